This is an optimization exercise on Yosys and OpenROAD, whose aim is small area and a short achievable clock period, not a production implementation. Where RTL was checked, it was by simulation tests only, not by an equivalence proof against the original. The runs stand in the order in which they began. Some may have run side by side, so a run need not build on the results above it, and the first need not be the original design. Not every run is shown, and edits may drop behaviour that the tests do not exercise. No functional check of the RTL was part of runs 1, 5 to 9, 12 to 16, 18 to 23 and 30. No activity file was given, so power comes from the tool's default toggle rates.

File: design.v
package cmd_pkg;
  typedef enum logic [2:0] {
    op_set_mode   = 3'd0,
    op_set_period = 3'd1,
    op_set_duty   = 3'd2,
    op_sample     = 3'd3,
    op_reset_time = 3'd4
  } cmd_op_e;
  typedef struct packed {
    logic [31:0] exec_time;
    logic [3:0]  pin;
    cmd_op_e     op;
    logic [15:0] value;
  } cmd_t;
  typedef struct packed {
    logic        en;
    logic [3:0]  pin;
    cmd_op_e     op;
    logic [15:0] value;
  } cmd_bus_t;
endpackage
package pin_pkg;
  typedef enum logic [1:0] {
    mode_low  = 2'd0,
    mode_high = 2'd1,
    mode_pwm  = 2'd2
  } pin_mode_e;
  typedef struct packed {
    logic [11:0] stamp;
    logic [2:0]  pin;
    logic        level;
  } sample_t;
endpackage
`timescale 1ns/1ns
module cmd_fifo #(
  parameter int DEPTH = 16,
  parameter int WIDTH = 16
) (
  input  logic  sys_clk,
  input  logic  global_clock_reset,
  input  logic  push,
  input  logic [WIDTH-1:0] din,
  input  logic  pop,
  output logic [WIDTH-1:0] dout,
  output logic  valid,
  output logic  full,
  output logic  empty
);
  localparam int AW = $clog2(DEPTH);
  logic [WIDTH-1:0] mem [DEPTH];
  logic [AW-1:0]  wr_ptr;
  logic [AW-1:0]  rd_ptr;
  logic [AW:0]    count;
  logic           do_push;
  logic           do_pop;
  assign do_push = push && !full;
  assign do_pop  = pop && !empty;
  assign full  = (count == (AW+1)'(DEPTH));
  assign empty = (count == '0);
  assign valid = !empty;
  assign dout  = mem[rd_ptr];
  always_ff @(posedge sys_clk) begin
    if (do_push) begin
      mem[wr_ptr] <= din;
    end
  end
  always_ff @(posedge sys_clk) begin
    if (global_clock_reset) begin
      wr_ptr <= '0;
      rd_ptr <= '0;
      count  <= '0;
    end else begin
      if (do_push) begin
        wr_ptr <= (wr_ptr == AW'(DEPTH - 1)) ? '0 : wr_ptr + 1'b1;
      end
      if (do_pop) begin
        rd_ptr <= (rd_ptr == AW'(DEPTH - 1)) ? '0 : rd_ptr + 1'b1;
      end
      case ({do_push, do_pop})
        2'b10:   count <= count + 1'b1;
        2'b01:   count <= count - 1'b1;
        default: count <= count;
      endcase
    end
  end
endmodule
`timescale 1ns/1ns
module host_bus
(
  input  logic             sys_clk,
  input  logic             global_clock_reset,
  input  logic             host_cs,
  input  logic             host_wr,
  input  logic [7:0]       host_addr,
  input  logic [15:0]      host_wdata,
  output logic [15:0]      host_rdata,
  output logic             cmd_push,
  output cmd_pkg::cmd_t    cmd,
  input  logic             cmd_full,
  input  logic             cmd_empty,
  input  logic             sample_valid,
  input  pin_pkg::sample_t sample,
  input  logic             sample_overflow,
  output logic             sample_pop
);
  logic [15:0] time_lo;
  logic [15:0] time_hi;
  logic [3:0]  pin_q;
  cmd_pkg::cmd_op_e     op_q;
  logic [15:0] value_q;
  logic        cmd_overflow;
  logic        wr_access;
  logic        rd_access;
  assign wr_access = host_cs && host_wr;
  assign rd_access = host_cs && !host_wr;
  assign cmd = {time_hi, time_lo, pin_q, op_q, value_q};
  assign sample_pop = rd_access && (host_addr == 8'd9) && sample_valid;
  always_ff @(posedge sys_clk) begin
    if (wr_access) begin
      case (host_addr)
        8'd0: time_lo <= host_wdata;
        8'd1: time_hi <= host_wdata;
        8'd2:     pin_q   <= host_wdata[3:0];
        8'd3:  op_q    <= cmd_pkg::cmd_op_e'(host_wdata[2:0]);
        8'd4:   value_q <= host_wdata;
        default: ;
      endcase
    end
  end
  always_ff @(posedge sys_clk) begin
    if (global_clock_reset) begin
      cmd_push     <= 1'b0;
      cmd_overflow <= 1'b0;
    end else begin
      cmd_push <= wr_access && (host_addr == 8'd5);
      if (cmd_push && cmd_full) begin
        cmd_overflow <= 1'b1;
      end
    end
  end
  always_ff @(posedge sys_clk) begin
    if (rd_access) begin
      case (host_addr)
        8'd0: host_rdata <= time_lo;
        8'd1: host_rdata <= time_hi;
        8'd2:     host_rdata <= {12'd0, pin_q};
        8'd3:  host_rdata <= {13'd0, op_q};
        8'd4:   host_rdata <= value_q;
        8'd8:
          host_rdata <= {11'd0, sample_overflow, sample_valid, cmd_overflow, cmd_full, cmd_empty};
        8'd9:  host_rdata <= sample_valid ? sample : 16'd0;
        default:              host_rdata <= 16'd0;
      endcase
    end
  end
endmodule
`timescale 1ns/1ns
module scheduler
(
  input  logic              sys_clk,
  input  logic              global_clock_reset,
  input  cmd_pkg::cmd_t     head,
  input  logic              head_valid,
  output logic              head_pop,
  output cmd_pkg::cmd_bus_t cmd_bus,
  output logic [31:0]       global_time
);
  logic        bus_en;
  logic [3:0]  bus_pin;
  cmd_pkg::cmd_op_e     bus_op;
  logic [15:0] bus_value;
  logic        time_clear;
  assign head_pop = head_valid && (global_time >= head.exec_time);
  assign time_clear = head_pop && (head.op == cmd_pkg::op_reset_time);
  assign cmd_bus = {bus_en, bus_pin, bus_op, bus_value};
  always_ff @(posedge sys_clk) begin
    if (global_clock_reset) begin
      global_time <= '0;
    end else if (time_clear) begin
      global_time <= '0;
    end else begin
      global_time <= global_time + 32'd1;
    end
  end
  always_ff @(posedge sys_clk) begin
    if (global_clock_reset) begin
      bus_en <= 1'b0;
    end else begin
      bus_en <= head_pop && !time_clear;
    end
  end
  always_ff @(posedge sys_clk) begin
    if (head_pop) begin
      bus_pin   <= head.pin;
      bus_op    <= head.op;
      bus_value <= head.value;
    end
  end
endmodule
`timescale 1ns/1ns
module pin_control
#(
  parameter int pin_index = 0
) (
  input  logic              sys_clk,
  input  logic              global_clock_reset,
  input  cmd_pkg::cmd_bus_t cmd_bus,
  output logic              pin
);
  pin_pkg::pin_mode_e   mode;
  logic [15:0] period;
  logic [15:0] duty;
  logic [15:0] pwm_cnt;
  logic        hit;
  assign hit = cmd_bus.en && (cmd_bus.pin == 4'(pin_index));
  always_ff @(posedge sys_clk) begin
    if (global_clock_reset) begin
      mode    <= pin_pkg::mode_low;
      period  <= '0;
      duty    <= '0;
      pwm_cnt <= '0;
    end else begin
      if (mode == pin_pkg::mode_pwm) begin
        if (pwm_cnt + 16'd1 >= period) begin
          pwm_cnt <= '0;
        end else begin
          pwm_cnt <= pwm_cnt + 16'd1;
        end
      end else begin
        pwm_cnt <= '0;
      end
      if (hit) begin
        case (cmd_bus.op)
          cmd_pkg::op_set_mode:   mode <= pin_pkg::pin_mode_e'(cmd_bus.value[1:0]);
          cmd_pkg::op_set_period: begin
            period  <= cmd_bus.value;
            pwm_cnt <= '0;
          end
          cmd_pkg::op_set_duty:   duty <= cmd_bus.value;
          default: ;
        endcase
      end
    end
  end
  always_comb begin
    case (mode)
      pin_pkg::mode_high: pin = 1'b1;
      pin_pkg::mode_pwm:  pin = (pwm_cnt < duty);
      default:   pin = 1'b0;
    endcase
  end
endmodule
`timescale 1ns/1ns
module sample_collector
(
  input  logic                         sys_clk,
  input  logic                         global_clock_reset,
  input  cmd_pkg::cmd_bus_t            cmd_bus,
  input  logic [8-1:0]  pins,
  input  logic [31:0]                  global_time,
  input  logic                         sample_pop,
  output pin_pkg::sample_t             sample,
  output logic                         sample_valid,
  output logic                         sample_overflow
);
  pin_pkg::sample_t capture;
  logic    capture_push;
  logic    fifo_full;
  assign capture_push = cmd_bus.en && (cmd_bus.op == cmd_pkg::op_sample);
  assign capture = {
    global_time[11:0],   
    cmd_bus.pin[2:0],    
    pins[cmd_bus.pin[2:0]]   
  };
  cmd_fifo #(
    .DEPTH  (16),
    .WIDTH  (16)   
  ) i_sample_fifo (
    .sys_clk            (sys_clk),
    .global_clock_reset (global_clock_reset),
    .push               (capture_push),
    .din                (capture),
    .pop                (sample_pop),
    .dout               (sample),
    .valid              (sample_valid),
    .full               (fifo_full),
    .empty              ()
  );
  always_ff @(posedge sys_clk) begin
    if (global_clock_reset) begin
      sample_overflow <= 1'b0;
    end else if (capture_push && fifo_full) begin
      sample_overflow <= 1'b1;
    end
  end
endmodule
`timescale 1ns/1ns
module mecobo_core
(
  input  logic                        sys_clk,
  input  logic                        global_clock_reset,
  input  logic                        host_cs,
  input  logic                        host_wr,
  input  logic [7:0]                  host_addr,
  input  logic [15:0]                 host_wdata,
  output logic [15:0]                 host_rdata,
  output logic [8-1:0] pins
);
  cmd_pkg::cmd_t        cmd_in;
  logic        cmd_push;
  logic        cmd_full;
  logic        cmd_empty;
  cmd_pkg::cmd_t        cmd_head;
  logic        cmd_valid;
  logic        cmd_pop;
  cmd_pkg::cmd_bus_t    cmd_bus;
  logic [31:0] global_time;
  pin_pkg::sample_t     sample;
  logic        sample_valid;
  logic        sample_pop;
  logic        sample_overflow;
  host_bus i_host_bus (
    .sys_clk            (sys_clk),
    .global_clock_reset (global_clock_reset),
    .host_cs            (host_cs),
    .host_wr            (host_wr),
    .host_addr          (host_addr),
    .host_wdata         (host_wdata),
    .host_rdata         (host_rdata),
    .cmd_push           (cmd_push),
    .cmd                (cmd_in),
    .cmd_full           (cmd_full),
    .cmd_empty          (cmd_empty),
    .sample_valid       (sample_valid),
    .sample             (sample),
    .sample_overflow    (sample_overflow),
    .sample_pop         (sample_pop)
  );
  cmd_fifo #(
    .DEPTH  (16),
    .WIDTH  (55)   
  ) i_cmd_fifo (
    .sys_clk            (sys_clk),
    .global_clock_reset (global_clock_reset),
    .push               (cmd_push),
    .din                (cmd_in),
    .pop                (cmd_pop),
    .dout               (cmd_head),
    .valid              (cmd_valid),
    .full               (cmd_full),
    .empty              (cmd_empty)
  );
  scheduler i_scheduler (
    .sys_clk            (sys_clk),
    .global_clock_reset (global_clock_reset),
    .head               (cmd_head),
    .head_valid         (cmd_valid),
    .head_pop           (cmd_pop),
    .cmd_bus            (cmd_bus),
    .global_time        (global_time)
  );
  for (genvar i = 0; i < 8; i++) begin : g_pin
    pin_control #(
      .pin_index (i)
    ) i_pin_control (
      .sys_clk            (sys_clk),
      .global_clock_reset (global_clock_reset),
      .cmd_bus            (cmd_bus),
      .pin                (pins[i])
    );
  end
  sample_collector i_sample_collector (
    .sys_clk            (sys_clk),
    .global_clock_reset (global_clock_reset),
    .cmd_bus            (cmd_bus),
    .pins               (pins),
    .global_time        (global_time),
    .sample_pop         (sample_pop),
    .sample             (sample),
    .sample_valid       (sample_valid),
    .sample_overflow    (sample_overflow)
  );
endmodule
File: constraint.sdc
create_clock -name core_clock -period 6.0 [get_ports {sys_clk}]
set_input_delay 1.2000 -clock core_clock [delete_from_list [all_inputs] [get_ports {sys_clk}]]
set_output_delay 1.2000 -clock core_clock [all_outputs]
set_load 0.01 [all_outputs]
File: run.sh
#!/bin/bash
# synth_recipe.tcl (not shown) runs the flow's synth.tcl, then flattens the netlist and writes it again
# the make line also repeats each setting of config.mk as NAME=value (left out here)
make -C /OpenROAD-flow-scripts/flow DESIGN_CONFIG=/design/flow/config.mk WORK_HOME=/design/flow/orfs CLKGATE_MAP_FILE= SYNTH_SCRIPT=/design/flow/synth_recipe.tcl finish
File: config.mk
export PLATFORM = sky130hd
export DESIGN_NAME = mecobo_core
export DESIGN_NICKNAME = mecobo_core
export VERILOG_FILES = /design/flow/design.v
export SDC_FILE = /design/flow/constraint.sdc
export NUM_CORES = 4
export LEC_CHECK = 0
export CAP_MARGIN = 20
export CORE_MARGIN = 2
export CORE_UTILIZATION = 40
export PLACE_DENSITY = 0.6
export SLEW_MARGIN = 20
==> flow_metrics.tcl, run 1 <==
set metrics [dict create \
    status "complete, no violations" \
    initial_core_util_pct 40.2 \
    row_count 155 \
    dp_cells 7346 \
    yosys_register_bits 1700 \
    synthesis.area_um2 71700 \
    final_common_cell "edfxtp_1" \
    die-area_um2 183000 \
    cts_setup_buffers 0 \
    drtIter0Drc 4059 \
    slew_headroom_pct 21.8 \
    cts_made_buffers 177 \
    portBuffers 51 \
    n_fill_cell 15486 \
    core_area_um2 178000 \
    clk_latency_ns 0.85 \
    grt_max_degree 108 \
    yosys.area.top_type "edfxtp_1" \
    crit_path_max_fanout 52 \
    gr-total-overflow 0 \
    grtUsageTotal_pct 19.0 \
    fmax_ghz 0.194 \
    drc_errors 0 \
    cts_tree "done" \
    via_per_inst 5.36 \
    finalHoldViolations 0 \
    worstPathRequired_ns 6.74 \
    fin_ws_ns 0.842 \
    grt_pass1_wl_mm 259 \
    fin_crit_ns 5.16 \
    path_cells "buf_12 > mux4_2 > mux4_2 > inv_1 > ha_1 > a21oi_1 > o21ai_0 > a221o_1 > a211o_1 > and2_1 > a31oi_4 > inv_1 > ha_1 > ha_1 > a21oi_1 > a21oi_1 > nor4b_1 > mux2_2" \
    cap_violations 0 \
    htreeDepth 4 \
    antenna_left 0 \
    die_height_um 427 \
    maxSlewViolCount 0 \
    crit_arrival_ns 5.90 \
    cts-root-buf "clkbuf_16" \
    cp-end-kind "flip-flop" \
    synthMuxAreaShare_pct 11.3 \
    synth_compound_area_share_pct 4.86 \
    grt_pass1_vias 40791 \
    setup_viol 0 \
    synth_edf_count 1230 \
    synth_fa_ha_area_share_pct 5.66 \
    fin_util_pct 45.7 \
    synth_comb_area_leader "multiplexers" \
    ioPinCount 52 \
    hp-class "flip-flop to flip-flop" \
    clkTransAtPathRegs_ns 0.07 \
    rsz0062_at_grt "false" \
    syn2layout_area_growth_pct 13.5 \
    synth_cell_types 79 \
    dp_slack_ns 0.795 \
    cts_sinks 1700 \
    synthSimpleGateAreaFrac_pct 8.53 \
    slowest_stage "mux4_2" \
    vias 41157 \
    gp_congestion 0.829 \
    final-instance-count-excl-fill 7683 \
    post-route-period-util_pct 86.0 \
    synth_top_area_share_pct 51.5 \
    dominantRegCellSynth "edfxtp_1" \
    netlist_top_cells_area "edfxtp_1 (52%), dfxtp_1 (13%), mux4_2 (11%)" \
    wl_per_cell_um 22.5 \
    synth_xor_area_share_pct 1.89 \
    dp_hpwl_mm 104 \
    drive_above_1_share_pct 14.8 \
    ys_warn_count 13 \
    cts_resized 0 \
    path_class "flip-flop to flip-flop" \
    start_kind "flip-flop" \
    cts.path.max_buffers 3 \
    postSynthCellCount 5057 \
    die_w_um 427 \
    wirelength_mm 173 \
    async_reset_ff_share_pct 0 \
    syn_nets 5408 \
    layout_common_cells "edfxtp_1 (1230), nand2_1 (657), dfxtp_1 (463)" \
    nets 5522 \
    clock_skew_ns 0.0806 \
    slowest_delay_ns 0.56 \
    setup_tns_ns 0 \
    cts_hold_buf 0 \
    avgSynthCellArea_um2 14.2 \
    worstMarginPinSlew_ns 1.16 \
    antenna_found_initial 6 \
    seq_area_frac_synth_pct 64.6 \
    firstDrtPassIters 6 \
]
## cell usage after synthesis, drive strengths merged, types with 56 or more instances
cell	n
buf	57
a21oi	364
inv	334
dfxtp	470
clkbuf	177
edfxtp	1230
nor2b	136
xor2	73
nand2	660
nor2	213
ha	321
xnor2	82
mux4	343
nand4	56
o21ai	77
nand3	89
## worst paths after layout
| kind | depth (start not counted) | slack, ns | startpoint | to |
|---|---|---|---|---|
| worst max-delay path | 18 | 0.84 | flip-flop | i_cmd_fifo.count[3] |
| worst min-delay path | 2 | 0.45 | g_pin[4].i_pin_control.duty[0] | g_pin[4].i_pin_control.duty[0] |
| worst max register to register | 18 | 0.84 | flip-flop | i_cmd_fifo.count[3] |
| worst min register to register | 2 | 0.45 | g_pin[4].i_pin_control.duty[0] | g_pin[4].i_pin_control.duty[0] |
## metrics by stage
| step | hold slack (ns) | instance area, µm² |
|---|---|---|
| floorplan | 0.432 | 71700 |
| global placement | 0.442 | 75400 |
| detailed placement | 0.444 | 75400 |
| CTS | 0.452 | 81300 |
| global route | 0.467 | 81400 |
| finish | 0.449 | 81400 |
## layout make-up
cell class                 count  area, µm²  share of cell area [%]
sequential                  1700      46400                    57.0
multi-input combinational   2788      23300                    28.6
clock buffer                 232       4770                    5.86
tap                         2355       2950                    3.62
timing repair buffer         169       1540                    1.90
inverter                     335       1260                    1.55
clock inverter               100       1180                    1.45
antenna                        4       10.0                  0.0123
## layer usage
layer / up-vias / wire length (µm) / global-route usage, %
li1: 18898 / - / -
met1: 20922 / 76300 / 26.5
met2: 1099 / 82200 / 31.1
met3: 238 / 10200 / 2.83
met4: 0 / 3970 / 5.08
met5: - / 0 / 0
## registers in the layout, indices dropped and copies added (netlist names), 5 cells and up, named ones only
name                                    count
i_cmd_fifo.mem                            880
i_host_bus.time_hi                         16
i_cmd_fifo.count                            5
g_pin.i_pin_control.pwm_cnt               128
i_host_bus.host_rdata                      16
i_host_bus.time_lo                         16
g_pin.i_pin_control.period                128
g_pin.i_pin_control.mode                   16
i_scheduler.bus_value                      16
i_scheduler.global_time                    32
i_host_bus.value_q                         16
i_sample_collector.i_sample_fifo.mem      256
i_sample_collector.i_sample_fifo.count      5
g_pin.i_pin_control.duty                  128
## cell families (layout without fill, tap and decap cells)
logic type,count (synthesis),count (layout)
adder cells (fa/ha/maj),323,323
AO/OA/AOI/OAI,598,598
XOR/XNOR,155,155
multiplexers,378,378
other,0,4
AND/OR/NAND/NOR,1334,1334
buffers and inverters,569,836
flip-flops,1700,1700
## worst max-delay path: cells and delay by family (launching register included)
| family | cells | cell delay, ns |
|---|---|---|
| AND/OR/NAND/NOR | 2 | 0.57 |
| buffers and inverters | 3 | 0.46 |
| adder cells (fa/ha/maj) | 3 | 0.68 |
| multiplexers | 3 | 1.41 |
| AO/OA/AOI/OAI | 7 | 1.48 |
| flip-flops | 1 | 0.39 |
Power of run 1 is not shown: the default activity estimate is doubtful for this run.
==> run 2: changes to the inputs <==
==> design.v (replaced) <==
package cmd_pkg;
  typedef enum logic [2:0] {
    op_set_mode   = 3'd0,
    op_set_period = 3'd1,
    op_set_duty   = 3'd2,
    op_sample     = 3'd3,
    op_reset_time = 3'd4
  } cmd_op_e;
  typedef struct packed {
    logic [31:0] exec_time;
    logic [3:0]  pin;
    cmd_op_e     op;
    logic [15:0] value;
  } cmd_t;
  typedef struct packed {
    logic        en;
    logic [3:0]  pin;
    cmd_op_e     op;
    logic [15:0] value;
  } cmd_bus_t;
endpackage
package pin_pkg;
  typedef enum logic [1:0] {
    mode_low  = 2'd0,
    mode_high = 2'd1,
    mode_pwm  = 2'd2
  } pin_mode_e;
  typedef struct packed {
    logic [11:0] stamp;
    logic [2:0]  pin;
    logic        level;
  } sample_t;
endpackage
`timescale 1ns/1ns
module cmd_fifo #(
  parameter int DEPTH = 16,
  parameter int WIDTH = 16
) (
  input  logic             sys_clk,
  input  logic             global_clock_reset,
  input  logic             push,
  input  logic [WIDTH-1:0] din,
  input  logic             pop,
  output logic [WIDTH-1:0] dout,
  output logic             valid,
  output logic             full
);
  localparam int AW = $clog2(DEPTH);
  logic [WIDTH-1:0] mem [DEPTH];
  logic [AW-1:0]    wr_ptr;
  logic [AW-1:0]    rd_ptr;
  logic [AW:0]      count;
  logic             do_push;
  logic             do_pop;
  assign full    = count[AW];
  assign valid   = (count != '0);
  assign do_push = push && !full;
  assign do_pop  = pop && valid;
  assign dout    = mem[rd_ptr];
  always_ff @(posedge sys_clk) begin
    if (do_push) mem[wr_ptr] <= din;
  end
  always_ff @(posedge sys_clk) begin
    if (global_clock_reset) begin
      wr_ptr <= '0;
      rd_ptr <= '0;
      count  <= '0;
    end else begin
      if (do_push) wr_ptr <= wr_ptr + 1'b1;
      if (do_pop)  rd_ptr <= rd_ptr + 1'b1;
      count <= count + {{AW{1'b0}}, do_push} - {{AW{1'b0}}, do_pop};
    end
  end
endmodule
`timescale 1ns/1ns
module host_bus
(
  input  logic        sys_clk,
  input  logic        global_clock_reset,
  input  logic        host_cs,
  input  logic        host_wr,
  input  logic [7:0]  host_addr,
  input  logic [15:0] host_wdata,
  output logic [15:0] host_rdata,
  output logic        cmd_push,
  output logic [52:0] cmd,
  input  logic        cmd_full,
  input  logic        cmd_empty,
  input  logic        sample_valid,
  input  logic [15:0] sample,
  input  logic        sample_overflow,
  output logic        sample_pop
);
  logic [15:0] time_lo;
  logic [15:0] time_hi;
  logic [3:0]  pin_q;
  logic [2:0]  op_q;
  logic [15:0] value_q;
  logic        cmd_overflow;
  logic        wr_access;
  logic        rd_access;
  logic        pd;
  logic [1:0]  kind;
  assign wr_access = host_cs && host_wr;
  assign rd_access = host_cs && !host_wr;
  assign pd   = (op_q == 3'd1 || op_q == 3'd2) && !pin_q[3];
  assign kind = (op_q == 3'd0 && !pin_q[3]) ? 2'd1 :
                (op_q == 3'd3) ? 2'd2 :
                (op_q == 3'd4) ? 2'd3 : 2'd0;
  assign cmd = {time_hi, time_lo, pd, op_q[1], pin_q[2:0], value_q[15:4],
                pd ? value_q[3:2] : kind, value_q[1:0]};
  assign sample_pop = rd_access && (host_addr == 8'd9) && sample_valid;
  always_ff @(posedge sys_clk) begin
    if (wr_access) begin
      case (host_addr)
        8'd0: time_lo <= host_wdata;
        8'd1: time_hi <= host_wdata;
        8'd2:     pin_q   <= host_wdata[3:0];
        8'd3:  op_q    <= host_wdata[2:0];
        8'd4:   value_q <= host_wdata;
        default: ;
      endcase
    end
  end
  always_ff @(posedge sys_clk) begin
    if (global_clock_reset) begin
      cmd_push     <= 1'b0;
      cmd_overflow <= 1'b0;
    end else begin
      cmd_push <= wr_access && (host_addr == 8'd5);
      if (cmd_push && cmd_full) cmd_overflow <= 1'b1;
    end
  end
  always_ff @(posedge sys_clk) begin
    case (host_addr)
      8'd0: host_rdata <= time_lo;
      8'd1: host_rdata <= time_hi;
      8'd2:     host_rdata <= {12'd0, pin_q};
      8'd3:  host_rdata <= {13'd0, op_q};
      8'd4:   host_rdata <= value_q;
      8'd8:
        host_rdata <= {11'd0, sample_overflow, sample_valid, cmd_overflow, cmd_full, cmd_empty};
      8'd9:  host_rdata <= sample_valid ? sample : 16'd0;
      default:              host_rdata <= 16'd0;
    endcase
  end
endmodule
`timescale 1ns/1ns
module scheduler
(
  input  logic        sys_clk,
  input  logic        global_clock_reset,
  input  logic        cmd_push,
  input  logic [52:0] cmd_in,
  output logic        cmd_full,
  output logic        cmd_empty,
  output logic        bus_en,
  output logic [20:0] bus_p,
  output logic [31:0] global_time
);
  logic [52:0] mem [15];
  logic [52:0] head;
  logic [3:0]  rd_ptr;
  logic [3:0]  wr_ptr;
  logic [4:0]  count;
  logic        nz;
  logic        one;
  logic        push_ok;
  logic        due;
  logic        is_rst;
  assign nz        = (count != 5'd0);
  assign one       = (count == 5'd1);
  assign cmd_full  = count[4];
  assign cmd_empty = !nz;
  assign push_ok   = cmd_push && !count[4];
  assign is_rst    = !head[20] && head[3] && head[2];
  assign due       = nz && (global_time >= head[52:21]);
  always_ff @(posedge sys_clk) begin
    if (push_ok && nz) mem[wr_ptr] <= cmd_in;
  end
  always_ff @(posedge sys_clk) begin
    head <= due ? (one ? cmd_in : mem[rd_ptr]) : (nz ? head : cmd_in);
  end
  always_ff @(posedge sys_clk) begin
    if (global_clock_reset) begin
      count  <= '0;
      rd_ptr <= '0;
      wr_ptr <= '0;
    end else begin
      count <= count + {4'd0, push_ok} - {4'd0, due};
      if (push_ok && nz) wr_ptr <= (wr_ptr == 4'd14) ? 4'd0 : wr_ptr + 4'd1;
      if (due && (!one || push_ok)) rd_ptr <= (rd_ptr == 4'd14) ? 4'd0 : rd_ptr + 4'd1;
    end
  end
  always_ff @(posedge sys_clk) begin
    if (global_clock_reset) begin
      global_time <= '0;
      bus_en      <= 1'b0;
    end else begin
      global_time <= (due && is_rst) ? 32'd0 : global_time + 32'd1;
      bus_en      <= due && !is_rst;
    end
  end
  always_ff @(posedge sys_clk) begin
    bus_p <= head[20:0];
  end
endmodule
`timescale 1ns/1ns
module pin_control
#(
  parameter int pin_index = 0
) (
  input  logic        sys_clk,
  input  logic        global_clock_reset,
  input  logic        bus_en,
  input  logic [20:0] bus_p,
  input  logic [15:0] value_m1,
  output logic        pin
);
  logic        is_high;
  logic        is_pwm;
  logic [15:0] pm1;       
  logic [15:0] duty;
  logic [15:0] cnt;
  logic        hit;
  logic        set_mode;
  logic        set_period;
  logic        set_duty;
  logic        high_n;
  logic        pwm_n;
  logic [15:0] duty_n;
  logic [15:0] cnt_inc;
  logic        step;
  assign hit        = bus_en && (bus_p[18:16] == 3'(pin_index));
  assign set_period = hit && bus_p[20] && !bus_p[19];
  assign set_duty   = hit && bus_p[20] && bus_p[19];
  assign set_mode   = hit && !bus_p[20] && (bus_p[3:2] == 2'd1);
  assign high_n  = set_mode ? (bus_p[1:0] == 2'd1) : is_high;
  assign pwm_n   = set_mode ? (bus_p[1:0] == 2'd2) : is_pwm;
  assign duty_n  = set_duty ? bus_p[15:0] : duty;
  assign cnt_inc = cnt + 16'd1;
  assign step    = is_pwm && (cnt != pm1) && !set_period;
  always_ff @(posedge sys_clk) begin
    if (global_clock_reset) begin
      is_high <= 1'b0;
      is_pwm  <= 1'b0;
      pm1     <= '0;
      duty    <= '0;
      cnt     <= '0;
      pin     <= 1'b0;
    end else begin
      is_high <= high_n;
      is_pwm  <= pwm_n;
      if (set_period) pm1 <= value_m1;
      if (set_duty) duty <= bus_p[15:0];
      cnt <= step ? cnt_inc : 16'd0;
      pin <= high_n || (pwm_n && (step ? (cnt_inc < duty_n) : (duty_n != 16'd0)));
    end
  end
endmodule
`timescale 1ns/1ns
module sample_collector
(
  input  logic                         sys_clk,
  input  logic                         global_clock_reset,
  input  logic                         bus_en,
  input  logic [20:0]                  bus_p,
  input  logic [8-1:0]  pins,
  input  logic [11:0]                  stamp,
  input  logic                         sample_pop,
  output logic [15:0]                  sample,
  output logic                         sample_valid,
  output logic                         sample_overflow
);
  logic capture_push;
  logic fifo_full;
  assign capture_push = bus_en && !bus_p[20] && (bus_p[3:2] == 2'd2);
  cmd_fifo #(
    .DEPTH (16),
    .WIDTH (16)
  ) i_sample_fifo (
    .sys_clk            (sys_clk),
    .global_clock_reset (global_clock_reset),
    .push               (capture_push),
    .din                ({stamp, bus_p[18:16], pins[bus_p[18:16]]}),
    .pop                (sample_pop),
    .dout               (sample),
    .valid              (sample_valid),
    .full               (fifo_full)
  );
  always_ff @(posedge sys_clk) begin
    if (global_clock_reset) begin
      sample_overflow <= 1'b0;
    end else if (capture_push && fifo_full) begin
      sample_overflow <= 1'b1;
    end
  end
endmodule
`timescale 1ns/1ns
module mecobo_core
(
  input  logic                        sys_clk,
  input  logic                        global_clock_reset,
  input  logic                        host_cs,
  input  logic                        host_wr,
  input  logic [7:0]                  host_addr,
  input  logic [15:0]                 host_wdata,
  output logic [15:0]                 host_rdata,
  output logic [8-1:0] pins
);
  logic [52:0] cmd_in;
  logic        cmd_push;
  logic        cmd_full;
  logic        cmd_empty;
  logic        bus_en;
  logic [20:0] bus_p;
  logic [15:0] value_m1;
  logic [31:0] global_time;
  logic [15:0] sample;
  logic        sample_valid;
  logic        sample_pop;
  logic        sample_overflow;
  host_bus i_host_bus (
    .sys_clk            (sys_clk),
    .global_clock_reset (global_clock_reset),
    .host_cs            (host_cs),
    .host_wr            (host_wr),
    .host_addr          (host_addr),
    .host_wdata         (host_wdata),
    .host_rdata         (host_rdata),
    .cmd_push           (cmd_push),
    .cmd                (cmd_in),
    .cmd_full           (cmd_full),
    .cmd_empty          (cmd_empty),
    .sample_valid       (sample_valid),
    .sample             (sample),
    .sample_overflow    (sample_overflow),
    .sample_pop         (sample_pop)
  );
  scheduler i_scheduler (
    .sys_clk            (sys_clk),
    .global_clock_reset (global_clock_reset),
    .cmd_push           (cmd_push),
    .cmd_in             (cmd_in),
    .cmd_full           (cmd_full),
    .cmd_empty          (cmd_empty),
    .bus_en             (bus_en),
    .bus_p              (bus_p),
    .global_time        (global_time)
  );
  assign value_m1 = (bus_p[15:0] == 16'd0) ? 16'd0 : bus_p[15:0] - 16'd1;
  for (genvar i = 0; i < 8; i++) begin : g_pin
    pin_control #(
      .pin_index (i)
    ) i_pin_control (
      .sys_clk            (sys_clk),
      .global_clock_reset (global_clock_reset),
      .bus_en             (bus_en),
      .bus_p              (bus_p),
      .value_m1           (value_m1),
      .pin                (pins[i])
    );
  end
  sample_collector i_sample_collector (
    .sys_clk            (sys_clk),
    .global_clock_reset (global_clock_reset),
    .bus_en             (bus_en),
    .bus_p              (bus_p),
    .pins               (pins),
    .stamp              (global_time[11:0]),
    .sample_pop         (sample_pop),
    .sample             (sample),
    .sample_valid       (sample_valid),
    .sample_overflow    (sample_overflow)
  );
endmodule
==> run 2 against run 1 <==
  * Critical path type unchanged
  * Still clean on timing, DRC and antenna
  * Core utilization up 0.073 points
  * Highest routed layer is now met5
  * Largest cell class unchanged
  * Design area shrank 3.5%
  * Synthesized cell count fell by 4.2%
  * Setup slack improved by 0.75 ns
  * Global-route usage is 1.5 points higher
  * Clock skew fell by 0.011 ns
==> flow_metrics.tcl, run 2 <==
set metrics [dict create \
    diodes 0 \
    layout_common_cells "edfxtp_1 (1159), dfxtp_1 (505), nor2_1 (460)" \
    syn_nets 5058 \
    wl_met2_mm 87.3 \
    ys_warn_count 12 \
    antenna_found_initial 8 \
    dominantRegCellSynth "edfxtp_1" \
    async_reset_ff_share_pct 0 \
    n_fill_cell 14982 \
    fin_hold_ws_ns 0.316 \
    die-area_um2 177000 \
    yosys_register_bits 1674 \
    worstMarginPinSlew_ns 1.10 \
    syn2layout_area_growth_pct 13.4 \
    grt_pass1_vias 39845 \
    top_layer_used "met5" \
    cap_violations 0 \
    crit_path_max_fanout 21 \
    row_count 152 \
    die_w_um 420 \
    drc_errors 0 \
    maxSlewViolCount 0 \
    fin_crit_ns 4.41 \
    drive_above_1_share_pct 13.7 \
    synthesis.area_um2 69300 \
    gr-total-overflow 0 \
    clock_skew_ns 0.0695 \
    yosys.area.top_type "edfxtp_1" \
    grt_max_degree 199 \
    drtIter0Drc 4009 \
    via_per_inst 5.49 \
    core_area_um2 172000 \
    netlist_top_cells_area "edfxtp_1 (50%), dfxtp_1 (15%), mux4_2 (8.1%)" \
    slew_headroom_pct 26.2 \
    cts_tree "done" \
    nets 5138 \
    routed-wl-met3_mm 9.88 \
    htreeDepth 4 \
    clkTransAtPathRegs_ns 0.06 \
    dp_cells 7062 \
    synth_cell_types 77 \
    cts_resized 0 \
    synth_edf_count 1159 \
    finalHoldViolations 0 \
    wl_per_cell_um 24.4 \
    synth_commonest_cells "edfxtp_1 (1159), dfxtp_1 (515), nor2_1 (471), nand2_1 (279), mux4_2 (248)" \
    final_common_cell "edfxtp_1" \
    worstPathRequired_ns 6.75 \
    drt-met1-wl_mm 78.5 \
    path_class "flip-flop to flip-flop" \
    dp_hpwl_mm 109 \
    gp_congestion 0.855 \
    cts-root-buf "clkbuf_16" \
    cts_setup_buffers 0 \
    reg_top3 "i_scheduler.mem: 795 flops, i_sample_collector.i_sample_fifo.mem: 256 flops" \
    largest_reg_flops 795 \
    crit_arrival_ns 5.15 \
    cts_hold_buf 0 \
    die_height_um 420 \
    rsz0062_at_grt "false" \
    cts.path.max_buffers 3 \
    setup_tns_ns 0 \
    start_kind "flip-flop" \
    wirelength_mm 180 \
    grt_pass1_wl_mm 267 \
    final-instance-count-excl-fill 7381 \
    synth_most_common_cell "edfxtp_1" \
    postSynthCellCount 4847 \
    fmax_ghz 0.227 \
    ioPinCount 52 \
    firstDrtPassIters 6 \
    initial_core_util_pct 40.3 \
    vias 40544 \
    synth_top_area_share_pct 50.2 \
    seq_area_frac_synth_pct 65.1 \
    cts_sinks 1674 \
    cts_made_buffers 172 \
    setup_viol 0 \
    grtUsageTotal_pct 20.5 \
    hp-class "flip-flop to flip-flop" \
    clk_latency_ns 0.83 \
    status "complete, no violations" \
    regMostFlops "i_scheduler.mem" \
    portBuffers 51 \
    antenna_left 0 \
    avgSynthCellArea_um2 14.3 \
    post-route-period-util_pct 73.4 \
    cp-end-kind "flip-flop" \
]
-- run 2: cell types whose count changed after synthesis, sizes merged, moves of 57 or more --
| cell | delta |
|---|---|
| ha | -140 |
| inv | -258 |
| edfxtp | -71 |
| and3 | +62 |
| mux4 | -95 |
| mux2 | +57 |
| mux2i | +179 |
| nand2 | -381 |
| xor2 | +135 |
| nor2 | +265 |
| a21oi | -145 |
-- run 2: critical path: stages, from the launching register on --
cell and delay (ns):
dfxtp_1 0.72, inv_1 0.10, ha_1 0.30, nand2b_1 0.14, a211oi_1 0.21, o21ai_0 0.15
a221o_1 0.38, a31oi_2 0.68, nor2_1 0.09, ha_1 0.30, inv_1 0.04, ha_1 0.19
inv_1 0.08, fa_1 0.21, inv_1 0.05, a21oi_1 0.13, nor2_1 0.06, or3_1 0.35
a21oi_1 0.14
-- run 2: final timing paths --
path	startpoint	to	slack (ns)	cells past startpoint
setup / recovery	i_scheduler.global_time[0]	i_scheduler.count[4]	1.59	18
hold / removal	i_scheduler.head[1]	i_scheduler.bus_p[1]	0.32	0
setup reg to reg	i_scheduler.global_time[0]	i_scheduler.count[4]	1.59	18
hold reg to reg	i_scheduler.head[1]	i_scheduler.bus_p[1]	0.32	0
-- run 2: cell type report --
| cell class | instances | area, µm² | share of cell area (%) |
|---|---|---|---|
| inverter | 76 | 285 | 0.363 |
| timing repair buffer | 149 | 1480 | 1.89 |
| multi-input combinational | 2854 | 23000 | 29.3 |
| tap | 2310 | 2890 | 3.68 |
| clock inverter | 90 | 1030 | 1.31 |
| sequential | 1674 | 45100 | 57.5 |
| clock buffer | 228 | 4660 | 5.93 |
-- run 2: cell families after synthesis --
family | Yosys count | synth area share (%)
flops | 1674 | 65.1
simple gates | 1320 | 9.08
compound gates | 540 | 4.77
mux | 519 | 12.1
buf+inv | 319 | 1.89
xor+xnor | 292 | 3.69
fa+ha+maj | 183 | 3.33
-- run 2: layer usage --
layer / GRT usage (%) / vias to the layer above
met1: 28.1 / 20695
met3: 2.88 / 283
li1: - / 18356
met4: 5.94 / 4
met2: 34.0 / 1206
met5: 0 / -
-- run 2: stage by stage --
| step | utilization [%] | worst slack (ns) | area, µm² |
|---|---|---|---|
| after global placement | 42.4 | 0.834 | 72800 |
| after global routing | 45.7 | 1.18 | 78500 |
| after detailed placement | 42.4 | 0.822 | 72800 |
| after CTS | 45.7 | 1.57 | 78500 |
| final | 45.7 | 1.59 | 78500 |
| after floorplan | - | 0.626 | 69300 |
Power of run 2 is not shown: the default activity estimate is doubtful for this run.
==> run 3: changes to the inputs <==
--- a/config.mk
+++ b/config.mk
@@ -5,8 +5,10 @@
 export SDC_FILE = /design/flow/constraint.sdc
 export NUM_CORES = 4
 export LEC_CHECK = 0
+export ABC_CLOCK_PERIOD_IN_PS = 2500
 export CAP_MARGIN = 20
 export CORE_MARGIN = 2
 export CORE_UTILIZATION = 40
 export PLACE_DENSITY = 0.6
+export SETUP_SLACK_MARGIN = 3.4
 export SLEW_MARGIN = 20
==> run 3 against run 2 <==
  * Core utilization up 3.1 points
  * Hold slack worse by 0.016 ns
  * Global-route usage up 0.86 points
  * Fmax up 26%
  * Sequential share of layout area down 3.5 points
  * Area after synthesis unchanged
  * Final cell count up 3.5%
==> flow_metrics.tcl, run 3 <==
set metrics [dict create \
    antenna_found_initial 6 \
    cp.depth 18 \
    clock_skew_ns 0.0758 \
    slowest_stage "edfxtp_1" \
    core_area_um2 172000 \
    drc_errors 0 \
    seq_area_frac_synth_pct 65.1 \
    maxSlewViolCount 0 \
    portBuffers 51 \
    startpoint "i_scheduler.head[36]" \
    r2r_setup_slack_ns 2.51 \
    fmax_ghz 0.286 \
    synth_xor_area_share_pct 3.69 \
    cts_hold_buf 0 \
    die_height_um 420 \
    firstDrtPassIters 9 \
    synth_cell_types 77 \
    synth_compound_area_share_pct 4.77 \
    wirelength_mm 190 \
    cts_made_buffers 172 \
    row_count 152 \
    synthMuxAreaShare_pct 12.1 \
    min_from "i_scheduler.head[19]" \
    synth_most_common_cell "edfxtp_1" \
    cts_sinks 1674 \
    r2r_end "i_scheduler.count[4]" \
    reg_top3 "i_scheduler.mem: 795 flops, i_sample_collector.i_sample_fifo.mem: 256 flops" \
    synth_commonest_cells "edfxtp_1 (1159), dfxtp_1 (515), nor2_1 (471), nand2_1 (279), mux4_2 (248)" \
    avgSynthCellArea_um2 14.3 \
    setup_viol 0 \
    layout_common_cells "edfxtp_1 (1159), nor2_1 (430), dfxtp_1 (426)" \
    dpl_cell_area_um2 73000 \
    yosys_register_bits 1674 \
    postLayoutCellArea_um2 83900 \
    drtIter0Drc 4054 \
    yosys.area.top_type "edfxtp_1" \
    start_kind "flip-flop" \
    rsz0062_at_grt "true" \
    cts_tree "done" \
    slowest_delay_ns 0.38 \
    final_common_cell "edfxtp_1" \
    cp.buffers_inverters 4 \
    nets 5394 \
    syn_nets 5058 \
    worstMarginPinSlew_ns 1.02 \
    die-area_um2 177000 \
    path_cells "inv_2 > ha_4 > a21oi_2 > o21ai_2 > or3_1 > a221o_1 > a31oi_4 > nor2_4 > ha_4 > inv_4 > ha_4 > inv_2 > fa_2 > inv_2 > a21oi_2 > nor2_1 > or3_1 > a21oi_2" \
    timing.rr.start "i_scheduler.head[36]" \
    synthSimpleGateAreaFrac_pct 9.08 \
    dominantRegCellSynth "edfxtp_1" \
    setup_tns_ns 0 \
    drive_above_1_share_pct 25.7 \
    netlist_top_cells_area "edfxtp_1 (50%), dfxtp_1 (15%), mux4_2 (8.1%)" \
    grt_pass1_vias 41825 \
    rr_worst_depth 18 \
    gp_congestion 0.881 \
    syn2layout_area_growth_pct 21.2 \
    synth_edf_count 1159 \
    critPathTopFamily "compound AO/OA/AOI/OAI gates" \
    crit_arrival_ns 4.23 \
    slew_headroom_pct 31.6 \
    grtUsageTotal_pct 21.4 \
    synth_top_area_share_pct 50.2 \
    cts-root-buf "clkbuf_16" \
    crit_path_end "i_scheduler.count[4]" \
    cp-end-kind "flip-flop" \
    largest_reg_flops 795 \
    cts.path.max_buffers 3 \
    finalHoldViolations 0 \
    post-route-period-util_pct 58.2 \
    vias 42294 \
    gr-total-overflow 0 \
    path_class "flip-flop to flip-flop" \
    n_fill_cell 14458 \
    synth_comb_area_leader "multiplexers" \
    clkTransAtPathRegs_ns 0.06 \
    fin_crit_ns 3.49 \
    ioPinCount 52 \
    hp-class "flip-flop to flip-flop" \
    ys_warn_count 12 \
    crit_path_max_fanout 3 \
    synth_fa_ha_area_share_pct 3.33 \
    grt_pass1_wl_mm 278 \
    dp_slack_ns 1.37 \
    worstPathRequired_ns 6.74 \
    antenna_left 0 \
    wl_per_cell_um 24.9 \
    regMostFlops "i_scheduler.mem" \
    fin_util_pct 48.9 \
    via_per_inst 5.54 \
    initial_core_util_pct 40.3 \
    cap_violations 0 \
    clk_latency_ns 0.83 \
    grt_max_degree 165 \
    postSynthCellCount 4847 \
    status "complete, no violations" \
    htreeDepth 4 \
    dp_hpwl_mm 111 \
    fin_ws_ns 2.51 \
    synthesis.area_um2 69300 \
    die_w_um 420 \
    async_reset_ff_share_pct 0 \
]
-- run 3: logic make-up after synthesis --
kind of cell             count (synthesis)
AND/OR/NAND/NOR                       1320
AO/OA/AOI/OAI                          540
adder cells (fa/ha/maj)                183
buffers and inverters                  319
XOR/XNOR                               292
multiplexers                           519
flip-flops                            1674
-- run 3: how the worst min path moves through the flow --
stage,depth (start not counted),end,slack [ns]
3_3_place_gp,0,i_scheduler.bus_p[4],0.33
6_report,0,i_scheduler.bus_p[19],0.30
5_1_grt,0,i_scheduler.bus_p[6],0.31
4_1_cts,0,i_scheduler.bus_p[6],0.31
3_5_place_dp,0,i_scheduler.bus_p[4],0.33
2_1_floorplan,0,i_scheduler.bus_p[16],0.32
-- run 3: cell type report --
cell class	count	area (µm²)	share of cell area [%]
Antenna cell	3	7.51	0.00895
Clock buffer	229	4710	5.61
Clock inverter	90	1030	1.23
Inverter	76	288	0.343
Multi-Input combinational cell	2864	25600	30.5
Sequential cell	1674	45300	54.0
Tap cell	2310	2890	3.44
Timing Repair Buffer	395	4030	4.80
-- run 3: worst reg2reg max path: stages (launching register included) --
cell and delay, ns:
edfxtp_1 0.38, inv_2 0.09, ha_4 0.21, a21oi_2 0.14
o21ai_2 0.10, or3_1 0.35, a221o_1 0.37, a31oi_4 0.31
nor2_4 0.06, ha_4 0.29, inv_4 0.03, ha_4 0.15
inv_2 0.05, fa_2 0.21, inv_2 0.04, a21oi_2 0.11
nor2_1 0.06, or3_1 0.36, a21oi_2 0.12
-- run 3: metal layers --
| layer | vias up | global-route usage [%] | routed length [µm] |
|---|---|---|---|
| met1 | 21731 | 28.9 | 80700 |
| met3 | 297 | 2.95 | 10700 |
| met2 | 1368 | 35.7 | 93700 |
| met4 | 0 | 6.46 | 5090 |
| met5 | - | 0 | 0 |
| li1 | 18898 | - | - |
-- run 3: timing repair --
action                                   CTS  global route
endpoints found under the hold margin      0             0
resized for setup                        504           244
endpoints found under the setup margin  1224           527
cloned                                    19             1
pin swaps                                100           108
setup buffers                            164            74
-- run 3: through the flow --
| step | hold slack, ns | std cells |
|---|---|---|
| 6_report | 0.300 | 7641 |
| 5_1_grt | 0.310 | 7639 |
| 4_1_cts | 0.306 | 7562 |
| 3_5_place_dp | 0.329 | 7060 |
| 3_3_place_gp | 0.326 | 7059 |
| 2_1_floorplan | 0.322 | 4847 |
Power of run 3 is not shown: the default activity estimate is doubtful for this run.
==> run 4: changes to the inputs <==
--- a/config.mk
+++ b/config.mk
@@ -5,7 +5,6 @@
 export SDC_FILE = /design/flow/constraint.sdc
 export NUM_CORES = 4
 export LEC_CHECK = 0
-export ABC_CLOCK_PERIOD_IN_PS = 2500
 export CAP_MARGIN = 20
 export CORE_MARGIN = 2
 export CORE_UTILIZATION = 40
==> run 4 against run 3 <==
  * Non-clock buffer count unchanged
  * Still clean
  * Core utilization is the same
  * Final cell count stayed put
  * First-iteration DRC count unchanged
  * Register-to-register slack barely moved
  * Design area did not move
  * Largest cell class unchanged
==> flow_metrics.tcl, run 4 <==
set metrics [dict create \
    status "complete, no violations" \
    final_common_cell "edfxtp_1" \
    cts_sinks 1674 \
    firstDrtPassIters 9 \
    die-area_um2 177000 \
    cts_tree "done" \
    drive_above_1_share_pct 25.7 \
    critPathTopFamily "compound AO/OA/AOI/OAI gates" \
    cp.buffers_inverters 4 \
    synth_most_common_cell "edfxtp_1" \
    wirelength_mm 190 \
    row_count 152 \
    cp-end-kind "flip-flop" \
    cts-root-buf "clkbuf_16" \
    timing.rr.start "i_scheduler.head[36]" \
    nets 5394 \
    cts.path.max_buffers 3 \
    async_reset_ff_share_pct 0 \
    setup_tns_ns 0 \
    largest_reg_flops 795 \
    path_class "flip-flop to flip-flop" \
    crit_path_max_fanout 3 \
    core_area_um2 172000 \
    grt_max_degree 165 \
    seq_area_frac_synth_pct 65.1 \
    n_fill_cell 14458 \
    cts_hold_buf 0 \
    drtIter0Drc 4054 \
    gr-total-overflow 0 \
    slowest_stage "edfxtp_1" \
    yosys_register_bits 1674 \
    start_kind "flip-flop" \
    antenna_found_initial 6 \
    worstPathRequired_ns 6.74 \
    slew_headroom_pct 31.6 \
    ys_warn_count 12 \
    gp_congestion 0.881 \
    die_w_um 420 \
    clk_latency_ns 0.83 \
    syn_nets 5058 \
    path_cells "inv_2 > ha_4 > a21oi_2 > o21ai_2 > or3_1 > a221o_1 > a31oi_4 > nor2_4 > ha_4 > inv_4 > ha_4 > inv_2 > fa_2 > inv_2 > a21oi_2 > nor2_1 > or3_1 > a21oi_2" \
    synth_edf_count 1159 \
    layout_common_cells "edfxtp_1 (1159), nor2_1 (430), dfxtp_1 (426)" \
    r2r_setup_slack_ns 2.51 \
    reg_top3 "i_scheduler.mem: 795 flops, i_sample_collector.i_sample_fifo.mem: 256 flops" \
    wl_per_cell_um 24.9 \
    vias 42294 \
    dp_hpwl_mm 111 \
    crit_arrival_ns 4.23 \
    ioPinCount 52 \
    worstMarginPinSlew_ns 1.02 \
    synth_cell_types 77 \
    fmax_ghz 0.286 \
    regMostFlops "i_scheduler.mem" \
    drc_errors 0 \
    die_height_um 420 \
    grt_pass1_wl_mm 278 \
    netlist_top_cells_area "edfxtp_1 (50%), dfxtp_1 (15%), mux4_2 (8.1%)" \
    htreeDepth 4 \
    grt_pass1_vias 41825 \
    rr_worst_depth 18 \
    initial_core_util_pct 40.3 \
    postSynthCellCount 4847 \
    syn2layout_area_growth_pct 21.2 \
    post-route-period-util_pct 58.2 \
    portBuffers 51 \
    cap_violations 0 \
    clock_skew_ns 0.0758 \
    maxSlewViolCount 0 \
    cts_made_buffers 172 \
    setup_viol 0 \
    antenna_left 0 \
    clkTransAtPathRegs_ns 0.06 \
    grtUsageTotal_pct 21.4 \
    crit_path_end "i_scheduler.count[4]" \
    min_from "i_scheduler.head[19]" \
    synth_commonest_cells "edfxtp_1 (1159), dfxtp_1 (515), nor2_1 (471), nand2_1 (279), mux4_2 (248)" \
    avgSynthCellArea_um2 14.3 \
    yosys.area.top_type "edfxtp_1" \
    slowest_delay_ns 0.38 \
    rsz0062_at_grt "true" \
    hp-class "flip-flop to flip-flop" \
    cp.depth 18 \
    r2r_end "i_scheduler.count[4]" \
    dominantRegCellSynth "edfxtp_1" \
    synth_top_area_share_pct 50.2 \
    startpoint "i_scheduler.head[36]" \
    fin_crit_ns 3.49 \
    synthesis.area_um2 69300 \
    finalHoldViolations 0 \
    via_per_inst 5.54 \
]
run 4: cell counts after synthesis:
Identical to the previous run, type by type.
run 4: cell type report:
cell class	instances	area [µm²]	area share [%]
timing repair buffer	395	4030	4.80
multi-input combinational	2864	25600	30.5
sequential	1674	45300	54.0
antenna	3	7.51	0.00895
inverter	76	288	0.343
tap	2310	2890	3.44
clock inverter	90	1030	1.23
clock buffer	229	4710	5.61
run 4: kinds of logic (layout without fill, tap and decap cells):
group	after synthesis	after routing	synth area share [%]
flip-flops	1674	1674	65.1
AND/OR/NAND/NOR	1320	1330	9.08
AO/OA/AOI/OAI	540	540	4.77
multiplexers	519	519	12.1
buffers and inverters	319	790	1.89
XOR/XNOR	292	292	3.69
adder cells (fa/ha/maj)	183	183	3.33
other	0	3	0
run 4: worst min-delay path by stage:
stage | end | depth (start not counted)
floorplan | i_scheduler.bus_p[16] | 0
global placement | i_scheduler.bus_p[4] | 0
detailed placement | i_scheduler.bus_p[4] | 0
CTS | i_scheduler.bus_p[6] | 0
global route | i_scheduler.bus_p[6] | 0
finish | i_scheduler.bus_p[19] | 0
run 4: per-layer routing:
| metal | track usage [%] | up-vias | share of wire, % |
|---|---|---|---|
| met5 | 0 | - | 0 |
| met4 | 6.46 | 0 | 2.7 |
| met3 | 2.95 | 297 | 5.6 |
| met2 | 35.7 | 1368 | 49 |
| met1 | 28.9 | 21731 | 42 |
| li1 | - | 18898 | - |
run 4: per-stage QoR:
stage	hold slack, ns	cells	cell area (µm²)	util, %	setup WS (ns)
2_1_floorplan	0.322	4847	69800	-	2.61
3_3_place_gp	0.326	7059	73000	42.5	1.39
3_5_place_dp	0.329	7060	73000	42.5	1.37
4_1_cts	0.306	7562	82000	47.8	2.59
5_1_grt	0.310	7639	83900	48.9	2.36
6_report	0.300	7641	83900	48.9	2.51
run 4: worst reg2reg max path: cells and delay by family (launching register included):
kind            cells  cell delay, ns
flops               1            0.38
buf+inv             4            0.21
simple gates        4            0.83
compound gates      6            1.15
fa+ha+maj           4            0.86
run 4: what timing repair did:
item,in CTS,in global routing
pin swaps,100,108
setup buffers,164,74
cloned,19,1
resized for setup,504,244
setup endpoints to repair,1224,527
endpoints found under the hold margin,0,0
Power of run 4 is not shown: the default activity estimate is doubtful for this run.
==> run 5: changes to the inputs <==
--- a/design.v
+++ b/design.v
@@ -68,7 +68,11 @@
     end else begin
       if (do_push) wr_ptr <= wr_ptr + 1'b1;
       if (do_pop)  rd_ptr <= rd_ptr + 1'b1;
-      count <= count + {{AW{1'b0}}, do_push} - {{AW{1'b0}}, do_pop};
+      case ({do_push, do_pop})
+        2'b10:   count <= count + 1'b1;
+        2'b01:   count <= count - 1'b1;
+        default: count <= count;
+      endcase
     end
   end
 endmodule
@@ -187,7 +191,11 @@
       rd_ptr <= '0;
       wr_ptr <= '0;
     end else begin
-      count <= count + {4'd0, push_ok} - {4'd0, due};
+      case ({push_ok, due})
+        2'b10:   count <= count + 5'd1;
+        2'b01:   count <= count - 5'd1;
+        default: count <= count;
+      endcase
       if (push_ok && nz) wr_ptr <= (wr_ptr == 4'd14) ? 4'd0 : wr_ptr + 4'd1;
       if (due && (!one || push_ok)) rd_ptr <= (rd_ptr == 4'd14) ? 4'd0 : rd_ptr + 4'd1;
     end
==> run 5 against run 4 <==
  * Still clean
  * Synthesized cell count about the same
  * Via count down 0.32%
  * Core utilization grew 0.36 points
  * First-iteration DRC count shrank 1.6%
  * Critical path type is now input port to flip-flop
==> flow_metrics.tcl, run 5 <==
set metrics [dict create \
    status "complete, no violations" \
    synth_edf_count 1159 \
    finalHoldViolations 0 \
    ys_warn_count 12 \
    cts.path.max_buffers 3 \
    grtUsageTotal_pct 21.3 \
    drtIter0Drc 3991 \
    gr-total-overflow 0 \
    die-area_um2 177000 \
    nets 5383 \
    regMostFlops "i_scheduler.mem" \
    row_count 152 \
    dp_hpwl_mm 108 \
    n_fill_cell 14547 \
    htreeDepth 4 \
    setup_viol 0 \
    die_w_um 420 \
    core_area_um2 172000 \
    path_class "input port to flip-flop" \
    cap_violations 0 \
    path_cells "buf_6 > nor4_4 > nand3b_4 > or4b_4 > nor3b_4 > ha_4 > inv_4 > fa_2 > inv_2 > a21o_1 > a21oi_2 > xnor2_2 > or3_1 > a21oi_1" \
    hp-class "flip-flop to flip-flop" \
    wl_per_cell_um 25.0 \
    postSynthCellCount 4850 \
    cts_made_buffers 177 \
    cp-end-kind "flip-flop" \
    startpoint "host_addr[5]" \
    cp.buffers_inverters 3 \
    post-route-period-util_pct 54.4 \
    seq_area_um2 45300 \
    critPathTopFamily "simple AND/OR/NAND/NOR gates" \
    cts_tree "done" \
    die_height_um 420 \
    multi_input_area_um2 25800 \
    antenna_left 0 \
    crit_path_end "i_sample_collector.i_sample_fifo.count[4]" \
    rsz0062_at_grt "true" \
    seq_area_frac_synth_pct 65.1 \
    start_kind "input port" \
    synthesis.area_um2 69300 \
    syn_nets 5056 \
    grt_pass1_wl_mm 278 \
    r2r_end "i_sample_collector.i_sample_fifo.count[4]" \
    fin_crit_ns 3.27 \
    netlist_top_cells_area "edfxtp_1 (50%), dfxtp_1 (15%), mux4_2 (8.2%)" \
    rr_worst_depth 12 \
    cts_hold_buf 0 \
    cp.depth 14 \
    slowest_delay_ns 0.52 \
    async_reset_ff_share_pct 0 \
    cts-root-buf "clkbuf_16" \
    avgSynthCellArea_um2 14.3 \
    portBuffers 51 \
    syn2layout_area_growth_pct 22.1 \
    initial_core_util_pct 40.3 \
    yosys_register_bits 1674 \
    final_common_cell "edfxtp_1" \
    reg_top3 "i_scheduler.mem: 795 flops, i_sample_collector.i_sample_fifo.mem: 256 flops" \
    yosys.area.top_type "edfxtp_1" \
    slowest_stage "or4b_4" \
    hold_depth 0 \
    worstPathRequired_ns 6.77 \
    timing.rr.start "i_sample_collector.i_sample_fifo.count[4]" \
    vias 42158 \
    r2r_setup_slack_ns 3.00 \
    grt_max_degree 97 \
    via_per_inst 5.52 \
    largest_reg_flops 795 \
    maxSlewViolCount 0 \
    drc_errors 0 \
    worstMarginPinSlew_ns 1.06 \
    synth_most_common_cell "edfxtp_1" \
    ioPinCount 52 \
    clk_latency_ns 0.86 \
    slew_headroom_pct 29.1 \
    crit_path_max_fanout 4 \
    gp_congestion 0.873 \
    synth_cell_types 77 \
    firstDrtPassIters 7 \
    clock_skew_ns 0.0756 \
    fmax_ghz 0.306 \
    crit_arrival_ns 4.04 \
    clkTransAtPathRegs_ns 0.06 \
    drive_above_1_share_pct 27.0 \
    grt_pass1_vias 41859 \
    setup_tns_ns 0 \
    cts_sinks 1674 \
    antenna_found_initial 1 \
    dominantRegCellSynth "edfxtp_1" \
    layout_common_cells "edfxtp_1 (1159), dfxtp_1 (426), nor2_1 (415)" \
    synth_commonest_cells "edfxtp_1 (1159), dfxtp_1 (515), nor2_1 (483), nand2_1 (326), mux4_2 (252)" \
    synth_top_area_share_pct 50.2 \
    wirelength_mm 191 \
]
run 5: changes by cell type in the layout (fill, tap and decap cells not counted), moves of 13 or more:
cell	before	now
buf_4	237	186
a211oi_1	56	16
mux2i_1	126	160
a21oi_1	191	160
mux2_1	28	0
buf_6	38	63
nor2b_1	117	92
o21ai_0	101	124
nand2_1	262	283
o21ai_2	4	25
mux2_4	5	24
nor2_1	430	415
buf_2	27	14
nor2_2	18	31
run 5: per-layer routing:
metal	GRT usage [%]	part of all wire, %	up-vias
li1	-	-	18897
met1	28.7	42	21561
met2	35.4	49	1351
met3	3.16	5.7	349
met4	7.27	3.5	0
met5	0	0	-
run 5: worst min path at each step:
| stage | from | end |
|---|---|---|
| 3_3_place_gp | i_scheduler.head[5] | i_scheduler.bus_p[5] |
| 3_5_place_dp | i_scheduler.head[5] | i_scheduler.bus_p[5] |
| 5_1_grt | i_scheduler.head[10] | i_scheduler.bus_p[10] |
| 6_report | i_scheduler.head[10] | i_scheduler.bus_p[10] |
| 2_1_floorplan | i_scheduler.head[18] | i_scheduler.bus_p[18] |
| 4_1_cts | i_scheduler.head[10] | i_scheduler.bus_p[10] |
run 5: stage by stage:
step	setup slack [ns]	instances	hold WS (ns)	util, %	instance area, µm²
2_1_floorplan	2.04	4850	0.322	-	69700
3_3_place_gp	1.13	7069	0.326	42.4	72900
3_5_place_dp	1.13	7069	0.327	42.4	72900
4_1_cts	2.80	7558	0.340	47.8	82200
5_1_grt	2.67	7640	0.350	49.2	84600
6_report	2.73	7642	0.339	49.2	84600
run 5: cell families (layout without fill, tap and decap cells):
kind of cell	count (synthesis)	in the layout	share of synthesized area, %
DFF	1674	1674	65.1
and+or+nand+nor	1352	1360	9.31
muxes	537	537	12.4
AOI/OAI and AO/OA	514	514	4.43
buffers and inverters	302	774	1.79
xor gates and xnor gates	293	293	3.70
adders and majority gates	178	178	3.23
other	0	2	0
run 5: final cells by class:
type,instances,share of cell area [%]
Tap cell,2310,3.42
Clock inverter,106,1.73
Antenna cell,2,0.00591
Multi-Input combinational cell,2882,30.5
Inverter,72,0.322
Clock buffer,226,5.65
Sequential cell,1674,53.6
Timing Repair Buffer,370,4.82
run 5: worst register-to-register path, delay by kind of cell, from the launching register on:
family	cells	cell delay, ns
buffers and inverters	2	0.10
XOR/XNOR	1	0.14
AND/OR/NAND/NOR	4	1.33
adder cells (fa/ha/maj)	2	0.57
AO/OA/AOI/OAI	3	0.34
flip-flops	1	0.45
run 5: what timing repair did:
action                      CTS  global route
cloned                       13             6
setup buffers               144            76
setup endpoints to repair  1268           370
resized for setup           533           389
pin swaps                    97           132
Power of run 5 is not shown: the default activity estimate is doubtful for this run.
==> run 6: changes to the inputs <==
--- a/design.v
+++ b/design.v
@@ -48,7 +48,7 @@
   localparam int AW = $clog2(DEPTH);
   logic [WIDTH-1:0] mem [DEPTH];
   logic [AW-1:0]    wr_ptr;
-  logic [AW-1:0]    rd_ptr;
+  logic [DEPTH-1:0] rd_oh;
   logic [AW:0]      count;
   logic             do_push;
   logic             do_pop;
@@ -56,18 +56,23 @@
   assign valid   = (count != '0);
   assign do_push = push && !full;
   assign do_pop  = pop && valid;
-  assign dout    = mem[rd_ptr];
+  always_comb begin
+    dout = '0;
+    for (int k = 0; k < DEPTH; k++) begin
+      dout = dout | (mem[k] & {WIDTH{rd_oh[k]}});
+    end
+  end
   always_ff @(posedge sys_clk) begin
     if (do_push) mem[wr_ptr] <= din;
   end
   always_ff @(posedge sys_clk) begin
     if (global_clock_reset) begin
       wr_ptr <= '0;
-      rd_ptr <= '0;
+      rd_oh  <= DEPTH'(1);
       count  <= '0;
     end else begin
       if (do_push) wr_ptr <= wr_ptr + 1'b1;
-      if (do_pop)  rd_ptr <= rd_ptr + 1'b1;
+      if (do_pop)  rd_oh <= {rd_oh[DEPTH-2:0], rd_oh[DEPTH-1]};
       case ({do_push, do_pop})
         2'b10:   count <= count + 1'b1;
         2'b01:   count <= count - 1'b1;
@@ -158,111 +163,159 @@
   input  logic [52:0] cmd_in,
   output logic        cmd_full,
   output logic        cmd_empty,
-  output logic        bus_en,
-  output logic [20:0] bus_p,
-  output logic [31:0] global_time
+  output logic [7:0]  bus_hit,       
+  output logic        bus_period,
+  output logic        bus_duty,
+  output logic        bus_mode,
+  output logic        bus_sample,
+  output logic [2:0]  bus_pin,
+  output logic [15:0] bus_value,
+  output logic [11:0] stamp          
 );
-  logic [52:0] mem [15];
-  logic [52:0] head;
-  logic [3:0]  rd_ptr;
-  logic [3:0]  wr_ptr;
-  logic [4:0]  count;
-  logic        nz;
-  logic        one;
-  logic        push_ok;
-  logic        due;
-  logic        is_rst;
-  assign nz        = (count != 5'd0);
-  assign one       = (count == 5'd1);
+  localparam int MD = 14;
+  logic [52:0]   mem [MD];
+  logic [52:0]   head0;
+  logic [52:0]   head1;
+  logic [52:0]   mem_rd;
+  logic [MD-1:0] rd_oh;
+  logic [3:0]    wr_ptr;
+  logic [4:0]    count;
+  logic [31:0]   time_p1;            
+  logic          due;
+  logic          n0, n1, n2, nge2, nge3;
+  logic          push_ok;
+  logic          is_rst;
+  logic          h_pd;
+  logic [1:0]    h_kind;
+  logic          ge_din, z_din, ge_h1, z_h1, eq_h0;
+  logic          due_n;
+  assign n0        = (count == 5'd0);
+  assign n1        = (count == 5'd1);
+  assign n2        = (count == 5'd2);
+  assign nge2      = !n0 && !n1;
+  assign nge3      = nge2 && !n2;
   assign cmd_full  = count[4];
-  assign cmd_empty = !nz;
+  assign cmd_empty = n0;
   assign push_ok   = cmd_push && !count[4];
-  assign is_rst    = !head[20] && head[3] && head[2];
-  assign due       = nz && (global_time >= head[52:21]);
+  assign h_pd   = head0[20];
+  assign h_kind = head0[3:2];
+  assign is_rst = !h_pd && (h_kind == 2'd3);
+  always_comb begin
+    mem_rd = '0;
+    for (int k = 0; k < MD; k++) begin
+      mem_rd = mem_rd | (mem[k] & {53{rd_oh[k]}});
+    end
+  end
+  assign ge_din = (time_p1 >= cmd_in[52:21]);
+  assign z_din  = (cmd_in[52:21] == 32'd0);
+  assign ge_h1  = (time_p1 >= head1[52:21]);
+  assign z_h1   = (head1[52:21] == 32'd0);
+  assign eq_h0  = (time_p1 == head0[52:21]);
+  always_comb begin
+    if (due) begin
+      if (n1)       due_n = push_ok && (is_rst ? z_din : ge_din);
+      else          due_n = is_rst ? z_h1 : ge_h1;
+    end else begin
+      if (n0)       due_n = push_ok && ge_din;
+      else          due_n = eq_h0;
+    end
+  end
   always_ff @(posedge sys_clk) begin
-    if (push_ok && nz) mem[wr_ptr] <= cmd_in;
+    if (push_ok && nge2) mem[wr_ptr] <= cmd_in;
   end
   always_ff @(posedge sys_clk) begin
-    head <= due ? (one ? cmd_in : mem[rd_ptr]) : (nz ? head : cmd_in);
+    head0 <= due ? (n1 ? cmd_in : head1) : (n0 ? cmd_in : head0);
+    head1 <= due ? (nge3 ? mem_rd : cmd_in) : (nge2 ? head1 : cmd_in);
   end
   always_ff @(posedge sys_clk) begin
     if (global_clock_reset) begin
-      count  <= '0;
-      rd_ptr <= '0;
-      wr_ptr <= '0;
+      count   <= '0;
+      rd_oh   <= MD'(1);
+      wr_ptr  <= '0;
+      due     <= 1'b0;
+      time_p1 <= 32'd1;
     end else begin
       case ({push_ok, due})
         2'b10:   count <= count + 5'd1;
         2'b01:   count <= count - 5'd1;
         default: count <= count;
       endcase
-      if (push_ok && nz) wr_ptr <= (wr_ptr == 4'd14) ? 4'd0 : wr_ptr + 4'd1;
-      if (due && (!one || push_ok)) rd_ptr <= (rd_ptr == 4'd14) ? 4'd0 : rd_ptr + 4'd1;
+      if (push_ok && nge2) wr_ptr <= (wr_ptr == 4'(MD - 1)) ? 4'd0 : wr_ptr + 4'd1;
+      if (due && (nge3 || (n2 && push_ok))) rd_oh <= {rd_oh[MD-2:0], rd_oh[MD-1]};
+      due     <= due_n;
+      time_p1 <= (due && is_rst) ? 32'd1 : time_p1 + 32'd1;
     end
   end
+  assign stamp = time_p1[11:0] - 12'd1;
   always_ff @(posedge sys_clk) begin
     if (global_clock_reset) begin
-      global_time <= '0;
-      bus_en      <= 1'b0;
+      bus_hit    <= '0;
+      bus_sample <= 1'b0;
     end else begin
-      global_time <= (due && is_rst) ? 32'd0 : global_time + 32'd1;
-      bus_en      <= due && !is_rst;
+      for (int i = 0; i < 8; i++) begin
+        bus_hit[i] <= due && (h_pd || h_kind == 2'd1) && (head0[18:16] == 3'(i));
+      end
+      bus_sample <= due && !h_pd && (h_kind == 2'd2);
     end
   end
   always_ff @(posedge sys_clk) begin
-    bus_p <= head[20:0];
+    bus_period <= h_pd && !head0[19];
+    bus_duty   <= h_pd && head0[19];
+    bus_mode   <= !h_pd;
+    bus_pin    <= head0[18:16];
+    bus_value  <= head0[15:0];
   end
 endmodule
 `timescale 1ns/1ns
 module pin_control
-#(
-  parameter int pin_index = 0
-) (
+(
   input  logic        sys_clk,
   input  logic        global_clock_reset,
-  input  logic        bus_en,
-  input  logic [20:0] bus_p,
-  input  logic [15:0] value_m1,
+  input  logic        hit,
+  input  logic        bus_period,
+  input  logic        bus_duty,
+  input  logic        bus_mode,
+  input  logic [15:0] bus_value,
+  input  logic [15:0] value_p1,      
+  input  logic        value_nz,      
   output logic        pin
 );
   logic        is_high;
   logic        is_pwm;
-  logic [15:0] pm1;       
+  logic [15:0] per1;
   logic [15:0] duty;
-  logic [15:0] cnt;
-  logic        hit;
+  logic [15:0] cnt1;
   logic        set_mode;
   logic        set_period;
   logic        set_duty;
   logic        high_n;
   logic        pwm_n;
-  logic [15:0] duty_n;
-  logic [15:0] cnt_inc;
   logic        step;
-  assign hit        = bus_en && (bus_p[18:16] == 3'(pin_index));
-  assign set_period = hit && bus_p[20] && !bus_p[19];
-  assign set_duty   = hit && bus_p[20] && bus_p[19];
-  assign set_mode   = hit && !bus_p[20] && (bus_p[3:2] == 2'd1);
-  assign high_n  = set_mode ? (bus_p[1:0] == 2'd1) : is_high;
-  assign pwm_n   = set_mode ? (bus_p[1:0] == 2'd2) : is_pwm;
-  assign duty_n  = set_duty ? bus_p[15:0] : duty;
-  assign cnt_inc = cnt + 16'd1;
-  assign step    = is_pwm && (cnt != pm1) && !set_period;
+  logic        lt_n;
+  logic        nz_n;
+  assign set_period = hit && bus_period;
+  assign set_duty   = hit && bus_duty;
+  assign set_mode   = hit && bus_mode;
+  assign high_n = set_mode ? (bus_value[1:0] == 2'd1) : is_high;
+  assign pwm_n  = set_mode ? (bus_value[1:0] == 2'd2) : is_pwm;
+  assign step   = is_pwm && (cnt1 != per1) && !set_period;
+  assign lt_n   = set_duty ? (cnt1 < bus_value) : (cnt1 < duty);
+  assign nz_n   = set_duty ? value_nz : (duty != 16'd0);
   always_ff @(posedge sys_clk) begin
     if (global_clock_reset) begin
       is_high <= 1'b0;
       is_pwm  <= 1'b0;
-      pm1     <= '0;
+      per1    <= 16'd1;
       duty    <= '0;
-      cnt     <= '0;
+      cnt1    <= 16'd1;
       pin     <= 1'b0;
     end else begin
       is_high <= high_n;
       is_pwm  <= pwm_n;
-      if (set_period) pm1 <= value_m1;
-      if (set_duty) duty <= bus_p[15:0];
-      cnt <= step ? cnt_inc : 16'd0;
-      pin <= high_n || (pwm_n && (step ? (cnt_inc < duty_n) : (duty_n != 16'd0)));
+      if (set_period) per1 <= value_p1;
+      if (set_duty) duty <= bus_value;
+      cnt1 <= step ? cnt1 + 16'd1 : 16'd1;
+      pin  <= high_n || (pwm_n && (step ? lt_n : nz_n));
     end
   end
 endmodule
@@ -271,8 +324,8 @@
 (
   input  logic                         sys_clk,
   input  logic                         global_clock_reset,
-  input  logic                         bus_en,
-  input  logic [20:0]                  bus_p,
+  input  logic                         bus_sample,
+  input  logic [2:0]                   bus_pin,
   input  logic [8-1:0]  pins,
   input  logic [11:0]                  stamp,
   input  logic                         sample_pop,
@@ -280,17 +333,15 @@
   output logic                         sample_valid,
   output logic                         sample_overflow
 );
-  logic capture_push;
   logic fifo_full;
-  assign capture_push = bus_en && !bus_p[20] && (bus_p[3:2] == 2'd2);
   cmd_fifo #(
     .DEPTH (16),
     .WIDTH (16)
   ) i_sample_fifo (
     .sys_clk            (sys_clk),
     .global_clock_reset (global_clock_reset),
-    .push               (capture_push),
-    .din                ({stamp, bus_p[18:16], pins[bus_p[18:16]]}),
+    .push               (bus_sample),
+    .din                ({stamp, bus_pin, pins[bus_pin]}),
     .pop                (sample_pop),
     .dout               (sample),
     .valid              (sample_valid),
@@ -299,7 +350,7 @@
   always_ff @(posedge sys_clk) begin
     if (global_clock_reset) begin
       sample_overflow <= 1'b0;
-    end else if (capture_push && fifo_full) begin
+    end else if (bus_sample && fifo_full) begin
       sample_overflow <= 1'b1;
     end
   end
@@ -320,10 +371,16 @@
   logic        cmd_push;
   logic        cmd_full;
   logic        cmd_empty;
-  logic        bus_en;
-  logic [20:0] bus_p;
-  logic [15:0] value_m1;
-  logic [31:0] global_time;
+  logic [7:0]  bus_hit;
+  logic        bus_period;
+  logic        bus_duty;
+  logic        bus_mode;
+  logic        bus_sample;
+  logic [2:0]  bus_pin;
+  logic [15:0] bus_value;
+  logic [15:0] value_p1;
+  logic        value_nz;
+  logic [11:0] stamp;
   logic [15:0] sample;
   logic        sample_valid;
   logic        sample_pop;
@@ -352,30 +409,38 @@
     .cmd_in             (cmd_in),
     .cmd_full           (cmd_full),
     .cmd_empty          (cmd_empty),
-    .bus_en             (bus_en),
-    .bus_p              (bus_p),
-    .global_time        (global_time)
+    .bus_hit            (bus_hit),
+    .bus_period         (bus_period),
+    .bus_duty           (bus_duty),
+    .bus_mode           (bus_mode),
+    .bus_sample         (bus_sample),
+    .bus_pin            (bus_pin),
+    .bus_value          (bus_value),
+    .stamp              (stamp)
   );
-  assign value_m1 = (bus_p[15:0] == 16'd0) ? 16'd0 : bus_p[15:0] - 16'd1;
+  assign value_nz = (bus_value != 16'd0);
+  assign value_p1 = {bus_value[15:1], bus_value[0] || !value_nz};
   for (genvar i = 0; i < 8; i++) begin : g_pin
-    pin_control #(
-      .pin_index (i)
-    ) i_pin_control (
+    pin_control i_pin_control (
       .sys_clk            (sys_clk),
       .global_clock_reset (global_clock_reset),
-      .bus_en             (bus_en),
-      .bus_p              (bus_p),
-      .value_m1           (value_m1),
+      .hit                (bus_hit[i]),
+      .bus_period         (bus_period),
+      .bus_duty           (bus_duty),
+      .bus_mode           (bus_mode),
+      .bus_value          (bus_value),
+      .value_p1           (value_p1),
+      .value_nz           (value_nz),
       .pin                (pins[i])
     );
   end
   sample_collector i_sample_collector (
     .sys_clk            (sys_clk),
     .global_clock_reset (global_clock_reset),
-    .bus_en             (bus_en),
-    .bus_p              (bus_p),
+    .bus_sample         (bus_sample),
+    .bus_pin            (bus_pin),
     .pins               (pins),
-    .stamp              (global_time[11:0]),
+    .stamp              (stamp),
     .sample_pop         (sample_pop),
     .sample             (sample),
     .sample_valid       (sample_valid),
==> run 6 against run 5 <==
  * Non-clock buffer count shrank 80
  * Final cell count is 11% higher
  * Sequential share of layout area is 2.0 points higher
==> flow_metrics.tcl, run 6 <==
set metrics [dict create \
    reg_top3 "i_scheduler.mem: 742 flops, i_sample_collector.i_sample_fifo.mem: 256 flops" \
    cts_sinks 1698 \
    drtIter0Drc 5327 \
    routed-wl-met3_mm 17.0 \
    yosys.area.top_type "edfxtp_1" \
    path_class "input port to flip-flop" \
    fin_crit_ns 3.19 \
    rsz0062_at_grt "true" \
    n_fill_cell 15751 \
    portBuffers 51 \
    fin_util_pct 46.6 \
    dominantRegCellSynth "edfxtp_1" \
    worstPathRequired_ns 6.76 \
    worstMarginPinSlew_ns 1.19 \
    drc_errors 0 \
    avgSynthCellArea_um2 12.1 \
    wl_per_cell_um 26.0 \
    cts-root-buf "clkbuf_16" \
    core_area_um2 176000 \
    layout_common_cells "edfxtp_1 (1159), nand2_1 (738), dfxtp_1 (485)" \
    fmax_ghz 0.314 \
    syn_nets 6240 \
    cp-end-kind "flip-flop" \
    synth_top_area_share_pct 48.8 \
    clk_latency_ns 0.83 \
    grt_pass1_vias 47099 \
    setup_viol 0 \
    antenna_found_initial 10 \
    async_reset_ff_share_pct 0 \
    wirelength_mm 221 \
    htreeDepth 4 \
    cap_violations 0 \
    synth_commonest_cells "edfxtp_1 (1159), nand2_1 (743), dfxtp_1 (539), a21oi_1 (420), ha_1 (327)" \
    netlist_top_cells_area "edfxtp_1 (49%), dfxtp_1 (15%), ha_1 (5.7%)" \
    row_count 154 \
    setup_tns_ns 0 \
    ioPinCount 52 \
    largest_reg_flops 742 \
    antenna_left 0 \
    clock_skew_ns 0.0513 \
    syn2layout_area_growth_pct 15.5 \
    post-route-period-util_pct 53.1 \
    rr_worst_depth 12 \
    synth_compound_area_share_pct 12.0 \
    dp_slack_ns 1.04 \
    die-area_um2 182000 \
    drive_above_1_share_pct 12.2 \
    hp-class "flip-flop to flip-flop" \
    dp_cells 8065 \
    yosys_register_bits 1698 \
    crit_path_max_fanout 4 \
    cts_tree "done" \
    drt-met1-wl_mm 91.2 \
    top_layer_used "met5" \
    die_height_um 426 \
    vias 49416 \
    ys_warn_count 5 \
    synth_comb_area_leader "compound AO/OA/AOI/OAI gates" \
    synth_edf_count 1159 \
    hold_depth 0 \
    wl_met2_mm 104 \
    synthesis.area_um2 71300 \
    grt_max_degree 163 \
    start_kind "input port" \
    synth_most_common_cell "edfxtp_1" \
    cts_made_buffers 170 \
    maxSlewViolCount 0 \
    firstDrtPassIters 6 \
    cts.path.max_buffers 3 \
    gp_congestion 0.896 \
    slew_headroom_pct 20.7 \
    grt_pass1_wl_mm 320 \
    seq_area_frac_synth_pct 64.0 \
    synthSimpleGateAreaFrac_pct 10.5 \
    dp_hpwl_mm 130 \
    gr-total-overflow 0 \
    final-instance-count-excl-fill 8504 \
    nets 6372 \
    finalHoldViolations 0 \
    synth_xor_area_share_pct 3.92 \
    fin_ws_ns 2.81 \
    synth_cell_types 67 \
    cts_hold_buf 0 \
    postSynthCellCount 5884 \
    synthMuxAreaShare_pct 0.623 \
    regMostFlops "i_scheduler.mem" \
    grtUsageTotal_pct 23.9 \
    initial_core_util_pct 40.4 \
    synth_fa_ha_area_share_pct 5.77 \
    clkTransAtPathRegs_ns 0.06 \
    final_common_cell "edfxtp_1" \
    via_per_inst 5.81 \
    crit_arrival_ns 3.94 \
    die_w_um 426 \
    status "complete, no violations" \
]
[run 6: cell count changes in the layout (fill, tap and decap cells not counted), moves of 49 or more]
cell      previous run  this run
nand2_1            283       738
a221oi_1             1       128
inv_1               59       223
nand3_1             83       174
a22o_1               0       105
a21oi_1            160       416
nor2_1             415       269
xor2_1             196       245
dfxtp_1            426       485
mux4_2             252         2
ha_1               141       321
a22oi_1              2       283
mux2i_1            160        14
nor2b_1             92        25
[run 6: timing repair]
action | 4_1_cts | 5_1_grt
gates resized for setup | 269 | 63
endpoints found under the setup margin | 821 | 483
cloned | 4 | 3
hold endpoints to repair | 0 | 0
pin swaps | 21 | 29
setup buffers | 61 | 51
[run 6: layout make-up]
cell class              instances  area [µm²]  area share [%]
diodes                          1        2.50         0.00304
repair inverters                1        5.00         0.00608
flip-flops and latches       1698       45700            55.5
multi-input cells            3612       24000            29.2
inverters                     243         986            1.20
well taps                    2340        2930            3.56
repair buffers                290        2720            3.30
clock buffers                 226        4680            5.69
clock inverters                93        1230            1.49
[run 6: critical path, stage by stage]
cell	delay (ns)
buf_8	0.10
nor4_4	0.29
nand3b_1	0.16
or3_4	0.35
or3b_4	0.44
clkinv_8	0.07
ha_4	0.15
inv_4	0.04
fa_2	0.34
inv_1	0.06
a21o_1	0.11
a21oi_2	0.06
xnor2_1	0.13
or3_1	0.33
a21oi_2	0.12
[run 6: routing by layer]
| metal | vias to the layer above | track usage (%) |
|---|---|---|
| met2 | 2057 | 38.7 |
| li1 | 22025 | - |
| met1 | 24855 | 31.6 |
| met3 | 477 | 4.26 |
| met4 | 2 | 9.49 |
| met5 | - | 0 |
[run 6: kinds of logic (layout without fill, tap and decap cells)]
kind of cell             Yosys count  count (layout)
AO/OA/AOI/OAI                   1274            1274
XOR/XNOR                         319             319
adder cells (fa/ha/maj)          328             328
buffers and inverters            577             853
flip-flops                      1698            1698
multiplexers                      39              39
other                              0               1
AND/OR/NAND/NOR                 1649            1652
[run 6: metrics by stage]
step           area, µm²  hold slack, ns
2_1_floorplan      71500           0.323
3_3_place_gp       74600           0.325
6_report           82300           0.339
4_1_cts            81500           0.339
3_5_place_dp       74700           0.328
5_1_grt            82300           0.347
[run 6: worst paths after layout]
kind                                               endpoint                                      start  slack [ns]
setup / recovery  i_sample_collector.i_sample_fifo.count[4]                               host_addr[4]        2.81
hold / removal                     i_scheduler.bus_value[4]                       i_scheduler.head0[4]        0.34
setup reg to reg  i_sample_collector.i_sample_fifo.count[4]  i_sample_collector.i_sample_fifo.count[1]        2.97
hold reg to reg                    i_scheduler.bus_value[4]                       i_scheduler.head0[4]        0.34
Power of run 6 is not shown: the default activity estimate is doubtful for this run.
==> run 7: changes to the inputs <==
--- a/config.mk
+++ b/config.mk
@@ -5,6 +5,7 @@
 export SDC_FILE = /design/flow/constraint.sdc
 export NUM_CORES = 4
 export LEC_CHECK = 0
+export ABC_AREA = 1
 export CAP_MARGIN = 20
 export CORE_MARGIN = 2
 export CORE_UTILIZATION = 40
==> run 7 against run 6 <==
  * First-iteration DRC count down 3.0%
  * Critical endpoint unchanged
  * Non-clock buffer count down 36
  * Sequential share of layout area down 0.70 points
  * Die area up 1.8%
  * Core utilization down 0.50 points
  * Flip-flop and latch count unchanged
  * Still clean on timing, DRC and antenna
  * Clock skew down 0.016 ns
  * Largest cell class unchanged
  * Critical path type unchanged
  * Count of clock-buffer cells in the layout up 13
  * Global-route usage down 0.63 points
  * Register-to-register slack better by 0.47 ns
  * Area after synthesis up 1.8%
==> flow_metrics.tcl, run 7 <==
set metrics [dict create \
    grtUsageTotal_pct 23.2 \
    nets 7272 \
    path_class "input port to flip-flop" \
    crit_path_max_fanout 5 \
    synth_cell_types 61 \
    clkTransAtPathRegs_ns 0.06 \
    worstPathRequired_ns 6.69 \
    vias 52093 \
    status "complete, no violations" \
    gp_congestion 0.931 \
    drtIter0Drc 5166 \
    layout_common_cells "nand2_1 (1328), edfxtp_1 (1159), inv_1 (598)" \
    synth_edf_count 1159 \
    reg_top3 "i_scheduler.mem: 742 flops, i_sample_collector.i_sample_fifo.mem: 256 flops" \
    r2r_setup_slack_ns 3.44 \
    cts_tree "done" \
    avgSynthCellArea_um2 10.7 \
    clk_latency_ns 0.82 \
    via_per_inst 5.52 \
    cts_sinks 1698 \
    wirelength_mm 220 \
    start_kind "input port" \
    die_w_um 430 \
    setup_tns_ns 0 \
    synth_commonest_cells "nand2_1 (1341), edfxtp_1 (1159), inv_1 (618), dfxtp_1 (539), a21oi_1 (485)" \
    row_count 156 \
    post-route-period-util_pct 44.3 \
    maxSlewViolCount 0 \
    syn_nets 7111 \
    n_fill_cell 16209 \
    core_area_um2 181000 \
    rsz0062_at_grt "true" \
    yosys_register_bits 1698 \
    netlist_top_cells_area "edfxtp_1 (48%), dfxtp_1 (15%), nand2_1 (6.9%)" \
    firstDrtPassIters 6 \
    postSynthCellCount 6755 \
    grt_pass1_wl_mm 322 \
    synthesis.area_um2 72500 \
    initial_core_util_pct 40.2 \
    async_reset_ff_share_pct 0 \
    antenna_found_initial 6 \
    antenna_left 0 \
    cts-root-buf "clkbuf_16" \
    grt_pass1_vias 49537 \
    fmax_ghz 0.376 \
    wl_per_cell_um 23.3 \
    regMostFlops "i_scheduler.mem" \
    finalHoldViolations 0 \
    htreeDepth 4 \
    yosys.area.top_type "edfxtp_1" \
    die_height_um 430 \
    largest_reg_flops 742 \
    seq_area_frac_synth_pct 62.9 \
    cts_hold_buf 0 \
    ioPinCount 52 \
    fin_crit_ns 2.66 \
    clock_skew_ns 0.0350 \
    setup_viol 0 \
    gr-total-overflow 0 \
    ys_warn_count 5 \
    worstMarginPinSlew_ns 1.16 \
    drc_errors 0 \
    portBuffers 51 \
    synth_most_common_cell "nand2_1" \
    die-area_um2 185000 \
    final_common_cell "nand2_1" \
    slew_headroom_pct 22.4 \
    cts_made_buffers 178 \
    hp-class "flip-flop to flip-flop" \
    syn2layout_area_growth_pct 14.8 \
    crit_arrival_ns 3.35 \
    dp_hpwl_mm 133 \
    cap_violations 0 \
    drive_above_1_share_pct 10.2 \
    dominantRegCellSynth "edfxtp_1" \
    cts.path.max_buffers 3 \
    grt_max_degree 122 \
    cp-end-kind "flip-flop" \
    synth_top_area_share_pct 48.0 \
]
==> run 7: cell types whose count changed after synthesis, moves of 65 or more <==
cell,delta
nand4_1,+84
o21ai_0,+352
a22oi_1,-282
xor2_1,-136
nand2_1,+598
a21oi_1,+65
a21o_1,-66
inv_1,+376
nor2_1,+78
nand3_1,+77
==> run 7: cell families after synthesis <==
| kind of cell | after synthesis | synth area share, % |
|---|---|---|
| AND/OR/NAND/NOR | 2379 | 14.3 |
| flip-flops | 1698 | 62.9 |
| AO/OA/AOI/OAI | 1261 | 10.2 |
| buffers and inverters | 910 | 4.84 |
| adder cells (fa/ha/maj) | 328 | 5.67 |
| XOR/XNOR | 178 | 2.15 |
| multiplexers | 1 | 0.0155 |
==> run 7: path summary, 6_finish.rpt <==
kind | cells after the start | startpoint | to
worst max-delay path | 19 | host_addr[5] | i_sample_collector.i_sample_fifo.count[4]
worst min-delay path | 0 | i_scheduler.head0[8] | i_scheduler.bus_value[8]
worst max register to register | 17 | i_sample_collector.i_sample_fifo.count[2] | i_sample_collector.i_sample_fifo.count[4]
worst min register to register | 0 | i_scheduler.head0[8] | i_scheduler.bus_value[8]
==> run 7: repair_timing <==
| item | CTS | global route |
|---|---|---|
| setup buffers | 47 | 36 |
| pin swaps | 26 | 20 |
| gates resized for setup | 219 | 62 |
| cloned | 6 | 4 |
| setup endpoints to repair | 896 | 525 |
==> run 7: final cells by class <==
class	instances	area, µm²	share of cell area (%)
sequential	1698	45700	54.8
multi-input combinational	4149	23900	28.7
clock buffer	239	4850	5.83
tap	2370	2970	3.56
timing repair buffer	254	2460	2.95
inverter	635	2460	2.95
clock inverter	90	973	1.17
antenna	5	12.5	0.0150
==> run 7: metal layers <==
layer / GRT usage [%] / wire (µm)
met1: 31.7 / 92900
met2: 37.7 / 101000
met3: 3.55 / 17000
met4: 7.84 / 8210
met5: 0 / 0
==> run 7: worst max-delay path, cell delays in order <==
cell and delay [ns]:
buf_6 0.10, nor2_4 0.11, nand2_4 0.06, nor2_4 0.11, inv_2 0.07, nor2_4 0.10
nand2_2 0.07, nor3_4 0.22, buf_12 0.14, ha_4 0.16, ha_1 0.27, nand2_1 0.08
nand2_1 0.06, a31oi_1 0.15, inv_1 0.09, o21ai_2 0.12, a21oi_2 0.05, o21ai_1 0.12
a21oi_1 0.05
==> run 7: metrics by stage <==
stage	hold slack [ns]	area (µm²)	worst slack, ns	util, %	std cells
floorplan	0.323	72700	2.68	-	6755
global placement	0.324	76100	1.50	42.1	9013
detailed placement	0.327	76100	1.54	42.1	9013
CTS	0.323	82700	3.32	45.8	9395
global route	0.340	83300	3.25	46.1	9437
finish	0.316	83300	3.34	46.1	9440
Power of run 7 is not shown: the default activity estimate is doubtful for this run.
==> run 8: changes to the inputs <==
--- a/design.v
+++ b/design.v
@@ -52,6 +52,17 @@
   logic [AW:0]      count;
   logic             do_push;
   logic             do_pop;
+  logic [AW:0]      count_inc;
+  logic [AW:0]      count_dec;
+  for (genvar i = 0; i <= AW; i++) begin : g_cnt
+    if (i == 0) begin : g_lsb
+      assign count_inc[i] = !count[i];
+      assign count_dec[i] = !count[i];
+    end else begin : g_bit
+      assign count_inc[i] = count[i] ^ (&count[i-1:0]);
+      assign count_dec[i] = count[i] ^ !(|count[i-1:0]);
+    end
+  end
   assign full    = count[AW];
   assign valid   = (count != '0);
   assign do_push = push && !full;
@@ -74,8 +85,8 @@
       if (do_push) wr_ptr <= wr_ptr + 1'b1;
       if (do_pop)  rd_oh <= {rd_oh[DEPTH-2:0], rd_oh[DEPTH-1]};
       case ({do_push, do_pop})
-        2'b10:   count <= count + 1'b1;
-        2'b01:   count <= count - 1'b1;
+        2'b10:   count <= count_inc;
+        2'b01:   count <= count_dec;
         default: count <= count;
       endcase
     end
@@ -189,6 +200,17 @@
   logic [1:0]    h_kind;
   logic          ge_din, z_din, ge_h1, z_h1, eq_h0;
   logic          due_n;
+  logic [4:0]    count_inc;
+  logic [4:0]    count_dec;
+  for (genvar i = 0; i < 5; i++) begin : g_cnt
+    if (i == 0) begin : g_lsb
+      assign count_inc[i] = !count[i];
+      assign count_dec[i] = !count[i];
+    end else begin : g_bit
+      assign count_inc[i] = count[i] ^ (&count[i-1:0]);
+      assign count_dec[i] = count[i] ^ !(|count[i-1:0]);
+    end
+  end
   assign n0        = (count == 5'd0);
   assign n1        = (count == 5'd1);
   assign n2        = (count == 5'd2);
@@ -236,8 +258,8 @@
       time_p1 <= 32'd1;
     end else begin
       case ({push_ok, due})
-        2'b10:   count <= count + 5'd1;
-        2'b01:   count <= count - 5'd1;
+        2'b10:   count <= count_inc;
+        2'b01:   count <= count_dec;
         default: count <= count;
       endcase
       if (push_ok && nge2) wr_ptr <= (wr_ptr == 4'(MD - 1)) ? 4'd0 : wr_ptr + 4'd1;
--- a/config.mk
+++ b/config.mk
@@ -5,7 +5,6 @@
 export SDC_FILE = /design/flow/constraint.sdc
 export NUM_CORES = 4
 export LEC_CHECK = 0
-export ABC_AREA = 1
 export CAP_MARGIN = 20
 export CORE_MARGIN = 2
 export CORE_UTILIZATION = 40
==> run 8 against run 7 <==
  * Sequential share of layout area up 1.4 points
  * Clock skew about the same
  * Count of clock-buffer cells in the layout down 10
  * Hold slack better by 0.016 ns
  * Critical path type unchanged
  * Largest cell class unchanged
==> flow_metrics.tcl, run 8 <==
set metrics [dict create \
    yosys.area.top_type "edfxtp_1" \
    cts_tree "done" \
    slowest_delay_ns 0.50 \
    grt_max_degree 90 \
    initial_core_util_pct 40.3 \
    drc_errors 0 \
    synth_commonest_cells "edfxtp_1 (1159), nand2_1 (755), dfxtp_1 (539), a21oi_1 (416), ha_1 (320)" \
    post-route-period-util_pct 43.6 \
    whs_endpoint "i_scheduler.bus_value[1]" \
    worstPathRequired_ns 6.69 \
    path_cells "buf_8 > nor4_4 > nand2_2 > nor2_4 > nand4b_4 > or3b_4 > clkinv_8 > ha_4 > nand4b_1 > mux2i_1 > nand2b_1 > xor2_1 > nor2_1" \
    via_per_inst 5.75 \
    min_from "i_scheduler.head0[1]" \
    syn_nets 6225 \
    grtUsageTotal_pct 23.5 \
    timing.rr.start "i_scheduler.bus_value[4]" \
    slowest_stage "or3b_4" \
    clkTransAtPathRegs_ns 0.06 \
    cp-end-kind "flip-flop" \
    cap_violations 0 \
    dominantRegCellSynth "edfxtp_1" \
    final_common_cell "edfxtp_1" \
    maxSlewViolCount 0 \
    fmax_ghz 0.382 \
    yosys_register_bits 1698 \
    hp-class "flip-flop to flip-flop" \
    nets 6344 \
    status "complete, no violations" \
    crit_arrival_ns 3.31 \
    avgSynthCellArea_um2 12.1 \
    start_kind "input port" \
    postSynthCellCount 5877 \
    cp.buffers_inverters 2 \
    postLayoutCellArea_um2 81300 \
    clock_skew_ns 0.0354 \
    drtIter0Drc 4897 \
    cts-root-buf "clkbuf_16" \
    portBuffers 51 \
    path_class "input port to flip-flop" \
    rsz0062_at_grt "true" \
    dp_cells 8070 \
    setup_viol 0 \
    grt_pass1_wl_mm 315 \
    dpl_cell_area_um2 74700 \
    die_height_um 426 \
    die_w_um 426 \
    drive_above_1_share_pct 11.4 \
    ioPinCount 52 \
    final-instance-count-excl-fill 8477 \
    worstMarginPinSlew_ns 1.14 \
    antenna_left 0 \
    gp_congestion 0.878 \
    synth_most_common_cell "edfxtp_1" \
    netlist_top_cells_area "edfxtp_1 (49%), dfxtp_1 (15%), ha_1 (5.6%)" \
    largest_reg_flops 742 \
    synth_cell_types 74 \
    finalHoldViolations 0 \
    cts.path.max_buffers 3 \
    synthesis.area_um2 71200 \
    slew_headroom_pct 24.0 \
    antenna_found_initial 2 \
    syn2layout_area_growth_pct 14.1 \
    grt_pass1_vias 46310 \
    fin_util_pct 46.1 \
    cts_made_buffers 169 \
    async_reset_ff_share_pct 0 \
    firstDrtPassIters 6 \
    layout_common_cells "edfxtp_1 (1159), nand2_1 (751), dfxtp_1 (488)" \
    die-area_um2 181000 \
    hold_depth 0 \
    core_area_um2 176000 \
    regMostFlops "i_scheduler.mem" \
    cts_sinks 1698 \
    crit_path_max_fanout 5 \
    gr-total-overflow 0 \
    synth_edf_count 1159 \
    ys_warn_count 5 \
    r2r_setup_slack_ns 3.38 \
    critPathTopFamily "simple AND/OR/NAND/NOR gates" \
    reg_top3 "i_scheduler.mem: 742 flops, i_sample_collector.i_sample_fifo.mem: 256 flops" \
    vias 48714 \
    seq_area_frac_synth_pct 64.0 \
    cts_hold_buf 0 \
    fin_crit_ns 2.62 \
    dp_hpwl_mm 130 \
    wirelength_mm 217 \
    row_count 154 \
    synth_top_area_share_pct 48.9 \
    rr_worst_depth 7 \
    htreeDepth 4 \
    r2r_end "g_pin[1].i_pin_control.per1[0]" \
    clk_latency_ns 0.83 \
    setup_tns_ns 0 \
    wl_per_cell_um 25.6 \
]
run 8: changes by cell type after synthesis, moves of 47 or more:
cell / previous run / this run
a21o_1: 2 / 61
a21oi_1: 485 / 416
a22o_1: 50 / 110
a22oi_1: 1 / 276
clkbuf_1: 210 / 257
inv_1: 618 / 243
nand2_1: 1341 / 755
nand3_1: 253 / 184
nand4_1: 171 / 97
nor2_1: 368 / 287
nor4_1: 45 / 107
o21ai_0: 467 / 120
xor2_1: 113 / 242
run 8: worst max path at each step:
stage | from | to | slack, ns | depth (start not counted)
after floorplan | host_addr[6] | i_sample_collector.i_sample_fifo.count[1] | 2.71 | 12
after global placement | host_addr[6] | i_sample_collector.i_sample_fifo.count[4] | 1.24 | 13
after detailed placement | host_addr[6] | i_sample_collector.i_sample_fifo.count[4] | 1.18 | 13
after CTS | i_host_bus.cmd_push | i_scheduler.mem[3][46] | 3.34 | 5
after global routing | host_addr[7] | i_sample_collector.i_sample_fifo.count[4] | 3.37 | 13
final | host_addr[7] | i_sample_collector.i_sample_fifo.count[4] | 3.38 | 13
run 8: final cells by class:
class,instances,area [µm²]
Sequential cell,1698,45700
Antenna cell,3,7.51
Inverter,244,981
Timing Repair inverter,1,5.00
Fill cell,15867,95200
Clock buffer,229,4650
Multi-Input combinational cell,3611,23900
Tap cell,2340,2930
Timing Repair Buffer,271,2320
Clock inverter,80,818
run 8: what timing repair did:
item | in CTS | in global routing
setup buffers | 68 | 24
pin swaps | 17 | 6
endpoints found under the setup margin | 800 | 111
cloned | 3 | 0
resized for setup | 214 | 48
run 8: cell families (layout without fill, tap and decap cells):
family,count (synthesis),in the layout,share of synthesized area (%)
xor+xnor,318,318,3.91
fa+ha+maj,320,320,5.62
flops,1698,1698,64.0
compound gates,1248,1248,11.8
simple gates,1679,1681,10.8
mux,44,44,0.694
buf+inv,570,825,3.15
other cells,0,3,0
run 8: routing by layer:
layer,vias to the layer above,track usage [%],wire length (µm)
met2,1989,39.4,104000
met5,-,0,0
met1,24309,30.6,87800
met3,423,3.75,16700
li1,21993,-,-
met4,0,8.95,8670
run 8: metrics by stage:
step	hold WS [ns]	setup WS, ns
after global routing	0.339	3.37
after floorplan	0.323	2.71
after detailed placement	0.327	1.18
after global placement	0.325	1.24
final	0.332	3.38
after CTS	0.328	3.34
Power of run 8 is not shown: the default activity estimate is doubtful for this run.
==> run 9: changes to the inputs <==
--- a/design.v
+++ b/design.v
@@ -198,8 +198,12 @@
   logic          is_rst;
   logic          h_pd;
   logic [1:0]    h_kind;
-  logic          ge_din, z_din, ge_h1, z_h1, eq_h0;
+  logic [31:0]   cmp_time;
+  logic          cmp_ge;
+  logic          cmp_z;
+  logic          cmp_valid;
   logic          due_n;
+  logic [4:0]    count_n;
   logic [4:0]    count_inc;
   logic [4:0]    count_dec;
   for (genvar i = 0; i < 5; i++) begin : g_cnt
@@ -211,11 +215,6 @@
       assign count_dec[i] = count[i] ^ !(|count[i-1:0]);
     end
   end
-  assign n0        = (count == 5'd0);
-  assign n1        = (count == 5'd1);
-  assign n2        = (count == 5'd2);
-  assign nge2      = !n0 && !n1;
-  assign nge3      = nge2 && !n2;
   assign cmd_full  = count[4];
   assign cmd_empty = n0;
   assign push_ok   = cmd_push && !count[4];
@@ -228,20 +227,25 @@
       mem_rd = mem_rd | (mem[k] & {53{rd_oh[k]}});
     end
   end
-  assign ge_din = (time_p1 >= cmd_in[52:21]);
-  assign z_din  = (cmd_in[52:21] == 32'd0);
-  assign ge_h1  = (time_p1 >= head1[52:21]);
-  assign z_h1   = (head1[52:21] == 32'd0);
-  assign eq_h0  = (time_p1 == head0[52:21]);
   always_comb begin
-    if (due) begin
-      if (n1)       due_n = push_ok && (is_rst ? z_din : ge_din);
-      else          due_n = is_rst ? z_h1 : ge_h1;
+    if (due ? n1 : n0) begin
+      cmp_time  = cmd_in[52:21];
+      cmp_valid = push_ok;
     end else begin
-      if (n0)       due_n = push_ok && ge_din;
-      else          due_n = eq_h0;
+      cmp_time  = due ? head1[52:21] : head0[52:21];
+      cmp_valid = 1'b1;
     end
   end
+  assign cmp_ge = (time_p1 >= cmp_time);
+  assign cmp_z  = (cmp_time == 32'd0);
+  assign due_n  = cmp_valid && ((due && is_rst) ? cmp_z : cmp_ge);
+  always_comb begin
+    case ({push_ok, due})
+      2'b10:   count_n = count_inc;
+      2'b01:   count_n = count_dec;
+      default: count_n = count;
+    endcase
+  end
   always_ff @(posedge sys_clk) begin
     if (push_ok && nge2) mem[wr_ptr] <= cmd_in;
   end
@@ -252,16 +256,22 @@
   always_ff @(posedge sys_clk) begin
     if (global_clock_reset) begin
       count   <= '0;
+      n0      <= 1'b1;
+      n1      <= 1'b0;
+      n2      <= 1'b0;
+      nge2    <= 1'b0;
+      nge3    <= 1'b0;
       rd_oh   <= MD'(1);
       wr_ptr  <= '0;
       due     <= 1'b0;
       time_p1 <= 32'd1;
     end else begin
-      case ({push_ok, due})
-        2'b10:   count <= count_inc;
-        2'b01:   count <= count_dec;
-        default: count <= count;
-      endcase
+      count   <= count_n;
+      n0      <= (count_n == 5'd0);
+      n1      <= (count_n == 5'd1);
+      n2      <= (count_n == 5'd2);
+      nge2    <= (count_n >= 5'd2);
+      nge3    <= (count_n >= 5'd3);
       if (push_ok && nge2) wr_ptr <= (wr_ptr == 4'(MD - 1)) ? 4'd0 : wr_ptr + 4'd1;
       if (due && (nge3 || (n2 && push_ok))) rd_oh <= {rd_oh[MD-2:0], rd_oh[MD-1]};
       due     <= due_n;
@@ -300,13 +310,14 @@
   input  logic [15:0] bus_value,
   input  logic [15:0] value_p1,      
   input  logic        value_nz,      
+  input  logic        lt_set,        
+  output logic [15:0] cnt1,
   output logic        pin
 );
   logic        is_high;
   logic        is_pwm;
   logic [15:0] per1;
   logic [15:0] duty;
-  logic [15:0] cnt1;
   logic        set_mode;
   logic        set_period;
   logic        set_duty;
@@ -321,7 +332,7 @@
   assign high_n = set_mode ? (bus_value[1:0] == 2'd1) : is_high;
   assign pwm_n  = set_mode ? (bus_value[1:0] == 2'd2) : is_pwm;
   assign step   = is_pwm && (cnt1 != per1) && !set_period;
-  assign lt_n   = set_duty ? (cnt1 < bus_value) : (cnt1 < duty);
+  assign lt_n   = set_duty ? lt_set : (pin && (cnt1 != duty));
   assign nz_n   = set_duty ? value_nz : (duty != 16'd0);
   always_ff @(posedge sys_clk) begin
     if (global_clock_reset) begin
@@ -403,6 +414,9 @@
   logic [15:0] value_p1;
   logic        value_nz;
   logic [11:0] stamp;
+  logic [15:0] cnt1 [8];
+  logic [15:0] cnt1_hit;
+  logic        lt_set;
   logic [15:0] sample;
   logic        sample_valid;
   logic        sample_pop;
@@ -442,6 +456,13 @@
   );
   assign value_nz = (bus_value != 16'd0);
   assign value_p1 = {bus_value[15:1], bus_value[0] || !value_nz};
+  always_comb begin
+    cnt1_hit = '0;
+    for (int i = 0; i < 8; i++) begin
+      cnt1_hit = cnt1_hit | (cnt1[i] & {16{bus_hit[i]}});
+    end
+  end
+  assign lt_set = (cnt1_hit < bus_value);
   for (genvar i = 0; i < 8; i++) begin : g_pin
     pin_control i_pin_control (
       .sys_clk            (sys_clk),
@@ -453,6 +474,8 @@
       .bus_value          (bus_value),
       .value_p1           (value_p1),
       .value_nz           (value_nz),
+      .lt_set             (lt_set),
+      .cnt1               (cnt1[i]),
       .pin                (pins[i])
     );
   end
==> run 9 against run 8 <==
  * Hold slack gained 0.0054 ns
  * Design area decreased by 4.1%
  * Fmax fell by 4.3%
  * Die area fell by 4.5%
  * Flip-flop and latch count grew 5
  * Final cell count fell by 7.1%
  * Core utilization rose by 0.056 points
  * Sequential share of layout area rose by 2.6 points
  * Largest cell class unchanged
  * Highest routed layer is now met5
==> flow_metrics.tcl, run 9 <==
set metrics [dict create \
    yosys.area.top_type "edfxtp_1" \
    firstDrtPassIters 9 \
    ioPinCount 52 \
    synth_edf_count 1159 \
    nets 5603 \
    antenna_found_initial 5 \
    drtIter0Drc 5924 \
    met3_usage_pct 4.34 \
    synth_top_area_share_pct 51.2 \
    core_area_um2 169000 \
    grt_pass1_vias 43673 \
    clk_latency_ns 0.83 \
    grt_pass1_wl_mm 308 \
    cts.path.max_buffers 3 \
    yosys_register_bits 1703 \
    dp_hpwl_mm 125 \
    synth_comb_area_leader "simple AND/OR/NAND/NOR gates" \
    layout_common_cells "edfxtp_1 (1159), nand2_1 (817), dfxtp_1 (474)" \
    clkTransAtPathRegs_ns 0.06 \
    netlist_top_cells_area "edfxtp_1 (51%), dfxtp_1 (16%), nand2_1 (4.5%)" \
    async_reset_ff_share_pct 0 \
    cts_sinks 1703 \
    synth_commonest_cells "edfxtp_1 (1159), nand2_1 (818), dfxtp_1 (544), clkbuf_1 (365), a22oi_1 (348)" \
    syn_nets 5617 \
    row_count 151 \
    dp_cells 7470 \
    crit_path_max_fanout 18 \
    synthSimpleGateAreaFrac_pct 11.5 \
    crit_arrival_ns 3.44 \
    synth_most_common_cell "edfxtp_1" \
    fin_crit_ns 2.74 \
    cts-root-buf "clkbuf_16" \
    finalHoldViolations 0 \
    cts_made_buffers 166 \
    regMostFlops "i_scheduler.mem" \
    syn2layout_area_growth_pct 14.7 \
    path_class "flip-flop to flip-flop" \
    synth_compound_area_share_pct 11.3 \
    cts_tree "done" \
    vias 46583 \
    grtUsageTotal_pct 24.3 \
    setup_tns_ns 0 \
    ys_warn_count 7 \
    wl_per_cell_um 27.6 \
    die_height_um 416 \
    setup_viol 0 \
    synthesis.area_um2 68000 \
    wirelength_mm 217 \
    maxSlewViolCount 0 \
    die_w_um 416 \
    final-instance-count-excl-fill 7875 \
    gp_congestion 0.891 \
    via_per_inst 5.92 \
    rsz0062_at_grt "true" \
    initial_core_util_pct 40.2 \
    largest_reg_flops 742 \
    final_common_cell "edfxtp_1" \
    worstMarginPinSlew_ns 1.13 \
    grt_use_met1_pct 33.8 \
    synth_fa_ha_area_share_pct 1.16 \
    drc_errors 0 \
    worstPathRequired_ns 6.70 \
    hp-class "flip-flop to flip-flop" \
    cap_violations 0 \
    synth_cell_types 66 \
    cts_hold_buf 0 \
    dominantRegCellSynth "edfxtp_1" \
    fin_hold_ws_ns 0.338 \
    antenna_left 0 \
    start_kind "flip-flop" \
    grt_max_degree 144 \
    seq_area_frac_synth_pct 67.2 \
    fmax_ghz 0.366 \
    cp-end-kind "flip-flop" \
    gr-total-overflow 0 \
    drive_above_1_share_pct 12.5 \
    reg_top3 "i_scheduler.mem: 742 flops, i_sample_collector.i_sample_fifo.mem: 256 flops" \
    n_fill_cell 14971 \
    htreeDepth 4 \
    slew_headroom_pct 24.3 \
    portBuffers 51 \
    clock_skew_ns 0.0276 \
    post-route-period-util_pct 45.6 \
    postSynthCellCount 5526 \
    die-area_um2 173000 \
    avgSynthCellArea_um2 12.3 \
    synthMuxAreaShare_pct 0.716 \
    synth_xor_area_share_pct 5.32 \
    top_usage_layer "met2" \
    grtUsageMet2_pct 38.4 \
    status "complete, no violations" \
]
run 9: cell types whose count changed in the layout (fill, tap and decap cells not counted), sizes merged, moves of 35 or more:
| cell | delta |
|---|---|
| a21oi | -113 |
| a22oi | +72 |
| and3 | +37 |
| buf | -38 |
| ha | -257 |
| inv | -180 |
| nand2 | +54 |
| nand3 | -92 |
| nor2 | +60 |
| nor3 | -35 |
| o21ai | -76 |
| xnor2 | +109 |
run 9: final cells by class:
type | count | area, µm² | share of cell area, %
clock buffer | 227 | 4560 | 5.85
multi-input combinational | 3351 | 21400 | 27.5
sequential | 1703 | 45900 | 58.8
tap | 2218 | 2780 | 3.56
timing repair buffer | 244 | 2280 | 2.92
inverter | 46 | 176 | 0.226
antenna | 1 | 2.50 | 0.00321
clock inverter | 85 | 877 | 1.12
run 9: timing repair:
item | 4_1_cts | 5_1_grt
gates resized for setup | 271 | 56
hold endpoints to repair | 0 | 0
setup buffers | 35 | 43
setup endpoints to repair | 625 | 201
cloned | 7 | 7
pin swaps | 30 | 47
run 9: path summary, 6_finish.rpt:
path | startpoint | endpoint | slack (ns) | cells after the start
worst max register to register | i_host_bus.time_hi[12] | i_scheduler.due | 3.26 | 6
worst min-delay path | i_scheduler.head0[8] | i_scheduler.bus_value[8] | 0.34 | 0
worst max-delay path | i_host_bus.time_hi[12] | i_scheduler.due | 3.26 | 6
worst min register to register | i_scheduler.head0[8] | i_scheduler.bus_value[8] | 0.34 | 0
run 9: cell families after synthesis:
kind of cell | count (synthesis)
AO/OA/AOI/OAI | 1102
XOR/XNOR | 413
adder cells (fa/ha/maj) | 63
buffers and inverters | 481
flip-flops | 1703
multiplexers | 45
AND/OR/NAND/NOR | 1719
run 9: worst max-delay path, stage by stage (launching register included):
cell	delay (ns)
edfxtp_1	1.02
a221oi_1	0.35
ha_1	0.41
nand3_1	0.12
o41ai_2	0.39
a211oi_2	0.08
a2111oi_2	0.23
run 9: per-stage QoR:
step / area [µm²] / setup WS, ns / utilization (%)
after floorplan: 68300 / 2.52 / -
after global placement: 70900 / 1.81 / 41.9
after detailed placement: 70900 / 1.86 / 42.0
after CTS: 77200 / 3.11 / 45.7
after global routing: 78000 / 3.15 / 46.1
final: 78000 / 3.26 / 46.1
run 9: metal layers:
metal	up-vias	part of all wire [%]
li1	20403	-
met1	23422	41
met2	2358	46
met3	398	9.5
met4	2	3.5
met5	-	0.0041
Power of run 9 is not shown: the default activity estimate is doubtful for this run.
==> run 10: changes to the inputs <==
--- a/design.v
+++ b/design.v
@@ -54,6 +54,8 @@
   logic             do_pop;
   logic [AW:0]      count_inc;
   logic [AW:0]      count_dec;
+  logic [AW:0]      count_pop;
+  logic [AW:0]      count_nopop;
   for (genvar i = 0; i <= AW; i++) begin : g_cnt
     if (i == 0) begin : g_lsb
       assign count_inc[i] = !count[i];
@@ -67,6 +69,8 @@
   assign valid   = (count != '0);
   assign do_push = push && !full;
   assign do_pop  = pop && valid;
+  assign count_nopop = do_push ? count_inc : count;
+  assign count_pop   = do_push ? (valid ? count : count_inc) : (valid ? count_dec : count);
   always_comb begin
     dout = '0;
     for (int k = 0; k < DEPTH; k++) begin
@@ -84,11 +88,7 @@
     end else begin
       if (do_push) wr_ptr <= wr_ptr + 1'b1;
       if (do_pop)  rd_oh <= {rd_oh[DEPTH-2:0], rd_oh[DEPTH-1]};
-      case ({do_push, do_pop})
-        2'b10:   count <= count_inc;
-        2'b01:   count <= count_dec;
-        default: count <= count;
-      endcase
+      count <= pop ? count_pop : count_nopop;
     end
   end
 endmodule
@@ -181,6 +181,7 @@
   output logic        bus_sample,
   output logic [2:0]  bus_pin,
   output logic [15:0] bus_value,
+  output logic        bus_value_z,   
   output logic [11:0] stamp          
 );
   localparam int MD = 14;
@@ -296,6 +297,7 @@
     bus_mode   <= !h_pd;
     bus_pin    <= head0[18:16];
     bus_value  <= head0[15:0];
+    bus_value_z <= (head0[15:0] == 16'd0);
   end
 endmodule
 `timescale 1ns/1ns
@@ -411,6 +413,7 @@
   logic        bus_sample;
   logic [2:0]  bus_pin;
   logic [15:0] bus_value;
+  logic        bus_value_z;
   logic [15:0] value_p1;
   logic        value_nz;
   logic [11:0] stamp;
@@ -452,9 +455,10 @@
     .bus_sample         (bus_sample),
     .bus_pin            (bus_pin),
     .bus_value          (bus_value),
+    .bus_value_z        (bus_value_z),
     .stamp              (stamp)
   );
-  assign value_nz = (bus_value != 16'd0);
+  assign value_nz = !bus_value_z;
   assign value_p1 = {bus_value[15:1], bus_value[0] || !value_nz};
   always_comb begin
     cnt1_hit = '0;
==> run 10 against run 9 <==
  * Still clean on timing, DRC and antenna
  * Non-clock buffer count fell by 42
  * Via count fell by 0.85%
  * Synthesized cell count fell by 0.22%
  * Count of clock-buffer cells in the layout fell by 6
  * Critical path depth rose by 5
  * Core utilization fell by 0.088 points
  * Critical endpoint unchanged
==> flow_metrics.tcl, run 10 <==
set metrics [dict create \
    fin_ws_ns 3.26 \
    yosys.area.top_type "edfxtp_1" \
    postSynthCellCount 5514 \
    fmax_ghz 0.365 \
    async_reset_ff_share_pct 0 \
    grtUsageMet2_pct 37.2 \
    hp-class "flip-flop to flip-flop" \
    via_per_inst 5.88 \
    seq_area_frac_synth_pct 67.4 \
    portBuffers 51 \
    gr-total-overflow 0 \
    finalHoldViolations 0 \
    cts_sinks 1704 \
    die-area_um2 173000 \
    grt_use_met1_pct 32.6 \
    cts_tree "done" \
    wirelength_mm 212 \
    maxSlewViolCount 0 \
    regMostFlops "i_scheduler.mem" \
    gp_congestion 0.903 \
    clock_skew_ns 0.0920 \
    start_kind "flip-flop" \
    r2r_end "i_scheduler.due" \
    vias 46188 \
    setup_tns_ns 0 \
    rr_worst_depth 11 \
    rsz0062_at_grt "true" \
    ys_warn_count 7 \
    reg_top3 "i_scheduler.mem: 742 flops, i_sample_collector.i_sample_fifo.mem: 256 flops" \
    synth_edf_count 1159 \
    avgSynthCellArea_um2 12.3 \
    layout_common_cells "edfxtp_1 (1159), nand2_1 (830), dfxtp_1 (481)" \
    syn2layout_area_growth_pct 14.5 \
    netlist_top_cells_area "edfxtp_1 (51%), dfxtp_1 (16%), nand2_1 (4.6%)" \
    timing.rr.start "i_scheduler.due" \
    worstPathRequired_ns 6.75 \
    grt_pass1_wl_mm 302 \
    dp_cells 7446 \
    firstDrtPassIters 6 \
    ioPinCount 52 \
    path_class "flip-flop to flip-flop" \
    cts-root-buf "clkbuf_16" \
    cap_violations 0 \
    dp_hpwl_mm 122 \
    largest_reg_flops 742 \
    antenna_left 0 \
    grt_max_degree 148 \
    worstMarginPinSlew_ns 1.22 \
    synthesis.area_um2 67900 \
    die_height_um 416 \
    synth_top_area_share_pct 51.3 \
    fin_util_pct 46.0 \
    grt_pass1_vias 43224 \
    crit_path_max_fanout 16 \
    cts_hold_buf 0 \
    cts.path.max_buffers 3 \
    die_w_um 416 \
    syn_nets 5609 \
    initial_core_util_pct 40.2 \
    fin_crit_ns 2.74 \
    cts_made_buffers 173 \
    wl_per_cell_um 27.0 \
    htreeDepth 4 \
    drive_above_1_share_pct 11.5 \
    synth_commonest_cells "edfxtp_1 (1159), nand2_1 (834), dfxtp_1 (545), a22oi_1 (363), clkbuf_1 (346)" \
    final-instance-count-excl-fill 7852 \
    top_usage_layer "met2" \
    nets 5570 \
    status "complete, no violations" \
    row_count 151 \
    clk_latency_ns 0.84 \
    core_area_um2 169000 \
    clkTransAtPathRegs_ns 0.07 \
    startpoint "i_scheduler.due" \
    dp_slack_ns 1.91 \
    dominantRegCellSynth "edfxtp_1" \
    antenna_found_initial 13 \
    synth_cell_types 65 \
    met3_usage_pct 4.08 \
    drc_errors 0 \
    cp-end-kind "flip-flop" \
    post-route-period-util_pct 45.7 \
    yosys_register_bits 1704 \
    synth_most_common_cell "edfxtp_1" \
    r2r_setup_slack_ns 3.26 \
    drtIter0Drc 5853 \
    setup_viol 0 \
    slew_headroom_pct 18.7 \
    final_common_cell "edfxtp_1" \
    crit_arrival_ns 3.49 \
    grtUsageTotal_pct 23.7 \
    crit_path_end "i_scheduler.due" \
]
==> run 10: metal layers <==
| metal | wire length [µm] | vias to the layer above |
|---|---|---|
| li1 | - | 20273 |
| met1 | 87500 | 23301 |
| met2 | 97300 | 2207 |
| met3 | 18300 | 407 |
| met4 | 8720 | 0 |
| met5 | 0 | - |
==> run 10: repair_timing <==
item	4_1_cts	5_1_grt
setup buffers	36	21
cloned	12	3
resized for setup	239	52
setup endpoints to repair	520	288
pin swaps	20	37
==> run 10: final cells by class <==
cell class	count	area, µm²
Antenna cell	9	22.5
Clock buffer	221	4600
Clock inverter	104	1100
Fill cell	15048	91200
Inverter	44	165
Multi-Input combinational cell	3350	21200
Sequential cell	1704	45900
Tap cell	2218	2780
Timing Repair Buffer	202	1950
==> run 10: worst min path at each step <==
| stage | slack (ns) | to | cells past startpoint | startpoint |
|---|---|---|---|---|
| floorplan | 0.35 | i_scheduler.bus_value[0] | 0 | i_scheduler.head0[0] |
| global placement | 0.35 | i_scheduler.bus_value[9] | 0 | i_scheduler.head0[9] |
| detailed placement | 0.36 | i_scheduler.bus_value[1] | 0 | i_scheduler.head0[1] |
| CTS | 0.37 | i_scheduler.bus_value[1] | 0 | i_scheduler.head0[1] |
| global route | 0.39 | i_scheduler.bus_value[9] | 0 | i_scheduler.head0[9] |
| finish | 0.37 | i_scheduler.bus_value[1] | 0 | i_scheduler.head0[1] |
==> run 10: kinds of logic (layout without fill, tap and decap cells) <==
group | after synthesis | count (layout) | share of synthesized area (%)
XOR/XNOR | 418 | 418 | 5.39
AND/OR/NAND/NOR | 1737 | 1746 | 11.6
multiplexers | 29 | 31 | 0.477
flip-flops | 1704 | 1704 | 67.4
adder cells (fa/ha/maj) | 67 | 67 | 1.24
buffers and inverters | 471 | 571 | 2.69
other | 0 | 9 | 0
AO/OA/AOI/OAI | 1088 | 1088 | 11.2
==> run 10: stage by stage <==
stage | hold WS (ns) | area (µm²)
after floorplan | 0.348 | 68100
after global placement | 0.353 | 70600
after detailed placement | 0.357 | 70600
after CTS | 0.374 | 77300
after global routing | 0.388 | 77700
final | 0.372 | 77700
==> run 10: worst max-delay path, stage by stage, from the launching register on <==
cell and delay, ns:
dfxtp_4 0.38, buf_12 0.15, buf_4 0.16, nand2b_4 0.15, buf_12 0.19, o221ai_1 0.24, ha_1 0.41, nand4_1 0.14
nor2_1 0.14, o2111ai_1 0.14, a211o_1 0.26, a311oi_2 0.25
Power of run 10 is not shown: the default activity estimate is doubtful for this run.
==> run 11: changes to the inputs <==
--- a/config.mk
+++ b/config.mk
@@ -8,6 +8,9 @@
 export CAP_MARGIN = 20
 export CORE_MARGIN = 2
 export CORE_UTILIZATION = 40
+export CTS_BUF_LIST = sky130_fd_sc_hd__clkbuf_8
+export CTS_CLUSTER_DIAMETER = 40
+export CTS_CLUSTER_SIZE = 20
 export PLACE_DENSITY = 0.6
 export SETUP_SLACK_MARGIN = 3.4
 export SLEW_MARGIN = 20
==> run 11 against run 10 <==
  * Flip-flop and latch count unchanged
  * Core utilization shrank 0.39 points
  * Sequential share of layout area rose by 0.52 points
  * Count of clock-buffer cells in the layout rose by 5
  * Largest cell class unchanged
  * Fmax decreased by 1.5%
  * Critical path depth down 10
  * Design area down 0.85%
  * Via count is 0.39% higher
  * Clock skew is 0.022 ns higher
  * Non-clock buffer count up 2
  * Setup slack got worse by 0.041 ns
==> flow_metrics.tcl, run 11 <==
set metrics [dict create \
    status "complete, no violations" \
    htreeDepth 4 \
    die_height_um 416 \
    netlist_top_cells_area "edfxtp_1 (51%), dfxtp_1 (16%), nand2_1 (4.6%)" \
    nets 5617 \
    slew_headroom_pct 19.0 \
    gp_congestion 0.903 \
    setup_tns_ns 0 \
    initial_core_util_pct 40.2 \
    cts_hold_buf 0 \
    drtIter0Drc 5844 \
    synth_cell_types 65 \
    synth_edf_count 1159 \
    drc_errors 0 \
    yosys.area.top_type "edfxtp_1" \
    synth_commonest_cells "edfxtp_1 (1159), nand2_1 (834), dfxtp_1 (545), a22oi_1 (363), clkbuf_1 (346)" \
    crit_arrival_ns 1.58 \
    vias 46367 \
    hp-class "flip-flop to flip-flop" \
    dominantRegCellSynth "edfxtp_1" \
    crit_path_max_fanout 1 \
    synth_most_common_cell "edfxtp_1" \
    ys_warn_count 7 \
    worstMarginPinSlew_ns 1.21 \
    start_kind "flip-flop" \
    cp.buffers_inverters 1 \
    antenna_found_initial 16 \
    clock_skew_ns 0.114 \
    layout_common_cells "edfxtp_1 (1159), nand2_1 (829), dfxtp_1 (480)" \
    rsz0062_at_grt "true" \
    firstDrtPassIters 9 \
    cp-end-kind "output pin" \
    cts_made_buffers 218 \
    die-area_um2 173000 \
    fmax_ghz 0.360 \
    grt_max_degree 148 \
    synthesis.area_um2 67900 \
    slowest_stage "dfxtp_4" \
    r2r_setup_slack_ns 3.26 \
    fin_ws_ns 3.22 \
    cap_violations 0 \
    post-route-period-util_pct 46.4 \
    die_w_um 416 \
    slowest_delay_ns 0.43 \
    maxSlewViolCount 0 \
    cts_tree "done" \
    avgSynthCellArea_um2 12.3 \
    regMostFlops "i_scheduler.mem" \
    core_area_um2 169000 \
    largest_reg_flops 742 \
    seq_area_frac_synth_pct 67.4 \
    via_per_inst 5.84 \
    cts.path.max_buffers 3 \
    path_class "flip-flop to output pin" \
    ioPinCount 52 \
    dp_hpwl_mm 122 \
    dpl_cell_area_um2 70600 \
    reg_top3 "i_scheduler.mem: 742 flops, i_sample_collector.i_sample_fifo.mem: 256 flops" \
    cts_sinks 1704 \
    synth_top_area_share_pct 51.3 \
    dp_slack_ns 1.91 \
    fin_crit_ns 2.78 \
    cts-root-buf "clkbuf_8" \
    worstPathRequired_ns 4.80 \
    critPathTopFamily "flip-flops" \
    wl_per_cell_um 26.8 \
    yosys_register_bits 1704 \
    grtUsageTotal_pct 23.8 \
    final_common_cell "edfxtp_1" \
    row_count 151 \
    syn_nets 5609 \
    path_cells "clkbuf_2" \
    grt_pass1_vias 43411 \
    wirelength_mm 213 \
    clk_latency_ns 1.03 \
    setup_viol 0 \
    grt_pass1_wl_mm 303 \
    async_reset_ff_share_pct 0 \
    portBuffers 51 \
    fin_util_pct 45.6 \
    antenna_left 0 \
    postSynthCellCount 5514 \
    syn2layout_area_growth_pct 13.6 \
    gr-total-overflow 0 \
    clkTransAtPathRegs_ns 0.09 \
    drive_above_1_share_pct 13.6 \
    finalHoldViolations 0 \
    postLayoutCellArea_um2 77100 \
]
-- run 11: per-stage QoR --
| stage | hold slack, ns | instances |
|---|---|---|
| 6_report | 0.349 | 7941 |
| 5_1_grt | 0.350 | 7941 |
| 4_1_cts | 0.334 | 7899 |
| 3_5_place_dp | 0.357 | 7446 |
| 3_3_place_gp | 0.353 | 7446 |
| 2_1_floorplan | 0.348 | 5514 |
-- run 11: path summary, 6_finish.rpt --
| check | startpoint | to | cells past startpoint |
|---|---|---|---|
| worst max-delay path | i_host_bus.host_rdata[0] | host_rdata[0] | 1 |
| worst min-delay path | i_scheduler.head0[0] | i_scheduler.bus_value[0] | 0 |
| worst max register to register | i_scheduler.due | i_scheduler.due | 11 |
| worst min register to register | i_scheduler.head0[0] | i_scheduler.bus_value[0] | 0 |
-- run 11: area by class of cell --
cell class	count	area, µm²
clock inverter	184	1820
multi-input combinational	3350	21200
inverter	44	165
fill	15165	91800
sequential	1704	45900
antenna	11	27.5
timing repair buffer	204	2020
tap	2218	2780
clock buffer	226	3110
-- run 11: logic make-up (layout without fill, tap and decap cells) --
kind of cell / Yosys count / count (layout) / share of synthesized area (%)
compound gates: 1088 / 1088 / 11.2
xor+xnor: 418 / 418 / 5.39
fa+ha+maj: 67 / 67 / 1.24
buf+inv: 471 / 658 / 2.69
flops: 1704 / 1704 / 67.4
mux: 29 / 31 / 0.477
other cells: 0 / 11 / 0
simple gates: 1737 / 1746 / 11.6
-- run 11: worst reg2reg max path: stages (launching register included) --
cell and delay [ns]:
dfxtp_4 0.40, bufbuf_16 0.29, buf_4 0.12, nor2_4 0.04
buf_12 0.17, a221oi_2 0.44, ha_1 0.19, o21ai_0 0.11
a21oi_2 0.18, o2111ai_2 0.15, a211o_1 0.29, a311oi_2 0.26
-- run 11: per-layer routing --
layer	part of all wire [%]	track usage [%]	wire, µm
met5	0	0	0
met4	3.5	8.99	7450
met3	9.1	4.45	19300
met2	46	37.7	98600
met1	41	32.4	87200
-- run 11: what timing repair did --
action	4_1_cts	5_1_grt
pin swaps	22	30
gates resized for setup	260	55
endpoints found under the setup margin	544	237
gates cloned	12	3
setup buffers	31	28
Power of run 11 is not shown: the default activity estimate is doubtful for this run.
==> run 12: changes to the inputs <==
--- a/design.v
+++ b/design.v
@@ -190,7 +190,7 @@
   logic [52:0]   head1;
   logic [52:0]   mem_rd;
   logic [MD-1:0] rd_oh;
-  logic [3:0]    wr_ptr;
+  logic [MD-1:0] wr_oh;
   logic [4:0]    count;
   logic [31:0]   time_p1;            
   logic          due;
@@ -248,7 +248,9 @@
     endcase
   end
   always_ff @(posedge sys_clk) begin
-    if (push_ok && nge2) mem[wr_ptr] <= cmd_in;
+    for (int k = 0; k < MD; k++) begin
+      if (push_ok && nge2 && wr_oh[k]) mem[k] <= cmd_in;
+    end
   end
   always_ff @(posedge sys_clk) begin
     head0 <= due ? (n1 ? cmd_in : head1) : (n0 ? cmd_in : head0);
@@ -263,7 +265,7 @@
       nge2    <= 1'b0;
       nge3    <= 1'b0;
       rd_oh   <= MD'(1);
-      wr_ptr  <= '0;
+      wr_oh   <= MD'(1);
       due     <= 1'b0;
       time_p1 <= 32'd1;
     end else begin
@@ -273,7 +275,7 @@
       n2      <= (count_n == 5'd2);
       nge2    <= (count_n >= 5'd2);
       nge3    <= (count_n >= 5'd3);
-      if (push_ok && nge2) wr_ptr <= (wr_ptr == 4'(MD - 1)) ? 4'd0 : wr_ptr + 4'd1;
+      if (push_ok && nge2) wr_oh <= {wr_oh[MD-2:0], wr_oh[MD-1]};
       if (due && (nge3 || (n2 && push_ok))) rd_oh <= {rd_oh[MD-2:0], rd_oh[MD-1]};
       due     <= due_n;
       time_p1 <= (due && is_rst) ? 32'd1 : time_p1 + 32'd1;
@@ -310,7 +312,8 @@
   input  logic        bus_duty,
   input  logic        bus_mode,
   input  logic [15:0] bus_value,
-  input  logic [15:0] value_p1,      
+  input  logic [15:0] per1_d,        
+  input  logic [15:0] duty_d,        
   input  logic        value_nz,      
   input  logic        lt_set,        
   output logic [15:0] cnt1,
@@ -337,18 +340,18 @@
   assign lt_n   = set_duty ? lt_set : (pin && (cnt1 != duty));
   assign nz_n   = set_duty ? value_nz : (duty != 16'd0);
   always_ff @(posedge sys_clk) begin
+    if (global_clock_reset || set_period) per1 <= per1_d;
+    if (global_clock_reset || set_duty) duty <= duty_d;
+  end
+  always_ff @(posedge sys_clk) begin
     if (global_clock_reset) begin
       is_high <= 1'b0;
       is_pwm  <= 1'b0;
-      per1    <= 16'd1;
-      duty    <= '0;
       cnt1    <= 16'd1;
       pin     <= 1'b0;
     end else begin
       is_high <= high_n;
       is_pwm  <= pwm_n;
-      if (set_period) per1 <= value_p1;
-      if (set_duty) duty <= bus_value;
       cnt1 <= step ? cnt1 + 16'd1 : 16'd1;
       pin  <= high_n || (pwm_n && (step ? lt_n : nz_n));
     end
@@ -415,6 +418,8 @@
   logic [15:0] bus_value;
   logic        bus_value_z;
   logic [15:0] value_p1;
+  logic [15:0] per1_d;
+  logic [15:0] duty_d;
   logic        value_nz;
   logic [11:0] stamp;
   logic [15:0] cnt1 [8];
@@ -460,6 +465,8 @@
   );
   assign value_nz = !bus_value_z;
   assign value_p1 = {bus_value[15:1], bus_value[0] || !value_nz};
+  assign per1_d   = global_clock_reset ? 16'd1 : value_p1;
+  assign duty_d   = global_clock_reset ? 16'd0 : bus_value;
   always_comb begin
     cnt1_hit = '0;
     for (int i = 0; i < 8; i++) begin
@@ -476,7 +483,8 @@
       .bus_duty           (bus_duty),
       .bus_mode           (bus_mode),
       .bus_value          (bus_value),
-      .value_p1           (value_p1),
+      .per1_d             (per1_d),
+      .duty_d             (duty_d),
       .value_nz           (value_nz),
       .lt_set             (lt_set),
       .cnt1               (cnt1[i]),
--- a/config.mk
+++ b/config.mk
@@ -8,9 +8,9 @@
 export CAP_MARGIN = 20
 export CORE_MARGIN = 2
 export CORE_UTILIZATION = 40
-export CTS_BUF_LIST = sky130_fd_sc_hd__clkbuf_8
-export CTS_CLUSTER_DIAMETER = 40
-export CTS_CLUSTER_SIZE = 20
+export CTS_BUF_LIST = sky130_fd_sc_hd__clkbuf_16
+export CTS_CLUSTER_DIAMETER = 60
+export CTS_CLUSTER_SIZE = 30
 export PLACE_DENSITY = 0.6
 export SETUP_SLACK_MARGIN = 3.4
 export SLEW_MARGIN = 20
==> run 12 against run 11 <==
  * Still clean on timing, DRC and antenna
  * Clock skew down 0.027 ns
  * Count of clock-buffer cells in the layout down 106
  * Routed wire length down 5.5%
  * Die area decreased by 0.96%
  * Non-clock buffer count increased by 28
  * Critical endpoint is now i_scheduler.due
==> flow_metrics.tcl, run 12 <==
set metrics [dict create \
    core_area_um2 167000 \
    grtUsageTotal_pct 22.9 \
    synth_cell_types 59 \
    synthesis.area_um2 67200 \
    drc_errors 0 \
    cts_made_buffers 116 \
    fin_crit_ns 2.84 \
    fin_hold_ws_ns 0.381 \
    die_height_um 414 \
    rsz0062_at_grt "true" \
    cts-root-buf "clkbuf_16" \
    final_common_cell "edfxtp_1" \
    fmax_ghz 0.352 \
    synth_edf_count 1415 \
    die-area_um2 171000 \
    largest_reg_flops 742 \
    p_per_area_nw_per_um2 288 \
    vias 41991 \
    hp-class "flip-flop to flip-flop" \
    synth_commonest_cells "edfxtp_1 (1415), xor2_1 (350), nor2_1 (335), a22oi_1 (323), nand2_1 (309)" \
    clkTransAtPathRegs_ns 0.09 \
    via_per_inst 6.00 \
    cts_sinks 1714 \
    path_class "flip-flop to flip-flop" \
    seq_area_frac_synth_pct 72.1 \
    cp-end-kind "flip-flop" \
    setup_viol 0 \
    gp_congestion 0.905 \
    wl_per_cell_um 28.7 \
    syn2layout_area_growth_pct 13.2 \
    async_reset_ff_share_pct 0 \
    antenna_found_initial 11 \
    synth_most_common_cell "edfxtp_1" \
    ioPinCount 52 \
    die_w_um 414 \
    wirelength_mm 201 \
    layout_common_cells "edfxtp_1 (1415), xor2_1 (345), nand2_1 (308), nor2_1 (308), a22oi_1 (303)" \
    drtIter0Drc 5212 \
    dp_hpwl_mm 117 \
    row_count 150 \
    avgSynthCellArea_um2 14.4 \
    startpoint "i_scheduler.due" \
    clock_skew_ns 0.0868 \
    status "complete, no violations" \
    cts.path.max_buffers 3 \
    yosys_register_bits 1714 \
    gr-total-overflow 0 \
    vdd_drop_max_uv 277 \
    p_leak_nw 25.8 \
    crit_path_max_fanout 7 \
    initial_core_util_pct 40.2 \
    start_kind "flip-flop" \
    synth_top_area_share_pct 63.2 \
    regMostFlops "i_scheduler.mem" \
    post-route-period-util_pct 47.4 \
    r2r_end "i_scheduler.due" \
    grt_max_degree 73 \
    finalHoldViolations 0 \
    worstMarginPinSlew_ns 1.20 \
    rr_worst_depth 10 \
    cts_tree "done" \
    cap_violations 0 \
    worstPathRequired_ns 6.64 \
    antenna_left 0 \
    r2r_setup_slack_ns 3.16 \
    dominantRegCellSynth "edfxtp_1" \
    yosys.area.top_type "edfxtp_1" \
    timing.rr.start "i_scheduler.due" \
    crit_path_end "i_scheduler.due" \
    crit_arrival_ns 3.48 \
    grt_pass1_vias 39733 \
    htreeDepth 3 \
    grt_pass1_wl_mm 285 \
    dp_cells 6697 \
    syn_nets 4755 \
    final-instance-count-excl-fill 6996 \
    slew_headroom_pct 20.0 \
    drive_above_1_share_pct 14.1 \
    power_mw 21.9 \
    ys_warn_count 8 \
    hold_depth 0 \
    nets 4784 \
    maxSlewViolCount 0 \
    clk_latency_ns 0.80 \
    reg_top3 "i_scheduler.mem: 742 flops, i_sample_collector.i_sample_fifo.mem: 256 flops" \
    netlist_top_cells_area "edfxtp_1 (63%), dfxtp_1 (8.9%), xor2_1 (4.6%)" \
    portBuffers 51 \
    setup_tns_ns 0 \
    firstDrtPassIters 6 \
    postSynthCellCount 4660 \
]
==> run 12: power breakdown <==
group          switching, mW  internal [mW]  leakage, nW
logic                  0.213         0.0941         8.06
registers             0.0566           12.9         15.7
clock network           4.72           4.01         2.05
total                   4.98           17.0         25.8
==> run 12: layer usage <==
metal / vias to the layer above / global-route usage (%) / share of wire [%]
li1: 17947 / - / -
met1: 21536 / 32.9 / 42
met2: 2141 / 35.8 / 46
met3: 361 / 4.18 / 9.6
met4: 6 / 6.37 / 3.0
met5: - / 0 / 0.046
==> run 12: layout make-up <==
cell class | instances | area (µm²)
inverter | 51 | 265
antenna | 1 | 2.50
timing repair buffer | 232 | 2070
multi-input combinational | 2574 | 18200
clock inverter | 100 | 1190
clock buffer | 120 | 3000
tap | 2204 | 2760
sequential | 1714 | 48600
fill | 14637 | 91000
==> run 12: through the flow <==
stage                     setup slack (ns)  utilization (%)  cell area (µm²)
after global placement                2.08             42.1            70300
final                                 3.16             45.5            76100
after floorplan                       3.16                -            67400
after CTS                             2.85             45.0            75100
after detailed placement              2.03             42.1            70300
after global routing                  3.05             45.5            76100
==> run 12: logic make-up (layout without fill, tap and decap cells) <==
logic type | Yosys count | in the layout | share of synthesized area [%]
flops | 1714 | 1714 | 72.1
simple gates | 1196 | 1201 | 8.68
compound gates | 843 | 843 | 9.55
xor+xnor | 417 | 417 | 5.43
buf+inv | 379 | 503 | 2.20
fa+ha+maj | 68 | 68 | 1.26
mux | 43 | 45 | 0.747
other cells | 0 | 1 | 0
==> run 12: worst max-delay path: stages (launching register included) <==
cell and delay [ns]:
dfxtp_4 0.42, buf_4 0.13, mux2_4 0.37, a221oi_4 0.41, ha_1 0.23, nand3_2 0.13, nor4_4 0.33, o221ai_1 0.18
o211ai_1 0.14, a31oi_1 0.08, a2111oi_2 0.30
==> run 12: timing repair <==
action	4_1_cts	5_1_grt
hold buffers	0	0
pin swaps	25	27
resized for setup	226	88
endpoints found under the setup margin	753	160
cloned	3	8
setup buffers	22	45
==> run 12: worst min-delay path by stage <==
stage | from | endpoint
finish | i_scheduler.head0[13] | i_scheduler.bus_value[13]
global route | i_scheduler.head0[12] | i_scheduler.bus_value[12]
CTS | i_scheduler.head0[13] | i_scheduler.bus_value[13]
detailed placement | i_scheduler.head0[10] | i_scheduler.bus_value[10]
global placement | i_scheduler.head0[13] | i_scheduler.bus_value[13]
floorplan | i_scheduler.head0[0] | i_scheduler.bus_value[0]
==> run 13: changes to the inputs <==
--- a/config.mk
+++ b/config.mk
@@ -7,10 +7,10 @@
 export LEC_CHECK = 0
 export CAP_MARGIN = 20
 export CORE_MARGIN = 2
-export CORE_UTILIZATION = 40
+export CORE_UTILIZATION = 55
 export CTS_BUF_LIST = sky130_fd_sc_hd__clkbuf_16
 export CTS_CLUSTER_DIAMETER = 60
 export CTS_CLUSTER_SIZE = 30
-export PLACE_DENSITY = 0.6
+export PLACE_DENSITY = 0.7
 export SETUP_SLACK_MARGIN = 3.4
 export SLEW_MARGIN = 20
==> run 13 against run 12 <==
  * Still clean
  * Clock power down 3.8%
  * Core utilization up 16 points
  * Combinational power up 1%
  * First-iteration DRC count up 11%
  * Clock skew down 0.032 ns
  * Setup slack better by 0.085 ns
  * Synthesized cell count unchanged
  * Non-clock buffer count down 5
  * Register-to-register slack better by 0.08 ns
  * Largest cell class unchanged
  * Largest power group unchanged
==> flow_metrics.tcl, run 13 <==
set metrics [dict create \
    rr_worst_depth 9 \
    wirelength_mm 191 \
    slowest_delay_ns 0.44 \
    slew_headroom_pct 24.4 \
    finalHoldViolations 0 \
    die-area_um2 125000 \
    status "complete, no violations" \
    seq_area_frac_synth_pct 72.1 \
    synth_xor_area_share_pct 5.43 \
    post-route-period-util_pct 45.9 \
    regMostFlops "i_scheduler.mem" \
    async_reset_ff_share_pct 0 \
    synthMuxAreaShare_pct 0.747 \
    synth_compound_area_share_pct 9.55 \
    clk_latency_ns 0.78 \
    nets 4775 \
    cts_sinks 1714 \
    dp_cells 6106 \
    r2r_setup_slack_ns 3.24 \
    synthSimpleGateAreaFrac_pct 8.68 \
    gr-total-overflow 0 \
    cts.path.max_buffers 3 \
    top_layer_used "met5" \
    ioPinCount 52 \
    drc_errors 0 \
    reg_top3 "i_scheduler.mem: 742 flops, i_sample_collector.i_sample_fifo.mem: 256 flops" \
    p_sw_share_pct 21.6 \
    final_common_cell "edfxtp_1" \
    wl_per_cell_um 29.8 \
    cp-end-kind "flip-flop" \
    clkTransAtPathRegs_ns 0.08 \
    r2r_end "i_scheduler.due" \
    maxSlewViolCount 0 \
    ys_warn_count 8 \
    synth_fa_ha_area_share_pct 1.26 \
    netlist_top_cells_area "edfxtp_1 (63%), dfxtp_1 (8.9%), xor2_1 (4.6%)" \
    p_comb_share_pct 1.4 \
    min_from "i_scheduler.head0[13]" \
    die_w_um 354 \
    yosys_register_bits 1714 \
    dp_hpwl_mm 114 \
    wl_met2_mm 86.1 \
    synth_top_area_share_pct 63.2 \
    setup_viol 0 \
    cap_violations 0 \
    cts_made_buffers 112 \
    gp_congestion 0.962 \
    drtIter0Drc 5779 \
    final-instance-count-excl-fill 6405 \
    p_leak_nw 25.7 \
    htreeDepth 3 \
    path_class "flip-flop to flip-flop" \
    antenna_left 0 \
    via_per_inst 6.55 \
    hold_depth 0 \
    synth_comb_area_leader "compound AO/OA/AOI/OAI gates" \
    vdd_drop_max_uv 350 \
    cts_tree "done" \
    start_kind "flip-flop" \
    clockPowerShare_pct 38.9 \
    yosys.area.top_type "edfxtp_1" \
    drt-met1-wl_mm 74.6 \
    hp-class "flip-flop to flip-flop" \
    antenna_found_initial 9 \
    initial_core_util_pct 55.3 \
    p_per_area_nw_per_um2 288 \
    synth_commonest_cells "edfxtp_1 (1415), xor2_1 (350), nor2_1 (335), a22oi_1 (323), nand2_1 (309)" \
    syn_nets 4755 \
    path_cells "mux2_4 > a221oi_4 > ha_4 > a211oi_2 > o21ai_1 > a2111oi_2 > o31ai_2 > a31oi_1 > a2111oi_2" \
    cpMostUsedCell "a2111oi_2" \
    slowest_stage "dfxtp_4" \
    crit_path_max_fanout 8 \
    grt_pass1_wl_mm 271 \
    clock_skew_ns 0.0543 \
    firstDrtPassIters 8 \
    routed-wl-met3_mm 21.1 \
    syn2layout_area_growth_pct 11.6 \
    grtUsageTotal_pct 29.8 \
    worstPathRequired_ns 6.64 \
    postSynthCellCount 4660 \
    setup_tns_ns 0 \
    grt_max_degree 77 \
    synth_edf_count 1415 \
    grt_pass1_vias 39221 \
    largest_reg_flops 742 \
    startpoint "i_scheduler.due" \
    seq_power_share_pct 59.7 \
    p_int_mw 17.0 \
    whs_endpoint "i_scheduler.bus_value[13]" \
    dominantRegCellSynth "edfxtp_1" \
    synth_most_common_cell "edfxtp_1" \
    portBuffers 51 \
    vias 41927 \
    drive_above_1_share_pct 12.6 \
    rsz0062_at_grt "true" \
    avgSynthCellArea_um2 14.4 \
    fin_crit_ns 2.76 \
    layout_common_cells "edfxtp_1 (1415), xor2_1 (344), nor2_1 (329)" \
    worstMarginPinSlew_ns 1.13 \
    core_area_um2 122000 \
    fmax_ghz 0.363 \
    timing.rr.start "i_scheduler.due" \
    row_count 128 \
    crit_arrival_ns 3.40 \
    die_height_um 354 \
    cts_hold_buf 0 \
    cts-root-buf "clkbuf_16" \
    synth_cell_types 59 \
    synthesis.area_um2 67200 \
    switching_power_mw 4.66 \
]
## run 13: cell counts after synthesis
Identical to the previous run, type by type.
## run 13: cell families after synthesis
logic type / count (synthesis)
adder cells (fa/ha/maj): 68
buffers and inverters: 379
flip-flops: 1714
multiplexers: 43
AND/OR/NAND/NOR: 1196
AO/OA/AOI/OAI: 843
XOR/XNOR: 417
## run 13: critical path, delay by kind of cell, from the launching register on
family | cells | cell delay, ns
compound gates | 7 | 1.51
fa+ha+maj | 1 | 0.26
mux | 1 | 0.40
flops | 1 | 0.44
## run 13: repair_timing
action | CTS | global route
endpoints found under the setup margin | 683 | 426
resized for setup | 208 | 73
setup buffers | 18 | 54
gates cloned | 8 | 5
pin swaps | 26 | 32
## run 13: per-layer routing
metal  up-vias  GRT usage (%)
met5         -              0
met4         6           12.1
met3       434           5.21
met2      2574           46.1
met1     21014           42.1
li1      17899              -
## run 13: power groups by stage
stage               clock network [mW]  registers (mW)  logic (mW)
floorplan                            0            13.2       0.168
global placement                     0            13.2       0.283
detailed placement                   0            13.2       0.289
CTS                               8.46            12.9       0.294
global route                      8.86            12.9       0.336
finish                            8.40            12.9       0.311
## run 13: area by class of cell
class                      instances  area, µm²
inverter                          51        265
multi-input combinational       2574      18000
clock inverter                    97       1090
tap                             1625       2030
antenna                            1       2.50
fill                            8816      46600
sequential                      1714      48600
timing repair buffer             227       2070
clock buffer                     116       2900
## run 13: how the worst max path moves through the flow
stage | end | cells past startpoint
global placement | i_scheduler.due | 10
global route | i_scheduler.due | 10
detailed placement | i_scheduler.due | 10
CTS | i_scheduler.due | 9
floorplan | i_host_bus.time_hi[0] | 4
finish | i_scheduler.due | 9
## run 13: per-stage QoR
| step | setup WS (ns) | hold slack, ns | area (µm²) | total power, mW | util (%) |
|---|---|---|---|---|---|
| floorplan | 3.16 | 0.348 | 67400 | 13.3 | - |
| global placement | 2.31 | 0.352 | 69400 | 13.5 | 57.1 |
| detailed placement | 2.25 | 0.357 | 69400 | 13.5 | 57.1 |
| CTS | 3.25 | 0.374 | 74200 | 21.7 | 61.0 |
| global route | 3.15 | 0.382 | 75000 | 22.1 | 61.7 |
| finish | 3.24 | 0.371 | 75000 | 21.6 | 61.7 |
==> run 14: changes to the inputs <==
--- a/design.v
+++ b/design.v
@@ -181,8 +181,12 @@
   output logic        bus_sample,
   output logic [2:0]  bus_pin,
   output logic [15:0] bus_value,
+  output logic [2:0]  head_pin,
   output logic        bus_value_z,   
-  output logic [11:0] stamp          
+  output logic [11:0] stamp,         
+  input  logic [15:0] cnt1_hd,
+  input  logic        step_hd,
+  output logic        bus_lt
 );
   localparam int MD = 14;
   logic [52:0]   mem [MD];
@@ -199,10 +203,7 @@
   logic          is_rst;
   logic          h_pd;
   logic [1:0]    h_kind;
-  logic [31:0]   cmp_time;
-  logic          cmp_ge;
-  logic          cmp_z;
-  logic          cmp_valid;
+  logic          ge_din, z_din, ge_h1, z_h1, eq_h0;
   logic          due_n;
   logic [4:0]    count_n;
   logic [4:0]    count_inc;
@@ -228,18 +229,20 @@
       mem_rd = mem_rd | (mem[k] & {53{rd_oh[k]}});
     end
   end
+  assign ge_din = (time_p1 >= cmd_in[52:21]);
+  assign z_din  = (cmd_in[52:21] == 32'd0);
+  assign ge_h1  = (time_p1 >= head1[52:21]);
+  assign z_h1   = (head1[52:21] == 32'd0);
+  assign eq_h0  = (time_p1 == head0[52:21]);
   always_comb begin
-    if (due ? n1 : n0) begin
-      cmp_time  = cmd_in[52:21];
-      cmp_valid = push_ok;
+    if (due) begin
+      if (n1) due_n = push_ok && (is_rst ? z_din : ge_din);
+      else    due_n = is_rst ? z_h1 : ge_h1;
     end else begin
-      cmp_time  = due ? head1[52:21] : head0[52:21];
-      cmp_valid = 1'b1;
+      if (n0) due_n = push_ok && ge_din;
+      else    due_n = eq_h0;
     end
   end
-  assign cmp_ge = (time_p1 >= cmp_time);
-  assign cmp_z  = (cmp_time == 32'd0);
-  assign due_n  = cmp_valid && ((due && is_rst) ? cmp_z : cmp_ge);
   always_comb begin
     case ({push_ok, due})
       2'b10:   count_n = count_inc;
@@ -282,6 +285,7 @@
     end
   end
   assign stamp = time_p1[11:0] - 12'd1;
+  assign head_pin = head0[18:16];
   always_ff @(posedge sys_clk) begin
     if (global_clock_reset) begin
       bus_hit    <= '0;
@@ -300,6 +304,8 @@
     bus_pin    <= head0[18:16];
     bus_value  <= head0[15:0];
     bus_value_z <= (head0[15:0] == 16'd0);
+    bus_lt     <= (head0[15:0] != 16'd0) &&
+                  (step_hd ? (cnt1_hd < head0[15:0] - 16'd1) : (head0[15:1] != 15'd0));
   end
 endmodule
 `timescale 1ns/1ns
@@ -317,6 +323,7 @@
   input  logic        value_nz,      
   input  logic        lt_set,        
   output logic [15:0] cnt1,
+  output logic        step,
   output logic        pin
 );
   logic        is_high;
@@ -328,7 +335,6 @@
   logic        set_duty;
   logic        high_n;
   logic        pwm_n;
-  logic        step;
   logic        lt_n;
   logic        nz_n;
   assign set_period = hit && bus_period;
@@ -423,7 +429,10 @@
   logic        value_nz;
   logic [11:0] stamp;
   logic [15:0] cnt1 [8];
-  logic [15:0] cnt1_hit;
+  logic [8-1:0] step;
+  logic [2:0]  head_pin;
+  logic [15:0] cnt1_hd;
+  logic        step_hd;
   logic        lt_set;
   logic [15:0] sample;
   logic        sample_valid;
@@ -461,19 +470,18 @@
     .bus_pin            (bus_pin),
     .bus_value          (bus_value),
     .bus_value_z        (bus_value_z),
-    .stamp              (stamp)
+    .stamp              (stamp),
+    .head_pin           (head_pin),
+    .cnt1_hd            (cnt1_hd),
+    .step_hd            (step_hd),
+    .bus_lt             (lt_set)
   );
   assign value_nz = !bus_value_z;
   assign value_p1 = {bus_value[15:1], bus_value[0] || !value_nz};
   assign per1_d   = global_clock_reset ? 16'd1 : value_p1;
   assign duty_d   = global_clock_reset ? 16'd0 : bus_value;
-  always_comb begin
-    cnt1_hit = '0;
-    for (int i = 0; i < 8; i++) begin
-      cnt1_hit = cnt1_hit | (cnt1[i] & {16{bus_hit[i]}});
-    end
-  end
-  assign lt_set = (cnt1_hit < bus_value);
+  assign cnt1_hd = cnt1[head_pin];
+  assign step_hd = step[head_pin];
   for (genvar i = 0; i < 8; i++) begin : g_pin
     pin_control i_pin_control (
       .sys_clk            (sys_clk),
@@ -488,6 +496,7 @@
       .value_nz           (value_nz),
       .lt_set             (lt_set),
       .cnt1               (cnt1[i]),
+      .step               (step[i]),
       .pin                (pins[i])
     );
   end
==> run 14 against run 13 <==
  * Area after synthesis increased by 2.4%
  * Hold slack better by 0.066 ns
  * Register-to-register slack lost 0.18 ns
  * Via count up 4.2%
  * Combinational power fell by 3%
  * Still clean on timing, DRC and antenna
  * Sequential share of layout area fell by 1.1 points
  * Clock power grew 3.7%
  * Critical path type unchanged
  * Fmax fell by 6.1%
  * Count of clock-buffer cells in the layout decreased by 3
  * Flip-flop and latch count grew 1
==> flow_metrics.tcl, run 14 <==
set metrics [dict create \
    seq_power_share_pct 58.9 \
    netlist_top_cells_area "edfxtp_1 (62%), dfxtp_1 (8.7%), xor2_1 (4.7%)" \
    r2r_end "i_scheduler.bus_lt" \
    finalHoldViolations 0 \
    syn_nets 5058 \
    cts.path.max_buffers 3 \
    synth_commonest_cells "edfxtp_1 (1415), xor2_1 (369), nand2_1 (343), nor2_1 (319), a22oi_1 (306)" \
    wl_per_cell_um 30.2 \
    crit_path_max_fanout 4 \
    reg_top3 "i_scheduler.mem: 742 flops, i_sample_collector.i_sample_fifo.mem: 256 flops" \
    rsz0062_at_grt "true" \
    layout_common_cells "edfxtp_1 (1415), xor2_1 (364), nand2_1 (340)" \
    drive_above_1_share_pct 12.3 \
    rr_worst_depth 13 \
    largest_reg_flops 742 \
    seq_area_frac_synth_pct 70.5 \
    synthSimpleGateAreaFrac_pct 9.06 \
    fmax_ghz 0.341 \
    setup_tns_ns 0 \
    antenna_found_initial 16 \
    synth_cell_types 77 \
    firstDrtPassIters 7 \
    grt_pass1_vias 41442 \
    synth_xor_area_share_pct 5.80 \
    row_count 129 \
    synthesis.area_um2 68800 \
    clkTransAtPathRegs_ns 0.08 \
    switching_power_mw 4.81 \
    clock_skew_ns 0.0606 \
    drc_errors 0 \
    grt_pass1_wl_mm 290 \
    nets 5085 \
    postSynthCellCount 4930 \
    initial_core_util_pct 55.5 \
    fin_util_pct 61.5 \
    p_comb_share_pct 1.4 \
    cts_made_buffers 111 \
    timing.rr.start "i_scheduler.head0[3]" \
    p_sw_share_pct 21.9 \
    slew_headroom_pct 17.9 \
    grt_max_degree 65 \
    cts_hold_buf 0 \
    final_common_cell "edfxtp_1" \
    wirelength_mm 202 \
    die_w_um 358 \
    startpoint "i_scheduler.head0[3]" \
    yosys_register_bits 1715 \
    gp_congestion 0.938 \
    vias 43695 \
    path_class "flip-flop to flip-flop" \
    dominantRegCellSynth "edfxtp_1" \
    portBuffers 51 \
    core_area_um2 124000 \
    regMostFlops "i_scheduler.mem" \
    worstMarginPinSlew_ns 1.23 \
    yosys.area.top_type "edfxtp_1" \
    synth_fa_ha_area_share_pct 1.82 \
    cts_tree "done" \
    p_int_mw 17.1 \
    worstPathRequired_ns 6.69 \
    synth_compound_area_share_pct 9.14 \
    drtIter0Drc 6653 \
    cts-root-buf "clkbuf_16" \
    status "complete, no violations" \
    clockPowerShare_pct 39.7 \
    p_leak_nw 26.5 \
    hold_depth 1 \
    antenna_left 0 \
    fin_crit_ns 2.93 \
    grtUsageTotal_pct 31.4 \
    syn2layout_area_growth_pct 10.8 \
    ys_warn_count 8 \
    p_per_area_nw_per_um2 287 \
    synth_comb_area_leader "compound AO/OA/AOI/OAI gates" \
    setup_viol 0 \
    synthMuxAreaShare_pct 0.958 \
    async_reset_ff_share_pct 0 \
    start_kind "flip-flop" \
    r2r_setup_slack_ns 3.07 \
    cap_violations 0 \
    vdd_drop_max_uv 344 \
    gr-total-overflow 0 \
    dp_hpwl_mm 121 \
    post-route-period-util_pct 48.9 \
    hp-class "flip-flop to flip-flop" \
    die_height_um 358 \
    die-area_um2 128000 \
    crit_path_end "i_scheduler.bus_lt" \
    cp-end-kind "flip-flop" \
    synth_most_common_cell "edfxtp_1" \
    ioPinCount 52 \
    maxSlewViolCount 0 \
    crit_arrival_ns 3.63 \
    power_mw 21.9 \
    htreeDepth 3 \
    cts_sinks 1715 \
    avgSynthCellArea_um2 14.0 \
    clk_latency_ns 0.79 \
    via_per_inst 6.52 \
    synth_edf_count 1415 \
    synth_top_area_share_pct 61.7 \
]
-- run 14: worst max-delay path: stages, from the launching register on --
cell	delay [ns]
edfxtp_1	0.45
or4_4	0.57
nor4_4	0.20
nand2_2	0.14
buf_6	0.14
xor2_1	0.19
ha_1	0.28
a21o_1	0.16
a21o_1	0.17
a21oi_1	0.14
o21ai_1	0.08
a211oi_1	0.18
o21ai_1	0.10
mux2i_1	0.11
-- run 14: metrics by stage --
step	cell area (µm²)	hold WS, ns	std cells	worst slack, ns
finish	76300	0.437	6697	3.07
global route	76300	0.458	6693	2.90
CTS	76000	0.434	6678	3.11
detailed placement	71100	0.425	6404	1.54
global placement	71100	0.420	6403	1.47
floorplan	69100	0.364	4930	3.03
-- run 14: worst min-delay path by stage --
| stage | slack, ns | startpoint | to |
|---|---|---|---|
| after floorplan | 0.36 | i_scheduler.head0[16] | i_scheduler.bus_pin[0] |
| after global placement | 0.42 | i_scheduler.head0[19] | i_scheduler.bus_period |
| after detailed placement | 0.42 | i_scheduler.head0[19] | i_scheduler.bus_period |
| after CTS | 0.43 | i_scheduler.head0[15] | i_scheduler.bus_value[15] |
| after global routing | 0.46 | i_scheduler.head0[15] | i_scheduler.bus_value[15] |
| final | 0.44 | i_scheduler.head0[19] | i_scheduler.bus_period |
-- run 14: repair_timing --
action | CTS | global route
gates resized for setup | 202 | 49
endpoints found under the setup margin | 835 | 226
gates cloned | 13 | 2
pin swaps | 13 | 14
setup buffers | 51 | 11
-- run 14: area by class of cell --
type | count | area [µm²]
clock buffer | 113 | 2830
fill | 9142 | 47700
timing repair inverter | 9 | 60.1
timing repair buffer | 229 | 1920
inverter | 118 | 507
antenna | 6 | 15.0
sequential | 1715 | 48600
clock inverter | 97 | 1350
tap | 1637 | 2050
multi-input combinational | 2773 | 19000
-- run 14: metal layers --
layer,track usage [%],share of wire [%],vias to the layer above
met4,9.73,3.0,10
met3,8.42,13,375
met2,48.1,45,2750
li1,-,-,18676
met1,44.2,39,21884
met5,0,0.041,-
-- run 14: power by group through the flow --
stage	sequential, mW	clock, mW	combinational, mW
after CTS	12.9	8.78	0.294
after global placement	13.2	0	0.282
final	12.9	8.71	0.303
after floorplan	13.2	0	0.170
after global routing	12.9	9.21	0.328
after detailed placement	13.2	0	0.288
-- run 14: cell families after synthesis --
family                     Yosys count
DFF                               1715
and+or+nand+nor                   1292
AOI/OAI and AO/OA                  868
xor gates and xnor gates           456
buffers and inverters              446
adders and majority gates          100
muxes                               53
==> run 15: changes to the inputs <==
--- a/config.mk
+++ b/config.mk
@@ -7,10 +7,10 @@
 export LEC_CHECK = 0
 export CAP_MARGIN = 20
 export CORE_MARGIN = 2
-export CORE_UTILIZATION = 55
+export CORE_UTILIZATION = 40
 export CTS_BUF_LIST = sky130_fd_sc_hd__clkbuf_16
 export CTS_CLUSTER_DIAMETER = 60
 export CTS_CLUSTER_SIZE = 30
-export PLACE_DENSITY = 0.7
+export PLACE_DENSITY = 0.6
 export SETUP_SLACK_MARGIN = 3.4
 export SLEW_MARGIN = 20
==> run 15 against run 14 <==
  * Still clean
  * Synthesized cell count stayed put
  * Count of clock-buffer cells in the layout grew 3
  * Total power rose by 0.77%
  * Design area increased by 1.5%
  * Flip-flop and latch count did not move
  * Highest routed layer unchanged
==> flow_metrics.tcl, run 15 <==
set metrics [dict create \
    status "complete, no violations" \
    row_count 152 \
    yosys.area.top_type "edfxtp_1" \
    regMostFlops "i_scheduler.mem" \
    worstMarginPinSlew_ns 1.18 \
    layout_common_cells "edfxtp_1 (1415), xor2_1 (365), nand2_1 (339)" \
    ys_warn_count 8 \
    rsz0062_at_grt "true" \
    ioPinCount 52 \
    setup_tns_ns 0 \
    grt_pass1_wl_mm 301 \
    reg_top3 "i_scheduler.mem: 742 flops, i_sample_collector.i_sample_fifo.mem: 256 flops" \
    largest_reg_flops 742 \
    cts_made_buffers 115 \
    n_fill_cell 15122 \
    multi_input_area_um2 19000 \
    synth_most_common_cell "edfxtp_1" \
    drc_errors 0 \
    whs_endpoint "i_scheduler.bus_period" \
    seq_area_um2 48600 \
    fmax_ghz 0.332 \
    seq_area_frac_synth_pct 70.5 \
    antenna_left 0 \
    fin_crit_ns 3.01 \
    start_kind "flip-flop" \
    path_class "flip-flop to flip-flop" \
    p_leak_nw 26.7 \
    cts-root-buf "clkbuf_16" \
    async_reset_ff_share_pct 0 \
    clkTransAtPathRegs_ns 0.08 \
    syn2layout_area_growth_pct 12.5 \
    cap_violations 0 \
    r2r_setup_slack_ns 2.99 \
    via_per_inst 5.83 \
    crit_path_max_fanout 4 \
    synth_cell_types 77 \
    cts_tree "done" \
    worstPathRequired_ns 6.69 \
    timing.rr.start "i_scheduler.head0[2]" \
    grt_max_degree 74 \
    gr-total-overflow 0 \
    gp_congestion 0.941 \
    yosys_register_bits 1715 \
    crit_arrival_ns 3.70 \
    cp-end-kind "flip-flop" \
    portBuffers 51 \
    wl_per_cell_um 28.8 \
    syn_nets 5058 \
    netlist_top_cells_area "edfxtp_1 (62%), dfxtp_1 (8.7%), xor2_1 (4.7%)" \
    min_from "i_scheduler.head0[19]" \
    rr_worst_depth 14 \
    p_per_area_nw_per_um2 286 \
    clk_latency_ns 0.81 \
    die_w_um 419 \
    avgSynthCellArea_um2 14.0 \
    initial_core_util_pct 40.2 \
    drive_above_1_share_pct 12.5 \
    r2r_end "i_scheduler.bus_lt" \
    post-route-period-util_pct 50.1 \
    drtIter0Drc 5045 \
    synth_edf_count 1415 \
    postSynthCellCount 4930 \
    setup_viol 0 \
    cts.path.max_buffers 3 \
    synth_commonest_cells "edfxtp_1 (1415), xor2_1 (369), nand2_1 (343), nor2_1 (319), a22oi_1 (306)" \
    wirelength_mm 213 \
    die_height_um 419 \
    htreeDepth 3 \
    die-area_um2 175000 \
    cts_hold_buf 0 \
    final_common_cell "edfxtp_1" \
    antenna_found_initial 16 \
    vdd_drop_max_uv 274 \
    clock_skew_ns 0.0593 \
    synth_top_area_share_pct 61.7 \
    synthesis.area_um2 68800 \
    nets 5095 \
    dominantRegCellSynth "edfxtp_1" \
    grtUsageTotal_pct 23.9 \
    firstDrtPassIters 6 \
    slew_headroom_pct 21.1 \
    maxSlewViolCount 0 \
    core_area_um2 171000 \
    grt_pass1_vias 41158 \
    dp_hpwl_mm 129 \
    cts_sinks 1715 \
    fin_hold_ws_ns 0.427 \
    vias 43095 \
    finalHoldViolations 0 \
    hp-class "flip-flop to flip-flop" \
    hold_depth 1 \
]
run 15: cell type report:
type                       instances  area share (%)
timing repair inverter             8          0.0711
sequential                      1715            62.8
tap                             2310            3.73
antenna                            9          0.0291
timing repair buffer             236            2.70
clock buffer                     116            3.75
clock inverter                   101            1.75
inverter                         118           0.650
multi-input combinational       2773            24.5
run 15: routing by layer:
layer	vias up	part of all wire [%]	track usage [%]	wire, µm
met5	-	0.056	0	120
met4	18	4.9	10.2	10400
met3	423	7.8	3.83	16600
met2	1931	47	38.8	100000
met1	21976	40	31.7	85500
li1	18747	-	-	-
run 15: stage by stage:
step / total power, mW / setup WS [ns] / area, µm² / cells / utilization (%)
2_1_floorplan: 13.3 / 3.03 / 69100 / 4930 / -
3_3_place_gp: 13.5 / 1.55 / 72000 / 7072 / 42.0
3_5_place_dp: 13.5 / 1.54 / 72100 / 7072 / 42.0
4_1_cts: 22.2 / 3.04 / 77100 / 7362 / 45.0
5_1_grt: 22.6 / 2.78 / 77400 / 7377 / 45.2
6_report: 22.1 / 2.99 / 77400 / 7386 / 45.2
run 15: worst max path at each step:
stage                         start                                   endpoint  slack, ns  depth (start not counted)
6_report       i_scheduler.head0[2]                         i_scheduler.bus_lt       2.99                         14
5_1_grt        i_scheduler.head0[2]                         i_scheduler.bus_lt       2.78                         14
4_1_cts        i_scheduler.head0[3]                         i_scheduler.bus_lt       3.04                         13
3_5_place_dp           host_addr[0]  i_sample_collector.i_sample_fifo.count[0]       1.54                          7
3_3_place_gp           host_addr[0]  i_sample_collector.i_sample_fifo.count[0]       1.55                          7
2_1_floorplan          host_addr[5]                      i_host_bus.time_lo[0]       3.03                          5
run 15: what timing repair did:
item	4_1_cts	5_1_grt
gates cloned	11	1
endpoints found under the setup margin	530	410
gates resized for setup	186	46
pin swaps	6	23
setup buffers	62	13
run 15: worst max-delay path, stage by stage (launching register included):
cell,delay [ns]
edfxtp_1,0.43
buf_6,0.15
or4_4,0.52
nor4_4,0.27
nand2_2,0.17
nor2_4,0.14
xnor2_2,0.08
ha_1,0.31
a21o_1,0.16
a21o_1,0.16
a21oi_2,0.14
o21ai_2,0.07
a211oi_2,0.13
o21ai_1,0.08
mux2i_1,0.12
run 15: where the power goes:
group,internal [mW],switching [mW],total [mW]
clock network,4.13,4.75,8.88
registers,12.9,0.0549,12.9
logic,0.0894,0.214,0.303
run 15: cell families (layout without fill, tap and decap cells):
kind of cell	count (synthesis)	after routing	synth area share (%)
AO/OA/AOI/OAI	868	868	9.14
flip-flops	1715	1715	70.5
multiplexers	53	53	0.958
other	0	9	0
XOR/XNOR	456	456	5.80
buffers and inverters	446	579	2.75
adder cells (fa/ha/maj)	100	100	1.82
AND/OR/NAND/NOR	1292	1296	9.06
==> run 16: changes to the inputs <==
--- a/design.v
+++ b/design.v
@@ -183,10 +183,7 @@
   output logic [15:0] bus_value,
   output logic [2:0]  head_pin,
   output logic        bus_value_z,   
-  output logic [11:0] stamp,         
-  input  logic [15:0] cnt1_hd,
-  input  logic        step_hd,
-  output logic        bus_lt
+  output logic [11:0] stamp          
 );
   localparam int MD = 14;
   logic [52:0]   mem [MD];
@@ -304,8 +301,6 @@
     bus_pin    <= head0[18:16];
     bus_value  <= head0[15:0];
     bus_value_z <= (head0[15:0] == 16'd0);
-    bus_lt     <= (head0[15:0] != 16'd0) &&
-                  (step_hd ? (cnt1_hd < head0[15:0] - 16'd1) : (head0[15:1] != 15'd0));
   end
 endmodule
 `timescale 1ns/1ns
@@ -322,8 +317,7 @@
   input  logic [15:0] duty_d,        
   input  logic        value_nz,      
   input  logic        lt_set,        
-  output logic [15:0] cnt1,
-  output logic        step,
+  output logic [15:0] cnt1_n,        
   output logic        pin
 );
   logic        is_high;
@@ -335,6 +329,8 @@
   logic        set_duty;
   logic        high_n;
   logic        pwm_n;
+  logic        step;
+  logic [15:0] cnt1;
   logic        lt_n;
   logic        nz_n;
   assign set_period = hit && bus_period;
@@ -349,6 +345,7 @@
     if (global_clock_reset || set_period) per1 <= per1_d;
     if (global_clock_reset || set_duty) duty <= duty_d;
   end
+  assign cnt1_n = step ? cnt1 + 16'd1 : 16'd1;
   always_ff @(posedge sys_clk) begin
     if (global_clock_reset) begin
       is_high <= 1'b0;
@@ -358,7 +355,7 @@
     end else begin
       is_high <= high_n;
       is_pwm  <= pwm_n;
-      cnt1 <= step ? cnt1 + 16'd1 : 16'd1;
+      cnt1 <= cnt1_n;
       pin  <= high_n || (pwm_n && (step ? lt_n : nz_n));
     end
   end
@@ -428,11 +425,9 @@
   logic [15:0] duty_d;
   logic        value_nz;
   logic [11:0] stamp;
-  logic [15:0] cnt1 [8];
-  logic [8-1:0] step;
+  logic [15:0] cnt1_n [8];
   logic [2:0]  head_pin;
   logic [15:0] cnt1_hd;
-  logic        step_hd;
   logic        lt_set;
   logic [15:0] sample;
   logic        sample_valid;
@@ -471,17 +466,16 @@
     .bus_value          (bus_value),
     .bus_value_z        (bus_value_z),
     .stamp              (stamp),
-    .head_pin           (head_pin),
-    .cnt1_hd            (cnt1_hd),
-    .step_hd            (step_hd),
-    .bus_lt             (lt_set)
+    .head_pin           (head_pin)
   );
   assign value_nz = !bus_value_z;
   assign value_p1 = {bus_value[15:1], bus_value[0] || !value_nz};
   assign per1_d   = global_clock_reset ? 16'd1 : value_p1;
   assign duty_d   = global_clock_reset ? 16'd0 : bus_value;
-  assign cnt1_hd = cnt1[head_pin];
-  assign step_hd = step[head_pin];
+  always_ff @(posedge sys_clk) begin
+    cnt1_hd <= cnt1_n[head_pin];
+  end
+  assign lt_set = (cnt1_hd < bus_value);
   for (genvar i = 0; i < 8; i++) begin : g_pin
     pin_control i_pin_control (
       .sys_clk            (sys_clk),
@@ -495,8 +489,7 @@
       .duty_d             (duty_d),
       .value_nz           (value_nz),
       .lt_set             (lt_set),
-      .cnt1               (cnt1[i]),
-      .step               (step[i]),
+      .cnt1_n             (cnt1_n[i]),
       .pin                (pins[i])
     );
   end
--- a/config.mk
+++ b/config.mk
@@ -7,10 +7,10 @@
 export LEC_CHECK = 0
 export CAP_MARGIN = 20
 export CORE_MARGIN = 2
-export CORE_UTILIZATION = 40
+export CORE_UTILIZATION = 55
 export CTS_BUF_LIST = sky130_fd_sc_hd__clkbuf_16
 export CTS_CLUSTER_DIAMETER = 60
 export CTS_CLUSTER_SIZE = 30
-export PLACE_DENSITY = 0.6
+export PLACE_DENSITY = 0.7
 export SETUP_SLACK_MARGIN = 3.4
 export SLEW_MARGIN = 20
==> run 16 against run 15 <==
  * Still clean
  * Critical path depth shrank 10
  * Global-route usage grew 7.2 points
  * Hold slack lost 0.051 ns
  * Synthesized cell count shrank 1.1%
  * Via count grew 1.5%
  * Non-clock buffer count shrank 10
  * Area after synthesis shrank 0.55%
  * Design area shrank 1.2%
  * Total power shrank 0.14%
  * Core utilization grew 17 points
==> flow_metrics.tcl, run 16 <==
set metrics [dict create \
    core_area_um2 124000 \
    routed-wl-met3_mm 26.3 \
    nets 5088 \
    ys_warn_count 8 \
    dp_cells 6387 \
    cts_made_buffers 114 \
    synth_edf_count 1415 \
    fin_crit_ns 2.71 \
    cts_hold_buf 0 \
    p_per_area_nw_per_um2 289 \
    antenna_left 0 \
    crit_path_max_fanout 16 \
    setup_viol 0 \
    dp_hpwl_mm 120 \
    die-area_um2 127000 \
    grt_pass1_vias 41158 \
    portBuffers 51 \
    yosys.area.top_type "edfxtp_1" \
    syn2layout_area_growth_pct 11.7 \
    rsz0062_at_grt "true" \
    path_cells "clkdlybuf4s50_1 > nand2_1 > nor4_4 > buf_4" \
    status "complete, no violations" \
    die_w_um 357 \
    postSynthCellCount 4877 \
    cp-end-kind "flip-flop" \
    async_reset_ff_share_pct 0 \
    grt_max_degree 64 \
    wl_per_cell_um 29.9 \
    netlist_top_cells_area "edfxtp_1 (62%), dfxtp_1 (9.2%), xor2_1 (4.8%)" \
    drc_errors 0 \
    die_height_um 357 \
    firstDrtPassIters 6 \
    cts-root-buf "clkbuf_16" \
    p_sw_share_pct 22.2 \
    via_per_inst 6.53 \
    ioPinCount 52 \
    initial_core_util_pct 55.4 \
    cts_sinks 1730 \
    cap_violations 0 \
    wirelength_mm 200 \
    top_layer_used "met5" \
    synth_top_area_share_pct 62.1 \
    antenna_found_initial 7 \
    finalHoldViolations 0 \
    avgSynthCellArea_um2 14.0 \
    crit_arrival_ns 3.14 \
    clockPowerShare_pct 39.6 \
    synth_commonest_cells "edfxtp_1 (1415), xor2_1 (375), nand2_1 (342), dfxtp_1 (315), a22oi_1 (312)" \
    p_leak_nw 26.6 \
    setup_tns_ns 0 \
    seq_power_share_pct 59.0 \
    synth_most_common_cell "edfxtp_1" \
    synth_cell_types 73 \
    final-instance-count-excl-fill 6701 \
    vias 43748 \
    start_kind "input port" \
    slowest_delay_ns 0.95 \
    synthesis.area_um2 68400 \
    syn_nets 5004 \
    post-route-period-util_pct 45.1 \
    htreeDepth 3 \
    drive_above_1_share_pct 12.9 \
    layout_common_cells "edfxtp_1 (1415), xor2_1 (367), nand2_1 (327)" \
    path_class "input port to flip-flop" \
    drtIter0Drc 6850 \
    gr-total-overflow 0 \
    reg_top3 "i_scheduler.mem: 742 flops, i_sample_collector.i_sample_fifo.mem: 256 flops" \
    cts_tree "done" \
    p_int_mw 17.2 \
    fmax_ghz 0.369 \
    grt_pass1_wl_mm 287 \
    dpl_cell_area_um2 70900 \
    postLayoutCellArea_um2 76500 \
    dominantRegCellSynth "edfxtp_1" \
    gp_congestion 0.972 \
    row_count 129 \
    switching_power_mw 4.89 \
    slew_headroom_pct 20.5 \
    wl_met2_mm 88.1 \
    worstMarginPinSlew_ns 1.19 \
    clk_latency_ns 0.78 \
    drt-met1-wl_mm 78.5 \
    slowest_stage "clkdlybuf4s50_1" \
    p_comb_share_pct 1.4 \
    grtUsageTotal_pct 31.1 \
    yosys_register_bits 1730 \
    worstPathRequired_ns 6.43 \
    final_common_cell "edfxtp_1" \
    largest_reg_flops 742 \
    clock_skew_ns 0.0646 \
    maxSlewViolCount 0 \
    clkTransAtPathRegs_ns 0.08 \
    hp-class "flip-flop to flip-flop" \
    regMostFlops "i_scheduler.mem" \
    seq_area_frac_synth_pct 71.3 \
    vdd_drop_max_uv 366 \
    cts.path.max_buffers 3 \
]
run 16: kinds of logic after synthesis:
| logic type | share of synthesized area, % |
|---|---|
| mux | 0.272 |
| xor+xnor | 5.73 |
| fa+ha+maj | 1.81 |
| compound gates | 9.28 |
| simple gates | 9.33 |
| buf+inv | 2.28 |
| flops | 71.3 |
run 16: stage by stage:
step,hold slack [ns],setup slack [ns],total power [mW],util [%]
final,0.376,3.29,22.1,61.8
after global placement,0.353,1.88,13.6,57.3
after detailed placement,0.359,1.81,13.6,57.3
after global routing,0.383,3.29,22.6,61.8
after CTS,0.379,3.17,22.1,61.4
after floorplan,0.346,2.74,13.5,-
run 16: final cells by class:
class	instances	area [µm²]
tap	1637	2050
antenna	2	5.00
clock inverter	98	1230
timing repair inverter	9	65.1
multi-input combinational	2748	18800
timing repair buffer	226	1880
sequential	1730	48900
inverter	132	556
fill	9110	47200
clock buffer	119	2980
run 16: path summary, 6_finish.rpt:
kind	start	end	slack, ns	depth (start not counted)
worst min register to register	i_scheduler.head0[11]	i_scheduler.bus_value[11]	0.38	0
worst max-delay path	host_wr	i_host_bus.value_q[2]	3.29	4
worst min-delay path	i_scheduler.head0[11]	i_scheduler.bus_value[11]	0.38	0
worst max register to register	i_sample_collector.i_sample_fifo.count[0]	i_sample_collector.i_sample_fifo.count[1]	3.33	9
run 16: critical path: cells and delay by family:
kind	cells	cell delay (ns)
buffers and inverters	2	1.29
AND/OR/NAND/NOR	2	0.64
run 16: timing repair:
item,4_1_cts,5_1_grt
resized for setup,207,109
pin swaps,18,33
setup buffers,60,22
setup endpoints to repair,709,406
gates cloned,11,1
run 16: per-layer routing:
layer | up-vias | GRT usage (%)
li1 | 18682 | -
met1 | 21765 | 45.3
met2 | 2865 | 46.8
met3 | 432 | 7.03
met4 | 4 | 9.86
met5 | - | 0
run 16: power groups by stage:
stage | Sequential, mW | Combinational, mW | Clock [mW]
final | 13.0 | 0.308 | 8.74
after global routing | 13.0 | 0.332 | 9.23
after CTS | 13.0 | 0.297 | 8.78
after detailed placement | 13.3 | 0.291 | 0
after global placement | 13.3 | 0.283 | 0
after floorplan | 13.3 | 0.170 | 0
==> run 17: changes to the inputs <==
==> design.v: back to that of run 10 <==
--- a/config.mk
+++ b/config.mk
@@ -7,10 +7,10 @@
 export LEC_CHECK = 0
 export CAP_MARGIN = 20
 export CORE_MARGIN = 2
-export CORE_UTILIZATION = 55
+export CORE_UTILIZATION = 40
 export CTS_BUF_LIST = sky130_fd_sc_hd__clkbuf_16
 export CTS_CLUSTER_DIAMETER = 60
 export CTS_CLUSTER_SIZE = 30
-export PLACE_DENSITY = 0.7
+export PLACE_DENSITY = 0.6
 export SETUP_SLACK_MARGIN = 3.4
 export SLEW_MARGIN = 20
==> run 17 against run 16 <==
  * Count of clock-buffer cells in the layout unchanged
  * Via count rose by 4.5%
  * Still clean on timing, DRC and antenna
  * Synthesized cell count grew 13%
  * Register-to-register slack worse by 0.11 ns
  * Routed wire length up 4.8%
  * Hold slack got worse by 0.011 ns
  * Global-route usage down 7.8 points
  * Sequential share of layout area shrank 3.7 points
  * First-iteration DRC count shrank 14%
  * Critical path depth unchanged
  * Setup slack worse by 0.068 ns
  * Flip-flop and latch count down 26
==> flow_metrics.tcl, run 17 <==
set metrics [dict create \
    cts.path.max_buffers 3 \
    start_kind "flip-flop" \
    crit_path_max_fanout 12 \
    syn_nets 5609 \
    core_area_um2 169000 \
    rsz0062_at_grt "true" \
    synth_edf_count 1159 \
    cts_tree "done" \
    r2r_setup_slack_ns 3.22 \
    seq_area_frac_synth_pct 67.4 \
    yosys.area.top_type "edfxtp_1" \
    slowest_stage "nor2_2" \
    wirelength_mm 210 \
    grt_pass1_vias 42440 \
    slew_headroom_pct 21.2 \
    grt_use_met1_pct 32.4 \
    antenna_found_initial 16 \
    portBuffers 51 \
    avgSynthCellArea_um2 12.3 \
    gp_congestion 0.903 \
    met3_usage_pct 3.60 \
    status "complete, no violations" \
    grtUsageTotal_pct 23.3 \
    postSynthCellCount 5514 \
    cap_violations 0 \
    setup_tns_ns 0 \
    cp-end-kind "flip-flop" \
    antenna_left 0 \
    grt_max_degree 148 \
    grt_pass1_wl_mm 299 \
    synth_commonest_cells "edfxtp_1 (1159), nand2_1 (834), dfxtp_1 (545), a22oi_1 (363), clkbuf_1 (346)" \
    drc_errors 0 \
    path_cells "nor2b_4 > and3_1 > nand2b_1 > nor2_2" \
    die-area_um2 173000 \
    synthesis.area_um2 67900 \
    worstMarginPinSlew_ns 1.18 \
    largest_reg_flops 742 \
    reg_top3 "i_scheduler.mem: 742 flops, i_sample_collector.i_sample_fifo.mem: 256 flops" \
    synth_most_common_cell "edfxtp_1" \
    vias 45729 \
    die_w_um 416 \
    layout_common_cells "edfxtp_1 (1159), nand2_1 (832), dfxtp_1 (480)" \
    yosys_register_bits 1704 \
    row_count 151 \
    worstPathRequired_ns 6.41 \
    path_class "flip-flop to flip-flop" \
    nets 5518 \
    ys_warn_count 7 \
    firstDrtPassIters 6 \
    die_height_um 416 \
    final_common_cell "edfxtp_1" \
    maxSlewViolCount 0 \
    gr-total-overflow 0 \
    fin_crit_ns 2.78 \
    setup_viol 0 \
    grtUsageMet2_pct 37.1 \
    synth_cell_types 65 \
    finalHoldViolations 0 \
    regMostFlops "i_scheduler.mem" \
    dominantRegCellSynth "edfxtp_1" \
    initial_core_util_pct 40.2 \
    slowest_delay_ns 1.09 \
    drive_above_1_share_pct 10.8 \
    synth_top_area_share_pct 51.3 \
    hp-class "flip-flop to flip-flop" \
    cts-root-buf "clkbuf_16" \
    post-route-period-util_pct 46.3 \
    clkTransAtPathRegs_ns 0.09 \
    async_reset_ff_share_pct 0 \
    fmax_ghz 0.360 \
    clock_skew_ns 0.0607 \
    netlist_top_cells_area "edfxtp_1 (51%), dfxtp_1 (16%), nand2_1 (4.6%)" \
    cp.buffers_inverters 0 \
    drtIter0Drc 5893 \
    n_fill_cell 15176 \
    crit_arrival_ns 3.18 \
    critPathTopFamily "simple AND/OR/NAND/NOR gates" \
    syn2layout_area_growth_pct 12.1 \
    cts_sinks 1704 \
    wl_per_cell_um 27.1 \
    top_usage_layer "met2" \
    dp_hpwl_mm 122 \
    ioPinCount 52 \
    via_per_inst 5.90 \
    clk_latency_ns 0.78 \
    htreeDepth 3 \
    cts_made_buffers 113 \
]
## run 17: area by class of cell
| type | instances | area (µm²) | share of cell area, % |
|---|---|---|---|
| clock inverters | 95 | 1100 | 1.44 |
| repair buffers | 211 | 1950 | 2.56 |
| inverters | 44 | 165 | 0.217 |
| well taps | 2218 | 2780 | 3.65 |
| diodes | 9 | 22.5 | 0.0296 |
| clock buffers | 119 | 2980 | 3.91 |
| multi-input cells | 3349 | 21200 | 27.9 |
| flip-flops and latches | 1704 | 45900 | 60.3 |
## run 17: timing repair
item	4_1_cts	5_1_grt
hold buffers	0	0
setup buffers	37	27
setup endpoints to repair	567	280
resized for setup	237	43
cloned	9	6
pin swaps	22	36
## run 17: cell families (layout without fill, tap and decap cells)
group | Yosys count | in the layout | synth area share, %
multiplexers | 29 | 31 | 0.477
AND/OR/NAND/NOR | 1737 | 1745 | 11.6
adder cells (fa/ha/maj) | 67 | 67 | 1.24
flip-flops | 1704 | 1704 | 67.4
buffers and inverters | 471 | 469 | 2.69
AO/OA/AOI/OAI | 1088 | 1088 | 11.2
XOR/XNOR | 418 | 418 | 5.39
other | 0 | 9 | 0
## run 17: metrics by stage
stage / hold slack (ns) / util (%) / area, µm² / setup slack (ns) / std cells
after detailed placement: 0.357 / 41.8 / 70600 / 1.91 / 7446
after floorplan: 0.348 / - / 68100 / 2.88 / 5514
after global routing: 0.387 / 45.0 / 76100 / 3.18 / 7747
after global placement: 0.353 / 41.8 / 70600 / 2.05 / 7446
after CTS: 0.368 / 44.7 / 75600 / 2.88 / 7706
final: 0.365 / 45.0 / 76100 / 3.22 / 7749
## run 17: routing by layer
layer	vias up	part of all wire, %
met5	-	0.0062
met4	2	3.6
met3	361	9.0
met2	2223	46
met1	22997	41
li1	20146	-
## run 17: path summary, 6_finish.rpt
path / end / cells past startpoint / startpoint
setup reg to reg: i_scheduler.mem[5][23] / 4 / i_scheduler.count[4]
setup / recovery: i_scheduler.mem[5][23] / 4 / i_scheduler.count[4]
hold reg to reg: i_scheduler.bus_value[1] / 0 / i_scheduler.head0[1]
hold / removal: i_scheduler.bus_value[1] / 0 / i_scheduler.head0[1]
Power of run 17 is not shown: the default activity estimate is doubtful for this run.
==> run 18: changes to the inputs <==
==> design.v: back to that of run 16 <==
--- a/config.mk
+++ b/config.mk
@@ -5,12 +5,13 @@
 export SDC_FILE = /design/flow/constraint.sdc
 export NUM_CORES = 4
 export LEC_CHECK = 0
+export ABC_AREA = 1
 export CAP_MARGIN = 20
 export CORE_MARGIN = 2
-export CORE_UTILIZATION = 40
+export CORE_UTILIZATION = 55
 export CTS_BUF_LIST = sky130_fd_sc_hd__clkbuf_16
 export CTS_CLUSTER_DIAMETER = 60
 export CTS_CLUSTER_SIZE = 30
-export PLACE_DENSITY = 0.6
+export PLACE_DENSITY = 0.7
 export SETUP_SLACK_MARGIN = 3.4
 export SLEW_MARGIN = 20
==> run 18 against run 17 <==
  * Count of clock-buffer cells in the layout up 2
  * Setup slack better by 0.094 ns
  * Highest routed layer unchanged
  * Critical path depth is 1 higher
  * Final cell count grew 3.7%
  * Still clean
==> flow_metrics.tcl, run 18 <==
set metrics [dict create \
    die_height_um 365 \
    cts_hold_buf 0 \
    p_per_area_nw_per_um2 280 \
    synth_cell_types 61 \
    avgSynthCellArea_um2 11.7 \
    via_per_inst 6.18 \
    post-route-period-util_pct 44.7 \
    wl_per_cell_um 27.1 \
    die-area_um2 133000 \
    fin_crit_ns 2.68 \
    layout_common_cells "edfxtp_1 (1415), nand2_1 (1232), nor2_1 (471)" \
    slew_headroom_pct 14.6 \
    power_mw 22.2 \
    cap_violations 0 \
    async_reset_ff_share_pct 0 \
    r2r_end "i_scheduler.head1[32]" \
    hold_depth 0 \
    gp_congestion 0.967 \
    slowest_stage "a31oi_1" \
    antenna_left 0 \
    rr_worst_depth 5 \
    p_leak_nw 28.0 \
    synth_top_area_share_pct 59.4 \
    cts_made_buffers 119 \
    syn2layout_area_growth_pct 11.1 \
    cp.buffers_inverters 3 \
    dp_hpwl_mm 134 \
    syn_nets 6244 \
    die_w_um 365 \
    dp_slack_ns 2.04 \
    wirelength_mm 217 \
    path_class "flip-flop to flip-flop" \
    grt_pass1_vias 46380 \
    ys_warn_count 8 \
    crit_arrival_ns 3.17 \
    grt_pass1_wl_mm 311 \
    dominantRegCellSynth "edfxtp_1" \
    synth_commonest_cells "edfxtp_1 (1415), nand2_1 (1258), nor2_1 (511), inv_1 (461), dfxtp_1 (315)" \
    core_area_um2 129000 \
    antenna_found_initial 7 \
    seq_area_um2 48900 \
    hp-class "flip-flop to flip-flop" \
    critPathTopFamily "buffers and inverters" \
    finalHoldViolations 0 \
    fmax_ghz 0.373 \
    cp.depth 5 \
    worstMarginPinSlew_ns 1.27 \
    setup_tns_ns 0 \
    regMostFlops "i_scheduler.mem" \
    reg_top3 "i_scheduler.mem: 742 flops, i_sample_collector.i_sample_fifo.mem: 256 flops" \
    drc_errors 0 \
    yosys_register_bits 1730 \
    grt_max_degree 95 \
    startpoint "i_scheduler.due" \
    multi_input_area_um2 20300 \
    largest_reg_flops 742 \
    cts.path.max_buffers 3 \
    path_cells "nand2_1 > buf_4 > clkinv_4 > clkbuf_16 > a31oi_1" \
    grtUsageTotal_pct 32.4 \
    nets 6313 \
    portBuffers 51 \
    slowest_delay_ns 0.64 \
    clock_skew_ns 0.0695 \
    synth_edf_count 1415 \
    worstPathRequired_ns 6.49 \
    drive_above_1_share_pct 10.3 \
    timing.rr.start "i_scheduler.due" \
    r2r_setup_slack_ns 3.32 \
    ioPinCount 52 \
    postSynthCellCount 6117 \
    setup_viol 0 \
    cts_sinks 1730 \
    fin_ws_ns 3.32 \
    n_fill_cell 10034 \
    htreeDepth 3 \
    crit_path_max_fanout 34 \
    row_count 132 \
    gr-total-overflow 0 \
    synth_most_common_cell "edfxtp_1" \
    cp-end-kind "flip-flop" \
    clkTransAtPathRegs_ns 0.10 \
    clk_latency_ns 0.82 \
    cts_tree "done" \
    vias 49684 \
    final_common_cell "edfxtp_1" \
    synthesis.area_um2 71500 \
    status "complete, no violations" \
    netlist_top_cells_area "edfxtp_1 (59%), dfxtp_1 (8.8%), nand2_1 (6.6%)" \
    initial_core_util_pct 55.3 \
    seq_area_frac_synth_pct 68.2 \
    maxSlewViolCount 0 \
    drtIter0Drc 7047 \
    cts-root-buf "clkbuf_16" \
    vdd_drop_max_uv 354 \
    start_kind "flip-flop" \
    crit_path_end "i_scheduler.head1[32]" \
    yosys.area.top_type "edfxtp_1" \
    firstDrtPassIters 8 \
    rsz0062_at_grt "true" \
]
run 18: layout make-up:
cell class | instances | share of cell area (%)
clock buffer | 121 | 3.81
tap | 1742 | 2.74
sequential | 1730 | 61.5
multi-input combinational | 3643 | 25.6
timing repair buffer | 194 | 2.23
timing repair inverter | 11 | 0.101
clock inverter | 103 | 1.56
antenna | 2 | 0.00630
inverter | 487 | 2.42
run 18: worst min path at each step:
stage,from,end
2_1_floorplan,i_scheduler.head0[16],i_scheduler.bus_pin[0]
3_3_place_gp,i_scheduler.head0[12],i_scheduler.bus_value[12]
3_5_place_dp,i_scheduler.head0[13],i_scheduler.bus_value[13]
4_1_cts,i_scheduler.head0[12],i_scheduler.bus_value[12]
5_1_grt,i_scheduler.head0[12],i_scheduler.bus_value[12]
6_report,i_scheduler.head0[12],i_scheduler.bus_value[12]
run 18: kinds of logic after synthesis:
logic type,Yosys count,synth area share [%]
flip-flops,1730,68.2
adder cells (fa/ha/maj),99,1.73
buffers and inverters,746,4.08
AO/OA/AOI/OAI,785,7.65
XOR/XNOR,241,2.95
AND/OR/NAND/NOR,2514,15.3
multiplexers,2,0.0297
run 18: layer usage:
metal | vias to the layer above | routed length, µm | track usage (%) | part of all wire (%)
li1 | 21907 | - | - | -
met1 | 24363 | 85700 | 45.8 | 39
met2 | 2951 | 98100 | 50.0 | 45
met3 | 461 | 25000 | 6.55 | 12
met4 | 2 | 8640 | 11.6 | 4.0
met5 | - | 13 | 0 | 0.0060
run 18: where the power goes:
group | total, mW | leakage (nW) | internal, mW | switching, mW
clock network | 8.86 | 2.08 | 4.16 | 4.70
registers | 13.0 | 15.8 | 13.0 | 0.0578
logic | 0.361 | 10.1 | 0.113 | 0.249
run 18: per-stage QoR:
stage	util, %	area (µm²)	instances	hold WS (ns)
2_1_floorplan	-	71700	6117	0.343
3_3_place_gp	57.3	74100	7735	0.360
3_5_place_dp	57.3	74100	7737	0.365
4_1_cts	61.1	79000	8001	0.382
5_1_grt	61.4	79400	8031	0.395
6_report	61.4	79400	8033	0.380
run 18: timing repair:
action / CTS / global route
pin swaps: 3 / 5
setup buffers: 29 / 27
gates resized for setup: 193 / 36
endpoints found under the setup margin: 1106 / 429
cloned: 11 / 3
==> run 19: changes to the inputs <==
--- a/config.mk
+++ b/config.mk
@@ -5,7 +5,6 @@
 export SDC_FILE = /design/flow/constraint.sdc
 export NUM_CORES = 4
 export LEC_CHECK = 0
-export ABC_AREA = 1
 export CAP_MARGIN = 20
 export CORE_MARGIN = 2
 export CORE_UTILIZATION = 55
@@ -13,5 +12,5 @@
 export CTS_CLUSTER_DIAMETER = 60
 export CTS_CLUSTER_SIZE = 30
 export PLACE_DENSITY = 0.7
-export SETUP_SLACK_MARGIN = 3.4
+export SETUP_SLACK_MARGIN = 3.6
 export SLEW_MARGIN = 20
==> run 19 against run 18 <==
  * Critical endpoint is now i_sample_collector.i_sample_fifo.rd_oh[5]
  * Largest cell class unchanged
  * Highest routed layer unchanged
  * Clock skew fell by 0.022 ns
  * Die area down 4.2%
  * Design area down 2.5%
  * First-iteration DRC count fell by 5.2%
==> flow_metrics.tcl, run 19 <==
set metrics [dict create \
    drt-met1-wl_mm 78.1 \
    post-route-period-util_pct 44.5 \
    finalHoldViolations 0 \
    r2r_setup_slack_ns 3.39 \
    antenna_left 0 \
    grt_max_degree 73 \
    syn_nets 5004 \
    critPathTopFamily "simple AND/OR/NAND/NOR gates" \
    async_reset_ff_share_pct 0 \
    clockPowerShare_pct 39.8 \
    nets 5117 \
    cp.depth 8 \
    drtIter0Drc 6683 \
    fmax_ghz 0.375 \
    initial_core_util_pct 55.4 \
    crit_path_max_fanout 6 \
    cts_tree "done" \
    cap_violations 0 \
    switching_power_mw 4.90 \
    row_count 129 \
    synth_cell_types 73 \
    cp-end-kind "flip-flop" \
    routed-wl-met3_mm 26.6 \
    wl_per_cell_um 29.8 \
    postSynthCellCount 4877 \
    maxSlewViolCount 0 \
    gr-total-overflow 0 \
    cts.path.max_buffers 3 \
    via_per_inst 6.55 \
    clock_skew_ns 0.0475 \
    reg_top3 "i_scheduler.mem: 742 flops, i_sample_collector.i_sample_fifo.mem: 256 flops" \
    yosys_register_bits 1730 \
    clk_latency_ns 0.78 \
    avgSynthCellArea_um2 14.0 \
    netlist_top_cells_area "edfxtp_1 (62%), dfxtp_1 (9.2%), xor2_1 (4.8%)" \
    drc_errors 0 \
    cts_sinks 1730 \
    grtUsageTotal_pct 31.1 \
    dp_hpwl_mm 121 \
    drive_above_1_share_pct 16.1 \
    worstPathRequired_ns 6.61 \
    rsz0062_at_grt "true" \
    setup_tns_ns 0 \
    n_fill_cell 8925 \
    start_kind "input port" \
    synth_commonest_cells "edfxtp_1 (1415), xor2_1 (375), nand2_1 (342), dfxtp_1 (315), a22oi_1 (312)" \
    slowest_stage "or4_4" \
    vias 44161 \
    htreeDepth 3 \
    die_height_um 357 \
    synth_edf_count 1415 \
    cts-root-buf "clkbuf_16" \
    fin_crit_ns 2.67 \
    slew_headroom_pct 27.9 \
    setup_viol 0 \
    dominantRegCellSynth "edfxtp_1" \
    regMostFlops "i_scheduler.mem" \
    ys_warn_count 8 \
    wl_met2_mm 89.7 \
    seq_area_frac_synth_pct 71.3 \
    p_sw_share_pct 22.1 \
    antenna_found_initial 9 \
    p_int_mw 17.2 \
    top_layer_used "met5" \
    worstMarginPinSlew_ns 1.08 \
    p_leak_nw 27.0 \
    crit_arrival_ns 3.28 \
    status "complete, no violations" \
    path_class "input port to flip-flop" \
    cts_made_buffers 116 \
    synth_most_common_cell "edfxtp_1" \
    dpl_cell_area_um2 71000 \
    hp-class "flip-flop to flip-flop" \
    die-area_um2 127000 \
    firstDrtPassIters 8 \
    core_area_um2 124000 \
    path_cells "buf_6 > or4_4 > or4_4 > or3b_4 > buf_4 > buf_6 > nand2_2 > a21oi_2" \
    rr_worst_depth 10 \
    gp_congestion 1.01 \
    die_w_um 357 \
    vdd_drop_max_uv 305 \
    wirelength_mm 200 \
    synth_top_area_share_pct 62.1 \
    layout_common_cells "edfxtp_1 (1415), xor2_1 (364), nand2_1 (323)" \
    ioPinCount 52 \
    clkTransAtPathRegs_ns 0.10 \
    portBuffers 51 \
    largest_reg_flops 742 \
    yosys.area.top_type "edfxtp_1" \
    slowest_delay_ns 0.58 \
    grt_pass1_wl_mm 286 \
    grt_pass1_vias 41375 \
    postLayoutCellArea_um2 77500 \
    p_comb_share_pct 1.4 \
    p_per_area_nw_per_um2 286 \
    final_common_cell "edfxtp_1" \
    hold_depth 0 \
    synthesis.area_um2 68400 \
    seq_power_share_pct 58.8 \
    syn2layout_area_growth_pct 13.2 \
    cp.buffers_inverters 3 \
    fin_hold_ws_ns 0.381 \
]
[run 19: worst paths after layout]
| path | from | endpoint |
|---|---|---|
| max | host_addr[5] | i_sample_collector.i_sample_fifo.rd_oh[5] |
| min | i_scheduler.head0[14] | i_scheduler.bus_value[14] |
| max reg2reg | i_sample_collector.i_sample_fifo.count[1] | i_sample_collector.i_sample_fifo.rd_oh[5] |
| min reg2reg | i_scheduler.head0[14] | i_scheduler.bus_value[14] |
[run 19: cell type report]
cell class	instances	area, µm²	area share (%)
Timing Repair inverter	4	27.5	0.0355
Clock buffer	121	3030	3.91
Tap cell	1637	2050	2.64
Multi-Input combinational cell	2748	19200	24.8
Clock inverter	101	1220	1.57
Sequential cell	1730	49000	63.3
Antenna cell	6	15.0	0.0194
Inverter	132	554	0.715
Timing Repair Buffer	258	2360	3.05
[run 19: repair_timing]
item	CTS	global route
hold buffers	0	0
endpoints found under the setup margin	1025	719
setup buffers	82	26
gates resized for setup	391	141
pin swaps	49	48
gates cloned	6	0
[run 19: cell families after synthesis]
logic type	share of synthesized area [%]
flops	71.3
simple gates	9.33
compound gates	9.28
xor+xnor	5.73
buf+inv	2.28
fa+ha+maj	1.81
mux	0.272
[run 19: routing by layer]
layer	up-vias	GRT usage [%]
li1	18779	-
met1	22021	44.8
met2	2949	47.4
met3	408	7.21
met4	4	9.31
met5	-	0
[run 19: power by group through the flow]
stage               combinational [mW]  sequential (mW)  clock [mW]
floorplan                        0.173             13.3           0
global placement                 0.280             13.3           0
detailed placement               0.287             13.3           0
CTS                              0.301             13.0        8.86
global route                     0.341             13.0        9.28
finish                           0.314             13.0        8.80
[run 19: per-stage QoR]
stage                     power (mW)  worst slack, ns  std cells  util [%]
final                           22.1             3.33       6737      62.7
after CTS                       22.2             3.34       6705      62.1
after global placement          13.6             1.83       6393      57.4
after global routing            22.6             3.29       6732      62.7
after detailed placement        13.6             1.83       6395      57.4
after floorplan                 13.5             2.74       4877         -
==> run 20: changes to the inputs <==
==> flow/run.sh (new file) <==
#!/bin/bash
# Standard layout, with the port buffers inserted as buf_4 cells instead of
# the buffer_ports default.
set -euo pipefail
bash standard.sh 'BUFFER_PORTS_ARGS=-buffer_cell sky130_fd_sc_hd__buf_4' finish > standard_flow.log 2>&1
==> standard.sh (new file) <==
#!/bin/bash
# synth_recipe.tcl (not shown) runs the flow's synth.tcl, then flattens the netlist and writes it again
# the make line also repeats each setting of config.mk as NAME=value (left out here)
make -C /OpenROAD-flow-scripts/flow DESIGN_CONFIG=/design/flow/config.mk WORK_HOME=/design/flow/orfs CLKGATE_MAP_FILE= SYNTH_SCRIPT=/design/flow/synth_recipe.tcl "${@:-finish}"
--- a/config.mk
+++ b/config.mk
@@ -12,5 +12,5 @@
 export CTS_CLUSTER_DIAMETER = 60
 export CTS_CLUSTER_SIZE = 30
 export PLACE_DENSITY = 0.7
-export SETUP_SLACK_MARGIN = 3.6
+export SETUP_SLACK_MARGIN = 3.4
 export SLEW_MARGIN = 20
removed: run.sh
==> run 20 against run 19 <==
  * Clock skew increased by 0.019 ns
  * Critical path depth down 3
  * Final cell count shrank 0.45%
==> flow_metrics.tcl, run 20 <==
set metrics [dict create \
    status "complete, no violations" \
    cts_tree "done" \
    crit_path_max_fanout 13 \
    dp_hpwl_mm 122 \
    fin_crit_ns 2.87 \
    layout_common_cells "edfxtp_1 (1415), xor2_1 (367), nand2_1 (324)" \
    clockPowerShare_pct 39.6 \
    synthMuxAreaShare_pct 0.272 \
    async_reset_ff_share_pct 0 \
    p_comb_share_pct 1.4 \
    synthSimpleGateAreaFrac_pct 9.33 \
    n_fill_cell 9110 \
    synth_comb_area_leader "simple AND/OR/NAND/NOR gates" \
    largest_reg_flops 742 \
    cts_made_buffers 115 \
    antenna_found_initial 10 \
    row_count 129 \
    via_per_inst 6.54 \
    netlist_top_cells_area "edfxtp_1 (62%), dfxtp_1 (9.2%), xor2_1 (4.8%)" \
    worstMarginPinSlew_ns 1.21 \
    post-route-period-util_pct 47.8 \
    crit_arrival_ns 3.03 \
    rsz0062_at_grt "true" \
    synth_most_common_cell "edfxtp_1" \
    cap_violations 0 \
    crit_path_end "i_scheduler.mem[3][19]" \
    drtIter0Drc 6669 \
    syn_nets 5004 \
    setup_viol 0 \
    r2r_end "i_scheduler.mem[3][19]" \
    startpoint "i_scheduler.count[4]" \
    cts_sinks 1730 \
    cts.path.max_buffers 3 \
    maxSlewViolCount 0 \
    setup_tns_ns 0 \
    vias 43866 \
    p_leak_nw 26.7 \
    grt_pass1_wl_mm 283 \
    drive_above_1_share_pct 12.7 \
    synth_commonest_cells "edfxtp_1 (1415), xor2_1 (375), nand2_1 (342), dfxtp_1 (315), a22oi_1 (312)" \
    yosys_register_bits 1730 \
    switching_power_mw 4.99 \
    gr-total-overflow 0 \
    slew_headroom_pct 19.2 \
    drc_errors 0 \
    cts-root-buf "clkbuf_16" \
    portBuffers 51 \
    finalHoldViolations 0 \
    grtUsageTotal_pct 30.8 \
    clkTransAtPathRegs_ns 0.10 \
    fmax_ghz 0.348 \
    p_per_area_nw_per_um2 289 \
    firstDrtPassIters 8 \
    initial_core_util_pct 55.4 \
    avgSynthCellArea_um2 14.0 \
    grt_pass1_vias 40749 \
    gp_congestion 0.984 \
    fin_util_pct 61.7 \
    postSynthCellCount 4877 \
    syn2layout_area_growth_pct 11.4 \
    p_int_mw 17.1 \
    path_class "flip-flop to flip-flop" \
    cp-end-kind "flip-flop" \
    dominantRegCellSynth "edfxtp_1" \
    yosys.area.top_type "edfxtp_1" \
    die_height_um 357 \
    r2r_setup_slack_ns 3.13 \
    worstPathRequired_ns 6.16 \
    regMostFlops "i_scheduler.mem" \
    synth_edf_count 1415 \
    antenna_left 0 \
    vdd_drop_max_uv 344 \
    start_kind "flip-flop" \
    seq_area_um2 48900 \
    ioPinCount 52 \
    clock_skew_ns 0.0668 \
    clk_latency_ns 0.79 \
    multi_input_area_um2 18600 \
    synthesis.area_um2 68400 \
    die_w_um 357 \
    grt_max_degree 128 \
    core_area_um2 124000 \
    synth_top_area_share_pct 62.1 \
    seq_area_frac_synth_pct 71.3 \
    synth_compound_area_share_pct 9.28 \
    nets 5090 \
    p_sw_share_pct 22.6 \
    reg_top3 "i_scheduler.mem: 742 flops, i_sample_collector.i_sample_fifo.mem: 256 flops" \
    synth_cell_types 73 \
    seq_power_share_pct 59.0 \
    hp-class "flip-flop to flip-flop" \
    ys_warn_count 8 \
    die-area_um2 127000 \
    synth_fa_ha_area_share_pct 1.81 \
    wirelength_mm 199 \
    synth_xor_area_share_pct 5.73 \
    rr_worst_depth 5 \
    timing.rr.start "i_scheduler.count[4]" \
    wl_per_cell_um 29.7 \
    htreeDepth 3 \
    final_common_cell "edfxtp_1" \
]
## run 20: through the flow
step	std cells	hold slack [ns]	total power [mW]	cell area [µm²]	worst slack [ns]
floorplan	4877	0.346	13.5	68600	2.74
global placement	6390	0.358	13.6	70700	2.16
detailed placement	6390	0.362	13.6	70800	2.11
CTS	6640	0.385	22.1	75400	2.92
global route	6702	0.393	22.6	76200	3.07
finish	6707	0.384	22.1	76200	3.13
## run 20: power groups by stage
stage          clock [mW]  combinational, mW  sequential [mW]
6_report             8.74              0.301             13.0
5_1_grt              9.23              0.326             13.0
4_1_cts              8.77              0.289             13.0
3_5_place_dp            0              0.285             13.3
3_3_place_gp            0              0.277             13.3
2_1_floorplan           0              0.170             13.3
## run 20: timing repair
item,in CTS,in global routing
endpoints found under the setup margin,586,266
pin swaps,6,33
resized for setup,63,94
hold endpoints to repair,0,0
hold buffers,0,0
cloned,9,2
setup buffers,22,59
## run 20: layout make-up
class                           instances  area share, %
Antenna cell                            5         0.0164
Sequential cell                      1730           64.1
Clock inverter                        100           1.62
Timing Repair inverter                  9         0.0755
Timing Repair Buffer                  228           2.41
Clock buffer                          119           3.91
Inverter                              132          0.720
Tap cell                             1637           2.69
Multi-Input combinational cell       2747           24.4
## run 20: logic make-up (layout without fill, tap and decap cells)
logic type	Yosys count	after routing
compound gates	877	877
xor+xnor	448	448
fa+ha+maj	99	99
buf+inv	401	588
flops	1730	1730
mux	16	16
other cells	0	5
simple gates	1306	1307
## run 20: worst max-delay path, stage by stage (launching register included)
cell,delay [ns]
dfxtp_4,0.40
nor2b_1,0.06
buf_4,0.20
and2_2,0.32
nand2_1,0.26
clkinvlp_2,1.01
## run 20: worst min path at each step
stage | start | end | depth (start not counted)
floorplan | i_scheduler.head0[18] | i_scheduler.bus_pin[2] | 0
global placement | i_scheduler.head0[10] | i_scheduler.bus_value[10] | 0
detailed placement | i_scheduler.head0[15] | i_scheduler.bus_value[15] | 0
CTS | i_scheduler.head0[15] | i_scheduler.bus_value[15] | 0
global route | i_scheduler.head0[12] | i_scheduler.bus_value[12] | 0
finish | i_scheduler.head0[10] | i_scheduler.bus_value[10] | 0
## run 20: per-layer routing
layer | vias to the layer above | global-route usage (%) | share of wire [%]
li1 | 18703 | - | -
met1 | 21931 | 45.4 | 39
met2 | 2843 | 45.9 | 45
met3 | 385 | 6.35 | 13
met4 | 4 | 10.3 | 3.3
met5 | - | 0 | 0.012
==> run 21: changes to the inputs <==
==> run.sh (new file) <==
#!/bin/bash
# synth_recipe.tcl (not shown) runs the flow's synth.tcl, then flattens the netlist and writes it again
# the make line also repeats each setting of config.mk as NAME=value (left out here)
make -C /OpenROAD-flow-scripts/flow DESIGN_CONFIG=/design/flow/config.mk WORK_HOME=/design/flow/orfs CLKGATE_MAP_FILE= SYNTH_SCRIPT=/design/flow/synth_recipe.tcl finish
--- a/config.mk
+++ b/config.mk
@@ -7,10 +7,10 @@
 export LEC_CHECK = 0
 export CAP_MARGIN = 20
 export CORE_MARGIN = 2
-export CORE_UTILIZATION = 55
+export CORE_UTILIZATION = 70
 export CTS_BUF_LIST = sky130_fd_sc_hd__clkbuf_16
 export CTS_CLUSTER_DIAMETER = 60
 export CTS_CLUSTER_SIZE = 30
-export PLACE_DENSITY = 0.7
+export PLACE_DENSITY = 0.85
 export SETUP_SLACK_MARGIN = 3.4
 export SLEW_MARGIN = 20
removed: flow/run.sh
removed: standard.sh
==> run 21 against run 20 <==
  * Sequential power about the same
  * Hold slack worse by 0.017 ns
  * Register-to-register slack better by 0.12 ns
  * Die area down 21%
  * Clock power down 4.0%
  * Via count is 5.0% higher
  * Core utilization increased by 16 points
  * Clock skew fell by 0.0059 ns
  * First-iteration DRC count grew 24%
  * Area after synthesis stayed put
  * Synthesized cell count stayed put
  * Critical path type unchanged
  * Highest routed layer unchanged
==> flow_metrics.tcl, run 21 <==
set metrics [dict create \
    yosys.area.top_type "edfxtp_1" \
    fin_crit_ns 2.75 \
    synth_edf_count 1415 \
    portBuffers 51 \
    power_mw 21.7 \
    rsz0062_at_grt "true" \
    crit_arrival_ns 3.38 \
    cts.path.max_buffers 3 \
    netlist_top_cells_area "edfxtp_1 (62%), dfxtp_1 (9.2%), xor2_1 (4.8%)" \
    syn2layout_area_growth_pct 10.5 \
    status "complete, no violations" \
    hp-class "flip-flop to flip-flop" \
    via_per_inst 7.28 \
    ioPinCount 52 \
    gr-total-overflow 0 \
    row_count 114 \
    layout_common_cells "edfxtp_1 (1415), xor2_1 (367), nand2_1 (318)" \
    yosys_register_bits 1730 \
    maxSlewViolCount 0 \
    p_int_mw 16.7 \
    cts_made_buffers 103 \
    p_per_area_nw_per_um2 287 \
    cts_tree "done" \
    syn_nets 5004 \
    synthesis.area_um2 68400 \
    clk_latency_ns 0.76 \
    cp-end-kind "flip-flop" \
    grt_pass1_wl_mm 294 \
    seq_power_share_pct 60.0 \
    drc_errors 0 \
    switching_power_mw 5.01 \
    p_sw_share_pct 23.1 \
    grt_max_degree 81 \
    fmax_ghz 0.363 \
    clockPowerShare_pct 38.6 \
    antenna_left 0 \
    clock_skew_ns 0.0609 \
    cap_violations 0 \
    largest_reg_flops 742 \
    clkTransAtPathRegs_ns 0.11 \
    wl_per_cell_um 32.7 \
    dp_hpwl_mm 119 \
    wirelength_mm 207 \
    fin_util_pct 78.1 \
    setup_viol 0 \
    async_reset_ff_share_pct 0 \
    die_height_um 317 \
    vdd_drop_max_uv 270 \
    worstPathRequired_ns 6.63 \
    regMostFlops "i_scheduler.mem" \
    drtIter0Drc 8244 \
    die-area_um2 100000 \
    crit_path_max_fanout 4 \
    vias 46038 \
    path_class "flip-flop to flip-flop" \
    synth_most_common_cell "edfxtp_1" \
    fin_ws_ns 3.25 \
    htreeDepth 3 \
    drive_above_1_share_pct 11.9 \
    slew_headroom_pct 18.5 \
    seq_area_frac_synth_pct 71.3 \
    setup_tns_ns 0 \
    cts_sinks 1730 \
    reg_top3 "i_scheduler.mem: 742 flops, i_sample_collector.i_sample_fifo.mem: 256 flops" \
    ys_warn_count 8 \
    grtUsageTotal_pct 40.7 \
    core_area_um2 96900 \
    postSynthCellCount 4877 \
    synth_top_area_share_pct 62.1 \
    p_comb_share_pct 1.4 \
    worstMarginPinSlew_ns 1.22 \
    dominantRegCellSynth "edfxtp_1" \
    avgSynthCellArea_um2 14.0 \
    synth_commonest_cells "edfxtp_1 (1415), xor2_1 (375), nand2_1 (342), dfxtp_1 (315), a22oi_1 (312)" \
    final_common_cell "edfxtp_1" \
    die_w_um 317 \
    grt_pass1_vias 44176 \
    antenna_found_initial 29 \
    initial_core_util_pct 70.7 \
    start_kind "flip-flop" \
    p_leak_nw 26.5 \
    dp_slack_ns 1.76 \
    post-route-period-util_pct 45.9 \
    gp_congestion 0.973 \
    nets 5068 \
    synth_cell_types 73 \
    finalHoldViolations 0 \
    firstDrtPassIters 8 \
    cts-root-buf "clkbuf_16" \
]
==> run 21: cell types whose count changed in the layout (fill, tap and decap cells not counted), moves of 10 or more <==
cell	delta
buf_4	-67
dfxtp_2	-10
inv_6	-10
clkbuf_16	-13
clkdlybuf4s50_1	+18
diode_2	+11
buf_2	+13
==> run 21: cell families (layout without fill, tap and decap cells) <==
group	Yosys count	count (layout)	synth area share, %
buf+inv	401	554	2.28
other cells	0	16	0
xor+xnor	448	448	5.73
flops	1730	1730	71.3
fa+ha+maj	99	99	1.81
mux	16	16	0.272
compound gates	877	877	9.28
simple gates	1306	1308	9.33
==> run 21: layer usage <==
layer  track usage (%)  vias to the layer above  wire (µm)
met5                 0                        -        155
met4              21.9                       26      12800
met3              14.5                      911      34100
met2              61.5                     4332      92100
met1              52.4                    22120      67900
li1                  -                    18649          -
==> run 21: layout make-up <==
cell class	instances	area [µm²]
Antenna cell	16	40.0
Multi-Input combinational cell	2748	18800
Fill cell	5171	21200
Clock inverter	90	1230
Tap cell	1276	1600
Inverter	132	549
Timing Repair inverter	7	50.0
Timing Repair Buffer	219	1870
Sequential cell	1730	48900
Clock buffer	106	2650
==> run 21: per-stage QoR <==
stage	hold slack (ns)	cell area, µm²	std cells
2_1_floorplan	0.346	68600	4877
3_3_place_gp	0.353	70400	6029
3_5_place_dp	0.357	70400	6029
4_1_cts	0.374	75100	6295
5_1_grt	0.385	75600	6314
6_report	0.367	75700	6324
==> run 21: worst paths after layout <==
check	startpoint	to	slack, ns	depth (start not counted)
setup / recovery	i_host_bus.time_hi[6]	i_scheduler.due	3.25	9
hold / removal	i_scheduler.head0[13]	i_scheduler.bus_value[13]	0.37	0
hold reg to reg	i_scheduler.head0[13]	i_scheduler.bus_value[13]	0.37	0
setup reg to reg	i_host_bus.time_hi[6]	i_scheduler.due	3.25	9
==> run 21: power by group through the flow <==
stage / Clock, mW / Sequential (mW) / Combinational, mW
4_1_cts: 8.29 / 13.0 / 0.290
5_1_grt: 8.73 / 13.0 / 0.332
3_3_place_gp: 0 / 13.3 / 0.270
3_5_place_dp: 0 / 13.3 / 0.281
6_report: 8.39 / 13.0 / 0.313
2_1_floorplan: 0 / 13.3 / 0.170
==> run 21: critical path, stage by stage (launching register included) <==
cell and delay (ns):
edfxtp_1 0.58, inv_1 0.22, ha_1 0.36, nand4_1 0.18, nor3_1 0.24, o2bb2ai_1 0.13
a211oi_1 0.09, o31ai_2 0.32, nand3_1 0.12, a2111oi_0 0.38
==> run 21: repair_timing <==
item                       CTS  global route
hold buffers                 0             0
setup endpoints to repair  691           340
setup buffers               60            13
pin swaps                   28            30
resized for setup          221            87
gates cloned                10             0
hold endpoints to repair     0             0
==> run 22: changes to the inputs <==
--- a/config.mk
+++ b/config.mk
@@ -7,10 +7,10 @@
 export LEC_CHECK = 0
 export CAP_MARGIN = 20
 export CORE_MARGIN = 2
-export CORE_UTILIZATION = 70
+export CORE_UTILIZATION = 55
 export CTS_BUF_LIST = sky130_fd_sc_hd__clkbuf_16
-export CTS_CLUSTER_DIAMETER = 60
+export CTS_CLUSTER_DIAMETER = 80
 export CTS_CLUSTER_SIZE = 30
-export PLACE_DENSITY = 0.85
+export PLACE_DENSITY = 0.7
 export SETUP_SLACK_MARGIN = 3.4
 export SLEW_MARGIN = 20
==> run 22 against run 21 <==
  * Sequential power about the same
  * Clock power fell by 26%
  * Count of clock-buffer cells in the layout is 31 lower
  * Setup slack got worse by 0.028 ns
  * Sequential share of layout area is 0.84 points higher
  * Area after synthesis unchanged
  * Register-to-register slack better by 0.08 ns
  * Design area fell by 1.2%
  * Synthesized cell count is the same
  * Routed wire length fell by 3.9%
  * Clock skew rose by 0.0025 ns
  * Hold slack improved by 0.025 ns
==> flow_metrics.tcl, run 22 <==
set metrics [dict create \
    dp_hpwl_mm 120 \
    via_per_inst 6.58 \
    clockPowerShare_pct 31.7 \
    switching_power_mw 4.02 \
    startpoint "host_addr[7]" \
    gp_congestion 0.972 \
    clkTransAtPathRegs_ns 0.11 \
    yosys.area.top_type "edfxtp_1" \
    synthesis.area_um2 68400 \
    yosys_register_bits 1730 \
    nets 5050 \
    timing.rr.start "i_sample_collector.i_sample_fifo.count[0]" \
    core_area_um2 124000 \
    p_leak_nw 25.9 \
    die_height_um 357 \
    cts_tree "done" \
    n_fill_cell 9312 \
    grtUsageTotal_pct 30.8 \
    regMostFlops "i_scheduler.mem" \
    clock_skew_ns 0.0634 \
    netlist_top_cells_area "edfxtp_1 (62%), dfxtp_1 (9.2%), xor2_1 (4.8%)" \
    clk_latency_ns 0.72 \
    postSynthCellCount 4877 \
    setup_viol 0 \
    r2r_setup_slack_ns 3.33 \
    met3_usage_pct 7.86 \
    dominantRegCellSynth "edfxtp_1" \
    cts_hold_buf 0 \
    drc_errors 0 \
    cts_sinks 1730 \
    cp-end-kind "flip-flop" \
    synth_top_area_share_pct 62.1 \
    fin_crit_ns 2.78 \
    cts.path.max_buffers 3 \
    fin_util_pct 60.4 \
    grt_max_degree 64 \
    layout_common_cells "edfxtp_1 (1415), xor2_1 (367), a22oi_1 (312)" \
    min_from "i_scheduler.head0[11]" \
    slowest_delay_ns 0.61 \
    cts-root-buf "clkbuf_16" \
    grtUsageMet2_pct 46.6 \
    firstDrtPassIters 7 \
    grt_use_met1_pct 44.7 \
    crit_arrival_ns 3.22 \
    drtIter0Drc 6737 \
    antenna_found_initial 9 \
    multi_input_area_um2 18900 \
    synth_commonest_cells "edfxtp_1 (1415), xor2_1 (375), nand2_1 (342), dfxtp_1 (315), a22oi_1 (312)" \
    row_count 129 \
    async_reset_ff_share_pct 0 \
    seq_area_um2 48900 \
    portBuffers 51 \
    grt_pass1_vias 40445 \
    slowest_stage "or4_4" \
    rsz0062_at_grt "true" \
    syn2layout_area_growth_pct 9.17 \
    post-route-period-util_pct 46.3 \
    wirelength_mm 199 \
    dp_slack_ns 1.81 \
    maxSlewViolCount 0 \
    die-area_um2 127000 \
    crit_path_max_fanout 6 \
    worstPathRequired_ns 6.44 \
    ys_warn_count 8 \
    vdd_drop_max_uv 324 \
    die_w_um 357 \
    status "complete, no violations" \
    start_kind "input port" \
    p_comb_share_pct 1.6 \
    ioPinCount 52 \
    hp-class "flip-flop to flip-flop" \
    slew_headroom_pct 20.0 \
    cpMostUsedCell "buf_6" \
    synth_edf_count 1415 \
    syn_nets 5004 \
    avgSynthCellArea_um2 14.0 \
    antenna_left 0 \
    path_cells "buf_6 > or4_4 > buf_6 > buf_6 > buf_6 > nor3_4 > nor3b_4 > and3_4 > clkbuf_16" \
    seq_power_share_pct 66.7 \
    cap_violations 0 \
    wl_per_cell_um 30.1 \
    drive_above_1_share_pct 11.7 \
    p_per_area_nw_per_um2 261 \
    p_sw_share_pct 20.6 \
    fmax_ghz 0.360 \
    reg_top3 "i_scheduler.mem: 742 flops, i_sample_collector.i_sample_fifo.mem: 256 flops" \
    final_common_cell "edfxtp_1" \
    synth_most_common_cell "edfxtp_1" \
    top_usage_layer "met2" \
    p_int_mw 15.5 \
    seq_area_frac_synth_pct 71.3 \
    largest_reg_flops 742 \
    gr-total-overflow 0 \
    fin_ws_ns 3.22 \
    htreeDepth 3 \
    grt_pass1_wl_mm 284 \
    worstMarginPinSlew_ns 1.20 \
    finalHoldViolations 0 \
    synth_cell_types 73 \
    initial_core_util_pct 55.4 \
    setup_tns_ns 0 \
    vias 43534 \
    path_class "input port to flip-flop" \
    cts_made_buffers 73 \
]
-- run 22: path summary, 6_finish.rpt --
kind | end | cells after the start
hold / removal | i_scheduler.bus_value[11] | 0
hold reg to reg | i_scheduler.bus_value[11] | 0
setup reg to reg | i_sample_collector.i_sample_fifo.count[1] | 9
setup / recovery | i_host_bus.time_lo[11] | 9
-- run 22: through the flow --
| step | cell area, µm² | cells | power (mW) | hold WS, ns |
|---|---|---|---|---|
| after global placement | 70900 | 6387 | 13.6 | 0.353 |
| after global routing | 74700 | 6612 | 20.0 | 0.412 |
| final | 74700 | 6615 | 19.5 | 0.392 |
| after detailed placement | 70900 | 6387 | 13.6 | 0.359 |
| after floorplan | 68600 | 4877 | 13.5 | 0.346 |
| after CTS | 74100 | 6589 | 19.5 | 0.393 |
-- run 22: cell type report --
type                       count  share of cell area, %
sequential                  1730                   65.5
multi-input combinational   2748                   25.2
tap                         1637                   2.74
timing repair buffer         229                   2.62
clock buffer                  75                   2.51
inverter                     132                  0.745
clock inverter                52                  0.568
timing repair inverter         9                 0.0837
antenna                        3                 0.0100
-- run 22: kinds of logic after synthesis --
logic type               after synthesis  synth area share, %
AO/OA/AOI/OAI                        877                 9.28
multiplexers                          16                0.272
buffers and inverters                401                 2.28
flip-flops                          1730                 71.3
adder cells (fa/ha/maj)               99                 1.81
XOR/XNOR                             448                 5.73
AND/OR/NAND/NOR                     1306                 9.33
-- run 22: routing by layer --
metal | wire (µm) | vias up | part of all wire, %
li1 | - | 18535 | -
met1 | 78000 | 21804 | 39
met2 | 88400 | 2800 | 44
met3 | 26400 | 389 | 13
met4 | 6090 | 6 | 3.1
met5 | 43 | - | 0.022
-- run 22: repair_timing --
| item | in CTS | in global routing |
|---|---|---|
| gates resized for setup | 198 | 139 |
| setup endpoints to repair | 693 | 435 |
| pin swaps | 24 | 46 |
| cloned | 11 | 1 |
| setup buffers | 64 | 21 |
-- run 22: power by group through the flow --
stage               logic [mW]  registers [mW]  clock network (mW)
CTS                      0.299            13.0                6.20
global placement         0.283            13.3                   0
floorplan                0.170            13.3                   0
detailed placement       0.291            13.3                   0
finish                   0.311            13.0                6.18
global route             0.334            13.0                6.63
-- run 22: worst max-delay path: cells and delay by family --
| kind | cells | cell delay (ns) |
|---|---|---|
| buffers and inverters | 5 | 0.65 |
| and+or+nand+nor | 4 | 1.37 |
==> run 23: changes to the inputs <==
--- a/config.mk
+++ b/config.mk
@@ -9,8 +9,10 @@
 export CORE_MARGIN = 2
 export CORE_UTILIZATION = 55
 export CTS_BUF_LIST = sky130_fd_sc_hd__clkbuf_16
-export CTS_CLUSTER_DIAMETER = 80
+export CTS_CLUSTER_DIAMETER = 60
 export CTS_CLUSTER_SIZE = 30
 export PLACE_DENSITY = 0.7
 export SETUP_SLACK_MARGIN = 3.4
 export SLEW_MARGIN = 20
+export SYNTH_HIERARCHICAL = 1
+export SYNTH_MINIMUM_KEEP_SIZE = 0
==> run 23 against run 22 <==
  * Hold slack got worse by 0.019 ns
  * Total power increased by 13%
  * First-iteration DRC count decreased by 5.2%
  * Count of clock-buffer cells in the layout increased by 38
  * Clock power increased by 39%
==> flow_metrics.tcl, run 23 <==
set metrics [dict create \
    yosys_register_bits 1730 \
    layout_common_cells "edfxtp_1 (1415), nor2_1 (376), xor2_1 (351)" \
    synthesis.area_um2 70600 \
    cts-root-buf "clkbuf_16" \
    die-area_um2 131000 \
    dp_slack_ns 1.79 \
    status "complete, no violations" \
    synth_commonest_cells "edfxtp_1 (1415), nor2_1 (412), xor2_1 (358), dfxtp_1 (315), a22oi_1 (247)" \
    slew_headroom_pct 22.0 \
    grt_max_degree 86 \
    initial_core_util_pct 55.4 \
    fmax_ghz 0.384 \
    vdd_drop_max_uv 367 \
    cp.buffers_inverters 4 \
    via_per_inst 6.47 \
    rsz0062_at_grt "true" \
    worstMarginPinSlew_ns 1.17 \
    clock_skew_ns 0.0808 \
    netlist_top_cells_area "edfxtp_1 (60%), dfxtp_1 (8.9%), xor2_1 (4.4%)" \
    path_cells "clkdlybuf4s50_1 > nor4_4 > buf_6 > buf_4 > nand4_2 > nor3_4 > buf_12" \
    dp_cells 6530 \
    syn_nets 5133 \
    p_leak_nw 27.0 \
    drive_above_1_share_pct 15.8 \
    p_per_area_nw_per_um2 281 \
    fin_crit_ns 2.61 \
    gr-total-overflow 0 \
    antenna_left 0 \
    nets 5225 \
    row_count 131 \
    grtUsageTotal_pct 29.8 \
    post-route-period-util_pct 43.4 \
    cts_made_buffers 111 \
    cap_violations 0 \
    largest_reg_flops 742 \
    reg_top3 "i_scheduler.mem: 742 flops, i_sample_collector.i_sample_fifo.mem: 256 flops" \
    clkTransAtPathRegs_ns 0.08 \
    wirelength_mm 200 \
    async_reset_ff_share_pct 0 \
    final-instance-count-excl-fill 6865 \
    avgSynthCellArea_um2 14.1 \
    r2r_setup_slack_ns 3.41 \
    fin_ws_ns 3.39 \
    synth_edf_count 1415 \
    final_common_cell "edfxtp_1" \
    timing.rr.start "i_host_bus.cmd_push" \
    hp-class "flip-flop to flip-flop" \
    seq_area_frac_synth_pct 69.1 \
    maxSlewViolCount 0 \
    power_mw 22.0 \
    drc_errors 0 \
    ioPinCount 52 \
    synth_cell_types 81 \
    drtIter0Drc 6384 \
    firstDrtPassIters 6 \
    r2r_end "i_scheduler.mem[6][35]" \
    cts_tree "done" \
    core_area_um2 128000 \
    slowest_delay_ns 0.45 \
    crit_arrival_ns 3.06 \
    die_w_um 362 \
    setup_tns_ns 0 \
    synth_most_common_cell "edfxtp_1" \
    yosys.area.top_type "edfxtp_1" \
    finalHoldViolations 0 \
    critPathTopFamily "buffers and inverters" \
    ys_warn_count 14 \
    cp.depth 7 \
    htreeDepth 3 \
    setup_viol 0 \
    slowest_stage "clkdlybuf4s50_1" \
    synth_top_area_share_pct 60.2 \
    dp_hpwl_mm 121 \
    dominantRegCellSynth "edfxtp_1" \
    wl_per_cell_um 29.1 \
    rr_worst_depth 5 \
    fin_hold_ws_ns 0.374 \
    cts_sinks 1730 \
    postSynthCellCount 5006 \
    cts.path.max_buffers 3 \
    vias 44429 \
    path_class "input port to flip-flop" \
    grt_pass1_vias 41662 \
    portBuffers 51 \
    clk_latency_ns 0.79 \
    antenna_found_initial 20 \
    grt_pass1_wl_mm 285 \
    gp_congestion 0.932 \
    worstPathRequired_ns 6.45 \
    syn2layout_area_growth_pct 10.6 \
    start_kind "input port" \
    startpoint "host_addr[5]" \
    regMostFlops "i_scheduler.mem" \
    crit_path_end "i_host_bus.value_q[1]" \
    cp-end-kind "flip-flop" \
    crit_path_max_fanout 16 \
    die_height_um 362 \
]
[run 23: logic make-up after synthesis]
| group | count (synthesis) | synth area share, % |
|---|---|---|
| XOR/XNOR | 446 | 5.54 |
| AND/OR/NAND/NOR | 1302 | 9.27 |
| multiplexers | 81 | 1.42 |
| buffers and inverters | 465 | 3.56 |
| adder cells (fa/ha/maj) | 99 | 1.75 |
| AO/OA/AOI/OAI | 883 | 9.34 |
| flip-flops | 1730 | 69.1 |
[run 23: worst reg2reg max path, stage by stage (launching register included)]
cell        delay [ns]
dfxtp_1           0.32
nor2b_2           0.20
buf_4             0.19
and2_2            0.30
nand2_1           0.30
clkinvlp_2        0.76
[run 23: stage by stage]
stage	utilization (%)	cell area (µm²)
2_1_floorplan	-	70700
3_5_place_dp	56.7	72300
5_1_grt	61.2	78000
3_3_place_gp	56.7	72300
4_1_cts	60.5	77100
6_report	61.2	78100
[run 23: worst min path at each step]
stage	startpoint	end	slack (ns)	cells after the start
4_1_cts	i_scheduler.head0[8]	i_scheduler.bus_value[8]	0.37	0
6_report	i_scheduler.head0[8]	i_scheduler.bus_value[8]	0.37	0
3_3_place_gp	i_scheduler.head0[9]	i_scheduler.bus_value[9]	0.36	0
2_1_floorplan	i_scheduler.head0[0]	i_scheduler.bus_value[0]	0.35	0
5_1_grt	i_scheduler.head0[10]	i_scheduler.bus_value[10]	0.39	0
3_5_place_dp	i_scheduler.head0[8]	i_scheduler.bus_value[8]	0.36	0
[run 23: where the power goes]
| part | total (mW) | internal (mW) | switching, mW |
|---|---|---|---|
| sequential | 13.0 | 13.0 | 0.0598 |
| combinational | 0.332 | 0.102 | 0.229 |
| clock | 8.62 | 4.05 | 4.57 |
| total | 22.0 | 17.1 | 4.86 |
[run 23: final cells by class]
cell class	instances	area (µm²)
Fill cell	9563	49500
Sequential cell	1730	49000
Multi-Input combinational cell	2815	20000
Clock buffer	113	2830
Timing Repair Buffer	256	2100
Tap cell	1662	2080
Clock inverter	98	1270
Inverter	176	717
Timing Repair inverter	8	52.6
Antenna cell	7	17.5
[run 23: Yosys stat by module (local to each module, per instance), a selection]
| module | cells inside | flip-flops and latches | copies in the design | area [µm²] |
|---|---|---|---|---|
| sample_collector | 6 | 1 | 1 | 92.6 |
| mecobo_core | 243 | 16 | 1 | 1910 |
| pin_control | 203 | 51 | 8 | 2340 |
| scheduler | 2348 | 951 | 1 | 36500 |
| host_bus | 195 | 73 | 1 | 2900 |
[run 23: per-layer routing]
metal  vias up  wire length [µm]  track usage [%]
met3       424             23500             5.33
met1     22214             78600             42.7
met4        14              7470             10.7
li1      19145                 -                -
met5         -                89                0
met2      2632             90400             45.9
[run 23: what timing repair did]
item,in CTS,in global routing
pin swaps,14,16
hold buffers,0,0
hold endpoints to repair,0,0
endpoints found under the setup margin,831,310
gates resized for setup,260,95
setup buffers,33,72
gates cloned,8,4
==> run 24: changes to the inputs <==
--- a/design.v
+++ b/design.v
@@ -347,15 +347,16 @@
   end
   assign cnt1_n = step ? cnt1 + 16'd1 : 16'd1;
   always_ff @(posedge sys_clk) begin
+    cnt1 <= cnt1_n;
+  end
+  always_ff @(posedge sys_clk) begin
     if (global_clock_reset) begin
       is_high <= 1'b0;
       is_pwm  <= 1'b0;
-      cnt1    <= 16'd1;
       pin     <= 1'b0;
     end else begin
       is_high <= high_n;
       is_pwm  <= pwm_n;
-      cnt1 <= cnt1_n;
       pin  <= high_n || (pwm_n && (step ? lt_n : nz_n));
     end
   end
==> run 24 against run 23 <==
  * Final cell count decreased by 2.7%
  * Critical path depth unchanged
  * Design area decreased by 1.1%
  * Area after synthesis decreased by 1.4%
  * Clock skew decreased by 0.0042 ns
  * Die area decreased by 1.4%
  * Synthesized cell count decreased by 3.4%
  * Total power increased by 0.97%
  * First-iteration DRC count decreased by 2.9%
  * Critical path type unchanged
==> flow_metrics.tcl, run 24 <==
set metrics [dict create \
    reg_top3 "i_scheduler.mem: 742 flops, i_sample_collector.i_sample_fifo.mem: 256 flops" \
    worstPathRequired_ns 6.43 \
    fin_crit_ns 2.62 \
    cts_sinks 1730 \
    cap_violations 0 \
    seq_area_um2 48900 \
    largest_reg_flops 742 \
    critPathTopFamily "buffers and inverters" \
    drc_errors 0 \
    cts_made_buffers 115 \
    yosys_register_bits 1730 \
    met3_usage_pct 6.73 \
    syn_nets 4965 \
    grt_pass1_wl_mm 288 \
    hp-class "flip-flop to flip-flop" \
    path_cells "clkdlybuf4s50_1 > buf_12 > buf_4 > inv_1 > nand4_2 > nor3_4 > buf_12" \
    die_height_um 360 \
    htreeDepth 3 \
    setup_viol 0 \
    row_count 130 \
    antenna_found_initial 13 \
    clk_latency_ns 0.79 \
    regMostFlops "i_scheduler.mem" \
    synth_edf_count 1415 \
    cp.buffers_inverters 5 \
    clkTransAtPathRegs_ns 0.08 \
    gr-total-overflow 0 \
    initial_core_util_pct 55.4 \
    cts_tree "done" \
    drtIter0Drc 6198 \
    cts.path.max_buffers 3 \
    synth_cell_types 77 \
    netlist_top_cells_area "edfxtp_1 (61%), dfxtp_1 (9.1%), xor2_1 (4.2%)" \
    p_leak_nw 26.9 \
    seq_area_frac_synth_pct 70.1 \
    nets 5054 \
    layout_common_cells "edfxtp_1 (1415), xor2_1 (330), nor2_1 (280)" \
    dp_hpwl_mm 121 \
    postLayoutCellArea_um2 77200 \
    syn2layout_area_growth_pct 11.0 \
    setup_tns_ns 0 \
    start_kind "input port" \
    ioPinCount 52 \
    firstDrtPassIters 6 \
    final_common_cell "edfxtp_1" \
    grtUsageTotal_pct 30.6 \
    drive_above_1_share_pct 14.5 \
    dpl_cell_area_um2 71700 \
    cts-root-buf "clkbuf_16" \
    die_w_um 360 \
    top_usage_layer "met2" \
    die-area_um2 129000 \
    slowest_delay_ns 0.44 \
    via_per_inst 6.51 \
    antenna_left 0 \
    vdd_drop_max_uv 297 \
    slowest_stage "clkdlybuf4s50_1" \
    postSynthCellCount 4838 \
    grt_use_met1_pct 43.6 \
    dominantRegCellSynth "edfxtp_1" \
    n_fill_cell 9281 \
    core_area_um2 126000 \
    async_reset_ff_share_pct 0 \
    rsz0062_at_grt "true" \
    gp_congestion 0.935 \
    clock_skew_ns 0.0765 \
    synth_top_area_share_pct 61.1 \
    fmax_ghz 0.382 \
    p_per_area_nw_per_um2 287 \
    maxSlewViolCount 0 \
    wirelength_mm 201 \
    ys_warn_count 14 \
    multi_input_area_um2 19300 \
    grtUsageMet2_pct 47.0 \
    synthesis.area_um2 69600 \
    cp-end-kind "flip-flop" \
    synth_most_common_cell "edfxtp_1" \
    grt_max_degree 76 \
    path_class "input port to flip-flop" \
    worstMarginPinSlew_ns 1.19 \
    cpMostUsedCell "buf_12" \
    slew_headroom_pct 20.8 \
    vias 43483 \
    wl_per_cell_um 30.1 \
    avgSynthCellArea_um2 14.4 \
    finalHoldViolations 0 \
    portBuffers 51 \
    status "complete, no violations" \
    synth_commonest_cells "edfxtp_1 (1415), xor2_1 (334), dfxtp_1 (315), nor2_1 (308), nand2_1 (249)" \
    post-route-period-util_pct 43.6 \
    grt_pass1_vias 41186 \
    crit_path_max_fanout 16 \
    crit_arrival_ns 3.05 \
    yosys.area.top_type "edfxtp_1" \
]
## run 24: changes by cell type after synthesis, moves of 16 or more
cell and change:
nor2_1 -104, inv_1 -40, buf_2 +32, buf_6 -32, nor2_2 -24, xnor2_1 +24
xor2_1 -24, clkbuf_1 +16, nand3_1 +16, nand4_1 -16, nor3_1 +16, o211ai_1 -16
or3_2 -16
## run 24: cell families (layout without fill, tap and decap cells)
family          Yosys count  count (layout)  share of synthesized area [%]
buf+inv                 425             611                           2.93
fa+ha+maj                99              99                           1.78
xor+xnor                446             446                           5.62
compound gates          867             867                           9.40
mux                      89              89                           1.55
other cells               0               3                              0
simple gates           1182            1188                           8.58
flops                  1730            1730                           70.1
## run 24: modules after synthesis, one instance, submodules excluded, a selection
module / area, µm² / flops+latches / cells / copies in the design
host_bus: 2900 / 73 / 195 / 1
sample_collector: 92.6 / 1 / 6 / 1
mecobo_core: 1910 / 16 / 243 / 1
scheduler: 36500 / 951 / 2348 / 1
pin_control: 2210 / 51 / 182 / 8
## run 24: metal layers
layer	up-vias	wire length (µm)
met5	-	51
met4	8	6950
met3	359	24100
met2	2699	91500
met1	21755	78900
li1	18662	-
## run 24: power by group
part           internal [mW]  total [mW]  switching (mW)
Clock                   4.11        8.84            4.73
Combinational          0.100       0.324           0.224
Sequential              13.0        13.0          0.0615
Total                   17.2        22.2            5.01
## run 24: worst paths after layout
kind	end	cells after the start	slack (ns)	from
max	i_host_bus.value_q[2]	7	3.38	host_addr[0]
min	i_scheduler.bus_value[11]	0	0.38	i_scheduler.head0[11]
max reg2reg	i_scheduler.head1[42]	6	3.39	i_scheduler.rd_oh[12]
min reg2reg	i_scheduler.bus_value[11]	0	0.38	i_scheduler.head0[11]
## run 24: area by class of cell
cell class,count,area share [%]
Sequential cell,1730,63.4
Multi-Input combinational cell,2689,24.9
Clock buffer,117,3.79
Timing Repair Buffer,250,2.76
Tap cell,1650,2.67
Clock inverter,103,1.69
Inverter,136,0.729
Timing Repair inverter,5,0.0454
Antenna cell,3,0.00972
## run 24: metrics by stage
step / worst slack (ns) / power, mW / hold slack, ns / std cells / util [%]
2_1_floorplan: 3.08 / 13.5 / 0.348 / 4838 / -
3_3_place_gp: 1.84 / 13.6 / 0.366 / 6358 / 57.1
3_5_place_dp: 1.82 / 13.6 / 0.364 / 6358 / 57.1
4_1_cts: 3.15 / 22.2 / 0.381 / 6635 / 61.0
5_1_grt: 3.31 / 22.7 / 0.390 / 6680 / 61.5
6_report: 3.38 / 22.2 / 0.382 / 6683 / 61.5
## run 24: what timing repair did
item | CTS | global route
endpoints found under the setup margin | 827 | 538
cloned | 8 | 4
hold buffers | 0 | 0
hold endpoints to repair | 0 | 0
setup buffers | 49 | 41
gates resized for setup | 229 | 90
pin swaps | 16 | 15
==> run 25: changes to the inputs <==
--- a/config.mk
+++ b/config.mk
@@ -14,5 +14,4 @@
 export PLACE_DENSITY = 0.7
 export SETUP_SLACK_MARGIN = 3.4
 export SLEW_MARGIN = 20
-export SYNTH_HIERARCHICAL = 1
-export SYNTH_MINIMUM_KEEP_SIZE = 0
+export TNS_END_PERCENT = 20
==> run 25 against run 24 <==
  * Fmax down 11%
  * Non-clock buffer count down 14
  * Setup slack worse by 0.33 ns
  * Critical endpoint is now host_rdata[6]
  * Still clean on timing, DRC and antenna
  * Design area down 0.52%
  * Register-to-register slack worse by 0.24 ns
  * Sequential share of layout area up 0.24 points
  * Largest cell class unchanged
==> flow_metrics.tcl, run 25 <==
set metrics [dict create \
    crit_path_max_fanout 1 \
    dp_hpwl_mm 120 \
    nets 5072 \
    layout_common_cells "edfxtp_1 (1415), xor2_1 (362), nand2_1 (317)" \
    async_reset_ff_share_pct 0 \
    postLayoutCellArea_um2 76800 \
    antenna_left 0 \
    worstMarginPinSlew_ns 1.20 \
    initial_core_util_pct 55.5 \
    cts_hold_buf 0 \
    post-route-period-util_pct 49.1 \
    cts-root-buf "clkbuf_16" \
    multi_input_area_um2 18600 \
    syn_nets 5000 \
    seq_area_frac_synth_pct 71.2 \
    firstDrtPassIters 9 \
    cp.buffers_inverters 1 \
    synth_commonest_cells "edfxtp_1 (1415), xor2_1 (368), nand2_1 (321), nor2_1 (316), dfxtp_1 (315)" \
    dp_cells 6372 \
    synth_most_common_cell "edfxtp_1" \
    synth_top_area_share_pct 62.0 \
    cap_violations 0 \
    status "complete, no violations" \
    die_w_um 357 \
    seq_area_um2 48900 \
    portBuffers 51 \
    syn2layout_area_growth_pct 12.1 \
    antenna_found_initial 5 \
    clkTransAtPathRegs_ns 0.09 \
    grt_pass1_wl_mm 283 \
    clk_latency_ns 0.77 \
    final_common_cell "edfxtp_1" \
    slew_headroom_pct 19.8 \
    setup_viol 0 \
    row_count 129 \
    largest_reg_flops 742 \
    critPathTopFamily "buffers and inverters" \
    vdd_drop_max_uv 365 \
    maxSlewViolCount 0 \
    reg_top3 "i_scheduler.mem: 742 flops, i_sample_collector.i_sample_fifo.mem: 256 flops" \
    drtIter0Drc 6093 \
    gr-total-overflow 0 \
    drc_errors 0 \
    htreeDepth 3 \
    regMostFlops "i_scheduler.mem" \
    die_height_um 357 \
    postSynthCellCount 4873 \
    yosys_register_bits 1730 \
    grt_pass1_vias 41052 \
    gp_congestion 0.972 \
    via_per_inst 6.56 \
    start_kind "flip-flop" \
    fin_crit_ns 2.95 \
    n_fill_cell 9124 \
    avgSynthCellArea_um2 14.1 \
    ioPinCount 52 \
    synthesis.area_um2 68600 \
    final-instance-count-excl-fill 6695 \
    clock_skew_ns 0.0459 \
    drive_above_1_share_pct 11.7 \
    dominantRegCellSynth "edfxtp_1" \
    wirelength_mm 198 \
    synth_edf_count 1415 \
    rsz0062_at_grt "true" \
    yosys.area.top_type "edfxtp_1" \
    ys_warn_count 8 \
    cp-end-kind "output pin" \
    finalHoldViolations 0 \
    synth_cell_types 76 \
    setup_tns_ns 0 \
    crit_arrival_ns 1.75 \
    grtUsageTotal_pct 30.7 \
    worstPathRequired_ns 4.80 \
    path_class "flip-flop to output pin" \
    fmax_ghz 0.339 \
    path_cells "clkdlybuf4s50_1" \
    cts_sinks 1730 \
    netlist_top_cells_area "edfxtp_1 (62%), dfxtp_1 (9.2%), xor2_1 (4.7%)" \
    p_leak_nw 27.1 \
    cts_tree "done" \
    slowest_stage "clkdlybuf4s50_1" \
    vias 43928 \
    hp-class "flip-flop to flip-flop" \
    grt_max_degree 56 \
    cts_made_buffers 121 \
    core_area_um2 124000 \
    cts.path.max_buffers 3 \
    dpl_cell_area_um2 71000 \
    slowest_delay_ns 0.58 \
    p_per_area_nw_per_um2 296 \
    die-area_um2 128000 \
    wl_per_cell_um 29.6 \
]
run 25: repair_timing:
action                                  CTS  global route
gates cloned                              2             1
hold endpoints to repair                  0             0
gates resized for setup                  38           119
setup buffers                            10            73
endpoints found under the setup margin  907           766
pin swaps                                 5            23
run 25: where the power goes:
| part | internal [mW] | switching (mW) |
|---|---|---|
| Clock | 4.59 | 4.83 |
| Sequential | 13.0 | 0.0592 |
| Combinational | 0.0876 | 0.215 |
| Total | 17.6 | 5.11 |
run 25: per-layer routing:
metal / vias up / part of all wire [%] / global-route usage, %
met5: - / 0.039 / 0
met2: 2809 / 45 / 47.2
met1: 21936 / 39 / 43.5
met4: 8 / 4.4 / 12.7
met3: 429 / 11 / 5.66
li1: 18746 / - / -
run 25: cell families after synthesis:
| kind of cell | Yosys count | synth area share (%) |
|---|---|---|
| multiplexers | 20 | 0.385 |
| XOR/XNOR | 445 | 5.68 |
| AO/OA/AOI/OAI | 870 | 9.40 |
| buffers and inverters | 420 | 2.42 |
| flip-flops | 1730 | 71.2 |
| adder cells (fa/ha/maj) | 99 | 1.81 |
| AND/OR/NAND/NOR | 1289 | 9.14 |
run 25: final timing paths:
kind | startpoint | end | slack, ns | depth (start not counted)
setup / recovery | i_host_bus.host_rdata[6] | host_rdata[6] | 3.05 | 1
hold reg to reg | i_scheduler.head0[14] | i_scheduler.bus_value[14] | 0.37 | 0
setup reg to reg | i_host_bus.time_lo[13] | i_scheduler.due | 3.15 | 9
hold / removal | i_scheduler.head0[14] | i_scheduler.bus_value[14] | 0.37 | 0
run 25: per-stage QoR:
| stage | hold WS, ns | power, mW | util [%] | setup slack [ns] |
|---|---|---|---|---|
| detailed placement | 0.361 | 13.6 | 57.4 | 0.983 |
| finish | 0.368 | 22.7 | 62.1 | 3.05 |
| floorplan | 0.348 | 13.4 | - | 2.88 |
| global placement | 0.356 | 13.6 | 57.4 | 1.13 |
| CTS | 0.374 | 22.8 | 61.4 | 2.92 |
| global route | 0.387 | 23.3 | 62.1 | 3.02 |
run 25: layout make-up:
class                   instances  share of cell area (%)
flip-flops and latches       1730                    63.6
multi-input cells            2725                    24.2
clock buffers                 126                    4.10
repair buffers                236                    2.74
well taps                    1637                    2.67
clock inverters               106                    1.97
inverters                     130                   0.682
diodes                          4                  0.0130
repair inverters                1                 0.00651
==> run 26: changes to the inputs <==
--- a/config.mk
+++ b/config.mk
@@ -14,4 +14,6 @@
 export PLACE_DENSITY = 0.7
 export SETUP_SLACK_MARGIN = 3.4
 export SLEW_MARGIN = 20
+export SYNTH_HIERARCHICAL = 1
+export SYNTH_MINIMUM_KEEP_SIZE = 0
 export TNS_END_PERCENT = 20
==> run 26 against run 25 <==
  * Critical path depth unchanged
  * Core utilization decreased by 1.3 points
  * Combinational power increased by 5%
  * Synthesized cell count down 0.72%
  * Area after synthesis increased by 1.5%
  * Final cell count down 1.5%
  * Die area rose by 1.5%
  * Setup slack got worse by 0.017 ns
  * Flip-flop and latch count is the same
  * Hold slack improved by 0.012 ns
  * Total power shrank 2.1%
  * Count of clock-buffer cells in the layout is 8 lower
  * Critical endpoint is now host_rdata[14]
  * Largest cell class unchanged
==> flow_metrics.tcl, run 26 <==
set metrics [dict create \
    status "complete, no violations" \
    cp-end-kind "output pin" \
    drc_errors 0 \
    async_reset_ff_share_pct 0 \
    hp-class "flip-flop to flip-flop" \
    grt_pass1_vias 40414 \
    avgSynthCellArea_um2 14.4 \
    synth_comb_area_leader "compound AO/OA/AOI/OAI gates" \
    fmax_ghz 0.337 \
    synthMuxAreaShare_pct 1.55 \
    crit_path_max_fanout 1 \
    postSynthCellCount 4838 \
    grt_pass1_wl_mm 278 \
    setup_tns_ns 0 \
    cts_tree "done" \
    final-instance-count-excl-fill 6592 \
    htreeDepth 3 \
    wirelength_mm 193 \
    portBuffers 51 \
    synth_fa_ha_area_share_pct 1.78 \
    fin_ws_ns 3.04 \
    dp_cells 6351 \
    cp.buffers_inverters 1 \
    vdd_drop_max_uv 299 \
    drtIter0Drc 6151 \
    ioPinCount 52 \
    die_height_um 360 \
    final_common_cell "edfxtp_1" \
    seq_area_frac_synth_pct 70.1 \
    synth_most_common_cell "edfxtp_1" \
    grtUsageTotal_pct 29.3 \
    clk_latency_ns 0.78 \
    p_per_area_nw_per_um2 292 \
    die_w_um 360 \
    via_per_inst 6.45 \
    synth_top_area_share_pct 61.1 \
    antenna_left 0 \
    antenna_found_initial 16 \
    initial_core_util_pct 55.4 \
    layout_common_cells "edfxtp_1 (1415), xor2_1 (328), nor2_1 (287)" \
    slew_headroom_pct 21.3 \
    grt_max_degree 65 \
    die-area_um2 129000 \
    regMostFlops "i_scheduler.mem" \
    largest_reg_flops 742 \
    rsz0062_at_grt "true" \
    yosys.area.top_type "edfxtp_1" \
    path_class "flip-flop to output pin" \
    synth_commonest_cells "edfxtp_1 (1415), xor2_1 (334), dfxtp_1 (315), nor2_1 (308), nand2_1 (249)" \
    syn2layout_area_growth_pct 9.74 \
    slowest_stage "clkdlybuf4s50_1" \
    ys_warn_count 14 \
    drive_above_1_share_pct 11.2 \
    cap_violations 0 \
    yosys_register_bits 1730 \
    p_leak_nw 26.5 \
    synth_edf_count 1415 \
    fin_crit_ns 2.96 \
    cts-root-buf "clkbuf_16" \
    synthSimpleGateAreaFrac_pct 8.58 \
    fin_util_pct 60.8 \
    cts.path.max_buffers 3 \
    maxSlewViolCount 0 \
    dp_hpwl_mm 120 \
    finalHoldViolations 0 \
    slowest_delay_ns 0.67 \
    worstMarginPinSlew_ns 1.18 \
    reg_top3 "i_scheduler.mem: 742 flops, i_sample_collector.i_sample_fifo.mem: 256 flops" \
    start_kind "flip-flop" \
    critPathTopFamily "buffers and inverters" \
    synth_cell_types 77 \
    gp_congestion 0.918 \
    path_cells "clkdlybuf4s50_1" \
    nets 4964 \
    n_fill_cell 9291 \
    synth_xor_area_share_pct 5.62 \
    cts_made_buffers 114 \
    gr-total-overflow 0 \
    post-route-period-util_pct 49.4 \
    firstDrtPassIters 5 \
    wl_per_cell_um 29.2 \
    vias 42507 \
    cts_hold_buf 0 \
    crit_arrival_ns 1.76 \
    synth_compound_area_share_pct 9.40 \
    dp_slack_ns 1.80 \
    setup_viol 0 \
    syn_nets 4965 \
    clock_skew_ns 0.0515 \
    dominantRegCellSynth "edfxtp_1" \
    row_count 130 \
    core_area_um2 126000 \
    worstPathRequired_ns 4.80 \
    cts_sinks 1730 \
    synthesis.area_um2 69600 \
    clkTransAtPathRegs_ns 0.09 \
    netlist_top_cells_area "edfxtp_1 (61%), dfxtp_1 (9.1%), xor2_1 (4.2%)" \
]
-- run 26: cell count changes after synthesis, moves of 28 or more --
cell,before,now
mux2_2,1,29
mux2i_1,14,49
xnor2_1,77,111
xor2_1,368,334
o21ai_0,68,119
buf_2,27,81
nor3_1,102,48
nand2_1,321,249
clkbuf_1,201,113
-- run 26: per-layer routing --
layer  wire length, µm  GRT usage (%)  share of wire, %
met1             78100           42.5                41
met4              6860           10.5               3.6
met3             21200           5.35                11
met2             86500           44.6                45
met5                77              0             0.040
-- run 26: per-stage QoR --
stage,total power [mW],hold WS (ns),cell area (µm²)
floorplan,13.5,0.348,69600
global placement,13.6,0.358,71600
detailed placement,13.6,0.358,71600
CTS,22.3,0.379,76200
global route,22.8,0.396,76400
finish,22.3,0.380,76400
-- run 26: cell type report --
type                            instances  area, µm²  area share (%)
Antenna cell                            3       7.51         0.00983
Clock buffer                          118       2950            3.87
Clock inverter                        100       1350            1.77
Inverter                              136        554           0.726
Multi-Input combinational cell       2683      19100            25.0
Sequential cell                      1730      48900            64.0
Tap cell                             1650       2060            2.70
Timing Repair Buffer                  172       1460            1.92
-- run 26: cell families after synthesis --
group,count (synthesis)
mux,89
compound gates,867
buf+inv,425
simple gates,1182
fa+ha+maj,99
flops,1730
xor+xnor,446
-- run 26: final timing paths --
path,start,to,slack [ns],cells after the start
min,i_scheduler.head0[4],i_scheduler.bus_value[4],0.38,0
max reg2reg,i_scheduler.rd_oh[5],i_scheduler.head1[29],3.18,6
min reg2reg,i_scheduler.head0[4],i_scheduler.bus_value[4],0.38,0
max,i_host_bus.host_rdata[14],host_rdata[14],3.04,1
-- run 26: timing repair --
action	CTS	global route
gates resized for setup	141	30
pin swaps	12	1
endpoints found under the setup margin	582	619
cloned	0	0
setup buffers	17	3
-- run 26: Yosys stat by module (local to each module, per instance), excerpt --
module            cells inside  cell area, µm²  flops+latches
host_bus                   195            2900             73
mecobo_core                243            1910             16
pin_control                182            2210             51
sample_collector             6            92.6              1
scheduler                 2348           36500            951
-- run 26: report_power, final --
group	internal (mW)	switching (mW)
Combinational	0.0964	0.221
Sequential	13.0	0.0598
Clock	4.23	4.69
==> run 27: changes to the inputs <==
--- a/config.mk
+++ b/config.mk
@@ -14,6 +14,3 @@
 export PLACE_DENSITY = 0.7
 export SETUP_SLACK_MARGIN = 3.4
 export SLEW_MARGIN = 20
-export SYNTH_HIERARCHICAL = 1
-export SYNTH_MINIMUM_KEEP_SIZE = 0
-export TNS_END_PERCENT = 20
==> run 27 against run 26 <==
  * Critical path type is now flip-flop to flip-flop
  * First-iteration DRC count rose by 8.2%
  * Critical path depth is 6 higher
  * Highest routed layer unchanged
  * Design area grew 0.49%
  * Largest power group unchanged
  * Still clean on timing, DRC and antenna
  * Register-to-register slack improved by 0.18 ns
  * Critical endpoint is now cnt1_hd[9]
==> flow_metrics.tcl, run 27 <==
set metrics [dict create \
    clkTransAtPathRegs_ns 0.09 \
    maxSlewViolCount 0 \
    yosys.area.top_type "edfxtp_1" \
    cts_made_buffers 113 \
    setup_viol 0 \
    slowest_stage "a2111o_1" \
    initial_core_util_pct 55.5 \
    core_area_um2 124000 \
    via_per_inst 6.63 \
    netlist_top_cells_area "edfxtp_1 (62%), dfxtp_1 (9.2%), xor2_1 (4.7%)" \
    top_usage_layer "met2" \
    crit_arrival_ns 3.30 \
    vdd_drop_max_uv 327 \
    die_w_um 357 \
    crit_path_max_fanout 13 \
    fin_ws_ns 3.36 \
    yosys_register_bits 1730 \
    seq_area_frac_synth_pct 71.2 \
    cp-end-kind "flip-flop" \
    portBuffers 51 \
    nets 5086 \
    dpl_cell_area_um2 71100 \
    cap_violations 0 \
    final_common_cell "edfxtp_1" \
    drive_above_1_share_pct 12.9 \
    firstDrtPassIters 6 \
    cts_sinks 1730 \
    grt_pass1_vias 41732 \
    regMostFlops "i_scheduler.mem" \
    critPathTopFamily "simple AND/OR/NAND/NOR gates" \
    synth_top_area_share_pct 62.0 \
    power_mw 22.2 \
    met3_usage_pct 6.92 \
    p_per_area_nw_per_um2 289 \
    grtUsageTotal_pct 31.8 \
    grt_max_degree 67 \
    setup_tns_ns 0 \
    fin_crit_ns 2.64 \
    gp_congestion 0.990 \
    grt_pass1_wl_mm 292 \
    die_height_um 357 \
    wirelength_mm 205 \
    p_leak_nw 26.7 \
    grtUsageMet2_pct 48.2 \
    wl_per_cell_um 30.5 \
    htreeDepth 3 \
    synth_commonest_cells "edfxtp_1 (1415), xor2_1 (368), nand2_1 (321), nor2_1 (316), dfxtp_1 (315)" \
    cts_hold_buf 0 \
    layout_common_cells "edfxtp_1 (1415), xor2_1 (360), nand2_1 (315)" \
    ys_warn_count 8 \
    clock_skew_ns 0.0705 \
    vias 44423 \
    cts-root-buf "clkbuf_16" \
    avgSynthCellArea_um2 14.1 \
    clk_latency_ns 0.79 \
    dp_slack_ns 0.945 \
    grt_use_met1_pct 45.0 \
    synth_cell_types 76 \
    worstMarginPinSlew_ns 1.11 \
    synth_most_common_cell "edfxtp_1" \
    dominantRegCellSynth "edfxtp_1" \
    hp-class "flip-flop to flip-flop" \
    syn_nets 5000 \
    antenna_found_initial 11 \
    cts_tree "done" \
    worstPathRequired_ns 6.66 \
    antenna_left 0 \
    path_cells "xor2_1 > nor4_2 > nand4_1 > nand3_4 > nor2_1 > a2111o_1 > o41a_1" \
    postSynthCellCount 4873 \
    status "complete, no violations" \
    synthesis.area_um2 68600 \
    dp_hpwl_mm 123 \
    path_class "flip-flop to flip-flop" \
    drtIter0Drc 6655 \
    largest_reg_flops 742 \
    slowest_delay_ns 0.51 \
    cts.path.max_buffers 3 \
    slew_headroom_pct 25.8 \
    syn2layout_area_growth_pct 11.9 \
    post-route-period-util_pct 44.0 \
    start_kind "flip-flop" \
    fin_util_pct 62.1 \
    rsz0062_at_grt "true" \
    drc_errors 0 \
    reg_top3 "i_scheduler.mem: 742 flops, i_sample_collector.i_sample_fifo.mem: 256 flops" \
    finalHoldViolations 0 \
    gr-total-overflow 0 \
    ioPinCount 52 \
    postLayoutCellArea_um2 76700 \
    row_count 129 \
    die-area_um2 128000 \
    fmax_ghz 0.378 \
    synth_edf_count 1415 \
    cp.buffers_inverters 0 \
    async_reset_ff_share_pct 0 \
]
## run 27: logic make-up after synthesis
family,after synthesis,synth area share (%)
xor+xnor,445,5.68
compound gates,870,9.40
mux,20,0.385
fa+ha+maj,99,1.81
simple gates,1289,9.14
buf+inv,420,2.42
flops,1730,71.2
## run 27: per-layer routing
metal  vias up  wire length, µm
li1      18749                -
met1     22280            78600
met2      2871            91100
met3       509            24700
met4        14            10100
met5         -               74
## run 27: final timing paths
check,start,endpoint,slack (ns),cells past startpoint
setup / recovery,g_pin[7].i_pin_control.cnt1[12],cnt1_hd[9],3.36,7
hold / removal,i_scheduler.head0[7],i_scheduler.bus_value[7],0.36,0
setup reg to reg,g_pin[7].i_pin_control.cnt1[12],cnt1_hd[9],3.36,7
hold reg to reg,i_scheduler.head0[7],i_scheduler.bus_value[7],0.36,0
## run 27: worst register-to-register path: stages, from the launching register on
cell,delay (ns)
dfxtp_1,0.48
xor2_1,0.12
nor4_2,0.38
nand4_1,0.25
nand3_4,0.23
nor2_1,0.19
a2111o_1,0.51
o41a_1,0.39
## run 27: cell type report
type	count	area [µm²]
diodes	3	7.51
repair inverters	7	50.0
flip-flops and latches	1730	48900
fillers	9113	46900
clock buffers	114	2850
multi-input cells	2725	18700
clock inverters	102	1440
well taps	1637	2050
inverters	130	539
repair buffers	252	2140
## run 27: power breakdown
group,internal (mW),switching (mW)
logic,0.0919,0.212
registers,13.0,0.0584
clock network,4.15,4.75
## run 27: stage by stage
step / instances / hold WS, ns
finish: 6700 / 0.360
global route: 6698 / 0.363
CTS: 6666 / 0.348
detailed placement: 6380 / 0.360
global placement: 6380 / 0.358
floorplan: 4873 / 0.348
## run 27: repair_timing
| action | CTS | global route |
|---|---|---|
| pin swaps | 14 | 19 |
| setup buffers | 61 | 30 |
| setup endpoints to repair | 908 | 378 |
| cloned | 9 | 1 |
| gates resized for setup | 210 | 56 |
| hold endpoints to repair | 0 | 0 |
==> run 28: changes to the inputs <==
--- a/config.mk
+++ b/config.mk
@@ -8,7 +8,7 @@
 export CAP_MARGIN = 20
 export CORE_MARGIN = 2
 export CORE_UTILIZATION = 55
-export CTS_BUF_LIST = sky130_fd_sc_hd__clkbuf_16
+export CTS_BUF_LIST = sky130_fd_sc_hd__clkbuf_8 sky130_fd_sc_hd__clkbuf_16
 export CTS_CLUSTER_DIAMETER = 60
 export CTS_CLUSTER_SIZE = 30
 export PLACE_DENSITY = 0.7
==> run 28 against run 27 <==
  * Area after synthesis is the same
  * Core utilization about the same
  * Sequential share of layout area hardly changed
  * Flip-flop and latch count stayed put
  * Final cell count is essentially flat
  * Clock skew increased by 0.0029 ns
  * Clock power is essentially flat
  * Register-to-register slack got worse by 0.03 ns
  * Largest power group unchanged
  * Highest routed layer unchanged
==> flow_metrics.tcl, run 28 <==
set metrics [dict create \
    antenna_found_initial 12 \
    worstMarginPinSlew_ns 1.14 \
    initial_core_util_pct 55.5 \
    cp-end-kind "flip-flop" \
    avgSynthCellArea_um2 14.1 \
    r2r_end "cnt1_hd[9]" \
    portBuffers 51 \
    slowest_delay_ns 0.54 \
    layout_common_cells "edfxtp_1 (1415), xor2_1 (360), nand2_1 (315)" \
    postSynthCellCount 4873 \
    path_cells "xor2_1 > nor4_2 > nand4_1 > nand3_4 > nor2_1 > a2111o_1 > o41a_1" \
    cts_made_buffers 113 \
    clock_skew_ns 0.0734 \
    slew_headroom_pct 23.7 \
    largest_reg_flops 742 \
    wirelength_mm 204 \
    slowest_stage "dfxtp_1" \
    fin_crit_ns 2.67 \
    synth_fa_ha_area_share_pct 1.81 \
    final_common_cell "edfxtp_1" \
    hold_depth 0 \
    netlist_top_cells_area "edfxtp_1 (62%), dfxtp_1 (9.2%), xor2_1 (4.7%)" \
    p_per_area_nw_per_um2 290 \
    hp-class "flip-flop to flip-flop" \
    crit_arrival_ns 3.34 \
    post-route-period-util_pct 44.5 \
    grt_pass1_vias 41739 \
    cts-root-buf "clkbuf_16" \
    yosys.area.top_type "edfxtp_1" \
    yosys_register_bits 1730 \
    status "complete, no violations" \
    drive_above_1_share_pct 12.9 \
    synth_edf_count 1415 \
    die_height_um 357 \
    gr-total-overflow 0 \
    drtIter0Drc 6508 \
    crit_path_max_fanout 13 \
    synth_comb_area_leader "compound AO/OA/AOI/OAI gates" \
    ys_warn_count 8 \
    fmax_ghz 0.375 \
    drc_errors 0 \
    syn_nets 5000 \
    ioPinCount 52 \
    die_w_um 357 \
    die-area_um2 128000 \
    synth_xor_area_share_pct 5.68 \
    maxSlewViolCount 0 \
    whs_endpoint "i_scheduler.bus_value[7]" \
    row_count 129 \
    dominantRegCellSynth "edfxtp_1" \
    critPathTopFamily "simple AND/OR/NAND/NOR gates" \
    cts_sinks 1730 \
    cts_tree "done" \
    reg_top3 "i_scheduler.mem: 742 flops, i_sample_collector.i_sample_fifo.mem: 256 flops" \
    grt_pass1_wl_mm 292 \
    setup_tns_ns 0 \
    setup_viol 0 \
    async_reset_ff_share_pct 0 \
    vdd_drop_max_uv 328 \
    dp_hpwl_mm 123 \
    synthSimpleGateAreaFrac_pct 9.14 \
    firstDrtPassIters 9 \
    synth_commonest_cells "edfxtp_1 (1415), xor2_1 (368), nand2_1 (321), nor2_1 (316), dfxtp_1 (315)" \
    synthesis.area_um2 68600 \
    start_kind "flip-flop" \
    cp.buffers_inverters 0 \
    core_area_um2 124000 \
    syn2layout_area_growth_pct 11.9 \
    synth_cell_types 76 \
    gp_congestion 0.990 \
    synth_most_common_cell "edfxtp_1" \
    via_per_inst 6.63 \
    seq_area_frac_synth_pct 71.2 \
    synthMuxAreaShare_pct 0.385 \
    rsz0062_at_grt "true" \
    grt_max_degree 67 \
    r2r_setup_slack_ns 3.33 \
    min_from "i_scheduler.head0[7]" \
    clkTransAtPathRegs_ns 0.09 \
    regMostFlops "i_scheduler.mem" \
    cap_violations 0 \
    timing.rr.start "g_pin[7].i_pin_control.cnt1[4]" \
    p_leak_nw 26.7 \
    power_mw 22.2 \
    finalHoldViolations 0 \
    antenna_left 0 \
    cts.path.max_buffers 3 \
    htreeDepth 3 \
    clk_latency_ns 0.80 \
    worstPathRequired_ns 6.67 \
    rr_worst_depth 7 \
    wl_per_cell_um 30.5 \
    path_class "flip-flop to flip-flop" \
    synth_compound_area_share_pct 9.40 \
    synth_top_area_share_pct 62.0 \
    nets 5086 \
    grtUsageTotal_pct 31.8 \
    vias 44451 \
]
==> run 28: cell types whose count changed in the layout (fill, tap and decap cells not counted), sizes merged <==
cell and delta:
clkbuf +2, clkinv -2, diode +1
==> run 28: how the worst max path moves through the flow <==
stage,start,end,cells after the start
finish,g_pin[7].i_pin_control.cnt1[4],cnt1_hd[9],7
global route,g_pin[7].i_pin_control.cnt1[6],cnt1_hd[9],7
CTS,host_addr[5],i_host_bus.time_lo[10],5
detailed placement,host_addr[0],i_sample_collector.i_sample_fifo.count[3],8
global placement,host_addr[0],i_sample_collector.i_sample_fifo.count[3],8
floorplan,host_addr[5],i_host_bus.time_lo[0],3
==> run 28: metal layers <==
metal,GRT usage [%],share of wire (%)
met3,6.91,12
met4,13.0,4.9
met1,45.0,38
met2,48.2,45
met5,0,0.042
==> run 28: final cells by class <==
type	count	area, µm²
sequential	1730	48900
fill	9107	46900
multi-input combinational	2725	18700
clock buffer	116	2880
timing repair buffer	252	2140
tap	1637	2050
clock inverter	100	1440
inverter	130	539
timing repair inverter	7	50.0
antenna	4	10.0
==> run 28: power breakdown <==
part / total, mW / internal, mW / switching (mW)
Clock: 8.92 / 4.17 / 4.75
Sequential: 13.0 / 13.0 / 0.0585
Combinational: 0.303 / 0.0919 / 0.211
Total: 22.2 / 17.2 / 5.02
==> run 28: cell families (layout without fill, tap and decap cells) <==
logic type / count (synthesis) / count (layout)
AND/OR/NAND/NOR: 1289 / 1291
buffers and inverters: 420 / 605
XOR/XNOR: 445 / 445
flip-flops: 1730 / 1730
multiplexers: 20 / 20
other: 0 / 4
adder cells (fa/ha/maj): 99 / 99
AO/OA/AOI/OAI: 870 / 870
==> run 28: per-stage QoR <==
| step | hold slack [ns] | util (%) | cell area [µm²] | worst slack [ns] | cells |
|---|---|---|---|---|---|
| floorplan | 0.348 | - | 68800 | 2.88 | 4873 |
| detailed placement | 0.360 | 57.5 | 71100 | 0.945 | 6380 |
| global route | 0.363 | 62.1 | 76800 | 3.30 | 6698 |
| finish | 0.362 | 62.1 | 76800 | 3.33 | 6701 |
| global placement | 0.358 | 57.5 | 71100 | 1.04 | 6380 |
| CTS | 0.348 | 61.7 | 76300 | 3.38 | 6666 |
==> run 28: what timing repair did <==
action	4_1_cts	5_1_grt
cloned	9	1
resized for setup	210	56
hold buffers	0	0
pin swaps	14	19
endpoints found under the setup margin	908	378
setup buffers	61	30
==> run 29: changes to the inputs <==
--- a/config.mk
+++ b/config.mk
@@ -8,9 +8,9 @@
 export CAP_MARGIN = 20
 export CORE_MARGIN = 2
 export CORE_UTILIZATION = 55
-export CTS_BUF_LIST = sky130_fd_sc_hd__clkbuf_8 sky130_fd_sc_hd__clkbuf_16
+export CTS_BUF_LIST = sky130_fd_sc_hd__clkbuf_16
 export CTS_CLUSTER_DIAMETER = 60
 export CTS_CLUSTER_SIZE = 30
 export PLACE_DENSITY = 0.7
-export SETUP_SLACK_MARGIN = 3.4
+export SETUP_SLACK_MARGIN = 3.5
 export SLEW_MARGIN = 20
==> run 29 against run 28 <==
  * Sequential share of layout area decreased by 0.27 points
  * Via count decreased by 0.52%
  * Highest routed layer unchanged
  * Setup slack improved by 0.0051 ns
  * Final cell count increased by 0.13%
  * Largest cell class unchanged
  * Die area unchanged
  * Routed wire length decreased by 1.8%
  * Combinational power increased by 2%
  * Global-route usage decreased by 0.57 points
  * Hold slack improved by 0.014 ns
  * Critical path type unchanged
  * Largest power group unchanged
==> flow_metrics.tcl, run 29 <==
set metrics [dict create \
    grt_pass1_vias 41551 \
    drc_errors 0 \
    die_w_um 357 \
    portBuffers 51 \
    path_class "flip-flop to flip-flop" \
    die_height_um 357 \
    ioPinCount 52 \
    regMostFlops "i_scheduler.mem" \
    htreeDepth 3 \
    clk_latency_ns 0.78 \
    dp_hpwl_mm 121 \
    setup_tns_ns 0 \
    cp-end-kind "flip-flop" \
    die-area_um2 128000 \
    postSynthCellCount 4873 \
    via_per_inst 6.59 \
    switching_power_mw 4.96 \
    drive_above_1_share_pct 14.1 \
    grtUsageTotal_pct 31.2 \
    worstMarginPinSlew_ns 1.20 \
    final_common_cell "edfxtp_1" \
    p_sw_share_pct 22.2 \
    yosys_register_bits 1730 \
    clkTransAtPathRegs_ns 0.09 \
    finalHoldViolations 0 \
    cts-root-buf "clkbuf_16" \
    antenna_found_initial 9 \
    nets 5093 \
    core_area_um2 124000 \
    synth_top_area_share_pct 62.0 \
    slew_headroom_pct 20.0 \
    syn_nets 5000 \
    setup_viol 0 \
    async_reset_ff_share_pct 0 \
    grt_pass1_wl_mm 288 \
    p_int_mw 17.4 \
    netlist_top_cells_area "edfxtp_1 (62%), dfxtp_1 (9.2%), xor2_1 (4.7%)" \
    vdd_drop_max_uv 319 \
    worstPathRequired_ns 6.43 \
    fin_hold_ws_ns 0.376 \
    dominantRegCellSynth "edfxtp_1" \
    yosys.area.top_type "edfxtp_1" \
    largest_reg_flops 742 \
    crit_arrival_ns 3.10 \
    row_count 129 \
    synth_cell_types 76 \
    synth_most_common_cell "edfxtp_1" \
    antenna_left 0 \
    cts_made_buffers 118 \
    vias 44220 \
    hp-class "flip-flop to flip-flop" \
    clockPowerShare_pct 40.5 \
    cts_tree "done" \
    layout_common_cells "edfxtp_1 (1415), xor2_1 (360), nand2_1 (316)" \
    crit_path_max_fanout 27 \
    cts.path.max_buffers 3 \
    cts_sinks 1730 \
    p_leak_nw 26.8 \
    syn2layout_area_growth_pct 12.5 \
    drtIter0Drc 6341 \
    post-route-period-util_pct 44.4 \
    rsz0062_at_grt "true" \
    avgSynthCellArea_um2 14.1 \
    synth_edf_count 1415 \
    fin_crit_ns 2.66 \
    fmax_ghz 0.375 \
    ys_warn_count 8 \
    fin_util_pct 62.4 \
    wl_per_cell_um 29.9 \
    reg_top3 "i_scheduler.mem: 742 flops, i_sample_collector.i_sample_fifo.mem: 256 flops" \
    seq_power_share_pct 58.1 \
    maxSlewViolCount 0 \
    gr-total-overflow 0 \
    clock_skew_ns 0.0559 \
    p_per_area_nw_per_um2 290 \
    status "complete, no violations" \
    initial_core_util_pct 55.5 \
    synth_commonest_cells "edfxtp_1 (1415), xor2_1 (368), nand2_1 (321), nor2_1 (316), dfxtp_1 (315)" \
    gp_congestion 0.946 \
    p_comb_share_pct 1.4 \
    grt_max_degree 84 \
    power_mw 22.4 \
    synthesis.area_um2 68600 \
    n_fill_cell 9108 \
    cap_violations 0 \
    start_kind "flip-flop" \
    seq_area_frac_synth_pct 71.2 \
    firstDrtPassIters 6 \
    wirelength_mm 201 \
]
-- run 29: kinds of logic (layout without fill, tap and decap cells) --
logic type               Yosys count  count (layout)  synth area share [%]
AO/OA/AOI/OAI                    870             870                  9.40
XOR/XNOR                         445             445                  5.68
adder cells (fa/ha/maj)           99              99                  1.81
buffers and inverters            420             614                  2.42
flip-flops                      1730            1730                  71.2
multiplexers                      20              20                 0.385
other                              0               2                     0
AND/OR/NAND/NOR                 1289            1293                  9.14
-- run 29: through the flow --
step	cell area, µm²	worst slack (ns)	std cells
4_1_cts	76600	3.32	6688
6_report	77100	3.34	6710
3_3_place_gp	71000	1.21	6371
5_1_grt	77100	3.34	6708
3_5_place_dp	71000	1.11	6372
2_1_floorplan	68800	2.88	4873
-- run 29: area by class of cell --
cell class	instances	area [µm²]	area share, %
timing repair inverter	6	42.5	0.0551
clock inverter	101	1310	1.70
inverter	130	544	0.706
sequential	1730	49000	63.5
clock buffer	124	3100	4.02
tap	1637	2050	2.66
multi-input combinational	2727	18900	24.5
timing repair buffer	253	2220	2.88
antenna	2	5.00	0.00649
-- run 29: power groups by stage --
stage / sequential, mW / combinational, mW / clock (mW)
floorplan: 13.3 / 0.173 / 0
global placement: 13.3 / 0.277 / 0
finish: 13.0 / 0.310 / 9.06
detailed placement: 13.3 / 0.284 / 0
CTS: 13.0 / 0.291 / 9.10
global route: 13.0 / 0.334 / 9.54
-- run 29: critical path: stages, from the launching register on --
cell and delay, ns:
dfxtp_1 0.43, nor2b_1 0.18, buf_4 0.21, and2_2 0.32, nand2_1 0.45, clkinvlp_4 0.34, buf_6 0.38
-- run 29: worst paths after layout --
kind                        startpoint  slack, ns  cells past startpoint                  endpoint
hold reg to reg   i_scheduler.head0[1]       0.38                      0  i_scheduler.bus_value[1]
setup / recovery  i_scheduler.count[4]       3.34                      6    i_scheduler.mem[9][46]
setup reg to reg  i_scheduler.count[4]       3.34                      6    i_scheduler.mem[9][46]
hold / removal    i_scheduler.head0[1]       0.38                      0  i_scheduler.bus_value[1]
-- run 29: metal layers --
| metal | up-vias | part of all wire, % | global-route usage, % |
|---|---|---|---|
| li1 | 18767 | - | - |
| met1 | 22181 | 39 | 44.6 |
| met2 | 2787 | 45 | 47.1 |
| met3 | 475 | 12 | 6.16 |
| met4 | 10 | 4.5 | 13.2 |
| met5 | - | 0.14 | 0 |
-- run 29: timing repair --
action	in CTS	in global routing
setup endpoints to repair	916	249
cloned	9	1
gates resized for setup	266	92
pin swaps	20	23
setup buffers	82	19
hold buffers	0	0
==> run 30: changes to the inputs <==
--- a/design.v
+++ b/design.v
@@ -317,7 +317,8 @@
   input  logic [15:0] duty_d,        
   input  logic        value_nz,      
   input  logic        lt_set,        
-  output logic [15:0] cnt1_n,        
+  output logic [15:0] cnt1,
+  output logic        step,
   output logic        pin
 );
   logic        is_high;
@@ -329,8 +330,7 @@
   logic        set_duty;
   logic        high_n;
   logic        pwm_n;
-  logic        step;
-  logic [15:0] cnt1;
+  logic [15:0] cnt1_n;
   logic        lt_n;
   logic        nz_n;
   assign set_period = hit && bus_period;
@@ -426,7 +426,8 @@
   logic [15:0] duty_d;
   logic        value_nz;
   logic [11:0] stamp;
-  logic [15:0] cnt1_n [8];
+  logic [15:0] cnt1 [8];
+  logic [8-1:0] step;
   logic [2:0]  head_pin;
   logic [15:0] cnt1_hd;
   logic        lt_set;
@@ -474,7 +475,7 @@
   assign per1_d   = global_clock_reset ? 16'd1 : value_p1;
   assign duty_d   = global_clock_reset ? 16'd0 : bus_value;
   always_ff @(posedge sys_clk) begin
-    cnt1_hd <= cnt1_n[head_pin];
+    cnt1_hd <= step[head_pin] ? cnt1[head_pin] + 16'd1 : 16'd1;
   end
   assign lt_set = (cnt1_hd < bus_value);
   for (genvar i = 0; i < 8; i++) begin : g_pin
@@ -490,7 +491,8 @@
       .duty_d             (duty_d),
       .value_nz           (value_nz),
       .lt_set             (lt_set),
-      .cnt1_n             (cnt1_n[i]),
+      .cnt1               (cnt1[i]),
+      .step               (step[i]),
       .pin                (pins[i])
     );
   end
--- a/config.mk
+++ b/config.mk
@@ -12,5 +12,5 @@
 export CTS_CLUSTER_DIAMETER = 60
 export CTS_CLUSTER_SIZE = 30
 export PLACE_DENSITY = 0.7
-export SETUP_SLACK_MARGIN = 3.5
+export SETUP_SLACK_MARGIN = 3.4
 export SLEW_MARGIN = 20
==> run 30 against run 29 <==
  * Still clean on timing, DRC and antenna
  * Routed wire length rose by 1.6%
  * Hold slack improved by 0.0055 ns
  * Sequential share of layout area fell by 0.62 points
  * Non-clock buffer count rose by 1
  * Global-route usage rose by 0.098 points
  * Final cell count rose by 1.2%
  * Fmax fell by 2.4%
  * Die area rose by 0.76%
  * Register-to-register slack got worse by 0.07 ns
  * Total power rose by 0.54%
==> flow_metrics.tcl, run 30 <==
set metrics [dict create \
    cts.path.max_buffers 3 \
    fin_util_pct 62.2 \
    wirelength_mm 204 \
    synth_top_area_share_pct 61.5 \
    wl_per_cell_um 30.0 \
    seq_power_share_pct 57.9 \
    slew_headroom_pct 19.1 \
    vias 44838 \
    p_sw_share_pct 22.6 \
    p_per_area_nw_per_um2 289 \
    fin_crit_ns 2.73 \
    ys_warn_count 8 \
    rsz0062_at_grt "true" \
    portBuffers 51 \
    synth_cell_types 71 \
    dp_hpwl_mm 123 \
    grtUsageTotal_pct 31.3 \
    worstPathRequired_ns 6.69 \
    die_height_um 358 \
    path_cells "buf_6 > bufbuf_16 > nand2b_1 > o32ai_1 > o32a_2 > nand4_2 > buf_6 > or3_1 > a21oi_1" \
    worstMarginPinSlew_ns 1.21 \
    firstDrtPassIters 7 \
    finalHoldViolations 0 \
    grt_pass1_wl_mm 290 \
    p_comb_share_pct 1.3 \
    antenna_found_initial 20 \
    cp-end-kind "flip-flop" \
    fmax_ghz 0.366 \
    gp_congestion 0.976 \
    syn_nets 5085 \
    cpMostUsedCell "buf_6" \
    nets 5165 \
    synthesis.area_um2 69100 \
    postSynthCellCount 4957 \
    syn2layout_area_growth_pct 12.7 \
    crit_arrival_ns 3.42 \
    via_per_inst 6.60 \
    p_leak_nw 27.1 \
    antenna_left 0 \
    async_reset_ff_share_pct 0 \
    clockPowerShare_pct 40.8 \
    start_kind "flip-flop" \
    grt_max_degree 64 \
    hp-class "flip-flop to flip-flop" \
    clock_skew_ns 0.0463 \
    netlist_top_cells_area "edfxtp_1 (61%), dfxtp_1 (9.1%), xor2_1 (4.7%)" \
    ioPinCount 52 \
    avgSynthCellArea_um2 13.9 \
    clk_latency_ns 0.78 \
    regMostFlops "i_scheduler.mem" \
    die-area_um2 128000 \
    status "complete, no violations" \
    grt_pass1_vias 41690 \
    cts_made_buffers 118 \
    gr-total-overflow 0 \
    switching_power_mw 5.09 \
    dominantRegCellSynth "edfxtp_1" \
    cts_sinks 1730 \
    die_w_um 358 \
    yosys.area.top_type "edfxtp_1" \
    cap_violations 0 \
    yosys_register_bits 1730 \
    final_common_cell "edfxtp_1" \
    cts_tree "done" \
    layout_common_cells "edfxtp_1 (1415), xor2_1 (364), nand2_1 (313)" \
    p_int_mw 17.4 \
    crit_path_max_fanout 11 \
    slowest_stage "o32ai_1" \
    drc_errors 0 \
    drive_above_1_share_pct 13.6 \
    initial_core_util_pct 55.2 \
    cts-root-buf "clkbuf_16" \
    maxSlewViolCount 0 \
    setup_viol 0 \
    core_area_um2 125000 \
    setup_tns_ns 0 \
    clkTransAtPathRegs_ns 0.10 \
    seq_area_frac_synth_pct 70.6 \
    row_count 130 \
    htreeDepth 3 \
    synth_most_common_cell "edfxtp_1" \
    largest_reg_flops 742 \
    power_mw 22.5 \
    vdd_drop_max_uv 244 \
    path_class "flip-flop to flip-flop" \
    synth_edf_count 1415 \
    slowest_delay_ns 0.46 \
    reg_top3 "i_scheduler.mem: 742 flops, i_sample_collector.i_sample_fifo.mem: 256 flops" \
    drtIter0Drc 7269 \
    cts_hold_buf 0 \
    synth_commonest_cells "edfxtp_1 (1415), xor2_1 (367), nand2_1 (316), nor2_1 (316), dfxtp_1 (315)" \
    post-route-period-util_pct 45.5 \
]
## run 30: logic make-up (layout without fill, tap and decap cells)
kind of cell / count (synthesis) / in the layout / synth area share, %
AOI/OAI and AO/OA: 890 / 890 / 9.33
xor gates and xnor gates: 441 / 441 / 5.59
other: 0 / 3 / 0
DFF: 1730 / 1730 / 70.6
buffers and inverters: 447 / 627 / 2.59
adders and majority gates: 100 / 100 / 1.81
muxes: 56 / 56 / 0.907
and+or+nand+nor: 1293 / 1296 / 9.15
## run 30: worst paths after layout
kind,from,end,slack [ns],cells past startpoint
worst max-delay path,i_scheduler.head0[17],cnt1_hd[13],3.27,9
worst min-delay path,i_scheduler.head0[12],i_scheduler.bus_value[12],0.38,0
worst max register to register,i_scheduler.head0[17],cnt1_hd[13],3.27,9
worst min register to register,i_scheduler.head0[12],i_scheduler.bus_value[12],0.38,0
## run 30: critical path: cells and delay by family (launching register included)
family	cells	cell delay, ns
buf+inv	3	0.63
simple gates	3	0.73
compound gates	3	0.96
flops	1	0.34
## run 30: area by class of cell
cell class              instances  area, µm²
flip-flops and latches       1730      48900
fillers                      9218      47200
multi-input cells            2783      19400
clock buffers                 121       3030
repair buffers                254       2320
well taps                    1650       2060
clock inverters               102       1470
inverters                     142        584
repair inverters                8       55.1
diodes                          3       7.51
## run 30: what timing repair did
action	CTS	global route
setup endpoints to repair	757	451
pin swaps	32	16
gates resized for setup	254	91
cloned	16	1
setup buffers	72	19
## run 30: stage by stage
stage | setup slack (ns) | std cells | hold WS, ns | area [µm²]
global placement | 1.61 | 6458 | 0.354 | 71400
floorplan | 2.98 | 4957 | 0.348 | 69300
detailed placement | 1.57 | 6459 | 0.358 | 71500
CTS | 3.36 | 6770 | 0.383 | 77300
finish | 3.27 | 6793 | 0.382 | 77900
global route | 3.22 | 6790 | 0.401 | 77800
## run 30: power groups by stage
stage          clock, mW  combinational [mW]  sequential [mW]
6_report            9.18               0.300             13.0
5_1_grt             9.67               0.324             13.0
4_1_cts             9.23               0.289             13.0
3_5_place_dp           0               0.283             13.3
3_3_place_gp           0               0.275             13.3
2_1_floorplan          0               0.169             13.3
## run 30: routing by layer
metal / track usage, % / share of wire (%) / wire (µm)
met5: 0 / 0.041 / 84
met4: 10.8 / 4.0 / 8090
met1: 44.8 / 39 / 79200
met3: 8.52 / 13 / 27300
met2: 46.5 / 44 / 89400
==> run 31: changes to the inputs <==
--- a/design.v
+++ b/design.v
@@ -317,8 +317,7 @@
   input  logic [15:0] duty_d,        
   input  logic        value_nz,      
   input  logic        lt_set,        
-  output logic [15:0] cnt1,
-  output logic        step,
+  output logic [15:0] cnt1_n,        
   output logic        pin
 );
   logic        is_high;
@@ -330,7 +329,8 @@
   logic        set_duty;
   logic        high_n;
   logic        pwm_n;
-  logic [15:0] cnt1_n;
+  logic        step;
+  logic [15:0] cnt1;
   logic        lt_n;
   logic        nz_n;
   assign set_period = hit && bus_period;
@@ -426,8 +426,7 @@
   logic [15:0] duty_d;
   logic        value_nz;
   logic [11:0] stamp;
-  logic [15:0] cnt1 [8];
-  logic [8-1:0] step;
+  logic [15:0] cnt1_n [8];
   logic [2:0]  head_pin;
   logic [15:0] cnt1_hd;
   logic        lt_set;
@@ -475,7 +474,7 @@
   assign per1_d   = global_clock_reset ? 16'd1 : value_p1;
   assign duty_d   = global_clock_reset ? 16'd0 : bus_value;
   always_ff @(posedge sys_clk) begin
-    cnt1_hd <= step[head_pin] ? cnt1[head_pin] + 16'd1 : 16'd1;
+    cnt1_hd <= cnt1_n[head_pin];
   end
   assign lt_set = (cnt1_hd < bus_value);
   for (genvar i = 0; i < 8; i++) begin : g_pin
@@ -491,8 +490,7 @@
       .duty_d             (duty_d),
       .value_nz           (value_nz),
       .lt_set             (lt_set),
-      .cnt1               (cnt1[i]),
-      .step               (step[i]),
+      .cnt1_n             (cnt1_n[i]),
       .pin                (pins[i])
     );
   end
--- a/config.mk
+++ b/config.mk
@@ -5,7 +5,7 @@
 export SDC_FILE = /design/flow/constraint.sdc
 export NUM_CORES = 4
 export LEC_CHECK = 0
-export CAP_MARGIN = 20
+export CAP_MARGIN = 5
 export CORE_MARGIN = 2
 export CORE_UTILIZATION = 55
 export CTS_BUF_LIST = sky130_fd_sc_hd__clkbuf_16
@@ -13,4 +13,4 @@
 export CTS_CLUSTER_SIZE = 30
 export PLACE_DENSITY = 0.7
 export SETUP_SLACK_MARGIN = 3.4
-export SLEW_MARGIN = 20
+export SLEW_MARGIN = 5
==> run 31 against run 30 <==
  * Routed wire length rose by 0.13%
  * Synthesized cell count fell by 1.7%
  * Global-route usage increased by 0.47 points
  * Sequential power about the same
  * Combinational power barely moved
  * Critical path depth fell by 5
  * Clock skew grew 0.024 ns
  * Critical endpoint is now g_pin[2].i_pin_control.per1[10]
  * Largest power group unchanged
  * Highest routed layer unchanged
==> flow_metrics.tcl, run 31 <==
set metrics [dict create \
    status "complete, no violations" \
    largest_reg_flops 742 \
    postSynthCellCount 4873 \
    clkTransAtPathRegs_ns 0.09 \
    cts.path.max_buffers 3 \
    min_from "i_scheduler.head0[7]" \
    ys_warn_count 8 \
    post-route-period-util_pct 43.0 \
    path_cells "buf_4 > buf_4 > nor2_2 > buf_4" \
    nets 5091 \
    setup_viol 0 \
    slew_headroom_pct 23.4 \
    cp.buffers_inverters 3 \
    die_w_um 357 \
    die-area_um2 128000 \
    fin_crit_ns 2.58 \
    drive_above_1_share_pct 13.2 \
    regMostFlops "i_scheduler.mem" \
    final_common_cell "edfxtp_1" \
    seq_area_frac_synth_pct 71.2 \
    cts-root-buf "clkbuf_16" \
    synth_top_area_share_pct 62.0 \
    clock_skew_ns 0.0707 \
    synth_most_common_cell "edfxtp_1" \
    hold_depth 0 \
    crit_path_max_fanout 65 \
    hp-class "flip-flop to flip-flop" \
    startpoint "global_clock_reset" \
    row_count 129 \
    layout_common_cells "edfxtp_1 (1415), xor2_1 (363), nand2_1 (315)" \
    cpMostUsedCell "buf_4" \
    antenna_found_initial 11 \
    vias 44402 \
    rr_worst_depth 7 \
    grt_pass1_wl_mm 292 \
    grt_pass1_vias 41732 \
    syn_nets 5000 \
    cp-end-kind "flip-flop" \
    p_leak_nw 26.7 \
    cts_made_buffers 113 \
    syn2layout_area_growth_pct 12.0 \
    synth_edf_count 1415 \
    antenna_left 0 \
    netlist_top_cells_area "edfxtp_1 (62%), dfxtp_1 (9.2%), xor2_1 (4.7%)" \
    crit_arrival_ns 3.13 \
    async_reset_ff_share_pct 0 \
    ioPinCount 52 \
    cp.depth 4 \
    htreeDepth 3 \
    yosys_register_bits 1730 \
    rsz0062_at_grt "true" \
    gr-total-overflow 0 \
    clk_latency_ns 0.79 \
    initial_core_util_pct 55.5 \
    drc_errors 0 \
    dp_hpwl_mm 123 \
    timing.rr.start "i_scheduler.time_p1[10]" \
    path_class "input port to flip-flop" \
    die_height_um 357 \
    synth_commonest_cells "edfxtp_1 (1415), xor2_1 (368), nand2_1 (321), nor2_1 (316), dfxtp_1 (315)" \
    cts_hold_buf 0 \
    avgSynthCellArea_um2 14.1 \
    portBuffers 51 \
    fmax_ghz 0.387 \
    dominantRegCellSynth "edfxtp_1" \
    wl_per_cell_um 30.5 \
    finalHoldViolations 0 \
    yosys.area.top_type "edfxtp_1" \
    maxSlewViolCount 0 \
    worstMarginPinSlew_ns 1.14 \
    cts_tree "done" \
    via_per_inst 6.62 \
    synthesis.area_um2 68600 \
    critPathTopFamily "buffers and inverters" \
    p_per_area_nw_per_um2 289 \
    slowest_delay_ns 0.71 \
    power_mw 22.2 \
    drtIter0Drc 6641 \
    core_area_um2 124000 \
    setup_tns_ns 0 \
    worstPathRequired_ns 6.54 \
    reg_top3 "i_scheduler.mem: 742 flops, i_sample_collector.i_sample_fifo.mem: 256 flops" \
    wirelength_mm 204 \
    gp_congestion 0.990 \
    start_kind "input port" \
    grtUsageTotal_pct 31.8 \
    vdd_drop_max_uv 327 \
    cts_sinks 1730 \
    cap_violations 0 \
    grt_max_degree 67 \
    slowest_stage "nor2_2" \
    firstDrtPassIters 6 \
    synth_cell_types 76 \
]
==> run 31: cells by family after synthesis <==
logic type	share of synthesized area (%)
AO/OA/AOI/OAI	9.40
XOR/XNOR	5.68
adder cells (fa/ha/maj)	1.81
buffers and inverters	2.42
flip-flops	71.2
multiplexers	0.385
AND/OR/NAND/NOR	9.14
==> run 31: layer usage <==
layer	GRT usage, %	up-vias	part of all wire (%)
met3	6.92	503	12
met4	13.0	12	4.9
li1	-	18752	-
met2	48.2	2940	45
met5	0	-	0.036
met1	45.0	22195	38
==> run 31: cell type report <==
class | instances | area, µm²
repair inverters | 7 | 50.0
clock buffers | 114 | 2850
well taps | 1637 | 2050
clock inverters | 102 | 1440
repair buffers | 256 | 2170
fillers | 9113 | 46900
diodes | 4 | 10.0
multi-input cells | 2726 | 18700
inverters | 130 | 539
flip-flops and latches | 1730 | 48900
==> run 31: through the flow <==
step,hold WS [ns],cells,setup slack [ns],utilization [%],instance area (µm²)
after global routing,0.363,6703,3.33,62.1,76800
after global placement,0.358,6380,1.04,57.5,71100
final,0.359,6706,3.42,62.1,76800
after detailed placement,0.360,6380,0.945,57.5,71100
after floorplan,0.348,4873,2.88,-,68800
after CTS,0.348,6666,3.38,61.7,76300
==> run 31: what timing repair did <==
item,in CTS,in global routing
resized for setup,210,73
pin swaps,14,21
gates cloned,9,2
setup endpoints to repair,908,402
hold endpoints to repair,0,0
setup buffers,61,34
==> run 31: power by group <==
| group | internal [mW] | switching [mW] |
|---|---|---|
| Clock | 4.15 | 4.75 |
| Sequential | 13.0 | 0.0581 |
| Combinational | 0.0901 | 0.211 |
==> run 31: worst paths after layout <==
path / to / slack [ns]
min reg2reg: i_scheduler.bus_value[7] / 0.36
max reg2reg: i_scheduler.due / 3.42
min: i_scheduler.bus_value[7] / 0.36
max: g_pin[2].i_pin_control.per1[10] / 3.42
==> run 32: changes to the inputs <==
--- a/config.mk
+++ b/config.mk
@@ -5,7 +5,7 @@
 export SDC_FILE = /design/flow/constraint.sdc
 export NUM_CORES = 4
 export LEC_CHECK = 0
-export CAP_MARGIN = 5
+export CAP_MARGIN = 10
 export CORE_MARGIN = 2
 export CORE_UTILIZATION = 55
 export CTS_BUF_LIST = sky130_fd_sc_hd__clkbuf_16
@@ -13,4 +13,4 @@
 export CTS_CLUSTER_SIZE = 30
 export PLACE_DENSITY = 0.7
 export SETUP_SLACK_MARGIN = 3.4
-export SLEW_MARGIN = 5
+export SLEW_MARGIN = 10
==> run 32 against run 31 <==
  * First-iteration DRC count unchanged
  * Still clean on timing, DRC and antenna
  * Area after synthesis unchanged
  * Flip-flop and latch count unchanged
  * Largest cell class unchanged
  * Register-to-register slack about the same
  * Final cell count unchanged
  * Sequential share of layout area unchanged
==> flow_metrics.tcl, run 32 <==
set metrics [dict create \
    cp-end-kind "flip-flop" \
    async_reset_ff_share_pct 0 \
    synthMuxAreaShare_pct 0.385 \
    drive_above_1_share_pct 13.2 \
    antenna_left 0 \
    p_per_area_nw_per_um2 289 \
    dpl_cell_area_um2 71100 \
    initial_core_util_pct 55.5 \
    hp-class "flip-flop to flip-flop" \
    final_common_cell "edfxtp_1" \
    cts.path.max_buffers 3 \
    synth_cell_types 76 \
    die_w_um 357 \
    post-route-period-util_pct 43.0 \
    fin_crit_ns 2.58 \
    gp_congestion 0.990 \
    worstMarginPinSlew_ns 1.14 \
    core_area_um2 124000 \
    netlist_top_cells_area "edfxtp_1 (62%), dfxtp_1 (9.2%), xor2_1 (4.7%)" \
    fmax_ghz 0.387 \
    cts_tree "done" \
    synth_xor_area_share_pct 5.68 \
    path_class "input port to flip-flop" \
    grt_pass1_wl_mm 292 \
    status "complete, no violations" \
    cts-root-buf "clkbuf_16" \
    cap_violations 0 \
    die-area_um2 128000 \
    postSynthCellCount 4873 \
    grt_pass1_vias 41732 \
    synth_comb_area_leader "compound AO/OA/AOI/OAI gates" \
    gr-total-overflow 0 \
    cts_sinks 1730 \
    synthSimpleGateAreaFrac_pct 9.14 \
    vias 44402 \
    clk_latency_ns 0.79 \
    avgSynthCellArea_um2 14.1 \
    synth_edf_count 1415 \
    yosys.area.top_type "edfxtp_1" \
    synth_commonest_cells "edfxtp_1 (1415), xor2_1 (368), nand2_1 (321), nor2_1 (316), dfxtp_1 (315)" \
    cts_hold_buf 0 \
    antenna_found_initial 11 \
    rsz0062_at_grt "true" \
    portBuffers 51 \
    cts_made_buffers 113 \
    firstDrtPassIters 6 \
    drc_errors 0 \
    finalHoldViolations 0 \
    grt_max_degree 67 \
    drtIter0Drc 6641 \
    syn_nets 5000 \
    crit_arrival_ns 3.13 \
    synth_top_area_share_pct 62.0 \
    dp_hpwl_mm 123 \
    htreeDepth 3 \
    slew_headroom_pct 23.4 \
    clock_skew_ns 0.0707 \
    layout_common_cells "edfxtp_1 (1415), xor2_1 (363), nand2_1 (315)" \
    seq_area_frac_synth_pct 71.2 \
    postLayoutCellArea_um2 76800 \
    synthesis.area_um2 68600 \
    nets 5091 \
    crit_path_max_fanout 65 \
    syn2layout_area_growth_pct 12.0 \
    wirelength_mm 204 \
    synth_compound_area_share_pct 9.40 \
    worstPathRequired_ns 6.54 \
    row_count 129 \
    grtUsageTotal_pct 31.8 \
    vdd_drop_max_uv 327 \
    die_height_um 357 \
    setup_tns_ns 0 \
    synth_most_common_cell "edfxtp_1" \
    maxSlewViolCount 0 \
    fin_util_pct 62.1 \
    reg_top3 "i_scheduler.mem: 742 flops, i_sample_collector.i_sample_fifo.mem: 256 flops" \
    synth_fa_ha_area_share_pct 1.81 \
    yosys_register_bits 1730 \
    setup_viol 0 \
    clkTransAtPathRegs_ns 0.09 \
    wl_per_cell_um 30.5 \
    regMostFlops "i_scheduler.mem" \
    start_kind "input port" \
    p_leak_nw 26.7 \
    ys_warn_count 8 \
    via_per_inst 6.62 \
    dominantRegCellSynth "edfxtp_1" \
    largest_reg_flops 742 \
    ioPinCount 52 \
]
-- run 32: cells by family after synthesis --
group,Yosys count
xor+xnor,445
simple gates,1289
flops,1730
fa+ha+maj,99
compound gates,870
mux,20
buf+inv,420
-- run 32: worst paths after layout --
kind,startpoint,to,slack [ns],cells past startpoint
setup reg to reg,i_scheduler.time_p1[10],i_scheduler.due,3.42,7
hold reg to reg,i_scheduler.head0[7],i_scheduler.bus_value[7],0.36,0
hold / removal,i_scheduler.head0[7],i_scheduler.bus_value[7],0.36,0
setup / recovery,global_clock_reset,g_pin[2].i_pin_control.per1[10],3.42,4
-- run 32: timing repair --
item	in CTS	in global routing
setup buffers	61	34
cloned	9	2
pin swaps	14	21
endpoints found under the setup margin	908	402
gates resized for setup	210	73
-- run 32: report_power, final --
group,leakage (nW),switching (mW),internal [mW]
Sequential,15.8,0.0581,13.0
Clock,2.05,4.75,4.15
Combinational,8.87,0.211,0.0901
Total,26.7,5.01,17.2
-- run 32: cell type report --
class,instances,area [µm²]
sequential,1730,48900
fill,9113,46900
multi-input combinational,2726,18700
clock buffer,114,2850
timing repair buffer,256,2170
tap,1637,2050
clock inverter,102,1440
inverter,130,539
timing repair inverter,7,50.0
antenna,4,10.0
-- run 32: metrics by stage --
step	std cells	setup WS [ns]	hold WS, ns	total power [mW]
floorplan	4873	2.88	0.348	13.4
global placement	6380	1.04	0.358	13.6
detailed placement	6380	0.945	0.360	13.6
CTS	6666	3.38	0.348	22.2
global route	6703	3.33	0.363	22.7
finish	6706	3.42	0.359	22.2
-- run 32: metal layers --
layer	vias to the layer above	global-route usage, %	routed length [µm]
met3	503	6.92	24500
met5	-	0	73
met1	22195	45.0	78300
met2	2940	48.2	91500
met4	12	13.0	10000
li1	18752	-	-
-- run 32: worst max-delay path, cell delays in order --
cell,delay [ns]
buf_4,0.33
buf_4,0.39
nor2_2,0.71
buf_4,0.39
==> run 33: changes to the inputs <==
--- a/config.mk
+++ b/config.mk
@@ -14,3 +14,5 @@
 export PLACE_DENSITY = 0.7
 export SETUP_SLACK_MARGIN = 3.4
 export SLEW_MARGIN = 10
+export SYNTH_HIERARCHICAL = 1
+export SYNTH_MINIMUM_KEEP_SIZE = 0
==> run 33 against run 32 <==
  * Clock skew grew 0.014 ns
  * Register-to-register slack got worse by 0.06 ns
  * Non-clock buffer count is 3 lower
  * Hold slack gained 0.013 ns
  * Setup slack got worse by 0.062 ns
  * Count of clock-buffer cells in the layout is 1 higher
  * Global-route usage is 1.3 points lower
  * Largest power group unchanged
==> flow_metrics.tcl, run 33 <==
set metrics [dict create \
    status "complete, no violations" \
    grt_pass1_wl_mm 287 \
    yosys_register_bits 1730 \
    slowest_stage "dfxtp_4" \
    clkTransAtPathRegs_ns 0.09 \
    ys_warn_count 14 \
    htreeDepth 3 \
    worstPathRequired_ns 6.42 \
    antenna_found_initial 15 \
    regMostFlops "i_scheduler.mem" \
    die-area_um2 129000 \
    grtUsageTotal_pct 30.5 \
    largest_reg_flops 742 \
    ioPinCount 52 \
    finalHoldViolations 0 \
    cp-end-kind "flip-flop" \
    cts_hold_buf 0 \
    crit_arrival_ns 3.06 \
    async_reset_ff_share_pct 0 \
    hp-class "flip-flop to flip-flop" \
    die_w_um 360 \
    fmax_ghz 0.378 \
    nets 5056 \
    initial_core_util_pct 55.4 \
    reg_top3 "i_scheduler.mem: 742 flops, i_sample_collector.i_sample_fifo.mem: 256 flops" \
    cts_tree "done" \
    firstDrtPassIters 5 \
    seq_area_um2 48900 \
    fin_util_pct 61.4 \
    synth_commonest_cells "edfxtp_1 (1415), xor2_1 (334), dfxtp_1 (315), nor2_1 (308), nand2_1 (249)" \
    clk_latency_ns 0.80 \
    dp_hpwl_mm 121 \
    grt_pass1_vias 41139 \
    gp_congestion 0.935 \
    postLayoutCellArea_um2 77100 \
    dominantRegCellSynth "edfxtp_1" \
    synth_most_common_cell "edfxtp_1" \
    die_height_um 360 \
    setup_viol 0 \
    multi_input_area_um2 19300 \
    portBuffers 51 \
    postSynthCellCount 4838 \
    start_kind "flip-flop" \
    yosys.area.top_type "edfxtp_1" \
    final_common_cell "edfxtp_1" \
    row_count 130 \
    slowest_delay_ns 0.68 \
    fin_crit_ns 2.64 \
    crit_path_max_fanout 32 \
    path_cells "buf_4 > a22oi_1 > nand2_1 > a221oi_1 > a31oi_1" \
    p_per_area_nw_per_um2 285 \
    vdd_drop_max_uv 230 \
    cts_sinks 1730 \
    vias 43338 \
    dpl_cell_area_um2 71600 \
    setup_tns_ns 0 \
    cts-root-buf "clkbuf_16" \
    syn_nets 4965 \
    n_fill_cell 9269 \
    drtIter0Drc 6050 \
    power_mw 22.0 \
    seq_area_frac_synth_pct 70.1 \
    drc_errors 0 \
    wl_per_cell_um 30.0 \
    antenna_left 0 \
    gr-total-overflow 0 \
    netlist_top_cells_area "edfxtp_1 (61%), dfxtp_1 (9.1%), xor2_1 (4.2%)" \
    via_per_inst 6.48 \
    wirelength_mm 201 \
    rsz0062_at_grt "true" \
    drive_above_1_share_pct 14.5 \
    core_area_um2 126000 \
    maxSlewViolCount 0 \
    clock_skew_ns 0.0842 \
    cts_made_buffers 114 \
    cts.path.max_buffers 3 \
    syn2layout_area_growth_pct 10.8 \
    p_leak_nw 26.8 \
    r2r_setup_slack_ns 3.36 \
    post-route-period-util_pct 44.1 \
    avgSynthCellArea_um2 14.4 \
    path_class "flip-flop to flip-flop" \
    synth_edf_count 1415 \
    worstMarginPinSlew_ns 1.26 \
    cap_violations 0 \
    layout_common_cells "edfxtp_1 (1415), xor2_1 (331), nor2_1 (280)" \
    synth_top_area_share_pct 61.1 \
    synthesis.area_um2 69600 \
    slew_headroom_pct 15.7 \
    grt_max_degree 76 \
    synth_cell_types 77 \
]
run 33: repair_timing:
item | CTS | global route
setup endpoints to repair | 832 | 504
gates cloned | 8 | 4
pin swaps | 16 | 13
gates resized for setup | 228 | 90
hold endpoints to repair | 0 | 0
setup buffers | 53 | 40
run 33: critical path, delay by kind of cell, from the launching register on:
family	cells	cell delay, ns
AOI/OAI and AO/OA	3	0.87
buffers and inverters	1	0.60
DFF	1	0.68
and+or+nand+nor	1	0.09
run 33: report_power, final:
group          leakage [nW]  switching [mW]  total, mW  internal (mW)
clock network          2.02            4.70       8.67           3.97
registers              15.8          0.0614       13.0           13.0
logic                  8.95           0.223      0.322         0.0990
total                  26.8            4.98       22.0           17.0
run 33: modules after synthesis, one instance, submodules excluded, excerpt:
module | cells inside | flops+latches
host_bus | 195 | 73
pin_control | 182 | 51
scheduler | 2348 | 951
mecobo_core | 243 | 16
sample_collector | 6 | 1
run 33: area by class of cell:
class	instances	share of cell area (%)
clock buffers	115	3.73
repair buffers	253	2.76
repair inverters	5	0.0422
well taps	1650	2.68
inverters	136	0.725
flip-flops and latches	1730	63.5
multi-input cells	2689	25.0
clock inverters	102	1.63
diodes	3	0.00973
run 33: final timing paths:
path                            depth (start not counted)                   from                        end
worst max-delay path                                    5   i_scheduler.rd_oh[0]      i_scheduler.head1[18]
worst min-delay path                                    0  i_scheduler.head0[10]  i_scheduler.bus_value[10]
worst max register to register                          5   i_scheduler.rd_oh[0]      i_scheduler.head1[18]
worst min register to register                          0  i_scheduler.head0[10]  i_scheduler.bus_value[10]
run 33: cells by family (layout without fill, tap and decap cells):
group                    count (synthesis)  after routing  synth area share [%]
buffers and inverters                  425            611                  2.93
AND/OR/NAND/NOR                       1182           1188                  8.58
other                                    0              3                     0
XOR/XNOR                               446            446                  5.62
multiplexers                            89             89                  1.55
AO/OA/AOI/OAI                          867            867                  9.40
adder cells (fa/ha/maj)                 99             99                  1.78
flip-flops                            1730           1730                  70.1
run 33: routing by layer:
metal | vias to the layer above | track usage, % | part of all wire, %
li1 | 18675 | - | -
met1 | 21590 | 43.4 | 39
met2 | 2642 | 46.3 | 45
met3 | 421 | 6.66 | 12
met4 | 10 | 11.2 | 4.2
met5 | - | 0 | 0.034
run 33: metrics by stage:
stage | worst slack, ns | hold slack (ns) | std cells
after detailed placement | 1.83 | 0.362 | 6358
after global routing | 3.32 | 0.391 | 6680
after global placement | 1.84 | 0.366 | 6358
after CTS | 3.15 | 0.376 | 6636
after floorplan | 3.08 | 0.348 | 4838
final | 3.36 | 0.372 | 6683

==> re-timing with driven ports <==
No port has a modelled driver above. Below, the same layouts with a new extraction and two added sets of constraints.
Step 1, drivers: a clkbuf_16 drives sys_clk and a buf_2 each remaining input, both assumed.
Step 2 also shifts input and output timing later by t, the mid clock arrival at the registers, as if the neighbouring blocks saw the same clock.
Three values: ideal, step 1, step 2; two values: the first two.
run | t (ns) | setup slack, ns | latest minus earliest clock arrival (ns)
run 1 | 0.887 | 0.842 / 0.842 / 0.842 | 0.081 / 0.081
run 2 | 0.875 | 1.594 / 1.594 / 0.865 | 0.073 / 0.073
run 3 | 0.873 | 2.507 / 2.507 / 2.467 | 0.083 / 0.083
run 4 | 0.873 | 2.507 / 2.507 / 2.467 | 0.083 / 0.083
run 5 | 0.902 | 2.733 / 2.778 / 1.876 | 0.080 / 0.080
run 6 | 0.905 | 2.814 / 2.864 / 1.960 | 0.065 / 0.065
run 7 | 0.883 | 3.341 / 3.365 / 2.504 | 0.046 / 0.046
run 8 | 0.903 | 3.382 / 3.338 / 2.521 | 0.041 / 0.041
run 9 | 0.900 | 3.264 / 3.264 / 2.457 | 0.032 / 0.032
run 10 | 0.891 | 3.260 / 3.260 / 2.627 | 0.093 / 0.093
run 11 | 1.056 | 3.219 / 3.136 / 2.375 | 0.116 / 0.115
run 12 | 0.837 | 3.158 / 3.158 / 2.628 | 0.094 / 0.094
run 13 | 0.838 | 3.243 / 3.243 / 2.744 | 0.061 / 0.061
run 14 | 0.830 | 3.065 / 3.065 / 2.612 | 0.067 / 0.067
run 15 | 0.859 | 2.992 / 2.992 / 2.619 | 0.080 / 0.080
run 16 | 0.811 | 3.292 / 3.325 / 2.513 | 0.075 / 0.075
run 17 | 0.844 | 3.224 / 3.224 / 2.629 | 0.062 / 0.062
run 18 | 0.854 | 3.318 / 3.318 / 2.585 | 0.076 / 0.076
run 19 | 0.833 | 3.330 / 3.347 / 2.514 | 0.051 / 0.050
run 20 | 0.830 | 3.129 / 3.129 / 2.528 | 0.073 / 0.074
run 21 | 0.810 | 3.249 / 3.249 / 2.471 | 0.067 / 0.067
run 22 | 0.772 | 3.221 / 3.264 / 2.492 | 0.080 / 0.079
run 23 | 0.828 | 3.394 / 3.360 / 2.604 | 0.086 / 0.086
run 24 | 0.826 | 3.383 / 3.354 / 2.604 | 0.080 / 0.080
run 25 | 0.822 | 3.053 / 2.979 / 2.615 | 0.051 / 0.051
run 26 | 0.824 | 3.035 / 2.966 / 2.521 | 0.060 / 0.060
run 27 | 0.830 | 3.358 / 3.344 / 2.623 | 0.070 / 0.070
run 28 | 0.840 | 3.330 / 3.330 / 2.630 | 0.074 / 0.074
run 29 | 0.844 | 3.336 / 3.336 / 2.714 | 0.073 / 0.073
run 30 | 0.838 | 3.270 / 3.270 / 2.568 | 0.057 / 0.056
run 31 | 0.833 | 3.418 / 3.342 / 2.640 | 0.071 / 0.071
run 32 | 0.833 | 3.418 / 3.342 / 2.640 | 0.071 / 0.071
run 33 | 0.825 | 3.355 / 3.355 / 2.621 | 0.090 / 0.090
After both steps every run listed still meets setup and hold. For run 8, which loses most, drivers alone change the setup slack by -0.044 ns; drivers and shift together by -0.861 ns.
